From an optimization exercise on the open Yosys and OpenROAD flow, aimed at small area, a short achievable clock period and few clock cycles per item; shortcuts taken in it are not production practice.
At most, simulation tests tie the RTL to the original design; equivalence was not proved.
The runs stand in the order in which they began. Some may have run side by side, so a run need not build on the results above it, and the first need not be the original design.
The series may have gaps, and a smaller design here may also do less where the tests do not look.
The RTL of runs 4, 5 and 9 to 12 was laid out without a check of its function.

[flow/run.sh]
#!/bin/bash
# synth_recipe.tcl (not shown) runs the flow's synth.tcl, then flattens the netlist and writes it again
# the make line also repeats each setting of config.mk as NAME=value (left out here)
make -C /OpenROAD-flow-scripts/flow DESIGN_CONFIG=/design/flow/config.mk WORK_HOME=/design/flow/orfs CLKGATE_MAP_FILE= SYNTH_SCRIPT=/design/flow/synth_recipe.tcl finish
[flow/config.mk]
export PLATFORM = sky130hd
export DESIGN_NAME = systolic_top
export DESIGN_NICKNAME = systolic_top
export VERILOG_FILES = /design/flow/design.v
export SDC_FILE = /design/flow/constraint.sdc
export NUM_CORES = 4
export LEC_CHECK = 0
export CAP_MARGIN = 20
export CORE_MARGIN = 2
export CORE_UTILIZATION = 40
export SLEW_MARGIN = 20
[flow/constraint.sdc]
create_clock -name core_clock -period 9.0 [get_ports {clk}]
set_input_delay 1.8000 -clock core_clock [delete_from_list [all_inputs] [get_ports {clk}]]
set_output_delay 1.8000 -clock core_clock [all_outputs]
set_load 0.01 [all_outputs]
[flow/design.v]
`timescale 1ns/10ps
package systolic_pkg;
    typedef logic signed [16-1:0]   data_t;
    typedef logic signed [8-1:0] weight_t;
    typedef logic signed [32-1:0]  accum_t;
    typedef logic [6-1:0]          wb_addr_t;
    typedef logic [32-1:0]          wb_data_t;
    typedef enum logic [2:0] {
        IDLE,
        CLEAR,
        FEED,
        DRAIN,
        DONE
    } seq_state_t;
endpackage
`timescale 1ns/10ps
module mac_unit (
    input  logic    clk,
    input  logic    rst_n,
    input  logic    enable,
    input  logic    clear_accum,
    input  systolic_pkg::data_t   data_in,
    input  systolic_pkg::weight_t weight_in,
    output systolic_pkg::accum_t  accum_out,
    output logic    valid_out
);
    systolic_pkg::accum_t product;
    systolic_pkg::accum_t accum_q;
    logic   valid_q;
    assign product = systolic_pkg::accum_t'(data_in) * systolic_pkg::accum_t'(weight_in);
    always_ff @(posedge clk or negedge rst_n) begin
        if (!rst_n) begin
            accum_q <= '0;
            valid_q <= 1'b0;
        end else if (clear_accum) begin
            accum_q <= '0;
            valid_q <= 1'b0;
        end else if (enable) begin
            accum_q <= accum_q + product;
            valid_q <= 1'b1;
        end else begin
            valid_q <= 1'b0;
        end
    end
    assign accum_out = accum_q;
    assign valid_out = valid_q;
endmodule
`timescale 1ns/10ps
module processing_element (
    input  logic    clk,
    input  logic    rst_n,
    input  logic    enable,
    input  logic    clear_accum,
    input  systolic_pkg::data_t   data_in,
    input  logic    data_valid_in,
    output systolic_pkg::data_t   data_out,
    output logic    data_valid_out,
    input  systolic_pkg::weight_t weight_in,
    input  logic    weight_valid_in,
    output systolic_pkg::weight_t weight_out,
    output logic    weight_valid_out,
    output systolic_pkg::accum_t  accum_out,
    output logic    result_valid
);
    logic    mac_en;
    systolic_pkg::data_t   mac_data;
    systolic_pkg::weight_t mac_weight;
    systolic_pkg::data_t   data_q;
    systolic_pkg::weight_t weight_q;
    logic    data_valid_q;
    logic    weight_valid_q;
    assign mac_en     = enable && data_valid_in && weight_valid_in;
    assign mac_data   = mac_en ? data_in : '0;
    assign mac_weight = mac_en ? weight_in : '0;
    always_ff @(posedge clk) begin
        if (enable) begin
            data_q   <= data_in;
            weight_q <= weight_in;
        end
    end
    always_ff @(posedge clk or negedge rst_n) begin
        if (!rst_n) begin
            data_valid_q   <= 1'b0;
            weight_valid_q <= 1'b0;
        end else begin
            data_valid_q   <= enable && data_valid_in;
            weight_valid_q <= enable && weight_valid_in;
        end
    end
    assign data_out         = data_q;
    assign data_valid_out   = data_valid_q;
    assign weight_out       = weight_q;
    assign weight_valid_out = weight_valid_q;
    mac_unit u_mac (
        .clk         (clk),
        .rst_n       (rst_n),
        .enable      (mac_en),
        .clear_accum (clear_accum),
        .data_in     (mac_data),
        .weight_in   (mac_weight),
        .accum_out   (accum_out),
        .valid_out   (result_valid)
    );
endmodule
`timescale 1ns/10ps
module systolic_array (
    input  logic              clk,
    input  logic              rst_n,
    input  logic              enable,
    input  logic              clear_accum,
    input  systolic_pkg::data_t [2-1:0] west_data,
    input  logic [2-1:0]  west_valid,
    input  systolic_pkg::weight_t [2-1:0] north_weight,
    input  logic [2-1:0]  north_valid,
    output systolic_pkg::accum_t [2*2-1:0] accum,
    output logic              corner_valid
);
    systolic_pkg::data_t   h_data  [2][2+1];
    logic    h_valid [2][2+1];
    systolic_pkg::weight_t v_weight [2+1][2];
    logic    v_valid  [2+1][2];
    logic    res_valid [2*2];
    for (genvar e = 0; e < 2; e++) begin : g_edge
        assign h_data[e][0]   = west_data[e];
        assign h_valid[e][0]  = west_valid[e];
        assign v_weight[0][e] = north_weight[e];
        assign v_valid[0][e]  = north_valid[e];
    end
    for (genvar i = 0; i < 2; i++) begin : g_row
        for (genvar j = 0; j < 2; j++) begin : g_col
            processing_element u_pe (
                .clk              (clk),
                .rst_n            (rst_n),
                .enable           (enable),
                .clear_accum      (clear_accum),
                .data_in          (h_data[i][j]),
                .data_valid_in    (h_valid[i][j]),
                .data_out         (h_data[i][j+1]),
                .data_valid_out   (h_valid[i][j+1]),
                .weight_in        (v_weight[i][j]),
                .weight_valid_in  (v_valid[i][j]),
                .weight_out       (v_weight[i+1][j]),
                .weight_valid_out (v_valid[i+1][j]),
                .accum_out        (accum[i*2+j]),
                .result_valid     (res_valid[i*2+j])
            );
        end
    end
    assign corner_valid = res_valid[2*2-1];
endmodule
`timescale 1ns/10ps
module skew_feeder (
    input  logic              clk,
    input  logic              rst_n,
    input  logic              feed_valid,
    input  systolic_pkg::data_t [2-1:0] row_data,
    input  systolic_pkg::weight_t [2-1:0] col_weight,
    output systolic_pkg::data_t [2-1:0] west_data,
    output logic [2-1:0]  west_valid,
    output systolic_pkg::weight_t [2-1:0] north_weight,
    output logic [2-1:0]  north_valid
);
    for (genvar g = 0; g < 2; g++) begin : g_lane
        if (g == 0) begin : g_pass
            assign west_data[g]    = row_data[g];
            assign west_valid[g]   = feed_valid;
            assign north_weight[g] = col_weight[g];
            assign north_valid[g]  = feed_valid;
        end else begin : g_delay
            systolic_pkg::data_t   d_q [g];
            systolic_pkg::weight_t w_q [g];
            logic    v_q [g];
            always_ff @(posedge clk) begin
                d_q[0] <= row_data[g];
                w_q[0] <= col_weight[g];
                for (int s = 1; s < g; s++) begin
                    d_q[s] <= d_q[s-1];
                    w_q[s] <= w_q[s-1];
                end
            end
            always_ff @(posedge clk or negedge rst_n) begin
                if (!rst_n) begin
                    for (int s = 0; s < g; s++) begin
                        v_q[s] <= 1'b0;
                    end
                end else begin
                    v_q[0] <= feed_valid;
                    for (int s = 1; s < g; s++) begin
                        v_q[s] <= v_q[s-1];
                    end
                end
            end
            assign west_data[g]    = d_q[g-1];
            assign west_valid[g]   = v_q[g-1];
            assign north_weight[g] = w_q[g-1];
            assign north_valid[g]  = v_q[g-1];
        end
    end
endmodule
`timescale 1ns/10ps
module wb_systolic_ctrl (
    input  logic      clk,
    input  logic      rst_n,
    input  logic      wb_cyc,
    input  logic      wb_stb,
    input  logic      wb_we,
    input  systolic_pkg::wb_addr_t  wb_adr,
    input  systolic_pkg::wb_data_t  wb_dat_w,
    output systolic_pkg::wb_data_t  wb_dat_r,
    output logic      wb_ack,
    output logic      enable,
    output logic      clear_accum,
    output logic      feed_valid,
    output systolic_pkg::data_t [2-1:0] row_data,
    output systolic_pkg::weight_t [2-1:0] col_weight,
    input  systolic_pkg::accum_t [2*2-1:0] accum,
    input  logic      corner_valid
);
    localparam int IDX_W = $clog2(2);
    localparam int NN_W  = 2 * IDX_W;
    localparam systolic_pkg::wb_addr_t A_BASE   = systolic_pkg::wb_addr_t'(0);
    localparam systolic_pkg::wb_addr_t B_BASE   = systolic_pkg::wb_addr_t'(4);
    localparam systolic_pkg::wb_addr_t C_BASE   = systolic_pkg::wb_addr_t'(12);
    localparam systolic_pkg::wb_addr_t CTRL_ADR = systolic_pkg::wb_addr_t'(8);
    localparam systolic_pkg::wb_addr_t STAT_ADR = systolic_pkg::wb_addr_t'(9);
    localparam systolic_pkg::wb_addr_t MAT_SZ   = systolic_pkg::wb_addr_t'(2 * 2);
    localparam logic [IDX_W-1:0] K_LAST = IDX_W'(2 - 1);
    systolic_pkg::seq_state_t       state;
    logic [IDX_W-1:0] k_idx;
    logic [IDX_W-1:0] drain_cnt;
    logic             busy;
    logic             done;
    logic             wb_access;
    logic             wr_en;
    logic             start;
    systolic_pkg::data_t   a_reg [2*2];
    systolic_pkg::weight_t b_reg [2*2];
    systolic_pkg::wb_addr_t         a_off;
    systolic_pkg::wb_addr_t         b_off;
    systolic_pkg::wb_addr_t         c_off;
    logic             a_hit;
    logic             b_hit;
    logic             c_hit;
    assign a_off = wb_adr - A_BASE;
    assign b_off = wb_adr - B_BASE;
    assign c_off = wb_adr - C_BASE;
    assign a_hit = a_off < MAT_SZ;
    assign b_hit = b_off < MAT_SZ;
    assign c_hit = c_off < MAT_SZ;
    assign wb_access = wb_cyc && wb_stb && !wb_ack;
    assign wr_en     = wb_access && wb_we;
    assign start     = wr_en && !busy && (wb_adr == CTRL_ADR) && wb_dat_w[0];
    always_ff @(posedge clk or negedge rst_n) begin
        if (!rst_n) begin
            wb_ack <= 1'b0;
        end else begin
            wb_ack <= wb_access;
        end
    end
    always_ff @(posedge clk or negedge rst_n) begin
        if (!rst_n) begin
            for (int e = 0; e < 2 * 2; e++) begin
                a_reg[e] <= '0;
                b_reg[e] <= '0;
            end
        end else if (wr_en && !busy) begin
            if (a_hit) begin
                a_reg[a_off[NN_W-1:0]] <= systolic_pkg::data_t'(wb_dat_w);
            end
            if (b_hit) begin
                b_reg[b_off[NN_W-1:0]] <= systolic_pkg::weight_t'(wb_dat_w);
            end
        end
    end
    always_comb begin
        wb_dat_r = '0;
        if (a_hit) begin
            wb_dat_r = systolic_pkg::wb_data_t'($signed(a_reg[a_off[NN_W-1:0]]));
        end else if (b_hit) begin
            wb_dat_r = systolic_pkg::wb_data_t'($signed(b_reg[b_off[NN_W-1:0]]));
        end else if (wb_adr == STAT_ADR) begin
            wb_dat_r = {{(32-2){1'b0}}, done, busy};
        end else if (c_hit) begin
            wb_dat_r = accum[c_off[NN_W-1:0]];
        end
    end
    always_ff @(posedge clk or negedge rst_n) begin
        if (!rst_n) begin
            state     <= systolic_pkg::IDLE;
            k_idx     <= '0;
            drain_cnt <= '0;
        end else begin
            case (state)
                systolic_pkg::IDLE, systolic_pkg::DONE: begin
                    if (start) begin
                        state <= systolic_pkg::CLEAR;
                    end
                end
                systolic_pkg::CLEAR: begin
                    state <= systolic_pkg::FEED;
                    k_idx <= '0;
                end
                systolic_pkg::FEED: begin
                    if (k_idx == K_LAST) begin
                        state     <= systolic_pkg::DRAIN;
                        drain_cnt <= '0;
                    end else begin
                        k_idx <= k_idx + 1'b1;
                    end
                end
                systolic_pkg::DRAIN: begin
                    if (corner_valid) begin
                        if (drain_cnt == K_LAST) begin
                            state <= systolic_pkg::DONE;
                        end else begin
                            drain_cnt <= drain_cnt + 1'b1;
                        end
                    end
                end
                default: state <= systolic_pkg::IDLE;
            endcase
        end
    end
    assign busy        = (state == systolic_pkg::CLEAR) || (state == systolic_pkg::FEED) || (state == systolic_pkg::DRAIN);
    assign done        = (state == systolic_pkg::DONE);
    assign clear_accum = (state == systolic_pkg::CLEAR);
    assign feed_valid  = (state == systolic_pkg::FEED);
    assign enable      = (state == systolic_pkg::FEED) || (state == systolic_pkg::DRAIN);
    for (genvar g = 0; g < 2; g++) begin : g_vec
        assign row_data[g]   = a_reg[{IDX_W'(g), k_idx}];
        assign col_weight[g] = b_reg[{k_idx, IDX_W'(g)}];
    end
endmodule
`timescale 1ns/10ps
module systolic_top (
    input  logic     clk,
    input  logic     rst_n,
    input  logic     wb_cyc,
    input  logic     wb_stb,
    input  logic     wb_we,
    input  logic [5:0]  wb_adr,
    input  logic [31:0] wb_dat_w,
    output logic [31:0] wb_dat_r,
    output logic     wb_ack
);
    logic              enable;
    logic              clear_accum;
    logic              feed_valid;
    systolic_pkg::data_t [2-1:0] row_data;
    systolic_pkg::weight_t [2-1:0] col_weight;
    systolic_pkg::data_t [2-1:0] west_data;
    logic [2-1:0]  west_valid;
    systolic_pkg::weight_t [2-1:0] north_weight;
    logic [2-1:0]  north_valid;
    systolic_pkg::accum_t [2*2-1:0] accum;
    logic              corner_valid;
    wb_systolic_ctrl u_ctrl (
        .clk          (clk),
        .rst_n        (rst_n),
        .wb_cyc       (wb_cyc),
        .wb_stb       (wb_stb),
        .wb_we        (wb_we),
        .wb_adr       (wb_adr),
        .wb_dat_w     (wb_dat_w),
        .wb_dat_r     (wb_dat_r),
        .wb_ack       (wb_ack),
        .enable       (enable),
        .clear_accum  (clear_accum),
        .feed_valid   (feed_valid),
        .row_data     (row_data),
        .col_weight   (col_weight),
        .accum        (accum),
        .corner_valid (corner_valid)
    );
    skew_feeder u_feeder (
        .clk          (clk),
        .rst_n        (rst_n),
        .feed_valid   (feed_valid),
        .row_data     (row_data),
        .col_weight   (col_weight),
        .west_data    (west_data),
        .west_valid   (west_valid),
        .north_weight (north_weight),
        .north_valid  (north_valid)
    );
    systolic_array u_array (
        .clk          (clk),
        .rst_n        (rst_n),
        .enable       (enable),
        .clear_accum  (clear_accum),
        .west_data    (west_data),
        .west_valid   (west_valid),
        .north_weight (north_weight),
        .north_valid  (north_valid),
        .accum        (accum),
        .corner_valid (corner_valid)
    );
endmodule
==> results of run 1 <==
==> metal layers <==
layer	global-route usage, %	up-vias
met2	34.1	608
met3	2.46	91
met4	5.61	0
met1	30.5	13500
met5	0	-
li1	-	11900
==> final cells by class <==
type	instances	share of cell area [%]
Clock buffer	46	2.47
Antenna cell	1	0.00606
Inverter	579	5.26
Multi-Input combinational cell	2605	66.8
Tap cell	1265	3.83
Clock inverter	20	0.500
Timing Repair Buffer	104	2.27
Sequential cell	306	18.8
==> through the flow <==
stage / instances / area, um^2 / worst slack (ps) / utilization [%]
finish: 4926 / 41300 / 1410 / 43.6
floorplan: 3629 / 38000 / 488 / -
global route: 4925 / 41300 / 960 / 43.6
global placement: 4859 / 40100 / 1570 / 42.3
CTS: 4925 / 41300 / 1480 / 43.6
detailed placement: 4859 / 40100 / 1520 / 42.3
==> cells by family after synthesis <==
kind of cell,synth area share [%]
buf+inv,7.11
xor+xnor,2.58
flops,20.5
mux,7.79
simple gates,11.3
fa+ha+maj,42.9
compound gates,7.87
==> cells in the mapped netlist (70+ instances only) <==
master,number,area share (%)
a21oi_1,87,1.1
nand2_1,326,3.2
dfrtp_1,234,15
ha_1,280,9.2
mux2_2,128,3.8
fa_1,640,34
xnor2_1,70,1.6
nor2_1,193,1.9
clkbuf_1,121,1.2
inv_1,578,5.7
o21ai_0,141,1.9
and3_1,227,3.7
==> path summary, 6_finish.rpt <==
kind,from,endpoint
max in group asynchronous,rst_n,u_array.g_row[1].g_col[0].u_pe.data_valid_q
setup reg to reg,u_ctrl.state[1],u_array.g_row[0].g_col[0].u_pe.u_mac.accum_q[30]
hold / removal,u_ctrl.wb_ack,u_ctrl.wb_ack
setup / recovery,u_ctrl.state[1],u_array.g_row[0].g_col[0].u_pe.u_mac.accum_q[30]
min in group asynchronous,rst_n,u_array.g_row[1].g_col[0].u_pe.u_mac.accum_q[28]
hold reg to reg,u_ctrl.wb_ack,u_ctrl.wb_ack
==> results by group, run 1 <==
Timing
  – Clock Skew: 21.8 ps
  – Fmax: 0.132 GHz
  – Slew HR: 28.7%
  – Final setup viols: 0
  – Worst-Margin Slew: 1060 ps
  – Final max-slew violation count: 0
  – Period minus WS final: 7590 ps
  – Worst hold slack: 442 ps
  – Fin Setup TNS: 0 ps
  – RSZ-0062 raised after global routing: no
  – Period utilisation layout: 84.4%
  – Final hold vios: 0

Logic synthesis
  – Synthesized Nets: 4592
  – Mapped Area: 38000 um^2
  – Post-synth top flop: dfrtp_1
  – Yosys warnings: 19
  – Distinct cells, synth: 72
  – Seq/Total Area, Yosys: 20.5%
  – Synth Register Bits: 306
  – Post-synth EDFFs: 48
  – Mapped Avg Cell Area: 10.5 um^2
  – FFs w/ async S/R, synth: 76.5%
  – Synth Instances: 3629

Worst setup path
  – Crit-path max cell delay: 560 ps
  – Setup Crit Path Kind: register to register
  – R2R setup slack: 1410 ps
  – Worst path cell trace: nor2b_4 -> nand2b_1 -> inv_1 -> nand2_1 -> nor2_1 -> fa_1 -> inv_1 -> fa_1 -> inv_1 -> fa_1 -> fa_1 -> inv_1 -> fa_1 -> inv_1 -> ha_1 -> o21a_1 -> o31a_1 -> o31ai_1 -> a21oi_1 -> o2111ai_1 -> a31oi_1 -> o2111ai_1 -> a21oi_1 -> o31ai_1
  – Buf/Inv on CP: 5
  – Crit-path slowest cell: o31ai_1
  – R2r worst-path depth: 24
  – Crit path DAT: 8060 ps
  – Critical path depth: 24
  – Startpoint Class: register
  – CP max FO: 16
  – CP top delay family: adder cells
  – Critical Path End Type: register
  – Worst EP required: 9460 ps

Clock tree
  – CTS clock-pin slew for the worst setup and hold paths: 70 ps
  – CTS tree: done
  – Clock root buffer master: clkbuf_16
  – Post-CTS setup buffers: 0
  – # hold bufs at CTS: 0
  – Clock buffer depth: 3
  – Post-CTS Resized: 0
  – CTS sink count: 306
  – Clock Latency Late Sink: 570 ps
  – Clock buffer count from CTS: 36
  – H-tree levels: 2

Run status
  – Outcome: finished clean

Global route
  – Global route overflow: 0
  – Pin count of the biggest net entering global routing: 96
  – GRT Util Overall: 21.2%
  – Initial antenna violation count: 1
  – Vias in the first global route: 27500
  – First-pass GRT wire length: 161000 um

Final layout
  – Filler Cells Inserted: 8983
  – Synth-to-layout area growth: 8.56%
  – Share of layout cells above drive strength 1: 8.66%
  – Multi-input logic area: 27600 um^2
  – Commonest non-fill, non-tap cells in the layout: 640 x fa_1, 577 x inv_1, 326 x nand2_1, 280 x ha_1, 233 x dfrtp_1
  – Sequential cell area: 7780 um^2
  – Most common cell after layout, fill and taps aside: fa_1
  – Layout Nets: 4595
  – Max reg flops: 128

Drt
  – Iteration count of the initial detailed-routing pass: 5
  – Met3 routed WL: 4670 um
  – Met2 routed WL: 46100 um
  – WL per Instance: 19.9 um
  – DR vias: 26100
  – Final wirelength: 98100 um
  – DR iter-0 viols: 1938
  – Top layer in use: met4
  – Drt drc: 0
  – Routed vias/inst: 5.31
  – ANT nets after route: 0
  – Routed metal-1 wire length: 44400 um

Die
  – Die Y-Extent: 312 um
  – Die width: 312 um
  – Initial Utilization: 40.2%
  – Core Area: 94600 um^2
  – Site row count: 113
  – I/O Pins: 76
  – Die area: 97600 um^2

Hold path
  – Cells on Worst Hold Path: 1
  – Hold Path Class: register to register

Placement
  – # port buffers: 59
  – Gpl congestion: 0.919
  – DP HPWL: 80300 um

Run
  – MaxCap Viol Count: 0
Testbench counts, summed over its fixed seeds: cycles 12,288, jobs 384.
Power of run 1 is not shown: the default activity estimate is doubtful for this run.
==> inputs of run 2 (changes only) <==
==> flow/design.v (replaced) <==
`timescale 1ns/10ps
package systolic_pkg;
    typedef logic signed [16-1:0]   data_t;
    typedef logic signed [8-1:0] weight_t;
    typedef logic signed [32-1:0]  accum_t;
    typedef logic [6-1:0]          wb_addr_t;
    typedef logic [32-1:0]          wb_data_t;
    typedef enum logic [2:0] {
        IDLE,
        CLEAR,
        FEED,
        DRAIN,
        DONE
    } seq_state_t;
endpackage
`timescale 1ns/10ps
module dot2_cs (
    input  logic signed [15:0] a0,
    input  logic signed [15:0] a1,
    input  logic signed [7:0]  b0,
    input  logic signed [7:0]  b1,
    output logic [24:0] cs_s,
    output logic [24:0] cs_c
);
wire p0m0_one;
wire p0m0_two;
wire p0m0_neg;
wire p0m1_one;
wire p0m1_two;
wire p0m1_neg;
wire p0m2_one;
wire p0m2_two;
wire p0m2_neg;
wire p0m3_one;
wire p0m3_two;
wire p0m3_neg;
wire p1m0_one;
wire p1m0_two;
wire p1m0_neg;
wire p1m1_one;
wire p1m1_two;
wire p1m1_neg;
wire p1m2_one;
wire p1m2_two;
wire p1m2_neg;
wire p1m3_one;
wire p1m3_two;
wire p1m3_neg;
wire s1;
wire c2;
wire s3;
wire c4;
wire s5;
wire c6;
wire s7;
wire c8;
wire s9;
wire c10;
wire s11;
wire c12;
wire s13;
wire c14;
wire s15;
wire c16;
wire s17;
wire c18;
wire s19;
wire c20;
wire s21;
wire c22;
wire s23;
wire c24;
wire s25;
wire c26;
wire s27;
wire c28;
wire s29;
wire c30;
wire s31;
wire c32;
wire s33;
wire c34;
wire s35;
wire c36;
wire s37;
wire c38;
wire s39;
wire c40;
wire s41;
wire c42;
wire s43;
wire c44;
wire s45;
wire c46;
wire s47;
wire c48;
wire s49;
wire c50;
wire s51;
wire c52;
wire s53;
wire c54;
wire s55;
wire c56;
wire s57;
wire c58;
wire s59;
wire c60;
wire s61;
wire c62;
wire s63;
wire c64;
wire s65;
wire c66;
wire s67;
wire c68;
wire s69;
wire c70;
wire s71;
wire c72;
wire s73;
wire c74;
wire s75;
wire c76;
wire s77;
wire c78;
wire s79;
wire c80;
wire s81;
wire c82;
wire s83;
wire c84;
wire s85;
wire c86;
wire s87;
wire c88;
wire s89;
wire c90;
wire s91;
wire c92;
wire s93;
wire c94;
wire s95;
wire c96;
wire s97;
wire c98;
wire s99;
wire c100;
wire s101;
wire c102;
wire s103;
wire c104;
wire s105;
wire c106;
wire s107;
wire c108;
wire s109;
wire c110;
wire s111;
wire c112;
wire s113;
wire c114;
wire s115;
wire c116;
wire s117;
wire c118;
wire s119;
wire c120;
wire s121;
wire c122;
wire s123;
wire c124;
wire s125;
wire c126;
wire s127;
wire c128;
wire s129;
wire c130;
wire s131;
wire c132;
wire s133;
wire c134;
wire s135;
wire c136;
wire s137;
wire c138;
wire s139;
wire c140;
wire s141;
wire c142;
wire s143;
wire c144;
wire s145;
wire c146;
wire s147;
wire c148;
wire s149;
wire c150;
wire s151;
wire c152;
wire s153;
wire c154;
wire s155;
wire c156;
wire s157;
wire c158;
wire s159;
wire c160;
wire s161;
wire c162;
wire s163;
wire c164;
wire s165;
wire c166;
wire s167;
wire c168;
wire s169;
wire c170;
wire s171;
wire c172;
wire s173;
wire c174;
wire s175;
wire c176;
wire s177;
wire c178;
wire s179;
wire c180;
wire s181;
wire c182;
wire s183;
wire c184;
wire s185;
wire c186;
wire s187;
wire c188;
wire s189;
wire c190;
wire s191;
wire c192;
wire s193;
wire c194;
wire s195;
wire c196;
wire s197;
wire c198;
wire s199;
wire c200;
wire s201;
wire c202;
wire s203;
wire c204;
wire s205;
wire c206;
wire s207;
wire c208;
wire s209;
wire c210;
wire s211;
wire c212;
wire s213;
wire c214;
wire s215;
wire c216;
wire s217;
wire c218;
wire s219;
wire c220;
wire s221;
wire c222;
wire s223;
wire c224;
wire s225;
wire c226;
wire s227;
wire c228;
wire s229;
wire c230;
wire s231;
wire c232;
wire s233;
wire c234;
wire s235;
wire c236;
wire s237;
wire c238;
assign p0m0_one = b0[0] ^ 1'b0;
assign p0m0_two = (b0[1] & ~b0[0] & ~1'b0) | (~b0[1] & b0[0] & 1'b0);
assign p0m0_neg = b0[1];
wire [16:0] p0m0_r;
assign p0m0_r[0] = ((p0m0_one & a0[0]) | (p0m0_two & 1'b0)) ^ p0m0_neg;
assign p0m0_r[1] = ((p0m0_one & a0[1]) | (p0m0_two & a0[0])) ^ p0m0_neg;
assign p0m0_r[2] = ((p0m0_one & a0[2]) | (p0m0_two & a0[1])) ^ p0m0_neg;
assign p0m0_r[3] = ((p0m0_one & a0[3]) | (p0m0_two & a0[2])) ^ p0m0_neg;
assign p0m0_r[4] = ((p0m0_one & a0[4]) | (p0m0_two & a0[3])) ^ p0m0_neg;
assign p0m0_r[5] = ((p0m0_one & a0[5]) | (p0m0_two & a0[4])) ^ p0m0_neg;
assign p0m0_r[6] = ((p0m0_one & a0[6]) | (p0m0_two & a0[5])) ^ p0m0_neg;
assign p0m0_r[7] = ((p0m0_one & a0[7]) | (p0m0_two & a0[6])) ^ p0m0_neg;
assign p0m0_r[8] = ((p0m0_one & a0[8]) | (p0m0_two & a0[7])) ^ p0m0_neg;
assign p0m0_r[9] = ((p0m0_one & a0[9]) | (p0m0_two & a0[8])) ^ p0m0_neg;
assign p0m0_r[10] = ((p0m0_one & a0[10]) | (p0m0_two & a0[9])) ^ p0m0_neg;
assign p0m0_r[11] = ((p0m0_one & a0[11]) | (p0m0_two & a0[10])) ^ p0m0_neg;
assign p0m0_r[12] = ((p0m0_one & a0[12]) | (p0m0_two & a0[11])) ^ p0m0_neg;
assign p0m0_r[13] = ((p0m0_one & a0[13]) | (p0m0_two & a0[12])) ^ p0m0_neg;
assign p0m0_r[14] = ((p0m0_one & a0[14]) | (p0m0_two & a0[13])) ^ p0m0_neg;
assign p0m0_r[15] = ((p0m0_one & a0[15]) | (p0m0_two & a0[14])) ^ p0m0_neg;
assign p0m0_r[16] = ((p0m0_one & a0[15]) | (p0m0_two & a0[15])) ^ p0m0_neg;
assign p0m1_one = b0[2] ^ b0[1];
assign p0m1_two = (b0[3] & ~b0[2] & ~b0[1]) | (~b0[3] & b0[2] & b0[1]);
assign p0m1_neg = b0[3];
wire [16:0] p0m1_r;
assign p0m1_r[0] = ((p0m1_one & a0[0]) | (p0m1_two & 1'b0)) ^ p0m1_neg;
assign p0m1_r[1] = ((p0m1_one & a0[1]) | (p0m1_two & a0[0])) ^ p0m1_neg;
assign p0m1_r[2] = ((p0m1_one & a0[2]) | (p0m1_two & a0[1])) ^ p0m1_neg;
assign p0m1_r[3] = ((p0m1_one & a0[3]) | (p0m1_two & a0[2])) ^ p0m1_neg;
assign p0m1_r[4] = ((p0m1_one & a0[4]) | (p0m1_two & a0[3])) ^ p0m1_neg;
assign p0m1_r[5] = ((p0m1_one & a0[5]) | (p0m1_two & a0[4])) ^ p0m1_neg;
assign p0m1_r[6] = ((p0m1_one & a0[6]) | (p0m1_two & a0[5])) ^ p0m1_neg;
assign p0m1_r[7] = ((p0m1_one & a0[7]) | (p0m1_two & a0[6])) ^ p0m1_neg;
assign p0m1_r[8] = ((p0m1_one & a0[8]) | (p0m1_two & a0[7])) ^ p0m1_neg;
assign p0m1_r[9] = ((p0m1_one & a0[9]) | (p0m1_two & a0[8])) ^ p0m1_neg;
assign p0m1_r[10] = ((p0m1_one & a0[10]) | (p0m1_two & a0[9])) ^ p0m1_neg;
assign p0m1_r[11] = ((p0m1_one & a0[11]) | (p0m1_two & a0[10])) ^ p0m1_neg;
assign p0m1_r[12] = ((p0m1_one & a0[12]) | (p0m1_two & a0[11])) ^ p0m1_neg;
assign p0m1_r[13] = ((p0m1_one & a0[13]) | (p0m1_two & a0[12])) ^ p0m1_neg;
assign p0m1_r[14] = ((p0m1_one & a0[14]) | (p0m1_two & a0[13])) ^ p0m1_neg;
assign p0m1_r[15] = ((p0m1_one & a0[15]) | (p0m1_two & a0[14])) ^ p0m1_neg;
assign p0m1_r[16] = ((p0m1_one & a0[15]) | (p0m1_two & a0[15])) ^ p0m1_neg;
assign p0m2_one = b0[4] ^ b0[3];
assign p0m2_two = (b0[5] & ~b0[4] & ~b0[3]) | (~b0[5] & b0[4] & b0[3]);
assign p0m2_neg = b0[5];
wire [16:0] p0m2_r;
assign p0m2_r[0] = ((p0m2_one & a0[0]) | (p0m2_two & 1'b0)) ^ p0m2_neg;
assign p0m2_r[1] = ((p0m2_one & a0[1]) | (p0m2_two & a0[0])) ^ p0m2_neg;
assign p0m2_r[2] = ((p0m2_one & a0[2]) | (p0m2_two & a0[1])) ^ p0m2_neg;
assign p0m2_r[3] = ((p0m2_one & a0[3]) | (p0m2_two & a0[2])) ^ p0m2_neg;
assign p0m2_r[4] = ((p0m2_one & a0[4]) | (p0m2_two & a0[3])) ^ p0m2_neg;
assign p0m2_r[5] = ((p0m2_one & a0[5]) | (p0m2_two & a0[4])) ^ p0m2_neg;
assign p0m2_r[6] = ((p0m2_one & a0[6]) | (p0m2_two & a0[5])) ^ p0m2_neg;
assign p0m2_r[7] = ((p0m2_one & a0[7]) | (p0m2_two & a0[6])) ^ p0m2_neg;
assign p0m2_r[8] = ((p0m2_one & a0[8]) | (p0m2_two & a0[7])) ^ p0m2_neg;
assign p0m2_r[9] = ((p0m2_one & a0[9]) | (p0m2_two & a0[8])) ^ p0m2_neg;
assign p0m2_r[10] = ((p0m2_one & a0[10]) | (p0m2_two & a0[9])) ^ p0m2_neg;
assign p0m2_r[11] = ((p0m2_one & a0[11]) | (p0m2_two & a0[10])) ^ p0m2_neg;
assign p0m2_r[12] = ((p0m2_one & a0[12]) | (p0m2_two & a0[11])) ^ p0m2_neg;
assign p0m2_r[13] = ((p0m2_one & a0[13]) | (p0m2_two & a0[12])) ^ p0m2_neg;
assign p0m2_r[14] = ((p0m2_one & a0[14]) | (p0m2_two & a0[13])) ^ p0m2_neg;
assign p0m2_r[15] = ((p0m2_one & a0[15]) | (p0m2_two & a0[14])) ^ p0m2_neg;
assign p0m2_r[16] = ((p0m2_one & a0[15]) | (p0m2_two & a0[15])) ^ p0m2_neg;
assign p0m3_one = b0[6] ^ b0[5];
assign p0m3_two = (b0[7] & ~b0[6] & ~b0[5]) | (~b0[7] & b0[6] & b0[5]);
assign p0m3_neg = b0[7];
wire [16:0] p0m3_r;
assign p0m3_r[0] = ((p0m3_one & a0[0]) | (p0m3_two & 1'b0)) ^ p0m3_neg;
assign p0m3_r[1] = ((p0m3_one & a0[1]) | (p0m3_two & a0[0])) ^ p0m3_neg;
assign p0m3_r[2] = ((p0m3_one & a0[2]) | (p0m3_two & a0[1])) ^ p0m3_neg;
assign p0m3_r[3] = ((p0m3_one & a0[3]) | (p0m3_two & a0[2])) ^ p0m3_neg;
assign p0m3_r[4] = ((p0m3_one & a0[4]) | (p0m3_two & a0[3])) ^ p0m3_neg;
assign p0m3_r[5] = ((p0m3_one & a0[5]) | (p0m3_two & a0[4])) ^ p0m3_neg;
assign p0m3_r[6] = ((p0m3_one & a0[6]) | (p0m3_two & a0[5])) ^ p0m3_neg;
assign p0m3_r[7] = ((p0m3_one & a0[7]) | (p0m3_two & a0[6])) ^ p0m3_neg;
assign p0m3_r[8] = ((p0m3_one & a0[8]) | (p0m3_two & a0[7])) ^ p0m3_neg;
assign p0m3_r[9] = ((p0m3_one & a0[9]) | (p0m3_two & a0[8])) ^ p0m3_neg;
assign p0m3_r[10] = ((p0m3_one & a0[10]) | (p0m3_two & a0[9])) ^ p0m3_neg;
assign p0m3_r[11] = ((p0m3_one & a0[11]) | (p0m3_two & a0[10])) ^ p0m3_neg;
assign p0m3_r[12] = ((p0m3_one & a0[12]) | (p0m3_two & a0[11])) ^ p0m3_neg;
assign p0m3_r[13] = ((p0m3_one & a0[13]) | (p0m3_two & a0[12])) ^ p0m3_neg;
assign p0m3_r[14] = ((p0m3_one & a0[14]) | (p0m3_two & a0[13])) ^ p0m3_neg;
assign p0m3_r[15] = ((p0m3_one & a0[15]) | (p0m3_two & a0[14])) ^ p0m3_neg;
assign p0m3_r[16] = ((p0m3_one & a0[15]) | (p0m3_two & a0[15])) ^ p0m3_neg;
assign p1m0_one = b1[0] ^ 1'b0;
assign p1m0_two = (b1[1] & ~b1[0] & ~1'b0) | (~b1[1] & b1[0] & 1'b0);
assign p1m0_neg = b1[1];
wire [16:0] p1m0_r;
assign p1m0_r[0] = ((p1m0_one & a1[0]) | (p1m0_two & 1'b0)) ^ p1m0_neg;
assign p1m0_r[1] = ((p1m0_one & a1[1]) | (p1m0_two & a1[0])) ^ p1m0_neg;
assign p1m0_r[2] = ((p1m0_one & a1[2]) | (p1m0_two & a1[1])) ^ p1m0_neg;
assign p1m0_r[3] = ((p1m0_one & a1[3]) | (p1m0_two & a1[2])) ^ p1m0_neg;
assign p1m0_r[4] = ((p1m0_one & a1[4]) | (p1m0_two & a1[3])) ^ p1m0_neg;
assign p1m0_r[5] = ((p1m0_one & a1[5]) | (p1m0_two & a1[4])) ^ p1m0_neg;
assign p1m0_r[6] = ((p1m0_one & a1[6]) | (p1m0_two & a1[5])) ^ p1m0_neg;
assign p1m0_r[7] = ((p1m0_one & a1[7]) | (p1m0_two & a1[6])) ^ p1m0_neg;
assign p1m0_r[8] = ((p1m0_one & a1[8]) | (p1m0_two & a1[7])) ^ p1m0_neg;
assign p1m0_r[9] = ((p1m0_one & a1[9]) | (p1m0_two & a1[8])) ^ p1m0_neg;
assign p1m0_r[10] = ((p1m0_one & a1[10]) | (p1m0_two & a1[9])) ^ p1m0_neg;
assign p1m0_r[11] = ((p1m0_one & a1[11]) | (p1m0_two & a1[10])) ^ p1m0_neg;
assign p1m0_r[12] = ((p1m0_one & a1[12]) | (p1m0_two & a1[11])) ^ p1m0_neg;
assign p1m0_r[13] = ((p1m0_one & a1[13]) | (p1m0_two & a1[12])) ^ p1m0_neg;
assign p1m0_r[14] = ((p1m0_one & a1[14]) | (p1m0_two & a1[13])) ^ p1m0_neg;
assign p1m0_r[15] = ((p1m0_one & a1[15]) | (p1m0_two & a1[14])) ^ p1m0_neg;
assign p1m0_r[16] = ((p1m0_one & a1[15]) | (p1m0_two & a1[15])) ^ p1m0_neg;
assign p1m1_one = b1[2] ^ b1[1];
assign p1m1_two = (b1[3] & ~b1[2] & ~b1[1]) | (~b1[3] & b1[2] & b1[1]);
assign p1m1_neg = b1[3];
wire [16:0] p1m1_r;
assign p1m1_r[0] = ((p1m1_one & a1[0]) | (p1m1_two & 1'b0)) ^ p1m1_neg;
assign p1m1_r[1] = ((p1m1_one & a1[1]) | (p1m1_two & a1[0])) ^ p1m1_neg;
assign p1m1_r[2] = ((p1m1_one & a1[2]) | (p1m1_two & a1[1])) ^ p1m1_neg;
assign p1m1_r[3] = ((p1m1_one & a1[3]) | (p1m1_two & a1[2])) ^ p1m1_neg;
assign p1m1_r[4] = ((p1m1_one & a1[4]) | (p1m1_two & a1[3])) ^ p1m1_neg;
assign p1m1_r[5] = ((p1m1_one & a1[5]) | (p1m1_two & a1[4])) ^ p1m1_neg;
assign p1m1_r[6] = ((p1m1_one & a1[6]) | (p1m1_two & a1[5])) ^ p1m1_neg;
assign p1m1_r[7] = ((p1m1_one & a1[7]) | (p1m1_two & a1[6])) ^ p1m1_neg;
assign p1m1_r[8] = ((p1m1_one & a1[8]) | (p1m1_two & a1[7])) ^ p1m1_neg;
assign p1m1_r[9] = ((p1m1_one & a1[9]) | (p1m1_two & a1[8])) ^ p1m1_neg;
assign p1m1_r[10] = ((p1m1_one & a1[10]) | (p1m1_two & a1[9])) ^ p1m1_neg;
assign p1m1_r[11] = ((p1m1_one & a1[11]) | (p1m1_two & a1[10])) ^ p1m1_neg;
assign p1m1_r[12] = ((p1m1_one & a1[12]) | (p1m1_two & a1[11])) ^ p1m1_neg;
assign p1m1_r[13] = ((p1m1_one & a1[13]) | (p1m1_two & a1[12])) ^ p1m1_neg;
assign p1m1_r[14] = ((p1m1_one & a1[14]) | (p1m1_two & a1[13])) ^ p1m1_neg;
assign p1m1_r[15] = ((p1m1_one & a1[15]) | (p1m1_two & a1[14])) ^ p1m1_neg;
assign p1m1_r[16] = ((p1m1_one & a1[15]) | (p1m1_two & a1[15])) ^ p1m1_neg;
assign p1m2_one = b1[4] ^ b1[3];
assign p1m2_two = (b1[5] & ~b1[4] & ~b1[3]) | (~b1[5] & b1[4] & b1[3]);
assign p1m2_neg = b1[5];
wire [16:0] p1m2_r;
assign p1m2_r[0] = ((p1m2_one & a1[0]) | (p1m2_two & 1'b0)) ^ p1m2_neg;
assign p1m2_r[1] = ((p1m2_one & a1[1]) | (p1m2_two & a1[0])) ^ p1m2_neg;
assign p1m2_r[2] = ((p1m2_one & a1[2]) | (p1m2_two & a1[1])) ^ p1m2_neg;
assign p1m2_r[3] = ((p1m2_one & a1[3]) | (p1m2_two & a1[2])) ^ p1m2_neg;
assign p1m2_r[4] = ((p1m2_one & a1[4]) | (p1m2_two & a1[3])) ^ p1m2_neg;
assign p1m2_r[5] = ((p1m2_one & a1[5]) | (p1m2_two & a1[4])) ^ p1m2_neg;
assign p1m2_r[6] = ((p1m2_one & a1[6]) | (p1m2_two & a1[5])) ^ p1m2_neg;
assign p1m2_r[7] = ((p1m2_one & a1[7]) | (p1m2_two & a1[6])) ^ p1m2_neg;
assign p1m2_r[8] = ((p1m2_one & a1[8]) | (p1m2_two & a1[7])) ^ p1m2_neg;
assign p1m2_r[9] = ((p1m2_one & a1[9]) | (p1m2_two & a1[8])) ^ p1m2_neg;
assign p1m2_r[10] = ((p1m2_one & a1[10]) | (p1m2_two & a1[9])) ^ p1m2_neg;
assign p1m2_r[11] = ((p1m2_one & a1[11]) | (p1m2_two & a1[10])) ^ p1m2_neg;
assign p1m2_r[12] = ((p1m2_one & a1[12]) | (p1m2_two & a1[11])) ^ p1m2_neg;
assign p1m2_r[13] = ((p1m2_one & a1[13]) | (p1m2_two & a1[12])) ^ p1m2_neg;
assign p1m2_r[14] = ((p1m2_one & a1[14]) | (p1m2_two & a1[13])) ^ p1m2_neg;
assign p1m2_r[15] = ((p1m2_one & a1[15]) | (p1m2_two & a1[14])) ^ p1m2_neg;
assign p1m2_r[16] = ((p1m2_one & a1[15]) | (p1m2_two & a1[15])) ^ p1m2_neg;
assign p1m3_one = b1[6] ^ b1[5];
assign p1m3_two = (b1[7] & ~b1[6] & ~b1[5]) | (~b1[7] & b1[6] & b1[5]);
assign p1m3_neg = b1[7];
wire [16:0] p1m3_r;
assign p1m3_r[0] = ((p1m3_one & a1[0]) | (p1m3_two & 1'b0)) ^ p1m3_neg;
assign p1m3_r[1] = ((p1m3_one & a1[1]) | (p1m3_two & a1[0])) ^ p1m3_neg;
assign p1m3_r[2] = ((p1m3_one & a1[2]) | (p1m3_two & a1[1])) ^ p1m3_neg;
assign p1m3_r[3] = ((p1m3_one & a1[3]) | (p1m3_two & a1[2])) ^ p1m3_neg;
assign p1m3_r[4] = ((p1m3_one & a1[4]) | (p1m3_two & a1[3])) ^ p1m3_neg;
assign p1m3_r[5] = ((p1m3_one & a1[5]) | (p1m3_two & a1[4])) ^ p1m3_neg;
assign p1m3_r[6] = ((p1m3_one & a1[6]) | (p1m3_two & a1[5])) ^ p1m3_neg;
assign p1m3_r[7] = ((p1m3_one & a1[7]) | (p1m3_two & a1[6])) ^ p1m3_neg;
assign p1m3_r[8] = ((p1m3_one & a1[8]) | (p1m3_two & a1[7])) ^ p1m3_neg;
assign p1m3_r[9] = ((p1m3_one & a1[9]) | (p1m3_two & a1[8])) ^ p1m3_neg;
assign p1m3_r[10] = ((p1m3_one & a1[10]) | (p1m3_two & a1[9])) ^ p1m3_neg;
assign p1m3_r[11] = ((p1m3_one & a1[11]) | (p1m3_two & a1[10])) ^ p1m3_neg;
assign p1m3_r[12] = ((p1m3_one & a1[12]) | (p1m3_two & a1[11])) ^ p1m3_neg;
assign p1m3_r[13] = ((p1m3_one & a1[13]) | (p1m3_two & a1[12])) ^ p1m3_neg;
assign p1m3_r[14] = ((p1m3_one & a1[14]) | (p1m3_two & a1[13])) ^ p1m3_neg;
assign p1m3_r[15] = ((p1m3_one & a1[15]) | (p1m3_two & a1[14])) ^ p1m3_neg;
assign p1m3_r[16] = ((p1m3_one & a1[15]) | (p1m3_two & a1[15])) ^ p1m3_neg;
wire nx, na;
assign nx = p0m3_neg ^ p1m3_neg;
assign na = p0m3_neg & p1m3_neg;
assign s1 = p0m0_r[4] ^ p0m1_r[2] ^ p0m2_r[0];
assign c2 = (p0m0_r[4] & p0m1_r[2]) | (p0m0_r[4] & p0m2_r[0]) | (p0m1_r[2] & p0m2_r[0]);
assign s3 = p0m0_r[5] ^ p0m1_r[3];
assign c4 = p0m0_r[5] & p0m1_r[3];
assign s5 = p0m0_r[6] ^ p0m1_r[4] ^ p0m2_r[2];
assign c6 = (p0m0_r[6] & p0m1_r[4]) | (p0m0_r[6] & p0m2_r[2]) | (p0m1_r[4] & p0m2_r[2]);
assign s7 = p0m3_r[0] ^ p1m0_r[6] ^ p1m1_r[4];
assign c8 = (p0m3_r[0] & p1m0_r[6]) | (p0m3_r[0] & p1m1_r[4]) | (p1m0_r[6] & p1m1_r[4]);
assign s9 = p0m0_r[7] ^ p0m1_r[5] ^ p0m2_r[3];
assign c10 = (p0m0_r[7] & p0m1_r[5]) | (p0m0_r[7] & p0m2_r[3]) | (p0m1_r[5] & p0m2_r[3]);
assign s11 = p0m3_r[1] ^ p1m0_r[7] ^ p1m1_r[5];
assign c12 = (p0m3_r[1] & p1m0_r[7]) | (p0m3_r[1] & p1m1_r[5]) | (p1m0_r[7] & p1m1_r[5]);
assign s13 = p1m2_r[3] ^ p1m3_r[1];
assign c14 = p1m2_r[3] & p1m3_r[1];
assign s15 = p0m0_r[8] ^ p0m1_r[6] ^ p0m2_r[4];
assign c16 = (p0m0_r[8] & p0m1_r[6]) | (p0m0_r[8] & p0m2_r[4]) | (p0m1_r[6] & p0m2_r[4]);
assign s17 = p0m3_r[2] ^ p1m0_r[8] ^ p1m1_r[6];
assign c18 = (p0m3_r[2] & p1m0_r[8]) | (p0m3_r[2] & p1m1_r[6]) | (p1m0_r[8] & p1m1_r[6]);
assign s19 = p1m2_r[4] ^ p1m3_r[2];
assign c20 = p1m2_r[4] & p1m3_r[2];
assign s21 = p0m0_r[9] ^ p0m1_r[7] ^ p0m2_r[5];
assign c22 = (p0m0_r[9] & p0m1_r[7]) | (p0m0_r[9] & p0m2_r[5]) | (p0m1_r[7] & p0m2_r[5]);
assign s23 = p0m3_r[3] ^ p1m0_r[9] ^ p1m1_r[7];
assign c24 = (p0m3_r[3] & p1m0_r[9]) | (p0m3_r[3] & p1m1_r[7]) | (p1m0_r[9] & p1m1_r[7]);
assign s25 = p1m2_r[5] ^ p1m3_r[3];
assign c26 = p1m2_r[5] & p1m3_r[3];
assign s27 = p0m0_r[10] ^ p0m1_r[8] ^ p0m2_r[6];
assign c28 = (p0m0_r[10] & p0m1_r[8]) | (p0m0_r[10] & p0m2_r[6]) | (p0m1_r[8] & p0m2_r[6]);
assign s29 = p0m3_r[4] ^ p1m0_r[10] ^ p1m1_r[8];
assign c30 = (p0m3_r[4] & p1m0_r[10]) | (p0m3_r[4] & p1m1_r[8]) | (p1m0_r[10] & p1m1_r[8]);
assign s31 = p1m2_r[6] ^ p1m3_r[4];
assign c32 = p1m2_r[6] & p1m3_r[4];
assign s33 = p0m0_r[11] ^ p0m1_r[9] ^ p0m2_r[7];
assign c34 = (p0m0_r[11] & p0m1_r[9]) | (p0m0_r[11] & p0m2_r[7]) | (p0m1_r[9] & p0m2_r[7]);
assign s35 = p0m3_r[5] ^ p1m0_r[11] ^ p1m1_r[9];
assign c36 = (p0m3_r[5] & p1m0_r[11]) | (p0m3_r[5] & p1m1_r[9]) | (p1m0_r[11] & p1m1_r[9]);
assign s37 = p1m2_r[7] ^ p1m3_r[5];
assign c38 = p1m2_r[7] & p1m3_r[5];
assign s39 = p0m0_r[12] ^ p0m1_r[10] ^ p0m2_r[8];
assign c40 = (p0m0_r[12] & p0m1_r[10]) | (p0m0_r[12] & p0m2_r[8]) | (p0m1_r[10] & p0m2_r[8]);
assign s41 = p0m3_r[6] ^ p1m0_r[12] ^ p1m1_r[10];
assign c42 = (p0m3_r[6] & p1m0_r[12]) | (p0m3_r[6] & p1m1_r[10]) | (p1m0_r[12] & p1m1_r[10]);
assign s43 = p1m2_r[8] ^ p1m3_r[6];
assign c44 = p1m2_r[8] & p1m3_r[6];
assign s45 = p0m0_r[13] ^ p0m1_r[11] ^ p0m2_r[9];
assign c46 = (p0m0_r[13] & p0m1_r[11]) | (p0m0_r[13] & p0m2_r[9]) | (p0m1_r[11] & p0m2_r[9]);
assign s47 = p0m3_r[7] ^ p1m0_r[13] ^ p1m1_r[11];
assign c48 = (p0m3_r[7] & p1m0_r[13]) | (p0m3_r[7] & p1m1_r[11]) | (p1m0_r[13] & p1m1_r[11]);
assign s49 = p1m2_r[9] ^ p1m3_r[7];
assign c50 = p1m2_r[9] & p1m3_r[7];
assign s51 = p0m0_r[14] ^ p0m1_r[12] ^ p0m2_r[10];
assign c52 = (p0m0_r[14] & p0m1_r[12]) | (p0m0_r[14] & p0m2_r[10]) | (p0m1_r[12] & p0m2_r[10]);
assign s53 = p0m3_r[8] ^ p1m0_r[14] ^ p1m1_r[12];
assign c54 = (p0m3_r[8] & p1m0_r[14]) | (p0m3_r[8] & p1m1_r[12]) | (p1m0_r[14] & p1m1_r[12]);
assign s55 = p1m2_r[10] ^ p1m3_r[8];
assign c56 = p1m2_r[10] & p1m3_r[8];
assign s57 = p0m0_r[15] ^ p0m1_r[13] ^ p0m2_r[11];
assign c58 = (p0m0_r[15] & p0m1_r[13]) | (p0m0_r[15] & p0m2_r[11]) | (p0m1_r[13] & p0m2_r[11]);
assign s59 = p0m3_r[9] ^ p1m0_r[15] ^ p1m1_r[13];
assign c60 = (p0m3_r[9] & p1m0_r[15]) | (p0m3_r[9] & p1m1_r[13]) | (p1m0_r[15] & p1m1_r[13]);
assign s61 = p1m2_r[11] ^ p1m3_r[9];
assign c62 = p1m2_r[11] & p1m3_r[9];
assign s63 = ~p0m0_r[16] ^ p0m1_r[14] ^ p0m2_r[12];
assign c64 = (~p0m0_r[16] & p0m1_r[14]) | (~p0m0_r[16] & p0m2_r[12]) | (p0m1_r[14] & p0m2_r[12]);
assign s65 = p0m3_r[10] ^ ~p1m0_r[16] ^ p1m1_r[14];
assign c66 = (p0m3_r[10] & ~p1m0_r[16]) | (p0m3_r[10] & p1m1_r[14]) | (~p1m0_r[16] & p1m1_r[14]);
assign s67 = p1m2_r[12] ^ p1m3_r[10];
assign c68 = p1m2_r[12] & p1m3_r[10];
assign s69 = p0m1_r[15] ^ p0m2_r[13] ^ p0m3_r[11];
assign c70 = (p0m1_r[15] & p0m2_r[13]) | (p0m1_r[15] & p0m3_r[11]) | (p0m2_r[13] & p0m3_r[11]);
assign s71 = p1m1_r[15] ^ p1m2_r[13] ^ p1m3_r[11];
assign c72 = (p1m1_r[15] & p1m2_r[13]) | (p1m1_r[15] & p1m3_r[11]) | (p1m2_r[13] & p1m3_r[11]);
assign s73 = ~p0m1_r[16] ^ p0m2_r[14] ^ p0m3_r[12];
assign c74 = (~p0m1_r[16] & p0m2_r[14]) | (~p0m1_r[16] & p0m3_r[12]) | (p0m2_r[14] & p0m3_r[12]);
assign s75 = ~p1m1_r[16] ^ p1m2_r[14];
assign c76 = ~p1m1_r[16] & p1m2_r[14];
assign s77 = p0m0_r[2] ^ p0m1_r[0] ^ p0m1_neg;
assign c78 = (p0m0_r[2] & p0m1_r[0]) | (p0m0_r[2] & p0m1_neg) | (p0m1_r[0] & p0m1_neg);
assign s79 = p0m0_r[3] ^ p0m1_r[1];
assign c80 = p0m0_r[3] & p0m1_r[1];
assign s81 = p0m2_neg ^ p1m0_r[4] ^ p1m1_r[2];
assign c82 = (p0m2_neg & p1m0_r[4]) | (p0m2_neg & p1m1_r[2]) | (p1m0_r[4] & p1m1_r[2]);
assign s83 = p1m2_r[0] ^ p1m2_neg;
assign c84 = p1m2_r[0] & p1m2_neg;
assign s85 = p0m2_r[1] ^ p1m0_r[5] ^ p1m1_r[3];
assign c86 = (p0m2_r[1] & p1m0_r[5]) | (p0m2_r[1] & p1m1_r[3]) | (p1m0_r[5] & p1m1_r[3]);
assign s87 = p1m2_r[1] ^ c2 ^ s3;
assign c88 = (p1m2_r[1] & c2) | (p1m2_r[1] & s3) | (c2 & s3);
assign s89 = p1m2_r[2] ^ p1m3_r[0] ^ nx;
assign c90 = (p1m2_r[2] & p1m3_r[0]) | (p1m2_r[2] & nx) | (p1m3_r[0] & nx);
assign s91 = c4 ^ s5 ^ s7;
assign c92 = (c4 & s5) | (c4 & s7) | (s5 & s7);
assign s93 = na ^ c6 ^ c8;
assign c94 = (na & c6) | (na & c8) | (c6 & c8);
assign s95 = s9 ^ s11 ^ s13;
assign c96 = (s9 & s11) | (s9 & s13) | (s11 & s13);
assign s97 = c10 ^ c12 ^ c14;
assign c98 = (c10 & c12) | (c10 & c14) | (c12 & c14);
assign s99 = s15 ^ s17 ^ s19;
assign c100 = (s15 & s17) | (s15 & s19) | (s17 & s19);
assign s101 = c16 ^ c18 ^ c20;
assign c102 = (c16 & c18) | (c16 & c20) | (c18 & c20);
assign s103 = s21 ^ s23 ^ s25;
assign c104 = (s21 & s23) | (s21 & s25) | (s23 & s25);
assign s105 = c22 ^ c24 ^ c26;
assign c106 = (c22 & c24) | (c22 & c26) | (c24 & c26);
assign s107 = s27 ^ s29 ^ s31;
assign c108 = (s27 & s29) | (s27 & s31) | (s29 & s31);
assign s109 = c28 ^ c30 ^ c32;
assign c110 = (c28 & c30) | (c28 & c32) | (c30 & c32);
assign s111 = s33 ^ s35 ^ s37;
assign c112 = (s33 & s35) | (s33 & s37) | (s35 & s37);
assign s113 = c34 ^ c36 ^ c38;
assign c114 = (c34 & c36) | (c34 & c38) | (c36 & c38);
assign s115 = s39 ^ s41 ^ s43;
assign c116 = (s39 & s41) | (s39 & s43) | (s41 & s43);
assign s117 = c40 ^ c42 ^ c44;
assign c118 = (c40 & c42) | (c40 & c44) | (c42 & c44);
assign s119 = s45 ^ s47 ^ s49;
assign c120 = (s45 & s47) | (s45 & s49) | (s47 & s49);
assign s121 = c46 ^ c48 ^ c50;
assign c122 = (c46 & c48) | (c46 & c50) | (c48 & c50);
assign s123 = s51 ^ s53 ^ s55;
assign c124 = (s51 & s53) | (s51 & s55) | (s53 & s55);
assign s125 = c52 ^ c54 ^ c56;
assign c126 = (c52 & c54) | (c52 & c56) | (c54 & c56);
assign s127 = s57 ^ s59 ^ s61;
assign c128 = (s57 & s59) | (s57 & s61) | (s59 & s61);
assign s129 = c58 ^ c60 ^ c62;
assign c130 = (c58 & c60) | (c58 & c62) | (c60 & c62);
assign s131 = s63 ^ s65 ^ s67;
assign c132 = (s63 & s65) | (s63 & s67) | (s65 & s67);
assign s133 = 1'b1 ^ c64 ^ c66;
assign c134 = (1'b1 & c64) | (1'b1 & c66) | (c64 & c66);
assign s135 = c68 ^ s69 ^ s71;
assign c136 = (c68 & s69) | (c68 & s71) | (s69 & s71);
assign s137 = p1m3_r[12] ^ 1'b1 ^ c70;
assign c138 = (p1m3_r[12] & 1'b1) | (p1m3_r[12] & c70) | (1'b1 & c70);
assign s139 = c72 ^ s73 ^ s75;
assign c140 = (c72 & s73) | (c72 & s75) | (s73 & s75);
assign s141 = p0m2_r[15] ^ p0m3_r[13] ^ p1m2_r[15];
assign c142 = (p0m2_r[15] & p0m3_r[13]) | (p0m2_r[15] & p1m2_r[15]) | (p0m3_r[13] & p1m2_r[15]);
assign s143 = p1m3_r[13] ^ c74 ^ c76;
assign c144 = (p1m3_r[13] & c74) | (p1m3_r[13] & c76) | (c74 & c76);
assign s145 = ~p0m2_r[16] ^ p0m3_r[14] ^ ~p1m2_r[16];
assign c146 = (~p0m2_r[16] & p0m3_r[14]) | (~p0m2_r[16] & ~p1m2_r[16]) | (p0m3_r[14] & ~p1m2_r[16]);
assign s147 = p1m3_r[14] ^ 1'b1;
assign c148 = p1m3_r[14] & 1'b1;
assign s149 = p0m0_r[0] ^ p0m0_neg;
assign c150 = p0m0_r[0] & p0m0_neg;
assign s151 = p1m0_r[2] ^ p1m1_r[0];
assign c152 = p1m0_r[2] & p1m1_r[0];
assign s153 = p1m0_r[3] ^ p1m1_r[1] ^ c78;
assign c154 = (p1m0_r[3] & p1m1_r[1]) | (p1m0_r[3] & c78) | (p1m1_r[1] & c78);
assign s155 = s1 ^ c80 ^ s81;
assign c156 = (s1 & c80) | (s1 & s81) | (c80 & s81);
assign s157 = c82 ^ c84 ^ s85;
assign c158 = (c82 & c84) | (c82 & s85) | (c84 & s85);
assign s159 = c86 ^ c88 ^ s89;
assign c160 = (c86 & c88) | (c86 & s89) | (c88 & s89);
assign s161 = c90 ^ c92 ^ s93;
assign c162 = (c90 & c92) | (c90 & s93) | (c92 & s93);
assign s163 = c94 ^ c96 ^ s97;
assign c164 = (c94 & c96) | (c94 & s97) | (c96 & s97);
assign s165 = c98 ^ c100 ^ s101;
assign c166 = (c98 & c100) | (c98 & s101) | (c100 & s101);
assign s167 = c102 ^ c104 ^ s105;
assign c168 = (c102 & c104) | (c102 & s105) | (c104 & s105);
assign s169 = c106 ^ c108 ^ s109;
assign c170 = (c106 & c108) | (c106 & s109) | (c108 & s109);
assign s171 = c110 ^ c112 ^ s113;
assign c172 = (c110 & c112) | (c110 & s113) | (c112 & s113);
assign s173 = c114 ^ c116 ^ s117;
assign c174 = (c114 & c116) | (c114 & s117) | (c116 & s117);
assign s175 = c118 ^ c120 ^ s121;
assign c176 = (c118 & c120) | (c118 & s121) | (c120 & s121);
assign s177 = c122 ^ c124 ^ s125;
assign c178 = (c122 & c124) | (c122 & s125) | (c124 & s125);
assign s179 = c126 ^ c128 ^ s129;
assign c180 = (c126 & c128) | (c126 & s129) | (c128 & s129);
assign s181 = c130 ^ c132 ^ s133;
assign c182 = (c130 & c132) | (c130 & s133) | (c132 & s133);
assign s183 = c134 ^ c136 ^ s137;
assign c184 = (c134 & c136) | (c134 & s137) | (c136 & s137);
assign s185 = c138 ^ c140 ^ s141;
assign c186 = (c138 & c140) | (c138 & s141) | (c140 & s141);
assign s187 = c142 ^ c144 ^ s145;
assign c188 = (c142 & c144) | (c142 & s145) | (c144 & s145);
assign s189 = p0m3_r[15] ^ p1m3_r[15] ^ c146;
assign c190 = (p0m3_r[15] & p1m3_r[15]) | (p0m3_r[15] & c146) | (p1m3_r[15] & c146);
assign s191 = ~p0m3_r[16] ^ ~p1m3_r[16];
assign c192 = ~p0m3_r[16] & ~p1m3_r[16];
assign s193 = p1m0_r[0] ^ p1m0_neg;
assign c194 = p1m0_r[0] & p1m0_neg;
assign s195 = p0m0_r[1] ^ p1m0_r[1] ^ c150;
assign c196 = (p0m0_r[1] & p1m0_r[1]) | (p0m0_r[1] & c150) | (p1m0_r[1] & c150);
assign s197 = p1m1_neg ^ s77 ^ s151;
assign c198 = (p1m1_neg & s77) | (p1m1_neg & s151) | (s77 & s151);
assign s199 = s79 ^ c152 ^ s153;
assign c200 = (s79 & c152) | (s79 & s153) | (c152 & s153);
assign s201 = s83 ^ c154 ^ s155;
assign c202 = (s83 & c154) | (s83 & s155) | (c154 & s155);
assign s203 = s87 ^ c156 ^ s157;
assign c204 = (s87 & c156) | (s87 & s157) | (c156 & s157);
assign s205 = s91 ^ c158 ^ s159;
assign c206 = (s91 & c158) | (s91 & s159) | (c158 & s159);
assign s207 = s95 ^ c160 ^ s161;
assign c208 = (s95 & c160) | (s95 & s161) | (c160 & s161);
assign s209 = s99 ^ c162 ^ s163;
assign c210 = (s99 & c162) | (s99 & s163) | (c162 & s163);
assign s211 = s103 ^ c164 ^ s165;
assign c212 = (s103 & c164) | (s103 & s165) | (c164 & s165);
assign s213 = s107 ^ c166 ^ s167;
assign c214 = (s107 & c166) | (s107 & s167) | (c166 & s167);
assign s215 = s111 ^ c168 ^ s169;
assign c216 = (s111 & c168) | (s111 & s169) | (c168 & s169);
assign s217 = s115 ^ c170 ^ s171;
assign c218 = (s115 & c170) | (s115 & s171) | (c170 & s171);
assign s219 = s119 ^ c172 ^ s173;
assign c220 = (s119 & c172) | (s119 & s173) | (c172 & s173);
assign s221 = s123 ^ c174 ^ s175;
assign c222 = (s123 & c174) | (s123 & s175) | (c174 & s175);
assign s223 = s127 ^ c176 ^ s177;
assign c224 = (s127 & c176) | (s127 & s177) | (c176 & s177);
assign s225 = s131 ^ c178 ^ s179;
assign c226 = (s131 & c178) | (s131 & s179) | (c178 & s179);
assign s227 = s135 ^ c180 ^ s181;
assign c228 = (s135 & c180) | (s135 & s181) | (c180 & s181);
assign s229 = s139 ^ c182 ^ s183;
assign c230 = (s139 & c182) | (s139 & s183) | (c182 & s183);
assign s231 = s143 ^ c184 ^ s185;
assign c232 = (s143 & c184) | (s143 & s185) | (c184 & s185);
assign s233 = s147 ^ c186 ^ s187;
assign c234 = (s147 & c186) | (s147 & s187) | (c186 & s187);
assign s235 = c148 ^ c188 ^ s189;
assign c236 = (c148 & c188) | (c148 & s189) | (c188 & s189);
assign s237 = 1'b1 ^ c190 ^ s191;
assign c238 = (1'b1 & c190) | (1'b1 & s191) | (c190 & s191);
assign cs_s[0] = s149;
assign cs_c[0] = s193;
assign cs_s[1] = c194;
assign cs_c[1] = s195;
assign cs_s[2] = c196;
assign cs_c[2] = s197;
assign cs_s[3] = c198;
assign cs_c[3] = s199;
assign cs_s[4] = c200;
assign cs_c[4] = s201;
assign cs_s[5] = c202;
assign cs_c[5] = s203;
assign cs_s[6] = c204;
assign cs_c[6] = s205;
assign cs_s[7] = c206;
assign cs_c[7] = s207;
assign cs_s[8] = c208;
assign cs_c[8] = s209;
assign cs_s[9] = c210;
assign cs_c[9] = s211;
assign cs_s[10] = c212;
assign cs_c[10] = s213;
assign cs_s[11] = c214;
assign cs_c[11] = s215;
assign cs_s[12] = c216;
assign cs_c[12] = s217;
assign cs_s[13] = c218;
assign cs_c[13] = s219;
assign cs_s[14] = c220;
assign cs_c[14] = s221;
assign cs_s[15] = c222;
assign cs_c[15] = s223;
assign cs_s[16] = c224;
assign cs_c[16] = s225;
assign cs_s[17] = c226;
assign cs_c[17] = s227;
assign cs_s[18] = c228;
assign cs_c[18] = s229;
assign cs_s[19] = c230;
assign cs_c[19] = s231;
assign cs_s[20] = c232;
assign cs_c[20] = s233;
assign cs_s[21] = c234;
assign cs_c[21] = s235;
assign cs_s[22] = c236;
assign cs_c[22] = s237;
assign cs_s[23] = c192;
assign cs_c[23] = c238;
assign cs_s[24] = 1'b1;
assign cs_c[24] = 1'b0;
endmodule
`timescale 1ns/10ps
module systolic_top (
    input  logic        clk,
    input  logic        rst_n,
    input  logic        wb_cyc,
    input  logic        wb_stb,
    input  logic        wb_we,
    input  logic [5:0]  wb_adr,
    input  logic [31:0] wb_dat_w,
    output logic [31:0] wb_dat_r,
    output logic        wb_ack
);
    logic [15:0] a_reg [4];
    logic [7:0]  b_reg [4];
    logic [24:0] c_reg [4];
    logic [3:0]  a_vld;
    logic [3:0]  b_vld;
    logic        c_vld;
    logic        busy;
    logic        done;
    logic [1:0]  run_cnt;
    logic [1:0]  k;           
    logic [24:0] cs_s_q;
    logic [24:0] cs_c_q;
    logic [24:0] sum;
    logic        access;
    logic        wr_en;
    logic        start;
    logic [24:0] rd_d;
    logic [24:0] rd_q;
    assign access = wb_cyc && wb_stb && !wb_ack;
    assign wr_en  = access && wb_we && !busy;
    assign start  = wr_en && (wb_adr == 6'd8) && wb_dat_w[0];
    always_ff @(posedge clk or negedge rst_n) begin
        if (!rst_n) begin
            wb_ack <= 1'b0;
        end else begin
            wb_ack <= access;
        end
    end
    always_ff @(posedge clk or negedge rst_n) begin
        if (!rst_n) begin
            a_vld <= '0;
            b_vld <= '0;
        end else if (wr_en && wb_adr[5:3] == 3'b000) begin
            if (!wb_adr[2]) a_vld[wb_adr[1:0]] <= 1'b1;
            else            b_vld[wb_adr[1:0]] <= 1'b1;
        end
    end
    for (genvar e = 0; e < 4; e++) begin : g_ab
        always_ff @(posedge clk) begin
            if (wr_en && wb_adr == 6'(e)) a_reg[e] <= wb_dat_w[15:0];
            if (wr_en && wb_adr == 6'(4 + e)) b_reg[e] <= wb_dat_w[7:0];
        end
    end
    always_ff @(posedge clk or negedge rst_n) begin
        if (!rst_n) begin
            busy    <= 1'b0;
            done    <= 1'b0;
            c_vld   <= 1'b0;
            run_cnt <= '0;
            k       <= '0;
        end else begin
            k <= k + 2'd1;
            if (start) begin
                busy    <= 1'b1;
                done    <= 1'b0;
                c_vld   <= 1'b1;
                run_cnt <= '0;
            end else if (busy) begin
                run_cnt <= run_cnt + 2'd1;
                if (run_cnt == 2'd2) begin
                    busy <= 1'b0;
                    done <= 1'b1;
                end
            end
        end
    end
    logic [15:0] a_m [4];
    logic [7:0]  b_m [4];
    logic [15:0] op_a0, op_a1;
    logic [7:0]  op_b0, op_b1;
    logic [24:0] cs_s, cs_c;
    for (genvar e = 0; e < 4; e++) begin : g_mask
        assign a_m[e] = a_reg[e] & {16{a_vld[e]}};
        assign b_m[e] = b_reg[e] & {8{b_vld[e]}};
    end
    assign op_a0 = k[1] ? a_m[2] : a_m[0];
    assign op_a1 = k[1] ? a_m[3] : a_m[1];
    assign op_b0 = k[0] ? b_m[1] : b_m[0];
    assign op_b1 = k[0] ? b_m[3] : b_m[2];
    dot2_cs u_dot (
        .a0   (op_a0),
        .a1   (op_a1),
        .b0   (op_b0),
        .b1   (op_b1),
        .cs_s (cs_s),
        .cs_c (cs_c)
    );
    always_ff @(posedge clk) begin
        cs_s_q <= cs_s;
        cs_c_q <= cs_c;
    end
    assign sum = cs_s_q + cs_c_q;
    logic [1:0] c_idx;
    assign c_idx = k - 2'd1;
    for (genvar e = 0; e < 4; e++) begin : g_c
        always_ff @(posedge clk) begin
            if ((start || busy) && c_idx == 2'(e)) c_reg[e] <= sum;
        end
    end
    always_comb begin
        rd_d = '0;
        case (wb_adr)
            6'd0, 6'd1, 6'd2, 6'd3:
                if (a_vld[wb_adr[1:0]])
                    rd_d = {{9{a_reg[wb_adr[1:0]][15]}}, a_reg[wb_adr[1:0]]};
            6'd4, 6'd5, 6'd6, 6'd7:
                if (b_vld[wb_adr[1:0]])
                    rd_d = {{17{b_reg[wb_adr[1:0]][7]}}, b_reg[wb_adr[1:0]]};
            6'd9:
                rd_d = {23'd0, done, busy};
            6'd12, 6'd13, 6'd14, 6'd15:
                if (c_vld)
                    rd_d = c_reg[wb_adr[1:0]];
            default: rd_d = '0;
        endcase
    end
    always_ff @(posedge clk) begin
        rd_q <= rd_d;
    end
    assign wb_dat_r = {{7{rd_q[24]}}, rd_q};
endmodule
==> run 2 against run 1 <==
Critical path depth down 11. Final cell count down 55%. Clock skew down 7.7 ps. Maximum frequency up 47%. Global-route usage down 0.77 points. Synthesized cell count down 56%. Flip-flop and latch count down 21. Final area down 52%. Count of clock-buffer cells in the layout unchanged. Routed wire length down 52%. Via count down 51%. Worst setup slack better by 2400 ps.
==> results by group, run 2 <==
Run status
  – Outcome: finished clean

Logic synthesis
  – Top-area cell type share of the netlist area: 33.0% (-0.74 points)
  – Seq/Total Area, Yosys: 43.4% (+23 points)
  – Top cells by count, synth: 196 x edfxtp_1, 135 x inv_1, 114 x nand2_1
  – Post-synth top flop: edfxtp_1
  – Synth Instances: 1587 (-56%)
  – Yosys warnings: 6 (-13)
  – Synthesized Nets: 1776 (-61%)
  – Synth area leaders: edfxtp_1 33%, fa_1 11%, dfxtp_1 8.2%
  – Dominant cell type by area after synthesis: edfxtp_1
  – Mapped Avg Cell Area: 11.3 um^2 (+7.4%)
  – Post-synth EDFFs: 196 (+310%)
  – Count leader, synth: edfxtp_1
  – Synth Register Bits: 285 (-6.9%)
  – FFs w/ async S/R, synth: 5.61% (-71 points)
  – Distinct cells, synth: 80 (+11%)
  – Mapped Area: 17900 um^2 (-53%)

Global route
  – First-pass GRT wire length: 73900 um (-54%)
  – Initial antenna violation count: 1 (unchanged)
  – Global route overflow: 0 (unchanged)
  – Vias in the first global route: 12600 (-54%)
  – GRT Util Overall: 20.4% (-0.77 points)
  – Pin count of the biggest net entering global routing: 56 (-42%)

Clock tree
  – CTS sink count: 285 (-6.9%)
  – # hold bufs at CTS: 0 (unchanged)
  – CTS clock-pin slew for the worst setup and hold paths: 60 ps (about the same)
  – Post-CTS setup buffers: 0 (unchanged)
  – H-tree levels: 1 (-1)
  – Clock Latency Late Sink: 580 ps (about the same)
  – Post-CTS Resized: 0 (unchanged)
  – Clock buffer depth: 3 (unchanged)
  – Clock buffer count from CTS: 31 (-14%)
  – Clock root buffer master: clkbuf_16
  – CTS tree: done

Timing
  – Slew HR: 24.1% (-4.6 points)
  – Fmax: 0.194 GHz (+47%)
  – Period minus WS final: 5150 ps (-2440 ps)
  – Clock Skew: 14.1 ps (-7.72 ps)
  – Final setup viols: 0 (unchanged)
  – Worst-Margin Slew: 1140 ps (+79.3 ps)
  – Period utilisation layout: 57.2% (-27 points)
  – Final max-slew violation count: 0 (unchanged)
  – Fin Setup TNS: 0 ps (unchanged)
  – RSZ-0062 raised after global routing: no
  – Final hold vios: 0 (unchanged)

Final layout
  – Most common cell after layout, fill and taps aside: edfxtp_1
  – Synth-to-layout area growth: 11.4%
  – Diodes inserted: 0 (-1)
  – Filler Cells Inserted: 4129 (-54%)
  – Layout Nets: 1773 (-61%)
  – Max reg flops: 100 (-22%)
  – Share of layout cells above drive strength 1: 11.6% (+2.9 points)
  – Commonest non-fill, non-tap cells in the layout: 196 x edfxtp_1, 135 x inv_1, 114 x nand2_1, 103 x a21oi_1

Drt
  – DR vias: 12900 (-51%)
  – WL per Instance: 21.5 um (+7.8%)
  – Routed vias/inst: 5.84 (+10%)
  – Iteration count of the initial detailed-routing pass: 5 (unchanged)
  – ANT nets after route: 0 (unchanged)
  – Final wirelength: 47300 um (-52%)
  – Drt drc: 0 (unchanged)
  – DR iter-0 viols: 1211 (-38%)

Worst setup path
  – Reg-to-Reg Start: k[0]
  – R2R setup slack: 3850 ps (+2440 ps)
  – Crit path DAT: 5610 ps (-2450 ps)
  – Worst EP required: 9460 ps (about the same)
  – Critical Path End Type: register
  – Startpoint Class: register
  – Reg-to-Reg End: cs_c_q[18]
  – Setup Crit Path Kind: register to register
  – CP max FO: 40 (+24)
  – R2r worst-path depth: 13 (-46%)

Die
  – I/O Pins: 76 (unchanged)
  – Die Y-Extent: 215 um (-31%)
  – Site row count: 77 (-32%)
  – Initial Utilization: 40.5% (+0.28 points)
  – Die area: 46400 um^2 (-52%)
  – Die width: 215 um (-31%)
  – Core Area: 44100 um^2 (-53%)

Hold path
  – Hold_sp: wb_ack
  – Hold Path Class: register to register
  – Hold Path Sink: wb_ack
  – Cells on Worst Hold Path: 1 (unchanged)

Placement
  – # port buffers: 59 (unchanged)
  – Gpl congestion: 0.919 (about the same)
  – DP HPWL: 34400 um (-57%)

Run
  – MaxCap Viol Count: 0 (unchanged)
[run 2: changes by cell type in the layout (fill, tap and decap cells not counted), moves of 89 or more]
cell / change
and3_1: -224
mux2_2: -127
ha_1: -230
nor2_1: -147
dfrtp_1: -217
fa_1: -544
nand2_1: -212
edfxtp_1: +148
inv_1: -442
o22ai_1: +89
[run 2: cells by family (layout without fill, tap and decap cells)]
kind of cell,Yosys count,after routing,share of synthesized area (%)
simple gates,267,267,6.83
mux,54,54,6.68
flops,285,285,43.4
fa+ha+maj,148,148,14.4
compound gates,481,481,17.9
xor+xnor,89,89,4.45
buf+inv,263,285,6.42
[run 2: layout make-up]
cell class | instances | area (um^2) | area share (%)
clock inverter | 12 | 134 | 0.673
inverter | 137 | 514 | 2.58
tap | 592 | 741 | 3.72
clock buffer | 46 | 903 | 4.54
sequential | 285 | 7750 | 38.9
multi-input combinational | 1039 | 9040 | 45.4
timing repair buffer | 90 | 816 | 4.10
[run 2: critical path, stage by stage (launching register included)]
cell	delay [ps]
dfrtp_1	330
buf_4	430
o21a_1	840
inv_2	380
and2_1	290
mux2i_4	490
o22ai_1	200
xor2_1	210
fa_1	500
fa_1	370
inv_1	80
fa_1	410
inv_1	70
fa_1	400
[run 2: through the flow]
stage	cells	hold WS (ps)	setup slack [ps]	util (%)	instance area, um^2
floorplan	1587	439	4290	-	17900
global placement	2142	424	3940	42.7	18800
detailed placement	2142	439	3850	42.7	18800
CTS	2200	452	3860	45.0	19900
global route	2201	487	3590	45.1	19900
finish	2201	456	3850	45.1	19900
[run 2: worst max path at each step]
stage	from	to	slack (ps)	depth (start not counted)
detailed placement	k[0]	cs_c_q[18]	3850	12
global route	k[0]	cs_c_q[18]	3590	12
CTS	k[0]	cs_c_q[18]	3860	12
floorplan	wb_adr[4]	a_reg[2][0]	4290	4
finish	k[0]	cs_c_q[18]	3850	13
global placement	k[0]	cs_c_q[18]	3940	12
[run 2: layer usage]
metal	up-vias	GRT usage (%)	wire length, um
li1	5816	-	-
met1	6452	28.7	20900
met2	518	32.2	21100
met3	72	4.63	4210
met4	2	4.76	994
met5	-	0	12
Testbench counts for the RTL of run 2, summed over its fixed seeds: cycles 11,520, jobs 384.
Power of run 2 is not shown: the default activity estimate is doubtful for this run.
==> inputs of run 3 (changes only) <==
--- a/flow/config.mk
+++ b/flow/config.mk
@@ -6,6 +6,8 @@
 export NUM_CORES = 4
 export LEC_CHECK = 0
+export ABC_CLOCK_PERIOD_IN_PS = 2500
 export CAP_MARGIN = 20
 export CORE_MARGIN = 2
 export CORE_UTILIZATION = 40
+export SETUP_SLACK_MARGIN = 5
 export SLEW_MARGIN = 20
==> run 3 against run 2 <==
First-iteration DRC count is 20% higher. Final area is 7.5% higher. Non-clock buffer count is 89 higher. Synthesized cell count stayed put. Final cell count is 4.1% higher. Die area stayed put. Clock skew is 1.1 ps lower. Highest routed layer unchanged. Count of clock-buffer cells in the layout is 2 lower. Global-route usage is 0.20 points higher. Critical path depth is 4 higher. Worst setup slack better by 1200 ps.
==> results by group, run 3 <==
Run status
  – Outcome: finished clean

Worst setup path
  – CP max FO: 11 (-73%)
  – Worst EP required: 9460 ps (about the same)
  – Crit-path slowest cell: fa_1
  – Reg-to-Reg Start: k[0]
  – R2R setup slack: 5010 ps (+1160 ps)
  – Critical Path End Type: register
  – Buf/Inv on CP: 7 (+3)
  – Reg-to-Reg End: cs_c_q[18]
  – Startpoint Class: register
  – Setup Crit Path Kind: register to register
  – R2r worst-path depth: 17 (+4)
  – Worst path cell trace: buf_12 -> nand3_1 -> o21a_4 -> buf_12 -> clkinvlp_4 -> buf_12 -> nand3_1 -> o21ai_0 -> o21ai_1 -> o311ai_4 -> fa_1 -> inv_1 -> fa_2 -> inv_2 -> fa_1 -> inv_1 -> fa_1
  – Crit path DAT: 4450 ps (-1160 ps)
  – Crit-path max cell delay: 530 ps (-310 ps)
  – CP top delay family: adder cells

Final layout
  – Max reg flops: 100 (unchanged)
  – Commonest non-fill, non-tap cells in the layout: 196 x edfxtp_1, 127 x inv_1, 109 x nand2_1, 99 x a21oi_1, 86 x buf_4
  – Most common cell after layout, fill and taps aside: edfxtp_1
  – Filler Cells Inserted: 4024 (-2.5%)
  – Synth-to-layout area growth: 19.7%
  – Diodes inserted: 0 (unchanged)
  – Share of layout cells above drive strength 1: 21.9% (+10 points)
  – Layout Nets: 1864 (+5.1%)

Logic synthesis
  – Top-area cell type share of the netlist area: 33.0% (unchanged)
  – Synth area leaders: edfxtp_1 33%, fa_1 11%, dfxtp_1 8.2%
  – Post-synth top flop: edfxtp_1
  – Synth Register Bits: 285 (unchanged)
  – Dominant cell type by area after synthesis: edfxtp_1
  – Mapped Area: 17900 um^2 (unchanged)
  – Mapped Avg Cell Area: 11.3 um^2 (unchanged)
  – Synth Instances: 1587 (unchanged)
  – Top cells by count, synth: 196 x edfxtp_1, 135 x inv_1, 114 x nand2_1
  – Yosys warnings: 6 (unchanged)
  – Count leader, synth: edfxtp_1
  – Seq/Total Area, Yosys: 43.4% (unchanged)
  – Post-synth EDFFs: 196 (unchanged)
  – Distinct cells, synth: 80 (unchanged)
  – FFs w/ async S/R, synth: 5.61% (unchanged)
  – Synthesized Nets: 1776 (unchanged)

Global route
  – Pin count of the biggest net entering global routing: 57 (+1.8%)
  – First-pass GRT wire length: 74100 um (+0.31%)
  – Global route overflow: 0 (unchanged)
  – Initial antenna violation count: 2 (+1)
  – Vias in the first global route: 12800 (+1.1%)
  – GRT Util Overall: 20.6% (+0.20 points)

Hold path
  – Hold Path Class: register to register
  – Cells on Worst Hold Path: 1 (unchanged)
  – Hold_sp: wb_ack
  – Hold Path Sink: wb_ack

Die
  – Die width: 215 um (unchanged)
  – Initial Utilization: 40.5% (unchanged)
  – I/O Pins: 76 (unchanged)
  – Site row count: 77 (unchanged)
  – Die area: 46400 um^2 (unchanged)
  – Core Area: 44100 um^2 (unchanged)
  – Die Y-Extent: 215 um (unchanged)

Timing
  – Final hold vios: 0 (unchanged)
  – Final max-slew violation count: 0 (unchanged)
  – Fmax: 0.250 GHz (+29%)
  – Slew HR: 34.1% (+10 points)
  – Period minus WS final: 3990 ps (-1160 ps)
  – Clock Skew: 13.0 ps (-1.12 ps)
  – Fin Setup TNS: 0 ps (unchanged)
  – Final setup viols: 0 (unchanged)
  – RSZ-0062 raised after global routing: yes
  – Period utilisation layout: 44.4% (-13 points)
  – Worst-Margin Slew: 964 ps (-175 ps)

Clock tree
  – Clock Latency Late Sink: 590 ps (about the same)
  – CTS sink count: 285 (unchanged)
  – H-tree levels: 1 (unchanged)
  – CTS tree: done
  – Clock buffer depth: 3 (unchanged)
  – CTS clock-pin slew for the worst setup and hold paths: 60 ps (about the same)
  – Clock buffer count from CTS: 31 (unchanged)
  – Clock root buffer master: clkbuf_16

Drt
  – Final wirelength: 50400 um (+6.7%)
  – Routed metal-1 wire length: 21200 um (+1.5%)
  – Iteration count of the initial detailed-routing pass: 6 (+1)
  – DR iter-0 viols: 1456 (+20%)
  – ANT nets after route: 0 (unchanged)
  – Met2 routed WL: 23000 um (+8.7%)
  – Routed vias/inst: 5.78 (-1.1%)
  – Top layer in use: met5
  – Met3 routed WL: 4930 um (+17%)
  – DR vias: 13200 (+3.0%)
  – Drt drc: 0 (unchanged)
  – WL per Instance: 22.0 um (+2.5%)

Placement
  – Gpl congestion: 0.897 (-2.4%)
  – DP HPWL: 34500 um (+0.41%)
  – # port buffers: 59 (unchanged)

Run
  – MaxCap Viol Count: 0 (unchanged)
==> run 3: cell counts after synthesis <==
Identical to the previous run, type by type.
==> run 3: layout make-up <==
cell class	count	area [um^2]	area share, %
Tap cell	592	741	3.46
Clock buffer	44	855	4.00
Multi-Input combinational cell	1040	9540	44.6
Sequential cell	285	7750	36.3
Clock inverter	14	97.6	0.456
Inverter	137	531	2.48
Timing Repair Buffer	179	1860	8.69
Timing Repair inverter	1	8.76	0.0410
==> run 3: cells by family (layout without fill, tap and decap cells) <==
family / Yosys count / after routing / share of synthesized area [%]
DFF: 285 / 285 / 43.4
buffers and inverters: 263 / 375 / 6.42
xor gates and xnor gates: 89 / 89 / 4.45
AOI/OAI and AO/OA: 481 / 482 / 17.9
and+or+nand+nor: 267 / 267 / 6.83
muxes: 54 / 54 / 6.68
adders and majority gates: 148 / 148 / 14.4
==> run 3: stage by stage <==
stage	hold WS, ps	cells	instance area, um^2	utilization (%)	setup slack [ps]
finish	452	2292	21400	48.5	5010
global route	471	2292	21400	48.5	4880
CTS	446	2228	20300	46.1	4930
detailed placement	431	2144	18900	42.8	3870
global placement	424	2144	18900	42.8	3950
floorplan	439	1587	17900	-	4920
==> run 3: worst max-delay path by stage <==
stage | start | to | slack (ps) | depth (start not counted)
6_report | k[0] | cs_c_q[18] | 5010 | 17
4_1_cts | k[0] | cs_c_q[18] | 4930 | 17
5_1_grt | k[1] | cs_c_q[18] | 4880 | 15
3_3_place_gp | k[0] | cs_c_q[18] | 3950 | 12
3_5_place_dp | k[0] | cs_c_q[18] | 3870 | 12
2_1_floorplan | wb_adr[4] | a_reg[1][0] | 4920 | 4
==> run 3: timing repair <==
| item | in CTS | in global routing |
|---|---|---|
| pin swaps | 9 | 29 |
| setup buffers | 26 | 51 |
| setup endpoints to repair | 137 | 37 |
| resized for setup | 67 | 117 |
| gates cloned | 0 | 12 |
| endpoints found under the hold margin | 0 | 0 |
| hold buffers | 0 | 0 |
==> run 3: layer usage <==
layer | vias up | GRT usage [%]
li1 | 6010 | -
met5 | - | 0
met3 | 91 | 4.95
met2 | 545 | 32.4
met1 | 6596 | 28.6
met4 | 2 | 5.45
==> run 3: worst register-to-register path, stage by stage, from the launching register on <==
cell	delay [ps]
dfrtp_2	430
buf_12	160
nand3_1	100
o21a_4	140
buf_12	100
clkinvlp_4	230
buf_12	240
nand3_1	70
o21ai_0	100
o21ai_1	240
o311ai_4	170
fa_1	530
inv_1	60
fa_2	350
inv_2	60
fa_1	400
inv_1	70
fa_1	390
Power of run 3 is not shown: the default activity estimate is doubtful for this run.
==> inputs of run 4 (changes only) <==
==> flow/design.v (replaced) <==
`timescale 1ns/10ps
package systolic_pkg;
    typedef logic signed [16-1:0]   data_t;
    typedef logic signed [8-1:0] weight_t;
    typedef logic signed [32-1:0]  accum_t;
    typedef logic [6-1:0]          wb_addr_t;
    typedef logic [32-1:0]          wb_data_t;
    typedef enum logic [2:0] {
        IDLE,
        CLEAR,
        FEED,
        DRAIN,
        DONE
    } seq_state_t;
endpackage
`timescale 1ns/10ps
module dot2_pp (
    input  logic [15:0] a0,
    input  logic [15:0] a1,
    input  logic [7:0]  b0,
    input  logic [7:0]  b1,
    input  logic        v0,
    input  logic        v1,
    output logic [61:0] pp
);
wire p0m0_one;
wire p0m0_two;
wire p0m0_neg;
wire p0m1_one;
wire p0m1_two;
wire p0m1_neg;
wire p0m2_one;
wire p0m2_two;
wire p0m2_neg;
wire p0m3_one;
wire p0m3_two;
wire p0m3_neg;
wire p1m0_one;
wire p1m0_two;
wire p1m0_neg;
wire p1m1_one;
wire p1m1_two;
wire p1m1_neg;
wire p1m2_one;
wire p1m2_two;
wire p1m2_neg;
wire p1m3_one;
wire p1m3_two;
wire p1m3_neg;
wire s1;
wire c2;
wire s3;
wire c4;
wire s5;
wire c6;
wire s7;
wire c8;
wire s9;
wire c10;
wire s11;
wire c12;
wire s13;
wire c14;
wire s15;
wire c16;
wire s17;
wire c18;
wire s19;
wire c20;
wire s21;
wire c22;
wire s23;
wire c24;
wire s25;
wire c26;
wire s27;
wire c28;
wire s29;
wire c30;
wire s31;
wire c32;
wire s33;
wire c34;
wire s35;
wire c36;
wire s37;
wire c38;
wire s39;
wire c40;
wire s41;
wire c42;
wire s43;
wire c44;
wire s45;
wire c46;
wire s47;
wire c48;
wire s49;
wire c50;
wire s51;
wire c52;
wire s53;
wire c54;
wire s55;
wire c56;
wire s57;
wire c58;
wire s59;
wire c60;
wire s61;
wire c62;
wire s63;
wire c64;
wire s65;
wire c66;
wire s67;
wire c68;
wire s69;
wire c70;
wire s71;
wire c72;
wire s73;
wire c74;
wire s75;
wire c76;
wire s77;
wire c78;
wire s79;
wire c80;
wire s81;
wire c82;
wire s83;
wire c84;
wire s85;
wire c86;
wire s87;
wire c88;
wire s89;
wire c90;
wire s91;
wire c92;
wire s93;
wire c94;
wire s95;
wire c96;
wire s97;
wire c98;
wire s99;
wire c100;
wire s101;
wire c102;
wire s103;
wire c104;
wire s105;
wire c106;
wire s107;
wire c108;
wire s109;
wire c110;
wire s111;
wire c112;
wire s113;
wire c114;
wire s115;
wire c116;
wire s117;
wire c118;
wire s119;
wire c120;
wire s121;
wire c122;
wire s123;
wire c124;
wire s125;
wire c126;
wire s127;
wire c128;
wire s129;
wire c130;
wire s131;
wire c132;
wire s133;
wire c134;
wire s135;
wire c136;
wire s137;
wire c138;
wire s139;
wire c140;
wire s141;
wire c142;
wire s143;
wire c144;
wire s145;
wire c146;
wire s147;
wire c148;
wire s149;
wire c150;
wire s151;
wire c152;
wire s153;
wire c154;
wire s155;
wire c156;
wire s157;
wire c158;
wire s159;
wire c160;
wire s161;
wire c162;
wire s163;
wire c164;
wire s165;
wire c166;
wire s167;
wire c168;
wire s169;
wire c170;
wire s171;
wire c172;
wire s173;
wire c174;
assign p0m0_one = v0 & (b0[0] ^ 1'b0);
assign p0m0_two = v0 & ((b0[1] & ~b0[0] & ~1'b0) | (~b0[1] & b0[0] & 1'b0));
assign p0m0_neg = v0 & b0[1];
wire [16:0] p0m0_r;
assign p0m0_r[0] = ((p0m0_one & a0[0]) | (p0m0_two & 1'b0)) ^ p0m0_neg;
assign p0m0_r[1] = ((p0m0_one & a0[1]) | (p0m0_two & a0[0])) ^ p0m0_neg;
assign p0m0_r[2] = ((p0m0_one & a0[2]) | (p0m0_two & a0[1])) ^ p0m0_neg;
assign p0m0_r[3] = ((p0m0_one & a0[3]) | (p0m0_two & a0[2])) ^ p0m0_neg;
assign p0m0_r[4] = ((p0m0_one & a0[4]) | (p0m0_two & a0[3])) ^ p0m0_neg;
assign p0m0_r[5] = ((p0m0_one & a0[5]) | (p0m0_two & a0[4])) ^ p0m0_neg;
assign p0m0_r[6] = ((p0m0_one & a0[6]) | (p0m0_two & a0[5])) ^ p0m0_neg;
assign p0m0_r[7] = ((p0m0_one & a0[7]) | (p0m0_two & a0[6])) ^ p0m0_neg;
assign p0m0_r[8] = ((p0m0_one & a0[8]) | (p0m0_two & a0[7])) ^ p0m0_neg;
assign p0m0_r[9] = ((p0m0_one & a0[9]) | (p0m0_two & a0[8])) ^ p0m0_neg;
assign p0m0_r[10] = ((p0m0_one & a0[10]) | (p0m0_two & a0[9])) ^ p0m0_neg;
assign p0m0_r[11] = ((p0m0_one & a0[11]) | (p0m0_two & a0[10])) ^ p0m0_neg;
assign p0m0_r[12] = ((p0m0_one & a0[12]) | (p0m0_two & a0[11])) ^ p0m0_neg;
assign p0m0_r[13] = ((p0m0_one & a0[13]) | (p0m0_two & a0[12])) ^ p0m0_neg;
assign p0m0_r[14] = ((p0m0_one & a0[14]) | (p0m0_two & a0[13])) ^ p0m0_neg;
assign p0m0_r[15] = ((p0m0_one & a0[15]) | (p0m0_two & a0[14])) ^ p0m0_neg;
assign p0m0_r[16] = ((p0m0_one & a0[15]) | (p0m0_two & a0[15])) ^ p0m0_neg;
assign p0m1_one = v0 & (b0[2] ^ b0[1]);
assign p0m1_two = v0 & ((b0[3] & ~b0[2] & ~b0[1]) | (~b0[3] & b0[2] & b0[1]));
assign p0m1_neg = v0 & b0[3];
wire [16:0] p0m1_r;
assign p0m1_r[0] = ((p0m1_one & a0[0]) | (p0m1_two & 1'b0)) ^ p0m1_neg;
assign p0m1_r[1] = ((p0m1_one & a0[1]) | (p0m1_two & a0[0])) ^ p0m1_neg;
assign p0m1_r[2] = ((p0m1_one & a0[2]) | (p0m1_two & a0[1])) ^ p0m1_neg;
assign p0m1_r[3] = ((p0m1_one & a0[3]) | (p0m1_two & a0[2])) ^ p0m1_neg;
assign p0m1_r[4] = ((p0m1_one & a0[4]) | (p0m1_two & a0[3])) ^ p0m1_neg;
assign p0m1_r[5] = ((p0m1_one & a0[5]) | (p0m1_two & a0[4])) ^ p0m1_neg;
assign p0m1_r[6] = ((p0m1_one & a0[6]) | (p0m1_two & a0[5])) ^ p0m1_neg;
assign p0m1_r[7] = ((p0m1_one & a0[7]) | (p0m1_two & a0[6])) ^ p0m1_neg;
assign p0m1_r[8] = ((p0m1_one & a0[8]) | (p0m1_two & a0[7])) ^ p0m1_neg;
assign p0m1_r[9] = ((p0m1_one & a0[9]) | (p0m1_two & a0[8])) ^ p0m1_neg;
assign p0m1_r[10] = ((p0m1_one & a0[10]) | (p0m1_two & a0[9])) ^ p0m1_neg;
assign p0m1_r[11] = ((p0m1_one & a0[11]) | (p0m1_two & a0[10])) ^ p0m1_neg;
assign p0m1_r[12] = ((p0m1_one & a0[12]) | (p0m1_two & a0[11])) ^ p0m1_neg;
assign p0m1_r[13] = ((p0m1_one & a0[13]) | (p0m1_two & a0[12])) ^ p0m1_neg;
assign p0m1_r[14] = ((p0m1_one & a0[14]) | (p0m1_two & a0[13])) ^ p0m1_neg;
assign p0m1_r[15] = ((p0m1_one & a0[15]) | (p0m1_two & a0[14])) ^ p0m1_neg;
assign p0m1_r[16] = ((p0m1_one & a0[15]) | (p0m1_two & a0[15])) ^ p0m1_neg;
assign p0m2_one = v0 & (b0[4] ^ b0[3]);
assign p0m2_two = v0 & ((b0[5] & ~b0[4] & ~b0[3]) | (~b0[5] & b0[4] & b0[3]));
assign p0m2_neg = v0 & b0[5];
wire [16:0] p0m2_r;
assign p0m2_r[0] = ((p0m2_one & a0[0]) | (p0m2_two & 1'b0)) ^ p0m2_neg;
assign p0m2_r[1] = ((p0m2_one & a0[1]) | (p0m2_two & a0[0])) ^ p0m2_neg;
assign p0m2_r[2] = ((p0m2_one & a0[2]) | (p0m2_two & a0[1])) ^ p0m2_neg;
assign p0m2_r[3] = ((p0m2_one & a0[3]) | (p0m2_two & a0[2])) ^ p0m2_neg;
assign p0m2_r[4] = ((p0m2_one & a0[4]) | (p0m2_two & a0[3])) ^ p0m2_neg;
assign p0m2_r[5] = ((p0m2_one & a0[5]) | (p0m2_two & a0[4])) ^ p0m2_neg;
assign p0m2_r[6] = ((p0m2_one & a0[6]) | (p0m2_two & a0[5])) ^ p0m2_neg;
assign p0m2_r[7] = ((p0m2_one & a0[7]) | (p0m2_two & a0[6])) ^ p0m2_neg;
assign p0m2_r[8] = ((p0m2_one & a0[8]) | (p0m2_two & a0[7])) ^ p0m2_neg;
assign p0m2_r[9] = ((p0m2_one & a0[9]) | (p0m2_two & a0[8])) ^ p0m2_neg;
assign p0m2_r[10] = ((p0m2_one & a0[10]) | (p0m2_two & a0[9])) ^ p0m2_neg;
assign p0m2_r[11] = ((p0m2_one & a0[11]) | (p0m2_two & a0[10])) ^ p0m2_neg;
assign p0m2_r[12] = ((p0m2_one & a0[12]) | (p0m2_two & a0[11])) ^ p0m2_neg;
assign p0m2_r[13] = ((p0m2_one & a0[13]) | (p0m2_two & a0[12])) ^ p0m2_neg;
assign p0m2_r[14] = ((p0m2_one & a0[14]) | (p0m2_two & a0[13])) ^ p0m2_neg;
assign p0m2_r[15] = ((p0m2_one & a0[15]) | (p0m2_two & a0[14])) ^ p0m2_neg;
assign p0m2_r[16] = ((p0m2_one & a0[15]) | (p0m2_two & a0[15])) ^ p0m2_neg;
assign p0m3_one = v0 & (b0[6] ^ b0[5]);
assign p0m3_two = v0 & ((b0[7] & ~b0[6] & ~b0[5]) | (~b0[7] & b0[6] & b0[5]));
assign p0m3_neg = v0 & b0[7];
wire [16:0] p0m3_r;
assign p0m3_r[0] = ((p0m3_one & a0[0]) | (p0m3_two & 1'b0)) ^ p0m3_neg;
assign p0m3_r[1] = ((p0m3_one & a0[1]) | (p0m3_two & a0[0])) ^ p0m3_neg;
assign p0m3_r[2] = ((p0m3_one & a0[2]) | (p0m3_two & a0[1])) ^ p0m3_neg;
assign p0m3_r[3] = ((p0m3_one & a0[3]) | (p0m3_two & a0[2])) ^ p0m3_neg;
assign p0m3_r[4] = ((p0m3_one & a0[4]) | (p0m3_two & a0[3])) ^ p0m3_neg;
assign p0m3_r[5] = ((p0m3_one & a0[5]) | (p0m3_two & a0[4])) ^ p0m3_neg;
assign p0m3_r[6] = ((p0m3_one & a0[6]) | (p0m3_two & a0[5])) ^ p0m3_neg;
assign p0m3_r[7] = ((p0m3_one & a0[7]) | (p0m3_two & a0[6])) ^ p0m3_neg;
assign p0m3_r[8] = ((p0m3_one & a0[8]) | (p0m3_two & a0[7])) ^ p0m3_neg;
assign p0m3_r[9] = ((p0m3_one & a0[9]) | (p0m3_two & a0[8])) ^ p0m3_neg;
assign p0m3_r[10] = ((p0m3_one & a0[10]) | (p0m3_two & a0[9])) ^ p0m3_neg;
assign p0m3_r[11] = ((p0m3_one & a0[11]) | (p0m3_two & a0[10])) ^ p0m3_neg;
assign p0m3_r[12] = ((p0m3_one & a0[12]) | (p0m3_two & a0[11])) ^ p0m3_neg;
assign p0m3_r[13] = ((p0m3_one & a0[13]) | (p0m3_two & a0[12])) ^ p0m3_neg;
assign p0m3_r[14] = ((p0m3_one & a0[14]) | (p0m3_two & a0[13])) ^ p0m3_neg;
assign p0m3_r[15] = ((p0m3_one & a0[15]) | (p0m3_two & a0[14])) ^ p0m3_neg;
assign p0m3_r[16] = ((p0m3_one & a0[15]) | (p0m3_two & a0[15])) ^ p0m3_neg;
assign p1m0_one = v1 & (b1[0] ^ 1'b0);
assign p1m0_two = v1 & ((b1[1] & ~b1[0] & ~1'b0) | (~b1[1] & b1[0] & 1'b0));
assign p1m0_neg = v1 & b1[1];
wire [16:0] p1m0_r;
assign p1m0_r[0] = ((p1m0_one & a1[0]) | (p1m0_two & 1'b0)) ^ p1m0_neg;
assign p1m0_r[1] = ((p1m0_one & a1[1]) | (p1m0_two & a1[0])) ^ p1m0_neg;
assign p1m0_r[2] = ((p1m0_one & a1[2]) | (p1m0_two & a1[1])) ^ p1m0_neg;
assign p1m0_r[3] = ((p1m0_one & a1[3]) | (p1m0_two & a1[2])) ^ p1m0_neg;
assign p1m0_r[4] = ((p1m0_one & a1[4]) | (p1m0_two & a1[3])) ^ p1m0_neg;
assign p1m0_r[5] = ((p1m0_one & a1[5]) | (p1m0_two & a1[4])) ^ p1m0_neg;
assign p1m0_r[6] = ((p1m0_one & a1[6]) | (p1m0_two & a1[5])) ^ p1m0_neg;
assign p1m0_r[7] = ((p1m0_one & a1[7]) | (p1m0_two & a1[6])) ^ p1m0_neg;
assign p1m0_r[8] = ((p1m0_one & a1[8]) | (p1m0_two & a1[7])) ^ p1m0_neg;
assign p1m0_r[9] = ((p1m0_one & a1[9]) | (p1m0_two & a1[8])) ^ p1m0_neg;
assign p1m0_r[10] = ((p1m0_one & a1[10]) | (p1m0_two & a1[9])) ^ p1m0_neg;
assign p1m0_r[11] = ((p1m0_one & a1[11]) | (p1m0_two & a1[10])) ^ p1m0_neg;
assign p1m0_r[12] = ((p1m0_one & a1[12]) | (p1m0_two & a1[11])) ^ p1m0_neg;
assign p1m0_r[13] = ((p1m0_one & a1[13]) | (p1m0_two & a1[12])) ^ p1m0_neg;
assign p1m0_r[14] = ((p1m0_one & a1[14]) | (p1m0_two & a1[13])) ^ p1m0_neg;
assign p1m0_r[15] = ((p1m0_one & a1[15]) | (p1m0_two & a1[14])) ^ p1m0_neg;
assign p1m0_r[16] = ((p1m0_one & a1[15]) | (p1m0_two & a1[15])) ^ p1m0_neg;
assign p1m1_one = v1 & (b1[2] ^ b1[1]);
assign p1m1_two = v1 & ((b1[3] & ~b1[2] & ~b1[1]) | (~b1[3] & b1[2] & b1[1]));
assign p1m1_neg = v1 & b1[3];
wire [16:0] p1m1_r;
assign p1m1_r[0] = ((p1m1_one & a1[0]) | (p1m1_two & 1'b0)) ^ p1m1_neg;
assign p1m1_r[1] = ((p1m1_one & a1[1]) | (p1m1_two & a1[0])) ^ p1m1_neg;
assign p1m1_r[2] = ((p1m1_one & a1[2]) | (p1m1_two & a1[1])) ^ p1m1_neg;
assign p1m1_r[3] = ((p1m1_one & a1[3]) | (p1m1_two & a1[2])) ^ p1m1_neg;
assign p1m1_r[4] = ((p1m1_one & a1[4]) | (p1m1_two & a1[3])) ^ p1m1_neg;
assign p1m1_r[5] = ((p1m1_one & a1[5]) | (p1m1_two & a1[4])) ^ p1m1_neg;
assign p1m1_r[6] = ((p1m1_one & a1[6]) | (p1m1_two & a1[5])) ^ p1m1_neg;
assign p1m1_r[7] = ((p1m1_one & a1[7]) | (p1m1_two & a1[6])) ^ p1m1_neg;
assign p1m1_r[8] = ((p1m1_one & a1[8]) | (p1m1_two & a1[7])) ^ p1m1_neg;
assign p1m1_r[9] = ((p1m1_one & a1[9]) | (p1m1_two & a1[8])) ^ p1m1_neg;
assign p1m1_r[10] = ((p1m1_one & a1[10]) | (p1m1_two & a1[9])) ^ p1m1_neg;
assign p1m1_r[11] = ((p1m1_one & a1[11]) | (p1m1_two & a1[10])) ^ p1m1_neg;
assign p1m1_r[12] = ((p1m1_one & a1[12]) | (p1m1_two & a1[11])) ^ p1m1_neg;
assign p1m1_r[13] = ((p1m1_one & a1[13]) | (p1m1_two & a1[12])) ^ p1m1_neg;
assign p1m1_r[14] = ((p1m1_one & a1[14]) | (p1m1_two & a1[13])) ^ p1m1_neg;
assign p1m1_r[15] = ((p1m1_one & a1[15]) | (p1m1_two & a1[14])) ^ p1m1_neg;
assign p1m1_r[16] = ((p1m1_one & a1[15]) | (p1m1_two & a1[15])) ^ p1m1_neg;
assign p1m2_one = v1 & (b1[4] ^ b1[3]);
assign p1m2_two = v1 & ((b1[5] & ~b1[4] & ~b1[3]) | (~b1[5] & b1[4] & b1[3]));
assign p1m2_neg = v1 & b1[5];
wire [16:0] p1m2_r;
assign p1m2_r[0] = ((p1m2_one & a1[0]) | (p1m2_two & 1'b0)) ^ p1m2_neg;
assign p1m2_r[1] = ((p1m2_one & a1[1]) | (p1m2_two & a1[0])) ^ p1m2_neg;
assign p1m2_r[2] = ((p1m2_one & a1[2]) | (p1m2_two & a1[1])) ^ p1m2_neg;
assign p1m2_r[3] = ((p1m2_one & a1[3]) | (p1m2_two & a1[2])) ^ p1m2_neg;
assign p1m2_r[4] = ((p1m2_one & a1[4]) | (p1m2_two & a1[3])) ^ p1m2_neg;
assign p1m2_r[5] = ((p1m2_one & a1[5]) | (p1m2_two & a1[4])) ^ p1m2_neg;
assign p1m2_r[6] = ((p1m2_one & a1[6]) | (p1m2_two & a1[5])) ^ p1m2_neg;
assign p1m2_r[7] = ((p1m2_one & a1[7]) | (p1m2_two & a1[6])) ^ p1m2_neg;
assign p1m2_r[8] = ((p1m2_one & a1[8]) | (p1m2_two & a1[7])) ^ p1m2_neg;
assign p1m2_r[9] = ((p1m2_one & a1[9]) | (p1m2_two & a1[8])) ^ p1m2_neg;
assign p1m2_r[10] = ((p1m2_one & a1[10]) | (p1m2_two & a1[9])) ^ p1m2_neg;
assign p1m2_r[11] = ((p1m2_one & a1[11]) | (p1m2_two & a1[10])) ^ p1m2_neg;
assign p1m2_r[12] = ((p1m2_one & a1[12]) | (p1m2_two & a1[11])) ^ p1m2_neg;
assign p1m2_r[13] = ((p1m2_one & a1[13]) | (p1m2_two & a1[12])) ^ p1m2_neg;
assign p1m2_r[14] = ((p1m2_one & a1[14]) | (p1m2_two & a1[13])) ^ p1m2_neg;
assign p1m2_r[15] = ((p1m2_one & a1[15]) | (p1m2_two & a1[14])) ^ p1m2_neg;
assign p1m2_r[16] = ((p1m2_one & a1[15]) | (p1m2_two & a1[15])) ^ p1m2_neg;
assign p1m3_one = v1 & (b1[6] ^ b1[5]);
assign p1m3_two = v1 & ((b1[7] & ~b1[6] & ~b1[5]) | (~b1[7] & b1[6] & b1[5]));
assign p1m3_neg = v1 & b1[7];
wire [16:0] p1m3_r;
assign p1m3_r[0] = ((p1m3_one & a1[0]) | (p1m3_two & 1'b0)) ^ p1m3_neg;
assign p1m3_r[1] = ((p1m3_one & a1[1]) | (p1m3_two & a1[0])) ^ p1m3_neg;
assign p1m3_r[2] = ((p1m3_one & a1[2]) | (p1m3_two & a1[1])) ^ p1m3_neg;
assign p1m3_r[3] = ((p1m3_one & a1[3]) | (p1m3_two & a1[2])) ^ p1m3_neg;
assign p1m3_r[4] = ((p1m3_one & a1[4]) | (p1m3_two & a1[3])) ^ p1m3_neg;
assign p1m3_r[5] = ((p1m3_one & a1[5]) | (p1m3_two & a1[4])) ^ p1m3_neg;
assign p1m3_r[6] = ((p1m3_one & a1[6]) | (p1m3_two & a1[5])) ^ p1m3_neg;
assign p1m3_r[7] = ((p1m3_one & a1[7]) | (p1m3_two & a1[6])) ^ p1m3_neg;
assign p1m3_r[8] = ((p1m3_one & a1[8]) | (p1m3_two & a1[7])) ^ p1m3_neg;
assign p1m3_r[9] = ((p1m3_one & a1[9]) | (p1m3_two & a1[8])) ^ p1m3_neg;
assign p1m3_r[10] = ((p1m3_one & a1[10]) | (p1m3_two & a1[9])) ^ p1m3_neg;
assign p1m3_r[11] = ((p1m3_one & a1[11]) | (p1m3_two & a1[10])) ^ p1m3_neg;
assign p1m3_r[12] = ((p1m3_one & a1[12]) | (p1m3_two & a1[11])) ^ p1m3_neg;
assign p1m3_r[13] = ((p1m3_one & a1[13]) | (p1m3_two & a1[12])) ^ p1m3_neg;
assign p1m3_r[14] = ((p1m3_one & a1[14]) | (p1m3_two & a1[13])) ^ p1m3_neg;
assign p1m3_r[15] = ((p1m3_one & a1[15]) | (p1m3_two & a1[14])) ^ p1m3_neg;
assign p1m3_r[16] = ((p1m3_one & a1[15]) | (p1m3_two & a1[15])) ^ p1m3_neg;
wire nx, na;
assign nx = p0m3_neg ^ p1m3_neg;
assign na = p0m3_neg & p1m3_neg;
assign s1 = p0m0_r[0] ^ p0m0_neg ^ p1m0_r[0];
assign c2 = (p0m0_r[0] & p0m0_neg) | (p0m0_r[0] & p1m0_r[0]) | (p0m0_neg & p1m0_r[0]);
assign s3 = p0m0_r[2] ^ p0m1_r[0] ^ p0m1_neg;
assign c4 = (p0m0_r[2] & p0m1_r[0]) | (p0m0_r[2] & p0m1_neg) | (p0m1_r[0] & p0m1_neg);
assign s5 = p1m0_r[2] ^ p1m1_r[0] ^ p1m1_neg;
assign c6 = (p1m0_r[2] & p1m1_r[0]) | (p1m0_r[2] & p1m1_neg) | (p1m1_r[0] & p1m1_neg);
assign s7 = p0m0_r[3] ^ p0m1_r[1] ^ p1m0_r[3];
assign c8 = (p0m0_r[3] & p0m1_r[1]) | (p0m0_r[3] & p1m0_r[3]) | (p0m1_r[1] & p1m0_r[3]);
assign s9 = p0m0_r[4] ^ p0m1_r[2] ^ p0m2_r[0];
assign c10 = (p0m0_r[4] & p0m1_r[2]) | (p0m0_r[4] & p0m2_r[0]) | (p0m1_r[2] & p0m2_r[0]);
assign s11 = p0m2_neg ^ p1m0_r[4] ^ p1m1_r[2];
assign c12 = (p0m2_neg & p1m0_r[4]) | (p0m2_neg & p1m1_r[2]) | (p1m0_r[4] & p1m1_r[2]);
assign s13 = p0m0_r[5] ^ p0m1_r[3] ^ p0m2_r[1];
assign c14 = (p0m0_r[5] & p0m1_r[3]) | (p0m0_r[5] & p0m2_r[1]) | (p0m1_r[3] & p0m2_r[1]);
assign s15 = p1m0_r[5] ^ p1m1_r[3] ^ p1m2_r[1];
assign c16 = (p1m0_r[5] & p1m1_r[3]) | (p1m0_r[5] & p1m2_r[1]) | (p1m1_r[3] & p1m2_r[1]);
assign s17 = p0m0_r[6] ^ p0m1_r[4] ^ p0m2_r[2];
assign c18 = (p0m0_r[6] & p0m1_r[4]) | (p0m0_r[6] & p0m2_r[2]) | (p0m1_r[4] & p0m2_r[2]);
assign s19 = p0m3_r[0] ^ p1m0_r[6] ^ p1m1_r[4];
assign c20 = (p0m3_r[0] & p1m0_r[6]) | (p0m3_r[0] & p1m1_r[4]) | (p1m0_r[6] & p1m1_r[4]);
assign s21 = p1m2_r[2] ^ p1m3_r[0] ^ nx;
assign c22 = (p1m2_r[2] & p1m3_r[0]) | (p1m2_r[2] & nx) | (p1m3_r[0] & nx);
assign s23 = p0m0_r[7] ^ p0m1_r[5] ^ p0m2_r[3];
assign c24 = (p0m0_r[7] & p0m1_r[5]) | (p0m0_r[7] & p0m2_r[3]) | (p0m1_r[5] & p0m2_r[3]);
assign s25 = p0m3_r[1] ^ p1m0_r[7] ^ p1m1_r[5];
assign c26 = (p0m3_r[1] & p1m0_r[7]) | (p0m3_r[1] & p1m1_r[5]) | (p1m0_r[7] & p1m1_r[5]);
assign s27 = p1m2_r[3] ^ p1m3_r[1] ^ na;
assign c28 = (p1m2_r[3] & p1m3_r[1]) | (p1m2_r[3] & na) | (p1m3_r[1] & na);
assign s29 = p0m0_r[8] ^ p0m1_r[6] ^ p0m2_r[4];
assign c30 = (p0m0_r[8] & p0m1_r[6]) | (p0m0_r[8] & p0m2_r[4]) | (p0m1_r[6] & p0m2_r[4]);
assign s31 = p0m3_r[2] ^ p1m0_r[8] ^ p1m1_r[6];
assign c32 = (p0m3_r[2] & p1m0_r[8]) | (p0m3_r[2] & p1m1_r[6]) | (p1m0_r[8] & p1m1_r[6]);
assign s33 = p0m0_r[9] ^ p0m1_r[7] ^ p0m2_r[5];
assign c34 = (p0m0_r[9] & p0m1_r[7]) | (p0m0_r[9] & p0m2_r[5]) | (p0m1_r[7] & p0m2_r[5]);
assign s35 = p0m3_r[3] ^ p1m0_r[9] ^ p1m1_r[7];
assign c36 = (p0m3_r[3] & p1m0_r[9]) | (p0m3_r[3] & p1m1_r[7]) | (p1m0_r[9] & p1m1_r[7]);
assign s37 = p0m0_r[10] ^ p0m1_r[8] ^ p0m2_r[6];
assign c38 = (p0m0_r[10] & p0m1_r[8]) | (p0m0_r[10] & p0m2_r[6]) | (p0m1_r[8] & p0m2_r[6]);
assign s39 = p0m3_r[4] ^ p1m0_r[10] ^ p1m1_r[8];
assign c40 = (p0m3_r[4] & p1m0_r[10]) | (p0m3_r[4] & p1m1_r[8]) | (p1m0_r[10] & p1m1_r[8]);
assign s41 = p0m0_r[11] ^ p0m1_r[9] ^ p0m2_r[7];
assign c42 = (p0m0_r[11] & p0m1_r[9]) | (p0m0_r[11] & p0m2_r[7]) | (p0m1_r[9] & p0m2_r[7]);
assign s43 = p0m3_r[5] ^ p1m0_r[11] ^ p1m1_r[9];
assign c44 = (p0m3_r[5] & p1m0_r[11]) | (p0m3_r[5] & p1m1_r[9]) | (p1m0_r[11] & p1m1_r[9]);
assign s45 = p0m0_r[12] ^ p0m1_r[10] ^ p0m2_r[8];
assign c46 = (p0m0_r[12] & p0m1_r[10]) | (p0m0_r[12] & p0m2_r[8]) | (p0m1_r[10] & p0m2_r[8]);
assign s47 = p0m3_r[6] ^ p1m0_r[12] ^ p1m1_r[10];
assign c48 = (p0m3_r[6] & p1m0_r[12]) | (p0m3_r[6] & p1m1_r[10]) | (p1m0_r[12] & p1m1_r[10]);
assign s49 = p0m0_r[13] ^ p0m1_r[11] ^ p0m2_r[9];
assign c50 = (p0m0_r[13] & p0m1_r[11]) | (p0m0_r[13] & p0m2_r[9]) | (p0m1_r[11] & p0m2_r[9]);
assign s51 = p0m3_r[7] ^ p1m0_r[13] ^ p1m1_r[11];
assign c52 = (p0m3_r[7] & p1m0_r[13]) | (p0m3_r[7] & p1m1_r[11]) | (p1m0_r[13] & p1m1_r[11]);
assign s53 = p0m0_r[14] ^ p0m1_r[12] ^ p0m2_r[10];
assign c54 = (p0m0_r[14] & p0m1_r[12]) | (p0m0_r[14] & p0m2_r[10]) | (p0m1_r[12] & p0m2_r[10]);
assign s55 = p0m3_r[8] ^ p1m0_r[14] ^ p1m1_r[12];
assign c56 = (p0m3_r[8] & p1m0_r[14]) | (p0m3_r[8] & p1m1_r[12]) | (p1m0_r[14] & p1m1_r[12]);
assign s57 = p0m0_r[15] ^ p0m1_r[13] ^ p0m2_r[11];
assign c58 = (p0m0_r[15] & p0m1_r[13]) | (p0m0_r[15] & p0m2_r[11]) | (p0m1_r[13] & p0m2_r[11]);
assign s59 = p0m3_r[9] ^ p1m0_r[15] ^ p1m1_r[13];
assign c60 = (p0m3_r[9] & p1m0_r[15]) | (p0m3_r[9] & p1m1_r[13]) | (p1m0_r[15] & p1m1_r[13]);
assign s61 = ~p0m0_r[16] ^ p0m1_r[14] ^ p0m2_r[12];
assign c62 = (~p0m0_r[16] & p0m1_r[14]) | (~p0m0_r[16] & p0m2_r[12]) | (p0m1_r[14] & p0m2_r[12]);
assign s63 = p0m3_r[10] ^ ~p1m0_r[16] ^ p1m1_r[14];
assign c64 = (p0m3_r[10] & ~p1m0_r[16]) | (p0m3_r[10] & p1m1_r[14]) | (~p1m0_r[16] & p1m1_r[14]);
assign s65 = p0m1_r[15] ^ p0m2_r[13] ^ p0m3_r[11];
assign c66 = (p0m1_r[15] & p0m2_r[13]) | (p0m1_r[15] & p0m3_r[11]) | (p0m2_r[13] & p0m3_r[11]);
assign s67 = p1m1_r[15] ^ p1m2_r[13] ^ p1m3_r[11];
assign c68 = (p1m1_r[15] & p1m2_r[13]) | (p1m1_r[15] & p1m3_r[11]) | (p1m2_r[13] & p1m3_r[11]);
assign s69 = ~p0m1_r[16] ^ p0m2_r[14] ^ p0m3_r[12];
assign c70 = (~p0m1_r[16] & p0m2_r[14]) | (~p0m1_r[16] & p0m3_r[12]) | (p0m2_r[14] & p0m3_r[12]);
assign s71 = ~p1m1_r[16] ^ p1m2_r[14] ^ p1m3_r[12];
assign c72 = (~p1m1_r[16] & p1m2_r[14]) | (~p1m1_r[16] & p1m3_r[12]) | (p1m2_r[14] & p1m3_r[12]);
assign s73 = p0m2_r[15] ^ p0m3_r[13] ^ p1m2_r[15];
assign c74 = (p0m2_r[15] & p0m3_r[13]) | (p0m2_r[15] & p1m2_r[15]) | (p0m3_r[13] & p1m2_r[15]);
assign s75 = ~p0m2_r[16] ^ p0m3_r[14] ^ ~p1m2_r[16];
assign c76 = (~p0m2_r[16] & p0m3_r[14]) | (~p0m2_r[16] & ~p1m2_r[16]) | (p0m3_r[14] & ~p1m2_r[16]);
assign s77 = ~p0m3_r[16] ^ ~p1m3_r[16] ^ 1'b1;
assign c78 = (~p0m3_r[16] & ~p1m3_r[16]) | (~p0m3_r[16] & 1'b1) | (~p1m3_r[16] & 1'b1);
assign s79 = p0m0_r[1] ^ p1m0_r[1] ^ c2;
assign c80 = (p0m0_r[1] & p1m0_r[1]) | (p0m0_r[1] & c2) | (p1m0_r[1] & c2);
assign s81 = p1m1_r[1] ^ c4 ^ c6;
assign c82 = (p1m1_r[1] & c4) | (p1m1_r[1] & c6) | (c4 & c6);
assign s83 = p1m2_r[0] ^ p1m2_neg ^ c8;
assign c84 = (p1m2_r[0] & p1m2_neg) | (p1m2_r[0] & c8) | (p1m2_neg & c8);
assign s85 = c10 ^ c12 ^ s13;
assign c86 = (c10 & c12) | (c10 & s13) | (c12 & s13);
assign s87 = c14 ^ c16 ^ s17;
assign c88 = (c14 & c16) | (c14 & s17) | (c16 & s17);
assign s89 = c18 ^ c20 ^ c22;
assign c90 = (c18 & c20) | (c18 & c22) | (c20 & c22);
assign s91 = s23 ^ s25 ^ s27;
assign c92 = (s23 & s25) | (s23 & s27) | (s25 & s27);
assign s93 = p1m2_r[4] ^ p1m3_r[2] ^ c24;
assign c94 = (p1m2_r[4] & p1m3_r[2]) | (p1m2_r[4] & c24) | (p1m3_r[2] & c24);
assign s95 = c26 ^ c28 ^ s29;
assign c96 = (c26 & c28) | (c26 & s29) | (c28 & s29);
assign s97 = p1m2_r[5] ^ p1m3_r[3] ^ c30;
assign c98 = (p1m2_r[5] & p1m3_r[3]) | (p1m2_r[5] & c30) | (p1m3_r[3] & c30);
assign s99 = c32 ^ s33 ^ s35;
assign c100 = (c32 & s33) | (c32 & s35) | (s33 & s35);
assign s101 = p1m2_r[6] ^ p1m3_r[4] ^ c34;
assign c102 = (p1m2_r[6] & p1m3_r[4]) | (p1m2_r[6] & c34) | (p1m3_r[4] & c34);
assign s103 = c36 ^ s37 ^ s39;
assign c104 = (c36 & s37) | (c36 & s39) | (s37 & s39);
assign s105 = p1m2_r[7] ^ p1m3_r[5] ^ c38;
assign c106 = (p1m2_r[7] & p1m3_r[5]) | (p1m2_r[7] & c38) | (p1m3_r[5] & c38);
assign s107 = c40 ^ s41 ^ s43;
assign c108 = (c40 & s41) | (c40 & s43) | (s41 & s43);
assign s109 = p1m2_r[8] ^ p1m3_r[6] ^ c42;
assign c110 = (p1m2_r[8] & p1m3_r[6]) | (p1m2_r[8] & c42) | (p1m3_r[6] & c42);
assign s111 = c44 ^ s45 ^ s47;
assign c112 = (c44 & s45) | (c44 & s47) | (s45 & s47);
assign s113 = p1m2_r[9] ^ p1m3_r[7] ^ c46;
assign c114 = (p1m2_r[9] & p1m3_r[7]) | (p1m2_r[9] & c46) | (p1m3_r[7] & c46);
assign s115 = c48 ^ s49 ^ s51;
assign c116 = (c48 & s49) | (c48 & s51) | (s49 & s51);
assign s117 = p1m2_r[10] ^ p1m3_r[8] ^ c50;
assign c118 = (p1m2_r[10] & p1m3_r[8]) | (p1m2_r[10] & c50) | (p1m3_r[8] & c50);
assign s119 = c52 ^ s53 ^ s55;
assign c120 = (c52 & s53) | (c52 & s55) | (s53 & s55);
assign s121 = p1m2_r[11] ^ p1m3_r[9] ^ c54;
assign c122 = (p1m2_r[11] & p1m3_r[9]) | (p1m2_r[11] & c54) | (p1m3_r[9] & c54);
assign s123 = c56 ^ s57 ^ s59;
assign c124 = (c56 & s57) | (c56 & s59) | (s57 & s59);
assign s125 = p1m2_r[12] ^ p1m3_r[10] ^ c58;
assign c126 = (p1m2_r[12] & p1m3_r[10]) | (p1m2_r[12] & c58) | (p1m3_r[10] & c58);
assign s127 = c60 ^ s61 ^ s63;
assign c128 = (c60 & s61) | (c60 & s63) | (s61 & s63);
assign s129 = 1'b1 ^ c62 ^ c64;
assign c130 = (1'b1 & c62) | (1'b1 & c64) | (c62 & c64);
assign s131 = 1'b1 ^ c66 ^ c68;
assign c132 = (1'b1 & c66) | (1'b1 & c68) | (c66 & c68);
assign s133 = p1m3_r[13] ^ c70 ^ c72;
assign c134 = (p1m3_r[13] & c70) | (p1m3_r[13] & c72) | (c70 & c72);
assign s135 = p1m3_r[14] ^ 1'b1 ^ c74;
assign c136 = (p1m3_r[14] & 1'b1) | (p1m3_r[14] & c74) | (1'b1 & c74);
assign s137 = p0m3_r[15] ^ p1m3_r[15] ^ c76;
assign c138 = (p0m3_r[15] & p1m3_r[15]) | (p0m3_r[15] & c76) | (p1m3_r[15] & c76);
assign s139 = s3 ^ s5 ^ c80;
assign c140 = (s3 & s5) | (s3 & c80) | (s5 & c80);
assign s141 = s9 ^ s11 ^ c82;
assign c142 = (s9 & s11) | (s9 & c82) | (s11 & c82);
assign s143 = s15 ^ c84 ^ s85;
assign c144 = (s15 & c84) | (s15 & s85) | (c84 & s85);
assign s145 = s19 ^ s21 ^ c86;
assign c146 = (s19 & s21) | (s19 & c86) | (s21 & c86);
assign s147 = c88 ^ s89 ^ s91;
assign c148 = (c88 & s89) | (c88 & s91) | (s89 & s91);
assign s149 = s31 ^ c90 ^ c92;
assign c150 = (s31 & c90) | (s31 & c92) | (c90 & c92);
assign s151 = c94 ^ c96 ^ s97;
assign c152 = (c94 & c96) | (c94 & s97) | (c96 & s97);
assign s153 = c98 ^ c100 ^ s101;
assign c154 = (c98 & c100) | (c98 & s101) | (c100 & s101);
assign s155 = c102 ^ c104 ^ s105;
assign c156 = (c102 & c104) | (c102 & s105) | (c104 & s105);
assign s157 = c106 ^ c108 ^ s109;
assign c158 = (c106 & c108) | (c106 & s109) | (c108 & s109);
assign s159 = c110 ^ c112 ^ s113;
assign c160 = (c110 & c112) | (c110 & s113) | (c112 & s113);
assign s161 = c114 ^ c116 ^ s117;
assign c162 = (c114 & c116) | (c114 & s117) | (c116 & s117);
assign s163 = c118 ^ c120 ^ s121;
assign c164 = (c118 & c120) | (c118 & s121) | (c120 & s121);
assign s165 = c122 ^ c124 ^ s125;
assign c166 = (c122 & c124) | (c122 & s125) | (c124 & s125);
assign s167 = s65 ^ s67 ^ c126;
assign c168 = (s65 & s67) | (s65 & c126) | (s67 & c126);
assign s169 = s69 ^ s71 ^ c130;
assign c170 = (s69 & s71) | (s69 & c130) | (s71 & c130);
assign s171 = s73 ^ c132 ^ s133;
assign c172 = (s73 & c132) | (s73 & s133) | (c132 & s133);
assign s173 = s75 ^ c134 ^ s135;
assign c174 = (s75 & c134) | (s75 & s135) | (c134 & s135);
assign pp[0] = p1m0_neg;
assign pp[1] = s1;
assign pp[2] = s79;
assign pp[3] = s139;
assign pp[4] = s7;
assign pp[5] = s81;
assign pp[6] = c140;
assign pp[7] = s83;
assign pp[8] = s141;
assign pp[9] = c142;
assign pp[10] = s143;
assign pp[11] = s87;
assign pp[12] = c144;
assign pp[13] = s145;
assign pp[14] = c146;
assign pp[15] = s147;
assign pp[16] = s93;
assign pp[17] = s95;
assign pp[18] = c148;
assign pp[19] = s149;
assign pp[20] = s99;
assign pp[21] = c150;
assign pp[22] = s151;
assign pp[23] = s103;
assign pp[24] = c152;
assign pp[25] = s153;
assign pp[26] = s107;
assign pp[27] = c154;
assign pp[28] = s155;
assign pp[29] = s111;
assign pp[30] = c156;
assign pp[31] = s157;
assign pp[32] = s115;
assign pp[33] = c158;
assign pp[34] = s159;
assign pp[35] = s119;
assign pp[36] = c160;
assign pp[37] = s161;
assign pp[38] = s123;
assign pp[39] = c162;
assign pp[40] = s163;
assign pp[41] = s127;
assign pp[42] = c164;
assign pp[43] = s165;
assign pp[44] = c128;
assign pp[45] = s129;
assign pp[46] = c166;
assign pp[47] = s167;
assign pp[48] = s131;
assign pp[49] = c168;
assign pp[50] = s169;
assign pp[51] = c170;
assign pp[52] = s171;
assign pp[53] = c172;
assign pp[54] = s173;
assign pp[55] = c136;
assign pp[56] = s137;
assign pp[57] = c174;
assign pp[58] = s77;
assign pp[59] = c138;
assign pp[60] = c78;
assign pp[61] = 1'b1;
endmodule
module dot2_fin (
    input  logic [61:0] pp,
    output logic [24:0] sum
);
logic [24:0] r0, r1;
wire s175;
wire c176;
wire s177;
wire c178;
wire s179;
wire c180;
wire s181;
wire c182;
wire s183;
wire c184;
wire s185;
wire c186;
wire s187;
wire c188;
wire s189;
wire c190;
wire s191;
wire c192;
wire s193;
wire c194;
wire s195;
wire c196;
wire s197;
wire c198;
wire s199;
wire c200;
wire s201;
wire c202;
wire s203;
wire c204;
wire s205;
wire c206;
wire s207;
wire c208;
wire s209;
wire c210;
wire s211;
wire c212;
wire s213;
wire c214;
wire s215;
wire c216;
wire s217;
wire c218;
wire s219;
wire c220;
wire s221;
wire c222;
wire s223;
wire c224;
wire s225;
wire c226;
wire s227;
wire c228;
wire s229;
wire c230;
wire s231;
wire c232;
wire s233;
wire c234;
wire s235;
wire c236;
assign s175 = pp[4] ^ pp[5] ^ pp[6];
assign c176 = (pp[4] & pp[5]) | (pp[4] & pp[6]) | (pp[5] & pp[6]);
assign s177 = pp[11] ^ pp[12] ^ pp[13];
assign c178 = (pp[11] & pp[12]) | (pp[11] & pp[13]) | (pp[12] & pp[13]);
assign s179 = pp[16] ^ pp[17] ^ pp[18];
assign c180 = (pp[16] & pp[17]) | (pp[16] & pp[18]) | (pp[17] & pp[18]);
assign s181 = pp[20] ^ pp[21] ^ pp[22];
assign c182 = (pp[20] & pp[21]) | (pp[20] & pp[22]) | (pp[21] & pp[22]);
assign s183 = pp[23] ^ pp[24] ^ pp[25];
assign c184 = (pp[23] & pp[24]) | (pp[23] & pp[25]) | (pp[24] & pp[25]);
assign s185 = pp[26] ^ pp[27] ^ pp[28];
assign c186 = (pp[26] & pp[27]) | (pp[26] & pp[28]) | (pp[27] & pp[28]);
assign s187 = pp[29] ^ pp[30] ^ pp[31];
assign c188 = (pp[29] & pp[30]) | (pp[29] & pp[31]) | (pp[30] & pp[31]);
assign s189 = pp[32] ^ pp[33] ^ pp[34];
assign c190 = (pp[32] & pp[33]) | (pp[32] & pp[34]) | (pp[33] & pp[34]);
assign s191 = pp[35] ^ pp[36] ^ pp[37];
assign c192 = (pp[35] & pp[36]) | (pp[35] & pp[37]) | (pp[36] & pp[37]);
assign s193 = pp[38] ^ pp[39] ^ pp[40];
assign c194 = (pp[38] & pp[39]) | (pp[38] & pp[40]) | (pp[39] & pp[40]);
assign s195 = pp[41] ^ pp[42] ^ pp[43];
assign c196 = (pp[41] & pp[42]) | (pp[41] & pp[43]) | (pp[42] & pp[43]);
assign s197 = pp[44] ^ pp[45] ^ pp[46];
assign c198 = (pp[44] & pp[45]) | (pp[44] & pp[46]) | (pp[45] & pp[46]);
assign s199 = pp[48] ^ pp[49] ^ pp[50];
assign c200 = (pp[48] & pp[49]) | (pp[48] & pp[50]) | (pp[49] & pp[50]);
assign s201 = pp[55] ^ pp[56] ^ pp[57];
assign c202 = (pp[55] & pp[56]) | (pp[55] & pp[57]) | (pp[56] & pp[57]);
assign s203 = pp[7] ^ pp[8] ^ c176;
assign c204 = (pp[7] & pp[8]) | (pp[7] & c176) | (pp[8] & c176);
assign s205 = pp[14] ^ pp[15] ^ c178;
assign c206 = (pp[14] & pp[15]) | (pp[14] & c178) | (pp[15] & c178);
assign s207 = pp[47] ^ c196 ^ s197;
assign c208 = (pp[47] & c196) | (pp[47] & s197) | (c196 & s197);
assign s209 = pp[51] ^ pp[52] ^ c200;
assign c210 = (pp[51] & pp[52]) | (pp[51] & c200) | (pp[52] & c200);
assign s211 = pp[58] ^ pp[59] ^ c202;
assign c212 = (pp[58] & pp[59]) | (pp[58] & c202) | (pp[59] & c202);
assign s213 = pp[9] ^ pp[10] ^ c204;
assign c214 = (pp[9] & pp[10]) | (pp[9] & c204) | (pp[10] & c204);
assign s215 = pp[19] ^ s179 ^ c206;
assign c216 = (pp[19] & s179) | (pp[19] & c206) | (s179 & c206);
assign s217 = c198 ^ s199 ^ c208;
assign c218 = (c198 & s199) | (c198 & c208) | (s199 & c208);
assign s219 = pp[53] ^ pp[54] ^ c210;
assign c220 = (pp[53] & pp[54]) | (pp[53] & c210) | (pp[54] & c210);
assign s221 = c180 ^ s181 ^ c216;
assign c222 = (c180 & s181) | (c180 & c216) | (s181 & c216);
assign s223 = c182 ^ s183 ^ c222;
assign c224 = (c182 & s183) | (c182 & c222) | (s183 & c222);
assign s225 = c184 ^ s185 ^ c224;
assign c226 = (c184 & s185) | (c184 & c224) | (s185 & c224);
assign s227 = c186 ^ s187 ^ c226;
assign c228 = (c186 & s187) | (c186 & c226) | (s187 & c226);
assign s229 = c188 ^ s189 ^ c228;
assign c230 = (c188 & s189) | (c188 & c228) | (s189 & c228);
assign s231 = c190 ^ s191 ^ c230;
assign c232 = (c190 & s191) | (c190 & c230) | (s191 & c230);
assign s233 = c192 ^ s193 ^ c232;
assign c234 = (c192 & s193) | (c192 & c232) | (s193 & c232);
assign s235 = c194 ^ s195 ^ c234;
assign c236 = (c194 & s195) | (c194 & c234) | (s195 & c234);
assign r0[0] = pp[0];
assign r1[0] = pp[1];
assign r0[1] = pp[2];
assign r1[1] = 1'b0;
assign r0[2] = pp[3];
assign r1[2] = 1'b0;
assign r0[3] = s175;
assign r1[3] = 1'b0;
assign r0[4] = s203;
assign r1[4] = 1'b0;
assign r0[5] = s213;
assign r1[5] = 1'b0;
assign r0[6] = s177;
assign r1[6] = c214;
assign r0[7] = s205;
assign r1[7] = 1'b0;
assign r0[8] = s215;
assign r1[8] = 1'b0;
assign r0[9] = s221;
assign r1[9] = 1'b0;
assign r0[10] = s223;
assign r1[10] = 1'b0;
assign r0[11] = s225;
assign r1[11] = 1'b0;
assign r0[12] = s227;
assign r1[12] = 1'b0;
assign r0[13] = s229;
assign r1[13] = 1'b0;
assign r0[14] = s231;
assign r1[14] = 1'b0;
assign r0[15] = s233;
assign r1[15] = 1'b0;
assign r0[16] = s235;
assign r1[16] = 1'b0;
assign r0[17] = s207;
assign r1[17] = c236;
assign r0[18] = s217;
assign r1[18] = 1'b0;
assign r0[19] = s209;
assign r1[19] = c218;
assign r0[20] = s219;
assign r1[20] = 1'b0;
assign r0[21] = s201;
assign r1[21] = c220;
assign r0[22] = s211;
assign r1[22] = 1'b0;
assign r0[23] = pp[60];
assign r1[23] = c212;
assign r0[24] = pp[61];
assign r1[24] = 1'b0;
assign sum = r0 + r1;
endmodule
`timescale 1ns/10ps
module systolic_top (
    input  logic        clk,
    input  logic        rst_n,
    input  logic        wb_cyc,
    input  logic        wb_stb,
    input  logic        wb_we,
    input  logic [5:0]  wb_adr,
    input  logic [31:0] wb_dat_w,
    output logic [31:0] wb_dat_r,
    output logic        wb_ack
);
    logic [15:0] ax [2];
    logic [15:0] ay [2];
    logic [7:0]  bu [2];
    logic [7:0]  bv [2];
    logic [1:0]  ax_v, ay_v, bu_v, bv_v;
    logic [24:0] c_ring [4];
    logic        c_vld;
    logic        busy;
    logic        done;
    logic [1:0]  run_cnt;
    logic [1:0]  k;
    logic        k0_n, k1_n;
    logic        access;
    logic        wr_en;
    logic        start;
    logic [24:0] rd_d;
    logic [24:0] rd_q;
    assign access = wb_cyc && wb_stb && !wb_ack;
    assign wr_en  = access && wb_we && !busy;
    assign start  = wr_en && (wb_adr == 6'd8) && wb_dat_w[0];
    always_ff @(posedge clk or negedge rst_n) begin
        if (!rst_n) begin
            wb_ack <= 1'b0;
        end else begin
            wb_ack <= access;
        end
    end
    assign k0_n = ~k[0];
    assign k1_n = k[1] ^ k[0];
    logic wr_a, wr_b;
    assign wr_a = wr_en && (wb_adr[5:2] == 4'd0);
    assign wr_b = wr_en && (wb_adr[5:2] == 4'd1);
    for (genvar p = 0; p < 2; p++) begin : g_ring
        logic wa_x, wa_y, wb_u, wb_v;
        assign wa_x = wr_a && (wb_adr[1] == (1'(p) ^ k0_n)) && !wb_adr[0];
        assign wa_y = wr_a && (wb_adr[1] == (1'(p) ^ k0_n)) &&  wb_adr[0];
        assign wb_u = wr_b && (wb_adr[0] == (1'(p) ^ k1_n)) && !wb_adr[1];
        assign wb_v = wr_b && (wb_adr[0] == (1'(p) ^ k1_n)) &&  wb_adr[1];
        always_ff @(posedge clk) begin
            ax[p] <= wa_x ? wb_dat_w[15:0] : ax[1-p];
            ay[p] <= wa_y ? wb_dat_w[15:0] : ay[1-p];
            bu[p] <= wb_u ? wb_dat_w[7:0] : (k[0] ? bu[1-p] : bu[p]);
            bv[p] <= wb_v ? wb_dat_w[7:0] : (k[0] ? bv[1-p] : bv[p]);
        end
        always_ff @(posedge clk or negedge rst_n) begin
            if (!rst_n) begin
                ax_v[p] <= 1'b0;
                ay_v[p] <= 1'b0;
                bu_v[p] <= 1'b0;
                bv_v[p] <= 1'b0;
            end else begin
                ax_v[p] <= wa_x || ax_v[1-p];
                ay_v[p] <= wa_y || ay_v[1-p];
                bu_v[p] <= wb_u || (k[0] ? bu_v[1-p] : bu_v[p]);
                bv_v[p] <= wb_v || (k[0] ? bv_v[1-p] : bv_v[p]);
            end
        end
    end
    always_ff @(posedge clk or negedge rst_n) begin
        if (!rst_n) begin
            busy    <= 1'b0;
            done    <= 1'b0;
            c_vld   <= 1'b0;
            run_cnt <= '0;
            k       <= '0;
        end else begin
            k <= k + 2'd1;
            if (start) begin
                busy    <= 1'b1;
                done    <= 1'b0;
                c_vld   <= 1'b1;
                run_cnt <= '0;
            end else if (busy) begin
                run_cnt <= run_cnt + 2'd1;
                if (run_cnt == 2'd2) begin
                    busy <= 1'b0;
                    done <= 1'b1;
                end
            end
        end
    end
    logic [61:0] pp;
    logic [61:0] pp_q;
    logic [24:0] sum;
    dot2_pp u_pp (
        .a0 (ax[0]),
        .a1 (ay[0]),
        .b0 (bu[0]),
        .b1 (bv[0]),
        .v0 (ax_v[0] && bu_v[0]),
        .v1 (ay_v[0] && bv_v[0]),
        .pp (pp)
    );
    always_ff @(posedge clk) begin
        pp_q <= pp;
    end
    dot2_fin u_fin (
        .pp  (pp_q),
        .sum (sum)
    );
    always_ff @(posedge clk) begin
        c_ring[0] <= (start || busy) ? sum : c_ring[3];
        c_ring[1] <= c_ring[0];
        c_ring[2] <= c_ring[1];
        c_ring[3] <= c_ring[2];
    end
    logic [1:0] c_pos;
    assign c_pos = k - {wb_adr[0], wb_adr[1]} - 2'd2;
    logic       pa, pb;
    assign pa = wb_adr[1] ^ k[0];     
    assign pb = wb_adr[0] ^ k[1];     
    always_comb begin
        rd_d = '0;
        case (wb_adr)
            6'd0, 6'd2:
                if (ax_v[pa]) rd_d = {{9{ax[pa][15]}}, ax[pa]};
            6'd1, 6'd3:
                if (ay_v[pa]) rd_d = {{9{ay[pa][15]}}, ay[pa]};
            6'd4, 6'd5:
                if (bu_v[pb]) rd_d = {{17{bu[pb][7]}}, bu[pb]};
            6'd6, 6'd7:
                if (bv_v[pb]) rd_d = {{17{bv[pb][7]}}, bv[pb]};
            6'd9:
                rd_d = {23'd0, done, busy};
            6'd12, 6'd13, 6'd14, 6'd15:
                if (c_vld) rd_d = c_ring[c_pos];
            default: rd_d = '0;
        endcase
    end
    always_ff @(posedge clk) begin
        rd_q <= rd_d;
    end
    assign wb_dat_r = {{7{rd_q[24]}}, rd_q};
endmodule
==> run 4 against run 3 <==
Still clean. Final area decreased by 2.9%. Register-to-register slack got worse by 1600 ps. Routed wire length increased by 3.7%. Flip-flop and latch count increased by 13. Critical path depth increased by 3. Final cell count increased by 9.5%. Die area increased by 2.2%. Worst setup slack got worse by 1600 ps. Synthesized cell count increased by 22%. First-iteration DRC count increased by 6.9%. Core utilization decreased by 2.5 points. Critical path type unchanged. Critical endpoint is now c_ring[0][23].
==> results by group, run 4 <==
Run status
  – Outcome: finished clean

Clock tree
  – CTS clock-pin slew for the worst setup and hold paths: 60 ps (about the same)
  – Clock root buffer master: clkbuf_16
  – Clock buffer count from CTS: 31 (unchanged)
  – Clock Latency Late Sink: 590 ps (about the same)
  – CTS sink count: 298 (+4.6%)
  – CTS tree: done
  – H-tree levels: 1 (unchanged)
  – Clock buffer depth: 3 (unchanged)
  – # hold bufs at CTS: 0 (unchanged)

Global route
  – Initial antenna violation count: 1 (-1)
  – Vias in the first global route: 13800 (+8.5%)
  – First-pass GRT wire length: 81900 um (+11%)
  – GRT Util Overall: 21.9% (+1.3 points)
  – Pin count of the biggest net entering global routing: 77 (+35%)
  – Global route overflow: 0 (unchanged)

Logic synthesis
  – Mux share of post-synthesis cell area: 13.1% (+6.5 points)
  – Seq/Total Area, Yosys: 34.8% (-8.5 points)
  – FFs w/ async S/R, synth: 5.37% (-0.24 points)
  – Synthesized Nets: 2098 (+18%)
  – XOR/XNOR Fraction of Synth Area: 3.16% (-1.3 points)
  – Mapped Area: 18300 um^2 (+2.3%)
  – Synth Register Bits: 298 (+4.6%)
  – Post-synthesis simple-gate area fraction: 9.57% (+2.7 points)
  – Top cells by count, synth: 250 x dfxtp_1, 156 x o21ai_0, 155 x inv_1
  – Dominant cell type by area after synthesis: dfxtp_1
  – Count leader, synth: dfxtp_1
  – Yosys warnings: 11 (+5)
  – Synth Instances: 1931 (+22%)
  – Post-synthesis adder-cell area fraction: 14.7% (+0.27 points)
  – Mapped Avg Cell Area: 9.46 um^2 (-16%)
  – Largest family of logic cells by synthesized area: compound AO/OA/AOI/OAI gates
  – Top-area cell type share of the netlist area: 27.4% (-5.6 points)
  – Post-synth EDFFs: 32 (-84%)
  – Post-synth top flop: dfxtp_1
  – Synth area leaders: dfxtp_1 27%, fa_1 12%, mux2i_1 6.9%
  – Distinct cells, synth: 66 (-18%)
  – Compound-cell area share of the yosys netlist: 17.4% (-0.50 points)

Drt
  – Drt drc: 0 (unchanged)
  – DR vias: 14600 (+10%)
  – Iteration count of the initial detailed-routing pass: 9 (+3)
  – DR iter-0 viols: 1556 (+6.9%)
  – Routed vias/inst: 5.82 (+0.64%)
  – ANT nets after route: 0 (unchanged)
  – WL per Instance: 20.8 um (-5.3%)
  – Final wirelength: 52300 um (+3.7%)

Timing
  – Fin Setup TNS: 0 ps (unchanged)
  – Clock Skew: 20.0 ps (+6.98 ps)
  – RSZ-0062 raised after global routing: yes
  – Final max-slew violation count: 0 (unchanged)
  – Fmax: 0.178 GHz (-29%)
  – Slew HR: 40.0% (+5.9 points)
  – Period utilisation layout: 62.4% (+18 points)
  – Final hold vios: 0 (unchanged)
  – Worst-Margin Slew: 900 ps (-64.4 ps)
  – Final setup viols: 0 (unchanged)
  – Period minus WS final: 5620 ps (+1630 ps)

Final layout
  – Filler Cells Inserted: 4272 (+6.2%)
  – Multi-input logic area: 10900 um^2 (+14%)
  – Commonest non-fill, non-tap cells in the layout: 247 x dfxtp_1, 153 x o21ai_0, 151 x inv_1, 136 x nor2_1, 126 x mux2i_1
  – Share of layout cells above drive strength 1: 14.2% (-7.7 points)
  – Most common cell after layout, fill and taps aside: dfxtp_1
  – Max reg flops: 100 (unchanged)
  – Sequential cell area: 6370 um^2 (-18%)
  – Synth-to-layout area growth: 13.7%
  – Layout Nets: 2051 (+10%)

Hold path
  – Hold Path Class: register to register
  – Hold_sp: c_ring[0][11]

Die
  – Initial Utilization: 40.4% (-0.045 points)
  – I/O Pins: 76 (unchanged)
  – Die width: 218 um (+1.1%)
  – Die area: 47400 um^2 (+2.2%)
  – Core Area: 45200 um^2 (+2.4%)
  – Site row count: 78 (+1.3%)
  – Die Y-Extent: 218 um (+1.1%)

Worst setup path
  – Setup Crit Path Kind: register to register
  – CP max FO: 3 (-8)
  – Startpoint Class: register
  – Critical Path End Type: register
  – Critical path startpoint: pp_q[11]
  – Crit path DAT: 6080 ps (+1630 ps)
  – Reg-to-Reg Start: pp_q[11]
  – Worst EP required: 9460 ps (about the same)

Placement
  – DP HPWL: 37000 um (+7.1%)
  – Gpl congestion: 0.859 (-4.3%)
  – # port buffers: 59 (unchanged)

Run
  – MaxCap Viol Count: 0 (unchanged)
-- run 4: metrics by stage --
stage	setup slack, ps	instance area (um^2)	std cells	utilization [%]	hold slack (ps)
CTS	3390	20600	2504	45.7	350
finish	3380	20800	2510	46.0	346
detailed placement	3310	19200	2439	42.5	337
global placement	3310	19200	2439	42.5	332
floorplan	3510	18300	1931	-	330
global route	3180	20800	2509	46.0	353
-- run 4: cell type report --
type                       instances  share of cell area [%]
clock buffer                      42                    4.38
clock inverter                    16                   0.934
multi-input combinational       1290                    52.5
inverter                         157                    2.86
tap                              600                    3.61
sequential                       298                    30.7
timing repair buffer             106                    5.07
antenna                            1                  0.0120
-- run 4: what timing repair did --
item / CTS / global route
pin swaps: 11 / 10
setup buffers: 6 / 4
setup endpoints to repair: 70 / 30
resized for setup: 38 / 19
gates cloned: 1 / 0
-- run 4: critical path, stage by stage (launching register included) --
cell,delay (ps)
dfxtp_2,330
fa_2,200
inv_2,40
fa_2,370
inv_2,60
fa_2,190
inv_2,40
fa_2,330
fa_2,350
fa_2,350
fa_2,350
fa_2,340
fa_2,340
fa_2,340
fa_2,340
inv_2,70
ha_4,130
or3b_4,380
o41a_4,390
a41oi_2,190
or3b_1,350
-- run 4: kinds of logic (layout without fill, tap and decap cells) --
family,after synthesis,in the layout
buffers and inverters,343,321
DFF,298,298
and+or+nand+nor,358,358
adders and majority gates,154,154
muxes,226,226
AOI/OAI and AO/OA,486,486
other,0,1
xor gates and xnor gates,66,66
-- run 4: final timing paths --
path / cells after the start / to / slack [ps]
worst min-delay path: 0 / c_ring[1][11] / 350
max in group asynchronous: 1 / done / 6790
worst max register to register: 20 / c_ring[0][23] / 3380
worst max-delay path: 20 / c_ring[0][23] / 3380
worst min register to register: 0 / c_ring[1][11] / 350
min in group asynchronous: 1 / bu_v[0] / 1680
-- run 4: per-layer routing --
metal | GRT usage, % | part of all wire (%) | up-vias
li1 | - | - | 6693
met1 | 32.7 | 46 | 7173
met2 | 32.7 | 43 | 655
met3 | 3.71 | 8.7 | 76
met4 | 5.07 | 2.1 | 0
met5 | 0 | 0 | -
Power of run 4 is not shown: the default activity estimate is doubtful for this run.
==> inputs of run 5 (changes only) <==
==> flow/design.v (replaced) <==
`timescale 1ns/10ps
package systolic_pkg;
    typedef logic signed [16-1:0]   data_t;
    typedef logic signed [8-1:0] weight_t;
    typedef logic signed [32-1:0]  accum_t;
    typedef logic [6-1:0]          wb_addr_t;
    typedef logic [32-1:0]          wb_data_t;
    typedef enum logic [2:0] {
        IDLE,
        CLEAR,
        FEED,
        DRAIN,
        DONE
    } seq_state_t;
endpackage
`timescale 1ns/10ps
module dot2_cs (
    input  logic signed [15:0] a0,
    input  logic signed [15:0] a1,
    input  logic signed [7:0]  b0,
    input  logic signed [7:0]  b1,
    output logic [24:0] cs_s,
    output logic [24:0] cs_c
);
wire p0m0_one;
wire p0m0_two;
wire p0m0_neg;
wire p0m1_one;
wire p0m1_two;
wire p0m1_neg;
wire p0m2_one;
wire p0m2_two;
wire p0m2_neg;
wire p0m3_one;
wire p0m3_two;
wire p0m3_neg;
wire p1m0_one;
wire p1m0_two;
wire p1m0_neg;
wire p1m1_one;
wire p1m1_two;
wire p1m1_neg;
wire p1m2_one;
wire p1m2_two;
wire p1m2_neg;
wire p1m3_one;
wire p1m3_two;
wire p1m3_neg;
wire s1;
wire c2;
wire s3;
wire c4;
wire s5;
wire c6;
wire s7;
wire c8;
wire s9;
wire c10;
wire s11;
wire c12;
wire s13;
wire c14;
wire s15;
wire c16;
wire s17;
wire c18;
wire s19;
wire c20;
wire s21;
wire c22;
wire s23;
wire c24;
wire s25;
wire c26;
wire s27;
wire c28;
wire s29;
wire c30;
wire s31;
wire c32;
wire s33;
wire c34;
wire s35;
wire c36;
wire s37;
wire c38;
wire s39;
wire c40;
wire s41;
wire c42;
wire s43;
wire c44;
wire s45;
wire c46;
wire s47;
wire c48;
wire s49;
wire c50;
wire s51;
wire c52;
wire s53;
wire c54;
wire s55;
wire c56;
wire s57;
wire c58;
wire s59;
wire c60;
wire s61;
wire c62;
wire s63;
wire c64;
wire s65;
wire c66;
wire s67;
wire c68;
wire s69;
wire c70;
wire s71;
wire c72;
wire s73;
wire c74;
wire s75;
wire c76;
wire s77;
wire c78;
wire s79;
wire c80;
wire s81;
wire c82;
wire s83;
wire c84;
wire s85;
wire c86;
wire s87;
wire c88;
wire s89;
wire c90;
wire s91;
wire c92;
wire s93;
wire c94;
wire s95;
wire c96;
wire s97;
wire c98;
wire s99;
wire c100;
wire s101;
wire c102;
wire s103;
wire c104;
wire s105;
wire c106;
wire s107;
wire c108;
wire s109;
wire c110;
wire s111;
wire c112;
wire s113;
wire c114;
wire s115;
wire c116;
wire s117;
wire c118;
wire s119;
wire c120;
wire s121;
wire c122;
wire s123;
wire c124;
wire s125;
wire c126;
wire s127;
wire c128;
wire s129;
wire c130;
wire s131;
wire c132;
wire s133;
wire c134;
wire s135;
wire c136;
wire s137;
wire c138;
wire s139;
wire c140;
wire s141;
wire c142;
wire s143;
wire c144;
wire s145;
wire c146;
wire s147;
wire c148;
wire s149;
wire c150;
wire s151;
wire c152;
wire s153;
wire c154;
wire s155;
wire c156;
wire s157;
wire c158;
wire s159;
wire c160;
wire s161;
wire c162;
wire s163;
wire c164;
wire s165;
wire c166;
wire s167;
wire c168;
wire s169;
wire c170;
wire s171;
wire c172;
wire s173;
wire c174;
wire s175;
wire c176;
wire s177;
wire c178;
wire s179;
wire c180;
wire s181;
wire c182;
wire s183;
wire c184;
wire s185;
wire c186;
wire s187;
wire c188;
wire s189;
wire c190;
wire s191;
wire c192;
wire s193;
wire c194;
wire s195;
wire c196;
wire s197;
wire c198;
wire s199;
wire c200;
wire s201;
wire c202;
wire s203;
wire c204;
wire s205;
wire c206;
wire s207;
wire c208;
wire s209;
wire c210;
wire s211;
wire c212;
wire s213;
wire c214;
wire s215;
wire c216;
wire s217;
wire c218;
wire s219;
wire c220;
wire s221;
wire c222;
wire s223;
wire c224;
wire s225;
wire c226;
wire s227;
wire c228;
wire s229;
wire c230;
wire s231;
wire c232;
wire s233;
wire c234;
wire s235;
wire c236;
wire s237;
wire c238;
assign p0m0_one = b0[0] ^ 1'b0;
assign p0m0_two = (b0[1] & ~b0[0] & ~1'b0) | (~b0[1] & b0[0] & 1'b0);
assign p0m0_neg = b0[1];
wire [16:0] p0m0_r;
assign p0m0_r[0] = ((p0m0_one & a0[0]) | (p0m0_two & 1'b0)) ^ p0m0_neg;
assign p0m0_r[1] = ((p0m0_one & a0[1]) | (p0m0_two & a0[0])) ^ p0m0_neg;
assign p0m0_r[2] = ((p0m0_one & a0[2]) | (p0m0_two & a0[1])) ^ p0m0_neg;
assign p0m0_r[3] = ((p0m0_one & a0[3]) | (p0m0_two & a0[2])) ^ p0m0_neg;
assign p0m0_r[4] = ((p0m0_one & a0[4]) | (p0m0_two & a0[3])) ^ p0m0_neg;
assign p0m0_r[5] = ((p0m0_one & a0[5]) | (p0m0_two & a0[4])) ^ p0m0_neg;
assign p0m0_r[6] = ((p0m0_one & a0[6]) | (p0m0_two & a0[5])) ^ p0m0_neg;
assign p0m0_r[7] = ((p0m0_one & a0[7]) | (p0m0_two & a0[6])) ^ p0m0_neg;
assign p0m0_r[8] = ((p0m0_one & a0[8]) | (p0m0_two & a0[7])) ^ p0m0_neg;
assign p0m0_r[9] = ((p0m0_one & a0[9]) | (p0m0_two & a0[8])) ^ p0m0_neg;
assign p0m0_r[10] = ((p0m0_one & a0[10]) | (p0m0_two & a0[9])) ^ p0m0_neg;
assign p0m0_r[11] = ((p0m0_one & a0[11]) | (p0m0_two & a0[10])) ^ p0m0_neg;
assign p0m0_r[12] = ((p0m0_one & a0[12]) | (p0m0_two & a0[11])) ^ p0m0_neg;
assign p0m0_r[13] = ((p0m0_one & a0[13]) | (p0m0_two & a0[12])) ^ p0m0_neg;
assign p0m0_r[14] = ((p0m0_one & a0[14]) | (p0m0_two & a0[13])) ^ p0m0_neg;
assign p0m0_r[15] = ((p0m0_one & a0[15]) | (p0m0_two & a0[14])) ^ p0m0_neg;
assign p0m0_r[16] = ((p0m0_one & a0[15]) | (p0m0_two & a0[15])) ^ p0m0_neg;
assign p0m1_one = b0[2] ^ b0[1];
assign p0m1_two = (b0[3] & ~b0[2] & ~b0[1]) | (~b0[3] & b0[2] & b0[1]);
assign p0m1_neg = b0[3];
wire [16:0] p0m1_r;
assign p0m1_r[0] = ((p0m1_one & a0[0]) | (p0m1_two & 1'b0)) ^ p0m1_neg;
assign p0m1_r[1] = ((p0m1_one & a0[1]) | (p0m1_two & a0[0])) ^ p0m1_neg;
assign p0m1_r[2] = ((p0m1_one & a0[2]) | (p0m1_two & a0[1])) ^ p0m1_neg;
assign p0m1_r[3] = ((p0m1_one & a0[3]) | (p0m1_two & a0[2])) ^ p0m1_neg;
assign p0m1_r[4] = ((p0m1_one & a0[4]) | (p0m1_two & a0[3])) ^ p0m1_neg;
assign p0m1_r[5] = ((p0m1_one & a0[5]) | (p0m1_two & a0[4])) ^ p0m1_neg;
assign p0m1_r[6] = ((p0m1_one & a0[6]) | (p0m1_two & a0[5])) ^ p0m1_neg;
assign p0m1_r[7] = ((p0m1_one & a0[7]) | (p0m1_two & a0[6])) ^ p0m1_neg;
assign p0m1_r[8] = ((p0m1_one & a0[8]) | (p0m1_two & a0[7])) ^ p0m1_neg;
assign p0m1_r[9] = ((p0m1_one & a0[9]) | (p0m1_two & a0[8])) ^ p0m1_neg;
assign p0m1_r[10] = ((p0m1_one & a0[10]) | (p0m1_two & a0[9])) ^ p0m1_neg;
assign p0m1_r[11] = ((p0m1_one & a0[11]) | (p0m1_two & a0[10])) ^ p0m1_neg;
assign p0m1_r[12] = ((p0m1_one & a0[12]) | (p0m1_two & a0[11])) ^ p0m1_neg;
assign p0m1_r[13] = ((p0m1_one & a0[13]) | (p0m1_two & a0[12])) ^ p0m1_neg;
assign p0m1_r[14] = ((p0m1_one & a0[14]) | (p0m1_two & a0[13])) ^ p0m1_neg;
assign p0m1_r[15] = ((p0m1_one & a0[15]) | (p0m1_two & a0[14])) ^ p0m1_neg;
assign p0m1_r[16] = ((p0m1_one & a0[15]) | (p0m1_two & a0[15])) ^ p0m1_neg;
assign p0m2_one = b0[4] ^ b0[3];
assign p0m2_two = (b0[5] & ~b0[4] & ~b0[3]) | (~b0[5] & b0[4] & b0[3]);
assign p0m2_neg = b0[5];
wire [16:0] p0m2_r;
assign p0m2_r[0] = ((p0m2_one & a0[0]) | (p0m2_two & 1'b0)) ^ p0m2_neg;
assign p0m2_r[1] = ((p0m2_one & a0[1]) | (p0m2_two & a0[0])) ^ p0m2_neg;
assign p0m2_r[2] = ((p0m2_one & a0[2]) | (p0m2_two & a0[1])) ^ p0m2_neg;
assign p0m2_r[3] = ((p0m2_one & a0[3]) | (p0m2_two & a0[2])) ^ p0m2_neg;
assign p0m2_r[4] = ((p0m2_one & a0[4]) | (p0m2_two & a0[3])) ^ p0m2_neg;
assign p0m2_r[5] = ((p0m2_one & a0[5]) | (p0m2_two & a0[4])) ^ p0m2_neg;
assign p0m2_r[6] = ((p0m2_one & a0[6]) | (p0m2_two & a0[5])) ^ p0m2_neg;
assign p0m2_r[7] = ((p0m2_one & a0[7]) | (p0m2_two & a0[6])) ^ p0m2_neg;
assign p0m2_r[8] = ((p0m2_one & a0[8]) | (p0m2_two & a0[7])) ^ p0m2_neg;
assign p0m2_r[9] = ((p0m2_one & a0[9]) | (p0m2_two & a0[8])) ^ p0m2_neg;
assign p0m2_r[10] = ((p0m2_one & a0[10]) | (p0m2_two & a0[9])) ^ p0m2_neg;
assign p0m2_r[11] = ((p0m2_one & a0[11]) | (p0m2_two & a0[10])) ^ p0m2_neg;
assign p0m2_r[12] = ((p0m2_one & a0[12]) | (p0m2_two & a0[11])) ^ p0m2_neg;
assign p0m2_r[13] = ((p0m2_one & a0[13]) | (p0m2_two & a0[12])) ^ p0m2_neg;
assign p0m2_r[14] = ((p0m2_one & a0[14]) | (p0m2_two & a0[13])) ^ p0m2_neg;
assign p0m2_r[15] = ((p0m2_one & a0[15]) | (p0m2_two & a0[14])) ^ p0m2_neg;
assign p0m2_r[16] = ((p0m2_one & a0[15]) | (p0m2_two & a0[15])) ^ p0m2_neg;
assign p0m3_one = b0[6] ^ b0[5];
assign p0m3_two = (b0[7] & ~b0[6] & ~b0[5]) | (~b0[7] & b0[6] & b0[5]);
assign p0m3_neg = b0[7];
wire [16:0] p0m3_r;
assign p0m3_r[0] = ((p0m3_one & a0[0]) | (p0m3_two & 1'b0)) ^ p0m3_neg;
assign p0m3_r[1] = ((p0m3_one & a0[1]) | (p0m3_two & a0[0])) ^ p0m3_neg;
assign p0m3_r[2] = ((p0m3_one & a0[2]) | (p0m3_two & a0[1])) ^ p0m3_neg;
assign p0m3_r[3] = ((p0m3_one & a0[3]) | (p0m3_two & a0[2])) ^ p0m3_neg;
assign p0m3_r[4] = ((p0m3_one & a0[4]) | (p0m3_two & a0[3])) ^ p0m3_neg;
assign p0m3_r[5] = ((p0m3_one & a0[5]) | (p0m3_two & a0[4])) ^ p0m3_neg;
assign p0m3_r[6] = ((p0m3_one & a0[6]) | (p0m3_two & a0[5])) ^ p0m3_neg;
assign p0m3_r[7] = ((p0m3_one & a0[7]) | (p0m3_two & a0[6])) ^ p0m3_neg;
assign p0m3_r[8] = ((p0m3_one & a0[8]) | (p0m3_two & a0[7])) ^ p0m3_neg;
assign p0m3_r[9] = ((p0m3_one & a0[9]) | (p0m3_two & a0[8])) ^ p0m3_neg;
assign p0m3_r[10] = ((p0m3_one & a0[10]) | (p0m3_two & a0[9])) ^ p0m3_neg;
assign p0m3_r[11] = ((p0m3_one & a0[11]) | (p0m3_two & a0[10])) ^ p0m3_neg;
assign p0m3_r[12] = ((p0m3_one & a0[12]) | (p0m3_two & a0[11])) ^ p0m3_neg;
assign p0m3_r[13] = ((p0m3_one & a0[13]) | (p0m3_two & a0[12])) ^ p0m3_neg;
assign p0m3_r[14] = ((p0m3_one & a0[14]) | (p0m3_two & a0[13])) ^ p0m3_neg;
assign p0m3_r[15] = ((p0m3_one & a0[15]) | (p0m3_two & a0[14])) ^ p0m3_neg;
assign p0m3_r[16] = ((p0m3_one & a0[15]) | (p0m3_two & a0[15])) ^ p0m3_neg;
assign p1m0_one = b1[0] ^ 1'b0;
assign p1m0_two = (b1[1] & ~b1[0] & ~1'b0) | (~b1[1] & b1[0] & 1'b0);
assign p1m0_neg = b1[1];
wire [16:0] p1m0_r;
assign p1m0_r[0] = ((p1m0_one & a1[0]) | (p1m0_two & 1'b0)) ^ p1m0_neg;
assign p1m0_r[1] = ((p1m0_one & a1[1]) | (p1m0_two & a1[0])) ^ p1m0_neg;
assign p1m0_r[2] = ((p1m0_one & a1[2]) | (p1m0_two & a1[1])) ^ p1m0_neg;
assign p1m0_r[3] = ((p1m0_one & a1[3]) | (p1m0_two & a1[2])) ^ p1m0_neg;
assign p1m0_r[4] = ((p1m0_one & a1[4]) | (p1m0_two & a1[3])) ^ p1m0_neg;
assign p1m0_r[5] = ((p1m0_one & a1[5]) | (p1m0_two & a1[4])) ^ p1m0_neg;
assign p1m0_r[6] = ((p1m0_one & a1[6]) | (p1m0_two & a1[5])) ^ p1m0_neg;
assign p1m0_r[7] = ((p1m0_one & a1[7]) | (p1m0_two & a1[6])) ^ p1m0_neg;
assign p1m0_r[8] = ((p1m0_one & a1[8]) | (p1m0_two & a1[7])) ^ p1m0_neg;
assign p1m0_r[9] = ((p1m0_one & a1[9]) | (p1m0_two & a1[8])) ^ p1m0_neg;
assign p1m0_r[10] = ((p1m0_one & a1[10]) | (p1m0_two & a1[9])) ^ p1m0_neg;
assign p1m0_r[11] = ((p1m0_one & a1[11]) | (p1m0_two & a1[10])) ^ p1m0_neg;
assign p1m0_r[12] = ((p1m0_one & a1[12]) | (p1m0_two & a1[11])) ^ p1m0_neg;
assign p1m0_r[13] = ((p1m0_one & a1[13]) | (p1m0_two & a1[12])) ^ p1m0_neg;
assign p1m0_r[14] = ((p1m0_one & a1[14]) | (p1m0_two & a1[13])) ^ p1m0_neg;
assign p1m0_r[15] = ((p1m0_one & a1[15]) | (p1m0_two & a1[14])) ^ p1m0_neg;
assign p1m0_r[16] = ((p1m0_one & a1[15]) | (p1m0_two & a1[15])) ^ p1m0_neg;
assign p1m1_one = b1[2] ^ b1[1];
assign p1m1_two = (b1[3] & ~b1[2] & ~b1[1]) | (~b1[3] & b1[2] & b1[1]);
assign p1m1_neg = b1[3];
wire [16:0] p1m1_r;
assign p1m1_r[0] = ((p1m1_one & a1[0]) | (p1m1_two & 1'b0)) ^ p1m1_neg;
assign p1m1_r[1] = ((p1m1_one & a1[1]) | (p1m1_two & a1[0])) ^ p1m1_neg;
assign p1m1_r[2] = ((p1m1_one & a1[2]) | (p1m1_two & a1[1])) ^ p1m1_neg;
assign p1m1_r[3] = ((p1m1_one & a1[3]) | (p1m1_two & a1[2])) ^ p1m1_neg;
assign p1m1_r[4] = ((p1m1_one & a1[4]) | (p1m1_two & a1[3])) ^ p1m1_neg;
assign p1m1_r[5] = ((p1m1_one & a1[5]) | (p1m1_two & a1[4])) ^ p1m1_neg;
assign p1m1_r[6] = ((p1m1_one & a1[6]) | (p1m1_two & a1[5])) ^ p1m1_neg;
assign p1m1_r[7] = ((p1m1_one & a1[7]) | (p1m1_two & a1[6])) ^ p1m1_neg;
assign p1m1_r[8] = ((p1m1_one & a1[8]) | (p1m1_two & a1[7])) ^ p1m1_neg;
assign p1m1_r[9] = ((p1m1_one & a1[9]) | (p1m1_two & a1[8])) ^ p1m1_neg;
assign p1m1_r[10] = ((p1m1_one & a1[10]) | (p1m1_two & a1[9])) ^ p1m1_neg;
assign p1m1_r[11] = ((p1m1_one & a1[11]) | (p1m1_two & a1[10])) ^ p1m1_neg;
assign p1m1_r[12] = ((p1m1_one & a1[12]) | (p1m1_two & a1[11])) ^ p1m1_neg;
assign p1m1_r[13] = ((p1m1_one & a1[13]) | (p1m1_two & a1[12])) ^ p1m1_neg;
assign p1m1_r[14] = ((p1m1_one & a1[14]) | (p1m1_two & a1[13])) ^ p1m1_neg;
assign p1m1_r[15] = ((p1m1_one & a1[15]) | (p1m1_two & a1[14])) ^ p1m1_neg;
assign p1m1_r[16] = ((p1m1_one & a1[15]) | (p1m1_two & a1[15])) ^ p1m1_neg;
assign p1m2_one = b1[4] ^ b1[3];
assign p1m2_two = (b1[5] & ~b1[4] & ~b1[3]) | (~b1[5] & b1[4] & b1[3]);
assign p1m2_neg = b1[5];
wire [16:0] p1m2_r;
assign p1m2_r[0] = ((p1m2_one & a1[0]) | (p1m2_two & 1'b0)) ^ p1m2_neg;
assign p1m2_r[1] = ((p1m2_one & a1[1]) | (p1m2_two & a1[0])) ^ p1m2_neg;
assign p1m2_r[2] = ((p1m2_one & a1[2]) | (p1m2_two & a1[1])) ^ p1m2_neg;
assign p1m2_r[3] = ((p1m2_one & a1[3]) | (p1m2_two & a1[2])) ^ p1m2_neg;
assign p1m2_r[4] = ((p1m2_one & a1[4]) | (p1m2_two & a1[3])) ^ p1m2_neg;
assign p1m2_r[5] = ((p1m2_one & a1[5]) | (p1m2_two & a1[4])) ^ p1m2_neg;
assign p1m2_r[6] = ((p1m2_one & a1[6]) | (p1m2_two & a1[5])) ^ p1m2_neg;
assign p1m2_r[7] = ((p1m2_one & a1[7]) | (p1m2_two & a1[6])) ^ p1m2_neg;
assign p1m2_r[8] = ((p1m2_one & a1[8]) | (p1m2_two & a1[7])) ^ p1m2_neg;
assign p1m2_r[9] = ((p1m2_one & a1[9]) | (p1m2_two & a1[8])) ^ p1m2_neg;
assign p1m2_r[10] = ((p1m2_one & a1[10]) | (p1m2_two & a1[9])) ^ p1m2_neg;
assign p1m2_r[11] = ((p1m2_one & a1[11]) | (p1m2_two & a1[10])) ^ p1m2_neg;
assign p1m2_r[12] = ((p1m2_one & a1[12]) | (p1m2_two & a1[11])) ^ p1m2_neg;
assign p1m2_r[13] = ((p1m2_one & a1[13]) | (p1m2_two & a1[12])) ^ p1m2_neg;
assign p1m2_r[14] = ((p1m2_one & a1[14]) | (p1m2_two & a1[13])) ^ p1m2_neg;
assign p1m2_r[15] = ((p1m2_one & a1[15]) | (p1m2_two & a1[14])) ^ p1m2_neg;
assign p1m2_r[16] = ((p1m2_one & a1[15]) | (p1m2_two & a1[15])) ^ p1m2_neg;
assign p1m3_one = b1[6] ^ b1[5];
assign p1m3_two = (b1[7] & ~b1[6] & ~b1[5]) | (~b1[7] & b1[6] & b1[5]);
assign p1m3_neg = b1[7];
wire [16:0] p1m3_r;
assign p1m3_r[0] = ((p1m3_one & a1[0]) | (p1m3_two & 1'b0)) ^ p1m3_neg;
assign p1m3_r[1] = ((p1m3_one & a1[1]) | (p1m3_two & a1[0])) ^ p1m3_neg;
assign p1m3_r[2] = ((p1m3_one & a1[2]) | (p1m3_two & a1[1])) ^ p1m3_neg;
assign p1m3_r[3] = ((p1m3_one & a1[3]) | (p1m3_two & a1[2])) ^ p1m3_neg;
assign p1m3_r[4] = ((p1m3_one & a1[4]) | (p1m3_two & a1[3])) ^ p1m3_neg;
assign p1m3_r[5] = ((p1m3_one & a1[5]) | (p1m3_two & a1[4])) ^ p1m3_neg;
assign p1m3_r[6] = ((p1m3_one & a1[6]) | (p1m3_two & a1[5])) ^ p1m3_neg;
assign p1m3_r[7] = ((p1m3_one & a1[7]) | (p1m3_two & a1[6])) ^ p1m3_neg;
assign p1m3_r[8] = ((p1m3_one & a1[8]) | (p1m3_two & a1[7])) ^ p1m3_neg;
assign p1m3_r[9] = ((p1m3_one & a1[9]) | (p1m3_two & a1[8])) ^ p1m3_neg;
assign p1m3_r[10] = ((p1m3_one & a1[10]) | (p1m3_two & a1[9])) ^ p1m3_neg;
assign p1m3_r[11] = ((p1m3_one & a1[11]) | (p1m3_two & a1[10])) ^ p1m3_neg;
assign p1m3_r[12] = ((p1m3_one & a1[12]) | (p1m3_two & a1[11])) ^ p1m3_neg;
assign p1m3_r[13] = ((p1m3_one & a1[13]) | (p1m3_two & a1[12])) ^ p1m3_neg;
assign p1m3_r[14] = ((p1m3_one & a1[14]) | (p1m3_two & a1[13])) ^ p1m3_neg;
assign p1m3_r[15] = ((p1m3_one & a1[15]) | (p1m3_two & a1[14])) ^ p1m3_neg;
assign p1m3_r[16] = ((p1m3_one & a1[15]) | (p1m3_two & a1[15])) ^ p1m3_neg;
wire nx, na;
assign nx = p0m3_neg ^ p1m3_neg;
assign na = p0m3_neg & p1m3_neg;
assign s1 = p0m0_r[4] ^ p0m1_r[2] ^ p0m2_r[0];
assign c2 = (p0m0_r[4] & p0m1_r[2]) | (p0m0_r[4] & p0m2_r[0]) | (p0m1_r[2] & p0m2_r[0]);
assign s3 = p0m0_r[5] ^ p0m1_r[3];
assign c4 = p0m0_r[5] & p0m1_r[3];
assign s5 = p0m0_r[6] ^ p0m1_r[4] ^ p0m2_r[2];
assign c6 = (p0m0_r[6] & p0m1_r[4]) | (p0m0_r[6] & p0m2_r[2]) | (p0m1_r[4] & p0m2_r[2]);
assign s7 = p0m3_r[0] ^ p1m0_r[6] ^ p1m1_r[4];
assign c8 = (p0m3_r[0] & p1m0_r[6]) | (p0m3_r[0] & p1m1_r[4]) | (p1m0_r[6] & p1m1_r[4]);
assign s9 = p0m0_r[7] ^ p0m1_r[5] ^ p0m2_r[3];
assign c10 = (p0m0_r[7] & p0m1_r[5]) | (p0m0_r[7] & p0m2_r[3]) | (p0m1_r[5] & p0m2_r[3]);
assign s11 = p0m3_r[1] ^ p1m0_r[7] ^ p1m1_r[5];
assign c12 = (p0m3_r[1] & p1m0_r[7]) | (p0m3_r[1] & p1m1_r[5]) | (p1m0_r[7] & p1m1_r[5]);
assign s13 = p1m2_r[3] ^ p1m3_r[1];
assign c14 = p1m2_r[3] & p1m3_r[1];
assign s15 = p0m0_r[8] ^ p0m1_r[6] ^ p0m2_r[4];
assign c16 = (p0m0_r[8] & p0m1_r[6]) | (p0m0_r[8] & p0m2_r[4]) | (p0m1_r[6] & p0m2_r[4]);
assign s17 = p0m3_r[2] ^ p1m0_r[8] ^ p1m1_r[6];
assign c18 = (p0m3_r[2] & p1m0_r[8]) | (p0m3_r[2] & p1m1_r[6]) | (p1m0_r[8] & p1m1_r[6]);
assign s19 = p1m2_r[4] ^ p1m3_r[2];
assign c20 = p1m2_r[4] & p1m3_r[2];
assign s21 = p0m0_r[9] ^ p0m1_r[7] ^ p0m2_r[5];
assign c22 = (p0m0_r[9] & p0m1_r[7]) | (p0m0_r[9] & p0m2_r[5]) | (p0m1_r[7] & p0m2_r[5]);
assign s23 = p0m3_r[3] ^ p1m0_r[9] ^ p1m1_r[7];
assign c24 = (p0m3_r[3] & p1m0_r[9]) | (p0m3_r[3] & p1m1_r[7]) | (p1m0_r[9] & p1m1_r[7]);
assign s25 = p1m2_r[5] ^ p1m3_r[3];
assign c26 = p1m2_r[5] & p1m3_r[3];
assign s27 = p0m0_r[10] ^ p0m1_r[8] ^ p0m2_r[6];
assign c28 = (p0m0_r[10] & p0m1_r[8]) | (p0m0_r[10] & p0m2_r[6]) | (p0m1_r[8] & p0m2_r[6]);
assign s29 = p0m3_r[4] ^ p1m0_r[10] ^ p1m1_r[8];
assign c30 = (p0m3_r[4] & p1m0_r[10]) | (p0m3_r[4] & p1m1_r[8]) | (p1m0_r[10] & p1m1_r[8]);
assign s31 = p1m2_r[6] ^ p1m3_r[4];
assign c32 = p1m2_r[6] & p1m3_r[4];
assign s33 = p0m0_r[11] ^ p0m1_r[9] ^ p0m2_r[7];
assign c34 = (p0m0_r[11] & p0m1_r[9]) | (p0m0_r[11] & p0m2_r[7]) | (p0m1_r[9] & p0m2_r[7]);
assign s35 = p0m3_r[5] ^ p1m0_r[11] ^ p1m1_r[9];
assign c36 = (p0m3_r[5] & p1m0_r[11]) | (p0m3_r[5] & p1m1_r[9]) | (p1m0_r[11] & p1m1_r[9]);
assign s37 = p1m2_r[7] ^ p1m3_r[5];
assign c38 = p1m2_r[7] & p1m3_r[5];
assign s39 = p0m0_r[12] ^ p0m1_r[10] ^ p0m2_r[8];
assign c40 = (p0m0_r[12] & p0m1_r[10]) | (p0m0_r[12] & p0m2_r[8]) | (p0m1_r[10] & p0m2_r[8]);
assign s41 = p0m3_r[6] ^ p1m0_r[12] ^ p1m1_r[10];
assign c42 = (p0m3_r[6] & p1m0_r[12]) | (p0m3_r[6] & p1m1_r[10]) | (p1m0_r[12] & p1m1_r[10]);
assign s43 = p1m2_r[8] ^ p1m3_r[6];
assign c44 = p1m2_r[8] & p1m3_r[6];
assign s45 = p0m0_r[13] ^ p0m1_r[11] ^ p0m2_r[9];
assign c46 = (p0m0_r[13] & p0m1_r[11]) | (p0m0_r[13] & p0m2_r[9]) | (p0m1_r[11] & p0m2_r[9]);
assign s47 = p0m3_r[7] ^ p1m0_r[13] ^ p1m1_r[11];
assign c48 = (p0m3_r[7] & p1m0_r[13]) | (p0m3_r[7] & p1m1_r[11]) | (p1m0_r[13] & p1m1_r[11]);
assign s49 = p1m2_r[9] ^ p1m3_r[7];
assign c50 = p1m2_r[9] & p1m3_r[7];
assign s51 = p0m0_r[14] ^ p0m1_r[12] ^ p0m2_r[10];
assign c52 = (p0m0_r[14] & p0m1_r[12]) | (p0m0_r[14] & p0m2_r[10]) | (p0m1_r[12] & p0m2_r[10]);
assign s53 = p0m3_r[8] ^ p1m0_r[14] ^ p1m1_r[12];
assign c54 = (p0m3_r[8] & p1m0_r[14]) | (p0m3_r[8] & p1m1_r[12]) | (p1m0_r[14] & p1m1_r[12]);
assign s55 = p1m2_r[10] ^ p1m3_r[8];
assign c56 = p1m2_r[10] & p1m3_r[8];
assign s57 = p0m0_r[15] ^ p0m1_r[13] ^ p0m2_r[11];
assign c58 = (p0m0_r[15] & p0m1_r[13]) | (p0m0_r[15] & p0m2_r[11]) | (p0m1_r[13] & p0m2_r[11]);
assign s59 = p0m3_r[9] ^ p1m0_r[15] ^ p1m1_r[13];
assign c60 = (p0m3_r[9] & p1m0_r[15]) | (p0m3_r[9] & p1m1_r[13]) | (p1m0_r[15] & p1m1_r[13]);
assign s61 = p1m2_r[11] ^ p1m3_r[9];
assign c62 = p1m2_r[11] & p1m3_r[9];
assign s63 = ~p0m0_r[16] ^ p0m1_r[14] ^ p0m2_r[12];
assign c64 = (~p0m0_r[16] & p0m1_r[14]) | (~p0m0_r[16] & p0m2_r[12]) | (p0m1_r[14] & p0m2_r[12]);
assign s65 = p0m3_r[10] ^ ~p1m0_r[16] ^ p1m1_r[14];
assign c66 = (p0m3_r[10] & ~p1m0_r[16]) | (p0m3_r[10] & p1m1_r[14]) | (~p1m0_r[16] & p1m1_r[14]);
assign s67 = p1m2_r[12] ^ p1m3_r[10];
assign c68 = p1m2_r[12] & p1m3_r[10];
assign s69 = p0m1_r[15] ^ p0m2_r[13] ^ p0m3_r[11];
assign c70 = (p0m1_r[15] & p0m2_r[13]) | (p0m1_r[15] & p0m3_r[11]) | (p0m2_r[13] & p0m3_r[11]);
assign s71 = p1m1_r[15] ^ p1m2_r[13] ^ p1m3_r[11];
assign c72 = (p1m1_r[15] & p1m2_r[13]) | (p1m1_r[15] & p1m3_r[11]) | (p1m2_r[13] & p1m3_r[11]);
assign s73 = ~p0m1_r[16] ^ p0m2_r[14] ^ p0m3_r[12];
assign c74 = (~p0m1_r[16] & p0m2_r[14]) | (~p0m1_r[16] & p0m3_r[12]) | (p0m2_r[14] & p0m3_r[12]);
assign s75 = ~p1m1_r[16] ^ p1m2_r[14];
assign c76 = ~p1m1_r[16] & p1m2_r[14];
assign s77 = p0m0_r[2] ^ p0m1_r[0] ^ p0m1_neg;
assign c78 = (p0m0_r[2] & p0m1_r[0]) | (p0m0_r[2] & p0m1_neg) | (p0m1_r[0] & p0m1_neg);
assign s79 = p0m0_r[3] ^ p0m1_r[1];
assign c80 = p0m0_r[3] & p0m1_r[1];
assign s81 = p0m2_neg ^ p1m0_r[4] ^ p1m1_r[2];
assign c82 = (p0m2_neg & p1m0_r[4]) | (p0m2_neg & p1m1_r[2]) | (p1m0_r[4] & p1m1_r[2]);
assign s83 = p1m2_r[0] ^ p1m2_neg;
assign c84 = p1m2_r[0] & p1m2_neg;
assign s85 = p0m2_r[1] ^ p1m0_r[5] ^ p1m1_r[3];
assign c86 = (p0m2_r[1] & p1m0_r[5]) | (p0m2_r[1] & p1m1_r[3]) | (p1m0_r[5] & p1m1_r[3]);
assign s87 = p1m2_r[1] ^ c2 ^ s3;
assign c88 = (p1m2_r[1] & c2) | (p1m2_r[1] & s3) | (c2 & s3);
assign s89 = p1m2_r[2] ^ p1m3_r[0] ^ nx;
assign c90 = (p1m2_r[2] & p1m3_r[0]) | (p1m2_r[2] & nx) | (p1m3_r[0] & nx);
assign s91 = c4 ^ s5 ^ s7;
assign c92 = (c4 & s5) | (c4 & s7) | (s5 & s7);
assign s93 = na ^ c6 ^ c8;
assign c94 = (na & c6) | (na & c8) | (c6 & c8);
assign s95 = s9 ^ s11 ^ s13;
assign c96 = (s9 & s11) | (s9 & s13) | (s11 & s13);
assign s97 = c10 ^ c12 ^ c14;
assign c98 = (c10 & c12) | (c10 & c14) | (c12 & c14);
assign s99 = s15 ^ s17 ^ s19;
assign c100 = (s15 & s17) | (s15 & s19) | (s17 & s19);
assign s101 = c16 ^ c18 ^ c20;
assign c102 = (c16 & c18) | (c16 & c20) | (c18 & c20);
assign s103 = s21 ^ s23 ^ s25;
assign c104 = (s21 & s23) | (s21 & s25) | (s23 & s25);
assign s105 = c22 ^ c24 ^ c26;
assign c106 = (c22 & c24) | (c22 & c26) | (c24 & c26);
assign s107 = s27 ^ s29 ^ s31;
assign c108 = (s27 & s29) | (s27 & s31) | (s29 & s31);
assign s109 = c28 ^ c30 ^ c32;
assign c110 = (c28 & c30) | (c28 & c32) | (c30 & c32);
assign s111 = s33 ^ s35 ^ s37;
assign c112 = (s33 & s35) | (s33 & s37) | (s35 & s37);
assign s113 = c34 ^ c36 ^ c38;
assign c114 = (c34 & c36) | (c34 & c38) | (c36 & c38);
assign s115 = s39 ^ s41 ^ s43;
assign c116 = (s39 & s41) | (s39 & s43) | (s41 & s43);
assign s117 = c40 ^ c42 ^ c44;
assign c118 = (c40 & c42) | (c40 & c44) | (c42 & c44);
assign s119 = s45 ^ s47 ^ s49;
assign c120 = (s45 & s47) | (s45 & s49) | (s47 & s49);
assign s121 = c46 ^ c48 ^ c50;
assign c122 = (c46 & c48) | (c46 & c50) | (c48 & c50);
assign s123 = s51 ^ s53 ^ s55;
assign c124 = (s51 & s53) | (s51 & s55) | (s53 & s55);
assign s125 = c52 ^ c54 ^ c56;
assign c126 = (c52 & c54) | (c52 & c56) | (c54 & c56);
assign s127 = s57 ^ s59 ^ s61;
assign c128 = (s57 & s59) | (s57 & s61) | (s59 & s61);
assign s129 = c58 ^ c60 ^ c62;
assign c130 = (c58 & c60) | (c58 & c62) | (c60 & c62);
assign s131 = s63 ^ s65 ^ s67;
assign c132 = (s63 & s65) | (s63 & s67) | (s65 & s67);
assign s133 = 1'b1 ^ c64 ^ c66;
assign c134 = (1'b1 & c64) | (1'b1 & c66) | (c64 & c66);
assign s135 = c68 ^ s69 ^ s71;
assign c136 = (c68 & s69) | (c68 & s71) | (s69 & s71);
assign s137 = p1m3_r[12] ^ 1'b1 ^ c70;
assign c138 = (p1m3_r[12] & 1'b1) | (p1m3_r[12] & c70) | (1'b1 & c70);
assign s139 = c72 ^ s73 ^ s75;
assign c140 = (c72 & s73) | (c72 & s75) | (s73 & s75);
assign s141 = p0m2_r[15] ^ p0m3_r[13] ^ p1m2_r[15];
assign c142 = (p0m2_r[15] & p0m3_r[13]) | (p0m2_r[15] & p1m2_r[15]) | (p0m3_r[13] & p1m2_r[15]);
assign s143 = p1m3_r[13] ^ c74 ^ c76;
assign c144 = (p1m3_r[13] & c74) | (p1m3_r[13] & c76) | (c74 & c76);
assign s145 = ~p0m2_r[16] ^ p0m3_r[14] ^ ~p1m2_r[16];
assign c146 = (~p0m2_r[16] & p0m3_r[14]) | (~p0m2_r[16] & ~p1m2_r[16]) | (p0m3_r[14] & ~p1m2_r[16]);
assign s147 = p1m3_r[14] ^ 1'b1;
assign c148 = p1m3_r[14] & 1'b1;
assign s149 = p0m0_r[0] ^ p0m0_neg;
assign c150 = p0m0_r[0] & p0m0_neg;
assign s151 = p1m0_r[2] ^ p1m1_r[0];
assign c152 = p1m0_r[2] & p1m1_r[0];
assign s153 = p1m0_r[3] ^ p1m1_r[1] ^ c78;
assign c154 = (p1m0_r[3] & p1m1_r[1]) | (p1m0_r[3] & c78) | (p1m1_r[1] & c78);
assign s155 = s1 ^ c80 ^ s81;
assign c156 = (s1 & c80) | (s1 & s81) | (c80 & s81);
assign s157 = c82 ^ c84 ^ s85;
assign c158 = (c82 & c84) | (c82 & s85) | (c84 & s85);
assign s159 = c86 ^ c88 ^ s89;
assign c160 = (c86 & c88) | (c86 & s89) | (c88 & s89);
assign s161 = c90 ^ c92 ^ s93;
assign c162 = (c90 & c92) | (c90 & s93) | (c92 & s93);
assign s163 = c94 ^ c96 ^ s97;
assign c164 = (c94 & c96) | (c94 & s97) | (c96 & s97);
assign s165 = c98 ^ c100 ^ s101;
assign c166 = (c98 & c100) | (c98 & s101) | (c100 & s101);
assign s167 = c102 ^ c104 ^ s105;
assign c168 = (c102 & c104) | (c102 & s105) | (c104 & s105);
assign s169 = c106 ^ c108 ^ s109;
assign c170 = (c106 & c108) | (c106 & s109) | (c108 & s109);
assign s171 = c110 ^ c112 ^ s113;
assign c172 = (c110 & c112) | (c110 & s113) | (c112 & s113);
assign s173 = c114 ^ c116 ^ s117;
assign c174 = (c114 & c116) | (c114 & s117) | (c116 & s117);
assign s175 = c118 ^ c120 ^ s121;
assign c176 = (c118 & c120) | (c118 & s121) | (c120 & s121);
assign s177 = c122 ^ c124 ^ s125;
assign c178 = (c122 & c124) | (c122 & s125) | (c124 & s125);
assign s179 = c126 ^ c128 ^ s129;
assign c180 = (c126 & c128) | (c126 & s129) | (c128 & s129);
assign s181 = c130 ^ c132 ^ s133;
assign c182 = (c130 & c132) | (c130 & s133) | (c132 & s133);
assign s183 = c134 ^ c136 ^ s137;
assign c184 = (c134 & c136) | (c134 & s137) | (c136 & s137);
assign s185 = c138 ^ c140 ^ s141;
assign c186 = (c138 & c140) | (c138 & s141) | (c140 & s141);
assign s187 = c142 ^ c144 ^ s145;
assign c188 = (c142 & c144) | (c142 & s145) | (c144 & s145);
assign s189 = p0m3_r[15] ^ p1m3_r[15] ^ c146;
assign c190 = (p0m3_r[15] & p1m3_r[15]) | (p0m3_r[15] & c146) | (p1m3_r[15] & c146);
assign s191 = ~p0m3_r[16] ^ ~p1m3_r[16];
assign c192 = ~p0m3_r[16] & ~p1m3_r[16];
assign s193 = p1m0_r[0] ^ p1m0_neg;
assign c194 = p1m0_r[0] & p1m0_neg;
assign s195 = p0m0_r[1] ^ p1m0_r[1] ^ c150;
assign c196 = (p0m0_r[1] & p1m0_r[1]) | (p0m0_r[1] & c150) | (p1m0_r[1] & c150);
assign s197 = p1m1_neg ^ s77 ^ s151;
assign c198 = (p1m1_neg & s77) | (p1m1_neg & s151) | (s77 & s151);
assign s199 = s79 ^ c152 ^ s153;
assign c200 = (s79 & c152) | (s79 & s153) | (c152 & s153);
assign s201 = s83 ^ c154 ^ s155;
assign c202 = (s83 & c154) | (s83 & s155) | (c154 & s155);
assign s203 = s87 ^ c156 ^ s157;
assign c204 = (s87 & c156) | (s87 & s157) | (c156 & s157);
assign s205 = s91 ^ c158 ^ s159;
assign c206 = (s91 & c158) | (s91 & s159) | (c158 & s159);
assign s207 = s95 ^ c160 ^ s161;
assign c208 = (s95 & c160) | (s95 & s161) | (c160 & s161);
assign s209 = s99 ^ c162 ^ s163;
assign c210 = (s99 & c162) | (s99 & s163) | (c162 & s163);
assign s211 = s103 ^ c164 ^ s165;
assign c212 = (s103 & c164) | (s103 & s165) | (c164 & s165);
assign s213 = s107 ^ c166 ^ s167;
assign c214 = (s107 & c166) | (s107 & s167) | (c166 & s167);
assign s215 = s111 ^ c168 ^ s169;
assign c216 = (s111 & c168) | (s111 & s169) | (c168 & s169);
assign s217 = s115 ^ c170 ^ s171;
assign c218 = (s115 & c170) | (s115 & s171) | (c170 & s171);
assign s219 = s119 ^ c172 ^ s173;
assign c220 = (s119 & c172) | (s119 & s173) | (c172 & s173);
assign s221 = s123 ^ c174 ^ s175;
assign c222 = (s123 & c174) | (s123 & s175) | (c174 & s175);
assign s223 = s127 ^ c176 ^ s177;
assign c224 = (s127 & c176) | (s127 & s177) | (c176 & s177);
assign s225 = s131 ^ c178 ^ s179;
assign c226 = (s131 & c178) | (s131 & s179) | (c178 & s179);
assign s227 = s135 ^ c180 ^ s181;
assign c228 = (s135 & c180) | (s135 & s181) | (c180 & s181);
assign s229 = s139 ^ c182 ^ s183;
assign c230 = (s139 & c182) | (s139 & s183) | (c182 & s183);
assign s231 = s143 ^ c184 ^ s185;
assign c232 = (s143 & c184) | (s143 & s185) | (c184 & s185);
assign s233 = s147 ^ c186 ^ s187;
assign c234 = (s147 & c186) | (s147 & s187) | (c186 & s187);
assign s235 = c148 ^ c188 ^ s189;
assign c236 = (c148 & c188) | (c148 & s189) | (c188 & s189);
assign s237 = 1'b1 ^ c190 ^ s191;
assign c238 = (1'b1 & c190) | (1'b1 & s191) | (c190 & s191);
assign cs_s[0] = s149;
assign cs_c[0] = s193;
assign cs_s[1] = c194;
assign cs_c[1] = s195;
assign cs_s[2] = c196;
assign cs_c[2] = s197;
assign cs_s[3] = c198;
assign cs_c[3] = s199;
assign cs_s[4] = c200;
assign cs_c[4] = s201;
assign cs_s[5] = c202;
assign cs_c[5] = s203;
assign cs_s[6] = c204;
assign cs_c[6] = s205;
assign cs_s[7] = c206;
assign cs_c[7] = s207;
assign cs_s[8] = c208;
assign cs_c[8] = s209;
assign cs_s[9] = c210;
assign cs_c[9] = s211;
assign cs_s[10] = c212;
assign cs_c[10] = s213;
assign cs_s[11] = c214;
assign cs_c[11] = s215;
assign cs_s[12] = c216;
assign cs_c[12] = s217;
assign cs_s[13] = c218;
assign cs_c[13] = s219;
assign cs_s[14] = c220;
assign cs_c[14] = s221;
assign cs_s[15] = c222;
assign cs_c[15] = s223;
assign cs_s[16] = c224;
assign cs_c[16] = s225;
assign cs_s[17] = c226;
assign cs_c[17] = s227;
assign cs_s[18] = c228;
assign cs_c[18] = s229;
assign cs_s[19] = c230;
assign cs_c[19] = s231;
assign cs_s[20] = c232;
assign cs_c[20] = s233;
assign cs_s[21] = c234;
assign cs_c[21] = s235;
assign cs_s[22] = c236;
assign cs_c[22] = s237;
assign cs_s[23] = c192;
assign cs_c[23] = c238;
assign cs_s[24] = 1'b1;
assign cs_c[24] = 1'b0;
endmodule
`timescale 1ns/10ps
module systolic_top (
    input  logic        clk,
    input  logic        rst_n,
    input  logic        wb_cyc,
    input  logic        wb_stb,
    input  logic        wb_we,
    input  logic [5:0]  wb_adr,
    input  logic [31:0] wb_dat_w,
    output logic [31:0] wb_dat_r,
    output logic        wb_ack
);
    logic [15:0] a_reg [4];
    logic [7:0]  b_reg [4];
    logic [24:0] c_ring [4];
    logic [3:0]  a_vld;
    logic [3:0]  b_vld;
    logic        c_vld;
    logic        busy;
    logic        done;
    logic [1:0]  run_cnt;
    logic [1:0]  k;           
    logic [24:0] cs_s_q;
    logic [24:0] cs_c_q;
    logic [24:0] sum;
    logic        access;
    logic        wr_en;
    logic        start;
    logic [24:0] rd_d;
    logic [24:0] rd_q;
    assign access = wb_cyc && wb_stb && !wb_ack;
    assign wr_en  = access && wb_we && !busy;
    assign start  = wr_en && (wb_adr == 6'd8) && wb_dat_w[0];
    always_ff @(posedge clk or negedge rst_n) begin
        if (!rst_n) begin
            wb_ack <= 1'b0;
        end else begin
            wb_ack <= access;
        end
    end
    always_ff @(posedge clk or negedge rst_n) begin
        if (!rst_n) begin
            a_vld <= '0;
            b_vld <= '0;
        end else if (wr_en && wb_adr[5:3] == 3'b000) begin
            if (!wb_adr[2]) a_vld[wb_adr[1:0]] <= 1'b1;
            else            b_vld[wb_adr[1:0]] <= 1'b1;
        end
    end
    for (genvar e = 0; e < 4; e++) begin : g_ab
        always_ff @(posedge clk) begin
            if (wr_en && wb_adr == 6'(e)) a_reg[e] <= wb_dat_w[15:0];
            if (wr_en && wb_adr == 6'(4 + e)) b_reg[e] <= wb_dat_w[7:0];
        end
    end
    always_ff @(posedge clk or negedge rst_n) begin
        if (!rst_n) begin
            busy    <= 1'b0;
            done    <= 1'b0;
            c_vld   <= 1'b0;
            run_cnt <= '0;
            k       <= '0;
        end else begin
            k <= k + 2'd1;
            if (start) begin
                busy    <= 1'b1;
                done    <= 1'b0;
                c_vld   <= 1'b1;
                run_cnt <= '0;
            end else if (busy) begin
                run_cnt <= run_cnt + 2'd1;
                if (run_cnt == 2'd2) begin
                    busy <= 1'b0;
                    done <= 1'b1;
                end
            end
        end
    end
    logic [15:0] a_m [4];
    logic [7:0]  b_m [4];
    logic [15:0] op_a0, op_a1;
    logic [7:0]  op_b0, op_b1;
    logic [24:0] cs_s, cs_c;
    for (genvar e = 0; e < 4; e++) begin : g_mask
        assign a_m[e] = a_reg[e] & {16{a_vld[e]}};
        assign b_m[e] = b_reg[e] & {8{b_vld[e]}};
    end
    assign op_a0 = k[1] ? a_m[2] : a_m[0];
    assign op_a1 = k[1] ? a_m[3] : a_m[1];
    assign op_b0 = k[0] ? b_m[1] : b_m[0];
    assign op_b1 = k[0] ? b_m[3] : b_m[2];
    dot2_cs u_dot (
        .a0   (op_a0),
        .a1   (op_a1),
        .b0   (op_b0),
        .b1   (op_b1),
        .cs_s (cs_s),
        .cs_c (cs_c)
    );
    always_ff @(posedge clk) begin
        cs_s_q <= cs_s;
        cs_c_q <= cs_c;
    end
    assign sum = cs_s_q + cs_c_q;
    always_ff @(posedge clk) begin
        c_ring[0] <= (start || busy) ? sum : c_ring[3];
        c_ring[1] <= c_ring[0];
        c_ring[2] <= c_ring[1];
        c_ring[3] <= c_ring[2];
    end
    logic [1:0] c_pos;
    assign c_pos = k - wb_adr[1:0] - 2'd2;
    always_comb begin
        rd_d = '0;
        case (wb_adr)
            6'd0, 6'd1, 6'd2, 6'd3:
                if (a_vld[wb_adr[1:0]])
                    rd_d = {{9{a_reg[wb_adr[1:0]][15]}}, a_reg[wb_adr[1:0]]};
            6'd4, 6'd5, 6'd6, 6'd7:
                if (b_vld[wb_adr[1:0]])
                    rd_d = {{17{b_reg[wb_adr[1:0]][7]}}, b_reg[wb_adr[1:0]]};
            6'd9:
                rd_d = {23'd0, done, busy};
            6'd12, 6'd13, 6'd14, 6'd15:
                if (c_vld)
                    rd_d = c_ring[c_pos];
            default: rd_d = '0;
        endcase
    end
    always_ff @(posedge clk) begin
        rd_q <= rd_d;
    end
    assign wb_dat_r = {{7{rd_q[24]}}, rd_q};
endmodule
==> run 5 against run 4 <==
Synthesized cell count fell by 15%. Routed wire length rose by 1.0%. Via count fell by 7.1%. First-iteration DRC count fell by 6.6%. Critical path type unchanged. Critical endpoint is now cs_c_q[13]. Global-route usage rose by 0.84 points. Core utilization rose by 2.5 points. Register-to-register slack improved by 1700 ps. Non-clock buffer count rose by 70. Final area fell by 0.21%. Critical path depth fell by 6.
==> results by group, run 5 <==
Run status
  – Outcome: finished clean

Placement
  – Post-DP Area: 18000 um^2 (-6.1%)
  – DP HPWL: 35800 um (-3.2%)
  – # port buffers: 59 (unchanged)
  – Gpl congestion: 0.951 (+11%)

Clock tree
  – CTS sink count: 285 (-4.4%)
  – CTS clock-pin slew for the worst setup and hold paths: 60 ps (about the same)
  – Clock Latency Late Sink: 580 ps (about the same)
  – Clock buffer depth: 3 (unchanged)
  – Clock buffer count from CTS: 29 (-6.5%)
  – H-tree levels: 1 (unchanged)
  – Clock root buffer master: clkbuf_16
  – CTS tree: done

Logic synthesis
  – Seq/Total Area, Yosys: 39.1% (+4.3 points)
  – Yosys warnings: 6 (-5)
  – Top-area cell type share of the netlist area: 20.1% (-7.3 points)
  – Dominant cell type by area after synthesis: dfxtp_1
  – Synthesized Nets: 1829 (-13%)
  – Top cells by count, synth: 173 x dfxtp_1, 130 x a21oi_1, 125 x inv_1
  – Post-synth top flop: dfxtp_1
  – Post-synth EDFFs: 96 (+200%)
  – Distinct cells, synth: 74 (+12%)
  – FFs w/ async S/R, synth: 5.61% (+0.24 points)
  – Synth area leaders: dfxtp_1 20%, edfxtp_1 17%, fa_1 11%
  – Mapped Area: 17200 um^2 (-5.6%)
  – Count leader, synth: dfxtp_1
  – Mapped Avg Cell Area: 10.5 um^2 (+11%)
  – Synth Register Bits: 285 (-4.4%)
  – Synth Instances: 1643 (-15%)

Final layout
  – Commonest non-fill, non-tap cells in the layout: 173 x dfxtp_1, 125 x inv_1, 124 x a21oi_1, 96 x edfxtp_1
  – Diodes inserted: 0 (-1)
  – Share of layout cells above drive strength 1: 20.8% (+6.5 points)
  – Synth-to-layout area growth: 20.2%
  – Sequential cell area: 6750 um^2 (+6.0%)
  – Filler Cells Inserted: 3911 (-8.5%)
  – Layout Nets: 1917 (-6.5%)
  – Fin area: 20700 um^2 (-0.21%)
  – Most common cell after layout, fill and taps aside: dfxtp_1
  – Max reg flops: 100 (unchanged)
  – Multi-input logic area: 9900 um^2 (-9.1%)

Worst setup path
  – Crit-path max cell delay: 590 ps (+200 ps)
  – Crit path DAT: 4400 ps (-1680 ps)
  – Reg-to-Reg Start: k[0]
  – R2R setup slack: 5040 ps (+1660 ps)
  – Setup Crit Path Kind: register to register
  – Worst path cell trace: clkbuf_16 -> o21a_4 -> buf_12 -> inv_16 -> o311ai_0 -> o21ai_0 -> o21ai_1 -> fa_1 -> inv_1 -> fa_1 -> inv_1 -> fa_1 -> inv_1 -> fa_1
  – Critical path startpoint: k[0]
  – Crit-path slowest cell: fa_1
  – Startpoint Class: register
  – Critical Path End Type: register
  – R2r worst-path depth: 14 (-30%)
  – Setup crit end: cs_c_q[13]
  – Top cell by count, worst path: fa_1
  – Worst EP required: 9440 ps (-20 ps)
  – CP max FO: 41 (+38)
  – Reg-to-Reg End: cs_c_q[13]

Die
  – Die area: 44800 um^2 (-5.5%)
  – Core Area: 42800 um^2 (-5.3%)
  – Site row count: 76 (-2.6%)
  – Die width: 212 um (-2.8%)
  – Die Y-Extent: 212 um (-2.8%)
  – Initial Utilization: 40.3% (-0.15 points)
  – I/O Pins: 76 (unchanged)

Timing
  – Fin Setup TNS: 0 ps (unchanged)
  – Slew HR: 30.3% (-9.6 points)
  – Final max-slew violation count: 0 (unchanged)
  – Period utilisation layout: 44.0% (-18 points)
  – Clock Skew: 21.9 ps (+1.89 ps)
  – Fmax: 0.253 GHz (+42%)
  – RSZ-0062 raised after global routing: yes
  – Final hold vios: 0 (unchanged)
  – Final setup viols: 0 (unchanged)
  – Worst-Margin Slew: 1040 ps (+139 ps)
  – Period minus WS final: 3960 ps (-1660 ps)

Drt
  – WL per Instance: 23.0 um (+10%)
  – Drt drc: 0 (unchanged)
  – DR iter-0 viols: 1454 (-6.6%)
  – DR vias: 13600 (-7.1%)
  – ANT nets after route: 0 (unchanged)
  – Iteration count of the initial detailed-routing pass: 5 (-4)
  – Final wirelength: 52800 um (+1.0%)
  – Routed vias/inst: 5.90 (+1.4%)

Global route
  – Initial antenna violation count: 1 (unchanged)
  – GRT Util Overall: 22.7% (+0.84 points)
  – Pin count of the biggest net entering global routing: 42 (-45%)
  – Vias in the first global route: 12700 (-8.2%)
  – Global route overflow: 0 (unchanged)
  – First-pass GRT wire length: 77900 um (-4.9%)

Hold path
  – Hold Path Class: register to register
  – Cells on Worst Hold Path: 0 (unchanged)

Run
  – MaxCap Viol Count: 0 (unchanged)
## run 5: through the flow
| stage | hold slack [ps] | util (%) | std cells | setup WS (ps) |
|---|---|---|---|---|
| 2_1_floorplan | 326 | - | 1643 | 5210 |
| 3_3_place_gp | 327 | 42.2 | 2149 | 3970 |
| 3_5_place_dp | 335 | 42.2 | 2149 | 3940 |
| 4_1_cts | 349 | 45.7 | 2222 | 4990 |
| 5_1_grt | 354 | 48.4 | 2300 | 4950 |
| 6_report | 347 | 48.4 | 2300 | 5040 |
## run 5: per-layer routing
layer / track usage, % / vias up / wire (um) / part of all wire (%)
met3: 4.42 / 100 / 4640 / 8.8
met2: 35.3 / 653 / 23900 / 45
met4: 5.46 / 0 / 1460 / 2.8
met1: 32.6 / 6664 / 22800 / 43
met5: 0 / - / 0 / 0
li1: - / 6145 / - / -
## run 5: cells by family after synthesis
logic type	share of synthesized area (%)
AO/OA/AOI/OAI	19.0
AND/OR/NAND/NOR	9.05
flip-flops	39.1
buffers and inverters	6.74
adder cells (fa/ha/maj)	14.7
XOR/XNOR	4.59
multiplexers	6.79
## run 5: area by class of cell
class | instances | share of cell area, %
sequential | 285 | 32.6
clock inverter | 16 | 0.640
timing repair buffer | 176 | 9.47
clock buffer | 38 | 3.81
tap | 546 | 3.30
multi-input combinational | 1111 | 47.8
inverter | 128 | 2.42
## run 5: how the worst min path moves through the flow
stage,end,slack (ps),start
after detailed placement,c_ring[1][11],330,c_ring[0][11]
after floorplan,c_ring[1][5],330,c_ring[0][5]
after global routing,c_ring[2][5],350,c_ring[1][5]
after CTS,c_ring[3][18],350,c_ring[2][18]
after global placement,c_ring[1][5],330,c_ring[0][5]
final,c_ring[3][18],350,c_ring[2][18]
## run 5: critical path, delay by kind of cell (launching register included)
family          cells  cell delay (ps)
compound gates      4              670
fa+ha+maj           4             1840
buf+inv             6              790
flops               1              490
## run 5: what timing repair did
item,4_1_cts,5_1_grt
gates cloned,5,10
setup endpoints to repair,36,29
gates resized for setup,78,86
hold buffers,0,0
setup buffers,14,68
pin swaps,8,34
Power of run 5 is not shown: the default activity estimate is doubtful for this run.
==> inputs of run 6 (changes only) <==
==> flow/design.v (replaced) <==
`timescale 1ns/10ps
package systolic_pkg;
    typedef logic signed [16-1:0]   data_t;
    typedef logic signed [8-1:0] weight_t;
    typedef logic signed [32-1:0]  accum_t;
    typedef logic [6-1:0]          wb_addr_t;
    typedef logic [32-1:0]          wb_data_t;
    typedef enum logic [2:0] {
        IDLE,
        CLEAR,
        FEED,
        DRAIN,
        DONE
    } seq_state_t;
endpackage
`timescale 1ns/10ps
module dot2_pp (
    input  logic [15:0] a0,
    input  logic [15:0] a1,
    input  logic [7:0]  b0,
    input  logic [7:0]  b1,
    input  logic        v0,
    input  logic        v1,
    output logic [61:0] pp
);
wire p0m0_one;
wire p0m0_two;
wire p0m0_neg;
wire p0m1_one;
wire p0m1_two;
wire p0m1_neg;
wire p0m2_one;
wire p0m2_two;
wire p0m2_neg;
wire p0m3_one;
wire p0m3_two;
wire p0m3_neg;
wire p1m0_one;
wire p1m0_two;
wire p1m0_neg;
wire p1m1_one;
wire p1m1_two;
wire p1m1_neg;
wire p1m2_one;
wire p1m2_two;
wire p1m2_neg;
wire p1m3_one;
wire p1m3_two;
wire p1m3_neg;
wire s1;
wire c2;
wire s3;
wire c4;
wire s5;
wire c6;
wire s7;
wire c8;
wire s9;
wire c10;
wire s11;
wire c12;
wire s13;
wire c14;
wire s15;
wire c16;
wire s17;
wire c18;
wire s19;
wire c20;
wire s21;
wire c22;
wire s23;
wire c24;
wire s25;
wire c26;
wire s27;
wire c28;
wire s29;
wire c30;
wire s31;
wire c32;
wire s33;
wire c34;
wire s35;
wire c36;
wire s37;
wire c38;
wire s39;
wire c40;
wire s41;
wire c42;
wire s43;
wire c44;
wire s45;
wire c46;
wire s47;
wire c48;
wire s49;
wire c50;
wire s51;
wire c52;
wire s53;
wire c54;
wire s55;
wire c56;
wire s57;
wire c58;
wire s59;
wire c60;
wire s61;
wire c62;
wire s63;
wire c64;
wire s65;
wire c66;
wire s67;
wire c68;
wire s69;
wire c70;
wire s71;
wire c72;
wire s73;
wire c74;
wire s75;
wire c76;
wire s77;
wire c78;
wire s79;
wire c80;
wire s81;
wire c82;
wire s83;
wire c84;
wire s85;
wire c86;
wire s87;
wire c88;
wire s89;
wire c90;
wire s91;
wire c92;
wire s93;
wire c94;
wire s95;
wire c96;
wire s97;
wire c98;
wire s99;
wire c100;
wire s101;
wire c102;
wire s103;
wire c104;
wire s105;
wire c106;
wire s107;
wire c108;
wire s109;
wire c110;
wire s111;
wire c112;
wire s113;
wire c114;
wire s115;
wire c116;
wire s117;
wire c118;
wire s119;
wire c120;
wire s121;
wire c122;
wire s123;
wire c124;
wire s125;
wire c126;
wire s127;
wire c128;
wire s129;
wire c130;
wire s131;
wire c132;
wire s133;
wire c134;
wire s135;
wire c136;
wire s137;
wire c138;
wire s139;
wire c140;
wire s141;
wire c142;
wire s143;
wire c144;
wire s145;
wire c146;
wire s147;
wire c148;
wire s149;
wire c150;
wire s151;
wire c152;
wire s153;
wire c154;
wire s155;
wire c156;
wire s157;
wire c158;
wire s159;
wire c160;
wire s161;
wire c162;
wire s163;
wire c164;
wire s165;
wire c166;
wire s167;
wire c168;
wire s169;
wire c170;
wire s171;
wire c172;
wire s173;
wire c174;
assign p0m0_one = v0 & (b0[0] ^ 1'b0);
assign p0m0_two = v0 & ((b0[1] & ~b0[0] & ~1'b0) | (~b0[1] & b0[0] & 1'b0));
assign p0m0_neg = v0 & b0[1];
wire [16:0] p0m0_r;
assign p0m0_r[0] = ((p0m0_one & a0[0]) | (p0m0_two & 1'b0)) ^ p0m0_neg;
assign p0m0_r[1] = ((p0m0_one & a0[1]) | (p0m0_two & a0[0])) ^ p0m0_neg;
assign p0m0_r[2] = ((p0m0_one & a0[2]) | (p0m0_two & a0[1])) ^ p0m0_neg;
assign p0m0_r[3] = ((p0m0_one & a0[3]) | (p0m0_two & a0[2])) ^ p0m0_neg;
assign p0m0_r[4] = ((p0m0_one & a0[4]) | (p0m0_two & a0[3])) ^ p0m0_neg;
assign p0m0_r[5] = ((p0m0_one & a0[5]) | (p0m0_two & a0[4])) ^ p0m0_neg;
assign p0m0_r[6] = ((p0m0_one & a0[6]) | (p0m0_two & a0[5])) ^ p0m0_neg;
assign p0m0_r[7] = ((p0m0_one & a0[7]) | (p0m0_two & a0[6])) ^ p0m0_neg;
assign p0m0_r[8] = ((p0m0_one & a0[8]) | (p0m0_two & a0[7])) ^ p0m0_neg;
assign p0m0_r[9] = ((p0m0_one & a0[9]) | (p0m0_two & a0[8])) ^ p0m0_neg;
assign p0m0_r[10] = ((p0m0_one & a0[10]) | (p0m0_two & a0[9])) ^ p0m0_neg;
assign p0m0_r[11] = ((p0m0_one & a0[11]) | (p0m0_two & a0[10])) ^ p0m0_neg;
assign p0m0_r[12] = ((p0m0_one & a0[12]) | (p0m0_two & a0[11])) ^ p0m0_neg;
assign p0m0_r[13] = ((p0m0_one & a0[13]) | (p0m0_two & a0[12])) ^ p0m0_neg;
assign p0m0_r[14] = ((p0m0_one & a0[14]) | (p0m0_two & a0[13])) ^ p0m0_neg;
assign p0m0_r[15] = ((p0m0_one & a0[15]) | (p0m0_two & a0[14])) ^ p0m0_neg;
assign p0m0_r[16] = ((p0m0_one & a0[15]) | (p0m0_two & a0[15])) ^ p0m0_neg;
assign p0m1_one = v0 & (b0[2] ^ b0[1]);
assign p0m1_two = v0 & ((b0[3] & ~b0[2] & ~b0[1]) | (~b0[3] & b0[2] & b0[1]));
assign p0m1_neg = v0 & b0[3];
wire [16:0] p0m1_r;
assign p0m1_r[0] = ((p0m1_one & a0[0]) | (p0m1_two & 1'b0)) ^ p0m1_neg;
assign p0m1_r[1] = ((p0m1_one & a0[1]) | (p0m1_two & a0[0])) ^ p0m1_neg;
assign p0m1_r[2] = ((p0m1_one & a0[2]) | (p0m1_two & a0[1])) ^ p0m1_neg;
assign p0m1_r[3] = ((p0m1_one & a0[3]) | (p0m1_two & a0[2])) ^ p0m1_neg;
assign p0m1_r[4] = ((p0m1_one & a0[4]) | (p0m1_two & a0[3])) ^ p0m1_neg;
assign p0m1_r[5] = ((p0m1_one & a0[5]) | (p0m1_two & a0[4])) ^ p0m1_neg;
assign p0m1_r[6] = ((p0m1_one & a0[6]) | (p0m1_two & a0[5])) ^ p0m1_neg;
assign p0m1_r[7] = ((p0m1_one & a0[7]) | (p0m1_two & a0[6])) ^ p0m1_neg;
assign p0m1_r[8] = ((p0m1_one & a0[8]) | (p0m1_two & a0[7])) ^ p0m1_neg;
assign p0m1_r[9] = ((p0m1_one & a0[9]) | (p0m1_two & a0[8])) ^ p0m1_neg;
assign p0m1_r[10] = ((p0m1_one & a0[10]) | (p0m1_two & a0[9])) ^ p0m1_neg;
assign p0m1_r[11] = ((p0m1_one & a0[11]) | (p0m1_two & a0[10])) ^ p0m1_neg;
assign p0m1_r[12] = ((p0m1_one & a0[12]) | (p0m1_two & a0[11])) ^ p0m1_neg;
assign p0m1_r[13] = ((p0m1_one & a0[13]) | (p0m1_two & a0[12])) ^ p0m1_neg;
assign p0m1_r[14] = ((p0m1_one & a0[14]) | (p0m1_two & a0[13])) ^ p0m1_neg;
assign p0m1_r[15] = ((p0m1_one & a0[15]) | (p0m1_two & a0[14])) ^ p0m1_neg;
assign p0m1_r[16] = ((p0m1_one & a0[15]) | (p0m1_two & a0[15])) ^ p0m1_neg;
assign p0m2_one = v0 & (b0[4] ^ b0[3]);
assign p0m2_two = v0 & ((b0[5] & ~b0[4] & ~b0[3]) | (~b0[5] & b0[4] & b0[3]));
assign p0m2_neg = v0 & b0[5];
wire [16:0] p0m2_r;
assign p0m2_r[0] = ((p0m2_one & a0[0]) | (p0m2_two & 1'b0)) ^ p0m2_neg;
assign p0m2_r[1] = ((p0m2_one & a0[1]) | (p0m2_two & a0[0])) ^ p0m2_neg;
assign p0m2_r[2] = ((p0m2_one & a0[2]) | (p0m2_two & a0[1])) ^ p0m2_neg;
assign p0m2_r[3] = ((p0m2_one & a0[3]) | (p0m2_two & a0[2])) ^ p0m2_neg;
assign p0m2_r[4] = ((p0m2_one & a0[4]) | (p0m2_two & a0[3])) ^ p0m2_neg;
assign p0m2_r[5] = ((p0m2_one & a0[5]) | (p0m2_two & a0[4])) ^ p0m2_neg;
assign p0m2_r[6] = ((p0m2_one & a0[6]) | (p0m2_two & a0[5])) ^ p0m2_neg;
assign p0m2_r[7] = ((p0m2_one & a0[7]) | (p0m2_two & a0[6])) ^ p0m2_neg;
assign p0m2_r[8] = ((p0m2_one & a0[8]) | (p0m2_two & a0[7])) ^ p0m2_neg;
assign p0m2_r[9] = ((p0m2_one & a0[9]) | (p0m2_two & a0[8])) ^ p0m2_neg;
assign p0m2_r[10] = ((p0m2_one & a0[10]) | (p0m2_two & a0[9])) ^ p0m2_neg;
assign p0m2_r[11] = ((p0m2_one & a0[11]) | (p0m2_two & a0[10])) ^ p0m2_neg;
assign p0m2_r[12] = ((p0m2_one & a0[12]) | (p0m2_two & a0[11])) ^ p0m2_neg;
assign p0m2_r[13] = ((p0m2_one & a0[13]) | (p0m2_two & a0[12])) ^ p0m2_neg;
assign p0m2_r[14] = ((p0m2_one & a0[14]) | (p0m2_two & a0[13])) ^ p0m2_neg;
assign p0m2_r[15] = ((p0m2_one & a0[15]) | (p0m2_two & a0[14])) ^ p0m2_neg;
assign p0m2_r[16] = ((p0m2_one & a0[15]) | (p0m2_two & a0[15])) ^ p0m2_neg;
assign p0m3_one = v0 & (b0[6] ^ b0[5]);
assign p0m3_two = v0 & ((b0[7] & ~b0[6] & ~b0[5]) | (~b0[7] & b0[6] & b0[5]));
assign p0m3_neg = v0 & b0[7];
wire [16:0] p0m3_r;
assign p0m3_r[0] = ((p0m3_one & a0[0]) | (p0m3_two & 1'b0)) ^ p0m3_neg;
assign p0m3_r[1] = ((p0m3_one & a0[1]) | (p0m3_two & a0[0])) ^ p0m3_neg;
assign p0m3_r[2] = ((p0m3_one & a0[2]) | (p0m3_two & a0[1])) ^ p0m3_neg;
assign p0m3_r[3] = ((p0m3_one & a0[3]) | (p0m3_two & a0[2])) ^ p0m3_neg;
assign p0m3_r[4] = ((p0m3_one & a0[4]) | (p0m3_two & a0[3])) ^ p0m3_neg;
assign p0m3_r[5] = ((p0m3_one & a0[5]) | (p0m3_two & a0[4])) ^ p0m3_neg;
assign p0m3_r[6] = ((p0m3_one & a0[6]) | (p0m3_two & a0[5])) ^ p0m3_neg;
assign p0m3_r[7] = ((p0m3_one & a0[7]) | (p0m3_two & a0[6])) ^ p0m3_neg;
assign p0m3_r[8] = ((p0m3_one & a0[8]) | (p0m3_two & a0[7])) ^ p0m3_neg;
assign p0m3_r[9] = ((p0m3_one & a0[9]) | (p0m3_two & a0[8])) ^ p0m3_neg;
assign p0m3_r[10] = ((p0m3_one & a0[10]) | (p0m3_two & a0[9])) ^ p0m3_neg;
assign p0m3_r[11] = ((p0m3_one & a0[11]) | (p0m3_two & a0[10])) ^ p0m3_neg;
assign p0m3_r[12] = ((p0m3_one & a0[12]) | (p0m3_two & a0[11])) ^ p0m3_neg;
assign p0m3_r[13] = ((p0m3_one & a0[13]) | (p0m3_two & a0[12])) ^ p0m3_neg;
assign p0m3_r[14] = ((p0m3_one & a0[14]) | (p0m3_two & a0[13])) ^ p0m3_neg;
assign p0m3_r[15] = ((p0m3_one & a0[15]) | (p0m3_two & a0[14])) ^ p0m3_neg;
assign p0m3_r[16] = ((p0m3_one & a0[15]) | (p0m3_two & a0[15])) ^ p0m3_neg;
assign p1m0_one = v1 & (b1[0] ^ 1'b0);
assign p1m0_two = v1 & ((b1[1] & ~b1[0] & ~1'b0) | (~b1[1] & b1[0] & 1'b0));
assign p1m0_neg = v1 & b1[1];
wire [16:0] p1m0_r;
assign p1m0_r[0] = ((p1m0_one & a1[0]) | (p1m0_two & 1'b0)) ^ p1m0_neg;
assign p1m0_r[1] = ((p1m0_one & a1[1]) | (p1m0_two & a1[0])) ^ p1m0_neg;
assign p1m0_r[2] = ((p1m0_one & a1[2]) | (p1m0_two & a1[1])) ^ p1m0_neg;
assign p1m0_r[3] = ((p1m0_one & a1[3]) | (p1m0_two & a1[2])) ^ p1m0_neg;
assign p1m0_r[4] = ((p1m0_one & a1[4]) | (p1m0_two & a1[3])) ^ p1m0_neg;
assign p1m0_r[5] = ((p1m0_one & a1[5]) | (p1m0_two & a1[4])) ^ p1m0_neg;
assign p1m0_r[6] = ((p1m0_one & a1[6]) | (p1m0_two & a1[5])) ^ p1m0_neg;
assign p1m0_r[7] = ((p1m0_one & a1[7]) | (p1m0_two & a1[6])) ^ p1m0_neg;
assign p1m0_r[8] = ((p1m0_one & a1[8]) | (p1m0_two & a1[7])) ^ p1m0_neg;
assign p1m0_r[9] = ((p1m0_one & a1[9]) | (p1m0_two & a1[8])) ^ p1m0_neg;
assign p1m0_r[10] = ((p1m0_one & a1[10]) | (p1m0_two & a1[9])) ^ p1m0_neg;
assign p1m0_r[11] = ((p1m0_one & a1[11]) | (p1m0_two & a1[10])) ^ p1m0_neg;
assign p1m0_r[12] = ((p1m0_one & a1[12]) | (p1m0_two & a1[11])) ^ p1m0_neg;
assign p1m0_r[13] = ((p1m0_one & a1[13]) | (p1m0_two & a1[12])) ^ p1m0_neg;
assign p1m0_r[14] = ((p1m0_one & a1[14]) | (p1m0_two & a1[13])) ^ p1m0_neg;
assign p1m0_r[15] = ((p1m0_one & a1[15]) | (p1m0_two & a1[14])) ^ p1m0_neg;
assign p1m0_r[16] = ((p1m0_one & a1[15]) | (p1m0_two & a1[15])) ^ p1m0_neg;
assign p1m1_one = v1 & (b1[2] ^ b1[1]);
assign p1m1_two = v1 & ((b1[3] & ~b1[2] & ~b1[1]) | (~b1[3] & b1[2] & b1[1]));
assign p1m1_neg = v1 & b1[3];
wire [16:0] p1m1_r;
assign p1m1_r[0] = ((p1m1_one & a1[0]) | (p1m1_two & 1'b0)) ^ p1m1_neg;
assign p1m1_r[1] = ((p1m1_one & a1[1]) | (p1m1_two & a1[0])) ^ p1m1_neg;
assign p1m1_r[2] = ((p1m1_one & a1[2]) | (p1m1_two & a1[1])) ^ p1m1_neg;
assign p1m1_r[3] = ((p1m1_one & a1[3]) | (p1m1_two & a1[2])) ^ p1m1_neg;
assign p1m1_r[4] = ((p1m1_one & a1[4]) | (p1m1_two & a1[3])) ^ p1m1_neg;
assign p1m1_r[5] = ((p1m1_one & a1[5]) | (p1m1_two & a1[4])) ^ p1m1_neg;
assign p1m1_r[6] = ((p1m1_one & a1[6]) | (p1m1_two & a1[5])) ^ p1m1_neg;
assign p1m1_r[7] = ((p1m1_one & a1[7]) | (p1m1_two & a1[6])) ^ p1m1_neg;
assign p1m1_r[8] = ((p1m1_one & a1[8]) | (p1m1_two & a1[7])) ^ p1m1_neg;
assign p1m1_r[9] = ((p1m1_one & a1[9]) | (p1m1_two & a1[8])) ^ p1m1_neg;
assign p1m1_r[10] = ((p1m1_one & a1[10]) | (p1m1_two & a1[9])) ^ p1m1_neg;
assign p1m1_r[11] = ((p1m1_one & a1[11]) | (p1m1_two & a1[10])) ^ p1m1_neg;
assign p1m1_r[12] = ((p1m1_one & a1[12]) | (p1m1_two & a1[11])) ^ p1m1_neg;
assign p1m1_r[13] = ((p1m1_one & a1[13]) | (p1m1_two & a1[12])) ^ p1m1_neg;
assign p1m1_r[14] = ((p1m1_one & a1[14]) | (p1m1_two & a1[13])) ^ p1m1_neg;
assign p1m1_r[15] = ((p1m1_one & a1[15]) | (p1m1_two & a1[14])) ^ p1m1_neg;
assign p1m1_r[16] = ((p1m1_one & a1[15]) | (p1m1_two & a1[15])) ^ p1m1_neg;
assign p1m2_one = v1 & (b1[4] ^ b1[3]);
assign p1m2_two = v1 & ((b1[5] & ~b1[4] & ~b1[3]) | (~b1[5] & b1[4] & b1[3]));
assign p1m2_neg = v1 & b1[5];
wire [16:0] p1m2_r;
assign p1m2_r[0] = ((p1m2_one & a1[0]) | (p1m2_two & 1'b0)) ^ p1m2_neg;
assign p1m2_r[1] = ((p1m2_one & a1[1]) | (p1m2_two & a1[0])) ^ p1m2_neg;
assign p1m2_r[2] = ((p1m2_one & a1[2]) | (p1m2_two & a1[1])) ^ p1m2_neg;
assign p1m2_r[3] = ((p1m2_one & a1[3]) | (p1m2_two & a1[2])) ^ p1m2_neg;
assign p1m2_r[4] = ((p1m2_one & a1[4]) | (p1m2_two & a1[3])) ^ p1m2_neg;
assign p1m2_r[5] = ((p1m2_one & a1[5]) | (p1m2_two & a1[4])) ^ p1m2_neg;
assign p1m2_r[6] = ((p1m2_one & a1[6]) | (p1m2_two & a1[5])) ^ p1m2_neg;
assign p1m2_r[7] = ((p1m2_one & a1[7]) | (p1m2_two & a1[6])) ^ p1m2_neg;
assign p1m2_r[8] = ((p1m2_one & a1[8]) | (p1m2_two & a1[7])) ^ p1m2_neg;
assign p1m2_r[9] = ((p1m2_one & a1[9]) | (p1m2_two & a1[8])) ^ p1m2_neg;
assign p1m2_r[10] = ((p1m2_one & a1[10]) | (p1m2_two & a1[9])) ^ p1m2_neg;
assign p1m2_r[11] = ((p1m2_one & a1[11]) | (p1m2_two & a1[10])) ^ p1m2_neg;
assign p1m2_r[12] = ((p1m2_one & a1[12]) | (p1m2_two & a1[11])) ^ p1m2_neg;
assign p1m2_r[13] = ((p1m2_one & a1[13]) | (p1m2_two & a1[12])) ^ p1m2_neg;
assign p1m2_r[14] = ((p1m2_one & a1[14]) | (p1m2_two & a1[13])) ^ p1m2_neg;
assign p1m2_r[15] = ((p1m2_one & a1[15]) | (p1m2_two & a1[14])) ^ p1m2_neg;
assign p1m2_r[16] = ((p1m2_one & a1[15]) | (p1m2_two & a1[15])) ^ p1m2_neg;
assign p1m3_one = v1 & (b1[6] ^ b1[5]);
assign p1m3_two = v1 & ((b1[7] & ~b1[6] & ~b1[5]) | (~b1[7] & b1[6] & b1[5]));
assign p1m3_neg = v1 & b1[7];
wire [16:0] p1m3_r;
assign p1m3_r[0] = ((p1m3_one & a1[0]) | (p1m3_two & 1'b0)) ^ p1m3_neg;
assign p1m3_r[1] = ((p1m3_one & a1[1]) | (p1m3_two & a1[0])) ^ p1m3_neg;
assign p1m3_r[2] = ((p1m3_one & a1[2]) | (p1m3_two & a1[1])) ^ p1m3_neg;
assign p1m3_r[3] = ((p1m3_one & a1[3]) | (p1m3_two & a1[2])) ^ p1m3_neg;
assign p1m3_r[4] = ((p1m3_one & a1[4]) | (p1m3_two & a1[3])) ^ p1m3_neg;
assign p1m3_r[5] = ((p1m3_one & a1[5]) | (p1m3_two & a1[4])) ^ p1m3_neg;
assign p1m3_r[6] = ((p1m3_one & a1[6]) | (p1m3_two & a1[5])) ^ p1m3_neg;
assign p1m3_r[7] = ((p1m3_one & a1[7]) | (p1m3_two & a1[6])) ^ p1m3_neg;
assign p1m3_r[8] = ((p1m3_one & a1[8]) | (p1m3_two & a1[7])) ^ p1m3_neg;
assign p1m3_r[9] = ((p1m3_one & a1[9]) | (p1m3_two & a1[8])) ^ p1m3_neg;
assign p1m3_r[10] = ((p1m3_one & a1[10]) | (p1m3_two & a1[9])) ^ p1m3_neg;
assign p1m3_r[11] = ((p1m3_one & a1[11]) | (p1m3_two & a1[10])) ^ p1m3_neg;
assign p1m3_r[12] = ((p1m3_one & a1[12]) | (p1m3_two & a1[11])) ^ p1m3_neg;
assign p1m3_r[13] = ((p1m3_one & a1[13]) | (p1m3_two & a1[12])) ^ p1m3_neg;
assign p1m3_r[14] = ((p1m3_one & a1[14]) | (p1m3_two & a1[13])) ^ p1m3_neg;
assign p1m3_r[15] = ((p1m3_one & a1[15]) | (p1m3_two & a1[14])) ^ p1m3_neg;
assign p1m3_r[16] = ((p1m3_one & a1[15]) | (p1m3_two & a1[15])) ^ p1m3_neg;
wire nx, na;
assign nx = p0m3_neg ^ p1m3_neg;
assign na = p0m3_neg & p1m3_neg;
assign s1 = p0m0_r[0] ^ p0m0_neg ^ p1m0_r[0];
assign c2 = (p0m0_r[0] & p0m0_neg) | (p0m0_r[0] & p1m0_r[0]) | (p0m0_neg & p1m0_r[0]);
assign s3 = p0m0_r[2] ^ p0m1_r[0] ^ p0m1_neg;
assign c4 = (p0m0_r[2] & p0m1_r[0]) | (p0m0_r[2] & p0m1_neg) | (p0m1_r[0] & p0m1_neg);
assign s5 = p1m0_r[2] ^ p1m1_r[0] ^ p1m1_neg;
assign c6 = (p1m0_r[2] & p1m1_r[0]) | (p1m0_r[2] & p1m1_neg) | (p1m1_r[0] & p1m1_neg);
assign s7 = p0m0_r[3] ^ p0m1_r[1] ^ p1m0_r[3];
assign c8 = (p0m0_r[3] & p0m1_r[1]) | (p0m0_r[3] & p1m0_r[3]) | (p0m1_r[1] & p1m0_r[3]);
assign s9 = p0m0_r[4] ^ p0m1_r[2] ^ p0m2_r[0];
assign c10 = (p0m0_r[4] & p0m1_r[2]) | (p0m0_r[4] & p0m2_r[0]) | (p0m1_r[2] & p0m2_r[0]);
assign s11 = p0m2_neg ^ p1m0_r[4] ^ p1m1_r[2];
assign c12 = (p0m2_neg & p1m0_r[4]) | (p0m2_neg & p1m1_r[2]) | (p1m0_r[4] & p1m1_r[2]);
assign s13 = p0m0_r[5] ^ p0m1_r[3] ^ p0m2_r[1];
assign c14 = (p0m0_r[5] & p0m1_r[3]) | (p0m0_r[5] & p0m2_r[1]) | (p0m1_r[3] & p0m2_r[1]);
assign s15 = p1m0_r[5] ^ p1m1_r[3] ^ p1m2_r[1];
assign c16 = (p1m0_r[5] & p1m1_r[3]) | (p1m0_r[5] & p1m2_r[1]) | (p1m1_r[3] & p1m2_r[1]);
assign s17 = p0m0_r[6] ^ p0m1_r[4] ^ p0m2_r[2];
assign c18 = (p0m0_r[6] & p0m1_r[4]) | (p0m0_r[6] & p0m2_r[2]) | (p0m1_r[4] & p0m2_r[2]);
assign s19 = p0m3_r[0] ^ p1m0_r[6] ^ p1m1_r[4];
assign c20 = (p0m3_r[0] & p1m0_r[6]) | (p0m3_r[0] & p1m1_r[4]) | (p1m0_r[6] & p1m1_r[4]);
assign s21 = p1m2_r[2] ^ p1m3_r[0] ^ nx;
assign c22 = (p1m2_r[2] & p1m3_r[0]) | (p1m2_r[2] & nx) | (p1m3_r[0] & nx);
assign s23 = p0m0_r[7] ^ p0m1_r[5] ^ p0m2_r[3];
assign c24 = (p0m0_r[7] & p0m1_r[5]) | (p0m0_r[7] & p0m2_r[3]) | (p0m1_r[5] & p0m2_r[3]);
assign s25 = p0m3_r[1] ^ p1m0_r[7] ^ p1m1_r[5];
assign c26 = (p0m3_r[1] & p1m0_r[7]) | (p0m3_r[1] & p1m1_r[5]) | (p1m0_r[7] & p1m1_r[5]);
assign s27 = p1m2_r[3] ^ p1m3_r[1] ^ na;
assign c28 = (p1m2_r[3] & p1m3_r[1]) | (p1m2_r[3] & na) | (p1m3_r[1] & na);
assign s29 = p0m0_r[8] ^ p0m1_r[6] ^ p0m2_r[4];
assign c30 = (p0m0_r[8] & p0m1_r[6]) | (p0m0_r[8] & p0m2_r[4]) | (p0m1_r[6] & p0m2_r[4]);
assign s31 = p0m3_r[2] ^ p1m0_r[8] ^ p1m1_r[6];
assign c32 = (p0m3_r[2] & p1m0_r[8]) | (p0m3_r[2] & p1m1_r[6]) | (p1m0_r[8] & p1m1_r[6]);
assign s33 = p0m0_r[9] ^ p0m1_r[7] ^ p0m2_r[5];
assign c34 = (p0m0_r[9] & p0m1_r[7]) | (p0m0_r[9] & p0m2_r[5]) | (p0m1_r[7] & p0m2_r[5]);
assign s35 = p0m3_r[3] ^ p1m0_r[9] ^ p1m1_r[7];
assign c36 = (p0m3_r[3] & p1m0_r[9]) | (p0m3_r[3] & p1m1_r[7]) | (p1m0_r[9] & p1m1_r[7]);
assign s37 = p0m0_r[10] ^ p0m1_r[8] ^ p0m2_r[6];
assign c38 = (p0m0_r[10] & p0m1_r[8]) | (p0m0_r[10] & p0m2_r[6]) | (p0m1_r[8] & p0m2_r[6]);
assign s39 = p0m3_r[4] ^ p1m0_r[10] ^ p1m1_r[8];
assign c40 = (p0m3_r[4] & p1m0_r[10]) | (p0m3_r[4] & p1m1_r[8]) | (p1m0_r[10] & p1m1_r[8]);
assign s41 = p0m0_r[11] ^ p0m1_r[9] ^ p0m2_r[7];
assign c42 = (p0m0_r[11] & p0m1_r[9]) | (p0m0_r[11] & p0m2_r[7]) | (p0m1_r[9] & p0m2_r[7]);
assign s43 = p0m3_r[5] ^ p1m0_r[11] ^ p1m1_r[9];
assign c44 = (p0m3_r[5] & p1m0_r[11]) | (p0m3_r[5] & p1m1_r[9]) | (p1m0_r[11] & p1m1_r[9]);
assign s45 = p0m0_r[12] ^ p0m1_r[10] ^ p0m2_r[8];
assign c46 = (p0m0_r[12] & p0m1_r[10]) | (p0m0_r[12] & p0m2_r[8]) | (p0m1_r[10] & p0m2_r[8]);
assign s47 = p0m3_r[6] ^ p1m0_r[12] ^ p1m1_r[10];
assign c48 = (p0m3_r[6] & p1m0_r[12]) | (p0m3_r[6] & p1m1_r[10]) | (p1m0_r[12] & p1m1_r[10]);
assign s49 = p0m0_r[13] ^ p0m1_r[11] ^ p0m2_r[9];
assign c50 = (p0m0_r[13] & p0m1_r[11]) | (p0m0_r[13] & p0m2_r[9]) | (p0m1_r[11] & p0m2_r[9]);
assign s51 = p0m3_r[7] ^ p1m0_r[13] ^ p1m1_r[11];
assign c52 = (p0m3_r[7] & p1m0_r[13]) | (p0m3_r[7] & p1m1_r[11]) | (p1m0_r[13] & p1m1_r[11]);
assign s53 = p0m0_r[14] ^ p0m1_r[12] ^ p0m2_r[10];
assign c54 = (p0m0_r[14] & p0m1_r[12]) | (p0m0_r[14] & p0m2_r[10]) | (p0m1_r[12] & p0m2_r[10]);
assign s55 = p0m3_r[8] ^ p1m0_r[14] ^ p1m1_r[12];
assign c56 = (p0m3_r[8] & p1m0_r[14]) | (p0m3_r[8] & p1m1_r[12]) | (p1m0_r[14] & p1m1_r[12]);
assign s57 = p0m0_r[15] ^ p0m1_r[13] ^ p0m2_r[11];
assign c58 = (p0m0_r[15] & p0m1_r[13]) | (p0m0_r[15] & p0m2_r[11]) | (p0m1_r[13] & p0m2_r[11]);
assign s59 = p0m3_r[9] ^ p1m0_r[15] ^ p1m1_r[13];
assign c60 = (p0m3_r[9] & p1m0_r[15]) | (p0m3_r[9] & p1m1_r[13]) | (p1m0_r[15] & p1m1_r[13]);
assign s61 = ~p0m0_r[16] ^ p0m1_r[14] ^ p0m2_r[12];
assign c62 = (~p0m0_r[16] & p0m1_r[14]) | (~p0m0_r[16] & p0m2_r[12]) | (p0m1_r[14] & p0m2_r[12]);
assign s63 = p0m3_r[10] ^ ~p1m0_r[16] ^ p1m1_r[14];
assign c64 = (p0m3_r[10] & ~p1m0_r[16]) | (p0m3_r[10] & p1m1_r[14]) | (~p1m0_r[16] & p1m1_r[14]);
assign s65 = p0m1_r[15] ^ p0m2_r[13] ^ p0m3_r[11];
assign c66 = (p0m1_r[15] & p0m2_r[13]) | (p0m1_r[15] & p0m3_r[11]) | (p0m2_r[13] & p0m3_r[11]);
assign s67 = p1m1_r[15] ^ p1m2_r[13] ^ p1m3_r[11];
assign c68 = (p1m1_r[15] & p1m2_r[13]) | (p1m1_r[15] & p1m3_r[11]) | (p1m2_r[13] & p1m3_r[11]);
assign s69 = ~p0m1_r[16] ^ p0m2_r[14] ^ p0m3_r[12];
assign c70 = (~p0m1_r[16] & p0m2_r[14]) | (~p0m1_r[16] & p0m3_r[12]) | (p0m2_r[14] & p0m3_r[12]);
assign s71 = ~p1m1_r[16] ^ p1m2_r[14] ^ p1m3_r[12];
assign c72 = (~p1m1_r[16] & p1m2_r[14]) | (~p1m1_r[16] & p1m3_r[12]) | (p1m2_r[14] & p1m3_r[12]);
assign s73 = p0m2_r[15] ^ p0m3_r[13] ^ p1m2_r[15];
assign c74 = (p0m2_r[15] & p0m3_r[13]) | (p0m2_r[15] & p1m2_r[15]) | (p0m3_r[13] & p1m2_r[15]);
assign s75 = ~p0m2_r[16] ^ p0m3_r[14] ^ ~p1m2_r[16];
assign c76 = (~p0m2_r[16] & p0m3_r[14]) | (~p0m2_r[16] & ~p1m2_r[16]) | (p0m3_r[14] & ~p1m2_r[16]);
assign s77 = ~p0m3_r[16] ^ ~p1m3_r[16] ^ 1'b1;
assign c78 = (~p0m3_r[16] & ~p1m3_r[16]) | (~p0m3_r[16] & 1'b1) | (~p1m3_r[16] & 1'b1);
assign s79 = p0m0_r[1] ^ p1m0_r[1] ^ c2;
assign c80 = (p0m0_r[1] & p1m0_r[1]) | (p0m0_r[1] & c2) | (p1m0_r[1] & c2);
assign s81 = p1m1_r[1] ^ c4 ^ c6;
assign c82 = (p1m1_r[1] & c4) | (p1m1_r[1] & c6) | (c4 & c6);
assign s83 = p1m2_r[0] ^ p1m2_neg ^ c8;
assign c84 = (p1m2_r[0] & p1m2_neg) | (p1m2_r[0] & c8) | (p1m2_neg & c8);
assign s85 = c10 ^ c12 ^ s13;
assign c86 = (c10 & c12) | (c10 & s13) | (c12 & s13);
assign s87 = c14 ^ c16 ^ s17;
assign c88 = (c14 & c16) | (c14 & s17) | (c16 & s17);
assign s89 = c18 ^ c20 ^ c22;
assign c90 = (c18 & c20) | (c18 & c22) | (c20 & c22);
assign s91 = s23 ^ s25 ^ s27;
assign c92 = (s23 & s25) | (s23 & s27) | (s25 & s27);
assign s93 = p1m2_r[4] ^ p1m3_r[2] ^ c24;
assign c94 = (p1m2_r[4] & p1m3_r[2]) | (p1m2_r[4] & c24) | (p1m3_r[2] & c24);
assign s95 = c26 ^ c28 ^ s29;
assign c96 = (c26 & c28) | (c26 & s29) | (c28 & s29);
assign s97 = p1m2_r[5] ^ p1m3_r[3] ^ c30;
assign c98 = (p1m2_r[5] & p1m3_r[3]) | (p1m2_r[5] & c30) | (p1m3_r[3] & c30);
assign s99 = c32 ^ s33 ^ s35;
assign c100 = (c32 & s33) | (c32 & s35) | (s33 & s35);
assign s101 = p1m2_r[6] ^ p1m3_r[4] ^ c34;
assign c102 = (p1m2_r[6] & p1m3_r[4]) | (p1m2_r[6] & c34) | (p1m3_r[4] & c34);
assign s103 = c36 ^ s37 ^ s39;
assign c104 = (c36 & s37) | (c36 & s39) | (s37 & s39);
assign s105 = p1m2_r[7] ^ p1m3_r[5] ^ c38;
assign c106 = (p1m2_r[7] & p1m3_r[5]) | (p1m2_r[7] & c38) | (p1m3_r[5] & c38);
assign s107 = c40 ^ s41 ^ s43;
assign c108 = (c40 & s41) | (c40 & s43) | (s41 & s43);
assign s109 = p1m2_r[8] ^ p1m3_r[6] ^ c42;
assign c110 = (p1m2_r[8] & p1m3_r[6]) | (p1m2_r[8] & c42) | (p1m3_r[6] & c42);
assign s111 = c44 ^ s45 ^ s47;
assign c112 = (c44 & s45) | (c44 & s47) | (s45 & s47);
assign s113 = p1m2_r[9] ^ p1m3_r[7] ^ c46;
assign c114 = (p1m2_r[9] & p1m3_r[7]) | (p1m2_r[9] & c46) | (p1m3_r[7] & c46);
assign s115 = c48 ^ s49 ^ s51;
assign c116 = (c48 & s49) | (c48 & s51) | (s49 & s51);
assign s117 = p1m2_r[10] ^ p1m3_r[8] ^ c50;
assign c118 = (p1m2_r[10] & p1m3_r[8]) | (p1m2_r[10] & c50) | (p1m3_r[8] & c50);
assign s119 = c52 ^ s53 ^ s55;
assign c120 = (c52 & s53) | (c52 & s55) | (s53 & s55);
assign s121 = p1m2_r[11] ^ p1m3_r[9] ^ c54;
assign c122 = (p1m2_r[11] & p1m3_r[9]) | (p1m2_r[11] & c54) | (p1m3_r[9] & c54);
assign s123 = c56 ^ s57 ^ s59;
assign c124 = (c56 & s57) | (c56 & s59) | (s57 & s59);
assign s125 = p1m2_r[12] ^ p1m3_r[10] ^ c58;
assign c126 = (p1m2_r[12] & p1m3_r[10]) | (p1m2_r[12] & c58) | (p1m3_r[10] & c58);
assign s127 = c60 ^ s61 ^ s63;
assign c128 = (c60 & s61) | (c60 & s63) | (s61 & s63);
assign s129 = 1'b1 ^ c62 ^ c64;
assign c130 = (1'b1 & c62) | (1'b1 & c64) | (c62 & c64);
assign s131 = 1'b1 ^ c66 ^ c68;
assign c132 = (1'b1 & c66) | (1'b1 & c68) | (c66 & c68);
assign s133 = p1m3_r[13] ^ c70 ^ c72;
assign c134 = (p1m3_r[13] & c70) | (p1m3_r[13] & c72) | (c70 & c72);
assign s135 = p1m3_r[14] ^ 1'b1 ^ c74;
assign c136 = (p1m3_r[14] & 1'b1) | (p1m3_r[14] & c74) | (1'b1 & c74);
assign s137 = p0m3_r[15] ^ p1m3_r[15] ^ c76;
assign c138 = (p0m3_r[15] & p1m3_r[15]) | (p0m3_r[15] & c76) | (p1m3_r[15] & c76);
assign s139 = s3 ^ s5 ^ c80;
assign c140 = (s3 & s5) | (s3 & c80) | (s5 & c80);
assign s141 = s9 ^ s11 ^ c82;
assign c142 = (s9 & s11) | (s9 & c82) | (s11 & c82);
assign s143 = s15 ^ c84 ^ s85;
assign c144 = (s15 & c84) | (s15 & s85) | (c84 & s85);
assign s145 = s19 ^ s21 ^ c86;
assign c146 = (s19 & s21) | (s19 & c86) | (s21 & c86);
assign s147 = c88 ^ s89 ^ s91;
assign c148 = (c88 & s89) | (c88 & s91) | (s89 & s91);
assign s149 = s31 ^ c90 ^ c92;
assign c150 = (s31 & c90) | (s31 & c92) | (c90 & c92);
assign s151 = c94 ^ c96 ^ s97;
assign c152 = (c94 & c96) | (c94 & s97) | (c96 & s97);
assign s153 = c98 ^ c100 ^ s101;
assign c154 = (c98 & c100) | (c98 & s101) | (c100 & s101);
assign s155 = c102 ^ c104 ^ s105;
assign c156 = (c102 & c104) | (c102 & s105) | (c104 & s105);
assign s157 = c106 ^ c108 ^ s109;
assign c158 = (c106 & c108) | (c106 & s109) | (c108 & s109);
assign s159 = c110 ^ c112 ^ s113;
assign c160 = (c110 & c112) | (c110 & s113) | (c112 & s113);
assign s161 = c114 ^ c116 ^ s117;
assign c162 = (c114 & c116) | (c114 & s117) | (c116 & s117);
assign s163 = c118 ^ c120 ^ s121;
assign c164 = (c118 & c120) | (c118 & s121) | (c120 & s121);
assign s165 = c122 ^ c124 ^ s125;
assign c166 = (c122 & c124) | (c122 & s125) | (c124 & s125);
assign s167 = s65 ^ s67 ^ c126;
assign c168 = (s65 & s67) | (s65 & c126) | (s67 & c126);
assign s169 = s69 ^ s71 ^ c130;
assign c170 = (s69 & s71) | (s69 & c130) | (s71 & c130);
assign s171 = s73 ^ c132 ^ s133;
assign c172 = (s73 & c132) | (s73 & s133) | (c132 & s133);
assign s173 = s75 ^ c134 ^ s135;
assign c174 = (s75 & c134) | (s75 & s135) | (c134 & s135);
assign pp[0] = p1m0_neg;
assign pp[1] = s1;
assign pp[2] = s79;
assign pp[3] = s139;
assign pp[4] = s7;
assign pp[5] = s81;
assign pp[6] = c140;
assign pp[7] = s83;
assign pp[8] = s141;
assign pp[9] = c142;
assign pp[10] = s143;
assign pp[11] = s87;
assign pp[12] = c144;
assign pp[13] = s145;
assign pp[14] = c146;
assign pp[15] = s147;
assign pp[16] = s93;
assign pp[17] = s95;
assign pp[18] = c148;
assign pp[19] = s149;
assign pp[20] = s99;
assign pp[21] = c150;
assign pp[22] = s151;
assign pp[23] = s103;
assign pp[24] = c152;
assign pp[25] = s153;
assign pp[26] = s107;
assign pp[27] = c154;
assign pp[28] = s155;
assign pp[29] = s111;
assign pp[30] = c156;
assign pp[31] = s157;
assign pp[32] = s115;
assign pp[33] = c158;
assign pp[34] = s159;
assign pp[35] = s119;
assign pp[36] = c160;
assign pp[37] = s161;
assign pp[38] = s123;
assign pp[39] = c162;
assign pp[40] = s163;
assign pp[41] = s127;
assign pp[42] = c164;
assign pp[43] = s165;
assign pp[44] = c128;
assign pp[45] = s129;
assign pp[46] = c166;
assign pp[47] = s167;
assign pp[48] = s131;
assign pp[49] = c168;
assign pp[50] = s169;
assign pp[51] = c170;
assign pp[52] = s171;
assign pp[53] = c172;
assign pp[54] = s173;
assign pp[55] = c136;
assign pp[56] = s137;
assign pp[57] = c174;
assign pp[58] = s77;
assign pp[59] = c138;
assign pp[60] = c78;
assign pp[61] = 1'b1;
endmodule
module dot2_fin (
    input  logic [61:0] pp,
    output logic [24:0] sum
);
logic [24:0] r0, r1;
wire s175;
wire c176;
wire s177;
wire c178;
wire s179;
wire c180;
wire s181;
wire c182;
wire s183;
wire c184;
wire s185;
wire c186;
wire s187;
wire c188;
wire s189;
wire c190;
wire s191;
wire c192;
wire s193;
wire c194;
wire s195;
wire c196;
wire s197;
wire c198;
wire s199;
wire c200;
wire s201;
wire c202;
wire s203;
wire c204;
wire s205;
wire c206;
wire s207;
wire c208;
wire s209;
wire c210;
wire s211;
wire c212;
wire s213;
wire c214;
wire s215;
wire c216;
wire s217;
wire c218;
wire s219;
wire c220;
wire s221;
wire c222;
wire s223;
wire c224;
wire s225;
wire c226;
wire s227;
wire c228;
wire s229;
wire c230;
wire s231;
wire c232;
wire s233;
wire c234;
wire s235;
wire c236;
assign s175 = pp[16] ^ pp[17];
assign c176 = pp[16] & pp[17];
assign s177 = pp[20] ^ pp[21];
assign c178 = pp[20] & pp[21];
assign s179 = pp[23] ^ pp[24];
assign c180 = pp[23] & pp[24];
assign s181 = pp[26] ^ pp[27];
assign c182 = pp[26] & pp[27];
assign s183 = pp[29] ^ pp[30];
assign c184 = pp[29] & pp[30];
assign s185 = pp[32] ^ pp[33];
assign c186 = pp[32] & pp[33];
assign s187 = pp[35] ^ pp[36];
assign c188 = pp[35] & pp[36];
assign s189 = pp[38] ^ pp[39];
assign c190 = pp[38] & pp[39];
assign s191 = pp[41] ^ pp[42];
assign c192 = pp[41] & pp[42];
assign s193 = pp[44] ^ pp[45] ^ pp[46];
assign c194 = (pp[44] & pp[45]) | (pp[44] & pp[46]) | (pp[45] & pp[46]);
assign s195 = pp[48] ^ pp[49];
assign c196 = pp[48] & pp[49];
assign s197 = pp[4] ^ pp[5];
assign c198 = pp[4] & pp[5];
assign s199 = pp[7] ^ pp[8];
assign c200 = pp[7] & pp[8];
assign s201 = pp[9] ^ pp[10];
assign c202 = pp[9] & pp[10];
assign s203 = pp[11] ^ pp[12] ^ pp[13];
assign c204 = (pp[11] & pp[12]) | (pp[11] & pp[13]) | (pp[12] & pp[13]);
assign s205 = pp[14] ^ pp[15];
assign c206 = pp[14] & pp[15];
assign s207 = pp[18] ^ pp[19] ^ s175;
assign c208 = (pp[18] & pp[19]) | (pp[18] & s175) | (pp[19] & s175);
assign s209 = pp[22] ^ c176 ^ s177;
assign c210 = (pp[22] & c176) | (pp[22] & s177) | (c176 & s177);
assign s211 = pp[25] ^ c178 ^ s179;
assign c212 = (pp[25] & c178) | (pp[25] & s179) | (c178 & s179);
assign s213 = pp[28] ^ c180 ^ s181;
assign c214 = (pp[28] & c180) | (pp[28] & s181) | (c180 & s181);
assign s215 = pp[31] ^ c182 ^ s183;
assign c216 = (pp[31] & c182) | (pp[31] & s183) | (c182 & s183);
assign s217 = pp[34] ^ c184 ^ s185;
assign c218 = (pp[34] & c184) | (pp[34] & s185) | (c184 & s185);
assign s219 = pp[37] ^ c186 ^ s187;
assign c220 = (pp[37] & c186) | (pp[37] & s187) | (c186 & s187);
assign s221 = pp[40] ^ c188 ^ s189;
assign c222 = (pp[40] & c188) | (pp[40] & s189) | (c188 & s189);
assign s223 = pp[43] ^ c190 ^ s191;
assign c224 = (pp[43] & c190) | (pp[43] & s191) | (c190 & s191);
assign s225 = pp[47] ^ c192 ^ s193;
assign c226 = (pp[47] & c192) | (pp[47] & s193) | (c192 & s193);
assign s227 = pp[50] ^ c194 ^ s195;
assign c228 = (pp[50] & c194) | (pp[50] & s195) | (c194 & s195);
assign s229 = pp[51] ^ pp[52] ^ c196;
assign c230 = (pp[51] & pp[52]) | (pp[51] & c196) | (pp[52] & c196);
assign s231 = pp[53] ^ pp[54];
assign c232 = pp[53] & pp[54];
assign s233 = pp[55] ^ pp[56] ^ pp[57];
assign c234 = (pp[55] & pp[56]) | (pp[55] & pp[57]) | (pp[56] & pp[57]);
assign s235 = pp[58] ^ pp[59];
assign c236 = pp[58] & pp[59];
assign r0[0] = pp[0];
assign r1[0] = pp[1];
assign r0[1] = pp[2];
assign r1[1] = 1'b0;
assign r0[2] = pp[3];
assign r1[2] = 1'b0;
assign r0[3] = pp[6];
assign r1[3] = s197;
assign r0[4] = c198;
assign r1[4] = s199;
assign r0[5] = c200;
assign r1[5] = s201;
assign r0[6] = c202;
assign r1[6] = s203;
assign r0[7] = c204;
assign r1[7] = s205;
assign r0[8] = c206;
assign r1[8] = s207;
assign r0[9] = c208;
assign r1[9] = s209;
assign r0[10] = c210;
assign r1[10] = s211;
assign r0[11] = c212;
assign r1[11] = s213;
assign r0[12] = c214;
assign r1[12] = s215;
assign r0[13] = c216;
assign r1[13] = s217;
assign r0[14] = c218;
assign r1[14] = s219;
assign r0[15] = c220;
assign r1[15] = s221;
assign r0[16] = c222;
assign r1[16] = s223;
assign r0[17] = c224;
assign r1[17] = s225;
assign r0[18] = c226;
assign r1[18] = s227;
assign r0[19] = c228;
assign r1[19] = s229;
assign r0[20] = c230;
assign r1[20] = s231;
assign r0[21] = c232;
assign r1[21] = s233;
assign r0[22] = c234;
assign r1[22] = s235;
assign r0[23] = pp[60];
assign r1[23] = c236;
assign r0[24] = pp[61];
assign r1[24] = 1'b0;
assign sum = r0 + r1;
endmodule
`timescale 1ns/10ps
module systolic_top (
    input  logic        clk,
    input  logic        rst_n,
    input  logic        wb_cyc,
    input  logic        wb_stb,
    input  logic        wb_we,
    input  logic [5:0]  wb_adr,
    input  logic [31:0] wb_dat_w,
    output logic [31:0] wb_dat_r,
    output logic        wb_ack
);
    logic [15:0] ax [2];
    logic [15:0] ay [2];
    logic [7:0]  bu [2];
    logic [7:0]  bv [2];
    logic [1:0]  ax_v, ay_v, bu_v, bv_v;
    logic [24:0] c_ring [4];
    logic        c_vld;
    logic        busy;
    logic        done;
    logic [1:0]  run_cnt;
    logic [1:0]  k;
    logic        k0_n, k1_n;
    logic        access;
    logic        wr_en;
    logic        start;
    logic [24:0] rd_d;
    logic [24:0] rd_q;
    assign access = wb_cyc && wb_stb && !wb_ack;
    assign wr_en  = access && wb_we && !busy;
    assign start  = wr_en && (wb_adr == 6'd8) && wb_dat_w[0];
    always_ff @(posedge clk or negedge rst_n) begin
        if (!rst_n) begin
            wb_ack <= 1'b0;
        end else begin
            wb_ack <= access;
        end
    end
    assign k0_n = ~k[0];
    assign k1_n = k[1] ^ k[0];
    logic wr_a, wr_b;
    assign wr_a = wr_en && (wb_adr[5:2] == 4'd0);
    assign wr_b = wr_en && (wb_adr[5:2] == 4'd1);
    for (genvar p = 0; p < 2; p++) begin : g_ring
        logic wa_x, wa_y, wb_u, wb_v;
        assign wa_x = wr_a && (wb_adr[1] == (1'(p) ^ k0_n)) && !wb_adr[0];
        assign wa_y = wr_a && (wb_adr[1] == (1'(p) ^ k0_n)) &&  wb_adr[0];
        assign wb_u = wr_b && (wb_adr[0] == (1'(p) ^ k1_n)) && !wb_adr[1];
        assign wb_v = wr_b && (wb_adr[0] == (1'(p) ^ k1_n)) &&  wb_adr[1];
        always_ff @(posedge clk) begin
            ax[p] <= wa_x ? wb_dat_w[15:0] : ax[1-p];
            ay[p] <= wa_y ? wb_dat_w[15:0] : ay[1-p];
            bu[p] <= wb_u ? wb_dat_w[7:0] : (k[0] ? bu[1-p] : bu[p]);
            bv[p] <= wb_v ? wb_dat_w[7:0] : (k[0] ? bv[1-p] : bv[p]);
        end
        always_ff @(posedge clk or negedge rst_n) begin
            if (!rst_n) begin
                ax_v[p] <= 1'b0;
                ay_v[p] <= 1'b0;
                bu_v[p] <= 1'b0;
                bv_v[p] <= 1'b0;
            end else begin
                ax_v[p] <= wa_x || ax_v[1-p];
                ay_v[p] <= wa_y || ay_v[1-p];
                bu_v[p] <= wb_u || (k[0] ? bu_v[1-p] : bu_v[p]);
                bv_v[p] <= wb_v || (k[0] ? bv_v[1-p] : bv_v[p]);
            end
        end
    end
    always_ff @(posedge clk or negedge rst_n) begin
        if (!rst_n) begin
            busy    <= 1'b0;
            done    <= 1'b0;
            c_vld   <= 1'b0;
            run_cnt <= '0;
            k       <= '0;
        end else begin
            k <= k + 2'd1;
            if (start) begin
                busy    <= 1'b1;
                done    <= 1'b0;
                c_vld   <= 1'b1;
                run_cnt <= '0;
            end else if (busy) begin
                run_cnt <= run_cnt + 2'd1;
                if (run_cnt == 2'd2) begin
                    busy <= 1'b0;
                    done <= 1'b1;
                end
            end
        end
    end
    logic [61:0] pp;
    logic [61:0] pp_q;
    logic [24:0] sum;
    dot2_pp u_pp (
        .a0 (ax[0]),
        .a1 (ay[0]),
        .b0 (bu[0]),
        .b1 (bv[0]),
        .v0 (ax_v[0] && bu_v[0]),
        .v1 (ay_v[0] && bv_v[0]),
        .pp (pp)
    );
    always_ff @(posedge clk) begin
        pp_q <= pp;
    end
    dot2_fin u_fin (
        .pp  (pp_q),
        .sum (sum)
    );
    always_ff @(posedge clk) begin
        c_ring[0] <= (start || busy) ? sum : c_ring[3];
        c_ring[1] <= c_ring[0];
        c_ring[2] <= c_ring[1];
        c_ring[3] <= c_ring[2];
    end
    logic [1:0] c_pos;
    assign c_pos = k - {wb_adr[0], wb_adr[1]} - 2'd2;
    logic       pa, pb;
    assign pa = wb_adr[1] ^ k[0];     
    assign pb = wb_adr[0] ^ k[1];     
    always_comb begin
        rd_d = '0;
        case (wb_adr)
            6'd0, 6'd2:
                if (ax_v[pa]) rd_d = {{9{ax[pa][15]}}, ax[pa]};
            6'd1, 6'd3:
                if (ay_v[pa]) rd_d = {{9{ay[pa][15]}}, ay[pa]};
            6'd4, 6'd5:
                if (bu_v[pb]) rd_d = {{17{bu[pb][7]}}, bu[pb]};
            6'd6, 6'd7:
                if (bv_v[pb]) rd_d = {{17{bv[pb][7]}}, bv[pb]};
            6'd9:
                rd_d = {23'd0, done, busy};
            6'd12, 6'd13, 6'd14, 6'd15:
                if (c_vld) rd_d = c_ring[c_pos];
            default: rd_d = '0;
        endcase
    end
    always_ff @(posedge clk) begin
        rd_q <= rd_d;
    end
    assign wb_dat_r = {{7{rd_q[24]}}, rd_q};
endmodule
==> run 6 against run 5 <==
Sequential share of layout area shrank 2.6 points. Critical path depth down 7. Global-route usage is 2.0 points lower.
==> results by group, run 6 <==
Drt
  – Iteration count of the initial detailed-routing pass: 7 (+2)
  – Routed vias/inst: 5.65 (-4.2%)
  – ANT nets after route: 0 (unchanged)
  – WL per Instance: 19.3 um (-16%)
  – Final wirelength: 51800 um (-2.0%)
  – Drt drc: 0 (unchanged)
  – DR iter-0 viols: 1506 (+3.6%)
  – DR vias: 15200 (+12%)

Logic synthesis
  – Dominant cell type by area after synthesis: dfxtp_1
  – Post-synth EDFFs: 32 (-67%)
  – Synthesized Nets: 2298 (+26%)
  – FFs w/ async S/R, synth: 5.37% (-0.24 points)
  – Top cells by count, synth: 250 x dfxtp_1, 237 x nand2_1, 180 x inv_1
  – Synth Register Bits: 298 (+4.6%)
  – Synth Instances: 2115 (+29%)
  – Distinct cells, synth: 66 (-11%)
  – Synth area leaders: dfxtp_1 26%, fa_1 9.9%, mux2_2 5.7%
  – Seq/Total Area, Yosys: 33.3% (-5.8 points)
  – Mapped Avg Cell Area: 9.03 um^2 (-14%)
  – Yosys warnings: 11 (+5)
  – Post-synth top flop: dfxtp_1
  – Count leader, synth: dfxtp_1
  – Top-area cell type share of the netlist area: 26.2% (+6.1 points)
  – Mapped Area: 19100 um^2 (+11%)

Final layout
  – Most common cell after layout, fill and taps aside: dfxtp_1
  – Synth-to-layout area growth: 11.2%
  – Final core utilization: 44.7% (-3.7 points)
  – Fin area: 21200 um^2 (+2.4%)
  – Sequential cell area: 6370 um^2 (-5.7%)
  – Multi-input logic area: 11300 um^2 (+14%)
  – Commonest non-fill, non-tap cells in the layout: 250 x dfxtp_1, 235 x nand2_1, 180 x inv_1, 142 x o21ai_0, 139 x nor2_1
  – Layout Nets: 2230 (+16%)
  – Max reg flops: 100 (unchanged)
  – Share of layout cells above drive strength 1: 11.3% (-9.5 points)
  – Filler Cells Inserted: 4546 (+16%)

Timing
  – RSZ-0062 raised after global routing: no
  – Slew HR: 33.9% (+3.6 points)
  – Fin Setup TNS: 0 ps (unchanged)
  – Final max-slew violation count: 0 (unchanged)
  – Fmax: 0.256 GHz (+1.4%)
  – Worst-Margin Slew: 985 ps (-52.9 ps)
  – Period minus WS final: 3900 ps (-54.5 ps)
  – Final setup viols: 0 (unchanged)
  – Period utilisation layout: 43.4% (-0.61 points)
  – Clock Skew: 35.6 ps (+13.7 ps)
  – Final hold vios: 0 (unchanged)
  – Final WS setup: 5100 ps (+54.5 ps)

Placement
  – # port buffers: 59 (unchanged)
  – Post-DP Area: 19900 um^2 (+10%)
  – Pre-CTS setup slack: 3300 ps (-644 ps)
  – Gpl congestion: 0.882 (-7.3%)
  – DP HPWL: 37200 um (+3.8%)

Clock tree
  – CTS tree: done
  – Clock buffer count from CTS: 34 (+17%)
  – Clock Latency Late Sink: 560 ps (-20 ps)
  – CTS sink count: 298 (+4.6%)
  – H-tree levels: 2 (+1)
  – Clock buffer depth: 3 (unchanged)
  – CTS clock-pin slew for the worst setup and hold paths: 60 ps (about the same)
  – Clock root buffer master: clkbuf_16

Worst setup path
  – Setup Crit Path Kind: input port to register
  – Crit path DAT: 4320 ps (-80 ps)
  – Critical Path End Type: register
  – R2R setup slack: 5260 ps (+220 ps)
  – Worst EP required: 9420 ps (-20 ps)
  – Startpoint Class: input port
  – CP max FO: 25 (-39%)

Hold path
  – Hold Path Class: register to register

Die
  – Die area: 49500 um^2 (+11%)
  – Initial Utilization: 40.2% (-0.044 points)
  – Core Area: 47400 um^2 (+11%)
  – Die width: 222 um (+5.1%)
  – Die Y-Extent: 222 um (+5.1%)
  – Site row count: 80 (+5.3%)
  – I/O Pins: 76 (unchanged)

Global route
  – GRT Util Overall: 20.7% (-2.0 points)
  – Pin count of the biggest net entering global routing: 88 (+110%)
  – Initial antenna violation count: 0 (-1)
  – Vias in the first global route: 14100 (+11%)
  – First-pass GRT wire length: 81600 um (+4.7%)
  – Global route overflow: 0 (unchanged)

Run
  – MaxCap Viol Count: 0 (unchanged)

Run status
  – Outcome: finished clean
-- run 6: cell count changes after synthesis, sizes merged, moves of 64 or more --
cell / previous run / this run
dfxtp: 173 / 250
mux2i: 1 / 73
nand2: 106 / 237
clkbuf: 39 / 161
mux2: 0 / 97
edfxtp: 96 / 32
nor2: 70 / 142
o22ai: 94 / 30
-- run 6: metal layers --
| layer | vias up | share of wire [%] | track usage [%] |
|---|---|---|---|
| met3 | 87 | 7.9 | 3.93 |
| met2 | 559 | 44 | 32.2 |
| met4 | 0 | 2.6 | 5.87 |
| met5 | - | 0 | 0 |
| li1 | 7233 | - | - |
| met1 | 7305 | 45 | 29.4 |
-- run 6: cells by family after synthesis --
group | Yosys count | synth area share [%]
and+or+nand+nor | 506 | 11.5
AOI/OAI and AO/OA | 504 | 17.3
buffers and inverters | 381 | 7.77
DFF | 298 | 33.3
muxes | 195 | 12.6
adders and majority gates | 191 | 15.5
xor gates and xnor gates | 40 | 1.97
-- run 6: worst paths after layout --
check | start | to | cells past startpoint
max in group asynchronous | rst_n | run_cnt[0] | 1
max | wb_adr[0] | rd_q[6] | 7
max reg2reg | bu[0][2] | pp_q[15] | 7
min reg2reg | c_ring[1][16] | c_ring[2][16] | 0
min in group asynchronous | rst_n | bu_v[0] | 1
min | c_ring[1][16] | c_ring[2][16] | 0
-- run 6: layout make-up --
type	count	area share, %
multi-input cells	1436	53.3
flip-flops and latches	298	30.0
clock buffers	52	4.80
repair buffers	96	4.26
well taps	615	3.63
inverters	181	3.20
clock inverters	9	0.772
diodes	2	0.0236
-- run 6: worst max-delay path: stages --
cell and delay [ps]:
dlygate4sd2_1 580, xor2_4 260, xnor2_4 150, buf_8 280, mux4_1 770, a211oi_1 330
o21ai_1 120
-- run 6: what timing repair did --
action                                  4_1_cts  5_1_grt
resized for setup                             9        9
endpoints found under the setup margin       94       60
hold buffers                                  0        0
pin swaps                                     2        0
setup buffers                                 4        0
-- run 6: per-stage QoR --
step	instances	hold WS (ps)
final	2689	344
after detailed placement	2622	335
after global routing	2687	353
after floorplan	2115	323
after CTS	2687	344
after global placement	2622	328
Testbench counts for the RTL of run 6, summed over its fixed seeds: cycles 11,520, jobs 384.
Power of run 6 is not shown: the default activity estimate is doubtful for this run.
==> inputs of run 7 (changes only) <==
==> flow/flow/run.sh (new file) <==
#!/bin/bash
set -euo pipefail
bash standard.sh SETUP_SLACK_MARGIN=6 finish > flow.log 2>&1
==> flow/standard.sh (new file) <==
#!/bin/bash
# synth_recipe.tcl (not shown) runs the flow's synth.tcl, then flattens the netlist and writes it again
# the make line also repeats each setting of config.mk as NAME=value (left out here)
make -C /OpenROAD-flow-scripts/flow DESIGN_CONFIG=/design/flow/config.mk WORK_HOME=/design/flow/orfs CLKGATE_MAP_FILE= SYNTH_SCRIPT=/design/flow/synth_recipe.tcl "${@:-finish}"
--- a/flow/config.mk
+++ b/flow/config.mk
@@ -6,5 +6,5 @@
 export NUM_CORES = 4
 export LEC_CHECK = 0
-export ABC_CLOCK_PERIOD_IN_PS = 2500
+export ABC_AREA = 1
 export CAP_MARGIN = 20
 export CORE_MARGIN = 2
removed: flow/run.sh
==> run 7 against run 6 <==
Final cell count increased by 5.7%. Final area increased by 1.6%. Global-route usage increased by 3.0 points. Register-to-register slack improved by 690 ps. Highest routed layer unchanged. Critical endpoint is now pp_q[43].
==> results by group, run 7 <==
Final layout
  – Final core utilization: 51.3% (+6.6 points)
  – Commonest non-fill, non-tap cells in the layout: 483 x nand2_1, 312 x inv_1, 249 x dfxtp_1, 118 x o21ai_0, 112 x xor2_1
  – Most common cell after layout, fill and taps aside: nand2_1
  – Max reg flops: 100 (unchanged)
  – Synth-to-layout area growth: 26.0%
  – Diodes inserted: 0 (-2)
  – Layout Nets: 2463 (+10%)
  – Filler Cells Inserted: 3909 (-14%)
  – Multi-input logic area: 10000 um^2 (-11%)
  – Non-filler instance count after layout: 2842 (+5.7%)
  – Sequential cell area: 6370 um^2 (about the same)
  – Share of layout cells above drive strength 1: 16.7% (+5.4 points)

Run status
  – Outcome: finished clean

Worst setup path
  – R2r worst-path depth: 10 (+3)
  – Top cell by count, worst path: fa_1
  – Crit path DAT: 3450 ps (-870 ps)
  – Worst EP required: 9410 ps (about the same)
  – Critical path startpoint: bu[0][5]
  – Crit-path max cell delay: 510 ps (-260 ps)
  – CP max FO: 6 (-76%)
  – R2R setup slack: 5950 ps (+690 ps)
  – Reg-to-Reg End: pp_q[43]
  – Crit-path slowest cell: edfxtp_1
  – Startpoint Class: register
  – Worst path cell trace: inv_2 -> o21ai_2 -> buf_6 -> buf_4 -> o22ai_2 -> xor2_1 -> fa_1 -> fa_1 -> inv_1 -> fa_1
  – Critical Path End Type: register
  – Reg-to-Reg Start: bu[0][5]
  – Setup Crit Path Kind: register to register

Clock tree
  – CTS clock-pin slew for the worst setup and hold paths: 60 ps (about the same)
  – CTS sink count: 298 (unchanged)
  – H-tree levels: 2 (unchanged)
  – Clock buffer count from CTS: 34 (unchanged)
  – Clock buffer depth: 3 (unchanged)
  – CTS tree: done
  – Clock Latency Late Sink: 540 ps (-20 ps)
  – # hold bufs at CTS: 0 (unchanged)
  – Clock root buffer master: clkbuf_16

Logic synthesis
  – Top cells by count, synth: 522 x nand2_1, 328 x inv_1, 250 x dfxtp_1
  – Mapped Avg Cell Area: 8.04 um^2 (-11%)
  – Post-synth EDFFs: 32 (unchanged)
  – Synth area leaders: dfxtp_1 29%, nand2_1 11%, fa_1 11%
  – Post-synth top flop: dfxtp_1
  – FFs w/ async S/R, synth: 5.37% (unchanged)
  – Seq/Total Area, Yosys: 37.2% (+3.9 points)
  – Count leader, synth: nand2_1
  – Mapped Area: 17100 um^2 (-10%)
  – Synth Instances: 2129 (+0.66%)
  – Yosys warnings: 11 (unchanged)
  – Top-area cell type share of the netlist area: 29.2% (+3.0 points)
  – Distinct cells, synth: 44 (-33%)
  – Dominant cell type by area after synthesis: dfxtp_1
  – Synthesized Nets: 2312 (+0.61%)
  – Synth Register Bits: 298 (unchanged)

Run
  – MaxCap Viol Count: 0 (unchanged)

Die
  – Die Y-Extent: 211 um (-5.2%)
  – Die width: 211 um (-5.2%)
  – Initial Utilization: 40.7% (+0.46 points)
  – Die area: 44500 um^2 (-10%)
  – Site row count: 75 (-6.3%)
  – I/O Pins: 76 (unchanged)
  – Core Area: 42000 um^2 (-11%)

Timing
  – Worst-Margin Slew: 827 ps (-158 ps)
  – Final hold vios: 0 (unchanged)
  – Final WS setup: 5950 ps (+854 ps)
  – Final max-slew violation count: 0 (unchanged)
  – Final setup viols: 0 (unchanged)
  – Fin Setup TNS: 0 ps (unchanged)
  – Clock Skew: 25.3 ps (-10.3 ps)
  – RSZ-0062 raised after global routing: yes
  – Period utilisation layout: 33.9% (-9.5 points)
  – Slew HR: 44.7% (+11 points)
  – Period minus WS final: 3050 ps (-854 ps)
  – Fmax: 0.328 GHz (+28%)

Hold path
  – Hold Path Class: register to register
  – Cells on Worst Hold Path: 0 (unchanged)
  – Hold_sp: c_ring[0][10]
  – Hold Path Sink: c_ring[1][10]

Drt
  – Iteration count of the initial detailed-routing pass: 6 (-1)
  – Final wirelength: 54700 um (+5.6%)
  – DR vias: 15000 (-1.4%)
  – ANT nets after route: 0 (unchanged)
  – Drt drc: 0 (unchanged)
  – Routed vias/inst: 5.27 (-6.7%)
  – WL per Instance: 19.2 um (about the same)
  – DR iter-0 viols: 1352 (-10%)

Placement
  – # port buffers: 59 (unchanged)
  – DP HPWL: 35800 um (-3.7%)
  – Post-placement cell count: 2660 (+1.4%)
  – Pre-CTS setup slack: 3820 ps (+525 ps)
  – Gpl congestion: 0.953 (+8.1%)

Global route
  – Global route overflow: 0 (unchanged)
  – Pin count of the biggest net entering global routing: 34 (-61%)
  – Initial antenna violation count: 0 (unchanged)
  – Vias in the first global route: 14200 (+0.54%)
  – First-pass GRT wire length: 81200 um (-0.42%)
  – GRT Util Overall: 23.7% (+3.0 points)
[run 7: changes by cell type in the layout (fill, tap and decap cells not counted), sizes merged, moves of 54 or more]
cell,delta
nand2,+293
mux2i,-54
xor2,+101
o22ai,+79
buf,+90
inv,+153
nand3,+55
mux2,-97
[run 7: final cells by class]
type | count | share of cell area (%)
multi-input combinational | 1415 | 46.5
sequential | 298 | 29.5
timing repair buffer | 189 | 9.27
inverter | 341 | 6.13
clock buffer | 45 | 4.32
tap | 539 | 3.13
clock inverter | 14 | 1.10
timing repair inverter | 1 | 0.0406
[run 7: how the worst max path moves through the flow]
stage,endpoint,slack [ps]
finish,pp_q[43],5950
global route,pp_q[52],5850
CTS,rd_q[6],5970
detailed placement,rd_q[6],3820
global placement,rd_q[6],3830
floorplan,bu[1][0],5830
[run 7: logic make-up (layout without fill, tap and decap cells)]
logic type               Yosys count  count (layout)  synth area share, %
buffers and inverters            425             590                 10.2
adder cells (fa/ha/maj)          140             140                 14.4
AO/OA/AOI/OAI                    386             386                 12.4
flip-flops                       298             298                 37.2
multiplexers                      19              19                 1.11
XOR/XNOR                         127             127                 6.70
AND/OR/NAND/NOR                  734             743                 18.0
[run 7: repair_timing]
action	CTS	global route
gates resized for setup	205	143
setup endpoints to repair	275	201
pin swaps	36	73
gates cloned	12	7
setup buffers	70	34
[run 7: critical path: cells and delay by family (launching register included)]
family	cells	cell delay, ps
flops	1	510
compound gates	2	310
buf+inv	4	510
fa+ha+maj	3	1400
xor+xnor	1	180
[run 7: layer usage]
metal  vias to the layer above  global-route usage (%)  routed length [um]
li1                       7117                       -                   -
met2                       630                    38.9               25300
met5                         -                       0                   0
met1                      7079                    31.1               23000
met4                         0                    9.13                2170
met3                       142                    4.53                4200
[run 7: metrics by stage]
step,hold WS [ps],instance area (um^2)
floorplan,326,17200
global placement,327,18100
detailed placement,331,18100
CTS,344,20600
global route,348,21600
finish,343,21600
Power of run 7 is not shown: the default activity estimate is doubtful for this run.
==> inputs of run 8 (changes only) <==
--- a/flow/config.mk
+++ b/flow/config.mk
@@ -6,5 +6,5 @@
 export NUM_CORES = 4
 export LEC_CHECK = 0
-export ABC_AREA = 1
+export ABC_CLOCK_PERIOD_IN_PS = 2500
 export CAP_MARGIN = 20
 export CORE_MARGIN = 2
==> run 8 against run 7 <==
Largest cell class unchanged. Global-route usage up 1.2 points. Clock skew rose by 11 ps. Final cell count down 0.63%. Die area is 11% higher. Via count is 11% higher. Register-to-register slack worse by 220 ps. Critical endpoint is now pp_q[10]. Synthesized area grew 12%.
==> results by group, run 8 <==
Timing
  – Final hold vios: 0 (unchanged)
  – Fmax: 0.306 GHz (-6.7%)
  – Clock Skew: 36.6 ps (+11.3 ps)
  – Final setup viols: 0 (unchanged)
  – Slew HR: 44.5% (-0.23 points)
  – Fin Setup TNS: 0 ps (unchanged)
  – Final max-slew violation count: 0 (unchanged)
  – RSZ-0062 raised after global routing: yes
  – Period minus WS final: 3270 ps (+220 ps)
  – Worst-Margin Slew: 831 ps (+3.51 ps)
  – Period utilisation layout: 36.3% (+2.4 points)
  – Worst hold slack: 346 ps (+3.14 ps)

Global route
  – Vias in the first global route: 15900 (+12%)
  – Pin count of the biggest net entering global routing: 70 (+110%)
  – Global route overflow: 0 (unchanged)
  – GRT Util Overall: 24.9% (+1.2 points)
  – First-pass GRT wire length: 95800 um (+18%)
  – Initial antenna violation count: 1 (+1)

Worst setup path
  – Critical Path End Type: register
  – Worst EP required: 9400 ps (about the same)
  – Setup Crit Path Kind: register to register
  – CP max FO: 4 (-2)
  – Crit path DAT: 3660 ps (+210 ps)
  – Startpoint Class: register

Logic synthesis
  – XOR/XNOR Fraction of Synth Area: 1.97% (-4.7 points)
  – Synth Register Bits: 298 (unchanged)
  – Post-synthesis adder-cell area fraction: 15.5% (+1.2 points)
  – Mapped Area: 19100 um^2 (+12%)
  – Count leader, synth: dfxtp_1
  – Largest family of logic cells by synthesized area: compound AO/OA/AOI/OAI gates
  – Post-synth top flop: dfxtp_1
  – Post-synth EDFFs: 32 (unchanged)
  – Mux share of post-synthesis cell area: 12.6% (+11 points)
  – Synth Instances: 2115 (-0.66%)
  – Dominant cell type by area after synthesis: dfxtp_1
  – Mapped Avg Cell Area: 9.03 um^2 (+12%)
  – Top-area cell type share of the netlist area: 26.2% (-3.0 points)
  – FFs w/ async S/R, synth: 5.37% (unchanged)
  – Yosys warnings: 11 (unchanged)
  – Synth area leaders: dfxtp_1 26%, fa_1 9.9%, mux2_2 5.7%
  – Post-synthesis simple-gate area fraction: 11.5% (-6.5 points)
  – Compound-cell area share of the yosys netlist: 17.3% (+4.9 points)
  – Synthesized Nets: 2298 (-0.61%)
  – Seq/Total Area, Yosys: 33.3% (-3.9 points)
  – Distinct cells, synth: 66 (+50%)
  – Top cells by count, synth: 250 x dfxtp_1, 237 x nand2_1, 180 x inv_1

Drt
  – Drt drc: 0 (unchanged)
  – DR iter-0 viols: 1834 (+36%)
  – Iteration count of the initial detailed-routing pass: 9 (+3)
  – ANT nets after route: 0 (unchanged)
  – Final wirelength: 62600 um (+15%)
  – WL per Instance: 22.2 um (+15%)
  – DR vias: 16600 (+11%)
  – Routed vias/inst: 5.87 (+11%)

Final layout
  – Filler Cells Inserted: 4193 (+7.3%)
  – Diodes inserted: 0 (unchanged)
  – Layout Nets: 2367 (-3.9%)
  – Synth-to-layout area growth: 27.7%
  – Commonest non-fill, non-tap cells in the layout: 223 x nand2_1, 223 x dfxtp_1, 161 x inv_1, 129 x nor2_1, 111 x o21ai_0
  – Fin area: 24400 um^2 (+13%)
  – Share of layout cells above drive strength 1: 27.1% (+10 points)
  – Max reg flops: 100 (unchanged)

Placement
  – DP HPWL: 37500 um (+4.7%)
  – # port buffers: 59 (unchanged)
  – Post-DP Area: 20100 um^2 (+11%)
  – Gpl congestion: 0.876 (-8.1%)

Die
  – Initial Utilization: 40.2% (-0.46 points)
  – Core Area: 47400 um^2 (+13%)
  – Die Y-Extent: 222 um (+5.5%)
  – Die width: 222 um (+5.5%)
  – Die area: 49500 um^2 (+11%)
  – Site row count: 80 (+6.7%)
  – I/O Pins: 76 (unchanged)

Clock tree
  – CTS sink count: 298 (unchanged)
  – CTS clock-pin slew for the worst setup and hold paths: 60 ps (about the same)
  – Clock Latency Late Sink: 560 ps (+20 ps)
  – H-tree levels: 2 (unchanged)
  – CTS tree: done
  – Clock buffer count from CTS: 34 (unchanged)
  – Clock buffer depth: 3 (unchanged)
  – Clock root buffer master: clkbuf_16

Hold path
  – Hold Path Class: register to register

Run status
  – Outcome: finished clean

Run
  – MaxCap Viol Count: 0 (unchanged)
## run 8: cell count changes after synthesis, sizes merged, moves of 51 or more
cell	before	now
mux2i	19	73
inv	338	181
mux2	0	97
nand3	86	35
maj3	0	51
nand2	528	237
o22ai	109	30
clkbuf	20	161
xor2	117	16
## run 8: routing by layer
layer	track usage [%]	routed length [um]	up-vias
met5	0	13	-
met3	5.05	5640	165
met4	10.1	2800	2
met2	39.8	28600	789
li1	-	-	7518
met1	32.9	25600	8089
## run 8: worst paths after layout
path | endpoint | slack, ps | cells after the start | from
setup / recovery | pp_q[10] | 5730 | 13 | bu[0][5]
hold / removal | c_ring[2][10] | 350 | 0 | c_ring[1][10]
max in group asynchronous | ay_v[0] | 6730 | 1 | rst_n
hold reg to reg | c_ring[2][10] | 350 | 0 | c_ring[1][10]
setup reg to reg | pp_q[10] | 5730 | 13 | bu[0][5]
min in group asynchronous | ax_v[1] | 1720 | 1 | rst_n
## run 8: kinds of logic (layout without fill, tap and decap cells)
kind of cell	Yosys count	in the layout
multiplexers	195	195
XOR/XNOR	40	40
buffers and inverters	381	470
flip-flops	298	298
AND/OR/NAND/NOR	506	510
AO/OA/AOI/OAI	504	505
adder cells (fa/ha/maj)	191	191
## run 8: final cells by class
class / instances / area, um^2 / area share, %
inverter: 181 / 688 / 2.82
multi-input combinational: 1441 / 12500 / 51.3
clock inverter: 16 / 235 / 0.965
sequential: 298 / 6400 / 26.3
tap: 615 / 769 / 3.16
timing repair buffer: 227 / 2800 / 11.5
timing repair inverter: 1 / 7.51 / 0.0308
clock buffer: 45 / 963 / 3.95
## run 8: stage by stage
step                instances  setup slack [ps]  utilization, %
floorplan                2115              5560               -
global placement         2616              3130            42.3
detailed placement       2616              3100            42.3
CTS                      2808              5820            50.3
global route             2824              5680            51.4
finish                   2824              5730            51.4
## run 8: critical path: stages, from the launching register on
cell	delay [ps]
edfxtp_1	380
buf_6	160
buf_4	150
buf_4	140
nor2_4	210
a22oi_1	110
a21oi_1	200
a21oi_1	60
nor2_1	170
fa_1	450
inv_1	90
fa_2	470
inv_1	90
fa_2	430
## run 8: timing repair
action / 4_1_cts / 5_1_grt
pin swaps: 82 / 68
endpoints found under the setup margin: 272 / 149
hold buffers: 0 / 0
setup buffers: 108 / 14
cloned: 23 / 2
resized for setup: 316 / 139
Power of run 8 is not shown: the default activity estimate is doubtful for this run.
==> inputs of run 9 (changes only) <==
--- a/flow/design.v
+++ b/flow/design.v
@@ -18,8 +18,6 @@
     input  logic [15:0] a0,
     input  logic [15:0] a1,
-    input  logic [7:0]  b0,
-    input  logic [7:0]  b1,
-    input  logic        v0,
-    input  logic        v1,
+    input  logic [11:0] e0,
+    input  logic [11:0] e1,
     output logic [61:0] pp
 );
@@ -222,7 +220,7 @@
 wire s173;
 wire c174;
-assign p0m0_one = v0 & (b0[0] ^ 1'b0);
-assign p0m0_two = v0 & ((b0[1] & ~b0[0] & ~1'b0) | (~b0[1] & b0[0] & 1'b0));
-assign p0m0_neg = v0 & b0[1];
+assign p0m0_one = e0[0];
+assign p0m0_two = e0[1];
+assign p0m0_neg = e0[2];
 wire [16:0] p0m0_r;
 assign p0m0_r[0] = ((p0m0_one & a0[0]) | (p0m0_two & 1'b0)) ^ p0m0_neg;
@@ -243,7 +241,7 @@
 assign p0m0_r[15] = ((p0m0_one & a0[15]) | (p0m0_two & a0[14])) ^ p0m0_neg;
 assign p0m0_r[16] = ((p0m0_one & a0[15]) | (p0m0_two & a0[15])) ^ p0m0_neg;
-assign p0m1_one = v0 & (b0[2] ^ b0[1]);
-assign p0m1_two = v0 & ((b0[3] & ~b0[2] & ~b0[1]) | (~b0[3] & b0[2] & b0[1]));
-assign p0m1_neg = v0 & b0[3];
+assign p0m1_one = e0[3];
+assign p0m1_two = e0[4];
+assign p0m1_neg = e0[5];
 wire [16:0] p0m1_r;
 assign p0m1_r[0] = ((p0m1_one & a0[0]) | (p0m1_two & 1'b0)) ^ p0m1_neg;
@@ -264,7 +262,7 @@
 assign p0m1_r[15] = ((p0m1_one & a0[15]) | (p0m1_two & a0[14])) ^ p0m1_neg;
 assign p0m1_r[16] = ((p0m1_one & a0[15]) | (p0m1_two & a0[15])) ^ p0m1_neg;
-assign p0m2_one = v0 & (b0[4] ^ b0[3]);
-assign p0m2_two = v0 & ((b0[5] & ~b0[4] & ~b0[3]) | (~b0[5] & b0[4] & b0[3]));
-assign p0m2_neg = v0 & b0[5];
+assign p0m2_one = e0[6];
+assign p0m2_two = e0[7];
+assign p0m2_neg = e0[8];
 wire [16:0] p0m2_r;
 assign p0m2_r[0] = ((p0m2_one & a0[0]) | (p0m2_two & 1'b0)) ^ p0m2_neg;
@@ -285,7 +283,7 @@
 assign p0m2_r[15] = ((p0m2_one & a0[15]) | (p0m2_two & a0[14])) ^ p0m2_neg;
 assign p0m2_r[16] = ((p0m2_one & a0[15]) | (p0m2_two & a0[15])) ^ p0m2_neg;
-assign p0m3_one = v0 & (b0[6] ^ b0[5]);
-assign p0m3_two = v0 & ((b0[7] & ~b0[6] & ~b0[5]) | (~b0[7] & b0[6] & b0[5]));
-assign p0m3_neg = v0 & b0[7];
+assign p0m3_one = e0[9];
+assign p0m3_two = e0[10];
+assign p0m3_neg = e0[11];
 wire [16:0] p0m3_r;
 assign p0m3_r[0] = ((p0m3_one & a0[0]) | (p0m3_two & 1'b0)) ^ p0m3_neg;
@@ -306,7 +304,7 @@
 assign p0m3_r[15] = ((p0m3_one & a0[15]) | (p0m3_two & a0[14])) ^ p0m3_neg;
 assign p0m3_r[16] = ((p0m3_one & a0[15]) | (p0m3_two & a0[15])) ^ p0m3_neg;
-assign p1m0_one = v1 & (b1[0] ^ 1'b0);
-assign p1m0_two = v1 & ((b1[1] & ~b1[0] & ~1'b0) | (~b1[1] & b1[0] & 1'b0));
-assign p1m0_neg = v1 & b1[1];
+assign p1m0_one = e1[0];
+assign p1m0_two = e1[1];
+assign p1m0_neg = e1[2];
 wire [16:0] p1m0_r;
 assign p1m0_r[0] = ((p1m0_one & a1[0]) | (p1m0_two & 1'b0)) ^ p1m0_neg;
@@ -327,7 +325,7 @@
 assign p1m0_r[15] = ((p1m0_one & a1[15]) | (p1m0_two & a1[14])) ^ p1m0_neg;
 assign p1m0_r[16] = ((p1m0_one & a1[15]) | (p1m0_two & a1[15])) ^ p1m0_neg;
-assign p1m1_one = v1 & (b1[2] ^ b1[1]);
-assign p1m1_two = v1 & ((b1[3] & ~b1[2] & ~b1[1]) | (~b1[3] & b1[2] & b1[1]));
-assign p1m1_neg = v1 & b1[3];
+assign p1m1_one = e1[3];
+assign p1m1_two = e1[4];
+assign p1m1_neg = e1[5];
 wire [16:0] p1m1_r;
 assign p1m1_r[0] = ((p1m1_one & a1[0]) | (p1m1_two & 1'b0)) ^ p1m1_neg;
@@ -348,7 +346,7 @@
 assign p1m1_r[15] = ((p1m1_one & a1[15]) | (p1m1_two & a1[14])) ^ p1m1_neg;
 assign p1m1_r[16] = ((p1m1_one & a1[15]) | (p1m1_two & a1[15])) ^ p1m1_neg;
-assign p1m2_one = v1 & (b1[4] ^ b1[3]);
-assign p1m2_two = v1 & ((b1[5] & ~b1[4] & ~b1[3]) | (~b1[5] & b1[4] & b1[3]));
-assign p1m2_neg = v1 & b1[5];
+assign p1m2_one = e1[6];
+assign p1m2_two = e1[7];
+assign p1m2_neg = e1[8];
 wire [16:0] p1m2_r;
 assign p1m2_r[0] = ((p1m2_one & a1[0]) | (p1m2_two & 1'b0)) ^ p1m2_neg;
@@ -369,7 +367,7 @@
 assign p1m2_r[15] = ((p1m2_one & a1[15]) | (p1m2_two & a1[14])) ^ p1m2_neg;
 assign p1m2_r[16] = ((p1m2_one & a1[15]) | (p1m2_two & a1[15])) ^ p1m2_neg;
-assign p1m3_one = v1 & (b1[6] ^ b1[5]);
-assign p1m3_two = v1 & ((b1[7] & ~b1[6] & ~b1[5]) | (~b1[7] & b1[6] & b1[5]));
-assign p1m3_neg = v1 & b1[7];
+assign p1m3_one = e1[9];
+assign p1m3_two = e1[10];
+assign p1m3_neg = e1[11];
 wire [16:0] p1m3_r;
 assign p1m3_r[0] = ((p1m3_one & a1[0]) | (p1m3_two & 1'b0)) ^ p1m3_neg;
@@ -825,7 +823,7 @@
     logic [15:0] ax [2];
     logic [15:0] ay [2];
-    logic [7:0]  bu [2];
-    logic [7:0]  bv [2];
-    logic [1:0]  ax_v, ay_v, bu_v, bv_v;
+    logic [11:0] bu [2];
+    logic [11:0] bv [2];
+    logic [11:0] b_enc;
     logic [24:0] c_ring [4];
     logic        c_vld;
@@ -855,4 +853,20 @@
     assign wr_a = wr_en && (wb_adr[5:2] == 4'd0);
     assign wr_b = wr_en && (wb_adr[5:2] == 4'd1);
+    function automatic logic [11:0] booth_enc(input logic [7:0] b);
+        logic [8:0] x;
+        x = {b, 1'b0};
+        for (int m = 0; m < 4; m++) begin
+            booth_enc[3*m]   = x[2*m+1] ^ x[2*m];
+            booth_enc[3*m+1] = (x[2*m+2] & ~x[2*m+1] & ~x[2*m]) | (~x[2*m+2] & x[2*m+1] & x[2*m]);
+            booth_enc[3*m+2] = x[2*m+2];
+        end
+    endfunction
+    function automatic logic [7:0] booth_dec(input logic [11:0] e);
+        for (int m = 0; m < 4; m++) begin
+            booth_dec[2*m+1] = e[3*m+2];
+            booth_dec[2*m]   = e[3*m] ^ ((m == 0) ? 1'b0 : e[3*m-1]);
+        end
+    endfunction
+    assign b_enc = booth_enc(wb_dat_w[7:0]);
     for (genvar p = 0; p < 2; p++) begin : g_ring
         logic wa_x, wa_y, wb_u, wb_v;
@@ -861,21 +875,15 @@
         assign wb_u = wr_b && (wb_adr[0] == (1'(p) ^ k1_n)) && !wb_adr[1];
         assign wb_v = wr_b && (wb_adr[0] == (1'(p) ^ k1_n)) &&  wb_adr[1];
-        always_ff @(posedge clk) begin
-            ax[p] <= wa_x ? wb_dat_w[15:0] : ax[1-p];
-            ay[p] <= wa_y ? wb_dat_w[15:0] : ay[1-p];
-            bu[p] <= wb_u ? wb_dat_w[7:0] : (k[0] ? bu[1-p] : bu[p]);
-            bv[p] <= wb_v ? wb_dat_w[7:0] : (k[0] ? bv[1-p] : bv[p]);
-        end
         always_ff @(posedge clk or negedge rst_n) begin
             if (!rst_n) begin
-                ax_v[p] <= 1'b0;
-                ay_v[p] <= 1'b0;
-                bu_v[p] <= 1'b0;
-                bv_v[p] <= 1'b0;
+                ax[p] <= '0;
+                ay[p] <= '0;
+                bu[p] <= '0;
+                bv[p] <= '0;
             end else begin
-                ax_v[p] <= wa_x || ax_v[1-p];
-                ay_v[p] <= wa_y || ay_v[1-p];
-                bu_v[p] <= wb_u || (k[0] ? bu_v[1-p] : bu_v[p]);
-                bv_v[p] <= wb_v || (k[0] ? bv_v[1-p] : bv_v[p]);
+                ax[p] <= wa_x ? wb_dat_w[15:0] : ax[1-p];
+                ay[p] <= wa_y ? wb_dat_w[15:0] : ay[1-p];
+                bu[p] <= wb_u ? b_enc : (k[0] ? bu[1-p] : bu[p]);
+                bv[p] <= wb_v ? b_enc : (k[0] ? bv[1-p] : bv[p]);
             end
         end
@@ -910,8 +918,6 @@
         .a0 (ax[0]),
         .a1 (ay[0]),
-        .b0 (bu[0]),
-        .b1 (bv[0]),
-        .v0 (ax_v[0] && bu_v[0]),
-        .v1 (ay_v[0] && bv_v[0]),
+        .e0 (bu[0]),
+        .e1 (bv[0]),
         .pp (pp)
     );
@@ -938,11 +944,11 @@
         case (wb_adr)
             6'd0, 6'd2:
-                if (ax_v[pa]) rd_d = {{9{ax[pa][15]}}, ax[pa]};
+                rd_d = {{9{ax[pa][15]}}, ax[pa]};
             6'd1, 6'd3:
-                if (ay_v[pa]) rd_d = {{9{ay[pa][15]}}, ay[pa]};
+                rd_d = {{9{ay[pa][15]}}, ay[pa]};
             6'd4, 6'd5:
-                if (bu_v[pb]) rd_d = {{17{bu[pb][7]}}, bu[pb]};
+                rd_d = {{17{bu[pb][11]}}, booth_dec(bu[pb])};
             6'd6, 6'd7:
-                if (bv_v[pb]) rd_d = {{17{bv[pb][7]}}, bv[pb]};
+                rd_d = {{17{bv[pb][11]}}, booth_dec(bv[pb])};
             6'd9:
                 rd_d = {23'd0, done, busy};
--- a/flow/config.mk
+++ b/flow/config.mk
@@ -6,5 +6,5 @@
 export NUM_CORES = 4
 export LEC_CHECK = 0
-export ABC_CLOCK_PERIOD_IN_PS = 2500
+export ABC_AREA = 1
 export CAP_MARGIN = 20
 export CORE_MARGIN = 2
==> run 9 against run 8 <==
Register-to-register slack better by 340 ps. Clock skew shrank 20 ps. Core utilization fell by 3.4 points. Worst hold slack worse by 1.9 ps. Final area fell by 13%. Via count shrank 8.2%. Synthesized cell count up 3.1%. Final cell count up 1.9%. Die area is 7.1% lower. Largest cell class unchanged. Highest routed layer is now met4.
==> results by group, run 9 <==
Final layout
  – Final core utilization: 48.0% (-3.4 points)
  – Most common cell after layout, fill and taps aside: nand2_1
  – Filler Cells Inserted: 4309 (+2.8%)
  – Diodes inserted: 0 (unchanged)
  – Commonest non-fill, non-tap cells in the layout: 472 x nand2_1, 271 x inv_1, 185 x dfxtp_1, 183 x nand3_1, 149 x o21ai_0
  – Synth-to-layout area growth: 19.1%
  – Non-filler instance count after layout: 2877 (+1.9%)
  – Share of layout cells above drive strength 1: 11.0% (-16 points)
  – Layout Nets: 2444 (+3.3%)
  – Max reg flops: 100 (unchanged)

Logic synthesis
  – Top cells by count, synth: 474 x nand2_1, 285 x inv_1, 196 x nand3_1
  – Synth area leaders: dfxtp_1 21%, dfrtp_1 17%, fa_1 11%
  – Synth Instances: 2181 (+3.1%)
  – Yosys warnings: 11 (unchanged)
  – Mapped Avg Cell Area: 8.12 um^2 (-10%)
  – Post-synth top flop: dfxtp_1
  – FFs w/ async S/R, synth: 39.2% (+34 points)
  – Top-area cell type share of the netlist area: 21.0% (-5.2 points)
  – Dominant cell type by area after synthesis: dfxtp_1
  – Synth Register Bits: 306 (+2.7%)
  – Mapped Area: 17700 um^2 (-7.2%)
  – Post-synth EDFFs: 0 (-100%)
  – Seq/Total Area, Yosys: 38.0% (+4.6 points)
  – Distinct cells, synth: 42 (-36%)
  – Count leader, synth: nand2_1
  – Synthesized Nets: 2364 (+2.9%)

Clock tree
  – Clock buffer depth: 3 (unchanged)
  – H-tree levels: 2 (unchanged)
  – CTS clock-pin slew for the worst setup and hold paths: 60 ps (about the same)
  – CTS sink count: 306 (+2.7%)
  – Clock root buffer master: clkbuf_16
  – Clock Latency Late Sink: 550 ps (about the same)
  – CTS tree: done
  – Clock buffer count from CTS: 35 (+2.9%)

Worst setup path
  – Startpoint Class: input port
  – Top cell by count, worst path: nand2_1
  – CP top delay family: buffers and inverters
  – Worst path cell trace: clkdlybuf4s15_1 -> inv_2 -> nand4_1 -> clkinvlp_4 -> buf_4 -> a22oi_2 -> nand2_1 -> nor2_4 -> nand2_1
  – R2R setup slack: 6070 ps (+340 ps)
  – Reg-to-Reg Start: bu[0][1]
  – Critical Path End Type: register
  – R2r worst-path depth: 8 (-5)
  – Crit-path slowest cell: clkdlybuf4s15_1
  – CP max FO: 6 (+2)
  – Setup Crit Path Kind: input port to register
  – Worst EP required: 9440 ps (+40 ps)
  – Buf/Inv on CP: 4 (-1)
  – Reg-to-Reg End: pp_q[15]
  – Crit-path max cell delay: 320 ps (-150 ps)
  – Crit path DAT: 3460 ps (-200 ps)

Die
  – I/O Pins: 76 (unchanged)
  – Die Y-Extent: 214 um (-3.6%)
  – Site row count: 77 (-3.8%)
  – Die width: 214 um (-3.6%)
  – Initial Utilization: 40.3% (+0.068 points)
  – Die area: 46000 um^2 (-7.1%)
  – Core Area: 43900 um^2 (-7.4%)

Global route
  – Met2 Usage GRT: 38.7% (-1.1 points)
  – Initial antenna violation count: 0 (-1)
  – Global route overflow: 0 (unchanged)
  – Pin count of the biggest net entering global routing: 67 (-4.3%)
  – Routing usage on met3: 5.01% (-0.044 points)
  – Global-route track usage on met1: 31.0% (-1.9 points)
  – GRT Util Overall: 24.0% (-0.91 points)
  – First-pass GRT wire length: 85700 um (-11%)
  – Vias in the first global route: 14600 (-8.1%)
  – Most crowded layer after global routing: met2

Hold path
  – Hold Path Sink: c_ring[2][9]
  – Hold_sp: c_ring[1][9]
  – Cells on Worst Hold Path: 0 (unchanged)
  – Hold Path Class: register to register

Placement
  – DP HPWL: 38400 um (+2.5%)
  – Pre-CTS setup slack: 3750 ps (+656 ps)
  – Gpl congestion: 0.929 (+6.0%)
  – # port buffers: 59 (unchanged)
  – Post-placement cell count: 2741 (+4.8%)

Timing
  – Worst-Margin Slew: 888 ps (+57.7 ps)
  – Slew HR: 40.8% (-3.7 points)
  – Fmax: 0.332 GHz (+8.4%)
  – Period utilisation layout: 33.5% (-2.8 points)
  – Clock Skew: 16.3 ps (-20.3 ps)
  – Final hold vios: 0 (unchanged)
  – RSZ-0062 raised after global routing: yes
  – Final WS setup: 5990 ps (+252 ps)
  – Final setup viols: 0 (unchanged)
  – Period minus WS final: 3010 ps (-252 ps)
  – Final max-slew violation count: 0 (unchanged)
  – Fin Setup TNS: 0 ps (unchanged)

Drt
  – Drt drc: 0 (unchanged)
  – Final wirelength: 56400 um (-10%)
  – ANT nets after route: 0 (unchanged)
  – DR vias: 15200 (-8.2%)
  – Routed vias/inst: 5.28 (-9.9%)
  – DR iter-0 viols: 1313 (-28%)
  – Iteration count of the initial detailed-routing pass: 6 (-3)
  – WL per Instance: 19.6 um (-12%)

Run status
  – Outcome: finished clean

Run
  – MaxCap Viol Count: 0 (unchanged)
run 9: cell types whose count changed after synthesis, moves of 90 or more:
cell      change
clkbuf_1    -114
dfrtp_1     +104
inv_1       +105
mux2_2       -97
nand2_1     +237
nand3_1     +161
o22ai_1      +90
xor2_1      +122
run 9: how the worst max path moves through the flow:
stage,start,end,slack [ps],cells after the start
2_1_floorplan,wb_adr[1],rd_q[15],5990,9
3_3_place_gp,wb_adr[1],ay[0][5],3800,5
3_5_place_dp,wb_adr[1],ax[0][5],3750,5
4_1_cts,wb_stb,ax[0][5],5970,7
5_1_grt,wb_adr[4],c_ring[0][9],5960,9
6_report,wb_adr[2],rd_q[6],5990,9
run 9: cells by family after synthesis:
logic type / Yosys count / synth area share [%]
compound gates: 377 / 12.3
xor+xnor: 148 / 7.47
fa+ha+maj: 140 / 13.9
buf+inv: 439 / 9.91
flops: 306 / 38.0
mux: 1 / 0.0565
simple gates: 770 / 18.4
run 9: cell type report:
class	count	area (um^2)	area share, %
clock buffers	52	1040	4.93
clock inverters	9	139	0.658
inverters	333	1330	6.31
multi-input cells	1448	9790	46.4
flip-flops and latches	306	6750	32.0
well taps	592	741	3.51
repair buffers	136	1300	6.16
repair inverters	1	8.76	0.0415
run 9: metal layers:
| metal | up-vias | wire length [um] | share of wire (%) |
|---|---|---|---|
| li1 | 7201 | - | - |
| met1 | 7291 | 24100 | 43 |
| met2 | 591 | 25600 | 45 |
| met3 | 118 | 4080 | 7.2 |
| met4 | 0 | 2510 | 4.4 |
| met5 | - | 0 | 0 |
run 9: worst reg2reg max path: stages, from the launching register on:
cell and delay (ps):
dfrtp_1 480, clkinvlp_4 320, o22ai_1 230, xor2_1 130, fa_1 550, inv_1 80
fa_1 540, inv_1 50, fa_1 410
run 9: per-stage QoR:
step | hold WS [ps] | instance area, um^2
floorplan | 326 | 17800
detailed placement | 333 | 18700
global route | 347 | 21100
global placement | 327 | 18700
CTS | 345 | 20700
finish | 344 | 21100
run 9: repair_timing:
| item | 4_1_cts | 5_1_grt |
|---|---|---|
| setup buffers | 42 | 19 |
| pin swaps | 16 | 11 |
| hold buffers | 0 | 0 |
| endpoints found under the setup margin | 221 | 160 |
| gates resized for setup | 164 | 51 |
| cloned | 11 | 3 |
Power of run 9 is not shown: the default activity estimate is doubtful for this run.
==> inputs of run 10 (changes only) <==
--- a/flow/config.mk
+++ b/flow/config.mk
@@ -10,4 +10,5 @@
 export CORE_MARGIN = 2
 export CORE_UTILIZATION = 40
+export CTS_BUF_LIST = sky130_fd_sc_hd__clkbuf_8
 export SETUP_SLACK_MARGIN = 5
 export SLEW_MARGIN = 20
==> run 10 against run 9 <==
Final area fell by 1.6%. Worst setup slack better by 37 ps. Synthesized cell count is the same. Largest cell class unchanged.
==> results by group, run 10 <==
Die
  – Die width: 214 um (unchanged)
  – I/O Pins: 76 (unchanged)
  – Site row count: 77 (unchanged)
  – Core Area: 43900 um^2 (unchanged)
  – Die Y-Extent: 214 um (unchanged)
  – Die area: 46000 um^2 (unchanged)
  – Initial Utilization: 40.3% (unchanged)

Worst setup path
  – Crit-path max cell delay: 390 ps (+70 ps)
  – Reg-to-Reg Start: bv[0][6]
  – R2R setup slack: 6060 ps (about the same)
  – Crit path DAT: 1180 ps (-2280 ps)
  – Setup Crit Path Kind: register to output pin
  – Startpoint Class: register
  – Buf/Inv on CP: 1 (-3)
  – R2r worst-path depth: 8 (unchanged)
  – Critical Path End Type: output pin
  – CP top delay family: flip-flops
  – Worst path cell trace: buf_2
  – CP max FO: 2 (-4)
  – Crit-path slowest cell: dfrtp_1
  – Reg-to-Reg End: pp_q[15]
  – Worst EP required: 7200 ps (-2240 ps)

Drt
  – DR vias: 15300 (+0.65%)
  – ANT nets after route: 0 (unchanged)
  – DR iter-0 viols: 1208 (-8.0%)
  – Drt drc: 0 (unchanged)
  – WL per Instance: 19.3 um (-1.2%)
  – Final wirelength: 56100 um (-0.54%)
  – Iteration count of the initial detailed-routing pass: 6 (unchanged)
  – Routed vias/inst: 5.28 (about the same)

Timing
  – Final max-slew violation count: 0 (unchanged)
  – Period utilisation layout: 33.1% (-0.41 points)
  – Fmax: 0.336 GHz (+1.2%)
  – Final hold vios: 0 (unchanged)
  – Period minus WS final: 2980 ps (-36.6 ps)
  – RSZ-0062 raised after global routing: yes
  – Fin Setup TNS: 0 ps (unchanged)
  – Clock Skew: 21.3 ps (+4.99 ps)
  – Slew HR: 41.7% (+0.96 points)
  – Final WS setup: 6020 ps (+36.6 ps)
  – Final setup viols: 0 (unchanged)
  – Worst-Margin Slew: 874 ps (-14.4 ps)
  – Worst hold slack: 345 ps (+0.626 ps)

Hold path
  – Hold Path Class: register to register
  – Cells on Worst Hold Path: 0 (unchanged)
  – Hold_sp: c_ring[1][9]
  – Hold Path Sink: c_ring[2][9]

Global route
  – Pin count of the biggest net entering global routing: 78 (+16%)
  – Global route overflow: 0 (unchanged)
  – Initial antenna violation count: 0 (unchanged)
  – Vias in the first global route: 14500 (-0.68%)
  – First-pass GRT wire length: 84300 um (-1.7%)
  – GRT Util Overall: 23.4% (-0.56 points)

Logic synthesis
  – Post-synth EDFFs: 0 (unchanged)
  – Dominant cell type by area after synthesis: dfxtp_1
  – Distinct cells, synth: 42 (unchanged)
  – Synth area leaders: dfxtp_1 21%, dfrtp_1 17%, fa_1 11%
  – Count leader, synth: nand2_1
  – Top cells by count, synth: 474 x nand2_1, 285 x inv_1, 196 x nand3_1
  – Mapped Area: 17700 um^2 (unchanged)
  – FFs w/ async S/R, synth: 39.2% (unchanged)
  – Mapped Avg Cell Area: 8.12 um^2 (unchanged)
  – Seq/Total Area, Yosys: 38.0% (unchanged)
  – Yosys warnings: 11 (unchanged)
  – Post-synth top flop: dfxtp_1
  – Top-area cell type share of the netlist area: 21.0% (unchanged)
  – Synth Register Bits: 306 (unchanged)
  – Synthesized Nets: 2364 (unchanged)
  – Synth Instances: 2181 (unchanged)

Clock tree
  – Clock Latency Late Sink: 640 ps (+90 ps)
  – # hold bufs at CTS: 0 (unchanged)
  – CTS clock-pin slew for the worst setup and hold paths: 60 ps (about the same)
  – CTS tree: done
  – H-tree levels: 2 (unchanged)
  – CTS sink count: 306 (unchanged)
  – Clock buffer depth: 3 (unchanged)
  – Clock buffer count from CTS: 50 (+43%)
  – Clock root buffer master: clkbuf_8

Final layout
  – Max reg flops: 100 (unchanged)
  – Final core utilization: 47.2% (-0.77 points)
  – Commonest non-fill, non-tap cells in the layout: 473 x nand2_1, 286 x inv_1, 185 x dfxtp_1, 183 x nand3_1, 141 x o21ai_0
  – Layout Nets: 2452 (+0.33%)
  – Most common cell after layout, fill and taps aside: nand2_1
  – Synth-to-layout area growth: 17.2%
  – Share of layout cells above drive strength 1: 12.1% (+1.1 points)
  – Diodes inserted: 0 (unchanged)

Run
  – MaxCap Viol Count: 0 (unchanged)

Placement
  – # port buffers: 59 (unchanged)
  – DP HPWL: 38400 um (unchanged)
  – Pre-CTS setup slack: 3750 ps (unchanged)
  – Gpl congestion: 0.929 (unchanged)

Run status
  – Outcome: finished clean
[run 10: cell counts after synthesis]
Identical to the previous run, type by type.
[run 10: layer usage]
metal  vias up  routed length, um  share of wire (%)  GRT usage [%]
met5         -                  0                  0              0
met4         0               2720                4.9           11.1
met3       155               4250                7.6           4.30
met2       637              25300                 45           37.3
met1      7278              23800                 42           30.9
li1       7230                  -                  -              -
[run 10: how the worst max path moves through the flow]
stage | endpoint | depth (start not counted) | slack (ps) | start
2_1_floorplan | rd_q[15] | 9 | 5990 | wb_adr[1]
3_3_place_gp | ay[0][5] | 5 | 3800 | wb_adr[1]
3_5_place_dp | ax[0][5] | 5 | 3750 | wb_adr[1]
4_1_cts | c_ring[0][21] | 14 | 5970 | pp_q[45]
5_1_grt | c_ring[0][21] | 14 | 5940 | pp_q[45]
6_report | wb_ack | 1 | 6020 | wb_ack
[run 10: cell families (layout without fill, tap and decap cells)]
kind of cell	Yosys count	in the layout	synth area share, %
multiplexers	1	1	0.0565
AND/OR/NAND/NOR	770	780	18.4
AO/OA/AOI/OAI	377	377	12.3
XOR/XNOR	148	149	7.47
buffers and inverters	439	552	9.91
adder cells (fa/ha/maj)	140	140	13.9
flip-flops	306	306	38.0
[run 10: through the flow]
stage          std cells  cell area (um^2)
6_report            2897             20800
5_1_grt             2897             20800
4_1_cts             2867             20300
3_5_place_dp        2741             18700
3_3_place_gp        2739             18700
2_1_floorplan       2181             17800
[run 10: area by class of cell]
| type | count | area, um^2 |
|---|---|---|
| clock buffer | 61 | 840 |
| clock inverter | 27 | 190 |
| fill | 4380 | 23200 |
| inverter | 333 | 1340 |
| multi-input combinational | 1447 | 9700 |
| sequential | 306 | 6740 |
| tap | 592 | 741 |
| timing repair buffer | 129 | 1190 |
| timing repair inverter | 2 | 22.5 |
[run 10: what timing repair did]
| item | 4_1_cts | 5_1_grt |
|---|---|---|
| pin swaps | 12 | 22 |
| endpoints found under the setup margin | 221 | 179 |
| setup buffers | 32 | 21 |
| hold endpoints to repair | 0 | 0 |
| gates cloned | 6 | 9 |
| resized for setup | 196 | 78 |
Power of run 10 is not shown: the default activity estimate is doubtful for this run.
==> inputs of run 11 (changes only) <==
--- a/flow/config.mk
+++ b/flow/config.mk
@@ -11,4 +11,6 @@
 export CORE_UTILIZATION = 40
 export CTS_BUF_LIST = sky130_fd_sc_hd__clkbuf_8
+export CTS_CLUSTER_DIAMETER = 60
+export CTS_CLUSTER_SIZE = 16
 export SETUP_SLACK_MARGIN = 5
 export SLEW_MARGIN = 20
==> run 11 against run 10 <==
Core utilization down 0.69 points. Count of clock-buffer cells in the layout fell by 29. First-iteration DRC count is 5.0% higher. Via count is 1.3% lower. Largest cell class unchanged.
==> results by group, run 11 <==
Run status
  – Outcome: finished clean

Die
  – Die area: 46000 um^2 (unchanged)
  – Die Y-Extent: 214 um (unchanged)
  – Die width: 214 um (unchanged)
  – Site row count: 77 (unchanged)
  – Core Area: 43900 um^2 (unchanged)
  – I/O Pins: 76 (unchanged)
  – Initial Utilization: 40.3% (unchanged)

Final layout
  – Synth-to-layout area growth: 15.5%
  – Max reg flops: 100 (unchanged)
  – Final core utilization: 46.6% (-0.69 points)
  – Share of layout cells above drive strength 1: 11.8% (-0.27 points)
  – Diodes inserted: 0 (unchanged)
  – Commonest non-fill, non-tap cells in the layout: 472 x nand2_1, 274 x inv_1, 184 x nand3_1, 179 x dfxtp_1, 151 x o21ai_0
  – Most common cell after layout, fill and taps aside: nand2_1
  – Layout Nets: 2431 (-0.86%)

Worst setup path
  – Crit path DAT: 1190 ps (about the same)
  – Critical Path End Type: output pin
  – CP top delay family: flip-flops
  – Reg-to-Reg Start: ax[0][12]
  – R2r worst-path depth: 8 (unchanged)
  – Critical path depth: 1 (unchanged)
  – Crit-path max cell delay: 420 ps (+30 ps)
  – Worst EP required: 7200 ps (about the same)
  – Reg-to-Reg End: pp_q[34]
  – R2R setup slack: 6050 ps (about the same)
  – CP max FO: 2 (unchanged)
  – Setup Crit Path Kind: register to output pin
  – Worst path cell trace: buf_2
  – Critical path startpoint: wb_ack
  – Buf/Inv on CP: 1 (unchanged)
  – Crit-path slowest cell: dfrtp_1
  – Startpoint Class: register
  – Setup crit end: wb_ack

Timing
  – Period utilisation layout: 33.3% (+0.16 points)
  – Period minus WS final: 2990 ps (+14.8 ps)
  – Final max-slew violation count: 0 (unchanged)
  – RSZ-0062 raised after global routing: yes
  – Fin Setup TNS: 0 ps (unchanged)
  – Clock Skew: 35.0 ps (+13.7 ps)
  – Worst-Margin Slew: 873 ps (-0.868 ps)
  – Slew HR: 41.8% (+0.058 points)
  – Final setup viols: 0 (unchanged)
  – Fmax: 0.334 GHz (-0.49%)
  – Final hold vios: 0 (unchanged)

Logic synthesis
  – Dominant cell type by area after synthesis: dfxtp_1
  – Post-synth EDFFs: 0 (unchanged)
  – Mapped Avg Cell Area: 8.12 um^2 (unchanged)
  – Synthesized Nets: 2364 (unchanged)
  – FFs w/ async S/R, synth: 39.2% (unchanged)
  – Seq/Total Area, Yosys: 38.0% (unchanged)
  – Synth Instances: 2181 (unchanged)
  – Synth area leaders: dfxtp_1 21%, dfrtp_1 17%, fa_1 11%
  – Yosys warnings: 11 (unchanged)
  – Distinct cells, synth: 42 (unchanged)
  – Post-synth top flop: dfxtp_1
  – Synth Register Bits: 306 (unchanged)
  – Mapped Area: 17700 um^2 (unchanged)
  – Top-area cell type share of the netlist area: 21.0% (unchanged)
  – Top cells by count, synth: 474 x nand2_1, 285 x inv_1, 196 x nand3_1
  – Count leader, synth: nand2_1

Clock tree
  – CTS clock-pin slew for the worst setup and hold paths: 100 ps (+40 ps)
  – Clock root buffer master: clkbuf_8
  – H-tree levels: 1 (-1)
  – CTS tree: done
  – Clock buffer depth: 3 (unchanged)
  – CTS sink count: 306 (unchanged)
  – Clock buffer count from CTS: 28 (-44%)
  – Clock Latency Late Sink: 640 ps (about the same)

Global route
  – Global route overflow: 0 (unchanged)
  – Vias in the first global route: 14300 (-1.4%)
  – Pin count of the biggest net entering global routing: 78 (unchanged)
  – First-pass GRT wire length: 83100 um (-1.4%)
  – Initial antenna violation count: 0 (unchanged)
  – GRT Util Overall: 23.0% (-0.43 points)

Run
  – MaxCap Viol Count: 0 (unchanged)

Drt
  – ANT nets after route: 0 (unchanged)
  – Routed vias/inst: 5.28 (about the same)
  – Iteration count of the initial detailed-routing pass: 5 (-1)
  – Drt drc: 0 (unchanged)
  – DR vias: 15100 (-1.3%)
  – WL per Instance: 19.3 um (-0.48%)
  – Final wirelength: 55000 um (-1.9%)
  – DR iter-0 viols: 1268 (+5.0%)

Placement
  – # port buffers: 59 (unchanged)
  – DP HPWL: 38400 um (unchanged)
  – Gpl congestion: 0.929 (unchanged)

Hold path
  – Hold Path Class: register to register
[run 11: worst min-delay path by stage]
stage | start | end | slack [ps] | cells past startpoint
after floorplan | c_ring[1][10] | c_ring[2][10] | 330 | 0
after global placement | c_ring[1][5] | c_ring[2][5] | 330 | 0
after detailed placement | c_ring[1][9] | c_ring[2][9] | 330 | 0
after CTS | c_ring[0][3] | c_ring[1][3] | 330 | 0
after global routing | c_ring[1][0] | c_ring[2][0] | 330 | 0
final | c_ring[0][3] | c_ring[1][3] | 330 | 0
[run 11: final cells by class]
cell class,count,area (um^2)
clock inverter,15,158
clock buffer,32,440
inverter,333,1350
multi-input combinational,1444,9760
fill,4398,23500
timing repair inverter,1,5.00
timing repair buffer,134,1250
sequential,306,6760
tap,592,741
[run 11: repair_timing]
item                                    4_1_cts  5_1_grt
endpoints found under the setup margin      223      170
pin swaps                                    13       18
setup buffers                                37       18
gates resized for setup                     190       95
cloned                                        7        7
hold buffers                                  0        0
[run 11: metrics by stage]
stage          cell area, um^2  std cells  worst slack [ps]  hold WS (ps)
3_5_place_dp             18700       2741              3750           333
5_1_grt                  20500       2857              5970           329
6_report                 20500       2857              6010           334
2_1_floorplan            17800       2181              5990           326
4_1_cts                  20000       2832              5980           329
3_3_place_gp             18700       2739              3800           327
[run 11: layer usage]
layer / share of wire, % / vias to the layer above / global-route usage [%]
met1: 43 / 7302 / 30.5
li1: - / 7148 / -
met5: 0 / - / 0
met2: 45 / 528 / 37.3
met3: 6.8 / 119 / 3.70
met4: 4.8 / 0 / 9.75
[run 11: cell families (layout without fill, tap and decap cells)]
family                     after synthesis  in the layout  share of synthesized area, %
AOI/OAI and AO/OA                      377            377                          12.3
xor gates and xnor gates               148            149                          7.47
adders and majority gates              140            140                          13.9
buffers and inverters                  439            515                          9.91
DFF                                    306            306                          38.0
muxes                                    1              1                        0.0565
and+or+nand+nor                        770            777                          18.4
Power of run 11 is not shown: the default activity estimate is doubtful for this run.
==> inputs of run 12 (changes only) <==
==> flow/flow/run.sh (replaced) <==
#!/bin/bash
set -euo pipefail
bash standard.sh SETUP_SLACK_MARGIN=6 \
  "CTS_ARGS=-sink_clustering_enable -repair_clock_nets -buf_list sky130_fd_sc_hd__clkbuf_8 -dont_use_dummy_load" \
  finish > flow.log 2>&1
--- a/flow/config.mk
+++ b/flow/config.mk
@@ -11,6 +11,4 @@
 export CORE_UTILIZATION = 40
 export CTS_BUF_LIST = sky130_fd_sc_hd__clkbuf_8
-export CTS_CLUSTER_DIAMETER = 60
-export CTS_CLUSTER_SIZE = 16
 export SETUP_SLACK_MARGIN = 5
 export SLEW_MARGIN = 20
==> run 12 against run 11 <==
Routed wire length decreased by 0.44%. Sequential share of layout area decreased by 0.095 points. Maximum frequency decreased by 0.14%. Worst setup slack got worse by 4.1 ps. Highest routed layer unchanged.
==> results by group, run 12 <==
Run status
  – Outcome: finished clean

Drt
  – Iteration count of the initial detailed-routing pass: 6 (+1)
  – ANT nets after route: 0 (unchanged)
  – Final wirelength: 54800 um (-0.44%)
  – DR vias: 15100 (-0.026%)
  – DR iter-0 viols: 1257 (-0.87%)
  – Routed vias/inst: 5.28 (-0.13%)
  – WL per Instance: 19.2 um (-0.55%)
  – Drt drc: 0 (unchanged)

Worst setup path
  – Critical Path End Type: register
  – Reg-to-Reg End: pp_q[15]
  – Crit-path max cell delay: 300 ps (-120 ps)
  – Crit path DAT: 3500 ps (+2310 ps)
  – CP top delay family: compound AO/OA/AOI/OAI gates
  – Setup Crit Path Kind: input port to register
  – Worst path cell trace: clkbuf_4 -> ha_4 -> inv_16 -> o21ai_0 -> a22oi_2 -> o21ai_1 -> nor2_2 -> nand2_1
  – R2R setup slack: 6070 ps (+20 ps)
  – R2r worst-path depth: 8 (unchanged)
  – Crit-path slowest cell: nor2_2
  – Reg-to-Reg Start: bv[0][6]
  – Worst EP required: 9500 ps (+2300 ps)
  – Startpoint Class: input port
  – Buf/Inv on CP: 2 (+1)
  – CP max FO: 78 (+76)

Die
  – Initial Utilization: 40.3% (unchanged)
  – Die area: 46000 um^2 (unchanged)
  – Die Y-Extent: 214 um (unchanged)
  – Die width: 214 um (unchanged)
  – Core Area: 43900 um^2 (unchanged)
  – I/O Pins: 76 (unchanged)
  – Site row count: 77 (unchanged)

Timing
  – Slew HR: 41.4% (-0.37 points)
  – Final max-slew violation count: 0 (unchanged)
  – Fin Setup TNS: 0 ps (unchanged)
  – Fmax: 0.334 GHz (-0.14%)
  – Clock Skew: 69.9 ps (+34.8 ps)
  – Worst-Margin Slew: 879 ps (+5.57 ps)
  – RSZ-0062 raised after global routing: yes
  – Final hold vios: 0 (unchanged)
  – Final setup viols: 0 (unchanged)
  – Period utilisation layout: 33.3% (+0.046 points)
  – Period minus WS final: 3000 ps (+4.12 ps)

Global route
  – First-pass GRT wire length: 84600 um (+1.9%)
  – Pin count of the biggest net entering global routing: 79 (+1.3%)
  – GRT Util Overall: 23.6% (+0.60 points)
  – Global route overflow: 0 (unchanged)
  – Vias in the first global route: 14500 (+1.3%)
  – Initial antenna violation count: 0 (unchanged)

Clock tree
  – # hold bufs at CTS: 0 (unchanged)
  – Clock Latency Late Sink: 630 ps (about the same)
  – CTS tree: done
  – H-tree levels: 2 (+1)
  – Clock buffer depth: 3 (unchanged)
  – Clock root buffer master: clkbuf_8
  – CTS clock-pin slew for the worst setup and hold paths: 50 ps (-50 ps)
  – Clock buffer count from CTS: 50 (+79%)
  – CTS sink count: 306 (unchanged)

Final layout
  – Layout Nets: 2453 (+0.90%)
  – Commonest non-fill, non-tap cells in the layout: 472 x nand2_1, 272 x inv_1, 186 x nand3_1, 185 x dfxtp_1, 155 x o21ai_0
  – Filler Cells Inserted: 4391 (-0.16%)
  – Diodes inserted: 0 (unchanged)
  – Synth-to-layout area growth: 15.6%
  – Most common cell after layout, fill and taps aside: nand2_1
  – Max reg flops: 100 (unchanged)
  – Share of layout cells above drive strength 1: 10.9% (-0.90 points)

Logic synthesis
  – FFs w/ async S/R, synth: 39.2% (unchanged)
  – Top-area cell type share of the netlist area: 21.0% (unchanged)
  – Synth area leaders: dfxtp_1 21%, dfrtp_1 17%, fa_1 11%
  – Post-synth top flop: dfxtp_1
  – Count leader, synth: nand2_1
  – Synth Instances: 2181 (unchanged)
  – Seq/Total Area, Yosys: 38.0% (unchanged)
  – Mapped Avg Cell Area: 8.12 um^2 (unchanged)
  – Post-synth EDFFs: 0 (unchanged)
  – Distinct cells, synth: 42 (unchanged)
  – Synth Register Bits: 306 (unchanged)
  – Dominant cell type by area after synthesis: dfxtp_1
  – Top cells by count, synth: 474 x nand2_1, 285 x inv_1, 196 x nand3_1
  – Synthesized Nets: 2364 (unchanged)
  – Yosys warnings: 11 (unchanged)
  – Mapped Area: 17700 um^2 (unchanged)

Hold path
  – Hold Path Class: register to register
  – Hold Path Sink: c_ring[1][6]
  – Cells on Worst Hold Path: 0 (unchanged)
  – Hold_sp: c_ring[0][6]

Placement
  – # port buffers: 59 (unchanged)
  – Gpl congestion: 0.929 (unchanged)
  – DP HPWL: 38400 um (unchanged)

Run
  – MaxCap Viol Count: 0 (unchanged)
## run 12: cell types whose count changed in the layout (fill, tap and decap cells not counted), sizes merged, moves of 2 or more
cell / change
clkinvlp: -6
clkinv: -2
clkbuf: +15
inv: -7
clkdlybuf4s15: -4
nand3: +2
dlygate4sd2: +5
## run 12: area by class of cell
cell class              instances  area (um^2)  area share (%)
multi-input cells            1446         9740            47.6
flip-flops and latches        306         6750            32.9
inverters                     333         1330            6.48
repair buffers                133         1230            6.02
well taps                     592          741            3.62
clock buffers                  50          688            3.36
## run 12: what timing repair did
action / CTS / global route
setup buffers: 40 / 19
setup endpoints to repair: 222 / 187
gates cloned: 9 / 1
pin swaps: 13 / 16
resized for setup: 178 / 62
## run 12: worst max-delay path by stage
| stage | from | to | slack (ps) | cells after the start |
|---|---|---|---|---|
| global placement | wb_adr[1] | ay[0][5] | 3800 | 5 |
| global route | rd_q[24] | wb_dat_r[26] | 5970 | 2 |
| floorplan | wb_adr[1] | rd_q[15] | 5990 | 9 |
| CTS | wb_stb | bu[0][2] | 5960 | 10 |
| detailed placement | wb_adr[1] | ax[0][5] | 3750 | 5 |
| finish | wb_adr[1] | rd_q[4] | 6000 | 8 |
## run 12: metal layers
metal,GRT usage (%),wire [um]
met1,31.0,23500
met2,38.2,25100
met3,4.38,4010
met4,10.0,2250
met5,0,0
## run 12: metrics by stage
stage	std cells	utilization, %	hold slack [ps]	instance area [um^2]	setup slack (ps)
global placement	2739	42.5	327	18700	3800
finish	2860	46.6	324	20500	6000
global route	2860	46.6	315	20500	5970
floorplan	2181	-	326	17800	5990
detailed placement	2741	42.5	333	18700	3750
CTS	2840	45.9	334	20200	5960
## run 12: cells by family (layout without fill, tap and decap cells)
| kind of cell | Yosys count | in the layout | share of synthesized area, % |
|---|---|---|---|
| DFF | 306 | 306 | 38.0 |
| muxes | 1 | 1 | 0.0565 |
| AOI/OAI and AO/OA | 377 | 377 | 12.3 |
| buffers and inverters | 439 | 516 | 9.91 |
| xor gates and xnor gates | 148 | 149 | 7.47 |
| adders and majority gates | 140 | 140 | 13.9 |
| and+or+nand+nor | 770 | 779 | 18.4 |
Power of run 12 is not shown: the default activity estimate is doubtful for this run.
==> inputs of run 13 (changes only) <==
--- a/flow/design.v
+++ b/flow/design.v
@@ -935,26 +935,35 @@
         c_ring[3] <= c_ring[2];
     end
-    logic [1:0] c_pos;
-    assign c_pos = k - {wb_adr[0], wb_adr[1]} - 2'd2;
-    logic       pa, pb;
-    assign pa = wb_adr[1] ^ k[0];     
-    assign pb = wb_adr[0] ^ k[1];     
+    logic       hi_a, hi_b, hi_c;
+    logic [1:0] sel_x, sel_y, sel_u, sel_v;
+    logic [3:0] sel_c;
+    logic       sel_s;
+    assign hi_a  = wb_adr[5:2] == 4'd0;
+    assign hi_b  = wb_adr[5:2] == 4'd1;
+    assign hi_c  = (wb_adr[5:2] == 4'd3) && c_vld;
+    assign sel_s = wb_adr == 6'd9;
+    for (genvar p = 0; p < 2; p++) begin : g_rsel
+        assign sel_x[p] = hi_a && !wb_adr[0] && (wb_adr[1] == (1'(p) ^ k[0]));
+        assign sel_y[p] = hi_a &&  wb_adr[0] && (wb_adr[1] == (1'(p) ^ k[0]));
+        assign sel_u[p] = hi_b && !wb_adr[1] && (wb_adr[0] == (1'(p) ^ k[1]));
+        assign sel_v[p] = hi_b &&  wb_adr[1] && (wb_adr[0] == (1'(p) ^ k[1]));
+    end
+    for (genvar p = 0; p < 4; p++) begin : g_csel
+        logic [1:0] q;
+        assign q = k - 2'(p) - 2'd2;
+        assign sel_c[p] = hi_c && (wb_adr[1:0] == {q[0], q[1]});
+    end
     always_comb begin
-        rd_d = '0;
-        case (wb_adr)
-            6'd0, 6'd2:
-                rd_d = {{9{ax[pa][15]}}, ax[pa]};
-            6'd1, 6'd3:
-                rd_d = {{9{ay[pa][15]}}, ay[pa]};
-            6'd4, 6'd5:
-                rd_d = {{17{bu[pb][11]}}, booth_dec(bu[pb])};
-            6'd6, 6'd7:
-                rd_d = {{17{bv[pb][11]}}, booth_dec(bv[pb])};
-            6'd9:
-                rd_d = {23'd0, done, busy};
-            6'd12, 6'd13, 6'd14, 6'd15:
-                if (c_vld) rd_d = c_ring[c_pos];
-            default: rd_d = '0;
-        endcase
+        rd_d = {23'd0, sel_s && done, sel_s && busy};
+        for (int p = 0; p < 2; p++) begin
+            rd_d = rd_d
+                 | ({25{sel_x[p]}} & {{9{ax[p][15]}}, ax[p]})
+                 | ({25{sel_y[p]}} & {{9{ay[p][15]}}, ay[p]})
+                 | ({25{sel_u[p]}} & {{17{bu[p][11]}}, booth_dec(bu[p])})
+                 | ({25{sel_v[p]}} & {{17{bv[p][11]}}, booth_dec(bv[p])});
+        end
+        for (int p = 0; p < 4; p++) begin
+            rd_d = rd_d | ({25{sel_c[p]}} & c_ring[p]);
+        end
     end
     always_ff @(posedge clk) begin
==> flow/flow/run.sh (replaced) <==
#!/bin/bash
set -euo pipefail
MARGIN=${MARGIN:-6.3}
bash standard.sh SETUP_SLACK_MARGIN=$MARGIN \
  "CTS_ARGS=-sink_clustering_enable -repair_clock_nets -sink_clustering_size 16 -sink_clustering_max_diameter 60 -buf_list sky130_fd_sc_hd__clkbuf_8 -dont_use_dummy_load" \
  finish > flow.log 2>&1
--- a/flow/config.mk
+++ b/flow/config.mk
@@ -10,5 +10,4 @@
 export CORE_MARGIN = 2
 export CORE_UTILIZATION = 40
-export CTS_BUF_LIST = sky130_fd_sc_hd__clkbuf_8
 export SETUP_SLACK_MARGIN = 5
 export SLEW_MARGIN = 20
==> run 13 against run 12 <==
Non-clock buffer count increased by 111. Maximum frequency increased by 2.5%. Worst hold slack improved by 4.7 ps. Flip-flop and latch count unchanged. Critical endpoint is now wb_ack. Sequential share of layout area decreased by 2.7 points. Final cell count increased by 3.8%. Global-route usage increased by 3.3 points.
==> results by group, run 13 <==
Run status
  – Outcome: finished clean

Final layout
  – Share of layout cells above drive strength 1: 26.0% (+15 points)
  – Most common cell after layout, fill and taps aside: nand2_1
  – Max reg flops: 100 (unchanged)
  – Synth-to-layout area growth: 27.3%
  – Multi-input logic area: 10800 um^2 (+11%)
  – Sequential cell area: 6780 um^2 (+0.54%)
  – Non-filler instance count after layout: 2968 (+3.8%)
  – Layout Nets: 2567 (+4.6%)
  – Diodes inserted: 0 (unchanged)
  – Filler Cells Inserted: 4067 (-7.4%)
  – Commonest non-fill, non-tap cells in the layout: 452 x nand2_1, 242 x inv_1, 206 x nand3_1, 174 x dfxtp_1, 140 x buf_4

Global route
  – Vias in the first global route: 15900 (+9.7%)
  – Routing usage on met3: 5.81% (+1.4 points)
  – Global route overflow: 0 (unchanged)
  – Global-route track usage on met1: 35.4% (+4.4 points)
  – Met2 Usage GRT: 42.1% (+3.8 points)
  – GRT Util Overall: 26.9% (+3.3 points)
  – Pin count of the biggest net entering global routing: 66 (-16%)
  – Most crowded layer after global routing: met2
  – First-pass GRT wire length: 95400 um (+13%)
  – Initial antenna violation count: 0 (unchanged)

Clock tree
  – Clock Latency Late Sink: 670 ps (+40 ps)
  – Clock buffer count from CTS: 30 (-40%)
  – H-tree levels: 1 (-1)
  – CTS sink count: 306 (unchanged)
  – # hold bufs at CTS: 0 (unchanged)
  – Clock root buffer master: clkbuf_8
  – Clock buffer depth: 3 (unchanged)
  – CTS tree: done
  – CTS clock-pin slew for the worst setup and hold paths: 90 ps (+40 ps)

Logic synthesis
  – Mapped Avg Cell Area: 8.05 um^2 (-0.92%)
  – Yosys warnings: 11 (unchanged)
  – Top cells by count, synth: 483 x nand2_1, 288 x inv_1, 254 x nand3_1
  – Post-synth top flop: dfxtp_1
  – Mapped Area: 17600 um^2 (-0.47%)
  – Post-synth EDFFs: 0 (unchanged)
  – Dominant cell type by area after synthesis: dfxtp_1
  – Synthesized Nets: 2373 (+0.38%)
  – Distinct cells, synth: 36 (-14%)
  – Synth Register Bits: 306 (unchanged)
  – Synth area leaders: dfxtp_1 21%, dfrtp_1 17%, fa_1 11%
  – FFs w/ async S/R, synth: 39.2% (unchanged)
  – Synth Instances: 2191 (+0.46%)
  – Seq/Total Area, Yosys: 38.2% (+0.18 points)
  – Top-area cell type share of the netlist area: 21.1% (+0.099 points)
  – Count leader, synth: nand2_1

Worst setup path
  – Critical path depth: 1 (-7)
  – R2r worst-path depth: 9 (+1)
  – CP top delay family: flip-flops
  – R2R setup slack: 6140 ps (+70 ps)
  – Reg-to-Reg Start: bu[0][6]
  – Setup crit end: wb_ack
  – Startpoint Class: register
  – Crit-path max cell delay: 380 ps (+80 ps)
  – Worst EP required: 7200 ps (-2300 ps)
  – Crit-path slowest cell: dfrtp_1
  – Crit path DAT: 1120 ps (-2380 ps)
  – Setup Crit Path Kind: register to output pin
  – Critical Path End Type: output pin
  – Reg-to-Reg End: pp_q[10]
  – Worst path cell trace: buf_2
  – CP max FO: 2 (-97%)
  – Buf/Inv on CP: 1 (-1)
  – Critical path startpoint: wb_ack

Timing
  – RSZ-0062 raised after global routing: yes
  – Clock Skew: 102 ps (+31.9 ps)
  – Final max-slew violation count: 0 (unchanged)
  – Final hold vios: 0 (unchanged)
  – Period utilisation layout: 32.5% (-0.81 points)
  – Final setup viols: 0 (unchanged)
  – Fmax: 0.342 GHz (+2.5%)
  – Fin Setup TNS: 0 ps (unchanged)
  – Slew HR: 46.2% (+4.8 points)
  – Worst-Margin Slew: 806 ps (-72.2 ps)
  – Period minus WS final: 2920 ps (-73.3 ps)

Drt
  – ANT nets after route: 0 (unchanged)
  – Final wirelength: 63700 um (+16%)
  – Iteration count of the initial detailed-routing pass: 5 (-1)
  – WL per Instance: 21.5 um (+12%)
  – DR iter-0 viols: 1568 (+25%)
  – Routed vias/inst: 5.46 (+3.4%)
  – Drt drc: 0 (unchanged)
  – DR vias: 16200 (+7.3%)

Hold path
  – Hold_sp: c_ring[1][9]
  – Hold Path Class: register to register
  – Cells on Worst Hold Path: 0 (unchanged)

Die
  – Core Area: 43300 um^2 (-1.5%)
  – Die area: 45800 um^2 (-0.46%)
  – Die Y-Extent: 214 um (-0.23%)
  – Initial Utilization: 40.7% (+0.43 points)
  – Die width: 214 um (-0.23%)
  – I/O Pins: 76 (unchanged)
  – Site row count: 76 (-1.3%)

Placement
  – Gpl congestion: 0.903 (-2.7%)
  – DP HPWL: 39700 um (+3.5%)
  – # port buffers: 59 (unchanged)
  – Post-placement cell count: 2747 (+0.22%)

Run
  – MaxCap Viol Count: 0 (unchanged)
-- run 13: cell families (layout without fill, tap and decap cells) --
kind of cell    Yosys count  count (layout)  synth area share [%]
xor+xnor                158             158                  8.04
mux                       1               1                0.0568
buf+inv                 421             599                  9.53
flops                   306             306                  38.2
fa+ha+maj               139             139                  13.9
compound gates          280             280                  8.92
simple gates            886             900                  21.4
-- run 13: area by class of cell --
| type | count | area share, % |
|---|---|---|
| Timing Repair inverter | 2 | 0.0669 |
| Clock buffer | 30 | 1.84 |
| Tap cell | 585 | 3.26 |
| Multi-Input combinational cell | 1478 | 48.2 |
| Timing Repair Buffer | 244 | 9.98 |
| Inverter | 323 | 6.41 |
| Sequential cell | 306 | 30.2 |
-- run 13: metal layers --
metal	vias to the layer above	part of all wire, %
met5	-	0
met4	0	5.8
met3	210	11
met2	870	44
met1	7745	40
li1	7370	-
-- run 13: repair_timing --
action | 4_1_cts | 5_1_grt
endpoints found under the hold margin | 0 | 0
setup buffers | 124 | 48
pin swaps | 45 | 80
gates resized for setup | 392 | 213
endpoints found under the setup margin | 244 | 271
gates cloned | 14 | 4
-- run 13: worst min path at each step --
stage | slack (ps) | endpoint
2_1_floorplan | 330 | c_ring[1][0]
3_3_place_gp | 330 | c_ring[2][23]
3_5_place_dp | 340 | c_ring[2][16]
4_1_cts | 330 | c_ring[1][2]
5_1_grt | 330 | c_ring[1][2]
6_report | 330 | c_ring[2][9]
-- run 13: through the flow --
step | worst slack (ps) | hold slack, ps | area, um^2 | utilization [%]
after floorplan | 6030 | 331 | 18100 | -
after global placement | 4060 | 332 | 18900 | 43.6
after detailed placement | 4000 | 337 | 18900 | 43.6
after CTS | 6030 | 333 | 21100 | 48.7
after global routing | 6010 | 334 | 22400 | 51.8
final | 6080 | 328 | 22400 | 51.8
Testbench counts for the RTL of run 13, summed over its fixed seeds: cycles 11,520, jobs 384.
Power of run 13 is not shown: the default activity estimate is doubtful for this run.
==> inputs of run 14 (changes only) <==
==> flow/flow/run.sh (replaced) <==
#!/bin/bash
set -euo pipefail
MARGIN=${MARGIN:-6}
bash standard.sh SETUP_SLACK_MARGIN=$MARGIN \
  "CTS_ARGS=-sink_clustering_enable -repair_clock_nets -sink_clustering_size 16 -sink_clustering_max_diameter 60 -buf_list sky130_fd_sc_hd__clkbuf_8 -dont_use_dummy_load" \
  finish > flow.log 2>&1
==> run 14 against run 13 <==
Final cell count fell by 3.5%. Critical endpoint is now rd_q[5]. Count of clock-buffer cells in the layout fell by 1. Sequential share of layout area rose by 3.4 points. Still clean. Register-to-register slack got worse by 90 ps. Global-route usage fell by 2.8 points. Non-clock buffer count fell by 94. Synthesized area did not move. Worst hold slack got worse by 30 ps. Critical path type is now input port to register.
==> results by group, run 14 <==
Logic synthesis
  – Top cells by count, synth: 483 x nand2_1, 288 x inv_1, 254 x nand3_1
  – Top-area cell type share of the netlist area: 21.1% (unchanged)
  – Post-synth EDFFs: 0 (unchanged)
  – Count leader, synth: nand2_1
  – Synth Register Bits: 306 (unchanged)
  – Yosys warnings: 11 (unchanged)
  – Synth Instances: 2191 (unchanged)
  – Dominant cell type by area after synthesis: dfxtp_1
  – Mapped Area: 17600 um^2 (unchanged)
  – Post-synthesis simple-gate area fraction: 21.4% (unchanged)
  – Distinct cells, synth: 36 (unchanged)
  – Seq/Total Area, Yosys: 38.2% (unchanged)
  – XOR/XNOR Fraction of Synth Area: 8.04% (unchanged)
  – Largest family of logic cells by synthesized area: simple AND/OR/NAND/NOR gates
  – FFs w/ async S/R, synth: 39.2% (unchanged)
  – Synth area leaders: dfxtp_1 21%, dfrtp_1 17%, fa_1 11%
  – Post-synthesis adder-cell area fraction: 13.9% (unchanged)
  – Mapped Avg Cell Area: 8.05 um^2 (unchanged)
  – Compound-cell area share of the yosys netlist: 8.92% (unchanged)
  – Mux share of post-synthesis cell area: 0.0568% (unchanged)
  – Synthesized Nets: 2373 (unchanged)
  – Post-synth top flop: dfxtp_1

Global route
  – Vias in the first global route: 14900 (-6.6%)
  – First-pass GRT wire length: 86600 um (-9.3%)
  – Pin count of the biggest net entering global routing: 82 (+24%)
  – Global route overflow: 0 (unchanged)
  – GRT Util Overall: 24.1% (-2.8 points)
  – Initial antenna violation count: 1 (+1)

Timing
  – Fin Setup TNS: 0 ps (unchanged)
  – Worst-Margin Slew: 776 ps (-30.3 ps)
  – Clock Skew: 139 ps (+37.0 ps)
  – Fmax: 0.332 GHz (-2.9%)
  – Final WS setup: 5990 ps (-85.8 ps)
  – Period utilisation layout: 33.4% (+0.95 points)
  – RSZ-0062 raised after global routing: yes
  – Final max-slew violation count: 0 (unchanged)
  – Period minus WS final: 3010 ps (+85.8 ps)
  – Slew HR: 48.3% (+2.0 points)
  – Final hold vios: 0 (unchanged)
  – Final setup viols: 0 (unchanged)

Die
  – Site row count: 76 (unchanged)
  – Core Area: 43300 um^2 (unchanged)
  – Die Y-Extent: 214 um (unchanged)
  – Die width: 214 um (unchanged)
  – I/O Pins: 76 (unchanged)
  – Initial Utilization: 40.7% (unchanged)
  – Die area: 45800 um^2 (unchanged)

Final layout
  – Diodes inserted: 0 (unchanged)
  – Synth-to-layout area growth: 13.9%
  – Layout Nets: 2462 (-4.1%)
  – Filler Cells Inserted: 4257 (+4.7%)
  – Most common cell after layout, fill and taps aside: nand2_1
  – Share of layout cells above drive strength 1: 11.6% (-14 points)
  – Max reg flops: 100 (unchanged)
  – Non-filler instance count after layout: 2863 (-3.5%)
  – Commonest non-fill, non-tap cells in the layout: 473 x nand2_1, 270 x inv_1, 247 x nand3_1, 181 x dfxtp_1, 144 x xor2_1

Worst setup path
  – Critical Path End Type: register
  – Crit path DAT: 3530 ps (+2410 ps)
  – Setup Crit Path Kind: input port to register
  – Worst EP required: 9520 ps (+2320 ps)
  – R2r worst-path depth: 7 (-2)
  – CP max FO: 42 (+40)
  – Startpoint Class: input port

Drt
  – DR iter-0 viols: 1165 (-26%)
  – Routed vias/inst: 5.30 (-2.9%)
  – WL per Instance: 19.9 um (-7.2%)
  – Drt drc: 0 (unchanged)
  – DR vias: 15200 (-6.4%)
  – ANT nets after route: 0 (unchanged)
  – Final wirelength: 57000 um (-10%)
  – Iteration count of the initial detailed-routing pass: 6 (+1)

Clock tree
  – Clock buffer depth: 3 (unchanged)
  – CTS sink count: 306 (unchanged)
  – Clock root buffer master: clkbuf_8
  – # hold bufs at CTS: 0 (unchanged)
  – CTS clock-pin slew for the worst setup and hold paths: 100 ps (about the same)
  – Clock Latency Late Sink: 680 ps (about the same)
  – H-tree levels: 1 (unchanged)
  – CTS tree: done
  – Clock buffer count from CTS: 29 (-3.3%)

Hold path
  – Cells on Worst Hold Path: 0 (unchanged)
  – Hold Path Class: register to register

Placement
  – Gpl congestion: 0.915 (+1.4%)
  – Pre-CTS setup slack: 3990 ps (-9.58 ps)
  – DP HPWL: 39300 um (-1.2%)
  – # port buffers: 59 (unchanged)
  – Post-placement cell count: 2753 (+0.22%)

Run status
  – Outcome: finished clean

Run
  – MaxCap Viol Count: 0 (unchanged)
run 14: logic make-up after synthesis:
family,Yosys count
AO/OA/AOI/OAI,280
adder cells (fa/ha/maj),139
multiplexers,1
AND/OR/NAND/NOR,886
buffers and inverters,421
XOR/XNOR,158
flip-flops,306
run 14: area by class of cell:
| class | instances | area, um^2 | area share [%] |
|---|---|---|---|
| repair buffers | 150 | 1300 | 6.45 |
| inverters | 323 | 1350 | 6.70 |
| clock buffers | 29 | 399 | 1.99 |
| repair inverters | 1 | 5.00 | 0.0249 |
| multi-input cells | 1469 | 9560 | 47.6 |
| flip-flops and latches | 306 | 6750 | 33.6 |
| well taps | 585 | 732 | 3.64 |
run 14: worst max-delay path, stage by stage:
cell           delay, ps
dlygate4sd2_1        250
inv_1                 70
nand2_2              100
nor2_1               230
and2_1               220
buf_12               240
nand2_4              180
o21ai_0              190
nor2_1                60
nand3_1              160
run 14: layer usage:
layer	GRT usage (%)	wire (um)	vias up
met5	0	12	-
met4	8.79	2140	2
met3	4.27	4490	123
met2	39.0	26000	646
met1	32.3	24400	7257
li1	-	-	7135
run 14: timing repair:
item,4_1_cts,5_1_grt
setup endpoints to repair,223,112
resized for setup,203,51
pin swaps,13,10
setup buffers,39,35
gates cloned,4,3
run 14: per-stage QoR:
| stage | hold slack (ps) | instance area, um^2 | utilization [%] |
|---|---|---|---|
| 2_1_floorplan | 331 | 17700 | - |
| 5_1_grt | 336 | 20100 | 46.4 |
| 6_report | 298 | 20100 | 46.4 |
| 3_5_place_dp | 336 | 18700 | 43.1 |
| 4_1_cts | 324 | 19600 | 45.3 |
| 3_3_place_gp | 334 | 18700 | 43.1 |
run 14: worst paths after layout:
check	start	to	slack (ps)
max in group asynchronous	rst_n	bu[0][6]	6680
max reg2reg	bu[0][8]	pp_q[52]	6050
max	wb_adr[5]	rd_q[5]	5990
min	c_ring[0][6]	c_ring[1][6]	300
min in group asynchronous	rst_n	ax[1][15]	1100
min reg2reg	c_ring[0][6]	c_ring[1][6]	300
Power of run 14 is not shown: the default activity estimate is doubtful for this run.
==> inputs of run 15 (changes only) <==
==> flow/flow/run.sh (replaced) <==
#!/bin/bash
set -euo pipefail
MARGIN=${MARGIN:-5.8}
bash standard.sh SETUP_SLACK_MARGIN=$MARGIN \
  "CTS_ARGS=-sink_clustering_enable -repair_clock_nets -sink_clustering_size 16 -sink_clustering_max_diameter 60 -buf_list sky130_fd_sc_hd__clkbuf_8 -dont_use_dummy_load" \
  finish > flow.log 2>&1
==> run 15 against run 14 <==
Still clean on timing, DRC and antenna. Clock skew shrank 47 ps. Routed wire length shrank 1.2%. Sequential share of layout area grew 0.32 points. Maximum frequency shrank 6.0%.
==> results by group, run 15 <==
Logic synthesis
  – Synth area leaders: dfxtp_1 21%, dfrtp_1 17%, fa_1 11%
  – Top-area cell type share of the netlist area: 21.1% (unchanged)
  – Post-synth EDFFs: 0 (unchanged)
  – Yosys warnings: 11 (unchanged)
  – Mapped Area: 17600 um^2 (unchanged)
  – Synth Register Bits: 306 (unchanged)
  – Distinct cells, synth: 36 (unchanged)
  – FFs w/ async S/R, synth: 39.2% (unchanged)
  – Count leader, synth: nand2_1
  – Top cells by count, synth: 483 x nand2_1, 288 x inv_1, 254 x nand3_1
  – Seq/Total Area, Yosys: 38.2% (unchanged)
  – Dominant cell type by area after synthesis: dfxtp_1
  – Synthesized Nets: 2373 (unchanged)
  – Mapped Avg Cell Area: 8.05 um^2 (unchanged)
  – Post-synth top flop: dfxtp_1
  – Synth Instances: 2191 (unchanged)

Clock tree
  – Clock root buffer master: clkbuf_8
  – Clock buffer depth: 3 (unchanged)
  – CTS tree: done
  – Clock buffer count from CTS: 27 (-6.9%)
  – CTS clock-pin slew for the worst setup and hold paths: 100 ps (about the same)
  – Clock Latency Late Sink: 650 ps (-30 ps)
  – CTS sink count: 306 (unchanged)
  – H-tree levels: 1 (unchanged)

Drt
  – DR vias: 15000 (-1.0%)
  – Final wirelength: 56300 um (-1.2%)
  – WL per Instance: 19.9 um (-0.29%)
  – Drt drc: 0 (unchanged)
  – Iteration count of the initial detailed-routing pass: 5 (-1)
  – ANT nets after route: 0 (unchanged)
  – Routed vias/inst: 5.29 (about the same)
  – DR iter-0 viols: 1472 (+26%)

Worst setup path
  – Setup Crit Path Kind: input port to register
  – Crit-path max cell delay: 510 ps (+260 ps)
  – Crit-path slowest cell: clkdlybuf4s50_1
  – Crit path DAT: 3740 ps (+210 ps)
  – Critical Path End Type: register
  – Startpoint Class: input port
  – Worst EP required: 9530 ps (about the same)
  – CP max FO: 12 (-71%)
  – Worst path cell trace: clkdlybuf4s50_1 -> inv_2 -> nand3_2 -> nor2_2 -> nand2_1 -> clkinv_4 -> nand2_1 -> nand2_1 -> nor2_4 -> buf_12 -> nand3_1
  – Top cell by count, worst path: nand2_1

Timing
  – Fin Setup TNS: 0 ps (unchanged)
  – Final setup viols: 0 (unchanged)
  – Slew HR: 33.5% (-15 points)
  – Fmax: 0.312 GHz (-6.0%)
  – RSZ-0062 raised after global routing: no
  – Period minus WS final: 3200 ps (+193 ps)
  – Final max-slew violation count: 0 (unchanged)
  – Period utilisation layout: 35.6% (+2.1 points)
  – Final hold vios: 0 (unchanged)
  – Clock Skew: 91.7 ps (-47.1 ps)
  – Worst-Margin Slew: 997 ps (+221 ps)

Global route
  – Vias in the first global route: 14500 (-2.5%)
  – GRT Util Overall: 24.1% (about the same)
  – Initial antenna violation count: 0 (-1)
  – Pin count of the biggest net entering global routing: 77 (-6.1%)
  – Global route overflow: 0 (unchanged)
  – First-pass GRT wire length: 86200 um (-0.50%)

Final layout
  – Share of layout cells above drive strength 1: 7.37% (-4.2 points)
  – Synth-to-layout area growth: 12.6%
  – Diodes inserted: 0 (unchanged)
  – Layout Nets: 2436 (-1.1%)
  – Non-filler instance count after layout: 2837 (-0.91%)
  – Commonest non-fill, non-tap cells in the layout: 475 x nand2_1, 279 x inv_1, 250 x nand3_1, 185 x dfxtp_1, 144 x xor2_1
  – Most common cell after layout, fill and taps aside: nand2_1
  – Max reg flops: 100 (unchanged)

Placement
  – DP HPWL: 39600 um (+0.68%)
  – # port buffers: 59 (unchanged)
  – Post-placement cell count: 2754 (+0.036%)
  – Gpl congestion: 0.939 (+2.6%)

Die
  – Die Y-Extent: 214 um (unchanged)
  – Die area: 45800 um^2 (unchanged)
  – Site row count: 76 (unchanged)
  – Die width: 214 um (unchanged)
  – Core Area: 43300 um^2 (unchanged)
  – Initial Utilization: 40.7% (unchanged)
  – I/O Pins: 76 (unchanged)

Run status
  – Outcome: finished clean

Run
  – MaxCap Viol Count: 0 (unchanged)

Hold path
  – Hold Path Class: register to register
run 15: cell counts after synthesis:
No cell type changed its count.
run 15: critical path: cells and delay by family:
kind                   cells  cell delay, ps
and+or+nand+nor            7             960
buffers and inverters      4             950
run 15: kinds of logic (layout without fill, tap and decap cells):
logic type / count (synthesis) / after routing / share of synthesized area [%]
buffers and inverters: 421 / 478 / 9.53
muxes: 1 / 1 / 0.0568
xor gates and xnor gates: 158 / 158 / 8.04
adders and majority gates: 139 / 139 / 13.9
DFF: 306 / 306 / 38.2
and+or+nand+nor: 886 / 890 / 21.4
AOI/OAI and AO/OA: 280 / 280 / 8.92
run 15: area by class of cell:
class / count / area, um^2
flip-flops and latches: 306 / 6730
well taps: 585 / 732
multi-input cells: 1468 / 9510
clock buffers: 27 / 372
repair buffers: 128 / 1250
inverters: 323 / 1260
fillers: 4290 / 23400
run 15: path summary, 6_finish.rpt:
check	from	endpoint	slack [ps]	depth (start not counted)
hold / removal	c_ring[0][3]	c_ring[1][3]	330	0
hold reg to reg	c_ring[0][3]	c_ring[1][3]	330	0
setup reg to reg	bu[0][9]	pp_q[15]	5890	8
min in group asynchronous	rst_n	ay[1][0]	1150	1
setup / recovery	wb_adr[3]	rd_q[17]	5800	11
max in group asynchronous	rst_n	k[0]	6360	2
run 15: what timing repair did:
item | in CTS | in global routing
gates resized for setup | 83 | 41
setup buffers | 21 | 29
gates cloned | 4 | 2
setup endpoints to repair | 200 | 157
hold buffers | 0 | 0
endpoints found under the hold margin | 0 | 0
pin swaps | 7 | 7
run 15: per-stage QoR:
step / instance area, um^2 / setup WS, ps / utilization (%) / hold WS (ps)
floorplan: 17600 / 5930 / - / 331
global placement: 18600 / 3960 / 43.0 / 334
detailed placement: 18600 / 3930 / 43.0 / 335
CTS: 19400 / 5690 / 44.8 / 350
global route: 19800 / 5780 / 45.9 / 353
finish: 19800 / 5800 / 45.9 / 329
run 15: routing by layer:
layer	part of all wire (%)	vias to the layer above	wire length (um)	track usage, %
li1	-	7084	-	-
met4	3.8	0	2170	8.39
met1	43	7160	24300	32.8
met2	45	644	25500	38.7
met5	0	-	0	0
met3	7.8	124	4370	4.08
Power of run 15 is not shown: the default activity estimate is doubtful for this run.
==> inputs of run 16 (changes only) <==
==> flow/flow/run.sh (replaced) <==
#!/bin/bash
# The standard layout (standard.sh, unchanged synthesis), with
#  - a clock tree of mid-size buffers, clusters of up to 16 flip-flops and no
#    dummy balancing loads,
#  - plain buf_4 cells as the port buffers.
# Each tool's log is under orfs/logs; make's output goes to flow.log.
set -euo pipefail
MARGIN=${MARGIN:-6}
bash standard.sh SETUP_SLACK_MARGIN=$MARGIN \
  "CTS_ARGS=-sink_clustering_enable -repair_clock_nets -sink_clustering_size 16 -sink_clustering_max_diameter 60 -buf_list sky130_fd_sc_hd__clkbuf_8 -dont_use_dummy_load" \
  "BUFFER_PORTS_ARGS=-buffer_cell sky130_fd_sc_hd__buf_4" \
  finish > flow.log 2>&1
--- a/flow/config.mk
+++ b/flow/config.mk
@@ -9,5 +9,5 @@
 export CAP_MARGIN = 20
 export CORE_MARGIN = 2
-export CORE_UTILIZATION = 40
+export CORE_UTILIZATION = 50
 export SETUP_SLACK_MARGIN = 5
 export SLEW_MARGIN = 20
==> run 16 against run 15 <==
Synthesized area is the same. Core utilization grew 11 points. Synthesized cell count did not move. Flip-flop and latch count is the same. Final cell count is 4.3% lower. Routed wire length fell by 0.30%.
==> results by group, run 16 <==
Hold path
  – Hold Path Class: register to register

Logic synthesis
  – Top cells by count, synth: 483 x nand2_1, 288 x inv_1, 254 x nand3_1
  – Post-synthesis simple-gate area fraction: 21.4% (unchanged)
  – Top-area cell type share of the netlist area: 21.1% (unchanged)
  – Synth Instances: 2191 (unchanged)
  – Synth area leaders: dfxtp_1 21%, dfrtp_1 17%, fa_1 11%
  – Mux share of post-synthesis cell area: 0.0568% (unchanged)
  – Distinct cells, synth: 36 (unchanged)
  – Mapped Area: 17600 um^2 (unchanged)
  – Count leader, synth: nand2_1
  – Compound-cell area share of the yosys netlist: 8.92% (unchanged)
  – XOR/XNOR Fraction of Synth Area: 8.04% (unchanged)
  – Seq/Total Area, Yosys: 38.2% (unchanged)
  – Synth Register Bits: 306 (unchanged)
  – Yosys warnings: 11 (unchanged)
  – Synthesized Nets: 2373 (unchanged)
  – Post-synthesis adder-cell area fraction: 13.9% (unchanged)
  – Mapped Avg Cell Area: 8.05 um^2 (unchanged)
  – Largest family of logic cells by synthesized area: simple AND/OR/NAND/NOR gates
  – Dominant cell type by area after synthesis: dfxtp_1
  – FFs w/ async S/R, synth: 39.2% (unchanged)
  – Post-synth top flop: dfxtp_1
  – Post-synth EDFFs: 0 (unchanged)

Timing
  – RSZ-0062 raised after global routing: yes
  – Clock Skew: 69.0 ps (-22.7 ps)
  – Final hold vios: 0 (unchanged)
  – Worst-Margin Slew: 950 ps (-47.4 ps)
  – Fmax: 0.337 GHz (+7.9%)
  – Fin Setup TNS: 0 ps (unchanged)
  – Final setup viols: 0 (unchanged)
  – Period minus WS final: 2970 ps (-234 ps)
  – Slew HR: 36.7% (+3.2 points)
  – Period utilisation layout: 33.0% (-2.6 points)
  – Final WS setup: 6030 ps (+234 ps)
  – Final max-slew violation count: 0 (unchanged)

Final layout
  – Diodes inserted: 0 (unchanged)
  – Max reg flops: 100 (unchanged)
  – Fin area: 19600 um^2 (-1.1%)
  – Most common cell after layout, fill and taps aside: nand2_1
  – Filler Cells Inserted: 3235 (-25%)
  – Layout Nets: 2443 (+0.29%)
  – Commonest non-fill, non-tap cells in the layout: 476 x nand2_1, 269 x inv_1, 252 x nand3_1, 185 x dfxtp_1, 144 x xor2_1
  – Share of layout cells above drive strength 1: 11.3% (+3.9 points)
  – Final core utilization: 56.7% (+11 points)
  – Synth-to-layout area growth: 11.3%

Die
  – I/O Pins: 76 (unchanged)
  – Initial Utilization: 50.9% (+10 points)
  – Die area: 36800 um^2 (-20%)
  – Site row count: 68 (-11%)
  – Core Area: 34600 um^2 (-20%)
  – Die width: 192 um (-10%)
  – Die Y-Extent: 192 um (-10%)

Global route
  – Initial antenna violation count: 0 (unchanged)
  – GRT Util Overall: 30.9% (+6.8 points)
  – First-pass GRT wire length: 86300 um (+0.13%)
  – Vias in the first global route: 14700 (+1.4%)
  – Global route overflow: 0 (unchanged)
  – Pin count of the biggest net entering global routing: 72 (-6.5%)

Clock tree
  – CTS sink count: 306 (unchanged)
  – H-tree levels: 1 (unchanged)
  – CTS tree: done
  – Clock buffer count from CTS: 27 (unchanged)
  – Clock root buffer master: clkbuf_8
  – CTS clock-pin slew for the worst setup and hold paths: 100 ps (about the same)
  – # hold bufs at CTS: 0 (unchanged)
  – Clock Latency Late Sink: 590 ps (-60 ps)
  – Clock buffer depth: 3 (unchanged)

Run
  – MaxCap Viol Count: 0 (unchanged)

Placement
  – Pre-CTS setup slack: 4800 ps (+874 ps)
  – # port buffers: 59 (unchanged)
  – DP HPWL: 39400 um (-0.31%)
  – Post-DP Area: 18300 um^2 (-1.6%)
  – Gpl congestion: 0.968 (+3.0%)

Drt
  – Iteration count of the initial detailed-routing pass: 5 (unchanged)
  – DR vias: 15100 (+0.65%)
  – ANT nets after route: 0 (unchanged)
  – Final wirelength: 56200 um (-0.30%)
  – Drt drc: 0 (unchanged)
  – DR iter-0 viols: 1356 (-7.9%)
  – Routed vias/inst: 5.57 (+5.2%)
  – WL per Instance: 20.7 um (+4.2%)

Worst setup path
  – Crit path DAT: 3400 ps (-340 ps)
  – Top cell by count, worst path: nand2_1
  – Worst path cell trace: buf_4 -> xnor2_4 -> nand2_1 -> nor2_2 -> buf_4 -> nand2_1 -> nand2_1 -> nor2_1 -> nand3_1
  – Critical Path End Type: register
  – Crit-path max cell delay: 330 ps (-180 ps)
  – Startpoint Class: input port
  – CP top delay family: simple AND/OR/NAND/NOR gates
  – Worst EP required: 9430 ps (-100 ps)
  – Setup Crit Path Kind: input port to register
  – CP max FO: 25 (+13)
  – Crit-path slowest cell: nor2_1
  – Buf/Inv on CP: 2 (-2)

Run status
  – Outcome: finished clean
run 16: changes by cell type in the layout (fill, tap and decap cells not counted), moves of 3 or more:
cell / before / now
buf_12: 11 / 8
buf_4: 55 / 126
clkdlybuf4s50_1: 21 / 0
clkinv_1: 28 / 15
clkinvlp_4: 5 / 28
dfrtp_1: 118 / 111
dfrtp_2: 2 / 9
dlygate4sd2_1: 33 / 0
inv_1: 279 / 269
inv_2: 4 / 1
inv_4: 2 / 6
run 16: repair_timing:
| action | CTS | global route |
|---|---|---|
| setup buffers | 28 | 36 |
| gates resized for setup | 45 | 53 |
| setup endpoints to repair | 182 | 172 |
| gates cloned | 4 | 0 |
| pin swaps | 2 | 2 |
run 16: kinds of logic after synthesis:
| logic type | count (synthesis) |
|---|---|
| simple gates | 886 |
| buf+inv | 421 |
| flops | 306 |
| compound gates | 280 |
| xor+xnor | 158 |
| fa+ha+maj | 139 |
| mux | 1 |
run 16: worst register-to-register path, stage by stage, from the launching register on:
cell      delay [ps]
dfrtp_1          380
clkinv_1         390
o22ai_1          290
xor2_1           120
fa_1             520
inv_1             60
fa_1             500
inv_1             60
fa_1             480
run 16: worst paths after layout:
check | cells past startpoint | start | to | slack, ps
setup / recovery | 9 | wb_adr[1] | rd_q[6] | 6030
hold / removal | 0 | c_ring[0][5] | c_ring[1][5] | 290
setup reg to reg | 8 | ay[0][6] | pp_q[15] | 6040
hold reg to reg | 0 | c_ring[0][5] | c_ring[1][5] | 290
max in group asynchronous | 2 | rst_n | bv[0][11] | 6330
min in group asynchronous | 1 | rst_n | ay[1][9] | 1360
run 16: routing by layer:
layer	part of all wire (%)	GRT usage [%]	wire, um
met3	8.2	4.84	4610
met2	45	48.6	25200
met5	0	0	0
met1	42	42.6	23600
met4	4.8	12.9	2680
run 16: area by class of cell:
type                            count  area (um^2)  area share, %
Inverter                          323         1340           6.84
Clock buffer                       27          372           1.89
Sequential cell                   306         6740           34.4
Multi-Input combinational cell   1468         9480           48.3
Timing Repair Buffer              135         1120           5.71
Tap cell                          455          569           2.90
run 16: stage by stage:
stage          hold WS, ps  std cells
4_1_cts                298       2678
6_report               295       2714
3_5_place_dp           335       2619
3_3_place_gp           332       2619
2_1_floorplan          331       2191
5_1_grt                303       2714
Power of run 16 is not shown: the default activity estimate is doubtful for this run.
==> inputs of run 17 (changes only) <==
--- a/flow/config.mk
+++ b/flow/config.mk
@@ -6,8 +6,7 @@
 export NUM_CORES = 4
 export LEC_CHECK = 0
-export ABC_AREA = 1
 export CAP_MARGIN = 20
 export CORE_MARGIN = 2
-export CORE_UTILIZATION = 50
+export CORE_UTILIZATION = 40
 export SETUP_SLACK_MARGIN = 5
 export SLEW_MARGIN = 20
==> run 17 against run 16 <==
Synthesized cell count fell by 25%. Global-route usage fell by 8.9 points. Synthesized area fell by 4.2%. Flip-flop and latch count did not move. Non-clock buffer count fell by 9. Count of clock-buffer cells in the layout rose by 1. Critical path type is now register to register. Highest routed layer unchanged.
==> results by group, run 17 <==
Clock tree
  – CTS tree: done
  – H-tree levels: 1 (unchanged)
  – Clock buffer count from CTS: 28 (+3.7%)
  – Clock root buffer master: clkbuf_8
  – CTS clock-pin slew for the worst setup and hold paths: 100 ps (about the same)
  – Clock Latency Late Sink: 620 ps (+30 ps)
  – CTS sink count: 306 (unchanged)
  – Clock buffer depth: 3 (unchanged)
  – # hold bufs at CTS: 0 (unchanged)

Timing
  – Fin Setup TNS: 0 ps (unchanged)
  – Final max-slew violation count: 0 (unchanged)
  – Final setup viols: 0 (unchanged)
  – Slew HR: 38.6% (+1.9 points)
  – Fmax: 0.319 GHz (-5.4%)
  – RSZ-0062 raised after global routing: yes
  – Period utilisation layout: 34.9% (+1.9 points)
  – Period minus WS final: 3140 ps (+169 ps)
  – Worst-Margin Slew: 921 ps (-29.0 ps)
  – Clock Skew: 62.4 ps (-6.62 ps)
  – Final hold vios: 0 (unchanged)

Hold path
  – Hold Path Class: register to register

Logic synthesis
  – Post-synth top flop: dfxtp_1
  – Post-synth EDFFs: 0 (unchanged)
  – Mapped Avg Cell Area: 10.3 um^2 (+27%)
  – Dominant cell type by area after synthesis: dfxtp_1
  – Synth Register Bits: 306 (unchanged)
  – Yosys warnings: 11 (unchanged)
  – Synth Instances: 1647 (-25%)
  – Mapped Area: 16900 um^2 (-4.2%)
  – Synthesized Nets: 1829 (-23%)
  – Seq/Total Area, Yosys: 39.8% (+1.7 points)
  – Count leader, synth: dfxtp_1
  – Top-area cell type share of the netlist area: 22.1% (+0.93 points)
  – Distinct cells, synth: 62 (+72%)
  – Synth area leaders: dfxtp_1 22%, dfrtp_1 18%, fa_1 11%
  – Top cells by count, synth: 186 x dfxtp_1, 140 x inv_1, 134 x a22oi_1
  – FFs w/ async S/R, synth: 39.2% (unchanged)

Placement
  – DP HPWL: 32600 um (-17%)
  – # port buffers: 59 (unchanged)
  – Gpl congestion: 0.853 (-12%)

Global route
  – Global route overflow: 0 (unchanged)
  – Vias in the first global route: 12600 (-14%)
  – First-pass GRT wire length: 74100 um (-14%)
  – Pin count of the biggest net entering global routing: 79 (+9.7%)
  – GRT Util Overall: 22.0% (-8.9 points)
  – Initial antenna violation count: 0 (unchanged)

Worst setup path
  – Worst path cell trace: inv_2 -> fa_1 -> fa_1 -> inv_2 -> ha_4 -> a211oi_2 -> o21ai_1 -> a221o_1 -> a21o_1 -> a221o_1 -> a211oi_2 -> a21o_1
  – Worst EP required: 9560 ps (+130 ps)
  – Critical Path End Type: register
  – Crit-path slowest cell: fa_1
  – Startpoint Class: register
  – Crit-path max cell delay: 510 ps (+180 ps)
  – Crit path DAT: 3700 ps (+300 ps)
  – Setup Crit Path Kind: register to register
  – R2R setup slack: 5860 ps (-180 ps)
  – CP max FO: 4 (-84%)

Die
  – Die Y-Extent: 209 um (+9.2%)
  – I/O Pins: 76 (unchanged)
  – Die width: 209 um (+9.2%)
  – Initial Utilization: 40.4% (-10 points)
  – Core Area: 41800 um^2 (+21%)
  – Site row count: 75 (+10%)
  – Die area: 43900 um^2 (+19%)

Run
  – MaxCap Viol Count: 0 (unchanged)

Final layout
  – Final core utilization: 45.9% (-11 points)
  – Synth-to-layout area growth: 13.4%
  – Diodes inserted: 0 (unchanged)
  – Commonest non-fill, non-tap cells in the layout: 178 x dfxtp_1, 134 x a22oi_1, 130 x inv_1, 119 x nand2_1, 108 x dfrtp_1
  – Share of layout cells above drive strength 1: 20.9% (+9.7 points)
  – Layout Nets: 1850 (-24%)
  – Max reg flops: 100 (unchanged)
  – Most common cell after layout, fill and taps aside: dfxtp_1

Drt
  – Iteration count of the initial detailed-routing pass: 6 (+1)
  – DR iter-0 viols: 1003 (-26%)
  – ANT nets after route: 0 (unchanged)
  – WL per Instance: 21.8 um (+5.3%)
  – DR vias: 12300 (-19%)
  – Drt drc: 0 (unchanged)
  – Routed vias/inst: 5.56 (about the same)
  – Final wirelength: 48100 um (-14%)

Run status
  – Outcome: finished clean
==> run 17: final cells by class <==
class / count / area [um^2]
fillers: 3865 / 22600
inverters: 140 / 526
repair buffers: 126 / 1110
well taps: 539 / 674
clock buffers: 28 / 385
multi-input cells: 1066 / 9700
flip-flops and latches: 306 / 6750
==> run 17: critical path: cells and delay by family, from the launching register on <==
kind / cells / cell delay [ps]
buffers and inverters: 2 / 80
flip-flops: 1 / 320
AO/OA/AOI/OAI: 7 / 1490
adder cells (fa/ha/maj): 3 / 1240
==> run 17: logic make-up (layout without fill, tap and decap cells) <==
family | after synthesis | in the layout | synth area share [%]
AOI/OAI and AO/OA | 365 | 366 | 14.8
DFF | 306 | 306 | 39.8
buffers and inverters | 278 | 294 | 6.54
and+or+nand+nor | 252 | 254 | 6.70
xor gates and xnor gates | 180 | 180 | 9.34
adders and majority gates | 139 | 139 | 14.5
muxes | 127 | 127 | 8.32
==> run 17: final timing paths <==
| check | endpoint | cells past startpoint | start |
|---|---|---|---|
| worst max-delay path | c_ring[0][24] | 12 | pp_q[44] |
| worst min-delay path | c_ring[2][23] | 0 | c_ring[1][23] |
| worst max register to register | c_ring[0][24] | 12 | pp_q[44] |
| worst min register to register | c_ring[2][23] | 0 | c_ring[1][23] |
| max in group asynchronous | ay[1][9] | 2 | rst_n |
| min in group asynchronous | bu[1][2] | 1 | rst_n |
==> run 17: repair_timing <==
action / 4_1_cts / 5_1_grt
pin swaps: 42 / 24
setup endpoints to repair: 166 / 121
cloned: 4 / 1
hold endpoints to repair: 0 / 0
gates resized for setup: 85 / 39
setup buffers: 37 / 8
==> run 17: stage by stage <==
step,cell area (um^2),setup WS (ps),hold WS (ps),std cells
4_1_cts,18900,5860,349,2196
3_5_place_dp,17800,4410,335,2127
3_3_place_gp,17800,4390,332,2127
6_report,19100,5860,346,2205
5_1_grt,19100,5750,360,2205
2_1_floorplan,17200,5490,330,1647
==> run 17: routing by layer <==
metal | share of wire [%] | up-vias | track usage, %
met5 | 0 | - | 0
met4 | 3.3 | 0 | 7.34
met3 | 6.4 | 86 | 3.53
met2 | 47 | 432 | 36.2
met1 | 43 | 6131 | 29.8
li1 | - | 5615 | -
Power of run 17 is not shown: the default activity estimate is doubtful for this run.
==> inputs of run 18 (changes only) <==
--- a/flow/config.mk
+++ b/flow/config.mk
@@ -6,4 +6,5 @@
 export NUM_CORES = 4
 export LEC_CHECK = 0
+export ABC_AREA = 1
 export CAP_MARGIN = 20
 export CORE_MARGIN = 2
==> run 18 against run 17 <==
Synthesized area is 4.4% higher. Synthesized cell count is 33% higher. Worst setup slack better by 140 ps. Highest routed layer unchanged. Maximum frequency is 4.7% higher. Non-clock buffer count decreased by 2. Sequential share of layout area shrank 1.1 points. Still clean on timing, DRC and antenna.
==> results by group, run 18 <==
Timing
  – Final hold vios: 0 (unchanged)
  – Period utilisation layout: 33.3% (-1.6 points)
  – Final WS setup: 6000 ps (+141 ps)
  – Final setup viols: 0 (unchanged)
  – Period minus WS final: 3000 ps (-141 ps)
  – Final max-slew violation count: 0 (unchanged)
  – Worst hold slack: 300 ps (-45.9 ps)
  – Slew HR: 46.6% (+8.0 points)
  – Clock Skew: 109 ps (+46.3 ps)
  – Worst-Margin Slew: 802 ps (-119 ps)
  – Fmax: 0.334 GHz (+4.7%)
  – RSZ-0062 raised after global routing: yes
  – Fin Setup TNS: 0 ps (unchanged)

Hold path
  – Hold Path Class: register to register

Placement
  – Gpl congestion: 0.907 (+6.3%)
  – Pre-CTS setup slack: 4800 ps (+386 ps)
  – # port buffers: 59 (unchanged)
  – DP HPWL: 39500 um (+21%)

Clock tree
  – H-tree levels: 1 (unchanged)
  – CTS clock-pin slew for the worst setup and hold paths: 90 ps (about the same)
  – Clock Latency Late Sink: 670 ps (+50 ps)
  – Clock root buffer master: clkbuf_8
  – CTS sink count: 306 (unchanged)
  – Clock buffer depth: 3 (unchanged)
  – Clock buffer count from CTS: 29 (+3.6%)
  – CTS tree: done

Worst setup path
  – Worst path cell trace: buf_4 -> inv_1 -> nand2_1 -> nor3_4 -> buf_4 -> buf_4 -> nand3_2 -> inv_2 -> nand2_1 -> nand2_4 -> nor2_2 -> nand3_1
  – Setup Crit Path Kind: input port to register
  – Crit path DAT: 3490 ps (-210 ps)
  – Crit-path slowest cell: nor3_4
  – Critical Path End Type: register
  – Top cell by count, worst path: buf_4
  – Worst EP required: 9500 ps (-60 ps)
  – Crit-path max cell delay: 320 ps (-190 ps)
  – Startpoint Class: input port
  – CP max FO: 5 (+1)

Drt
  – Final wirelength: 56800 um (+18%)
  – Routed vias/inst: 5.38 (-3.3%)
  – DR iter-0 viols: 1632 (+63%)
  – Drt drc: 0 (unchanged)
  – WL per Instance: 20.0 um (-8.1%)
  – DR vias: 15300 (+24%)
  – Iteration count of the initial detailed-routing pass: 5 (-1)
  – ANT nets after route: 0 (unchanged)

Die
  – Die width: 214 um (+2.1%)
  – I/O Pins: 76 (unchanged)
  – Initial Utilization: 40.7% (+0.31 points)
  – Die Y-Extent: 214 um (+2.1%)
  – Die area: 45800 um^2 (+4.3%)
  – Core Area: 43300 um^2 (+3.6%)
  – Site row count: 76 (+1.3%)

Global route
  – GRT Util Overall: 23.8% (+1.7 points)
  – Global route overflow: 0 (unchanged)
  – First-pass GRT wire length: 85700 um (+16%)
  – Initial antenna violation count: 0 (unchanged)
  – Vias in the first global route: 14600 (+16%)
  – Pin count of the biggest net entering global routing: 62 (-22%)

Final layout
  – Diodes inserted: 0 (unchanged)
  – Share of layout cells above drive strength 1: 10.9% (-10 points)
  – Max reg flops: 100 (unchanged)
  – Layout Nets: 2436 (+32%)
  – Synth-to-layout area growth: 11.8%
  – Final core utilization: 45.6% (-0.29 points)
  – Most common cell after layout, fill and taps aside: nand2_1
  – Filler Cells Inserted: 4293 (+11%)
  – Commonest non-fill, non-tap cells in the layout: 474 x nand2_1, 269 x inv_1, 251 x nand3_1, 185 x dfxtp_1, 144 x xor2_1

Logic synthesis
  – FFs w/ async S/R, synth: 39.2% (unchanged)
  – Top cells by count, synth: 483 x nand2_1, 288 x inv_1, 254 x nand3_1
  – Dominant cell type by area after synthesis: dfxtp_1
  – Post-synth EDFFs: 0 (unchanged)
  – Post-synth top flop: dfxtp_1
  – Synth area leaders: dfxtp_1 21%, dfrtp_1 17%, fa_1 11%
  – Seq/Total Area, Yosys: 38.2% (-1.7 points)
  – Mapped Area: 17600 um^2 (+4.4%)
  – Synthesized Nets: 2373 (+30%)
  – Top-area cell type share of the netlist area: 21.1% (-0.93 points)
  – Yosys warnings: 11 (unchanged)
  – Synth Instances: 2191 (+33%)
  – Distinct cells, synth: 36 (-42%)
  – Synth Register Bits: 306 (unchanged)
  – Count leader, synth: nand2_1
  – Mapped Avg Cell Area: 8.05 um^2 (-22%)

Run status
  – Outcome: finished clean

Run
  – MaxCap Viol Count: 0 (unchanged)
## run 18: cell count changes in the layout (fill, tap and decap cells not counted), moves of 46 or more
cell     change
nand2_1    +355
nand3_1    +238
inv_1      +139
a22oi_1    -134
o22ai_1    +121
xnor2_1     -94
mux2_2      -77
o21ai_0     +76
xor2_1      +75
nor2_1      +59
mux2i_1     -46
## run 18: timing repair
| item | in CTS | in global routing |
|---|---|---|
| pin swaps | 2 | 8 |
| resized for setup | 45 | 47 |
| endpoints found under the setup margin | 180 | 165 |
| setup buffers | 17 | 34 |
| cloned | 2 | 5 |
| hold buffers | 0 | 0 |
## run 18: path summary, 6_finish.rpt
path / start / to / slack, ps / cells past startpoint
max: wb_adr[4] / rd_q[24] / 6000 / 12
min reg2reg: c_ring[0][24] / c_ring[1][24] / 300 / 0
max reg2reg: bu[0][6] / pp_q[15] / 6010 / 8
max in group asynchronous: rst_n / k[0] / 6420 / 2
min: c_ring[0][24] / c_ring[1][24] / 300 / 0
min in group asynchronous: rst_n / ay[0][9] / 1210 / 1
## run 18: through the flow
step | instances | area, um^2
finish | 2837 | 19700
global route | 2837 | 19700
CTS | 2798 | 19200
detailed placement | 2750 | 18500
global placement | 2749 | 18500
floorplan | 2191 | 17700
## run 18: kinds of logic after synthesis
family                     after synthesis  share of synthesized area, %
AOI/OAI and AO/OA                      280                          8.92
and+or+nand+nor                        886                          21.4
DFF                                    306                          38.2
xor gates and xnor gates               158                          8.04
adders and majority gates              139                          13.9
muxes                                    1                        0.0568
buffers and inverters                  421                          9.53
## run 18: final cells by class
class / count / area, um^2 / share of cell area, %
flip-flops and latches: 306 / 6740 / 34.2
well taps: 585 / 732 / 3.71
repair buffers: 124 / 1020 / 5.19
inverters: 323 / 1320 / 6.72
clock buffers: 29 / 399 / 2.02
multi-input cells: 1470 / 9500 / 48.2
## run 18: worst max-delay path, delay by kind of cell
kind	cells	cell delay (ps)
buffers and inverters	5	580
and+or+nand+nor	7	1090
## run 18: metal layers
metal  global-route usage, %  vias to the layer above  wire [um]
li1                        -                     7073          -
met1                    32.8                     7361      24300
met2                    38.1                      693      26000
met3                    3.27                      137       4360
met4                    8.62                        0       2210
met5                       0                        -          0
Power of run 18 is not shown: the default activity estimate is doubtful for this run.
==> inputs of run 19 (changes only) <==
--- a/flow/flow/run.sh
+++ b/flow/flow/run.sh
@@ -6,5 +6,5 @@
 # Each tool's log is under orfs/logs; make's output goes to flow.log.
 set -euo pipefail
-MARGIN=${MARGIN:-6}
+MARGIN=${MARGIN:-6.15}
 bash standard.sh SETUP_SLACK_MARGIN=$MARGIN \
   "CTS_ARGS=-sink_clustering_enable -repair_clock_nets -sink_clustering_size 16 -sink_clustering_max_diameter 60 -buf_list sky130_fd_sc_hd__clkbuf_8 -dont_use_dummy_load" \
==> run 19 against run 18 <==
Still clean. Worst setup slack worse by 21 ps. Clock skew up 29 ps. Synthesized cell count did not move. Sequential share of layout area shrank 1.2 points. Final cell count grew 1.8%. Core utilization grew 2.0 points. Synthesized area is the same. Via count is 1.5% higher. Global-route usage grew 0.82 points. Flip-flop and latch count unchanged. Critical path type is now register to output pin. Highest routed layer unchanged.
==> results by group, run 19 <==
Run status
  – Outcome: finished clean

Die
  – Die area: 45800 um^2 (unchanged)
  – Site row count: 76 (unchanged)
  – Initial Utilization: 40.7% (unchanged)
  – Die Y-Extent: 214 um (unchanged)
  – I/O Pins: 76 (unchanged)
  – Core Area: 43300 um^2 (unchanged)
  – Die width: 214 um (unchanged)

Logic synthesis
  – Dominant cell type by area after synthesis: dfxtp_1
  – Largest family of logic cells by synthesized area: simple AND/OR/NAND/NOR gates
  – Count leader, synth: nand2_1
  – Post-synth top flop: dfxtp_1
  – Mapped Area: 17600 um^2 (unchanged)
  – XOR/XNOR Fraction of Synth Area: 8.04% (unchanged)
  – Yosys warnings: 11 (unchanged)
  – Post-synthesis simple-gate area fraction: 21.4% (unchanged)
  – Compound-cell area share of the yosys netlist: 8.92% (unchanged)
  – Synthesized Nets: 2373 (unchanged)
  – Distinct cells, synth: 36 (unchanged)
  – Mapped Avg Cell Area: 8.05 um^2 (unchanged)
  – Synth Instances: 2191 (unchanged)
  – Synth area leaders: dfxtp_1 21%, dfrtp_1 17%, fa_1 11%
  – FFs w/ async S/R, synth: 39.2% (unchanged)
  – Seq/Total Area, Yosys: 38.2% (unchanged)
  – Top-area cell type share of the netlist area: 21.1% (unchanged)
  – Mux share of post-synthesis cell area: 0.0568% (unchanged)
  – Post-synth EDFFs: 0 (unchanged)
  – Post-synthesis adder-cell area fraction: 13.9% (unchanged)
  – Synth Register Bits: 306 (unchanged)
  – Top cells by count, synth: 483 x nand2_1, 288 x inv_1, 254 x nand3_1

Timing
  – Final max-slew violation count: 0 (unchanged)
  – Final WS setup: 5980 ps (-21.3 ps)
  – RSZ-0062 raised after global routing: yes
  – Worst-Margin Slew: 881 ps (+79.7 ps)
  – Fmax: 0.331 GHz (-0.70%)
  – Fin Setup TNS: 0 ps (unchanged)
  – Final hold vios: 0 (unchanged)
  – Final setup viols: 0 (unchanged)
  – Slew HR: 41.2% (-5.4 points)
  – Period utilisation layout: 33.5% (+0.24 points)
  – Period minus WS final: 3020 ps (+21.3 ps)
  – Clock Skew: 137 ps (+28.6 ps)

Placement
  – Post-DP Area: 18600 um^2 (+0.68%)
  – # port buffers: 59 (unchanged)
  – DP HPWL: 39700 um (+0.36%)
  – Gpl congestion: 0.903 (-0.41%)
  – Pre-CTS setup slack: 4750 ps (-48.6 ps)

Final layout
  – Commonest non-fill, non-tap cells in the layout: 470 x nand2_1, 267 x inv_1, 242 x nand3_1, 162 x dfxtp_1, 141 x xor2_1
  – Layout Nets: 2487 (+2.1%)
  – Share of layout cells above drive strength 1: 17.1% (+6.2 points)
  – Filler Cells Inserted: 4223 (-1.6%)
  – Most common cell after layout, fill and taps aside: nand2_1
  – Diodes inserted: 0 (unchanged)
  – Synth-to-layout area growth: 16.8%
  – Max reg flops: 100 (unchanged)
  – Fin area: 20600 um^2 (+4.4%)

Worst setup path
  – Crit path DAT: 1220 ps (-2270 ps)
  – Reg-to-Reg Start: bu[0][3]
  – Reg-to-Reg End: pp_q[28]
  – Startpoint Class: register
  – Critical Path End Type: output pin
  – Buf/Inv on CP: 1 (-4)
  – Worst path cell trace: buf_6
  – Crit-path max cell delay: 410 ps (+90 ps)
  – Crit-path slowest cell: dfrtp_1
  – CP max FO: 2 (-3)
  – Worst EP required: 7200 ps (-2300 ps)
  – R2R setup slack: 6160 ps (+150 ps)
  – Setup Crit Path Kind: register to output pin
  – R2r worst-path depth: 8 (unchanged)
  – CP top delay family: flip-flops

Clock tree
  – Clock buffer depth: 3 (unchanged)
  – Clock Latency Late Sink: 690 ps (+20 ps)
  – CTS tree: done
  – CTS sink count: 306 (unchanged)
  – CTS clock-pin slew for the worst setup and hold paths: 100 ps (about the same)
  – H-tree levels: 1 (unchanged)
  – Clock buffer count from CTS: 30 (+3.4%)
  – Clock root buffer master: clkbuf_8
  – # hold bufs at CTS: 0 (unchanged)

Drt
  – Top layer in use: met4
  – Routed vias/inst: 5.36 (-0.30%)
  – DR vias: 15500 (+1.5%)
  – Final wirelength: 58500 um (+2.8%)
  – Met3 routed WL: 4650 um (+6.7%)
  – Iteration count of the initial detailed-routing pass: 6 (+1)
  – DR iter-0 viols: 1514 (-7.2%)
  – ANT nets after route: 0 (unchanged)
  – Met2 routed WL: 25900 um (-0.14%)
  – WL per Instance: 20.2 um (+1.0%)
  – Drt drc: 0 (unchanged)
  – Routed metal-1 wire length: 24700 um (+1.6%)

Global route
  – Vias in the first global route: 15200 (+4.1%)
  – Global route overflow: 0 (unchanged)
  – GRT Util Overall: 24.6% (+0.82 points)
  – Initial antenna violation count: 0 (unchanged)
  – Pin count of the biggest net entering global routing: 66 (+6.5%)
  – First-pass GRT wire length: 88000 um (+2.8%)

Hold path
  – Hold Path Class: register to register
  – Hold_sp: c_ring[1][15]
  – Cells on Worst Hold Path: 0 (unchanged)
  – Hold Path Sink: c_ring[2][15]

Run
  – MaxCap Viol Count: 0 (unchanged)
[run 19: cell counts after synthesis]
Identical to the previous run, type by type.
[run 19: cells by family after synthesis]
logic type / count (synthesis)
simple gates: 886
buf+inv: 421
flops: 306
compound gates: 280
xor+xnor: 158
fa+ha+maj: 139
mux: 1
[run 19: cell type report]
cell class                      count  area, um^2  share of cell area [%]
Timing Repair Buffer              172        1510                    7.31
Tap cell                          585         732                    3.56
Sequential cell                   306        6790                    33.0
Timing Repair inverter              1        5.00                  0.0243
Clock buffer                       30         413                    2.01
Multi-Input combinational cell   1471        9760                    47.4
Inverter                          323        1380                    6.72
[run 19: how the worst max path moves through the flow]
stage	slack, ps	end	startpoint	cells past startpoint
CTS	5970	wb_ack	wb_ack	1
global placement	4810	bu[0][5]	wb_adr[0]	8
finish	5980	wb_ack	wb_ack	1
detailed placement	4750	bu[0][6]	wb_adr[0]	8
global route	5960	wb_ack	wb_ack	1
floorplan	6030	bu[1][6]	wb_adr[0]	8
[run 19: layer usage]
metal,GRT usage [%],vias up
met5,0,-
met4,11.3,0
met3,3.89,179
met2,39.2,734
met1,32.9,7400
li1,-,7179
[run 19: metrics by stage]
step / hold WS [ps] / utilization, % / cells
after floorplan: 331 / - / 2191
after global placement: 333 / 43.0 / 2747
after detailed placement: 338 / 43.0 / 2747
after CTS: 303 / 46.0 / 2838
after global routing: 304 / 47.6 / 2888
final: 300 / 47.6 / 2888
[run 19: timing repair]
action / 4_1_cts / 5_1_grt
cloned: 3 / 5
setup buffers: 58 / 45
gates resized for setup: 129 / 84
pin swaps: 7 / 21
endpoints found under the setup margin: 219 / 175
Power of run 19 is not shown: the default activity estimate is doubtful for this run.
==> inputs of run 20 (changes only) <==
--- a/flow/flow/run.sh
+++ b/flow/flow/run.sh
@@ -6,5 +6,5 @@
 # Each tool's log is under orfs/logs; make's output goes to flow.log.
 set -euo pipefail
-MARGIN=${MARGIN:-6.15}
+MARGIN=${MARGIN:-6}
 bash standard.sh SETUP_SLACK_MARGIN=$MARGIN \
   "CTS_ARGS=-sink_clustering_enable -repair_clock_nets -sink_clustering_size 16 -sink_clustering_max_diameter 60 -buf_list sky130_fd_sc_hd__clkbuf_8 -dont_use_dummy_load" \
--- a/flow/config.mk
+++ b/flow/config.mk
@@ -10,4 +10,5 @@
 export CORE_MARGIN = 2
 export CORE_UTILIZATION = 40
+export PLACE_DENSITY = 0.72
 export SETUP_SLACK_MARGIN = 5
 export SLEW_MARGIN = 20
==> run 20 against run 19 <==
Largest cell class unchanged. Worst setup slack improved by 36 ps. Flip-flop and latch count did not move. Still clean on timing, DRC and antenna. Core utilization down 2.1 points. Critical path type is now input port to register. Final cell count is 1.8% lower.
==> results by group, run 20 <==
Logic synthesis
  – Post-synthesis simple-gate area fraction: 21.4% (unchanged)
  – Dominant cell type by area after synthesis: dfxtp_1
  – XOR/XNOR Fraction of Synth Area: 8.04% (unchanged)
  – Mapped Avg Cell Area: 8.05 um^2 (unchanged)
  – Count leader, synth: nand2_1
  – Top cells by count, synth: 483 x nand2_1, 288 x inv_1, 254 x nand3_1
  – Synth Instances: 2191 (unchanged)
  – Yosys warnings: 11 (unchanged)
  – Synth area leaders: dfxtp_1 21%, dfrtp_1 17%, fa_1 11%
  – Synthesized Nets: 2373 (unchanged)
  – Post-synth EDFFs: 0 (unchanged)
  – Largest family of logic cells by synthesized area: simple AND/OR/NAND/NOR gates
  – Seq/Total Area, Yosys: 38.2% (unchanged)
  – Mapped Area: 17600 um^2 (unchanged)
  – Distinct cells, synth: 36 (unchanged)
  – Post-synth top flop: dfxtp_1
  – Mux share of post-synthesis cell area: 0.0568% (unchanged)
  – Top-area cell type share of the netlist area: 21.1% (unchanged)
  – Post-synthesis adder-cell area fraction: 13.9% (unchanged)
  – Compound-cell area share of the yosys netlist: 8.92% (unchanged)
  – Synth Register Bits: 306 (unchanged)
  – FFs w/ async S/R, synth: 39.2% (unchanged)

Die
  – Die area: 45800 um^2 (unchanged)
  – Site row count: 76 (unchanged)
  – Die Y-Extent: 214 um (unchanged)
  – Core Area: 43300 um^2 (unchanged)
  – Initial Utilization: 40.7% (unchanged)
  – Die width: 214 um (unchanged)
  – I/O Pins: 76 (unchanged)

Timing
  – Final max-slew violation count: 0 (unchanged)
  – RSZ-0062 raised after global routing: yes
  – Final WS setup: 6020 ps (+36.2 ps)
  – Slew HR: 33.8% (-7.4 points)
  – Fin Setup TNS: 0 ps (unchanged)
  – Final hold vios: 0 (unchanged)
  – Final setup viols: 0 (unchanged)
  – Clock Skew: 71.8 ps (-65.4 ps)
  – Period utilisation layout: 33.1% (-0.40 points)
  – Worst-Margin Slew: 993 ps (+112 ps)
  – Fmax: 0.335 GHz (+1.2%)
  – Period minus WS final: 2980 ps (-36.2 ps)

Worst setup path
  – Worst path cell trace: buf_4 -> inv_1 -> nand3_1 -> nor2_1 -> nand2_1 -> clkinv_2 -> nand2_4 -> o21ai_0
  – Crit-path slowest cell: nor2_1
  – Critical path depth: 8 (+7)
  – R2R setup slack: 6060 ps (-100 ps)
  – CP max FO: 32 (+30)
  – Crit-path max cell delay: 350 ps (-60 ps)
  – Worst EP required: 9540 ps (+2340 ps)
  – Buf/Inv on CP: 3 (+2)
  – R2r worst-path depth: 8 (unchanged)
  – Crit path DAT: 3520 ps (+2300 ps)
  – Reg-to-Reg End: pp_q[15]
  – Critical path startpoint: wb_adr[2]
  – Startpoint Class: input port
  – Reg-to-Reg Start: ay[0][2]
  – Critical Path End Type: register
  – Setup Crit Path Kind: input port to register
  – CP top delay family: simple AND/OR/NAND/NOR gates

Clock tree
  – Clock Latency Late Sink: 630 ps (-60 ps)
  – CTS tree: done
  – Clock root buffer master: clkbuf_8
  – Clock buffer count from CTS: 29 (-3.3%)
  – CTS clock-pin slew for the worst setup and hold paths: 110 ps (about the same)
  – Clock buffer depth: 3 (unchanged)
  – # hold bufs at CTS: 0 (unchanged)
  – CTS sink count: 306 (unchanged)
  – H-tree levels: 1 (unchanged)

Drt
  – WL per Instance: 19.1 um (-5.7%)
  – Routed vias/inst: 5.36 (-0.13%)
  – DR iter-0 viols: 1378 (-9.0%)
  – Final wirelength: 54200 um (-7.4%)
  – Drt drc: 0 (unchanged)
  – ANT nets after route: 0 (unchanged)
  – DR vias: 15200 (-1.9%)
  – Iteration count of the initial detailed-routing pass: 6 (unchanged)

Hold path
  – Hold Path Class: register to register
  – Cells on Worst Hold Path: 0 (unchanged)
  – Hold Path Sink: c_ring[3][23]
  – Hold_sp: c_ring[2][23]

Final layout
  – Most common cell after layout, fill and taps aside: nand2_1
  – Multi-input logic area: 9430 um^2 (-3.4%)
  – Final core utilization: 45.5% (-2.1 points)
  – Max reg flops: 100 (unchanged)
  – Filler Cells Inserted: 4215 (-0.19%)
  – Sequential cell area: 6740 um^2 (-0.74%)
  – Layout Nets: 2434 (-2.1%)
  – Synth-to-layout area growth: 11.7%
  – Commonest non-fill, non-tap cells in the layout: 477 x nand2_1, 270 x inv_1, 252 x nand3_1, 185 x dfxtp_1, 144 x xor2_1
  – Share of layout cells above drive strength 1: 10.7% (-6.4 points)

Placement
  – Gpl congestion: 0.934 (+3.4%)
  – # port buffers: 59 (unchanged)
  – DP HPWL: 38200 um (-3.7%)
  – Pre-CTS setup slack: 4700 ps (-51.8 ps)

Run status
  – Outcome: finished clean

Run
  – MaxCap Viol Count: 0 (unchanged)

Global route
  – Vias in the first global route: 14700 (-3.0%)
  – First-pass GRT wire length: 83400 um (-5.2%)
  – GRT Util Overall: 23.0% (-1.6 points)
  – Global route overflow: 0 (unchanged)
  – Initial antenna violation count: 4 (+4)
  – Pin count of the biggest net entering global routing: 78 (+18%)
run 20: repair_timing:
| action | CTS | global route |
|---|---|---|
| gates resized for setup | 34 | 56 |
| cloned | 0 | 3 |
| endpoints found under the setup margin | 143 | 157 |
| pin swaps | 0 | 5 |
| setup buffers | 18 | 33 |
run 20: kinds of logic after synthesis:
kind of cell | Yosys count
compound gates | 280
mux | 1
xor+xnor | 158
buf+inv | 421
flops | 306
fa+ha+maj | 139
simple gates | 886
run 20: routing by layer:
metal,global-route usage [%],wire length (um),vias to the layer above
li1,-,-,7080
met3,3.59,4770,156
met2,37.3,24800,751
met4,10.4,2640,4
met1,30.4,21900,7207
met5,0,29,-
run 20: cell type report:
class                           instances  area share [%]
Clock buffer                           29            2.03
Sequential cell                       306            34.2
Multi-Input combinational cell       1467            47.9
Inverter                              323            6.82
Timing Repair Buffer                  125            5.26
Antenna cell                            2          0.0254
Tap cell                              585            3.72
run 20: worst register-to-register path, stage by stage, from the launching register on:
cell	delay, ps
dfrtp_1	370
clkinv_1	390
o22ai_1	300
xor2_1	130
fa_1	560
inv_1	50
fa_1	480
inv_1	50
fa_1	440
run 20: worst max-delay path by stage:
stage / slack [ps] / to
3_3_place_gp: 4770 / ax[0][3]
5_1_grt: 5950 / rd_q[5]
2_1_floorplan: 5990 / bv[0][9]
6_report: 6020 / ax[0][15]
3_5_place_dp: 4700 / ax[0][15]
4_1_cts: 5930 / ax[0][15]
run 20: stage by stage:
step	hold WS, ps	cell area [um^2]	cells
after detailed placement	336	18500	2752
after global placement	334	18500	2752
after CTS	322	19200	2799
final	321	19700	2837
after global routing	329	19700	2836
after floorplan	331	17700	2191
Power of run 20 is not shown: the default activity estimate is doubtful for this run.
==> inputs of run 21 (changes only) <==
--- a/flow/design.v
+++ b/flow/design.v
@@ -18,6 +18,6 @@
     input  logic [15:0] a0,
     input  logic [15:0] a1,
-    input  logic [11:0] e0,
-    input  logic [11:0] e1,
+    input  logic [7:0]  e0,
+    input  logic [7:0]  e1,
     output logic [61:0] pp
 );
@@ -221,6 +221,6 @@
 wire c174;
 assign p0m0_one = e0[0];
-assign p0m0_two = e0[1];
-assign p0m0_neg = e0[2];
+assign p0m0_neg = e0[1];
+assign p0m0_two = ~e0[0] & (e0[1] ^ 1'b0);
 wire [16:0] p0m0_r;
 assign p0m0_r[0] = ((p0m0_one & a0[0]) | (p0m0_two & 1'b0)) ^ p0m0_neg;
@@ -241,7 +241,7 @@
 assign p0m0_r[15] = ((p0m0_one & a0[15]) | (p0m0_two & a0[14])) ^ p0m0_neg;
 assign p0m0_r[16] = ((p0m0_one & a0[15]) | (p0m0_two & a0[15])) ^ p0m0_neg;
-assign p0m1_one = e0[3];
-assign p0m1_two = e0[4];
-assign p0m1_neg = e0[5];
+assign p0m1_one = e0[2];
+assign p0m1_neg = e0[3];
+assign p0m1_two = ~e0[2] & (e0[3] ^ e0[1]);
 wire [16:0] p0m1_r;
 assign p0m1_r[0] = ((p0m1_one & a0[0]) | (p0m1_two & 1'b0)) ^ p0m1_neg;
@@ -262,7 +262,7 @@
 assign p0m1_r[15] = ((p0m1_one & a0[15]) | (p0m1_two & a0[14])) ^ p0m1_neg;
 assign p0m1_r[16] = ((p0m1_one & a0[15]) | (p0m1_two & a0[15])) ^ p0m1_neg;
-assign p0m2_one = e0[6];
-assign p0m2_two = e0[7];
-assign p0m2_neg = e0[8];
+assign p0m2_one = e0[4];
+assign p0m2_neg = e0[5];
+assign p0m2_two = ~e0[4] & (e0[5] ^ e0[3]);
 wire [16:0] p0m2_r;
 assign p0m2_r[0] = ((p0m2_one & a0[0]) | (p0m2_two & 1'b0)) ^ p0m2_neg;
@@ -283,7 +283,7 @@
 assign p0m2_r[15] = ((p0m2_one & a0[15]) | (p0m2_two & a0[14])) ^ p0m2_neg;
 assign p0m2_r[16] = ((p0m2_one & a0[15]) | (p0m2_two & a0[15])) ^ p0m2_neg;
-assign p0m3_one = e0[9];
-assign p0m3_two = e0[10];
-assign p0m3_neg = e0[11];
+assign p0m3_one = e0[6];
+assign p0m3_neg = e0[7];
+assign p0m3_two = ~e0[6] & (e0[7] ^ e0[5]);
 wire [16:0] p0m3_r;
 assign p0m3_r[0] = ((p0m3_one & a0[0]) | (p0m3_two & 1'b0)) ^ p0m3_neg;
@@ -305,6 +305,6 @@
 assign p0m3_r[16] = ((p0m3_one & a0[15]) | (p0m3_two & a0[15])) ^ p0m3_neg;
 assign p1m0_one = e1[0];
-assign p1m0_two = e1[1];
-assign p1m0_neg = e1[2];
+assign p1m0_neg = e1[1];
+assign p1m0_two = ~e1[0] & (e1[1] ^ 1'b0);
 wire [16:0] p1m0_r;
 assign p1m0_r[0] = ((p1m0_one & a1[0]) | (p1m0_two & 1'b0)) ^ p1m0_neg;
@@ -325,7 +325,7 @@
 assign p1m0_r[15] = ((p1m0_one & a1[15]) | (p1m0_two & a1[14])) ^ p1m0_neg;
 assign p1m0_r[16] = ((p1m0_one & a1[15]) | (p1m0_two & a1[15])) ^ p1m0_neg;
-assign p1m1_one = e1[3];
-assign p1m1_two = e1[4];
-assign p1m1_neg = e1[5];
+assign p1m1_one = e1[2];
+assign p1m1_neg = e1[3];
+assign p1m1_two = ~e1[2] & (e1[3] ^ e1[1]);
 wire [16:0] p1m1_r;
 assign p1m1_r[0] = ((p1m1_one & a1[0]) | (p1m1_two & 1'b0)) ^ p1m1_neg;
@@ -346,7 +346,7 @@
 assign p1m1_r[15] = ((p1m1_one & a1[15]) | (p1m1_two & a1[14])) ^ p1m1_neg;
 assign p1m1_r[16] = ((p1m1_one & a1[15]) | (p1m1_two & a1[15])) ^ p1m1_neg;
-assign p1m2_one = e1[6];
-assign p1m2_two = e1[7];
-assign p1m2_neg = e1[8];
+assign p1m2_one = e1[4];
+assign p1m2_neg = e1[5];
+assign p1m2_two = ~e1[4] & (e1[5] ^ e1[3]);
 wire [16:0] p1m2_r;
 assign p1m2_r[0] = ((p1m2_one & a1[0]) | (p1m2_two & 1'b0)) ^ p1m2_neg;
@@ -367,7 +367,7 @@
 assign p1m2_r[15] = ((p1m2_one & a1[15]) | (p1m2_two & a1[14])) ^ p1m2_neg;
 assign p1m2_r[16] = ((p1m2_one & a1[15]) | (p1m2_two & a1[15])) ^ p1m2_neg;
-assign p1m3_one = e1[9];
-assign p1m3_two = e1[10];
-assign p1m3_neg = e1[11];
+assign p1m3_one = e1[6];
+assign p1m3_neg = e1[7];
+assign p1m3_two = ~e1[6] & (e1[7] ^ e1[5]);
 wire [16:0] p1m3_r;
 assign p1m3_r[0] = ((p1m3_one & a1[0]) | (p1m3_two & 1'b0)) ^ p1m3_neg;
@@ -823,7 +823,7 @@
     logic [15:0] ax [2];
     logic [15:0] ay [2];
-    logic [11:0] bu [2];
-    logic [11:0] bv [2];
-    logic [11:0] b_enc;
+    logic [7:0]  bu [2];
+    logic [7:0]  bv [2];
+    logic [7:0]  b_enc;
     logic [24:0] c_ring [4];
     logic        c_vld;
@@ -853,17 +853,14 @@
     assign wr_a = wr_en && (wb_adr[5:2] == 4'd0);
     assign wr_b = wr_en && (wb_adr[5:2] == 4'd1);
-    function automatic logic [11:0] booth_enc(input logic [7:0] b);
-        logic [8:0] x;
-        x = {b, 1'b0};
+    function automatic logic [7:0] booth_enc(input logic [7:0] b);
         for (int m = 0; m < 4; m++) begin
-            booth_enc[3*m]   = x[2*m+1] ^ x[2*m];
-            booth_enc[3*m+1] = (x[2*m+2] & ~x[2*m+1] & ~x[2*m]) | (~x[2*m+2] & x[2*m+1] & x[2*m]);
-            booth_enc[3*m+2] = x[2*m+2];
+            booth_enc[2*m]   = b[2*m] ^ ((m == 0) ? 1'b0 : b[2*m-1]);
+            booth_enc[2*m+1] = b[2*m+1];
         end
     endfunction
-    function automatic logic [7:0] booth_dec(input logic [11:0] e);
+    function automatic logic [7:0] booth_dec(input logic [7:0] e);
         for (int m = 0; m < 4; m++) begin
-            booth_dec[2*m+1] = e[3*m+2];
-            booth_dec[2*m]   = e[3*m] ^ ((m == 0) ? 1'b0 : e[3*m-1]);
+            booth_dec[2*m+1] = e[2*m+1];
+            booth_dec[2*m]   = e[2*m] ^ ((m == 0) ? 1'b0 : e[2*m-1]);
         end
     endfunction
@@ -960,6 +957,6 @@
                  | ({25{sel_x[p]}} & {{9{ax[p][15]}}, ax[p]})
                  | ({25{sel_y[p]}} & {{9{ay[p][15]}}, ay[p]})
-                 | ({25{sel_u[p]}} & {{17{bu[p][11]}}, booth_dec(bu[p])})
-                 | ({25{sel_v[p]}} & {{17{bv[p][11]}}, booth_dec(bv[p])});
+                 | ({25{sel_u[p]}} & {{17{bu[p][7]}}, booth_dec(bu[p])})
+                 | ({25{sel_v[p]}} & {{17{bv[p][7]}}, booth_dec(bv[p])});
         end
         for (int p = 0; p < 4; p++) begin
--- a/flow/config.mk
+++ b/flow/config.mk
@@ -10,5 +10,4 @@
 export CORE_MARGIN = 2
 export CORE_UTILIZATION = 40
-export PLACE_DENSITY = 0.72
 export SETUP_SLACK_MARGIN = 5
 export SLEW_MARGIN = 20
==> run 21 against run 20 <==
Clock skew increased by 21 ps. Worst hold slack got worse by 36 ps. Maximum frequency decreased by 2.5%. Die area decreased by 4.8%. Worst setup slack got worse by 77 ps. Synthesized area decreased by 4.9%. Largest cell class unchanged. Register-to-register slack got worse by 120 ps. Still clean. Highest routed layer is now met4.
==> results by group, run 21 <==
Run status
  – Outcome: finished clean

Timing
  – RSZ-0062 raised after global routing: yes
  – Fmax: 0.327 GHz (-2.5%)
  – Clock Skew: 93.1 ps (+21.3 ps)
  – Period utilisation layout: 34.0% (+0.85 points)
  – Final max-slew violation count: 0 (unchanged)
  – Final setup viols: 0 (unchanged)
  – Worst-Margin Slew: 930 ps (-63.1 ps)
  – Final hold vios: 0 (unchanged)
  – Fin Setup TNS: 0 ps (unchanged)
  – Period minus WS final: 3060 ps (+76.8 ps)
  – Slew HR: 38.0% (+4.2 points)

Drt
  – ANT nets after route: 0 (unchanged)
  – Routed vias/inst: 5.38 (+0.36%)
  – DR iter-0 viols: 1479 (+7.3%)
  – Iteration count of the initial detailed-routing pass: 6 (unchanged)
  – Drt drc: 0 (unchanged)
  – Final wirelength: 53900 um (-0.47%)
  – WL per Instance: 20.0 um (+4.5%)
  – DR vias: 14500 (-4.5%)

Worst setup path
  – Crit path DAT: 3480 ps (-40 ps)
  – Crit-path slowest cell: dfrtp_4
  – Worst path cell trace: buf_6 -> a21oi_4 -> o21ai_4 -> buf_12 -> o22ai_1 -> xor2_1 -> fa_1 -> fa_1 -> inv_1 -> fa_1
  – Crit-path max cell delay: 550 ps (+200 ps)
  – R2r worst-path depth: 10 (+2)
  – CP top delay family: adder cells
  – Setup Crit Path Kind: register to register
  – Reg-to-Reg Start: bu[0][3]
  – Worst EP required: 9420 ps (-120 ps)
  – CP max FO: 12 (-63%)
  – Critical Path End Type: register
  – Reg-to-Reg End: pp_q[10]
  – Buf/Inv on CP: 3 (unchanged)
  – R2R setup slack: 5940 ps (-120 ps)
  – Top cell by count, worst path: fa_1
  – Startpoint Class: register

Die
  – Die area: 43600 um^2 (-4.8%)
  – Die width: 209 um (-2.4%)
  – I/O Pins: 76 (unchanged)
  – Site row count: 74 (-2.6%)
  – Die Y-Extent: 209 um (-2.4%)
  – Core Area: 41100 um^2 (-5.0%)
  – Initial Utilization: 40.8% (about the same)

Final layout
  – Most common cell after layout, fill and taps aside: nand2_1
  – Max reg flops: 100 (unchanged)
  – Share of layout cells above drive strength 1: 12.4% (+1.7 points)
  – Layout Nets: 2353 (-3.3%)
  – Diodes inserted: 0 (-2)
  – Commonest non-fill, non-tap cells in the layout: 496 x nand2_1, 257 x inv_1, 186 x nand3_1, 185 x dfxtp_1, 134 x xor2_1
  – Synth-to-layout area growth: 14.3%

Clock tree
  – H-tree levels: 1 (unchanged)
  – # hold bufs at CTS: 0 (unchanged)
  – Clock buffer count from CTS: 29 (unchanged)
  – Clock Latency Late Sink: 640 ps (about the same)
  – CTS sink count: 290 (-5.2%)
  – CTS tree: done
  – Clock buffer depth: 3 (unchanged)
  – CTS clock-pin slew for the worst setup and hold paths: 110 ps (about the same)
  – Clock root buffer master: clkbuf_8

Hold path
  – Hold_sp: c_ring[1][4]
  – Cells on Worst Hold Path: 0 (unchanged)
  – Hold Path Class: register to register
  – Hold Path Sink: c_ring[2][4]

Global route
  – GRT Util Overall: 24.2% (+1.2 points)
  – Vias in the first global route: 13900 (-5.8%)
  – First-pass GRT wire length: 81900 um (-1.8%)
  – Global route overflow: 0 (unchanged)
  – Pin count of the biggest net entering global routing: 69 (-12%)
  – Initial antenna violation count: 1 (-3)

Logic synthesis
  – FFs w/ async S/R, synth: 35.9% (-3.4 points)
  – Mapped Area: 16800 um^2 (-4.9%)
  – Compound-cell area share of the yosys netlist: 9.66% (+0.74 points)
  – Top-area cell type share of the netlist area: 22.2% (+1.1 points)
  – Largest family of logic cells by synthesized area: simple AND/OR/NAND/NOR gates
  – Post-synth EDFFs: 0 (unchanged)
  – Top cells by count, synth: 509 x nand2_1, 273 x inv_1, 189 x nand3_1
  – Synth Instances: 2094 (-4.4%)
  – Synth Register Bits: 290 (-5.2%)
  – Yosys warnings: 11 (unchanged)
  – Mux share of post-synthesis cell area: 0.0597% (+0.0029 points)
  – Synth area leaders: dfxtp_1 22%, dfrtp_1 16%, nand2_1 11%
  – Post-synth top flop: dfxtp_1
  – Distinct cells, synth: 40 (+11%)
  – Post-synthesis adder-cell area fraction: 14.6% (+0.71 points)
  – Mapped Avg Cell Area: 8.01 um^2 (-0.49%)
  – Count leader, synth: nand2_1
  – Dominant cell type by area after synthesis: dfxtp_1
  – Post-synthesis simple-gate area fraction: 20.8% (-0.64 points)
  – Synthesized Nets: 2276 (-4.1%)
  – XOR/XNOR Fraction of Synth Area: 7.89% (-0.15 points)
  – Seq/Total Area, Yosys: 37.7% (-0.42 points)

Run
  – MaxCap Viol Count: 0 (unchanged)

Placement
  – DP HPWL: 37400 um (-2.0%)
  – # port buffers: 59 (unchanged)
  – Gpl congestion: 0.926 (-0.84%)
[run 21: cell types whose count changed after synthesis, moves of 8 or more]
cell and delta:
dfrtp_1 -16, nor2_1 -8, clkbuf_1 +13, nand2_1 +26
xor2_1 -8, o21ai_0 +11, nand3_1 -65, inv_1 -15
buf_1 -11
[run 21: worst register-to-register path, cell delays in order, from the launching register on]
cell     delay (ps)
dfrtp_4         550
buf_6           150
a21oi_4         160
o21ai_4          80
buf_12          160
o22ai_1         150
xor2_1          120
fa_1            430
fa_1            540
inv_1            50
fa_1            450
[run 21: layer usage]
layer | up-vias | GRT usage [%] | part of all wire (%)
li1 | 6795 | - | -
met1 | 6925 | 33.6 | 43
met2 | 697 | 39.1 | 45
met3 | 104 | 3.20 | 8.1
met4 | 0 | 8.18 | 3.6
met5 | - | 0 | 0
[run 21: repair_timing]
action | in CTS | in global routing
endpoints found under the hold margin | 0 | 0
resized for setup | 81 | 64
endpoints found under the setup margin | 196 | 111
setup buffers | 37 | 26
gates cloned | 3 | 1
pin swaps | 17 | 26
[run 21: cells by family (layout without fill, tap and decap cells)]
| group | count (synthesis) | count (layout) |
|---|---|---|
| AOI/OAI and AO/OA | 290 | 290 |
| xor gates and xnor gates | 148 | 148 |
| adders and majority gates | 139 | 139 |
| buffers and inverters | 394 | 467 |
| DFF | 290 | 290 |
| muxes | 1 | 1 |
| and+or+nand+nor | 832 | 834 |
[run 21: worst max path at each step]
| stage | startpoint | endpoint | slack [ps] | depth (start not counted) |
|---|---|---|---|---|
| floorplan | wb_adr[0] | bu[0][2] | 5990 | 10 |
| global placement | wb_adr[5] | ay[0][4] | 4530 | 6 |
| detailed placement | wb_adr[5] | ay[0][11] | 4440 | 6 |
| CTS | bv[0][5] | pp_q[15] | 5950 | 10 |
| global route | bu[0][3] | pp_q[10] | 5870 | 11 |
| finish | bu[0][3] | pp_q[10] | 5940 | 10 |
[run 21: cell type report]
class | count | area, um^2
Fill cell | 4046 | 22000
Multi-Input combinational cell | 1412 | 9290
Sequential cell | 290 | 6350
Timing Repair Buffer | 135 | 1240
Inverter | 302 | 1200
Tap cell | 532 | 666
Clock buffer | 29 | 399
Timing Repair inverter | 1 | 7.51
[run 21: per-stage QoR]
stage	hold slack (ps)	worst slack (ps)	cell area, um^2	utilization (%)	std cells
2_1_floorplan	323	5990	16900	-	2094
3_3_place_gp	330	4530	17600	42.8	2605
3_5_place_dp	331	4440	17600	42.8	2605
4_1_cts	284	5950	18700	45.4	2674
5_1_grt	274	5870	19200	46.6	2701
6_report	285	5940	19200	46.6	2701
Testbench counts for the RTL of run 21, summed over its fixed seeds: cycles 11,520, jobs 384.
Power of run 21 is not shown: the default activity estimate is doubtful for this run.
==> inputs of run 22 (changes only) <==
--- a/flow/config.mk
+++ b/flow/config.mk
@@ -12,2 +12,3 @@
 export SETUP_SLACK_MARGIN = 5
 export SLEW_MARGIN = 20
+export TNS_END_PERCENT = 50
==> run 22 against run 21 <==
Still clean on timing, DRC and antenna. Maximum frequency is 0.69% lower. Critical path depth unchanged. Flip-flop and latch count is the same. Non-clock buffer count down 6. Count of clock-buffer cells in the layout unchanged. Clock skew up 12 ps. Sequential share of layout area grew 0.059 points. Global-route usage decreased by 0.25 points. Critical path type is now input port to register. Largest cell class unchanged. Highest routed layer unchanged.
==> results by group, run 22 <==
Run status
  – Outcome: finished clean

Drt
  – DR iter-0 viols: 1569 (+6.1%)
  – DR vias: 14400 (-0.61%)
  – WL per Instance: 19.8 um (-0.62%)
  – Final wirelength: 53400 um (-0.84%)
  – Drt drc: 0 (unchanged)
  – Iteration count of the initial detailed-routing pass: 6 (unchanged)
  – ANT nets after route: 0 (unchanged)
  – Routed vias/inst: 5.36 (-0.38%)

Logic synthesis
  – FFs w/ async S/R, synth: 35.9% (unchanged)
  – Synth Register Bits: 290 (unchanged)
  – Synthesized Nets: 2276 (unchanged)
  – Mapped Avg Cell Area: 8.01 um^2 (unchanged)
  – Yosys warnings: 11 (unchanged)
  – Mapped Area: 16800 um^2 (unchanged)
  – Top-area cell type share of the netlist area: 22.2% (unchanged)
  – Seq/Total Area, Yosys: 37.7% (unchanged)
  – Dominant cell type by area after synthesis: dfxtp_1
  – Distinct cells, synth: 40 (unchanged)
  – Top cells by count, synth: 509 x nand2_1, 273 x inv_1, 189 x nand3_1
  – Count leader, synth: nand2_1
  – Post-synth top flop: dfxtp_1
  – Synth Instances: 2094 (unchanged)
  – Synth area leaders: dfxtp_1 22%, dfrtp_1 16%, nand2_1 11%
  – Post-synth EDFFs: 0 (unchanged)

Global route
  – Global route overflow: 0 (unchanged)
  – GRT Util Overall: 24.0% (-0.25 points)
  – Vias in the first global route: 13900 (+0.53%)
  – Initial antenna violation count: 0 (-1)
  – First-pass GRT wire length: 82000 um (+0.10%)
  – Pin count of the biggest net entering global routing: 59 (-14%)

Die
  – Die width: 209 um (unchanged)
  – Die area: 43600 um^2 (unchanged)
  – Initial Utilization: 40.8% (unchanged)
  – I/O Pins: 76 (unchanged)
  – Die Y-Extent: 209 um (unchanged)
  – Site row count: 74 (unchanged)
  – Core Area: 41100 um^2 (unchanged)

Timing
  – Clock Skew: 105 ps (+11.9 ps)
  – Period utilisation layout: 34.2% (+0.24 points)
  – Final hold vios: 0 (unchanged)
  – Period minus WS final: 3080 ps (+21.4 ps)
  – Final setup viols: 0 (unchanged)
  – Worst-Margin Slew: 746 ps (-185 ps)
  – Slew HR: 50.3% (+12 points)
  – RSZ-0062 raised after global routing: yes
  – Fmax: 0.325 GHz (-0.69%)
  – Fin Setup TNS: 0 ps (unchanged)
  – Final max-slew violation count: 0 (unchanged)

Worst setup path
  – Reg-to-Reg Start: bv[0][5]
  – Worst path cell trace: buf_4 -> inv_1 -> nand2_1 -> nor2_1 -> and2_1 -> buf_8 -> nand2_2 -> o21ai_0 -> nor2_1 -> nand3_1
  – Startpoint Class: input port
  – CP max FO: 44 (+32)
  – Critical Path End Type: register
  – Worst EP required: 9440 ps (+20 ps)
  – Crit-path slowest cell: buf_8
  – Top cell by count, worst path: nor2_1
  – Buf/Inv on CP: 3 (unchanged)
  – Reg-to-Reg End: pp_q[15]
  – Crit path DAT: 3520 ps (+40 ps)
  – Crit-path max cell delay: 280 ps (-270 ps)
  – R2R setup slack: 5990 ps (+50 ps)
  – R2r worst-path depth: 10 (unchanged)
  – CP top delay family: simple AND/OR/NAND/NOR gates
  – Setup Crit Path Kind: input port to register

Hold path
  – Hold Path Class: register to register
  – Hold Path Sink: c_ring[1][13]
  – Hold_sp: c_ring[0][13]
  – Cells on Worst Hold Path: 0 (unchanged)

Clock tree
  – H-tree levels: 1 (unchanged)
  – Clock root buffer master: clkbuf_8
  – CTS tree: done
  – Clock buffer count from CTS: 29 (unchanged)
  – CTS clock-pin slew for the worst setup and hold paths: 100 ps (about the same)
  – Clock Latency Late Sink: 650 ps (about the same)
  – # hold bufs at CTS: 0 (unchanged)
  – CTS sink count: 290 (unchanged)
  – Clock buffer depth: 3 (unchanged)

Final layout
  – Synth-to-layout area growth: 13.9%
  – Share of layout cells above drive strength 1: 12.7% (+0.27 points)
  – Commonest non-fill, non-tap cells in the layout: 494 x nand2_1, 254 x inv_1, 185 x nand3_1, 185 x dfxtp_1, 133 x o21ai_0
  – Max reg flops: 100 (unchanged)
  – Layout Nets: 2346 (-0.30%)
  – Filler Cells Inserted: 4086 (+0.99%)
  – Most common cell after layout, fill and taps aside: nand2_1

Run
  – MaxCap Viol Count: 0 (unchanged)

Placement
  – Gpl congestion: 0.934 (+0.83%)
  – DP HPWL: 37200 um (-0.55%)
  – # port buffers: 59 (unchanged)
[run 22: layout make-up]
cell class / count / area, um^2 / share of cell area [%]
Timing Repair Buffer: 129 / 1110 / 5.84
Sequential cell: 290 / 6350 / 33.2
Clock buffer: 29 / 399 / 2.09
Multi-Input combinational cell: 1412 / 9360 / 49.0
Antenna cell: 1 / 2.50 / 0.0131
Inverter: 302 / 1210 / 6.34
Tap cell: 532 / 666 / 3.49
[run 22: cells by family (layout without fill, tap and decap cells)]
group / count (synthesis) / after routing / share of synthesized area, %
buf+inv: 394 / 460 / 9.29
fa+ha+maj: 139 / 139 / 14.6
compound gates: 290 / 290 / 9.66
other cells: 0 / 1 / 0
simple gates: 832 / 834 / 20.8
xor+xnor: 148 / 148 / 7.89
flops: 290 / 290 / 37.7
mux: 1 / 1 / 0.0597
[run 22: worst register-to-register path, stage by stage, from the launching register on]
cell and delay, ps:
dfrtp_1 410, buf_12 180, a21oi_2 180, o21ai_1 90, buf_6 180, o22ai_2 120, xor2_1 200, fa_1 460
fa_1 550, inv_1 50, fa_1 440
[run 22: stage by stage]
stage | area (um^2) | cells | hold WS, ps | util [%] | setup WS (ps)
floorplan | 16900 | 2094 | 323 | - | 5990
global placement | 17600 | 2608 | 332 | 42.9 | 4460
detailed placement | 17600 | 2608 | 335 | 42.9 | 4420
CTS | 18700 | 2679 | 307 | 45.4 | 5680
global route | 19100 | 2694 | 303 | 46.5 | 5840
finish | 19100 | 2695 | 308 | 46.5 | 5920
[run 22: worst max path at each step]
| stage | startpoint | end | cells after the start |
|---|---|---|---|
| final | wb_adr[5] | rd_q[5] | 10 |
| after CTS | wb_adr[5] | rd_q[5] | 10 |
| after floorplan | wb_adr[0] | bu[0][2] | 10 |
| after global routing | wb_adr[4] | rd_q[5] | 10 |
| after global placement | wb_adr[5] | ay[0][6] | 6 |
| after detailed placement | wb_adr[5] | ay[0][5] | 6 |
[run 22: what timing repair did]
item	CTS	global route
setup buffers	41	13
resized for setup	80	69
endpoints found under the setup margin	193	111
gates cloned	1	2
pin swaps	12	21
[run 22: routing by layer]
layer  GRT usage [%]  wire length (um)  vias to the layer above
met1            33.2             23300                     6892
met2            38.0             23700                      662
met3            4.28              4540                      105
li1                -                 -                     6774
met4            8.00              1850                        0
met5               0                 0                        -
Power of run 22 is not shown: the default activity estimate is doubtful for this run.

[separate check: timing with driven ports]
No port has a modelled driver above. Below, the same layouts with a new extraction and two added sets of constraints.
Step 1: set_driving_cell puts a clkbuf_16 on clk and a buf_2 on each other input, an assumption about the parent block.
Step 2 also shifts input and output timing later by t, the mid clock arrival at the registers, as if the neighbouring blocks saw the same clock.
Slacks: no drivers / after step 1 / after step 2; pairs: no drivers / after step 1.
run	shift t [ns]	setup slack, ns	hold WS [ns]	worst setup path after step 2	worst register clock-pin slew, ns
run 1	0.616	1.408 / 1.408 / 1.408	0.442 / 0.442 / 0.442	register to register	0.07 / 0.07
run 2	0.633	3.849 / 3.849 / 3.849	0.456 / 0.456 / 0.456	register to register	0.07 / 0.07
run 3	0.635	5.007 / 5.007 / 4.620	0.452 / 0.452 / 0.452	input to register	0.07 / 0.07
run 4	0.639	3.380 / 3.380 / 3.380	0.346 / 0.346 / 0.346	register to register	0.08 / 0.08
run 5	0.620	5.044 / 5.044 / 4.549	0.347 / 0.347 / 0.347	input to register	0.06 / 0.06
run 6	0.593	5.098 / 5.131 / 4.538	0.344 / 0.344 / 0.344	input to register	0.06 / 0.06
run 7	0.591	5.953 / 5.953 / 5.382	0.343 / 0.343 / 0.343	input to register	0.07 / 0.07
run 8	0.590	5.733 / 5.733 / 5.352	0.346 / 0.346 / 0.346	input to register	0.06 / 0.06
run 9	0.603	5.985 / 5.991 / 5.394	0.344 / 0.344 / 0.344	input to register	0.06 / 0.06
run 10	0.684	6.022 / 5.969 / 5.380	0.345 / 0.345 / 0.345	input to register	0.07 / 0.07
run 11	0.671	6.007 / 5.954 / 5.365	0.334 / 0.334 / 0.334	input to register	0.10 / 0.10
run 12	0.644	6.003 / 5.962 / 5.369	0.324 / 0.324 / 0.324	input to register	0.06 / 0.06
run 13	0.673	6.076 / 6.021 / 5.594	0.328 / 0.328 / 0.328	input to register	0.11 / 0.11
run 14	0.660	5.991 / 5.949 / 5.364	0.298 / 0.298 / 0.298	input to register	0.11 / 0.11
run 15	0.653	5.797 / 5.823 / 5.170	0.329 / 0.329 / 0.329	input to register	0.11 / 0.11
run 16	0.601	6.032 / 6.036 / 5.449	0.295 / 0.295 / 0.295	input to register	0.11 / 0.11
run 17	0.635	5.863 / 5.863 / 5.314	0.346 / 0.346 / 0.346	input to register	0.11 / 0.11
run 18	0.665	6.004 / 5.987 / 5.367	0.300 / 0.300 / 0.300	input to register	0.11 / 0.11
run 19	0.681	5.983 / 5.927 / 5.552	0.300 / 0.300 / 0.300	input to register	0.11 / 0.11
run 20	0.641	6.019 / 5.991 / 5.387	0.321 / 0.321 / 0.321	input to register	0.11 / 0.11
run 21	0.645	5.942 / 5.942 / 5.372	0.285 / 0.285 / 0.285	input to register	0.11 / 0.11
run 22	0.653	5.921 / 5.939 / 5.286	0.308 / 0.308 / 0.308	input to register	0.11 / 0.11
After both steps setup and hold are still met in every run listed.
